Context: an optimization exercise on an open-source flow, tuned for small area and a short achievable clock period. The choices shown serve that exercise and are no tape-out recipe.
Where RTL was checked, it was by simulation tests only, not by an equivalence proof against the original.
The runs stand in the order in which they began. Some may have run side by side, so a run need not build on the results above it, and the first need not be the original design.
Not every run is shown, and edits may drop behaviour that the tests do not exercise.
Only the layout flow was run in runs 12, 27 and 41; the RTL was not checked for function there.
Power is estimated from default activity; no workload was simulated. No driver is modelled on the clock port, so clocking that relies on it looks cheaper here than on a real chip.

$ cat flow/constraint.sdc
create_clock -name core_clock -period 8.0 [get_ports {clk}]
set_input_delay 1.6000 -clock core_clock [delete_from_list [all_inputs] [get_ports {clk}]]
set_output_delay 1.6000 -clock core_clock [all_outputs]
set_load 0.01 [all_outputs]
$ cat flow/config.mk
export PLATFORM = sky130hd
export DESIGN_NAME = btb_sat
export DESIGN_NICKNAME = btb_sat
export VERILOG_FILES = /design/flow/design.v
export SDC_FILE = /design/flow/constraint.sdc
export NUM_CORES = 4
export LEC_CHECK = 0
export CAP_MARGIN = 20
export CORE_MARGIN = 2
export CORE_UTILIZATION = 40
export SETUP_SLACK_MARGIN = 0.2
export SLEW_MARGIN = 20
$ cat flow/run.sh
#!/bin/bash
# synth_recipe.tcl (not shown) runs the flow's synth.tcl, then flattens the netlist and writes it again
# the make line also repeats each setting of config.mk as NAME=value (left out here)
make -C /OpenROAD-flow-scripts/flow DESIGN_CONFIG=/design/flow/config.mk WORK_HOME=/design/flow/orfs CLKGATE_MAP_FILE= SYNTH_SCRIPT=/design/flow/synth_recipe.tcl finish
$ cat flow/design.v
module btb_sat #(
   parameter int ENTRIES  = 8,
   parameter int IDX_W    = 3,
   parameter int PC_W     = 32,
   parameter int CNT_W    = 2,
   parameter int CNT_INIT = 2
) (
   input  logic            clk,
   input  logic            reset,
   input  logic [PC_W-1:0] pc_in,
   output logic            hit,
   output logic            token,
   output logic [PC_W-1:0] next_pc_out,
   input  logic            is_req_pc,
   input  logic [PC_W-1:0] req_pc,
   input  logic [PC_W-1:0] predict_target,
   input  logic            req_taken,
   input  logic            flush
);
   localparam logic [CNT_W-1:0] CNT_MAX = '1;
   localparam logic [CNT_W-1:0] CNT_ALLOC = CNT_W'(CNT_INIT);
   logic             valid  [ENTRIES];
   logic [PC_W-1:0]  tag    [ENTRIES];
   logic [PC_W-1:0]  target [ENTRIES];
   logic [CNT_W-1:0] cnt    [ENTRIES];
   logic [IDX_W-1:0] rr_ptr;
   logic             f_hit;
   logic [IDX_W-1:0] f_idx;
   logic             u_hit;
   logic [IDX_W-1:0] u_idx;
   logic             free_found;
   logic [IDX_W-1:0] free_idx;
   logic [IDX_W-1:0] victim;
   function automatic logic [CNT_W-1:0] sat_inc(input logic [CNT_W-1:0] c);
      sat_inc = (c == CNT_MAX) ? c : c + CNT_W'(1);
   endfunction
   function automatic logic [CNT_W-1:0] sat_dec(input logic [CNT_W-1:0] c);
      sat_dec = (c == '0) ? c : c - CNT_W'(1);
   endfunction
   always_comb begin
      f_hit      = 1'b0;
      f_idx      = '0;
      u_hit      = 1'b0;
      u_idx      = '0;
      free_found = 1'b0;
      free_idx   = '0;
      for (int i = ENTRIES - 1; i >= 0; i--) begin
         if (valid[i] && (tag[i] == pc_in)) begin
            f_hit = 1'b1;
            f_idx = IDX_W'(i);
         end
         if (valid[i] && (tag[i] == req_pc)) begin
            u_hit = 1'b1;
            u_idx = IDX_W'(i);
         end
         if (!valid[i]) begin
            free_found = 1'b1;
            free_idx   = IDX_W'(i);
         end
      end
   end
   assign victim = free_found ? free_idx : rr_ptr;
   always_comb begin
      hit         = f_hit;
      token       = f_hit && cnt[f_idx][CNT_W-1];
      next_pc_out = pc_in;
      if (token) begin
         next_pc_out = target[f_idx];
      end
   end
   always_ff @(posedge clk) begin
      if (reset) begin
         for (int i = 0; i < ENTRIES; i++) begin
            valid[i]  <= 1'b0;
            tag[i]    <= '0;
            target[i] <= '0;
            cnt[i]    <= '0;
         end
         rr_ptr <= '0;
      end else if (flush) begin
         for (int i = 0; i < ENTRIES; i++) begin
            valid[i] <= 1'b0;
         end
         rr_ptr <= '0;
      end else if (is_req_pc) begin
         if (u_hit) begin
            if (req_taken) begin
               cnt[u_idx]    <= sat_inc(cnt[u_idx]);
               target[u_idx] <= predict_target;
            end else begin
               cnt[u_idx] <= sat_dec(cnt[u_idx]);
            end
         end else if (req_taken) begin
            valid[victim]  <= 1'b1;
            tag[victim]    <= req_pc;
            target[victim] <= predict_target;
            cnt[victim]    <= CNT_ALLOC;
            if (!free_found) begin
               rr_ptr <= rr_ptr + IDX_W'(1);
            end
         end
      end
   end
endmodule
==> results of run 1 <==
[worst min-delay path, stage by stage (launching register included)]
cell	delay [ns]
dfxtp_1	0.34
xnor2_1	0.16
nor3_1	0.04
[cell usage after synthesis (14+ instances only)]
| master | count |
|---|---|
| and2_1 | 500 |
| nor3_1 | 54 |
| inv_1 | 21 |
| nand4b_1 | 18 |
| mux2i_1 | 197 |
| nand2b_1 | 46 |
| nand3_1 | 36 |
| or2_2 | 20 |
| edfxtp_1 | 528 |
| o21ai_0 | 17 |
| nor4_1 | 170 |
| nand2_1 | 59 |
| xor2_1 | 369 |
| xnor2_1 | 133 |
| buf_2 | 17 |
| mux2_2 | 65 |
| nor2_1 | 42 |
| clkbuf_1 | 152 |
| nand4_1 | 62 |
| or4_1 | 14 |
[state kept, by name (all words and copies together), names as in the netlist]
name	flops
cnt	16
rr_ptr	3
tag	256
target	256
valid	8
[power groups by stage]
stage	combinational, mW	clock (mW)	sequential [mW]
final	0.777	2.98	3.26
after floorplan	0.391	0	3.30
after global placement	0.763	0	3.32
after CTS	0.765	3.01	3.26
after global routing	0.809	3.12	3.27
after detailed placement	0.761	0	3.32
[cell usage in the layout, fill, tap and decap left out, types with 5 or more instances in the layout]
cell,synthesis,final
edfxtp_1,528,528
and2_1,500,500
xor2_1,369,369
mux2i_1,197,197
nor4_1,170,169
buf_4,0,134
xnor2_1,133,132
clkdlybuf4s50_1,0,117
clkbuf_16,0,68
mux2_2,65,65
nand4_1,62,62
nand2_1,59,59
nor3_1,54,54
nand2b_1,46,46
nor2_1,42,38
nand3_1,36,36
buf_12,0,26
inv_1,21,21
or2_2,20,20
nand4b_1,18,18
o21ai_0,17,17
clkinv_1,2,16
or4_1,14,14
nor4b_1,12,12
a21oi_1,12,12
clkinv_2,0,12
or3_1,11,11
clkbuf_1,152,11
dfxtp_1,11,11
a21o_1,10,10
dlymetal6s2s_1,0,9
o2111ai_1,8,8
a221oi_1,8,8
buf_2,17,8
a211oi_1,7,7
bufinv_16,0,6
nand3b_1,5,5
[per-stage QoR]
step	util, %	hold slack, ns	setup WS (ns)	instances
6_report	47.7	0.587	0.237	3952
5_1_grt	47.7	0.618	0.206	3952
4_1_cts	47.6	0.584	0.235	3950
3_5_place_dp	44.9	0.573	0.250	3831
3_3_place_gp	44.9	0.565	0.274	3831
2_1_floorplan	-	0.511	1.61	2676
[final timing paths]
check	startpoint	endpoint	slack (ns)
worst max-delay path	pc_in[21]	next_pc_out[6]	0.24
worst min-delay path	rr_ptr[2]	rr_ptr[2]	0.59
worst max register to register	tag[2][8]	target[6][1]	3.48
worst min register to register	rr_ptr[2]	rr_ptr[2]	0.59
[kinds of logic after synthesis]
group,after synthesis,synth area share [%]
AO/OA/AOI/OAI,91,2.20
buffers and inverters,205,2.62
adder cells (fa/ha/maj),2,0.0761
multiplexers,262,8.66
AND/OR/NAND/NOR,1075,20.9
flip-flops,539,51.5
XOR/XNOR,502,14.1
[what timing repair did]
item / 4_1_cts / 5_1_grt
resized for setup: 0 / 14
hold endpoints to repair: 0 / 0
hold buffers: 0 / 0
setup buffers: 0 / 1
endpoints found under the setup margin: 0 / 32
[layout make-up]
class | instances | area, um2 | share of cell area (%)
Timing Repair Buffer | 299 | 2920 | 7.91
Inverter | 23 | 86.3 | 0.234
Sequential cell | 539 | 16100 | 43.6
Tap cell | 1040 | 1300 | 3.53
Clock inverter | 41 | 395 | 1.07
Clock buffer | 78 | 1720 | 4.66
Multi-Input combinational cell | 1932 | 14400 | 39.0
[layer usage]
| metal | wire (um) | track usage (%) |
|---|---|---|
| met1 | 52000 | 41.1 |
| met2 | 55400 | 46.6 |
| met5 | 0 | 0 |
| met3 | 8340 | 3.59 |
| met4 | 5020 | 11.2 |
==> reports/metrics.yaml, run 1 <==
netlist_instances: 2676
antenna_cells: 0
vdd_drop_max_mv: 0.138
path_max_fanout: 21
hold_class: "register to register"
nNetsFinal: 2963
min_period_ns: 7.76
yosysUniqueCellTypes: 69
root_buffer: "clkbuf_16"
post_synth.cell_area_avg_um2: 11.7
dr.pass1.iters: 5
slew_headroom_pct: 16.7
rsz0062_at_grt: "no"
internal_power_mw: 5.20
leakage_nw: 14.4
critical_path_depth: 14
viasPerCell: 5.81
cts_tree: "done"
criticalPathCategory: "input port to output port"
worstHoldPathCells: 2
grt_pass1_vias: 22800
fp-row-count: 102
drtIter0Drc: 2429
synth_area_leaders: "edfxtp_1, xor2_1, and2_1"
cp-end-kind: "output port"
swShare_pct: 25.9
maxCapViolCount: 0
status: "finished clean"
seqPwrFrac_pct: 46.5
combPwrFrac_pct: 11.1
fmax_mhz: 129
final_antenna_net_count: 0
stdcell_area_mm2: 0.0369
crit_chain: "clkdlybuf4s50_1 > xor2_1 > nor4_1 > nand4_1 > or4_1 > o21ai_0 > nand2_1 > a311oi_4 > buf_12 > mux2_2 > o221a_2 > buf_12 > mux2_2 > clkdlybuf4s50_1"
antenna_found_initial: 6
reg2regPathDepth: 10
start_util_pct: 40.4
crit_buf_inv: 4
setup_viol: 0
grt-ovfl-total: 0
coreArea_mm2: 0.0773
fp.dieW_um: 283
hpwl_um: 84100
tns_ns: 0
numCtsBuffers: 66
synth_nets: 2778
startpoint_type: "input port"
die_h_um: 283
critPathRequiredTime_ns: 6.40
finalPower_mw: 7.02
hold_violations: 0
critPathTopFamily: "buffers and inverters"
num_vias: 23000
slowest_stage: "clkdlybuf4s50_1"
tightestPinTransition_ns: 1.25
area_growth_pct: 18.2
drt-wirelength-per-cell_um: 30.5
cts.path.max_buffers: 3
design.die.area_mm2: 0.0803
finalCritPeriodShare_pct: 97.0
pwr-share-clk_pct: 42.5
drv_slew: 0
place_congestion: 1.02
synth_top_area_share_pct: 50.8
ys.flop_type: "edfxtp_1"
max_stage_delay_ns: 0.80
yosysSeqAreaShare_pct: 51.5
insertion_delay_ns: 0.62
placed_cell_area_mm2: 0.0347
syn_area_mm2: 0.0312
synth-seq-cells: 539
crit_arrival_ns: 6.16
clock-sinks: 539
ys_async_sr_fraction_pct: 0
synth_edf_count: 528
track_usage_pct: 29.4
grt_pass1_wl_um: 169000
drive_above_1_share_pct: 13.0
fillers: 7051
yosysWarningCount: 1
grt_max_degree: 65
cts_htree_levels: 3
power.switching_mw: 1.82
finClkSkew_ns: 0.0230
cts.clk_slew.worst_paths_ns: 0.05
portBuffers: 134
drc: 0
yosys.area.top_type: "edfxtp_1"
powerDensity_mw_per_mm2: 190
wl_um: 121000
ioPinCount: 135
==> run 2, diff against run 1 <==
==> flow/design.v (replaced) <==
module btb_sat #(
   parameter int ENTRIES  = 8,
   parameter int IDX_W    = 3,
   parameter int PC_W     = 32,
   parameter int CNT_W    = 2,
   parameter int CNT_INIT = 2
) (
   input  logic            clk,
   input  logic            reset,
   input  logic [PC_W-1:0] pc_in,
   output logic            hit,
   output logic            token,
   output logic [PC_W-1:0] next_pc_out,
   input  logic            is_req_pc,
   input  logic [PC_W-1:0] req_pc,
   input  logic [PC_W-1:0] predict_target,
   input  logic            req_taken,
   input  logic            flush
);
   logic [PC_W-1:0]  tag    [ENTRIES];
   logic [PC_W-1:0]  target [ENTRIES];
   logic [CNT_W-1:0] cnt    [ENTRIES];
   logic [IDX_W-1:0] ptr;
   logic             full;
   logic [ENTRIES-1:0] valid;
   logic [ENTRIES-1:0] f_match;
   logic [ENTRIES-1:0] f_sel;
   logic [ENTRIES-1:0] u_match;
   logic               u_hit;
   logic               alloc;
   logic [PC_W-1:0]    f_target;
   always_comb begin
      for (int i = 0; i < ENTRIES; i++) begin
         valid[i]   = full || (ptr > IDX_W'(i));
         f_match[i] = valid[i] && (tag[i] == pc_in);
         f_sel[i]   = f_match[i] && cnt[i][CNT_W-1];
         u_match[i] = valid[i] && (tag[i] == req_pc);
      end
   end
   assign u_hit = |u_match;
   assign alloc = is_req_pc && req_taken && !u_hit;
   always_comb begin
      f_target = '0;
      for (int i = 0; i < ENTRIES; i++) begin
         f_target = f_target | ({PC_W{f_sel[i]}} & target[i]);
      end
   end
   assign hit         = |f_match;
   assign token       = |f_sel;
   assign next_pc_out = token ? f_target : pc_in;
   always_ff @(posedge clk) begin
      if (reset || flush) begin
         ptr  <= '0;
         full <= 1'b0;
      end else if (alloc) begin
         ptr <= ptr + IDX_W'(1);
         if (ptr == IDX_W'(ENTRIES - 1)) begin
            full <= 1'b1;
         end
      end
   end
   always_ff @(posedge clk) begin
      for (int i = 0; i < ENTRIES; i++) begin
         if (is_req_pc) begin
            if (u_match[i]) begin
               if (req_taken) begin
                  tag[i]    <= req_pc;
                  target[i] <= predict_target;
                  if (cnt[i] != '1) cnt[i] <= cnt[i] + CNT_W'(1);
               end else begin
                  if (cnt[i] != '0) cnt[i] <= cnt[i] - CNT_W'(1);
               end
            end else if (alloc && ptr == IDX_W'(i)) begin
               tag[i]    <= req_pc;
               target[i] <= predict_target;
               cnt[i]    <= CNT_W'(CNT_INIT);
            end
         end
      end
   end
endmodule
==> run 2 against run 1 <==
First-iteration DRC count decreased by 21%. Critical path type unchanged. Total power decreased by 14%. Global-route usage decreased by 3.5 points. Still clean on timing, DRC and antenna. Largest power group unchanged. Combinational power decreased by 42%. Critical endpoint is now next_pc_out[14]. Sequential share of layout area increased by 11 points. Highest routed layer unchanged.
==> reports/metrics.yaml, run 2 <==
netlist_instances: 1710  # -36%
powerDensity_mw_per_mm2: 206  # +8.3%
final_core_util_pct: 47.8  # +0.052 points
ioPinCount: 135  # unchanged
yosysMostFrequentCell: "edfxtp_1"
synth_comb_area_leader: "XOR/XNOR gates"
criticalPathCategory: "input port to output port"
stdcell_area_mm2: 0.0294  # -20%
ys_async_sr_fraction_pct: 0  # unchanged
status: "finished clean"
portBuffers: 134  # unchanged
muxShareOfSynthArea_pct: 0.0404  # -8.6 points
placed_cell_area_mm2: 0.0276  # -20%
start_util_pct: 40.3  # -0.065 points
grt_pass1_wl_um: 117000  # -31%
path_max_fanout: 35  # +67%
tns_ns: 0  # unchanged
fp.dieW_um: 253  # -11%
track_usage_pct: 25.9  # -3.5 points
layout_commonest_cell: "edfxtp_1"
cts_resized: 0  # unchanged
fp-row-count: 91  # -11%
cts.path.max_buffers: 3  # unchanged
synth-simple-area-share_pct: 8.14  # -13 points
min_period_ns: 7.24  # -0.526 ns
synth_edf_count: 528  # unchanged
synth-seq-cells: 532  # -1.3%
yosys.area.top_type: "edfxtp_1"
grt_pass1_vias: 15900  # -30%
cts_htree_levels: 2  # -1
hold_class: "register to register"
r2r_slack_ns: 3.66  # +0.18 ns
slew_headroom_pct: 17.3  # +0.68 points
insertion_delay_ns: 0.64  # +0.02 ns
grt-ovfl-total: 0  # unchanged
viasPerCell: 5.85  # +0.70%
synth_top_area_share_pct: 64.0  # +13 points
drt-wirelength-per-cell_um: 30.4  # -0.51%
yosysUniqueCellTypes: 47  # -32%
design.die.area_mm2: 0.0640  # -20%
cts.clk_slew.worst_paths_ns: 0.06  # about the same
cp-end-kind: "output port"
synth-compound-area-share_pct: 6.06  # +3.9 points
leakage_nw: 9.39  # -35%
finClkSkew_ns: 0.0413  # +0.0183 ns
antenna_cells: 0  # unchanged
synth_nets: 1817  # -35%
post_synth.cell_area_avg_um2: 14.5  # +24%
finalWorstSetupSlack_ns: 0.763  # +0.526 ns
crit_arrival_ns: 5.64  # -0.52 ns
reg2regPathDepth: 11  # +1
cts_tree: "done"
synthTopCellsByCount: "edfxtp_1, xor2_1, xnor2_1"
largestRegisters: "tag: 256 flops, target: 256 flops, cnt: 16 flops"
setup_viol: 0  # unchanged
finalCritPeriodShare_pct: 90.5  # -6.6 points
yosysSeqAreaShare_pct: 64.3  # +13 points
syn_area_mm2: 0.0248  # -21%
root_buffer: "clkbuf_16"
fmax_mhz: 138  # +7.3%
synth_fa_ha_area_share_pct: 0.303  # +0.23 points
coreArea_mm2: 0.0615  # -21%
hold_violations: 0  # unchanged
drive_above_1_share_pct: 10.1  # -2.9 points
ys.flop_type: "edfxtp_1"
place_congestion: 0.941  # -7.7%
critPathRequiredTime_ns: 6.40  # about the same
timing.hold.ws_ns: 0.624  # +0.0378 ns
pre_cts_ws_ns: 0.838  # +0.588 ns
final_antenna_net_count: 0  # unchanged
fillers: 5409  # -23%
clock-sinks: 532  # -1.3%
grt_max_degree: 65  # unchanged
numCtsBuffers: 56  # -15%
timing.hold.worst.start: "cnt[2][0]"
area_growth_pct: 18.5
tightestPinTransition_ns: 1.24  # -0.0102 ns
postCtsSetupBuffers: 0  # unchanged
synth_area_leaders: "edfxtp_1, xor2_1, xnor2_1"
yosysWarningCount: 4  # +3
timing.rr.end: "target[7][26]"
layout_common_cells: "edfxtp_1, xor2_1, xnor2_1"
maxCapViolCount: 0  # unchanged
finalPower_mw: 6.06  # -14%
synth_xor_area_share_pct: 18.7  # +4.6 points
antenna_found_initial: 0  # -6
drv_slew: 0  # unchanged
hpwl_um: 55600  # -34%
drc: 0  # unchanged
num_vias: 16000  # -30%
rsz0062_at_grt: "no"
rr_startpoint: "ptr[0]"
vdd_drop_max_mv: 0.177  # +28%
wl_um: 83100  # -31%
hold_end: "cnt[2][0]"
worstHoldPathCells: 1  # -1
nNetsFinal: 2009  # -32%
drtIter0Drc: 1910  # -21%
ctsHoldBuffers: 0  # unchanged
finalNonFillerCells: 2737  # -31%
die_h_um: 253  # -11%
placed_cells: 2633  # -31%
dr.pass1.iters: 5  # unchanged
startpoint_type: "input port"
-- run 2: kinds of logic after synthesis --
family                   count (synthesis)
flip-flops                             532
XOR/XNOR                               529
AND/OR/NAND/NOR                        339
AO/OA/AOI/OAI                          191
buffers and inverters                  112
adder cells (fa/ha/maj)                  6
multiplexers                             1
-- run 2: worst max-delay path by stage --
stage	start	end	slack [ns]	cells after the start
after floorplan	req_pc[25]	tag[3][0]	0.36	6
after global placement	pc_in[31]	next_pc_out[14]	0.77	11
after detailed placement	pc_in[7]	next_pc_out[27]	0.84	11
after CTS	pc_in[7]	next_pc_out[27]	0.85	11
after global routing	pc_in[7]	next_pc_out[27]	0.72	11
final	pc_in[24]	next_pc_out[14]	0.76	12
-- run 2: layout make-up --
| cell class | count | area [um2] | share of cell area [%] |
|---|---|---|---|
| repair buffers | 237 | 2290 | 7.80 |
| clock buffers | 72 | 1480 | 5.05 |
| well taps | 790 | 988 | 3.37 |
| multi-input cells | 1066 | 8380 | 28.5 |
| clock inverters | 31 | 263 | 0.895 |
| flip-flops and latches | 532 | 15900 | 54.3 |
| inverters | 9 | 33.8 | 0.115 |
-- run 2: critical path, stage by stage --
cell             delay, ns
clkdlybuf4s50_1       1.28
buf_4                 0.25
xnor2_1               0.14
nand2_1               0.08
nor4_1                0.52
and4_2                0.39
nor4_1                0.12
nand2_2               0.16
buf_12                0.22
nand4_1               0.16
o21a_1                0.16
clkdlybuf4s50_1       0.49
-- run 2: metal layers --
layer	up-vias	GRT usage, %	part of all wire, %
li1	6848	-	-
met1	8186	34.9	41
met2	800	41.7	47
met3	173	3.88	7.4
met4	0	11.1	4.8
met5	-	0	0
-- run 2: report_power, final --
| part | leakage (nW) | internal [mW] | switching [mW] |
|---|---|---|---|
| Clock | 0.846 | 1.40 | 1.10 |
| Combinational | 3.71 | 0.169 | 0.284 |
| Sequential | 4.83 | 3.09 | 0.0121 |
| Total | 9.39 | 4.66 | 1.40 |
==> run 3, diff against run 2 <==
--- a/flow/config.mk
+++ b/flow/config.mk
@@ -5,8 +5,9 @@
 export SDC_FILE = /design/flow/constraint.sdc
 export NUM_CORES = 4
 export LEC_CHECK = 0
+export ABC_CLOCK_PERIOD_IN_PS = 4000
 export CAP_MARGIN = 20
 export CORE_MARGIN = 2
 export CORE_UTILIZATION = 40
-export SETUP_SLACK_MARGIN = 0.2
+export SETUP_SLACK_MARGIN = 3.0
 export SLEW_MARGIN = 20
==> run 3 against run 2 <==
Still clean on timing, DRC and antenna. Clock power is 6% higher. Register-to-register slack better by 0.07 ns. First-iteration DRC count is 9.9% higher. Cell count is 5.4% higher. Sequential power hardly changed. Critical endpoint is now next_pc_out[29]. Largest cell class unchanged. Highest routed layer is now met5.
==> reports/metrics.yaml, run 3 <==
cp-end-kind: "output port"
layout_commonest_cell: "edfxtp_1"
placed_cells: 2636  # +0.11%
yosysSeqAreaShare_pct: 64.3  # unchanged
synth_nets: 1817  # unchanged
grt_pass1_wl_um: 131000  # +12%
numCtsBuffers: 57  # +1.8%
seqPwrFrac_pct: 49.3  # -1.8 points
design.die.area_mm2: 0.0640  # unchanged
combPwrFrac_pct: 8.1  # +0.6 points
ys_async_sr_fraction_pct: 0  # unchanged
place_congestion: 1.00  # +6.3%
drtIter0Drc: 2099  # +9.9%
power.switching_mw: 1.48  # +5.9%
root_buffer: "clkbuf_16"
fp.dieW_um: 253  # unchanged
reg2regPathDepth: 13  # +2
die_h_um: 253  # unchanged
startpoint_type: "input port"
min_period_ns: 5.82  # -1.41 ns
drc: 0  # unchanged
vdd_drop_max_mv: 0.180  # +1.9%
status: "finished clean"
clock-sinks: 532  # unchanged
hold_class: "register to register"
critPathRequiredTime_ns: 6.40  # about the same
coreArea_mm2: 0.0615  # unchanged
setup_viol: 0  # unchanged
ioPinCount: 135  # unchanged
worstHoldPathCells: 1  # unchanged
track_usage_pct: 29.5  # +3.6 points
portBuffers: 134  # unchanged
finClkSkew_ns: 0.0535  # +0.0122 ns
ys.flop_type: "edfxtp_1"
powerDensity_mw_per_mm2: 196  # -5.1%
largestRegisters: "tag: 256 flops, target: 256 flops, cnt: 16 flops"
dr.pass1.iters: 5  # unchanged
fp-row-count: 91  # unchanged
synth_top_area_share_pct: 64.0  # unchanged
finalCritPeriodShare_pct: 72.8  # -18 points
viasPerCell: 6.03  # +3.1%
area_growth_pct: 29.5
leakage_nw: 10.8  # +15%
internal_power_mw: 4.80  # +3.1%
layout_common_cells: "edfxtp_1, xor2_1, xnor2_1"
synth_edf_count: 528  # unchanged
criticalPathCategory: "input port to output port"
drv_slew: 0  # unchanged
maxCapViolCount: 0  # unchanged
synth-seq-cells: 532  # unchanged
swShare_pct: 23.6  # +0.49 points
start_util_pct: 40.3  # unchanged
antenna_found_initial: 1  # +1
cts.clk_slew.worst_paths_ns: 0.05  # about the same
finalNonFillerCells: 2884  # +5.4%
grt-ovfl-total: 0  # unchanged
tightestPinTransition_ns: 1.14  # -0.0973 ns
fillers: 5118  # -5.4%
insertion_delay_ns: 0.65  # about the same
yosysMostFrequentCell: "edfxtp_1"
grt_pass1_vias: 17100  # +7.4%
cts.path.max_buffers: 3  # unchanged
nNetsFinal: 2156  # +7.3%
yosysWarningCount: 4  # unchanged
drive_above_1_share_pct: 23.9  # +14 points
path_max_fanout: 8  # -77%
fmax_mhz: 172  # +24%
tns_ns: 0  # unchanged
slew_headroom_pct: 24.1  # +6.7 points
rsz0062_at_grt: "yes"
yosys.area.top_type: "edfxtp_1"
ctsHoldBuffers: 0  # unchanged
yosysUniqueCellTypes: 47  # unchanged
pwr-share-clk_pct: 42.5  # +1.1 points
netlist_instances: 1710  # unchanged
synthTopCellsByCount: "edfxtp_1, xor2_1, xnor2_1"
num_vias: 17400  # +8.7%
hold_violations: 0  # unchanged
wl_um: 95600  # +15%
final_antenna_net_count: 0  # unchanged
crit_arrival_ns: 4.22  # -1.42 ns
cts_htree_levels: 2  # unchanged
syn_area_mm2: 0.0248  # unchanged
synth_area_leaders: "edfxtp_1, xor2_1, xnor2_1"
cts_tree: "done"
hpwl_um: 57600  # +3.5%
grt_max_degree: 65  # unchanged
post_synth.cell_area_avg_um2: 14.5  # unchanged
drt-wirelength-per-cell_um: 33.2  # +9.1%
[run 3: what timing repair did]
action                     CTS  global route
setup endpoints to repair  551           352
pin swaps                   58            23
setup buffers               94            24
gates resized for setup    470            79
cloned                      22             4
[run 3: kinds of logic (layout without fill, tap and decap cells)]
family	count (synthesis)	count (layout)	synth area share, %
buffers and inverters	112	494	2.48
AND/OR/NAND/NOR	339	339	8.14
adder cells (fa/ha/maj)	6	6	0.303
multiplexers	1	1	0.0404
flip-flops	532	532	64.3
AO/OA/AOI/OAI	191	192	6.06
XOR/XNOR	529	529	18.7
other	0	1	0
[run 3: metrics by stage]
step                cell area, um2  setup WS, ns  total power [mW]  util (%)  hold slack [ns]
floorplan                    25100          2.96              3.36         -            0.557
global placement             27700         0.577              3.61      45.0            0.600
detailed placement           27700         0.591              3.61      45.0            0.620
CTS                          31500          2.24              6.27      51.3            0.631
global route                 32100          2.13              6.42      52.2            0.643
finish                       32100          2.18              6.28      52.2            0.632
[run 3: power groups by stage]
stage / combinational [mW] / sequential [mW] / clock, mW
finish: 0.512 / 3.10 / 2.67
global route: 0.524 / 3.10 / 2.80
CTS: 0.488 / 3.10 / 2.69
detailed placement: 0.451 / 3.16 / 0
global placement: 0.452 / 3.16 / 0
floorplan: 0.209 / 3.15 / 0
[run 3: worst max-delay path, cell delays in order]
cell	delay [ns]
buf_2	0.15
buf_12	0.17
xor2_2	0.22
nor4_2	0.29
nand3_4	0.15
nor4_4	0.44
buf_4	0.19
a2111oi_4	0.03
nand2_2	0.11
buf_12	0.14
buf_12	0.15
nand4_1	0.17
o21a_1	0.22
buf_2	0.16
[run 3: cell type report]
type | instances | area [um2] | area share (%)
flip-flops and latches | 532 | 15900 | 49.6
multi-input cells | 1067 | 8990 | 28.0
repair buffers | 382 | 4300 | 13.4
clock buffers | 69 | 1490 | 4.65
well taps | 790 | 988 | 3.08
clock inverters | 34 | 363 | 1.13
inverters | 9 | 33.8 | 0.105
diodes | 1 | 2.50 | 0.00779
[run 3: per-layer routing]
metal / GRT usage, % / routed length [um] / up-vias
met5: 0 / 8 / -
met4: 19.4 / 7270 / 2
met3: 4.78 / 7900 / 296
met2: 45.8 / 43200 / 1096
met1: 38.2 / 37300 / 8852
li1: - / - / 7149
[run 3: worst paths after layout]
path / start / end / slack [ns]
worst max-delay path: pc_in[19] / next_pc_out[29] / 2.18
worst min-delay path: cnt[3][0] / cnt[3][0] / 0.63
worst max register to register: ptr[0] / target[4][10] / 3.73
worst min register to register: cnt[3][0] / cnt[3][0] / 0.63
==> run 4, diff against run 3 <==
--- a/flow/config.mk
+++ b/flow/config.mk
@@ -8,6 +8,6 @@
 export ABC_CLOCK_PERIOD_IN_PS = 4000
 export CAP_MARGIN = 20
 export CORE_MARGIN = 2
-export CORE_UTILIZATION = 40
+export CORE_UTILIZATION = 65
 export SETUP_SLACK_MARGIN = 3.0
 export SLEW_MARGIN = 20
==> run 4 against run 3 <==
Register-to-register slack better by 0.14 ns. Die area decreased by 38%. Largest cell class unchanged. Worst setup slack got worse by 0.016 ns. First-iteration DRC count increased by 20%. Still clean on timing, DRC and antenna.
==> reports/metrics.yaml, run 4 <==
fp-row-count: 71  # -22%
drive_above_1_share_pct: 21.9  # -2.1 points
critPathTopFamily: "buffers and inverters"
fp.dieW_um: 199  # -21%
num_vias: 17900  # +2.8%
r2r_slack_ns: 3.87  # +0.14 ns
synth-seq-cells: 532  # unchanged
cts.clk_slew.worst_paths_ns: 0.06  # about the same
status: "finished clean"
insertion_delay_ns: 0.62  # -0.03 ns
final_antenna_net_count: 0  # unchanged
timing.hold.ws_ns: 0.626  # -0.00591 ns
synth_edf_count: 528  # unchanged
placed_cell_area_mm2: 0.0272  # -1.6%
grt_max_degree: 65  # unchanged
drt-wirelength-per-cell_um: 34.7  # +4.8%
dr.pass1.iters: 6  # +1
yosysWarningCount: 4  # unchanged
grt_pass1_wl_um: 124000  # -5.6%
cts_tree: "done"
synth_area_leaders: "edfxtp_1, xor2_1, xnor2_1"
cp-end-kind: "output port"
portBuffers: 134  # unchanged
crit_chain: "buf_2 > buf_8 > xor2_1 > nor4_1 > buf_4 > nand2_1 > nor4_4 > buf_6 > buf_6 > buf_16 > a22o_1 > a221oi_1 > nand4_1 > o21a_1 > buf_2"
critPathRequiredTime_ns: 6.40  # about the same
crit_buf_inv: 7  # +1
startpoint_type: "input port"
root_buffer: "clkbuf_16"
ys_async_sr_fraction_pct: 0  # unchanged
tns_ns: 0  # unchanged
stdcell_area_mm2: 0.0308  # -4.2%
min_period_ns: 5.84  # +0.0162 ns
pre_cts_ws_ns: 0.877  # +0.286 ns
die_h_um: 199  # -21%
drc: 0  # unchanged
ctsHoldBuffers: 0  # unchanged
grt-ovfl-total: 0  # unchanged
drv_slew: 0  # unchanged
yosysMostFrequentCell: "edfxtp_1"
synth_nets: 1817  # unchanged
finalWorstSetupSlack_ns: 2.16  # -0.0162 ns
setup_viol: 0  # unchanged
viasPerCell: 6.98  # +16%
leakage_nw: 10.4  # -4.2%
hpwl_um: 53500  # -7.1%
post_synth.cell_area_avg_um2: 14.5  # unchanged
synthTopCellsByCount: "edfxtp_1, xor2_1, xnor2_1"
finalPower_mw: 6.05  # -3.6%
reg2regPathDepth: 12  # -1
powerDensity_mw_per_mm2: 197  # +0.55%
rsz0062_at_grt: "yes"
netlist_instances: 1710  # unchanged
syn_area_mm2: 0.0248  # unchanged
worstHoldPathCells: 1  # unchanged
fmax_mhz: 171  # -0.28%
drtIter0Drc: 2513  # +20%
synth_top_area_share_pct: 64.0  # unchanged
start_util_pct: 66.0  # +26 points
grt_pass1_vias: 17500  # +2.5%
layout_commonest_cell: "edfxtp_1"
coreArea_mm2: 0.0376  # -39%
maxCapViolCount: 0  # unchanged
layout_common_cells: "edfxtp_1, xor2_1, xnor2_1"
tightestPinTransition_ns: 1.08  # -0.0579 ns
final_core_util_pct: 81.9  # +30 points
yosysUniqueCellTypes: 47  # unchanged
antenna_found_initial: 1  # unchanged
criticalPathCategory: "input port to output port"
cts_htree_levels: 2  # unchanged
ioPinCount: 135  # unchanged
cts.path.max_buffers: 3  # unchanged
area_growth_pct: 24.1
hold_class: "register to register"
placed_cells: 2355  # -11%
max_stage_delay_ns: 0.43  # about the same
yosys.area.top_type: "edfxtp_1"
clock-sinks: 532  # unchanged
finalNonFillerCells: 2564  # -11%
slowest_stage: "a221oi_1"
hold_violations: 0  # unchanged
vdd_drop_max_mv: 0.209  # +16%
nNetsFinal: 2117  # -1.8%
track_usage_pct: 45.6  # +16 points
finalCritPeriodShare_pct: 73.0  # +0.20 points
largestRegisters: "tag: 256 flops, target: 256 flops, cnt: 16 flops"
path_max_fanout: 7  # -1
finClkSkew_ns: 0.0213  # -0.0322 ns
yosysSeqAreaShare_pct: 64.3  # unchanged
ys.flop_type: "edfxtp_1"
slew_headroom_pct: 27.4  # +3.3 points
numCtsBuffers: 53  # -7.0%
place_congestion: 0.987  # -1.3%
crit_arrival_ns: 4.24  # +0.02 ns
critical_path_depth: 15  # +1
wl_um: 89100  # -6.8%
design.die.area_mm2: 0.0397  # -38%
-- run 4: cell families (layout without fill, tap and decap cells) --
| group | count (synthesis) | in the layout | share of synthesized area, % |
|---|---|---|---|
| buf+inv | 112 | 452 | 2.48 |
| flops | 532 | 532 | 64.3 |
| fa+ha+maj | 6 | 6 | 0.303 |
| other cells | 0 | 1 | 0 |
| xor+xnor | 529 | 529 | 18.7 |
| simple gates | 339 | 339 | 8.14 |
| mux | 1 | 1 | 0.0404 |
| compound gates | 191 | 193 | 6.06 |
-- run 4: layout make-up --
class,count,area (um2)
Tap cell,511,639
Antenna cell,1,2.50
Fill cell,2022,6810
Timing Repair Buffer,346,3590
Clock inverter,33,304
Sequential cell,532,15900
Inverter,9,33.8
Multi-Input combinational cell,1068,8880
Clock buffer,64,1390
-- run 4: worst paths after layout --
check | start | end
setup reg to reg | ptr[0] | tag[3][30]
setup / recovery | pc_in[15] | next_pc_out[24]
hold / removal | cnt[2][0] | cnt[2][0]
hold reg to reg | cnt[2][0] | cnt[2][0]
-- run 4: what timing repair did --
action,CTS,global route
cloned,15,1
endpoints found under the setup margin,558,421
resized for setup,448,93
setup buffers,70,25
pin swaps,30,36
-- run 4: report_power, final --
group	internal [mW]	switching, mW
Clock	1.37	1.10
Combinational	0.179	0.306
Sequential	3.08	0.0137
Total	4.63	1.42
-- run 4: layer usage --
metal / share of wire [%] / GRT usage, % / wire length (um) / vias up
met3: 12 / 10.7 / 10800 / 415
met2: 45 / 67.6 / 40200 / 1567
met5: 0.0090 / 0 / 8 / -
li1: - / - / - / 7062
met4: 8.7 / 36.2 / 7770 / 2
met1: 34 / 58.0 / 30300 / 8838
==> run 5, diff against run 4 <==
==> flow/config.mk (replaced) <==
export PLATFORM = sky130hd
export DESIGN_NAME = btb_sat
export DESIGN_NICKNAME = btb_sat
export VERILOG_FILES = /design/flow/design.v
export SDC_FILE = /design/flow/constraint.sdc
export NUM_CORES = 4
export LEC_CHECK = 0
export ABC_CLOCK_PERIOD_IN_PS = 2500
export CAP_MARGIN = 20
export CORE_MARGIN = 2
export CORE_UTILIZATION = 75
export SETUP_SLACK_MARGIN = 5.0
export SLEW_MARGIN = 20
==> run 5 against run 4 <==
The flow now stops in 4_1_cts. Area after synthesis unchanged. Synthesized cell count unchanged.
==> reports/metrics.yaml, run 5 <==
place_congestion: 1.01  # +2.3%
yosysMostFrequentCell: "edfxtp_1"
cts_resized: 987  # +120%
ctsHoldBuffers: 0  # unchanged
fp-row-count: 66  # -7.0%
post_synth.cell_area_avg_um2: 14.5  # unchanged
postCtsSetupBuffers: 258  # +270%
yosysUniqueCellTypes: 47  # unchanged
tool.error: "[ERROR DPL-0038] Utilization greater than 100%, impossible to legalize"
placed_cell_area_mm2: 0.0272  # about the same
status: "stopped before the end"
clock-sinks: 532  # unchanged
cts_htree_levels: 2  # unchanged
yosysWarningCount: 4  # unchanged
synth_edf_count: 528  # unchanged
ys.flop_type: "edfxtp_1"
ioPinCount: 135  # unchanged
root_buffer: "clkbuf_16"
synth_nets: 1817  # unchanged
portBuffers: 134  # unchanged
fp.dieW_um: 186  # -6.8%
placed_cells: 2266  # -3.8%
yosys.area.top_type: "edfxtp_1"
synth_top_area_share_pct: 64.0  # unchanged
yosysSeqAreaShare_pct: 64.3  # unchanged
start_util_pct: 76.2  # +10 points
numCtsBuffers: 51  # -3.8%
stop_stage: "4_1_cts"
synth-seq-cells: 532  # unchanged
syn_area_mm2: 0.0248  # unchanged
die_h_um: 186  # -6.8%
synth_area_leaders: "edfxtp_1, xor2_1, xnor2_1"
cts.path.max_buffers: 3  # unchanged
synthTopCellsByCount: "edfxtp_1, xor2_1, xnor2_1"
hpwl_um: 51900  # -2.9%
ys_async_sr_fraction_pct: 0  # unchanged
netlist_instances: 1710  # unchanged
[run 5: power by group through the flow]
stage	clock [mW]	combinational, mW	sequential (mW)
after detailed placement	0	0.428	3.16
after floorplan	0	0.230	3.15
after global placement	0	0.421	3.16
[run 5: cells by family after synthesis]
family | share of synthesized area [%]
buffers and inverters | 2.48
XOR/XNOR | 18.7
adder cells (fa/ha/maj) | 0.303
flip-flops | 64.3
AND/OR/NAND/NOR | 8.14
multiplexers | 0.0404
AO/OA/AOI/OAI | 6.06
[run 5: how the worst max path moves through the flow]
stage	from	endpoint	slack [ns]	cells past startpoint
after detailed placement	pc_in[14]	next_pc_out[13]	0.82	11
after global placement	pc_in[14]	next_pc_out[13]	0.88	11
after floorplan	pc_in[29]	next_pc_out[13]	2.95	8
[run 5: metrics by stage]
| step | utilization [%] | setup WS [ns] |
|---|---|---|
| 2_1_floorplan | - | 2.95 |
| 3_3_place_gp | 83.5 | 0.885 |
| 3_5_place_dp | 83.6 | 0.822 |
==> run 6, diff against run 5 <==
==> flow/config.mk (replaced) <==
export PLATFORM = sky130hd
export DESIGN_NAME = btb_sat
export DESIGN_NICKNAME = btb_sat
export VERILOG_FILES = /design/flow/design.v
export SDC_FILE = /design/flow/constraint.sdc
export NUM_CORES = 4
export LEC_CHECK = 0
export ABC_CLOCK_PERIOD_IN_PS = 4000
export CAP_MARGIN = 20
export CORE_MARGIN = 2
export CORE_UTILIZATION = 65
export CTS_BUF_LIST = sky130_fd_sc_hd__clkbuf_8
export CTS_CLUSTER_SIZE = 30
export SETUP_SLACK_MARGIN = 3.0
export SLEW_MARGIN = 20
==> run 6 against run 5 <==
Now clean on timing, DRC and antenna. Area after synthesis did not move. Synthesized cell count unchanged.
==> reports/metrics.yaml, run 6 <==
design.die.area_mm2: 0.0397
synth-seq-cells: 532  # unchanged
vdd_drop_max_mv: 0.212
rsz0062_at_grt: "yes"
crit_chain: "buf_12 > buf_8 > xor2_1 > nor4_2 > nand4_1 > nor4_4 > buf_4 > buf_12 > buf_12 > a221oi_1 > nand4_1 > o21a_1 > buf_2"
wl_met2_um: 41300
path_max_fanout: 6
cts.path.max_buffers: 3  # unchanged
drt-wirelength-per-cell_um: 35.2
yosysMostFrequentCell: "edfxtp_1"
track_usage_pct: 46.2
yosysSeqAreaShare_pct: 64.3  # unchanged
numCtsBuffers: 85  # +67%
drive_above_1_share_pct: 25.2
startpoint_type: "input port"
netlist_instances: 1710  # unchanged
syn_area_mm2: 0.0248  # unchanged
swShare_pct: 25.8
start_util_pct: 66.0  # -10 points
drtIter0Drc: 2816
layout_common_cells: "edfxtp_1, xor2_1, xnor2_1"
layout_commonest_cell: "edfxtp_1"
synth_area_leaders: "edfxtp_1, xor2_1, xnor2_1"
min_period_ns: 5.85
grt-ovfl-total: 0
hpwl_um: 53500  # +3.0%
dr.pass1.iters: 8
drv_slew: 0
ys_async_sr_fraction_pct: 0  # unchanged
setup_viol: 0
critical_path_depth: 13
fp.dieW_um: 199  # +7.3%
cp-end-kind: "output port"
internal_power_mw: 4.30
max_stage_delay_ns: 0.44
die_h_um: 199  # +7.3%
crit_arrival_ns: 4.25
root_buffer: "clkbuf_8"
tightestPinTransition_ns: 1.31
ioPinCount: 135  # unchanged
portBuffers: 134  # unchanged
antenna_found_initial: 1
finClkSkew_ns: 0.0567
finalPower_mw: 5.80
combPwrFrac_pct: 9.0
slowest_stage: "nor4_2"
pwr-share-clk_pct: 37.5
worstHoldPathCells: 1
grt_max_degree: 65
synth_edf_count: 528  # unchanged
ys.flop_type: "edfxtp_1"
place_congestion: 0.987  # -2.3%
powerDensity_mw_per_mm2: 184
fp-row-count: 71  # +7.6%
synthTopCellsByCount: "edfxtp_1, xor2_1, xnor2_1"
finalWorstSetupSlack_ns: 2.16
met1Wirelength_um: 30200
finalCritPeriodShare_pct: 73.1
cts.clk_slew.worst_paths_ns: 0.06
leakage_nw: 10.8
power.switching_mw: 1.50
grt_pass1_vias: 17900
synth_top_area_share_pct: 64.0  # unchanged
post_synth.cell_area_avg_um2: 14.5  # unchanged
grt_pass1_wl_um: 125000
fmax_mhz: 171
hold_class: "register to register"
crit_buf_inv: 6
critPathRequiredTime_ns: 6.40
yosys.area.top_type: "edfxtp_1"
cts_tree: "done"
drc: 0
largestRegisters: "tag: 256 flops, target: 256 flops, cnt: 16 flops"
yosysUniqueCellTypes: 47  # unchanged
synth_nets: 1817  # unchanged
cts_htree_levels: 3  # +1
antenna_cells: 0
wl_um: 94200
coreArea_mm2: 0.0376
status: "finished clean"
area_growth_pct: 26.9
maxCapViolCount: 0
nNetsFinal: 2204
worst_path_most_repeated_cell: "buf_12"
tns_ns: 0
yosysWarningCount: 4  # unchanged
num_vias: 18700
insertion_delay_ns: 0.74
pre_cts_ws_ns: 0.877  # +0.0549 ns
stdcell_area_mm2: 0.0315
criticalPathCategory: "input port to output port"
reg2regPathDepth: 10
met3_wirelength_um: 13600
highest_layer: "met5"
placed_cell_area_mm2: 0.0272  # about the same
critPathTopFamily: "simple AND/OR/NAND/NOR gates"
final_antenna_net_count: 0
slew_headroom_pct: 12.4
hold_violations: 0
final_core_util_pct: 83.7
viasPerCell: 6.99
clock-sinks: 532  # unchanged
seqPwrFrac_pct: 53.5
run 6: cell type report:
type	count	area, um2
Fill cell	1924	6110
Tap cell	511	639
Inverter	9	33.8
Multi-Input combinational cell	1068	9050
Clock inverter	68	344
Sequential cell	532	15900
Timing Repair Buffer	401	4300
Clock buffer	85	1170
run 6: cells by family (layout without fill, tap and decap cells):
kind of cell	after synthesis	count (layout)	share of synthesized area [%]
buffers and inverters	112	563	2.48
xor gates and xnor gates	529	529	18.7
and+or+nand+nor	339	339	8.14
adders and majority gates	6	6	0.303
AOI/OAI and AO/OA	191	193	6.06
DFF	532	532	64.3
muxes	1	1	0.0404
run 6: repair_timing:
action / CTS / global route
hold buffers: 0 / 0
gates resized for setup: 464 / 155
hold endpoints to repair: 0 / 0
setup endpoints to repair: 550 / 364
setup buffers: 93 / 56
pin swaps: 39 / 61
cloned: 15 / 2
run 6: through the flow:
stage	hold slack, ns	cells
2_1_floorplan	0.557	1710
3_3_place_gp	0.603	2355
3_5_place_dp	0.616	2355
4_1_cts	0.624	2616
5_1_grt	0.636	2674
6_report	0.626	2674
run 6: power groups by stage:
stage	clock [mW]	sequential [mW]	combinational [mW]
6_report	2.17	3.10	0.522
5_1_grt	2.27	3.10	0.527
4_1_cts	2.13	3.10	0.450
3_5_place_dp	0	3.16	0.432
3_3_place_gp	0	3.15	0.430
2_1_floorplan	0	3.15	0.209
run 6: routing by layer:
layer  vias up  GRT usage (%)
met5         -              0
met4         2           36.1
met3       495           13.5
met2      1880           67.4
met1      9069           58.1
li1       7250              -
run 6: worst paths after layout:
path	startpoint	end	slack (ns)
worst min register to register	cnt[2][0]	cnt[2][0]	0.63
worst min-delay path	cnt[2][0]	cnt[2][0]	0.63
worst max-delay path	pc_in[5]	next_pc_out[0]	2.16
worst max register to register	ptr[2]	tag[5][29]	3.96
==> run 7, diff against run 6 <==
--- a/flow/config.mk
+++ b/flow/config.mk
@@ -8,8 +8,7 @@
 export ABC_CLOCK_PERIOD_IN_PS = 4000
 export CAP_MARGIN = 20
 export CORE_MARGIN = 2
-export CORE_UTILIZATION = 65
-export CTS_BUF_LIST = sky130_fd_sc_hd__clkbuf_8
-export CTS_CLUSTER_SIZE = 30
+export CORE_UTILIZATION = 70
+export PLACE_DENSITY = 0.8
 export SETUP_SLACK_MARGIN = 3.0
 export SLEW_MARGIN = 20
==> run 7 against run 6 <==
The layout now fails its checks (capacitance limit, slew limit). Largest power group unchanged. Core utilization rose by 6.1 points. Design area down 0.92%. Total power rose by 6.2%. First-iteration DRC count is 25% higher. Cell count decreased by 6.1%. Die area decreased by 7.0%. Sequential share of layout area up 0.47 points. Synthesized cell count is the same. Combinational power rose by 3%. Sequential power barely moved. Wire length rose by 9.6%.
==> reports/metrics.yaml, run 7 <==
met3_wirelength_um: 18400  # +35%
leakage_nw: 10.5  # -3.1%
drive_above_1_share_pct: 23.0  # -2.2 points
fp.dieW_um: 192  # -3.6%
ys.flop_type: "edfxtp_1"
synth-seq-cells: 532  # unchanged
grt_pass1_vias: 18600  # +3.6%
fmax_mhz: 149  # -13%
numCtsBuffers: 52  # -39%
syn_area_mm2: 0.0248  # unchanged
grt_max_degree: 65  # unchanged
maxCapViolCount: 1  # +1
tns_ns: 0  # unchanged
ys_async_sr_fraction_pct: 0  # unchanged
grt-ovfl-total: 0  # unchanged
yosysUniqueCellTypes: 47  # unchanged
coreArea_mm2: 0.0347  # -7.6%
final_antenna_net_count: 0  # unchanged
fp-row-count: 68  # -4.2%
insertion_delay_ns: 0.67  # -0.07 ns
viasPerCell: 7.87  # +13%
drc: 0  # unchanged
cts_htree_levels: 2  # -1
min_period_ns: 6.72  # +0.871 ns
yosysWarningCount: 4  # unchanged
synth_area_leaders: "edfxtp_1, xor2_1, xnor2_1"
grt_pass1_wl_um: 131000  # +4.7%
cp-end-kind: "output port"
place_congestion: 1.03  # +4.5%
layout_common_cells: "edfxtp_1, xor2_1, xnor2_1"
placed_cells: 2283  # -3.1%
wl_um: 103000  # +9.6%
synth_nets: 1817  # unchanged
so_faults: "capacitance limit, slew limit"
synthTopCellsByCount: "edfxtp_1, xor2_1, xnor2_1"
critPathRequiredTime_ns: 6.40  # about the same
crit_arrival_ns: 5.12  # +0.87 ns
highest_layer: "met5"
slew_headroom_pct: -1.27  # -14 points
drt-wirelength-per-cell_um: 41.1  # +17%
antenna_found_initial: 8  # +7
hold_class: "register to register"
design.die.area_mm2: 0.0369  # -7.0%
rsz0062_at_grt: "yes"
layout_commonest_cell: "edfxtp_1"
wl_met2_um: 42700  # +3.4%
netlist_instances: 1710  # unchanged
nNetsFinal: 2121  # -3.8%
yosys.area.top_type: "edfxtp_1"
finalCritPeriodShare_pct: 83.9  # +11 points
start_util_pct: 71.4  # +5.4 points
post_synth.cell_area_avg_um2: 14.5  # unchanged
status: "finished with violations"
yosysMostFrequentCell: "edfxtp_1"
path_max_fanout: 9  # +3
finClkSkew_ns: 0.0565  # -0.000289 ns
num_vias: 19800  # +5.7%
powerDensity_mw_per_mm2: 197  # +7.2%
drv_slew: 2  # +2
clock-sinks: 532  # unchanged
portBuffers: 134  # unchanged
multiInputGateArea_mm2: 0.00922  # +1.9%
met1Wirelength_um: 30000  # -0.66%
criticalPathCategory: "input port to output port"
cts.path.max_buffers: 3  # unchanged
largestRegisters: "tag: 256 flops, target: 256 flops, cnt: 16 flops"
fillers: 1212  # -37%
area_growth_pct: 25.8
drtIter0Drc: 3521  # +25%
die_h_um: 192  # -3.6%
startpoint_type: "input port"
ioPinCount: 135  # unchanged
cts.clk_slew.worst_paths_ns: 0.06  # about the same
track_usage_pct: 51.7  # +5.5 points
ctsHoldBuffers: 0  # unchanged
hold_violations: 0  # unchanged
synth_edf_count: 528  # unchanged
dr.pass1.iters: 9  # +1
vdd_drop_max_mv: 0.259  # +22%
cts_tree: "done"
hpwl_um: 51200  # -4.2%
yosysSeqAreaShare_pct: 64.3  # unchanged
synth_top_area_share_pct: 64.0  # unchanged
seqCellArea_mm2: 0.0159  # unchanged
root_buffer: "clkbuf_16"
setup_viol: 0  # unchanged
finalNonFillerCells: 2510  # -6.1%
tightestPinTransition_ns: 1.51  # +0.194 ns
==> run 7: per-layer routing <==
metal  vias up  global-route usage [%]
li1       7055                       -
met1      9293                    62.1
met2      2572                    74.5
met3       842                    18.2
met4         4                    44.6
met5         -                       0
==> run 7: final timing paths <==
kind              from               to  slack, ns  cells after the start
max           pc_in[6]  next_pc_out[16]       1.28                     15
max reg2reg     ptr[0]       tag[6][25]       2.89                     11
min reg2reg  cnt[3][0]        cnt[3][0]       0.64                      1
min          cnt[3][0]        cnt[3][0]       0.64                      1
==> run 7: repair_timing <==
| item | CTS | global route |
|---|---|---|
| resized for setup | 532 | 82 |
| setup buffers | 81 | 35 |
| setup endpoints to repair | 548 | 548 |
| cloned | 15 | 0 |
| pin swaps | 45 | 37 |
==> run 7: cell families after synthesis <==
logic type	count (synthesis)	synth area share, %
DFF	532	64.3
and+or+nand+nor	339	8.14
buffers and inverters	112	2.48
xor gates and xnor gates	529	18.7
AOI/OAI and AO/OA	191	6.06
adders and majority gates	6	0.303
muxes	1	0.0404
==> run 7: critical path: stages <==
cell and delay [ns]:
buf_8 0.17, xor2_1 0.77, nor4_4 0.12, nand4_1 0.26, nor4_4 0.07, buf_4 0.16
nor4_4 0.61, nand2_2 0.24, buf_4 0.20, buf_6 0.13, buf_16 0.14, buf_12 0.14
buf_4 0.13, o21a_1 0.20, buf_2 0.15
==> run 7: power by group <==
| group | total (mW) | leakage [nW] | switching (mW) | internal, mW |
|---|---|---|---|---|
| combinational | 0.536 | 4.83 | 0.346 | 0.190 |
| sequential | 3.10 | 4.83 | 0.0182 | 3.08 |
| clock | 2.52 | 0.804 | 1.16 | 1.36 |
==> run 7: through the flow <==
stage               total power [mW]  util [%]  hold WS (ns)  area, um2  setup WS (ns)
floorplan                       3.36         -         0.557      25100           2.96
global placement                3.57      77.8         0.597      27000          0.688
detailed placement              3.58      77.8         0.614      27000          0.619
CTS                             5.97      87.5         0.624      30400           2.25
global route                    6.20      89.8         0.655      31200           1.43
finish                          6.15      89.8         0.636      31200           1.28
==> run 7: layout make-up <==
cell class	instances	area share, %
Sequential cell	532	51.1
Multi-Input combinational cell	1067	29.6
Timing Repair Buffer	352	12.1
Clock buffer	61	4.28
Tap cell	455	1.83
Clock inverter	29	0.951
Inverter	9	0.108
Antenna cell	5	0.0401
==> run 8, diff against run 7 <==
==> flow/flow/run.sh (new file) <==
#!/bin/bash
set -euo pipefail
export BUFFER_PORTS_ARGS="-buffer_cell sky130_fd_sc_hd__buf_2"
export RECOVER_POWER=100
bash standard.sh > standard.log 2>&1
==> flow/standard.sh (new file) <==
#!/bin/bash
# synth_recipe.tcl (not shown) runs the flow's synth.tcl, then flattens the netlist and writes it again
# the make line also repeats each setting of config.mk as NAME=value (left out here)
make -C /OpenROAD-flow-scripts/flow DESIGN_CONFIG=/design/flow/config.mk WORK_HOME=/design/flow/orfs CLKGATE_MAP_FILE= SYNTH_SCRIPT=/design/flow/synth_recipe.tcl "${@:-finish}"
--- a/flow/config.mk
+++ b/flow/config.mk
@@ -8,7 +8,6 @@
 export ABC_CLOCK_PERIOD_IN_PS = 4000
 export CAP_MARGIN = 20
 export CORE_MARGIN = 2
-export CORE_UTILIZATION = 70
-export PLACE_DENSITY = 0.8
+export CORE_UTILIZATION = 65
 export SETUP_SLACK_MARGIN = 3.0
 export SLEW_MARGIN = 20
removed: flow/run.sh
==> run 8 against run 7 <==
The layout still fails its checks (capacitance limit, slew limit). Core utilization decreased by 12 points. Critical path type unchanged. Largest power group unchanged. Via count shrank 15%. Die area up 7.5%. Sequential share of layout area is 3.4 points higher. Non-clock buffer count is 111 lower.
==> reports/metrics.yaml, run 8 <==
fp-row-count: 71  # +4.4%
portBuffers: 134  # unchanged
grt_pass1_wl_um: 116000  # -11%
grt_max_degree: 65  # unchanged
clock-sinks: 532  # unchanged
min_period_ns: 6.55  # -0.165 ns
numCtsBuffers: 53  # +1.9%
r2r_slack_ns: 2.83  # -0.06 ns
synth_top_area_share_pct: 64.0  # unchanged
hold_class: "register to register"
num_vias: 16900  # -15%
drc: 0  # unchanged
yosysMostFrequentCell: "edfxtp_1"
ioPinCount: 135  # unchanged
vdd_drop_max_mv: 0.224  # -14%
antenna_cells: 0  # -5
timing.hold.worst.start: "cnt[3][0]"
nNetsFinal: 2011  # -5.2%
cts.clk_slew.worst_paths_ns: 0.06  # about the same
cp-end-kind: "output port"
hold_end: "cnt[3][0]"
synth_area_leaders: "edfxtp_1, xor2_1, xnor2_1"
dr.pass1.iters: 6  # -3
timing.rr.end: "tag[6][14]"
largestRegisters: "tag: 256 flops, target: 256 flops, cnt: 16 flops"
place_congestion: 0.996  # -3.5%
drive_above_1_share_pct: 14.6  # -8.4 points
viasPerCell: 6.86  # -13%
criticalPathCategory: "input port to output port"
cts_tree: "done"
post_synth.cell_area_avg_um2: 14.5  # unchanged
path_max_fanout: 16  # +7
drt-wirelength-per-cell_um: 34.4  # -16%
tns_ns: 0  # unchanged
yosys.area.top_type: "edfxtp_1"
reg2regPathDepth: 9  # -2
coreArea_mm2: 0.0376  # +8.3%
status: "finished with violations"
insertion_delay_ns: 0.61  # -0.06 ns
synth_edf_count: 528  # unchanged
startpoint_type: "input port"
finalCritPeriodShare_pct: 81.9  # -2.1 points
wl_um: 84500  # -18%
die_h_um: 199  # +3.7%
muxShareOfSynthArea_pct: 0.0404  # unchanged
critPathRequiredTime_ns: 6.40  # about the same
ys.flop_type: "edfxtp_1"
final_antenna_net_count: 0  # unchanged
antenna_found_initial: 0  # -8
leakage_nw: 9.41  # -10%
synth-seq-cells: 532  # unchanged
synth_nets: 1817  # unchanged
design.die.area_mm2: 0.0397  # +7.5%
synth_xor_area_share_pct: 18.7  # unchanged
grt-ovfl-total: 0  # unchanged
powerDensity_mw_per_mm2: 199  # +0.77%
cts_htree_levels: 2  # unchanged
setup_viol: 0  # unchanged
root_buffer: "clkbuf_16"
fp.dieW_um: 199  # +3.7%
synthTopCellsByCount: "edfxtp_1, xor2_1, xnor2_1"
drv_slew: 144  # +142
syn_area_mm2: 0.0248  # unchanged
slew_headroom_pct: -29.4  # -28 points
start_util_pct: 66.0  # -5.4 points
cts.path.max_buffers: 3  # unchanged
fillers: 2275  # +88%
synth-compound-area-share_pct: 6.06  # unchanged
synth_fa_ha_area_share_pct: 0.303  # unchanged
hold_violations: 0  # unchanged
ys_async_sr_fraction_pct: 0  # unchanged
drtIter0Drc: 2116  # -40%
grt_pass1_vias: 16300  # -12%
crit_arrival_ns: 4.95  # -0.17 ns
finalPower_mw: 5.82  # -5.5%
hpwl_um: 49100  # -4.1%
yosysSeqAreaShare_pct: 64.3  # unchanged
rr_startpoint: "ptr[0]"
yosysWarningCount: 4  # unchanged
maxCapViolCount: 8  # +7
timing.hold.ws_ns: 0.621  # -0.0149 ns
layout_commonest_cell: "edfxtp_1"
track_usage_pct: 42.7  # -9.0 points
tightestPinTransition_ns: 1.94  # +0.434 ns
fmax_mhz: 153  # +2.5%
yosysUniqueCellTypes: 47  # unchanged
so_faults: "capacitance limit, slew limit"
rsz0062_at_grt: "yes"
final_core_util_pct: 77.8  # -12 points
synth-simple-area-share_pct: 8.14  # unchanged
finClkSkew_ns: 0.0224  # -0.0340 ns
synth_comb_area_leader: "XOR/XNOR gates"
layout_common_cells: "edfxtp_1, xor2_1, xnor2_1"
worstHoldPathCells: 1  # unchanged
netlist_instances: 1710  # unchanged
area_growth_pct: 17.9
run 8: cell types whose count changed in the layout (fill, tap and decap cells not counted), sizes merged:
cell / delta
bufbuf: -1
clkdlybuf4s15: -2
clkinvlp: +2
dlygate4sd2: -18
diode: -5
buf: -147
clkdlybuf4s50: -48
nor4b: -1
clkbuf: +118
inv: -1
bufinv: -5
clkinv: -4
a21boi: +1
run 8: kinds of logic (layout without fill, tap and decap cells):
group | count (synthesis) | after routing
multiplexers | 1 | 1
buffers and inverters | 112 | 345
XOR/XNOR | 529 | 529
AO/OA/AOI/OAI | 191 | 192
flip-flops | 532 | 532
AND/OR/NAND/NOR | 339 | 339
adder cells (fa/ha/maj) | 6 | 6
run 8: what timing repair did:
item                                   CTS  global route
pin swaps                               54            13
gates cloned                            11             5
setup buffers                           47            15
gates resized for setup                211            25
endpoints found under the hold margin    0             0
hold buffers                             0             0
setup endpoints to repair              419           342
run 8: worst max path at each step:
stage	to	slack, ns	cells after the start	startpoint
after floorplan	next_pc_out[11]	2.96	9	pc_in[29]
after global placement	next_pc_out[15]	1.27	12	pc_in[6]
after detailed placement	next_pc_out[15]	1.24	12	pc_in[6]
after CTS	next_pc_out[13]	2.51	14	pc_in[9]
after global routing	next_pc_out[21]	1.37	14	pc_in[5]
final	next_pc_out[31]	1.45	13	pc_in[5]
run 8: critical path, stage by stage:
cell	delay, ns
buf_16	0.13
buf_4	0.14
xor2_1	0.14
nor4_1	0.43
nand2_1	0.30
nor4_1	0.28
clkbuf_1	0.42
nor4_4	0.09
nand2_1	0.14
clkbuf_1	0.64
buf_16	0.26
o21a_1	0.18
clkbuf_1	0.17
run 8: layer usage:
| metal | up-vias | global-route usage (%) | wire length (um) |
|---|---|---|---|
| li1 | 6863 | - | - |
| met2 | 1340 | 64.7 | 37700 |
| met1 | 8303 | 54.2 | 29200 |
| met3 | 344 | 9.64 | 10100 |
| met4 | 0 | 32.0 | 7480 |
| met5 | - | 0 | 0 |
run 8: layout make-up:
class	count	area, um2	area share [%]
Multi-Input combinational cell	1067	8830	30.2
Clock inverter	21	108	0.368
Inverter	9	33.8	0.116
Tap cell	511	639	2.19
Timing Repair Buffer	241	2240	7.67
Sequential cell	532	15900	54.5
Clock buffer	74	1450	4.95
run 8: per-stage QoR:
step,instance area [um2],setup slack [ns],cells
after floorplan,25100,2.96,1710
after CTS,29100,2.51,2435
after global routing,29200,1.37,2455
after global placement,25900,1.27,2282
after detailed placement,25900,1.24,2282
final,29200,1.45,2455
run 8: power breakdown:
group          switching (mW)  total, mW  leakage, nW  internal (mW)
Combinational           0.290      0.427         3.83          0.137
Sequential             0.0127       3.10         4.83           3.09
Clock                    1.03       2.29        0.753           1.25
==> run 9, diff against run 8 <==
==> flow/flow/run.sh (replaced) <==
#!/bin/bash
set -euo pipefail
export BUFFER_PORTS_ARGS="-buffer_cell sky130_fd_sc_hd__buf_2"
bash standard.sh > standard.log 2>&1
==> run 9 against run 8 <==
Now clean on timing, DRC and antenna. Cell count unchanged. Wire length about the same. Critical path depth unchanged. Clock power about the same. Count of clock-buffer cells in the layout unchanged. Total power increased by 0.19%. Sequential power about the same. Area after synthesis unchanged. Synthesized cell count unchanged. Combinational power increased by 2%. Critical path type unchanged. Critical endpoint is now next_pc_out[4]. Largest power group unchanged.
==> reports/metrics.yaml, run 9 <==
status: "finished clean"
hpwl_um: 49100  # unchanged
fillers: 2193  # -3.6%
wl_um: 84500  # about the same
grt-ovfl-total: 0  # unchanged
track_usage_pct: 42.7  # unchanged
swShare_pct: 23.0  # +0.024 points
setup_viol: 0  # unchanged
fp-row-count: 71  # unchanged
wl_met2_um: 37700  # -0.10%
yosysUniqueCellTypes: 47  # unchanged
netlist_instances: 1710  # unchanged
placed_cells: 2282  # unchanged
hold_violations: 0  # unchanged
powerDensity_mw_per_mm2: 198  # -0.72%
synth_top_area_share_pct: 64.0  # unchanged
dr.pass1.iters: 5  # -1
combPwrFrac_pct: 7.5  # +0.2 points
slew_headroom_pct: 15.7  # +45 points
coreArea_mm2: 0.0376  # unchanged
ioPinCount: 135  # unchanged
vdd_drop_max_mv: 0.223  # -0.12%
finClkSkew_ns: 0.0227  # +0.000294 ns
finalPower_mw: 5.83  # +0.19%
met1Wirelength_um: 29100  # -0.23%
insertion_delay_ns: 0.61  # about the same
largestRegisters: "tag: 256 flops, target: 256 flops, cnt: 16 flops"
hold_class: "register to register"
power.switching_mw: 1.34  # +0.29%
seqPwrFrac_pct: 53.2  # about the same
nNetsFinal: 2011  # unchanged
highest_layer: "met5"
worstHoldPathCells: 1  # unchanged
design.die.area_mm2: 0.0397  # unchanged
yosys.area.top_type: "edfxtp_1"
final_antenna_net_count: 0  # unchanged
layout_common_cells: "edfxtp_1, xor2_1, xnor2_1"
synth_fa_ha_area_share_pct: 0.303  # unchanged
antenna_cells: 0  # unchanged
synth_edf_count: 528  # unchanged
grt_max_degree: 65  # unchanged
numCtsBuffers: 53  # unchanged
multiInputGateArea_mm2: 0.00892  # +1.0%
timing.hold.ws_ns: 0.625  # +0.00423 ns
final_core_util_pct: 78.5  # +0.71 points
reg2regPathDepth: 11  # +2
stdcell_area_mm2: 0.0295  # +0.91%
start_util_pct: 66.0  # unchanged
path_max_fanout: 8  # -8
critPathRequiredTime_ns: 6.40  # about the same
yosysMostFrequentCell: "edfxtp_1"
met3_wirelength_um: 10000  # -0.73%
ys_async_sr_fraction_pct: 0  # unchanged
synth_area_leaders: "edfxtp_1, xor2_1, xnor2_1"
pre_cts_ws_ns: 1.24  # unchanged
cts_tree: "done"
pwr-share-clk_pct: 39.3  # about the same
internal_power_mw: 4.49  # +0.16%
cts_htree_levels: 2  # unchanged
finalWorstSetupSlack_ns: 2.38  # +0.931 ns
synth-seq-cells: 532  # unchanged
maxCapViolCount: 0  # -8
viasPerCell: 6.93  # +0.94%
cts.path.max_buffers: 3  # unchanged
yosysSeqAreaShare_pct: 64.3  # unchanged
num_vias: 17000  # +0.94%
crit_arrival_ns: 4.02  # -0.93 ns
drt-wirelength-per-cell_um: 34.4  # about the same
root_buffer: "clkbuf_16"
synth-compound-area-share_pct: 6.06  # unchanged
cts.clk_slew.worst_paths_ns: 0.06  # about the same
ys.flop_type: "edfxtp_1"
synthTopCellsByCount: "edfxtp_1, xor2_1, xnor2_1"
finalCritPeriodShare_pct: 70.2  # -12 points
cp-end-kind: "output port"
layout_commonest_cell: "edfxtp_1"
synth_xor_area_share_pct: 18.7  # unchanged
antenna_found_initial: 1  # +1
yosysWarningCount: 4  # unchanged
ctsHoldBuffers: 0  # unchanged
muxShareOfSynthArea_pct: 0.0404  # unchanged
tns_ns: 0  # unchanged
rsz0062_at_grt: "yes"
leakage_nw: 9.75  # +3.6%
startpoint_type: "input port"
tightestPinTransition_ns: 1.25  # -0.688 ns
area_growth_pct: 19.0
placed_cell_area_mm2: 0.0259  # unchanged
finalNonFillerCells: 2455  # unchanged
syn_area_mm2: 0.0248  # unchanged
drtIter0Drc: 2127  # +0.52%
synth_comb_area_leader: "XOR/XNOR gates"
min_period_ns: 5.62  # -0.931 ns
drc: 0  # unchanged
seqCellArea_mm2: 0.0159  # unchanged
portBuffers: 134  # unchanged
fp.dieW_um: 199  # unchanged
drive_above_1_share_pct: 20.2  # +5.6 points
fmax_mhz: 178  # +17%
grt_pass1_wl_um: 116000  # unchanged
synth-simple-area-share_pct: 8.14  # unchanged
die_h_um: 199  # unchanged
clock-sinks: 532  # unchanged
post_synth.cell_area_avg_um2: 14.5  # unchanged
criticalPathCategory: "input port to output port"
grt_pass1_vias: 16300  # unchanged
synth_nets: 1817  # unchanged
drv_slew: 0  # -100%
place_congestion: 0.996  # unchanged
run 9: cell counts after synthesis:
No cell type changed its count.
run 9: cell type report:
class	count	area share, %
Sequential cell	532	54.0
Multi-Input combinational cell	1067	30.2
Inverter	9	0.115
Timing Repair Buffer	241	8.20
Clock buffer	74	4.90
Tap cell	511	2.17
Clock inverter	21	0.365
run 9: path summary, 6_finish.rpt:
path              from              to  slack, ns
min reg2reg  cnt[3][0]       cnt[3][0]       0.62
max           pc_in[5]  next_pc_out[4]       2.38
max reg2reg     ptr[0]      tag[6][14]       3.64
min          cnt[3][0]       cnt[3][0]       0.62
run 9: cell families (layout without fill, tap and decap cells):
group	after synthesis	in the layout
flip-flops	532	532
multiplexers	1	1
AND/OR/NAND/NOR	339	339
adder cells (fa/ha/maj)	6	6
AO/OA/AOI/OAI	191	192
buffers and inverters	112	345
XOR/XNOR	529	529
run 9: power groups by stage:
stage / combinational (mW) / clock, mW / sequential [mW]
after global routing: 0.446 / 2.39 / 3.10
after floorplan: 0.209 / 0 / 3.15
after global placement: 0.368 / 0 / 3.16
after CTS: 0.414 / 2.29 / 3.10
after detailed placement: 0.370 / 0 / 3.16
final: 0.436 / 2.29 / 3.10
run 9: worst max-delay path, stage by stage:
cell,delay (ns)
buf_16,0.13
xor2_1,0.18
nor4_4,0.44
nand2_1,0.26
nor4_4,0.33
buf_4,0.18
a2111oi_4,0.04
nand2_2,0.15
buf_12,0.16
buf_16,0.16
nand4_1,0.11
o21a_1,0.13
buf_2,0.13
run 9: timing repair:
| item | in CTS | in global routing |
|---|---|---|
| setup buffers | 47 | 15 |
| pin swaps | 54 | 13 |
| resized for setup | 211 | 25 |
| setup endpoints to repair | 419 | 342 |
| endpoints found under the hold margin | 0 | 0 |
| gates cloned | 11 | 5 |
run 9: routing by layer:
metal	track usage, %	vias to the layer above
li1	-	6870
met1	54.2	8379
met2	64.7	1389
met3	9.64	368
met4	32.0	2
met5	0	-
==> run 10, diff against run 9 <==
==> flow/flow/run.sh (replaced) <==
#!/bin/bash
set -euo pipefail
export BUFFER_PORTS_ARGS="-buffer_cell sky130_fd_sc_hd__buf_2"
export CTS_ARGS="-sink_clustering_enable -repair_clock_nets -dont_use_dummy_load -sink_clustering_size 30 -sink_clustering_max_diameter 100"
bash standard.sh > standard.log 2>&1
--- a/flow/config.mk
+++ b/flow/config.mk
@@ -9,5 +9,5 @@
 export CAP_MARGIN = 20
 export CORE_MARGIN = 2
 export CORE_UTILIZATION = 65
-export SETUP_SLACK_MARGIN = 3.0
+export SETUP_SLACK_MARGIN = 4.5
 export SLEW_MARGIN = 20
==> run 10 against run 9 <==
Still clean on timing, DRC and antenna. Die area did not move. Combinational power rose by 32%. Critical path depth did not move. Synthesized cell count did not move. Count of clock-buffer cells in the layout fell by 53. Total power fell by 14%. Critical endpoint is now next_pc_out[28]. Largest cell class unchanged.
==> reports/metrics.yaml, run 10 <==
dr.pass1.iters: 7  # +2
tightestPinTransition_ns: 1.05  # -0.203 ns
startpoint_type: "input port"
power.switching_mw: 1.21  # -9.6%
synth_top_area_share_pct: 64.0  # unchanged
synthTopCellsByCount: "edfxtp_1, xor2_1, xnor2_1"
grt_pass1_vias: 17900  # +9.8%
ioPinCount: 135  # unchanged
yosysSeqAreaShare_pct: 64.3  # unchanged
final_core_util_pct: 89.3  # +11 points
seqPwrFrac_pct: 62.1  # +8.9 points
viasPerCell: 7.53  # +8.7%
grt_max_degree: 34  # -48%
finalCritPeriodShare_pct: 77.0  # +6.7 points
hold_violations: 0  # unchanged
swShare_pct: 24.3  # +1.3 points
hpwl_um: 49100  # about the same
drc: 0  # unchanged
crit_arrival_ns: 4.56  # +0.54 ns
largestRegisters: "tag: 256 flops, target: 256 flops, cnt: 16 flops"
synth_comb_area_leader: "XOR/XNOR gates"
cts_htree_levels: 1  # -1
synth-seq-cells: 532  # unchanged
layout_common_cells: "edfxtp_1, xor2_1, xnor2_1"
place_congestion: 0.959  # -3.6%
timing.hold.ws_ns: 0.653  # +0.0281 ns
num_vias: 19500  # +15%
cts.clk_slew.worst_paths_ns: 0.11  # +0.05 ns
drtIter0Drc: 3456  # +62%
grt_pass1_wl_um: 131000  # +13%
fmax_mhz: 162  # -8.7%
yosysMostFrequentCell: "edfxtp_1"
finalNonFillerCells: 2586  # +5.3%
drt-wirelength-per-cell_um: 41.1  # +20%
root_buffer: "clkbuf_16"
numCtsBuffers: 21  # -60%
slew_headroom_pct: 29.9  # +14 points
synth_nets: 1817  # unchanged
pwr-share-clk_pct: 26.4  # -13 points
final_antenna_net_count: 0  # unchanged
leakage_nw: 11.3  # +16%
portBuffers: 134  # unchanged
area_growth_pct: 35.3
grt-ovfl-total: 0  # unchanged
coreArea_mm2: 0.0376  # unchanged
internal_power_mw: 3.77  # -16%
min_period_ns: 6.16  # +0.538 ns
ctsHoldBuffers: 0  # unchanged
synth_fa_ha_area_share_pct: 0.303  # unchanged
antenna_found_initial: 4  # +3
path_max_fanout: 11  # +3
fp-row-count: 71  # unchanged
yosysWarningCount: 4  # unchanged
yosys.area.top_type: "edfxtp_1"
cts.path.max_buffers: 3  # unchanged
drv_slew: 0  # unchanged
post_synth.cell_area_avg_um2: 14.5  # unchanged
clock-sinks: 532  # unchanged
combPwrFrac_pct: 11.5  # +4.0 points
wl_um: 106000  # +26%
vdd_drop_max_mv: 0.194  # -13%
drive_above_1_share_pct: 31.6  # +11 points
placed_cells: 2279  # -0.13%
insertion_delay_ns: 0.59  # -0.02 ns
nNetsFinal: 2182  # +8.5%
track_usage_pct: 48.6  # +5.9 points
muxShareOfSynthArea_pct: 0.0404  # unchanged
fillers: 1398  # -36%
ys_async_sr_fraction_pct: 0  # unchanged
tns_ns: 0  # unchanged
netlist_instances: 1710  # unchanged
start_util_pct: 66.0  # unchanged
setup_viol: 0  # unchanged
synth_edf_count: 528  # unchanged
maxCapViolCount: 0  # unchanged
synth-compound-area-share_pct: 6.06  # unchanged
hold_class: "register to register"
syn_area_mm2: 0.0248  # unchanged
cp-end-kind: "output port"
layout_commonest_cell: "edfxtp_1"
criticalPathCategory: "input port to output port"
cts_tree: "done"
powerDensity_mw_per_mm2: 149  # -25%
ys.flop_type: "edfxtp_1"
critPathRequiredTime_ns: 6.40  # about the same
finalPower_mw: 4.98  # -14%
finClkSkew_ns: 0.0263  # +0.00362 ns
synth-simple-area-share_pct: 8.14  # unchanged
yosysUniqueCellTypes: 47  # unchanged
synth_xor_area_share_pct: 18.7  # unchanged
die_h_um: 199  # unchanged
rsz0062_at_grt: "yes"
status: "finished clean"
design.die.area_mm2: 0.0397  # unchanged
synth_area_leaders: "edfxtp_1, xor2_1, xnor2_1"
fp.dieW_um: 199  # unchanged
[run 10: cell counts after synthesis]
No cell type changed its count.
[run 10: critical path: stages]
cell       delay, ns
buf_6           0.24
xor2_4          0.16
nor4_4          0.88
nand2_2         0.18
nor4_4          0.26
buf_6           0.17
a2111oi_4       0.04
nand2_2         0.13
buf_4           0.15
buf_12          0.14
nand4_1         0.21
o21a_1          0.21
buf_2           0.16
[run 10: final timing paths]
check                 start         endpoint  slack (ns)  cells past startpoint
setup / recovery  pc_in[21]  next_pc_out[28]        1.84                     13
hold / removal    cnt[3][0]        cnt[3][0]        0.65                      1
setup reg to reg     ptr[0]    target[4][25]        3.51                     18
hold reg to reg   cnt[3][0]        cnt[3][0]        0.65                      1
[run 10: per-stage QoR]
| stage | instance area, um2 | setup WS, ns |
|---|---|---|
| after floorplan | 25600 | 2.95 |
| after global placement | 26100 | 1.32 |
| after detailed placement | 26100 | 1.32 |
| after CTS | 32000 | 2.42 |
| after global routing | 33500 | 1.90 |
| final | 33500 | 1.84 |
[run 10: power by group through the flow]
stage	Clock (mW)	Combinational, mW	Sequential (mW)
after floorplan	0	0.228	3.15
after global placement	0	0.367	3.15
after detailed placement	0	0.370	3.16
after CTS	1.28	0.482	3.09
after global routing	1.36	0.570	3.10
final	1.31	0.574	3.10
[run 10: routing by layer]
metal	vias up	track usage, %	share of wire [%]
met5	-	0	0.028
met2	2168	72.2	42
met4	4	39.6	11
met1	9384	58.5	29
met3	787	15.4	17
li1	7137	-	-
[run 10: kinds of logic after synthesis]
| family | Yosys count |
|---|---|
| adders and majority gates | 6 |
| AOI/OAI and AO/OA | 191 |
| muxes | 1 |
| xor gates and xnor gates | 529 |
| and+or+nand+nor | 339 |
| DFF | 532 |
| buffers and inverters | 112 |
[run 10: layout make-up]
cell class	instances	area (um2)	area share (%)
Antenna cell	2	5.00	0.0149
Clock buffer	21	526	1.57
Inverter	9	33.8	0.101
Multi-Input combinational cell	1067	9930	29.6
Sequential cell	532	15900	47.5
Tap cell	511	639	1.91
Timing Repair Buffer	444	6480	19.3
[run 10: repair_timing]
item | CTS | global route
setup buffers | 144 | 65
gates cloned | 66 | 9
setup endpoints to repair | 570 | 569
gates resized for setup | 494 | 161
pin swaps | 62 | 67
==> run 11, diff against run 10 <==
==> flow/flow/run.sh (replaced) <==
#!/bin/bash
set -euo pipefail
export BUFFER_PORTS_ARGS="-buffer_cell sky130_fd_sc_hd__buf_2"
export CTS_ARGS="-sink_clustering_enable -repair_clock_nets -dont_use_dummy_load -sink_clustering_size 20 -sink_clustering_max_diameter 80"
bash standard.sh > standard.log 2>&1
--- a/flow/config.mk
+++ b/flow/config.mk
@@ -9,5 +9,5 @@
 export CAP_MARGIN = 20
 export CORE_MARGIN = 2
 export CORE_UTILIZATION = 65
-export SETUP_SLACK_MARGIN = 4.5
+export SETUP_SLACK_MARGIN = 2.5
 export SLEW_MARGIN = 20
==> run 11 against run 10 <==
Largest cell class unchanged. Maximum frequency increased by 9.8%. Clock power increased by 29%. Flip-flop and latch count unchanged. Register-to-register slack improved by 0.16 ns. Global-route usage decreased by 7.9 points. Via count decreased by 15%. Still clean. Sequential share of layout area increased by 7.9 points. Clock skew increased by 0.028 ns. Critical endpoint is now next_pc_out[2]. Highest routed layer is now met4. Cell count decreased by 8.0%. Worst setup slack improved by 0.55 ns.
==> reports/metrics.yaml, run 11 <==
synth_top_area_share_pct: 64.0  # unchanged
finalCritPeriodShare_pct: 70.1  # -6.8 points
drv_slew: 0  # unchanged
yosys.area.top_type: "edfxtp_1"
synth_area_leaders: "edfxtp_1, xor2_1, xnor2_1"
wl_um: 82600  # -22%
cts.path.max_buffers: 3  # unchanged
start_util_pct: 66.0  # unchanged
criticalPathCategory: "input port to output port"
cts_tree: "done"
slew_headroom_pct: 29.5  # -0.35 points
critPathRequiredTime_ns: 6.40  # about the same
grt_max_degree: 65  # +91%
synth-simple-area-share_pct: 8.14  # unchanged
antenna_cells: 0  # -2
hpwl_um: 48700  # -0.97%
placed_cells: 2275  # -0.18%
status: "finished clean"
final_antenna_net_count: 0  # unchanged
synth-seq-cells: 532  # unchanged
place_congestion: 0.984  # +2.6%
ys_async_sr_fraction_pct: 0  # unchanged
fp.dieW_um: 199  # unchanged
vdd_drop_max_mv: 0.255  # +31%
netlist_instances: 1710  # unchanged
muxShareOfSynthArea_pct: 0.0404  # unchanged
track_usage_pct: 40.6  # -7.9 points
startpoint_type: "input port"
drtIter0Drc: 2209  # -36%
finalNonFillerCells: 2379  # -8.0%
min_period_ns: 5.61  # -0.548 ns
area_growth_pct: 16.1
grt_pass1_vias: 15900  # -11%
crit_arrival_ns: 4.01  # -0.55 ns
synth-compound-area-share_pct: 6.06  # unchanged
tns_ns: 0  # unchanged
yosysUniqueCellTypes: 47  # unchanged
finClkSkew_ns: 0.0547  # +0.0284 ns
nNetsFinal: 1977  # -9.4%
leakage_nw: 9.32  # -18%
synth_xor_area_share_pct: 18.7  # unchanged
synth_comb_area_leader: "XOR/XNOR gates"
grt-ovfl-total: 0  # unchanged
synth_nets: 1817  # unchanged
dr.pass1.iters: 5  # -2
tightestPinTransition_ns: 1.06  # +0.00740 ns
drc: 0  # unchanged
fp-row-count: 71  # unchanged
yosysWarningCount: 4  # unchanged
portBuffers: 134  # unchanged
powerDensity_mw_per_mm2: 181  # +22%
viasPerCell: 6.99  # -7.3%
yosysMostFrequentCell: "edfxtp_1"
antenna_found_initial: 0  # -4
yosysSeqAreaShare_pct: 64.3  # unchanged
cp-end-kind: "output port"
hold_class: "register to register"
layout_commonest_cell: "edfxtp_1"
numCtsBuffers: 36  # +71%
synth_edf_count: 528  # unchanged
ioPinCount: 135  # unchanged
fmax_mhz: 178  # +9.8%
layout_common_cells: "edfxtp_1, xor2_1, xnor2_1"
synth_fa_ha_area_share_pct: 0.303  # unchanged
syn_area_mm2: 0.0248  # unchanged
fillers: 2320  # +66%
ys.flop_type: "edfxtp_1"
drive_above_1_share_pct: 18.9  # -13 points
root_buffer: "clkbuf_16"
rsz0062_at_grt: "yes"
maxCapViolCount: 0  # unchanged
cts.clk_slew.worst_paths_ns: 0.07  # -0.04 ns
path_max_fanout: 9  # -2
largestRegisters: "tag: 256 flops, target: 256 flops, cnt: 16 flops"
clock-sinks: 532  # unchanged
die_h_um: 199  # unchanged
design.die.area_mm2: 0.0397  # unchanged
synthTopCellsByCount: "edfxtp_1, xor2_1, xnor2_1"
insertion_delay_ns: 0.59  # about the same
hold_violations: 0  # unchanged
num_vias: 16600  # -15%
grt_pass1_wl_um: 111000  # -15%
setup_viol: 0  # unchanged
post_synth.cell_area_avg_um2: 14.5  # unchanged
drt-wirelength-per-cell_um: 34.7  # -16%
cts_htree_levels: 2  # +1
coreArea_mm2: 0.0376  # unchanged
==> run 11: cells by family after synthesis <==
family,Yosys count
flip-flops,532
XOR/XNOR,529
AND/OR/NAND/NOR,339
AO/OA/AOI/OAI,191
buffers and inverters,112
adder cells (fa/ha/maj),6
multiplexers,1
==> run 11: path summary, 6_finish.rpt <==
kind | slack (ns) | depth (start not counted) | from | endpoint
max | 2.39 | 14 | pc_in[13] | next_pc_out[2]
min | 0.62 | 1 | cnt[5][0] | cnt[5][0]
max reg2reg | 3.67 | 12 | ptr[1] | tag[6][9]
min reg2reg | 0.62 | 1 | cnt[5][0] | cnt[5][0]
==> run 11: report_power, final <==
part / switching, mW / internal (mW) / total [mW]
registers: 0.0128 / 3.08 / 3.09
logic: 0.291 / 0.142 / 0.433
clock network: 0.892 / 0.800 / 1.69
==> run 11: critical path: stages <==
cell     delay, ns
buf_12        0.14
xor2_1        0.16
nor4_2        0.37
nand3_2       0.12
buf_6         0.15
nor4_4        0.33
buf_4         0.18
nor4_4        0.05
nand2_4       0.17
buf_6         0.13
buf_6         0.11
nand4_1       0.15
o21a_1        0.17
buf_2         0.14
==> run 11: repair_timing <==
| action | CTS | global route |
|---|---|---|
| pin swaps | 30 | 33 |
| setup buffers | 24 | 28 |
| hold buffers | 0 | 0 |
| gates cloned | 5 | 11 |
| resized for setup | 178 | 59 |
| setup endpoints to repair | 34 | 240 |
| hold endpoints to repair | 0 | 0 |
==> run 11: layout make-up <==
| class | instances | area (um2) | share of cell area [%] |
|---|---|---|---|
| Sequential cell | 532 | 15900 | 55.4 |
| Multi-Input combinational cell | 1066 | 8990 | 31.2 |
| Timing Repair Buffer | 225 | 2280 | 7.92 |
| Clock buffer | 36 | 901 | 3.13 |
| Tap cell | 511 | 639 | 2.22 |
| Inverter | 9 | 33.8 | 0.117 |
==> run 11: per-layer routing <==
| layer | GRT usage (%) | routed length, um | vias up |
|---|---|---|---|
| li1 | - | - | 6724 |
| met1 | 53.5 | 29200 | 8355 |
| met2 | 62.4 | 38000 | 1230 |
| met3 | 7.80 | 9060 | 309 |
| met4 | 26.4 | 6280 | 0 |
| met5 | 0 | 0 | - |
==> run 11: stage by stage <==
stage	power (mW)	util, %	worst slack (ns)	area, um2	hold WS, ns
6_report	5.22	76.6	2.39	28800	0.625
5_1_grt	5.32	76.6	2.37	28800	0.654
4_1_cts	5.19	74.4	2.48	28000	0.622
3_5_place_dp	3.53	68.9	1.56	25900	0.613
3_3_place_gp	3.52	68.8	1.59	25900	0.604
2_1_floorplan	3.36	-	2.85	24800	0.557
==> run 12, diff against run 11 <==
--- a/flow/design.v
+++ b/flow/design.v
@@ -18,7 +18,7 @@
    input  logic            flush
 );
    logic [PC_W-1:0]  tag    [ENTRIES];
-   logic [PC_W-1:0]  target [ENTRIES];
+   logic [PC_W-1:0]  tdiff  [ENTRIES];   
    logic [CNT_W-1:0] cnt    [ENTRIES];
    logic [IDX_W-1:0] ptr;
    logic             full;
@@ -28,7 +28,8 @@
    logic [ENTRIES-1:0] u_match;
    logic               u_hit;
    logic               alloc;
-   logic [PC_W-1:0]    f_target;
+   logic [PC_W-1:0]    f_tdiff;
+   logic [PC_W-1:0]    new_tdiff;
    always_comb begin
       for (int i = 0; i < ENTRIES; i++) begin
          valid[i]   = full || (ptr > IDX_W'(i));
@@ -40,14 +41,15 @@
    assign u_hit = |u_match;
    assign alloc = is_req_pc && req_taken && !u_hit;
    always_comb begin
-      f_target = '0;
+      f_tdiff = '0;
       for (int i = 0; i < ENTRIES; i++) begin
-         f_target = f_target | ({PC_W{f_sel[i]}} & target[i]);
+         f_tdiff = f_tdiff | ({PC_W{f_sel[i]}} & tdiff[i]);
       end
    end
    assign hit         = |f_match;
    assign token       = |f_sel;
-   assign next_pc_out = token ? f_target : pc_in;
+   assign next_pc_out = pc_in ^ f_tdiff;
+   assign new_tdiff   = predict_target ^ req_pc;
    always_ff @(posedge clk) begin
       if (reset || flush) begin
          ptr  <= '0;
@@ -65,14 +67,14 @@
             if (u_match[i]) begin
                if (req_taken) begin
                   tag[i]    <= req_pc;
-                  target[i] <= predict_target;
+                  tdiff[i]  <= new_tdiff;
                   if (cnt[i] != '1) cnt[i] <= cnt[i] + CNT_W'(1);
                end else begin
                   if (cnt[i] != '0) cnt[i] <= cnt[i] - CNT_W'(1);
                end
             end else if (alloc && ptr == IDX_W'(i)) begin
                tag[i]    <= req_pc;
-               target[i] <= predict_target;
+               tdiff[i]  <= new_tdiff;
                cnt[i]    <= CNT_W'(CNT_INIT);
             end
          end
--- a/flow/config.mk
+++ b/flow/config.mk
@@ -9,5 +9,5 @@
 export CAP_MARGIN = 20
 export CORE_MARGIN = 2
 export CORE_UTILIZATION = 65
-export SETUP_SLACK_MARGIN = 2.5
+export SETUP_SLACK_MARGIN = 3.0
 export SLEW_MARGIN = 20
==> run 12 against run 11 <==
Critical endpoint is now next_pc_out[11]. Flip-flop and latch count unchanged. Area after synthesis increased by 1.8%. Worst setup slack improved by 0.067 ns. Critical path type unchanged. Design area increased by 8.0%. Maximum frequency increased by 1.2%. Still clean. Register-to-register slack improved by 0.05 ns. Sequential share of layout area decreased by 4.1 points. Sequential power about the same. Clock skew increased by 0.010 ns. Synthesized cell count increased by 2.7%. Clock power about the same. Hold slack got worse by 0.028 ns.
==> reports/metrics.yaml, run 12 <==
ys.flop_type: "edfxtp_1"
synth_area_leaders: "edfxtp_1, xor2_1, nor4_1"
drtIter0Drc: 2970  # +34%
tightestPinTransition_ns: 1.08  # +0.0196 ns
die_h_um: 201  # +0.86%
rsz0062_at_grt: "yes"
slew_headroom_pct: 28.2  # -1.3 points
yosysWarningCount: 4  # unchanged
layout_commonest_cell: "edfxtp_1"
portBuffers: 134  # unchanged
crit_arrival_ns: 3.94  # -0.07 ns
ctsHoldBuffers: 0  # unchanged
numCtsBuffers: 35  # -2.8%
wl_um: 92200  # +12%
largestRegisters: "tag: 256 flops, tdiff: 256 flops, cnt: 16 flops"
coreArea_mm2: 0.0385  # +2.4%
viasPerCell: 7.18  # +2.8%
crit_chain: "buf_8 > xor2_2 > nor4_4 > nand2_2 > nor4_4 > buf_6 > buf_4 > buf_12 > a22o_1 > a221oi_2 > nand3_1 > xor2_2 > buf_2"
final_antenna_net_count: 0  # unchanged
grt_max_degree: 65  # unchanged
design.die.area_mm2: 0.0404  # +1.7%
startpoint_type: "input port"
drc: 0  # unchanged
grt-ovfl-total: 0  # unchanged
drv_slew: 0  # unchanged
yosysUniqueCellTypes: 50  # +6.4%
antenna_found_initial: 0  # unchanged
critPathRequiredTime_ns: 6.40  # about the same
drive_above_1_share_pct: 27.5  # +8.6 points
maxCapViolCount: 0  # unchanged
vdd_drop_max_mv: 0.196  # -23%
cts.path.max_buffers: 3  # unchanged
synth_top_area_share_pct: 62.9  # -1.1 points
cts_htree_levels: 2  # unchanged
max_stage_delay_ns: 0.47  # +0.10 ns
yosysSeqAreaShare_pct: 63.2  # -1.1 points
synthTopCellsByCount: "edfxtp_1, xor2_1, nor4_1"
syn_area_mm2: 0.0252  # +1.8%
path_max_fanout: 9  # unchanged
insertion_delay_ns: 0.58  # about the same
start_util_pct: 65.6  # -0.39 points
fmax_mhz: 180  # +1.2%
slowest_stage: "nor4_4"
layout_common_cells: "edfxtp_1, xor2_1, xnor2_1"
post_synth.cell_area_avg_um2: 14.4  # -0.90%
yosys.area.top_type: "edfxtp_1"
cts_tree: "done"
finalPower_mw: 5.33  # +2.1%
synth-seq-cells: 532  # unchanged
grt_pass1_wl_um: 125000  # +12%
finalCritPeriodShare_pct: 69.3  # -0.84 points
tns_ns: 0  # unchanged
min_period_ns: 5.54  # -0.0670 ns
leakage_nw: 10.7  # +15%
powerDensity_mw_per_mm2: 172  # -5.4%
root_buffer: "clkbuf_16"
netlist_instances: 1756  # +2.7%
clock-sinks: 532  # unchanged
cp-end-kind: "output port"
area_growth_pct: 23.2
dr.pass1.iters: 6  # +1
ys_async_sr_fraction_pct: 0  # unchanged
cts.clk_slew.worst_paths_ns: 0.08  # about the same
fp.dieW_um: 201  # +0.86%
critPathTopFamily: "simple AND/OR/NAND/NOR gates"
nNetsFinal: 2081  # +5.3%
track_usage_pct: 44.4  # +3.8 points
num_vias: 17900  # +7.6%
yosysMostFrequentCell: "edfxtp_1"
setup_viol: 0  # unchanged
criticalPathCategory: "input port to output port"
antenna_cells: 0  # unchanged
hold_class: "register to register"
fp-row-count: 72  # +1.4%
crit_buf_inv: 5  # -1
hpwl_um: 49400  # +1.5%
synth_nets: 1863  # +2.5%
grt_pass1_vias: 16800  # +5.9%
synth_edf_count: 528  # unchanged
finClkSkew_ns: 0.0652  # +0.0104 ns
status: "finished clean"
hold_violations: 0  # unchanged
ioPinCount: 135  # unchanged
place_congestion: 0.944  # -4.1%
drt-wirelength-per-cell_um: 37.0  # +6.7%
-- run 12: worst paths after layout --
kind,startpoint,end,slack (ns),cells past startpoint
setup / recovery,pc_in[5],next_pc_out[11],2.46,13
hold / removal,full,full,0.60,2
setup reg to reg,ptr[1],tdiff[4][9],3.72,12
hold reg to reg,full,full,0.60,2
-- run 12: where the power goes --
group          internal [mW]  switching [mW]  total [mW]  leakage (nW)
sequential              3.11          0.0144        3.12          4.83
clock                  0.779           0.895        1.67         0.431
combinational          0.170           0.366       0.535          5.43
total                   4.05            1.28        5.33          10.7
-- run 12: area by class of cell --
type | instances | area, um2
Clock buffer | 35 | 876
Multi-Input combinational cell | 1121 | 10400
Inverter | 11 | 41.3
Timing Repair Buffer | 273 | 3200
Tap cell | 518 | 648
Sequential cell | 532 | 15900
Fill cell | 2106 | 7400
-- run 12: what timing repair did --
item / CTS / global route
pin swaps: 78 / 87
setup endpoints to repair: 471 / 401
setup buffers: 70 / 21
resized for setup: 268 / 132
gates cloned: 23 / 5
-- run 12: logic make-up after synthesis --
group | after synthesis | share of synthesized area, %
fa+ha+maj | 6 | 0.298
simple gates | 364 | 8.51
xor+xnor | 593 | 20.6
compound gates | 154 | 4.85
flops | 532 | 63.2
buf+inv | 106 | 2.53
mux | 1 | 0.0397
-- run 12: metal layers --
layer / wire (um) / share of wire, % / track usage, %
met5: 0 / 0 / 0
met4: 5330 / 5.8 / 22.7
met3: 15800 / 17 / 15.4
met2: 39000 / 42 / 62.6
met1: 32100 / 35 / 61.6
-- run 12: tightest hold or removal path: cells and delay by family (launching register included) --
kind | cells | cell delay [ns]
simple gates | 1 | 0.05
compound gates | 1 | 0.15
flops | 1 | 0.36
-- run 12: stage by stage --
stage / setup slack [ns] / area [um2] / hold WS [ns] / instances / util, %
2_1_floorplan: 2.95 / 25900 / 0.539 / 1756 / -
3_3_place_gp: 1.61 / 26600 / 0.580 / 2336 / 69.1
3_5_place_dp: 1.57 / 26600 / 0.583 / 2336 / 69.1
4_1_cts: 2.51 / 30100 / 0.596 / 2464 / 78.2
5_1_grt: 2.45 / 31100 / 0.639 / 2490 / 80.8
6_report: 2.46 / 31100 / 0.597 / 2490 / 80.8
==> run 13, diff against run 12 <==
--- a/flow/design.v
+++ b/flow/design.v
@@ -18,7 +18,7 @@
    input  logic            flush
 );
    logic [PC_W-1:0]  tag    [ENTRIES];
-   logic [PC_W-1:0]  tdiff  [ENTRIES];   
+   logic [PC_W-1:0]  target [ENTRIES];
    logic [CNT_W-1:0] cnt    [ENTRIES];
    logic [IDX_W-1:0] ptr;
    logic             full;
@@ -28,8 +28,7 @@
    logic [ENTRIES-1:0] u_match;
    logic               u_hit;
    logic               alloc;
-   logic [PC_W-1:0]    f_tdiff;
-   logic [PC_W-1:0]    new_tdiff;
+   logic [PC_W-1:0]    f_target;
    always_comb begin
       for (int i = 0; i < ENTRIES; i++) begin
          valid[i]   = full || (ptr > IDX_W'(i));
@@ -41,15 +40,14 @@
    assign u_hit = |u_match;
    assign alloc = is_req_pc && req_taken && !u_hit;
    always_comb begin
-      f_tdiff = '0;
+      f_target = '0;
       for (int i = 0; i < ENTRIES; i++) begin
-         f_tdiff = f_tdiff | ({PC_W{f_sel[i]}} & tdiff[i]);
+         f_target = f_target | ({PC_W{f_sel[i]}} & target[i]);
       end
    end
    assign hit         = |f_match;
    assign token       = |f_sel;
-   assign next_pc_out = pc_in ^ f_tdiff;
-   assign new_tdiff   = predict_target ^ req_pc;
+   assign next_pc_out = token ? f_target : pc_in;
    always_ff @(posedge clk) begin
       if (reset || flush) begin
          ptr  <= '0;
@@ -67,14 +65,14 @@
             if (u_match[i]) begin
                if (req_taken) begin
                   tag[i]    <= req_pc;
-                  tdiff[i]  <= new_tdiff;
+                  target[i] <= predict_target;
                   if (cnt[i] != '1) cnt[i] <= cnt[i] + CNT_W'(1);
                end else begin
                   if (cnt[i] != '0) cnt[i] <= cnt[i] - CNT_W'(1);
                end
             end else if (alloc && ptr == IDX_W'(i)) begin
                tag[i]    <= req_pc;
-               tdiff[i]  <= new_tdiff;
+               target[i] <= predict_target;
                cnt[i]    <= CNT_W'(CNT_INIT);
             end
          end
--- a/flow/config.mk
+++ b/flow/config.mk
@@ -9,5 +9,5 @@
 export CAP_MARGIN = 20
 export CORE_MARGIN = 2
 export CORE_UTILIZATION = 65
-export SETUP_SLACK_MARGIN = 3.0
+export SETUP_SLACK_MARGIN = 1.5
 export SLEW_MARGIN = 20
==> run 13 against run 12 <==
Worst setup slack got worse by 0.93 ns. Clock power fell by 2%. Sequential share of layout area rose by 8.3 points. Sequential power barely moved. Largest power group unchanged.
==> reports/metrics.yaml, run 13 <==
status: "finished clean"
grt_pass1_wl_um: 109000  # -13%
num_vias: 15700  # -12%
finClkSkew_ns: 0.0641  # -0.00107 ns
grt-ovfl-total: 0  # unchanged
place_congestion: 0.975  # +3.3%
synth_edf_count: 528  # unchanged
use_met1_pct: 52.2  # -9.4 points
synth-seq-cells: 532  # unchanged
finalCritPeriodShare_pct: 81.0  # +12 points
ys_async_sr_fraction_pct: 0  # unchanged
layout_common_cells: "edfxtp_1, xor2_1, xnor2_1"
viasPerCell: 6.81  # -5.2%
maxCapViolCount: 0  # unchanged
cp-end-kind: "output port"
timing.hold.worst.start: "cnt[5][0]"
ioPinCount: 135  # unchanged
yosysWarningCount: 4  # unchanged
cts.clk_slew.worst_paths_ns: 0.08  # about the same
seqCellArea_mm2: 0.0159  # unchanged
netlist_instances: 1710  # -2.6%
nNetsFinal: 1910  # -8.2%
timing.rr.end: "target[6][8]"
grt_busiest_layer: "met2"
final_antenna_net_count: 0  # unchanged
fp-row-count: 71  # -1.4%
cts_tree: "done"
drive_above_1_share_pct: 12.0  # -15 points
slew_headroom_pct: 22.7  # -5.6 points
cts_htree_levels: 2  # unchanged
setup_viol: 0  # unchanged
numCtsBuffers: 34  # -2.9%
insertion_delay_ns: 0.58  # about the same
powerDensity_mw_per_mm2: 191  # +11%
area_growth_pct: 7.90
antenna_cells: 0  # unchanged
r2r_slack_ns: 2.87  # -0.85 ns
stdcell_area_mm2: 0.0267  # -14%
portBuffers: 134  # unchanged
hpwl_um: 49100  # -0.50%
grt_max_degree: 65  # unchanged
drv_slew: 0  # unchanged
startpoint_type: "input port"
rr_startpoint: "ptr[0]"
grtUsageMet2_pct: 61.3  # -1.3 points
drt-wirelength-per-cell_um: 33.3  # -10%
critPathRequiredTime_ns: 6.40  # about the same
synth_area_leaders: "edfxtp_1, xor2_1, xnor2_1"
syn_area_mm2: 0.0248  # -1.7%
yosysSeqAreaShare_pct: 64.3  # +1.1 points
min_period_ns: 6.48  # +0.934 ns
postCtsSetupBuffers: 0  # -100%
antenna_found_initial: 1  # +1
hold_end: "cnt[5][0]"
fp.dieW_um: 199  # -0.85%
vdd_drop_max_mv: 0.195  # -0.25%
rsz0062_at_grt: "no"
multiInputGateArea_mm2: 0.00842  # -19%
track_usage_pct: 39.8  # -4.6 points
criticalPathCategory: "input port to output port"
cts.path.max_buffers: 3  # unchanged
clock-sinks: 532  # unchanged
start_util_pct: 66.0  # +0.39 points
yosys.area.top_type: "edfxtp_1"
die_h_um: 199  # -0.85%
synth_top_area_share_pct: 64.0  # +1.1 points
ctsHoldBuffers: 0  # unchanged
yosysMostFrequentCell: "edfxtp_1"
placed_cell_area_mm2: 0.0258  # -2.8%
hold_class: "register to register"
wl_um: 76900  # -17%
synth_nets: 1817  # -2.5%
root_buffer: "clkbuf_16"
reg2regPathDepth: 11  # -1
path_max_fanout: 32  # +23
yosysUniqueCellTypes: 47  # -6.0%
drc: 0  # unchanged
tns_ns: 0  # unchanged
crit_arrival_ns: 4.88  # +0.94 ns
leakage_nw: 8.57  # -20%
layout_commonest_cell: "edfxtp_1"
drtIter0Drc: 1734  # -42%
finalPower_mw: 5.10  # -4.3%
hold_violations: 0  # unchanged
ys.flop_type: "edfxtp_1"
fmax_mhz: 154  # -14%
post_synth.cell_area_avg_um2: 14.5  # +0.91%
design.die.area_mm2: 0.0397  # -1.7%
coreArea_mm2: 0.0376  # -2.3%
synthTopCellsByCount: "edfxtp_1, xor2_1, xnor2_1"
largestRegisters: "tag: 256 flops, target: 256 flops, cnt: 16 flops"
grt_pass1_vias: 15600  # -7.4%
dr.pass1.iters: 5  # -1
final_core_util_pct: 71.2  # -9.6 points
fillers: 2519  # +20%
grt_use_met3_pct: 6.87  # -8.5 points
worstHoldPathCells: 1  # -1
tightestPinTransition_ns: 1.15  # +0.0732 ns
[run 13: cell count changes after synthesis, moves of 6 or more]
| cell | before | now |
|---|---|---|
| xor2_1 | 506 | 343 |
| buf_6 | 15 | 1 |
| nand4_1 | 38 | 83 |
| nand2b_1 | 0 | 6 |
| o21a_1 | 0 | 33 |
| and3_1 | 0 | 7 |
| buf_2 | 46 | 62 |
| nor4_1 | 132 | 96 |
| nand2_1 | 48 | 42 |
| buf_4 | 19 | 29 |
| xnor2_1 | 87 | 186 |
| nand3_1 | 70 | 30 |
[run 13: critical path, cell delays in order]
cell      delay [ns]
buf_2           0.40
xor2_1          0.13
nor4_1          0.50
nand3_1         0.30
nor4_4          0.51
buf_4           0.55
a22o_1          0.23
a221oi_1        0.05
nand4_1         0.20
o21a_1          0.20
buf_2           0.15
[run 13: cell families (layout without fill, tap and decap cells)]
| family | Yosys count | in the layout | synth area share, % |
|---|---|---|---|
| multiplexers | 1 | 1 | 0.0404 |
| buffers and inverters | 112 | 202 | 2.48 |
| XOR/XNOR | 529 | 529 | 18.7 |
| flip-flops | 532 | 532 | 64.3 |
| AND/OR/NAND/NOR | 339 | 340 | 8.14 |
| AO/OA/AOI/OAI | 191 | 191 | 6.06 |
| adder cells (fa/ha/maj) | 6 | 6 | 0.303 |
[run 13: routing by layer]
layer | vias up | wire length (um)
met5 | - | 14
met2 | 1016 | 35300
met4 | 2 | 5850
li1 | 6594 | -
met3 | 243 | 7570
met1 | 7882 | 28200
[run 13: metrics by stage]
| step | cells | hold slack (ns) | setup WS (ns) |
|---|---|---|---|
| after floorplan | 1710 | 0.557 | 1.76 |
| after global placement | 2277 | 0.604 | 1.52 |
| after detailed placement | 2277 | 0.612 | 1.43 |
| after CTS | 2312 | 0.624 | 1.57 |
| after global routing | 2312 | 0.661 | 1.55 |
| final | 2312 | 0.631 | 1.52 |
[run 13: power breakdown]
| part | internal [mW] | switching (mW) |
|---|---|---|
| registers | 3.08 | 0.0134 |
| logic | 0.110 | 0.269 |
| clock network | 0.758 | 0.872 |
[run 13: final cells by class]
cell class,count,share of cell area [%]
clock buffer,34,3.18
inverter,9,0.126
multi-input combinational,1067,31.5
sequential,532,59.6
tap,511,2.39
timing repair buffer,159,3.26
[run 13: worst max path at each step]
| stage | startpoint | cells after the start | to |
|---|---|---|---|
| 2_1_floorplan | req_pc[28] | 6 | tag[0][0] |
| 3_3_place_gp | pc_in[15] | 11 | next_pc_out[21] |
| 3_5_place_dp | pc_in[15] | 11 | next_pc_out[6] |
| 4_1_cts | pc_in[7] | 11 | next_pc_out[6] |
| 5_1_grt | pc_in[24] | 11 | next_pc_out[21] |
| 6_report | pc_in[27] | 11 | next_pc_out[21] |
[run 13: timing repair]
action,in CTS,in global routing
gates resized for setup,7,2
cloned,1,0
pin swaps,1,0
endpoints found under the setup margin,17,12
==> run 14, diff against run 13 <==
--- a/flow/config.mk
+++ b/flow/config.mk
@@ -9,5 +9,5 @@
 export CAP_MARGIN = 20
 export CORE_MARGIN = 2
 export CORE_UTILIZATION = 65
-export SETUP_SLACK_MARGIN = 1.5
+export SETUP_SLACK_MARGIN = 2.0
 export SLEW_MARGIN = 20
==> run 14 against run 13 <==
Still clean on timing, DRC and antenna. Via count is 1.0% higher. Design area increased by 1.1%. Combinational power up 3%. Synthesized cell count unchanged. Register-to-register slack improved by 0.05 ns. Critical path type unchanged.
==> reports/metrics.yaml, run 14 <==
finalWorstSetupSlack_ns: 1.99  # +0.469 ns
final_antenna_net_count: 0  # unchanged
fillers: 2518  # -0.040%
criticalPathCategory: "input port to output port"
hpwl_um: 48000  # -2.2%
cp-end-kind: "output port"
hold_class: "register to register"
grt_max_degree: 65  # unchanged
drt-wirelength-per-cell_um: 33.0  # -0.91%
fmax_mhz: 166  # +7.8%
cts.clk_slew.worst_paths_ns: 0.08  # about the same
final_core_util_pct: 72.0  # +0.79 points
startpoint_type: "input port"
synthTopCellsByCount: "edfxtp_1, xor2_1, xnor2_1"
powerDensity_mw_per_mm2: 189  # -0.89%
status: "finished clean"
portBuffers: 134  # unchanged
synth_edf_count: 528  # unchanged
area_growth_pct: 9.09
grt_pass1_wl_um: 108000  # -1.4%
yosysUniqueCellTypes: 47  # unchanged
yosysWarningCount: 4  # unchanged
tightestPinTransition_ns: 1.12  # -0.0291 ns
ioPinCount: 135  # unchanged
wl_um: 76300  # -0.87%
r2r_slack_ns: 2.92  # +0.05 ns
antenna_found_initial: 4  # +3
track_usage_pct: 39.1  # -0.63 points
num_vias: 15900  # +1.0%
insertion_delay_ns: 0.59  # about the same
ys.flop_type: "edfxtp_1"
die_h_um: 199  # unchanged
fp.dieW_um: 199  # unchanged
yosys.area.top_type: "edfxtp_1"
synth-simple-area-share_pct: 8.14  # unchanged
viasPerCell: 6.87  # +0.97%
synth_xor_area_share_pct: 18.7  # unchanged
numCtsBuffers: 34  # unchanged
design.die.area_mm2: 0.0397  # unchanged
timing.hold.ws_ns: 0.625  # -0.00620 ns
muxShareOfSynthArea_pct: 0.0404  # unchanged
pre_cts_ws_ns: 1.37  # -0.0581 ns
coreArea_mm2: 0.0376  # unchanged
fp-row-count: 71  # unchanged
start_util_pct: 66.0  # unchanged
synth_fa_ha_area_share_pct: 0.303  # unchanged
synth_top_area_share_pct: 64.0  # unchanged
leakage_nw: 8.64  # +0.80%
drtIter0Drc: 1913  # +10%
finalCritPeriodShare_pct: 75.1  # -5.9 points
place_congestion: 0.978  # +0.23%
cts_htree_levels: 2  # unchanged
ys_async_sr_fraction_pct: 0  # unchanged
root_buffer: "clkbuf_16"
synth-compound-area-share_pct: 6.06  # unchanged
grt_pass1_vias: 15500  # -0.26%
drive_above_1_share_pct: 12.9  # +0.89 points
finClkSkew_ns: 0.0724  # +0.00829 ns
synth_nets: 1817  # unchanged
tns_ns: 0  # unchanged
crit_arrival_ns: 4.41  # -0.47 ns
min_period_ns: 6.01  # -0.469 ns
drc: 0  # unchanged
max_stage_delay_ns: 0.59  # +0.04 ns
slew_headroom_pct: 25.1  # +2.5 points
rsz0062_at_grt: "no"
path_max_fanout: 42  # +31%
syn_area_mm2: 0.0248  # unchanged
netlist_instances: 1710  # unchanged
yosysMostFrequentCell: "edfxtp_1"
layout_common_cells: "edfxtp_1, xor2_1, xnor2_1"
drv_slew: 0  # unchanged
crit_chain: "clkbuf_4 > xor2_1 > nor4_1 > nand3_1 > nor4_4 > a2111oi_4 > nand2_4 > buf_12 > nand4_1 > o21a_1 > buf_2"
dr.pass1.iters: 6  # +1
finalPower_mw: 5.11  # +0.21%
slowest_stage: "xor2_1"
synth_comb_area_leader: "XOR/XNOR gates"
setup_viol: 0  # unchanged
maxCapViolCount: 0  # unchanged
largestRegisters: "tag: 256 flops, target: 256 flops, cnt: 16 flops"
nNetsFinal: 1910  # unchanged
cts_tree: "done"
grt-ovfl-total: 0  # unchanged
layout_commonest_cell: "edfxtp_1"
vdd_drop_max_mv: 0.254  # +30%
post_synth.cell_area_avg_um2: 14.5  # unchanged
yosysSeqAreaShare_pct: 64.3  # unchanged
synth_area_leaders: "edfxtp_1, xor2_1, xnor2_1"
cts.path.max_buffers: 3  # unchanged
critPathRequiredTime_ns: 6.40  # about the same
clock-sinks: 532  # unchanged
hold_violations: 0  # unchanged
synth-seq-cells: 532  # unchanged
## run 14: cell counts after synthesis
Identical to the previous run, type by type.
## run 14: path summary, 6_finish.rpt
check | startpoint | cells after the start | to
max | pc_in[14] | 11 | next_pc_out[9]
min | full | 2 | full
max reg2reg | ptr[0] | 11 | tag[1][7]
min reg2reg | full | 2 | full
## run 14: cells by family (layout without fill, tap and decap cells)
logic type | after synthesis | after routing
DFF | 532 | 532
xor gates and xnor gates | 529 | 529
and+or+nand+nor | 339 | 340
AOI/OAI and AO/OA | 191 | 192
buffers and inverters | 112 | 201
adders and majority gates | 6 | 6
muxes | 1 | 1
other | 0 | 1
## run 14: timing repair
item / CTS / global route
setup endpoints to repair: 33 / 71
hold buffers: 0 / 0
setup buffers: 1 / 0
pin swaps: 2 / 1
resized for setup: 49 / 27
cloned: 1 / 1
## run 14: per-stage QoR
| stage | area [um2] | cells |
|---|---|---|
| 4_1_cts | 26900 | 2311 |
| 2_1_floorplan | 24800 | 1710 |
| 3_3_place_gp | 25800 | 2274 |
| 5_1_grt | 27000 | 2312 |
| 6_report | 27000 | 2313 |
| 3_5_place_dp | 25800 | 2275 |
## run 14: critical path, delay by kind of cell
family	cells	cell delay, ns
buffers and inverters	3	0.67
XOR/XNOR	1	0.59
AND/OR/NAND/NOR	5	0.83
AO/OA/AOI/OAI	2	0.66
## run 14: layout make-up
| type | count | area [um2] | area share (%) |
|---|---|---|---|
| well taps | 511 | 639 | 2.36 |
| repair buffers | 158 | 1010 | 3.72 |
| clock buffers | 34 | 851 | 3.15 |
| diodes | 1 | 2.50 | 0.00925 |
| flip-flops and latches | 532 | 15900 | 58.9 |
| inverters | 9 | 33.8 | 0.125 |
| multi-input cells | 1068 | 8570 | 31.7 |
## run 14: power breakdown
group | switching (mW) | internal (mW)
Sequential | 0.0120 | 3.08
Combinational | 0.276 | 0.115
Clock | 0.872 | 0.758
Total | 1.16 | 3.95
## run 14: layer usage
| layer | vias up | track usage [%] | part of all wire [%] | wire (um) |
|---|---|---|---|---|
| met1 | 7903 | 51.1 | 36 | 27500 |
| met5 | - | 0 | 0.033 | 25 |
| met3 | 268 | 7.11 | 11 | 8140 |
| met2 | 1113 | 59.8 | 45 | 34500 |
| li1 | 6609 | - | - | - |
| met4 | 4 | 27.6 | 8.0 | 6080 |
==> run 15, diff against run 14 <==
--- a/flow/config.mk
+++ b/flow/config.mk
@@ -9,5 +9,5 @@
 export CAP_MARGIN = 20
 export CORE_MARGIN = 2
 export CORE_UTILIZATION = 65
-export SETUP_SLACK_MARGIN = 2.0
+export SETUP_SLACK_MARGIN = 3.0
 export SLEW_MARGIN = 20
==> run 15 against run 14 <==
Sequential power about the same. Area after synthesis did not move. Global-route usage increased by 2.6 points. First-iteration DRC count increased by 13%. Non-clock buffer count grew 62. Critical endpoint is now next_pc_out[31].
==> reports/metrics.yaml, run 15 <==
powerDensity_mw_per_mm2: 178  # -6.0%
tns_ns: 0  # unchanged
coreArea_mm2: 0.0376  # unchanged
cp-end-kind: "output port"
leakage_nw: 9.21  # +6.6%
synth_area_leaders: "edfxtp_1, xor2_1, xnor2_1"
synth-seq-cells: 532  # unchanged
synth_nets: 1817  # unchanged
layout_commonest_cell: "edfxtp_1"
power.switching_mw: 1.16  # +0.37%
status: "finished clean"
pre_cts_ws_ns: 1.24  # -0.124 ns
pwr-share-clk_pct: 30.5  # -1.4 points
synth_top_area_share_pct: 64.0  # unchanged
slew_headroom_pct: 17.0  # -8.1 points
wl_met2_um: 37900  # +9.7%
finalCritPeriodShare_pct: 70.2  # -4.9 points
fp.dieW_um: 199  # unchanged
syn_area_mm2: 0.0248  # unchanged
post_synth.cell_area_avg_um2: 14.5  # unchanged
cts_tree: "done"
fp-row-count: 71  # unchanged
setup_viol: 0  # unchanged
met3_wirelength_um: 9170  # +13%
dr.pass1.iters: 6  # unchanged
drc: 0  # unchanged
swShare_pct: 23.0  # +0.28 points
wl_um: 82900  # +8.7%
viasPerCell: 7.02  # +2.2%
final_core_util_pct: 75.9  # +3.9 points
stdcell_area_mm2: 0.0285  # +5.4%
insertion_delay_ns: 0.62  # +0.03 ns
start_util_pct: 66.0  # unchanged
yosysMostFrequentCell: "edfxtp_1"
finClkSkew_ns: 0.0478  # -0.0246 ns
crit_arrival_ns: 4.01  # -0.40 ns
drtIter0Drc: 2160  # +13%
die_h_um: 199  # unchanged
final_antenna_net_count: 0  # unchanged
numCtsBuffers: 31  # -8.8%
met1Wirelength_um: 29600  # +7.5%
synth_edf_count: 528  # unchanged
internal_power_mw: 3.90  # -1.2%
startpoint_type: "input port"
yosysUniqueCellTypes: 47  # unchanged
ioPinCount: 135  # unchanged
grt_pass1_vias: 15800  # +1.8%
num_vias: 16600  # +4.7%
place_congestion: 0.996  # +1.9%
finalWorstSetupSlack_ns: 2.39  # +0.395 ns
ys.flop_type: "edfxtp_1"
area_growth_pct: 15.0
antenna_cells: 0  # -1
yosys.area.top_type: "edfxtp_1"
yosysSeqAreaShare_pct: 64.3  # unchanged
grt_max_degree: 65  # unchanged
drv_slew: 0  # unchanged
synthTopCellsByCount: "edfxtp_1, xor2_1, xnor2_1"
combPwrFrac_pct: 8.5  # +0.9 points
seqPwrFrac_pct: 61.0  # +0.5 points
cts_htree_levels: 1  # -1
cts.path.max_buffers: 3  # unchanged
grt_pass1_wl_um: 114000  # +5.9%
antenna_found_initial: 1  # -3
hold_violations: 0  # unchanged
fmax_mhz: 178  # +7.0%
cts.clk_slew.worst_paths_ns: 0.08  # about the same
critPathRequiredTime_ns: 6.40  # about the same
ys_async_sr_fraction_pct: 0  # unchanged
root_buffer: "clkbuf_16"
yosysWarningCount: 4  # unchanged
portBuffers: 134  # unchanged
drt-wirelength-per-cell_um: 35.0  # +6.0%
layout_common_cells: "edfxtp_1, xor2_1, xnor2_1"
nNetsFinal: 1969  # +3.1%
netlist_instances: 1710  # unchanged
clock-sinks: 532  # unchanged
vdd_drop_max_mv: 0.265  # +4.3%
largestRegisters: "tag: 256 flops, target: 256 flops, cnt: 16 flops"
track_usage_pct: 41.7  # +2.6 points
design.die.area_mm2: 0.0397  # unchanged
path_max_fanout: 9  # -79%
rsz0062_at_grt: "yes"
maxCapViolCount: 0  # unchanged
ctsHoldBuffers: 0  # unchanged
highest_layer: "met5"
min_period_ns: 5.61  # -0.395 ns
tightestPinTransition_ns: 1.23  # +0.113 ns
hpwl_um: 49100  # +2.2%
grt-ovfl-total: 0  # unchanged
placed_cell_area_mm2: 0.0259  # +0.28%
criticalPathCategory: "input port to output port"
drive_above_1_share_pct: 18.2  # +5.3 points
hold_class: "register to register"
==> run 15: metrics by stage <==
| stage | cells | hold WS, ns | total power [mW] |
|---|---|---|---|
| global route | 2371 | 0.656 | 5.16 |
| finish | 2371 | 0.631 | 5.07 |
| global placement | 2282 | 0.604 | 3.52 |
| floorplan | 1710 | 0.557 | 3.36 |
| CTS | 2356 | 0.623 | 5.04 |
| detailed placement | 2282 | 0.610 | 3.53 |
==> run 15: power groups by stage <==
stage	combinational, mW	sequential, mW	clock, mW
after floorplan	0.209	3.15	0
after global placement	0.368	3.16	0
after detailed placement	0.370	3.16	0
after CTS	0.405	3.09	1.54
after global routing	0.440	3.09	1.62
final	0.431	3.09	1.54
==> run 15: layout make-up <==
cell class / count / area, um2
Clock buffer: 31 / 776
Fill cell: 2324 / 9070
Inverter: 9 / 33.8
Multi-Input combinational cell: 1068 / 8960
Sequential cell: 532 / 15900
Tap cell: 511 / 639
Timing Repair Buffer: 220 / 2170
==> run 15: cells by family after synthesis <==
| kind of cell | after synthesis | share of synthesized area, % |
|---|---|---|
| adder cells (fa/ha/maj) | 6 | 0.303 |
| XOR/XNOR | 529 | 18.7 |
| buffers and inverters | 112 | 2.48 |
| AO/OA/AOI/OAI | 191 | 6.06 |
| AND/OR/NAND/NOR | 339 | 8.14 |
| flip-flops | 532 | 64.3 |
| multiplexers | 1 | 0.0404 |
==> run 15: final timing paths <==
| path | from | endpoint | slack, ns | cells past startpoint |
|---|---|---|---|---|
| setup / recovery | pc_in[6] | next_pc_out[31] | 2.39 | 13 |
| hold / removal | cnt[7][0] | cnt[7][0] | 0.63 | 1 |
| setup reg to reg | ptr[0] | tag[6][18] | 3.25 | 11 |
| hold reg to reg | cnt[7][0] | cnt[7][0] | 0.63 | 1 |
==> run 15: per-layer routing <==
metal	track usage, %	vias up
met3	8.41	286
met2	63.9	1255
met4	28.0	2
li1	-	6712
met5	0	-
met1	54.4	8392
==> run 15: worst max-delay path, stage by stage <==
cell and delay (ns):
buf_12 0.14, xor2_4 0.17, nor4_4 0.56, nand3_2 0.23, nor4_4 0.20, buf_6 0.16
nor4_2 0.04, nand2_2 0.12, buf_12 0.14, buf_16 0.14, nand4_1 0.13, o21a_1 0.17
buf_2 0.15
==> run 15: repair_timing <==
action / CTS / global route
resized for setup: 190 / 43
gates cloned: 10 / 4
setup buffers: 33 / 11
endpoints found under the setup margin: 410 / 306
pin swaps: 23 / 24
==> run 16, diff against run 15 <==
==> flow/config.mk (replaced) <==
export PLATFORM = sky130hd
export DESIGN_NAME = btb_sat
export DESIGN_NICKNAME = btb_sat
export VERILOG_FILES = /design/flow/design.v
export SDC_FILE = /design/flow/constraint.sdc
export NUM_CORES = 4
export LEC_CHECK = 0
export CAP_MARGIN = 20
export CORE_MARGIN = 2
export CORE_UTILIZATION = 55
export SETUP_SLACK_MARGIN = 3.0
export SLEW_MARGIN = 20
==> run 16 against run 15 <==
Area after synthesis did not move. Hold slack got worse by 0.0035 ns. Register-to-register slack improved by 0.57 ns. Worst setup slack got worse by 0.094 ns. Die area rose by 18%. Critical path depth rose by 4. Global-route usage fell by 5.6 points. Core utilization fell by 7.6 points. First-iteration DRC count rose by 11%. Wire length rose by 7.9%. Critical endpoint is now token. Largest power group unchanged.
==> reports/metrics.yaml, run 16 <==
slew_headroom_pct: 43.9  # +27 points
synth_edf_count: 528  # unchanged
finalNonFillerCells: 2558  # +7.9%
synthTopCellsByCount: "edfxtp_1, xor2_1, xnor2_1"
portBuffers: 134  # unchanged
path_max_fanout: 9  # unchanged
slowest_stage: "nor4_4"
syn_area_mm2: 0.0248  # unchanged
final_antenna_net_count: 0  # unchanged
ys.flop_type: "edfxtp_1"
track_usage_pct: 36.1  # -5.6 points
synth_top_area_share_pct: 64.0  # unchanged
synth_nets: 1817  # unchanged
coreArea_mm2: 0.0443  # +18%
finalWorstSetupSlack_ns: 2.29  # -0.0936 ns
timing.hold.worst.start: "cnt[5][0]"
rsz0062_at_grt: "yes"
die_h_um: 216  # +8.5%
stdcell_area_mm2: 0.0302  # +6.1%
grt_max_degree: 65  # unchanged
numCtsBuffers: 38  # +23%
viasPerCell: 6.63  # -5.6%
insertion_delay_ns: 0.59  # -0.03 ns
tns_ns: 0  # unchanged
cts_htree_levels: 2  # +1
min_period_ns: 5.71  # +0.0936 ns
powerDensity_mw_per_mm2: 176  # -0.75%
pre_cts_ws_ns: 1.28  # +0.0342 ns
num_vias: 16900  # +1.8%
layout_commonest_cell: "edfxtp_1"
reg2regPathDepth: 9  # -2
crit_path_start: "pc_in[1]"
root_buffer: "clkbuf_16"
rr_startpoint: "ptr[0]"
criticalPathCategory: "input port to output port"
yosysUniqueCellTypes: 47  # unchanged
netlist_instances: 1710  # unchanged
antenna_found_initial: 1  # unchanged
place_congestion: 0.969  # -2.7%
cts_tree: "done"
drive_above_1_share_pct: 24.4  # +6.2 points
placed_cells: 2363  # +3.5%
fp-row-count: 77  # +8.5%
endpoint: "token"
crit_arrival_ns: 4.11  # +0.10 ns
largestRegisters: "tag: 256 flops, target: 256 flops, cnt: 16 flops"
finClkSkew_ns: 0.0558  # +0.00803 ns
drt-wirelength-per-cell_um: 35.0  # about the same
setup_viol: 0  # unchanged
design.die.area_mm2: 0.0468  # +18%
yosysWarningCount: 4  # unchanged
grt_pass1_vias: 16000  # +1.4%
fp.dieW_um: 216  # +8.5%
fmax_mhz: 175  # -1.6%
maxCapViolCount: 0  # unchanged
worst_path_most_repeated_cell: "buf_4"
hold_class: "register to register"
grt-ovfl-total: 0  # unchanged
yosysSeqAreaShare_pct: 64.3  # unchanged
hpwl_um: 50100  # +1.9%
area_growth_pct: 22.0
antenna_cells: 0  # unchanged
grt_pass1_wl_um: 118000  # +3.7%
ioPinCount: 135  # unchanged
drtIter0Drc: 2403  # +11%
dr.pass1.iters: 6  # unchanged
r2r_slack_ns: 3.82  # +0.57 ns
yosys.area.top_type: "edfxtp_1"
finalCritPeriodShare_pct: 71.3  # +1.2 points
critPathRequiredTime_ns: 6.40  # about the same
wl_um: 89400  # +7.9%
worstHoldPathCells: 1  # unchanged
synth-seq-cells: 532  # unchanged
drv_slew: 0  # unchanged
leakage_nw: 10.0  # +8.9%
status: "finished clean"
nNetsFinal: 2075  # +5.4%
startpoint_type: "input port"
hold_violations: 0  # unchanged
ys_async_sr_fraction_pct: 0  # unchanged
synth_area_leaders: "edfxtp_1, xor2_1, xnor2_1"
vdd_drop_max_mv: 0.232  # -13%
drc: 0  # unchanged
cp-end-kind: "output port"
post_synth.cell_area_avg_um2: 14.5  # unchanged
clock-sinks: 532  # unchanged
yosysMostFrequentCell: "edfxtp_1"
crit_chain: "buf_12 > xor2_1 > nor4_4 > buf_4 > buf_4 > buf_4 > buf_4 > buf_4 > buf_4 > buf_4 > buf_4 > buf_4 > nand2_1 > nor4_2 > a21oi_2 > nand3_1 > buf_2"
max_stage_delay_ns: 0.37  # -0.19 ns
placed_cell_area_mm2: 0.0260  # +0.40%
start_util_pct: 55.9  # -10 points
cts.path.max_buffers: 3  # unchanged
layout_common_cells: "edfxtp_1, xor2_1, xnor2_1"
timing.rr.end: "tag[6][7]"
cts.clk_slew.worst_paths_ns: 0.05  # -0.03 ns
tightestPinTransition_ns: 0.842  # -0.391 ns
run 16: stage by stage:
stage / hold WS (ns) / util, % / total power [mW]
4_1_cts: 0.626 / 64.6 / 5.28
2_1_floorplan: 0.557 / - / 3.36
5_1_grt: 0.649 / 68.3 / 5.44
3_5_place_dp: 0.617 / 58.7 / 3.53
6_report: 0.627 / 68.3 / 5.34
3_3_place_gp: 0.603 / 58.7 / 3.53
run 16: critical path, delay by kind of cell:
kind / cells / cell delay [ns]
AO/OA/AOI/OAI: 1 / 0.13
XOR/XNOR: 1 / 0.20
buffers and inverters: 11 / 1.26
AND/OR/NAND/NOR: 4 / 0.91
run 16: worst min path at each step:
stage / end / slack, ns
3_5_place_dp: cnt[0][0] / 0.62
5_1_grt: cnt[5][0] / 0.65
2_1_floorplan: full / 0.56
6_report: cnt[5][0] / 0.63
4_1_cts: cnt[0][0] / 0.63
3_3_place_gp: cnt[3][0] / 0.60
run 16: area by class of cell:
class,count,area [um2]
Sequential cell,532,15900
Fill cell,3100,14100
Multi-Input combinational cell,1068,9210
Timing Repair Buffer,319,3380
Clock buffer,38,951
Tap cell,592,741
Inverter,9,33.8
run 16: metal layers:
| layer | up-vias | share of wire, % | track usage (%) |
|---|---|---|---|
| met5 | - | 0.015 | 0 |
| met4 | 2 | 6.5 | 21.3 |
| met3 | 264 | 9.7 | 5.77 |
| met2 | 1159 | 46 | 56.7 |
| met1 | 8614 | 38 | 47.9 |
| li1 | 6908 | - | - |
run 16: report_power, final:
group / internal (mW) / total [mW] / switching [mW]
Combinational: 0.171 / 0.476 / 0.305
Clock: 0.843 / 1.77 / 0.923
Sequential: 3.08 / 3.09 / 0.0132
run 16: repair_timing:
item	in CTS	in global routing
gates resized for setup	182	138
endpoints found under the setup margin	340	339
setup buffers	73	60
hold buffers	0	0
pin swaps	27	46
cloned	10	14
run 16: cell families (layout without fill, tap and decap cells):
family                   after synthesis  after routing  share of synthesized area (%)
flip-flops                           532            532                           64.3
AND/OR/NAND/NOR                      339            341                           8.14
multiplexers                           1              1                         0.0404
XOR/XNOR                             529            529                           18.7
buffers and inverters                112            366                           2.48
adder cells (fa/ha/maj)                6              6                          0.303
AO/OA/AOI/OAI                        191            191                           6.06
==> run 17, diff against run 16 <==
--- a/flow/config.mk
+++ b/flow/config.mk
@@ -7,6 +7,7 @@
 export LEC_CHECK = 0
 export CAP_MARGIN = 20
 export CORE_MARGIN = 2
-export CORE_UTILIZATION = 55
+export CORE_UTILIZATION = 65
 export SETUP_SLACK_MARGIN = 3.0
 export SLEW_MARGIN = 20
+export TNS_END_PERCENT = 20
==> run 17 against run 16 <==
Critical endpoint is now next_pc_out[10]. Clock power down 7%. Count of clock-buffer cells in the layout fell by 4. Combinational power is 7.8% lower. Synthesized cell count unchanged. First-iteration DRC count shrank 7.4%. Wire length down 5.1%. Largest power group unchanged. Design area is 4.2% lower. Register-to-register slack got worse by 0.13 ns. Highest routed layer is now met4. Via count down 1.6%. Sequential share of layout area is 2.3 points higher.
==> reports/metrics.yaml, run 17 <==
maxCapViolCount: 0  # unchanged
slowest_stage: "nor4_4"
fp.dieW_um: 199  # -7.9%
grt_max_degree: 65  # unchanged
area_growth_pct: 16.9
synth_nets: 1817  # unchanged
design.die.area_mm2: 0.0397  # -15%
finalWorstSetupSlack_ns: 2.31  # +0.0158 ns
cts.clk_slew.worst_paths_ns: 0.07  # +0.02 ns
syn_area_mm2: 0.0248  # unchanged
place_congestion: 1.00  # +3.3%
slew_headroom_pct: 34.7  # -9.2 points
hold_class: "register to register"
worst_path_most_repeated_cell: "buf_12"
fillers: 2228  # -28%
cts_tree: "done"
drc: 0  # unchanged
vdd_drop_max_mv: 0.219  # -5.5%
die_h_um: 199  # -7.9%
start_util_pct: 66.0  # +10 points
timing.rr.end: "tag[6][25]"
crit_chain: "buf_6 > buf_12 > buf_12 > xor2_1 > nor4_1 > nand3_1 > nor4_4 > buf_4 > a2111oi_4 > buf_4 > nand2_8 > buf_12 > buf_16 > nand4_1 > o21a_1 > buf_2"
clock-sinks: 532  # unchanged
crit_arrival_ns: 4.09  # -0.02 ns
root_buffer: "clkbuf_16"
criticalPathCategory: "input port to output port"
post_synth.cell_area_avg_um2: 14.5  # unchanged
antenna_found_initial: 1  # unchanged
ys.flop_type: "edfxtp_1"
synth_area_leaders: "edfxtp_1, xor2_1, xnor2_1"
tns_ns: 0  # unchanged
drv_slew: 0  # unchanged
layout_common_cells: "edfxtp_1, xor2_1, xnor2_1"
max_stage_delay_ns: 0.30  # -0.07 ns
synthTopCellsByCount: "edfxtp_1, xor2_1, xnor2_1"
timing.hold.worst.start: "cnt[5][0]"
dr.pass1.iters: 8  # +2
synth-seq-cells: 532  # unchanged
final_antenna_net_count: 0  # unchanged
critPathRequiredTime_ns: 6.40  # about the same
finalPower_mw: 5.17  # -3.1%
yosysMostFrequentCell: "edfxtp_1"
wl_um: 84900  # -5.1%
yosysSeqAreaShare_pct: 64.3  # unchanged
final_core_util_pct: 77.1  # +8.8 points
status: "finished clean"
rr_startpoint: "ptr[0]"
yosysUniqueCellTypes: 47  # unchanged
reg2regPathDepth: 12  # +3
nNetsFinal: 1994  # -3.9%
r2r_slack_ns: 3.69  # -0.13 ns
finClkSkew_ns: 0.0820  # +0.0262 ns
pre_cts_ws_ns: 1.34  # +0.0627 ns
ioPinCount: 135  # unchanged
rsz0062_at_grt: "yes"
cts.path.max_buffers: 3  # unchanged
leakage_nw: 9.43  # -6.0%
yosysWarningCount: 4  # unchanged
synth_edf_count: 528  # unchanged
viasPerCell: 6.96  # +5.0%
drive_above_1_share_pct: 19.4  # -5.1 points
hpwl_um: 50200  # +0.24%
grt-ovfl-total: 0  # unchanged
num_vias: 16700  # -1.6%
portBuffers: 134  # unchanged
setup_viol: 0  # unchanged
track_usage_pct: 43.2  # +7.1 points
fmax_mhz: 176  # +0.28%
synth_top_area_share_pct: 64.0  # unchanged
drtIter0Drc: 2224  # -7.4%
grt_pass1_wl_um: 117000  # -0.94%
tightestPinTransition_ns: 0.980  # +0.138 ns
drt-wirelength-per-cell_um: 35.4  # +1.3%
path_max_fanout: 7  # -2
powerDensity_mw_per_mm2: 178  # +1.2%
startpoint_type: "input port"
layout_commonest_cell: "edfxtp_1"
grt_pass1_vias: 16300  # +1.7%
hold_violations: 0  # unchanged
largestRegisters: "tag: 256 flops, target: 256 flops, cnt: 16 flops"
netlist_instances: 1710  # unchanged
yosys.area.top_type: "edfxtp_1"
finalCritPeriodShare_pct: 71.1  # -0.20 points
insertion_delay_ns: 0.59  # about the same
ys_async_sr_fraction_pct: 0  # unchanged
coreArea_mm2: 0.0376  # -15%
fp-row-count: 71  # -7.8%
worstHoldPathCells: 1  # unchanged
min_period_ns: 5.69  # -0.0158 ns
cp-end-kind: "output port"
hold_end: "cnt[5][0]"
cts_htree_levels: 2  # unchanged
numCtsBuffers: 34  # -11%
==> run 17: worst max-delay path, delay by kind of cell <==
kind / cells / cell delay (ns)
buf+inv: 8 / 1.18
simple gates: 5 / 0.96
compound gates: 2 / 0.19
xor+xnor: 1 / 0.13
==> run 17: area by class of cell <==
cell class | instances | area (um2) | share of cell area, %
Antenna cell | 1 | 2.50 | 0.00864
Clock buffer | 34 | 851 | 2.94
Inverter | 9 | 33.8 | 0.117
Multi-Input combinational cell | 1067 | 8960 | 30.9
Sequential cell | 532 | 15900 | 55.0
Tap cell | 511 | 639 | 2.21
Timing Repair Buffer | 243 | 2540 | 8.77
==> run 17: cell families (layout without fill, tap and decap cells) <==
group / after synthesis / count (layout) / synth area share (%)
other cells: 0 / 1 / 0
mux: 1 / 1 / 0.0404
flops: 532 / 532 / 64.3
fa+ha+maj: 6 / 6 / 0.303
simple gates: 339 / 340 / 8.14
xor+xnor: 529 / 529 / 18.7
buf+inv: 112 / 286 / 2.48
compound gates: 191 / 191 / 6.06
==> run 17: worst max path at each step <==
stage,depth (start not counted),slack [ns],end,startpoint
floorplan,6,2.11,tag[7][0],req_pc[25]
global placement,11,1.36,next_pc_out[17],pc_in[27]
detailed placement,11,1.34,next_pc_out[17],pc_in[27]
CTS,15,2.42,next_pc_out[29],pc_in[8]
global route,16,2.23,next_pc_out[29],pc_in[2]
finish,16,2.31,next_pc_out[10],pc_in[29]
==> run 17: through the flow <==
step / area [um2] / cells / hold slack (ns)
global route: 29000 / 2396 / 0.652
floorplan: 24800 / 1710 / 0.557
CTS: 28700 / 2386 / 0.631
finish: 29000 / 2397 / 0.628
global placement: 25900 / 2281 / 0.605
detailed placement: 25900 / 2281 / 0.607
==> run 17: per-layer routing <==
layer,vias up,global-route usage [%],share of wire (%),wire (um)
met5,-,0,0,0
met4,0,31.1,8.6,7320
met2,1270,66.8,46,39000
met1,8314,54.9,35,29400
met3,321,8.69,11,9090
li1,6767,-,-,-
==> run 17: power by group <==
part / switching (mW) / internal, mW
Combinational: 0.296 / 0.143
Clock: 0.879 / 0.757
Sequential: 0.0132 / 3.08
Total: 1.19 / 3.98
==> run 17: what timing repair did <==
item / 4_1_cts / 5_1_grt
resized for setup: 222 / 21
pin swaps: 46 / 13
endpoints found under the setup margin: 502 / 539
hold buffers: 0 / 0
setup buffers: 54 / 7
cloned: 17 / 3
==> run 18, diff against run 17 <==
==> flow/flow/run.sh (replaced) <==
#!/bin/bash
set -euo pipefail
here=$(cd "$(dirname "$0")" && pwd)
export BUFFER_PORTS_ARGS="-buffer_cell sky130_fd_sc_hd__buf_2"
export CTS_ARGS="-sink_clustering_enable -repair_clock_nets -dont_use_dummy_load -sink_clustering_size 20 -sink_clustering_max_diameter 80"
export PRE_IO_PLACEMENT_TCL="$here/io.tcl"
bash standard.sh > standard.log 2>&1
==> flow/flow/io.tcl (new file) <==
# Pin regions: the zero-latency fetch path (pc_in -> next_pc_out/hit/token) on
# the bottom edge, the update port on the top edge.
set fetch {hit token}
set upd {is_req_pc req_taken}
for {set b 0} {$b < 32} {incr b} {
  lappend fetch "pc_in\[$b\]" "next_pc_out\[$b\]"
  lappend upd "req_pc\[$b\]" "predict_target\[$b\]"
}
set_io_pin_constraint -pin_names $fetch -region bottom:*
set_io_pin_constraint -pin_names $upd -region top:*
--- a/flow/config.mk
+++ b/flow/config.mk
@@ -5,9 +5,9 @@
 export SDC_FILE = /design/flow/constraint.sdc
 export NUM_CORES = 4
 export LEC_CHECK = 0
+export ABC_CLOCK_PERIOD_IN_PS = 4000
 export CAP_MARGIN = 20
 export CORE_MARGIN = 2
 export CORE_UTILIZATION = 65
 export SETUP_SLACK_MARGIN = 3.0
 export SLEW_MARGIN = 20
-export TNS_END_PERCENT = 20
==> run 18 against run 17 <==
Hold slack got worse by 0.0057 ns. Global-route usage rose by 2.5 points. Clock power shrank 6%. Critical path depth decreased by 2. Non-clock buffer count grew 33. Die area unchanged. Core utilization rose by 1.3 points. Maximum frequency down 0.24%. Flip-flop and latch count stayed put. Register-to-register slack got worse by 0.27 ns. Sequential power is essentially flat. Critical path type unchanged.
==> reports/metrics.yaml, run 18 <==
status: "finished clean"
fmax_mhz: 175  # -0.24%
track_usage_pct: 45.7  # +2.5 points
numCtsBuffers: 31  # -8.8%
nNetsFinal: 2028  # +1.7%
hold_violations: 0  # unchanged
layout_common_cells: "edfxtp_1, xor2_1, xnor2_1"
leakage_nw: 9.70  # +2.9%
area_growth_pct: 18.8
netlist_instances: 1710  # unchanged
yosysMostFrequentCell: "edfxtp_1"
grt_max_degree: 65  # unchanged
cp-end-kind: "output port"
maxCapViolCount: 0  # unchanged
fillers: 2223  # -0.22%
root_buffer: "clkbuf_16"
powerDensity_mw_per_mm2: 173  # -2.9%
dr.pass1.iters: 8  # unchanged
yosysUniqueCellTypes: 47  # unchanged
grt-ovfl-total: 0  # unchanged
ctsHoldBuffers: 0  # unchanged
antenna_found_initial: 4  # +3
wl_um: 90800  # +7.0%
drc: 0  # unchanged
synth_nets: 1817  # unchanged
cts_tree: "done"
synthTopCellsByCount: "edfxtp_1, xor2_1, xnor2_1"
die_h_um: 199  # unchanged
drt-wirelength-per-cell_um: 37.3  # +5.4%
cts.clk_slew.worst_paths_ns: 0.06  # about the same
yosysWarningCount: 4  # unchanged
fp-row-count: 71  # unchanged
critPathRequiredTime_ns: 6.40  # about the same
crit_arrival_ns: 4.10  # about the same
num_vias: 17200  # +3.1%
synth_area_leaders: "edfxtp_1, xor2_1, xnor2_1"
finalCritPeriodShare_pct: 71.3  # +0.17 points
hpwl_um: 57400  # +14%
startpoint_type: "input port"
syn_area_mm2: 0.0248  # unchanged
rsz0062_at_grt: "yes"
fp.dieW_um: 199  # unchanged
yosys.area.top_type: "edfxtp_1"
drtIter0Drc: 2644  # +19%
start_util_pct: 66.0  # unchanged
place_congestion: 1.01  # +0.82%
viasPerCell: 7.06  # +1.5%
min_period_ns: 5.70  # +0.0136 ns
post_synth.cell_area_avg_um2: 14.5  # unchanged
cts.path.max_buffers: 3  # unchanged
tns_ns: 0  # unchanged
clock-sinks: 532  # unchanged
grt_pass1_wl_um: 123000  # +4.8%
design.die.area_mm2: 0.0397  # unchanged
timing.hold.ws_ns: 0.622  # -0.00574 ns
insertion_delay_ns: 0.62  # +0.03 ns
drv_slew: 0  # unchanged
ys.flop_type: "edfxtp_1"
final_antenna_net_count: 0  # unchanged
largestRegisters: "tag: 256 flops, target: 256 flops, cnt: 16 flops"
portBuffers: 134  # unchanged
final_core_util_pct: 78.4  # +1.3 points
yosysSeqAreaShare_pct: 64.3  # unchanged
synth-seq-cells: 532  # unchanged
finClkSkew_ns: 0.0557  # -0.0262 ns
tightestPinTransition_ns: 1.09  # +0.110 ns
ioPinCount: 135  # unchanged
criticalPathCategory: "input port to output port"
slew_headroom_pct: 27.0  # -7.6 points
synth_edf_count: 528  # unchanged
cts_htree_levels: 1  # -1
coreArea_mm2: 0.0376  # unchanged
ys_async_sr_fraction_pct: 0  # unchanged
path_max_fanout: 15  # +8
hold_class: "register to register"
layout_commonest_cell: "edfxtp_1"
setup_viol: 0  # unchanged
synth_top_area_share_pct: 64.0  # unchanged
drive_above_1_share_pct: 22.7  # +3.3 points
vdd_drop_max_mv: 0.181  # -17%
grt_pass1_vias: 16400  # +0.58%
run 18: worst paths after layout:
| check | end | from | slack (ns) | cells past startpoint |
|---|---|---|---|---|
| setup / recovery | next_pc_out[18] | pc_in[10] | 2.30 | 14 |
| hold / removal | cnt[5][0] | cnt[5][0] | 0.62 | 1 |
| setup reg to reg | tag[3][31] | ptr[0] | 3.42 | 11 |
| hold reg to reg | cnt[5][0] | cnt[5][0] | 0.62 | 1 |
run 18: final cells by class:
| type | instances | area [um2] | area share, % |
|---|---|---|---|
| antenna | 4 | 10.0 | 0.0340 |
| clock buffer | 31 | 776 | 2.63 |
| inverter | 9 | 33.8 | 0.115 |
| multi-input combinational | 1071 | 9230 | 31.4 |
| sequential | 532 | 15900 | 54.1 |
| tap | 511 | 639 | 2.17 |
| timing repair buffer | 276 | 2820 | 9.58 |
run 18: report_power, final:
group	internal, mW	switching [mW]	total [mW]
combinational	0.159	0.308	0.467
clock	0.684	0.852	1.54
sequential	3.08	0.0174	3.10
total	3.92	1.18	5.10
run 18: metrics by stage:
stage / cell area (um2) / setup slack [ns] / power (mW) / instances
final: 29400 / 2.30 / 5.10 / 2434
after floorplan: 25100 / 2.96 / 3.36 / 1710
after global placement: 26000 / 1.36 / 3.54 / 2290
after CTS: 28800 / 2.42 / 5.05 / 2402
after global routing: 29400 / 2.27 / 5.19 / 2433
after detailed placement: 26000 / 1.30 / 3.55 / 2290
run 18: critical path, cell delays in order:
cell      delay, ns
buf_12         0.11
buf_12         0.15
xor2_1         0.16
nor4_2         0.43
nand3_2        0.16
nor4_4         0.33
buf_6          0.21
buf_12         0.14
buf_16         0.17
buf_4          0.14
a221oi_2       0.07
nand4_1        0.12
o21a_1         0.15
buf_2          0.13
run 18: routing by layer:
metal	wire length (um)	GRT usage [%]	up-vias
met4	9780	39.0	0
met2	41800	71.5	1454
li1	-	-	6850
met1	29200	54.4	8458
met5	0	0	-
met3	9970	9.42	419
run 18: cell families (layout without fill, tap and decap cells):
kind of cell               after synthesis  after routing  synth area share, %
AOI/OAI and AO/OA                      191            191                 6.06
adders and majority gates                6              6                0.303
xor gates and xnor gates               529            529                 18.7
buffers and inverters                  112            316                 2.48
and+or+nand+nor                        339            344                 8.14
DFF                                    532            532                 64.3
muxes                                    1              1               0.0404
other                                    0              4                    0
run 18: timing repair:
item	CTS	global route
pin swaps	45	30
setup endpoints to repair	145	508
setup buffers	64	25
resized for setup	240	60
cloned	17	3
==> run 19, diff against run 18 <==
==> flow/flow/run.sh (replaced) <==
#!/bin/bash
set -euo pipefail
export BUFFER_PORTS_ARGS="-buffer_cell sky130_fd_sc_hd__buf_2"
export CTS_ARGS="-sink_clustering_enable -repair_clock_nets -dont_use_dummy_load -sink_clustering_size 20 -sink_clustering_max_diameter 80"
bash standard.sh > standard.log 2>&1
--- a/flow/config.mk
+++ b/flow/config.mk
@@ -9,5 +9,6 @@
 export CAP_MARGIN = 20
 export CORE_MARGIN = 2
 export CORE_UTILIZATION = 65
+export PLACE_DENSITY = 0.75
 export SETUP_SLACK_MARGIN = 3.0
 export SLEW_MARGIN = 20
removed: flow/flow/io.tcl
==> run 19 against run 18 <==
Clock power up 9%. Flip-flop and latch count stayed put. Area after synthesis stayed put. Total power is 2.2% higher. Wire length fell by 4.2%. Maximum frequency fell by 1.2%. Critical path type unchanged. Largest cell class unchanged.
==> reports/metrics.yaml, run 19 <==
critPathRequiredTime_ns: 6.40  # about the same
grt_max_degree: 65  # unchanged
cts.clk_slew.worst_paths_ns: 0.08  # +0.02 ns
drt-wirelength-per-cell_um: 36.4  # -2.5%
synth_area_leaders: "edfxtp_1, xor2_1, xnor2_1"
ioPinCount: 135  # unchanged
met3_wirelength_um: 11300  # +13%
final_core_util_pct: 77.2  # -1.2 points
final_antenna_net_count: 0  # unchanged
crit_arrival_ns: 4.17  # +0.07 ns
pre_cts_ws_ns: 1.25  # -0.0507 ns
largestRegisters: "tag: 256 flops, target: 256 flops, cnt: 16 flops"
coreArea_mm2: 0.0376  # unchanged
cts_htree_levels: 2  # +1
cts_tree: "done"
clock-sinks: 532  # unchanged
ys_async_sr_fraction_pct: 0  # unchanged
synthTopCellsByCount: "edfxtp_1, xor2_1, xnor2_1"
track_usage_pct: 44.3  # -1.3 points
yosys.area.top_type: "edfxtp_1"
finalCritPeriodShare_pct: 72.2  # +0.85 points
fmax_mhz: 173  # -1.2%
status: "finished clean"
wl_met2_um: 38200  # -8.6%
wl_um: 87000  # -4.2%
stdcell_area_mm2: 0.0290  # -1.5%
slew_headroom_pct: 26.4  # -0.61 points
grt_pass1_vias: 16300  # -0.74%
synth-seq-cells: 532  # unchanged
worstHoldPathCells: 2  # +1
drive_above_1_share_pct: 20.7  # -2.0 points
yosysMostFrequentCell: "edfxtp_1"
cp-end-kind: "output port"
hold_class: "register to register"
startpoint_type: "input port"
vdd_drop_max_mv: 0.246  # +36%
viasPerCell: 7.13  # +1.0%
drc: 0  # unchanged
insertion_delay_ns: 0.58  # -0.04 ns
yosysWarningCount: 4  # unchanged
post_synth.cell_area_avg_um2: 14.5  # unchanged
die_h_um: 199  # unchanged
start_util_pct: 66.0  # unchanged
finClkSkew_ns: 0.0396  # -0.0162 ns
num_vias: 17100  # -0.69%
synth_edf_count: 528  # unchanged
grt_pass1_wl_um: 119000  # -2.6%
hpwl_um: 54100  # -5.8%
antenna_cells: 0  # -4
fillers: 2256  # +1.5%
finalPower_mw: 5.21  # +2.2%
min_period_ns: 5.77  # +0.0684 ns
numCtsBuffers: 35  # +13%
placed_cell_area_mm2: 0.0260  # about the same
dr.pass1.iters: 6  # -2
portBuffers: 134  # unchanged
area_growth_pct: 17.0
antenna_found_initial: 3  # -1
seqCellArea_mm2: 0.0159  # unchanged
reg2regPathDepth: 12  # +1
nNetsFinal: 1991  # -1.8%
met1Wirelength_um: 29400  # +0.69%
design.die.area_mm2: 0.0397  # unchanged
netlist_instances: 1710  # unchanged
layout_common_cells: "edfxtp_1, xor2_1, xnor2_1"
tightestPinTransition_ns: 1.10  # +0.0110 ns
layout_commonest_cell: "edfxtp_1"
grt-ovfl-total: 0  # unchanged
tns_ns: 0  # unchanged
hold_violations: 0  # unchanged
yosysSeqAreaShare_pct: 64.3  # unchanged
multiInputGateArea_mm2: 0.00920  # -0.33%
highest_layer: "met5"
rsz0062_at_grt: "yes"
path_max_fanout: 9  # -6
synth_top_area_share_pct: 64.0  # unchanged
fp.dieW_um: 199  # unchanged
drv_slew: 0  # unchanged
powerDensity_mw_per_mm2: 180  # +3.8%
yosysUniqueCellTypes: 47  # unchanged
root_buffer: "clkbuf_16"
cts.path.max_buffers: 3  # unchanged
setup_viol: 0  # unchanged
syn_area_mm2: 0.0248  # unchanged
place_congestion: 1.06  # +5.4%
finalWorstSetupSlack_ns: 2.23  # -0.0684 ns
fp-row-count: 71  # unchanged
maxCapViolCount: 0  # unchanged
leakage_nw: 9.44  # -2.7%
drtIter0Drc: 2512  # -5.0%
synth_nets: 1817  # unchanged
ys.flop_type: "edfxtp_1"
criticalPathCategory: "input port to output port"
[run 19: cell counts after synthesis]
No cell type changed its count.
[run 19: routing by layer]
metal	vias up	global-route usage [%]
met5	-	0
met4	6	32.7
met3	369	9.16
met2	1508	66.0
met1	8433	58.1
li1	6747	-
[run 19: repair_timing]
action / in CTS / in global routing
setup endpoints to repair: 402 / 205
setup buffers: 41 / 21
cloned: 14 / 2
pin swaps: 32 / 30
gates resized for setup: 174 / 58
hold buffers: 0 / 0
[run 19: power by group]
part | switching [mW] | internal, mW
Combinational | 0.301 | 0.137
Sequential | 0.0149 | 3.08
Clock | 0.900 | 0.780
[run 19: worst max-delay path, cell delays in order]
cell	delay, ns
buf_4	0.26
xor2_1	0.13
nor4_2	0.43
nand4_1	0.27
nor4_4	0.37
buf_4	0.19
a2111oi_4	0.06
nand2_4	0.18
buf_12	0.14
buf_16	0.12
nand4_1	0.10
o21a_1	0.15
buf_2	0.14
[run 19: final cells by class]
class / count / share of cell area, %
clock buffers: 35 / 3.02
repair buffers: 237 / 7.99
well taps: 511 / 2.20
multi-input cells: 1069 / 31.7
inverters: 9 / 0.116
flip-flops and latches: 532 / 54.9
[run 19: final timing paths]
check	from	end	slack, ns
min reg2reg	full	full	0.63
max reg2reg	ptr[0]	target[6][29]	3.39
max	pc_in[21]	next_pc_out[2]	2.23
min	full	full	0.63
[run 19: per-stage QoR]
step           hold slack, ns  cells
6_report                0.629   2393
5_1_grt                 0.656   2393
4_1_cts                 0.630   2369
3_5_place_dp            0.617   2279
3_3_place_gp            0.602   2279
2_1_floorplan           0.557   1710
[run 19: logic make-up after synthesis]
group	Yosys count	synth area share, %
buf+inv	112	2.48
xor+xnor	529	18.7
flops	532	64.3
mux	1	0.0404
compound gates	191	6.06
fa+ha+maj	6	0.303
simple gates	339	8.14
==> run 20, diff against run 19 <==
--- a/flow/config.mk
+++ b/flow/config.mk
@@ -9,6 +9,6 @@
 export CAP_MARGIN = 20
 export CORE_MARGIN = 2
 export CORE_UTILIZATION = 65
-export PLACE_DENSITY = 0.75
+export GPL_ROUTABILITY_DRIVEN = 0
 export SETUP_SLACK_MARGIN = 3.0
 export SLEW_MARGIN = 20
==> run 20 against run 19 <==
Sequential power about the same. Die area is the same. Clock skew is 0.0075 ns higher. Maximum frequency fell by 4.7%. First-iteration DRC count decreased by 11%. Total power down 2.5%. Core utilization up 0.58 points. Sequential share of layout area fell by 0.41 points. Largest cell class unchanged. Largest power group unchanged. Highest routed layer is now met4.
==> reports/metrics.yaml, run 20 <==
final_core_util_pct: 77.8  # +0.58 points
r2r_slack_ns: 3.69  # +0.30 ns
finClkSkew_ns: 0.0470  # +0.00745 ns
placed_cells: 2276  # -0.13%
power.switching_mw: 1.17  # -3.7%
finalCritPeriodShare_pct: 75.7  # +3.5 points
status: "finished clean"
netlist_instances: 1710  # unchanged
critPathRequiredTime_ns: 6.40  # about the same
nNetsFinal: 2012  # +1.1%
path_max_fanout: 10  # +1
ys_async_sr_fraction_pct: 0  # unchanged
grt_max_degree: 65  # unchanged
ctsHoldBuffers: 0  # unchanged
powerDensity_mw_per_mm2: 174  # -3.3%
antenna_cells: 0  # unchanged
rsz0062_at_grt: "yes"
die_h_um: 199  # unchanged
yosysMostFrequentCell: "edfxtp_1"
synth_area_leaders: "edfxtp_1, xor2_1, xnor2_1"
drt-wirelength-per-cell_um: 35.2  # -3.2%
drv_slew: 0  # unchanged
synth_edf_count: 528  # unchanged
leakage_nw: 9.58  # +1.5%
track_usage_pct: 42.2  # -2.1 points
ys.flop_type: "edfxtp_1"
synth-seq-cells: 532  # unchanged
clock-sinks: 532  # unchanged
maxCapViolCount: 0  # unchanged
synth_nets: 1817  # unchanged
hold_end: "full"
layout_common_cells: "edfxtp_1, xor2_1, xnor2_1"
slew_headroom_pct: 24.2  # -2.2 points
layout_commonest_cell: "edfxtp_1"
hpwl_um: 48200  # -11%
dr.pass1.iters: 6  # unchanged
pwr-share-clk_pct: 30.4  # -1.8 points
syn_area_mm2: 0.0248  # unchanged
cts_tree: "done"
start_util_pct: 66.0  # unchanged
swShare_pct: 23.0  # -0.28 points
ioPinCount: 135  # unchanged
tns_ns: 0  # unchanged
insertion_delay_ns: 0.63  # +0.05 ns
design.die.area_mm2: 0.0397  # unchanged
hold_violations: 0  # unchanged
setup_viol: 0  # unchanged
seqCellArea_mm2: 0.0159  # unchanged
reg2regPathDepth: 12  # unchanged
combPwrFrac_pct: 8.7  # +0.3 points
post_synth.cell_area_avg_um2: 14.5  # unchanged
rr_startpoint: "ptr[0]"
placed_cell_area_mm2: 0.0259  # -0.30%
finalNonFillerCells: 2414  # +0.88%
num_vias: 17000  # -0.52%
internal_power_mw: 3.91  # -2.2%
cp-end-kind: "output port"
multiInputGateArea_mm2: 0.00908  # -1.3%
area_growth_pct: 17.9
yosysSeqAreaShare_pct: 64.3  # unchanged
fillers: 2215  # -1.8%
antenna_found_initial: 0  # -3
drc: 0  # unchanged
numCtsBuffers: 31  # -11%
startpoint_type: "input port"
fmax_mhz: 165  # -4.7%
final_antenna_net_count: 0  # unchanged
synth_top_area_share_pct: 64.0  # unchanged
timing.rr.end: "target[7][29]"
yosys.area.top_type: "edfxtp_1"
grt_pass1_wl_um: 115000  # -3.5%
cts_htree_levels: 1  # -1
tightestPinTransition_ns: 1.14  # +0.0356 ns
fp-row-count: 71  # unchanged
hold_class: "register to register"
drtIter0Drc: 2246  # -11%
timing.hold.ws_ns: 0.622  # -0.00731 ns
drive_above_1_share_pct: 21.3  # +0.67 points
criticalPathCategory: "input port to output port"
timing.hold.worst.start: "full"
grt_pass1_vias: 16000  # -1.6%
min_period_ns: 6.06  # +0.284 ns
grt-ovfl-total: 0  # unchanged
yosysUniqueCellTypes: 47  # unchanged
synthTopCellsByCount: "edfxtp_1, xor2_1, xnor2_1"
seqPwrFrac_pct: 60.9  # +1.5 points
worstHoldPathCells: 2  # unchanged
portBuffers: 134  # unchanged
vdd_drop_max_mv: 0.226  # -8.1%
viasPerCell: 7.03  # -1.4%
coreArea_mm2: 0.0376  # unchanged
yosysWarningCount: 4  # unchanged
largestRegisters: "tag: 256 flops, target: 256 flops, cnt: 16 flops"
root_buffer: "clkbuf_16"
fp.dieW_um: 199  # unchanged
crit_arrival_ns: 4.46  # +0.29 ns
cts.path.max_buffers: 3  # unchanged
wl_um: 85000  # -2.3%
cts.clk_slew.worst_paths_ns: 0.07  # about the same
stdcell_area_mm2: 0.0292  # +0.75%
run 20: cell types whose count changed in the layout (fill, tap and decap cells not counted), sizes merged:
cell / change
a21boi: -1
buf: +27
bufbuf: -1
clkbuf: -2
nand2: -2
run 20: layout make-up:
cell class | count | share of cell area (%)
Timing Repair Buffer | 265 | 9.44
Inverter | 9 | 0.116
Clock buffer | 31 | 2.65
Multi-Input combinational cell | 1066 | 31.1
Tap cell | 511 | 2.19
Sequential cell | 532 | 54.5
run 20: power groups by stage:
stage / clock (mW) / combinational [mW] / sequential, mW
global placement: 0 / 0.366 / 3.15
finish: 1.54 / 0.443 / 3.09
global route: 1.63 / 0.450 / 3.09
floorplan: 0 / 0.209 / 3.15
CTS: 1.54 / 0.412 / 3.09
detailed placement: 0 / 0.369 / 3.16
run 20: per-stage QoR:
stage	worst slack, ns	power (mW)
6_report	1.94	5.08
5_1_grt	1.97	5.17
4_1_cts	2.43	5.04
3_5_place_dp	1.29	3.52
3_3_place_gp	1.34	3.52
2_1_floorplan	2.96	3.36
run 20: logic make-up after synthesis:
logic type               share of synthesized area (%)
buffers and inverters                             2.48
XOR/XNOR                                          18.7
AO/OA/AOI/OAI                                     6.06
flip-flops                                        64.3
AND/OR/NAND/NOR                                   8.14
multiplexers                                    0.0404
adder cells (fa/ha/maj)                          0.303
run 20: routing by layer:
layer / GRT usage [%] / wire length, um
met1: 55.1 / 29500
met2: 63.3 / 37700
met3: 9.00 / 10600
met4: 30.3 / 7180
met5: 0 / 0
run 20: how the worst max path moves through the flow:
stage	from	to	slack (ns)	cells past startpoint
4_1_cts	pc_in[28]	next_pc_out[2]	2.43	13
2_1_floorplan	pc_in[29]	next_pc_out[11]	2.96	9
3_5_place_dp	pc_in[29]	next_pc_out[15]	1.29	12
5_1_grt	pc_in[20]	next_pc_out[31]	1.97	16
3_3_place_gp	pc_in[29]	next_pc_out[15]	1.34	12
6_report	pc_in[15]	next_pc_out[31]	1.94	14
run 20: worst max-delay path, stage by stage:
cell and delay, ns:
buf_6 0.15, xor2_1 0.32, nor4_1 0.11, nand3_1 0.16, nor3_4 0.07, buf_4 0.16, a2111oi_4 0.70, nand2_2 0.22
buf_12 0.20, buf_4 0.14, buf_12 0.13, buf_16 0.15, o21a_1 0.19, buf_2 0.14
run 20: timing repair:
item                                    in CTS  in global routing
endpoints found under the setup margin     503                 98
gates resized for setup                    206                 64
setup buffers                               65                 24
pin swaps                                   31                 27
gates cloned                                13                  5
==> run 21, diff against run 20 <==
==> flow/flow/run.sh (replaced) <==
#!/bin/bash
set -euo pipefail
export BUFFER_PORTS_ARGS="-buffer_cell sky130_fd_sc_hd__buf_2"
export CTS_ARGS="-sink_clustering_enable -repair_clock_nets -dont_use_dummy_load -sink_clustering_size 20 -sink_clustering_max_diameter 80"
PLATFORM_DONT_USE="sky130_fd_sc_hd__probe_p_8 sky130_fd_sc_hd__probec_p_8 sky130_fd_sc_hd__lpflow_bleeder_1 sky130_fd_sc_hd__lpflow_clkbufkapwr_1 sky130_fd_sc_hd__lpflow_clkbufkapwr_16 sky130_fd_sc_hd__lpflow_clkbufkapwr_2 sky130_fd_sc_hd__lpflow_clkbufkapwr_4 sky130_fd_sc_hd__lpflow_clkbufkapwr_8 sky130_fd_sc_hd__lpflow_clkinvkapwr_1 sky130_fd_sc_hd__lpflow_clkinvkapwr_16 sky130_fd_sc_hd__lpflow_clkinvkapwr_2 sky130_fd_sc_hd__lpflow_clkinvkapwr_4 sky130_fd_sc_hd__lpflow_clkinvkapwr_8 sky130_fd_sc_hd__lpflow_decapkapwr_12 sky130_fd_sc_hd__lpflow_decapkapwr_3 sky130_fd_sc_hd__lpflow_decapkapwr_4 sky130_fd_sc_hd__lpflow_decapkapwr_6 sky130_fd_sc_hd__lpflow_decapkapwr_8 sky130_fd_sc_hd__lpflow_inputiso0n_1 sky130_fd_sc_hd__lpflow_inputiso0p_1 sky130_fd_sc_hd__lpflow_inputiso1n_1 sky130_fd_sc_hd__lpflow_inputiso1p_1 sky130_fd_sc_hd__lpflow_inputisolatch_1 sky130_fd_sc_hd__lpflow_isobufsrc_1 sky130_fd_sc_hd__lpflow_isobufsrc_16 sky130_fd_sc_hd__lpflow_isobufsrc_2 sky130_fd_sc_hd__lpflow_isobufsrc_4 sky130_fd_sc_hd__lpflow_isobufsrc_8 sky130_fd_sc_hd__lpflow_isobufsrckapwr_16 sky130_fd_sc_hd__lpflow_lsbuf_lh_hl_isowell_tap_1 sky130_fd_sc_hd__lpflow_lsbuf_lh_hl_isowell_tap_2 sky130_fd_sc_hd__lpflow_lsbuf_lh_hl_isowell_tap_4 sky130_fd_sc_hd__lpflow_lsbuf_lh_isowell_4 sky130_fd_sc_hd__lpflow_lsbuf_lh_isowell_tap_1 sky130_fd_sc_hd__lpflow_lsbuf_lh_isowell_tap_2 sky130_fd_sc_hd__lpflow_lsbuf_lh_isowell_tap_4"
EXTRA_DONT_USE="sky130_fd_sc_hd__nor4_1 sky130_fd_sc_hd__nor4_2 sky130_fd_sc_hd__nor4_4 sky130_fd_sc_hd__nor4b_1 sky130_fd_sc_hd__nor4b_2 sky130_fd_sc_hd__nor4b_4 sky130_fd_sc_hd__nor4bb_1 sky130_fd_sc_hd__nor4bb_2 sky130_fd_sc_hd__nor4bb_4"
bash standard.sh "DONT_USE_CELLS=$PLATFORM_DONT_USE $EXTRA_DONT_USE" finish > standard.log 2>&1
--- a/flow/config.mk
+++ b/flow/config.mk
@@ -9,6 +9,5 @@
 export CAP_MARGIN = 20
 export CORE_MARGIN = 2
 export CORE_UTILIZATION = 65
-export GPL_ROUTABILITY_DRIVEN = 0
 export SETUP_SLACK_MARGIN = 3.0
 export SLEW_MARGIN = 20
==> run 21 against run 20 <==
Still clean. First-iteration DRC count shrank 2.9%. Count of clock-buffer cells in the layout grew 3. Sequential power is essentially flat. Design area shrank 1.1%. Synthesized cell count shrank 0.35%.
==> reports/metrics.yaml, run 21 <==
place_congestion: 0.935
syn_area_mm2: 0.0250  # +0.88%
drv_slew: 0  # unchanged
startpoint_type: "input port"
drc: 0  # unchanged
layout_commonest_cell: "edfxtp_1"
post_synth.cell_area_avg_um2: 14.7  # +1.2%
cts_tree: "done"
power.switching_mw: 1.18  # +0.62%
ctsHoldBuffers: 0  # unchanged
design.die.area_mm2: 0.0401  # +0.86%
numCtsBuffers: 34  # +9.7%
synth_top_area_share_pct: 63.4  # -0.56 points
internal_power_mw: 4.02  # +2.8%
start_util_pct: 66.2  # +0.27 points
yosysWarningCount: 4  # unchanged
hold_violations: 0  # unchanged
vdd_drop_max_mv: 0.257  # +14%
portBuffers: 134  # unchanged
timing.rr.end: "target[4][11]"
setup_viol: 0  # unchanged
cp-end-kind: "output port"
leakage_nw: 8.85  # -7.6%
max_stage_delay_ns: 0.38  # -0.32 ns
r2r_slack_ns: 3.65  # -0.04 ns
tns_ns: 0  # unchanged
cts_htree_levels: 2  # +1
final_antenna_net_count: 0  # unchanged
slowest_stage: "a2111oi_4"
fp-row-count: 71  # unchanged
antenna_found_initial: 1  # +1
wl_um: 81800  # -3.7%
crit_chain: "buf_12 > xnor2_4 > nand4_1 > a2111oi_4 > and4_4 > buf_12 > nor2_4 > nand3_4 > buf_12 > buf_16 > nand4_1 > o21a_1 > buf_2"
min_period_ns: 5.41  # -0.648 ns
ioPinCount: 135  # unchanged
area_growth_pct: 15.6
swShare_pct: 22.7  # -0.37 points
yosysUniqueCellTypes: 54  # +15%
largestRegisters: "tag: 256 flops, target: 256 flops, cnt: 16 flops"
grt_max_degree: 65  # unchanged
cts.path.max_buffers: 3  # unchanged
fp.dieW_um: 200  # +0.43%
synth_edf_count: 528  # unchanged
synth-seq-cells: 532  # unchanged
dr.pass1.iters: 6  # unchanged
insertion_delay_ns: 0.57  # -0.06 ns
clock-sinks: 532  # unchanged
worstHoldPathCells: 2  # unchanged
maxCapViolCount: 0  # unchanged
nNetsFinal: 1959  # -2.6%
num_vias: 16400  # -3.4%
netlist_instances: 1704  # -0.35%
ys.flop_type: "edfxtp_1"
antenna_cells: 0  # unchanged
cts.clk_slew.worst_paths_ns: 0.09  # +0.02 ns
rsz0062_at_grt: "yes"
hold_class: "register to register"
hold_end: "full"
layout_common_cells: "edfxtp_1, xnor2_1, nand4_1"
status: "finished clean"
worst_path_most_repeated_cell: "buf_12"
criticalPathCategory: "input port to output port"
critPathRequiredTime_ns: 6.40  # about the same
placed_cells: 2258  # -0.79%
root_buffer: "clkbuf_16"
grt-ovfl-total: 0  # unchanged
powerDensity_mw_per_mm2: 180  # +3.4%
synth_nets: 1811  # -0.33%
ys_async_sr_fraction_pct: 0  # unchanged
drive_above_1_share_pct: 19.8  # -1.5 points
final_core_util_pct: 76.6  # -1.2 points
reg2regPathDepth: 7  # -5
path_max_fanout: 9  # -1
synthTopCellsByCount: "edfxtp_1, xnor2_1, nand4_1"
grt_pass1_wl_um: 116000  # +0.95%
synth_area_leaders: "edfxtp_1, xnor2_1, nand4_1"
slew_headroom_pct: 29.0  # +4.8 points
hpwl_um: 48100  # -0.29%
yosysSeqAreaShare_pct: 63.7  # -0.56 points
coreArea_mm2: 0.0378  # +0.47%
yosys.area.top_type: "edfxtp_1"
combPwrFrac_pct: 8.9  # +0.2 points
finClkSkew_ns: 0.0447  # -0.00234 ns
drtIter0Drc: 2180  # -2.9%
viasPerCell: 6.95  # -1.2%
rr_startpoint: "ptr[2]"
timing.hold.worst.start: "full"
die_h_um: 200  # +0.43%
crit_arrival_ns: 3.81  # -0.65 ns
drt-wirelength-per-cell_um: 34.7  # -1.6%
finalCritPeriodShare_pct: 67.6  # -8.1 points
tightestPinTransition_ns: 1.06  # -0.0721 ns
finalNonFillerCells: 2361  # -2.2%
yosysMostFrequentCell: "edfxtp_1"
seqPwrFrac_pct: 59.5  # -1.4 points
track_usage_pct: 41.0  # -1.2 points
pwr-share-clk_pct: 31.6  # +1.2 points
grt_pass1_vias: 16400  # +2.3%
fmax_mhz: 185  # +12%
run 21: kinds of logic (layout without fill, tap and decap cells):
group                      count (synthesis)  after routing  synth area share, %
AOI/OAI and AO/OA                        195            195                 6.24
xor gates and xnor gates                 529            529                 18.5
adders and majority gates                  6              6                0.300
buffers and inverters                    116            261                 2.92
DFF                                      532            532                 63.7
muxes                                      1              1               0.0400
and+or+nand+nor                          325            326                 8.24
run 21: critical path, delay by kind of cell:
family / cells / cell delay [ns]
buf+inv: 5 / 0.76
xor+xnor: 1 / 0.13
compound gates: 2 / 0.51
simple gates: 5 / 0.80
run 21: final cells by class:
cell class              instances  area (um2)
inverters                       7        26.3
multi-input cells            1057        9160
clock buffers                  34         851
fillers                      2316        8840
repair buffers                220        2300
flip-flops and latches        532       15900
well taps                     511         639
run 21: worst max-delay path by stage:
stage | startpoint | to | slack, ns | depth (start not counted)
2_1_floorplan | pc_in[12] | next_pc_out[28] | 2.97 | 11
3_3_place_gp | pc_in[27] | next_pc_out[21] | 1.69 | 12
3_5_place_dp | pc_in[27] | next_pc_out[22] | 1.67 | 12
4_1_cts | pc_in[20] | next_pc_out[6] | 2.66 | 12
5_1_grt | pc_in[3] | next_pc_out[6] | 2.52 | 13
6_report | pc_in[3] | next_pc_out[2] | 2.59 | 13
run 21: power groups by stage:
| stage | clock [mW] | sequential, mW | combinational [mW] |
|---|---|---|---|
| CTS | 1.64 | 3.09 | 0.437 |
| finish | 1.64 | 3.09 | 0.460 |
| detailed placement | 0 | 3.16 | 0.387 |
| global route | 1.72 | 3.10 | 0.474 |
| global placement | 0 | 3.16 | 0.385 |
| floorplan | 0 | 3.15 | 0.230 |
run 21: through the flow:
stage	hold slack (ns)	power [mW]	cell area, um2	setup slack [ns]
4_1_cts	0.583	5.17	28600	2.66
6_report	0.590	5.20	28900	2.59
3_3_place_gp	0.559	3.54	25900	1.69
5_1_grt	0.607	5.29	28900	2.52
2_1_floorplan	0.529	3.38	25100	2.97
3_5_place_dp	0.566	3.54	25900	1.67
run 21: metal layers:
metal	wire length, um	share of wire (%)	GRT usage, %	up-vias
met5	13	0.016	0	-
met4	5780	7.1	26.7	2
met3	8690	11	7.27	242
li1	-	-	-	6693
met2	38100	47	63.6	1175
met1	29300	36	54.1	8291
run 21: repair_timing:
| action | 4_1_cts | 5_1_grt |
|---|---|---|
| resized for setup | 247 | 41 |
| setup endpoints to repair | 36 | 42 |
| setup buffers | 45 | 13 |
| pin swaps | 38 | 11 |
| cloned | 11 | 0 |
==> run 22, diff against run 21 <==
==> flow/flow/run.sh (replaced) <==
#!/bin/bash
set -euo pipefail
export BUFFER_PORTS_ARGS="-buffer_cell sky130_fd_sc_hd__buf_2"
export CTS_ARGS="-sink_clustering_enable -repair_clock_nets -dont_use_dummy_load -sink_clustering_size 20 -sink_clustering_max_diameter 80"
PLATFORM_DONT_USE="sky130_fd_sc_hd__probe_p_8 sky130_fd_sc_hd__probec_p_8 sky130_fd_sc_hd__lpflow_bleeder_1 sky130_fd_sc_hd__lpflow_clkbufkapwr_1 sky130_fd_sc_hd__lpflow_clkbufkapwr_16 sky130_fd_sc_hd__lpflow_clkbufkapwr_2 sky130_fd_sc_hd__lpflow_clkbufkapwr_4 sky130_fd_sc_hd__lpflow_clkbufkapwr_8 sky130_fd_sc_hd__lpflow_clkinvkapwr_1 sky130_fd_sc_hd__lpflow_clkinvkapwr_16 sky130_fd_sc_hd__lpflow_clkinvkapwr_2 sky130_fd_sc_hd__lpflow_clkinvkapwr_4 sky130_fd_sc_hd__lpflow_clkinvkapwr_8 sky130_fd_sc_hd__lpflow_decapkapwr_12 sky130_fd_sc_hd__lpflow_decapkapwr_3 sky130_fd_sc_hd__lpflow_decapkapwr_4 sky130_fd_sc_hd__lpflow_decapkapwr_6 sky130_fd_sc_hd__lpflow_decapkapwr_8 sky130_fd_sc_hd__lpflow_inputiso0n_1 sky130_fd_sc_hd__lpflow_inputiso0p_1 sky130_fd_sc_hd__lpflow_inputiso1n_1 sky130_fd_sc_hd__lpflow_inputiso1p_1 sky130_fd_sc_hd__lpflow_inputisolatch_1 sky130_fd_sc_hd__lpflow_isobufsrc_1 sky130_fd_sc_hd__lpflow_isobufsrc_16 sky130_fd_sc_hd__lpflow_isobufsrc_2 sky130_fd_sc_hd__lpflow_isobufsrc_4 sky130_fd_sc_hd__lpflow_isobufsrc_8 sky130_fd_sc_hd__lpflow_isobufsrckapwr_16 sky130_fd_sc_hd__lpflow_lsbuf_lh_hl_isowell_tap_1 sky130_fd_sc_hd__lpflow_lsbuf_lh_hl_isowell_tap_2 sky130_fd_sc_hd__lpflow_lsbuf_lh_hl_isowell_tap_4 sky130_fd_sc_hd__lpflow_lsbuf_lh_isowell_4 sky130_fd_sc_hd__lpflow_lsbuf_lh_isowell_tap_1 sky130_fd_sc_hd__lpflow_lsbuf_lh_isowell_tap_2 sky130_fd_sc_hd__lpflow_lsbuf_lh_isowell_tap_4"
EXTRA_DONT_USE="sky130_fd_sc_hd__nor4_1 sky130_fd_sc_hd__nor4_2 sky130_fd_sc_hd__nor4_4 sky130_fd_sc_hd__nor4b_1 sky130_fd_sc_hd__nor4b_2 sky130_fd_sc_hd__nor4b_4 sky130_fd_sc_hd__nor4bb_1 sky130_fd_sc_hd__nor4bb_2 sky130_fd_sc_hd__nor4bb_4 sky130_fd_sc_hd__a2111oi_0 sky130_fd_sc_hd__a2111oi_1 sky130_fd_sc_hd__a2111oi_2 sky130_fd_sc_hd__a2111oi_4 sky130_fd_sc_hd__a2111o_1 sky130_fd_sc_hd__a2111o_2 sky130_fd_sc_hd__a2111o_4 sky130_fd_sc_hd__or4_1 sky130_fd_sc_hd__or4_2 sky130_fd_sc_hd__or4_4 sky130_fd_sc_hd__or4b_1 sky130_fd_sc_hd__or4b_2 sky130_fd_sc_hd__or4b_4 sky130_fd_sc_hd__or4bb_1 sky130_fd_sc_hd__or4bb_2 sky130_fd_sc_hd__or4bb_4"
bash standard.sh "DONT_USE_CELLS=$PLATFORM_DONT_USE $EXTRA_DONT_USE" finish > standard.log 2>&1
==> run 22 against run 21 <==
Cell count increased by 0.76%. Design area is 0.29% higher. Combinational power rose by 0.9%. Area after synthesis is 0.27% higher. Worst setup slack got worse by 0.0019 ns. Sequential share of layout area decreased by 0.16 points. Largest power group unchanged.
==> reports/metrics.yaml, run 22 <==
critPathTopFamily: "simple AND/OR/NAND/NOR gates"
grt_pass1_vias: 16300  # -0.38%
ctsHoldBuffers: 0  # unchanged
timing.rr.end: "target[1][8]"
layout_commonest_cell: "edfxtp_1"
antenna_cells: 0  # unchanged
hold_class: "register to register"
tightestPinTransition_ns: 1.16  # +0.0905 ns
min_period_ns: 5.41  # +0.00189 ns
placed_cell_area_mm2: 0.0260  # +0.66%
critPathRequiredTime_ns: 6.40  # about the same
layout_common_cells: "edfxtp_1, xnor2_1, nand4_1"
finalCritPeriodShare_pct: 67.6  # about the same
cp-end-kind: "output port"
crit_path_start: "pc_in[28]"
ioPinCount: 135  # unchanged
crit_buf_inv: 3  # -2
power.switching_mw: 1.16  # -1.8%
yosysSeqAreaShare_pct: 63.6  # -0.17 points
final_antenna_net_count: 0  # unchanged
fillers: 2288  # -1.2%
setup_viol: 0  # unchanged
num_vias: 16600  # +1.2%
drive_above_1_share_pct: 19.3  # -0.51 points
root_buffer: "clkbuf_16"
ys_async_sr_fraction_pct: 0  # unchanged
yosysWarningCount: 4  # unchanged
cts.clk_slew.worst_paths_ns: 0.08  # about the same
hold_violations: 0  # unchanged
finClkSkew_ns: 0.0326  # -0.0121 ns
largestRegisters: "tag: 256 flops, target: 256 flops, cnt: 16 flops"
synth-seq-cells: 532  # unchanged
startpoint_type: "input port"
clock-sinks: 532  # unchanged
timing.hold.ws_ns: 0.629  # +0.0396 ns
multiInputGateArea_mm2: 0.00910  # -0.66%
design.die.area_mm2: 0.0402  # +0.27%
start_util_pct: 66.3  # about the same
synth_top_area_share_pct: 63.2  # -0.17 points
insertion_delay_ns: 0.61  # +0.04 ns
coreArea_mm2: 0.0378  # +0.24%
maxCapViolCount: 0  # unchanged
grt_pass1_wl_um: 116000  # about the same
worst_path_most_repeated_cell: "nand4_1"
slew_headroom_pct: 23.0  # -6.0 points
powerDensity_mw_per_mm2: 176  # -2.1%
reg2regPathDepth: 13  # +6
synthTopCellsByCount: "edfxtp_1, xnor2_1, nand4_1"
stdcell_area_mm2: 0.0290  # +0.29%
rsz0062_at_grt: "yes"
grt_max_degree: 65  # unchanged
slowest_stage: "and4bb_1"
criticalPathCategory: "input port to output port"
yosysUniqueCellTypes: 49  # -9.3%
place_congestion: 0.960  # +2.6%
portBuffers: 134  # unchanged
internal_power_mw: 3.95  # -1.8%
leakage_nw: 8.93  # +0.94%
finalWorstSetupSlack_ns: 2.59  # -0.00189 ns
rr_startpoint: "ptr[0]"
hpwl_um: 48200  # +0.26%
status: "finished clean"
yosys.area.top_type: "edfxtp_1"
combPwrFrac_pct: 9.1  # +0.2 points
post_synth.cell_area_avg_um2: 14.6  # -0.66%
crit_chain: "buf_16 > xnor2_1 > nand4_1 > and4bb_1 > and4_4 > buf_12 > a22o_1 > a221oi_2 > nand4_1 > o21a_1 > buf_2"
synth_area_leaders: "edfxtp_1, xnor2_1, nand4_1"
netlist_instances: 1720  # +0.94%
nNetsFinal: 1977  # +0.92%
drv_slew: 0  # unchanged
seqCellArea_mm2: 0.0159  # unchanged
synth_nets: 1827  # +0.88%
seqPwrFrac_pct: 60.6  # +1.1 points
pre_cts_ws_ns: 1.91  # +0.238 ns
finalNonFillerCells: 2379  # +0.76%
max_stage_delay_ns: 0.30  # -0.08 ns
drc: 0  # unchanged
placed_cells: 2276  # +0.80%
crit_arrival_ns: 3.81  # about the same
r2r_slack_ns: 3.68  # +0.03 ns
cts.path.max_buffers: 3  # unchanged
grt-ovfl-total: 0  # unchanged
area_growth_pct: 15.6  # about the same
tns_ns: 0  # unchanged
yosysMostFrequentCell: "edfxtp_1"
viasPerCell: 6.98  # +0.46%
antenna_found_initial: 2  # +1
track_usage_pct: 40.8  # -0.20 points
path_max_fanout: 16  # +7
vdd_drop_max_mv: 0.202  # -22%
endpoint: "next_pc_out[21]"
critical_path_depth: 11  # -2
cts_htree_levels: 1  # -1
ys.flop_type: "edfxtp_1"
die_h_um: 200  # +0.13%
wl_um: 83200  # +1.7%
cts_tree: "done"
fp-row-count: 71  # unchanged
pwr-share-clk_pct: 30.3  # -1.3 points
swShare_pct: 22.7  # about the same
drt-wirelength-per-cell_um: 35.0  # +0.90%
synth_edf_count: 528  # unchanged
numCtsBuffers: 31  # -8.8%
fp.dieW_um: 200  # +0.13%
fmax_mhz: 185  # about the same
dr.pass1.iters: 8  # +2
drtIter0Drc: 2313  # +6.1%
syn_area_mm2: 0.0251  # +0.27%
-- run 22: worst min path at each step --
stage,startpoint,endpoint,slack (ns),cells after the start
finish,cnt[2][0],cnt[2][0],0.63,1
floorplan,full,full,0.56,2
detailed placement,cnt[2][0],cnt[2][0],0.62,1
CTS,cnt[2][0],cnt[2][0],0.63,1
global route,cnt[2][0],cnt[2][0],0.65,1
global placement,cnt[4][0],cnt[4][0],0.61,1
-- run 22: cell type report --
class | instances | area share [%]
timing repair buffer | 224 | 8.66
tap | 511 | 2.20
multi-input combinational | 1072 | 31.4
clock buffer | 31 | 2.68
sequential | 532 | 55.0
inverter | 9 | 0.116
-- run 22: what timing repair did --
action	4_1_cts	5_1_grt
gates cloned	16	5
setup endpoints to repair	137	162
resized for setup	231	23
pin swaps	39	27
setup buffers	42	8
-- run 22: logic make-up after synthesis --
kind of cell             synth area share [%]
XOR/XNOR                                 18.5
AND/OR/NAND/NOR                          8.59
flip-flops                               63.6
buffers and inverters                    2.62
adder cells (fa/ha/maj)                 0.299
AO/OA/AOI/OAI                            6.46
-- run 22: worst reg2reg max path, stage by stage (launching register included) --
cell and delay, ns:
dfxtp_1 0.59, ha_1 0.28, ha_1 0.20, inv_1 0.05, a41oi_1 0.20, buf_4 0.19, nor3_1 0.07, nand4_1 0.33
nand3_1 0.20, nor3_4 0.41, buf_4 0.21, nand4_1 0.17, a21boi_4 0.16, buf_4 0.78
-- run 22: power by group through the flow --
stage,registers [mW],logic (mW),clock network (mW)
floorplan,3.16,0.226,0
global placement,3.16,0.388,0
detailed placement,3.16,0.391,0
CTS,3.09,0.443,1.54
global route,3.09,0.475,1.63
finish,3.09,0.464,1.55
-- run 22: layer usage --
layer / wire length [um] / up-vias / global-route usage (%)
met5: 27 / - / 0
met4: 6170 / 4 / 25.7
met3: 9210 / 272 / 6.83
met2: 38400 / 1267 / 63.8
met1: 29400 / 8303 / 54.0
li1: - / 6758 / -
-- run 22: metrics by stage --
step / total power [mW] / util [%]
detailed placement: 3.55 / 68.8
CTS: 5.08 / 75.6
global route: 5.20 / 76.6
finish: 5.10 / 76.6
floorplan: 3.38 / -
global placement: 3.54 / 68.7
==> run 23, diff against run 22 <==
==> flow/flow/run.sh (replaced) <==
#!/bin/bash
set -euo pipefail
export BUFFER_PORTS_ARGS="-buffer_cell sky130_fd_sc_hd__buf_2"
export CTS_ARGS="-sink_clustering_enable -repair_clock_nets -dont_use_dummy_load -sink_clustering_size 20 -sink_clustering_max_diameter 80"
PLATFORM_DONT_USE="sky130_fd_sc_hd__probe_p_8 sky130_fd_sc_hd__probec_p_8 sky130_fd_sc_hd__lpflow_bleeder_1 sky130_fd_sc_hd__lpflow_clkbufkapwr_1 sky130_fd_sc_hd__lpflow_clkbufkapwr_16 sky130_fd_sc_hd__lpflow_clkbufkapwr_2 sky130_fd_sc_hd__lpflow_clkbufkapwr_4 sky130_fd_sc_hd__lpflow_clkbufkapwr_8 sky130_fd_sc_hd__lpflow_clkinvkapwr_1 sky130_fd_sc_hd__lpflow_clkinvkapwr_16 sky130_fd_sc_hd__lpflow_clkinvkapwr_2 sky130_fd_sc_hd__lpflow_clkinvkapwr_4 sky130_fd_sc_hd__lpflow_clkinvkapwr_8 sky130_fd_sc_hd__lpflow_decapkapwr_12 sky130_fd_sc_hd__lpflow_decapkapwr_3 sky130_fd_sc_hd__lpflow_decapkapwr_4 sky130_fd_sc_hd__lpflow_decapkapwr_6 sky130_fd_sc_hd__lpflow_decapkapwr_8 sky130_fd_sc_hd__lpflow_inputiso0n_1 sky130_fd_sc_hd__lpflow_inputiso0p_1 sky130_fd_sc_hd__lpflow_inputiso1n_1 sky130_fd_sc_hd__lpflow_inputiso1p_1 sky130_fd_sc_hd__lpflow_inputisolatch_1 sky130_fd_sc_hd__lpflow_isobufsrc_1 sky130_fd_sc_hd__lpflow_isobufsrc_16 sky130_fd_sc_hd__lpflow_isobufsrc_2 sky130_fd_sc_hd__lpflow_isobufsrc_4 sky130_fd_sc_hd__lpflow_isobufsrc_8 sky130_fd_sc_hd__lpflow_isobufsrckapwr_16 sky130_fd_sc_hd__lpflow_lsbuf_lh_hl_isowell_tap_1 sky130_fd_sc_hd__lpflow_lsbuf_lh_hl_isowell_tap_2 sky130_fd_sc_hd__lpflow_lsbuf_lh_hl_isowell_tap_4 sky130_fd_sc_hd__lpflow_lsbuf_lh_isowell_4 sky130_fd_sc_hd__lpflow_lsbuf_lh_isowell_tap_1 sky130_fd_sc_hd__lpflow_lsbuf_lh_isowell_tap_2 sky130_fd_sc_hd__lpflow_lsbuf_lh_isowell_tap_4"
EXTRA_DONT_USE="sky130_fd_sc_hd__nor4_1 sky130_fd_sc_hd__nor4_2 sky130_fd_sc_hd__nor4_4 sky130_fd_sc_hd__nor4b_1 sky130_fd_sc_hd__nor4b_2 sky130_fd_sc_hd__nor4b_4 sky130_fd_sc_hd__nor4bb_1 sky130_fd_sc_hd__nor4bb_2 sky130_fd_sc_hd__nor4bb_4"
bash standard.sh "DONT_USE_CELLS=$PLATFORM_DONT_USE $EXTRA_DONT_USE" finish > standard.log 2>&1
--- a/flow/config.mk
+++ b/flow/config.mk
@@ -9,5 +9,5 @@
 export CAP_MARGIN = 20
 export CORE_MARGIN = 2
 export CORE_UTILIZATION = 65
-export SETUP_SLACK_MARGIN = 3.0
+export SETUP_SLACK_MARGIN = 3.5
 export SLEW_MARGIN = 20
==> run 23 against run 22 <==
Still clean on timing, DRC and antenna. First-iteration DRC count increased by 2.4%. Synthesized cell count shrank 0.93%. Cell count decreased by 0.17%. Combinational power grew 2%. Clock power is 6% higher.
==> reports/metrics.yaml, run 23 <==
status: "finished clean"
synth_area_leaders: "edfxtp_1, xnor2_1, nand4_1"
synthTopCellsByCount: "edfxtp_1, xnor2_1, nand4_1"
powerDensity_mw_per_mm2: 178  # +1.4%
setup_viol: 0  # unchanged
syn_area_mm2: 0.0250  # -0.27%
drive_above_1_share_pct: 21.6  # +2.3 points
hold_violations: 0  # unchanged
ys.flop_type: "edfxtp_1"
die_h_um: 200  # -0.13%
fp-row-count: 71  # unchanged
yosys.area.top_type: "edfxtp_1"
clock-sinks: 532  # unchanged
place_congestion: 0.962  # +0.24%
yosysUniqueCellTypes: 54  # +10%
synth_nets: 1811  # -0.88%
hold_class: "register to register"
insertion_delay_ns: 0.58  # -0.03 ns
timing.hold.worst.start: "full"
placed_cell_area_mm2: 0.0259  # -0.71%
cp-end-kind: "output port"
track_usage_pct: 42.3  # +1.5 points
dr.pass1.iters: 5  # -3
ys_async_sr_fraction_pct: 0  # unchanged
synth-seq-cells: 532  # unchanged
area_growth_pct: 17.0
timing.hold.ws_ns: 0.589  # -0.0406 ns
root_buffer: "clkbuf_16"
criticalPathCategory: "input port to output port"
cts_tree: "done"
cts.path.max_buffers: 3  # unchanged
viasPerCell: 7.08  # +1.4%
largestRegisters: "tag: 256 flops, target: 256 flops, cnt: 16 flops"
fillers: 2217  # -3.1%
ioPinCount: 135  # unchanged
crit_arrival_ns: 3.81  # about the same
stdcell_area_mm2: 0.0292  # +0.86%
fmax_mhz: 185  # about the same
vdd_drop_max_mv: 0.214  # +5.9%
drt-wirelength-per-cell_um: 35.7  # +2.1%
finalCritPeriodShare_pct: 67.6  # about the same
yosysSeqAreaShare_pct: 63.7  # +0.17 points
hpwl_um: 47400  # -1.5%
rr_startpoint: "ptr[0]"
layout_commonest_cell: "edfxtp_1"
critPathRequiredTime_ns: 6.40  # about the same
synth_top_area_share_pct: 63.4  # +0.17 points
rsz0062_at_grt: "yes"
antenna_found_initial: 3  # +1
drc: 0  # unchanged
design.die.area_mm2: 0.0401  # -0.26%
fp.dieW_um: 200  # -0.13%
crit_path_start: "pc_in[15]"
drv_slew: 0  # unchanged
muxShareOfSynthArea_pct: 0.0400  # +0.040 points
path_max_fanout: 6  # -10
leakage_nw: 9.07  # +1.5%
synth_comb_area_leader: "XOR/XNOR gates"
nNetsFinal: 1972  # -0.25%
synth_fa_ha_area_share_pct: 0.300  # +0.00081 points
tns_ns: 0  # unchanged
layout_common_cells: "edfxtp_1, xnor2_1, nand4_1"
cts.clk_slew.worst_paths_ns: 0.07  # about the same
finClkSkew_ns: 0.0627  # +0.0301 ns
netlist_instances: 1704  # -0.93%
yosysMostFrequentCell: "edfxtp_1"
coreArea_mm2: 0.0378  # -0.23%
drtIter0Drc: 2368  # +2.4%
grt_max_degree: 65  # unchanged
num_vias: 16800  # +1.2%
start_util_pct: 66.2  # about the same
tightestPinTransition_ns: 0.827  # -0.328 ns
grt_pass1_wl_um: 119000  # +2.6%
finalPower_mw: 5.22  # +2.3%
synth-simple-area-share_pct: 8.24  # -0.35 points
grt_pass1_vias: 16400  # +0.61%
synth-compound-area-share_pct: 6.24  # -0.21 points
cts_htree_levels: 2  # +1
grt-ovfl-total: 0  # unchanged
portBuffers: 134  # unchanged
synth_xor_area_share_pct: 18.5  # +0.050 points
synth_edf_count: 528  # unchanged
post_synth.cell_area_avg_um2: 14.7  # +0.67%
numCtsBuffers: 34  # +9.7%
min_period_ns: 5.41  # +0.000180 ns
wl_um: 84800  # +1.9%
yosysWarningCount: 4  # unchanged
final_antenna_net_count: 0  # unchanged
startpoint_type: "input port"
maxCapViolCount: 0  # unchanged
slew_headroom_pct: 44.9  # +22 points
## run 23: changes by cell type in the layout (fill, tap and decap cells not counted), sizes merged, moves of 3 or more
cell | before | now
a2111oi | 0 | 7
and4 | 42 | 35
nor2 | 50 | 43
buf | 213 | 219
o21a | 36 | 42
xnor2 | 510 | 504
xor2 | 19 | 25
nand4 | 144 | 139
nand3 | 24 | 20
bufbuf | 7 | 4
nand2 | 14 | 17
## run 23: final timing paths
path                     end  cells past startpoint  slack (ns)
max          next_pc_out[31]                     14        2.59
min reg2reg             full                      2        0.59
max reg2reg        tag[2][4]                      8        4.34
min                     full                      2        0.59
## run 23: final cells by class
cell class,count,area (um2),share of cell area (%)
Sequential cell,532,15900,54.5
Multi-Input combinational cell,1064,9340,31.9
Timing Repair Buffer,226,2450,8.38
Clock buffer,34,851,2.91
Tap cell,511,639,2.19
Inverter,7,26.3,0.0898
Antenna cell,1,2.50,0.00856
## run 23: cell families (layout without fill, tap and decap cells)
group           count (synthesis)  count (layout)
compound gates                195             199
xor+xnor                      529             529
fa+ha+maj                       6               6
buf+inv                       116             267
flops                         532             532
mux                             1               1
other cells                     0               1
simple gates                  325             329
## run 23: repair_timing
| item | 4_1_cts | 5_1_grt |
|---|---|---|
| hold buffers | 0 | 0 |
| endpoints found under the setup margin | 521 | 510 |
| pin swaps | 34 | 14 |
| setup buffers | 50 | 15 |
| gates resized for setup | 272 | 36 |
| gates cloned | 20 | 1 |
## run 23: power breakdown
group	leakage, nW	total [mW]	internal [mW]	switching (mW)
clock network	0.419	1.65	0.758	0.891
registers	4.84	3.09	3.08	0.0131
logic	3.81	0.475	0.192	0.283
## run 23: worst max-delay path: stages
cell	delay, ns
buf_16	0.13
xnor2_2	0.13
nand4_1	0.12
buf_6	0.15
a2111oi_4	0.33
and4_4	0.30
a2111oi_4	0.06
buf_6	0.15
buf_6	0.13
nand3_4	0.16
buf_12	0.17
nand4_1	0.08
o21a_1	0.13
buf_2	0.14
## run 23: per-layer routing
| metal | routed length (um) | up-vias | part of all wire, % | GRT usage (%) |
|---|---|---|---|---|
| li1 | - | 6746 | - | - |
| met1 | 29500 | 8379 | 35 | 54.8 |
| met2 | 38600 | 1366 | 46 | 64.6 |
| met3 | 10100 | 315 | 12 | 8.41 |
| met4 | 6600 | 4 | 7.8 | 30.1 |
| met5 | 32 | - | 0.038 | 0 |
## run 23: per-stage QoR
step	cells	utilization, %	worst slack [ns]
after floorplan	1704	-	2.97
after global placement	2254	68.5	1.66
after detailed placement	2254	68.5	1.57
after CTS	2358	76.5	2.66
after global routing	2374	77.5	2.53
final	2375	77.5	2.59
==> run 24, diff against run 23 <==
--- a/flow/config.mk
+++ b/flow/config.mk
@@ -9,5 +9,5 @@
 export CAP_MARGIN = 20
 export CORE_MARGIN = 2
 export CORE_UTILIZATION = 65
-export SETUP_SLACK_MARGIN = 3.5
+export SETUP_SLACK_MARGIN = 2.0
 export SLEW_MARGIN = 20
==> run 24 against run 23 <==
Global-route usage is 2.3 points lower. Critical endpoint is now next_pc_out[21]. Clock skew is 0.010 ns higher. Critical path depth is 3 lower.
==> reports/metrics.yaml, run 24 <==
critPathRequiredTime_ns: 6.40  # about the same
cp-end-kind: "output port"
fp-row-count: 71  # unchanged
coreArea_mm2: 0.0378  # unchanged
timing.hold.ws_ns: 0.598  # +0.00881 ns
synth_top_area_share_pct: 63.4  # unchanged
use_met1_pct: 53.2  # -1.7 points
hold_violations: 0  # unchanged
syn_area_mm2: 0.0250  # unchanged
criticalPathCategory: "input port to output port"
cts_htree_levels: 2  # unchanged
place_congestion: 0.988  # +2.6%
grtUsageMet2_pct: 61.5  # -3.1 points
grt_pass1_wl_um: 113000  # -5.0%
rsz0062_at_grt: "no"
tightestPinTransition_ns: 1.14  # +0.316 ns
largestRegisters: "tag: 256 flops, target: 256 flops, cnt: 16 flops"
leakage_nw: 8.01  # -12%
synth_comb_area_leader: "XOR/XNOR gates"
drv_slew: 0  # unchanged
hpwl_um: 50500  # +6.6%
layout_common_cells: "edfxtp_1, xnor2_1, nand4_1"
finClkSkew_ns: 0.0731  # +0.0104 ns
die_h_um: 200  # unchanged
status: "finished clean"
setup_viol: 0  # unchanged
tns_ns: 0  # unchanged
stdcell_area_mm2: 0.0270  # -7.8%
grt_use_met3_pct: 7.91  # -0.50 points
grt-ovfl-total: 0  # unchanged
vdd_drop_max_mv: 0.217  # +1.4%
crit_arrival_ns: 4.39  # +0.58 ns
synth_edf_count: 528  # unchanged
synth_fa_ha_area_share_pct: 0.300  # unchanged
design.die.area_mm2: 0.0401  # unchanged
synthTopCellsByCount: "edfxtp_1, xnor2_1, nand4_1"
ys_async_sr_fraction_pct: 0  # unchanged
synth_xor_area_share_pct: 18.5  # unchanged
synth-compound-area-share_pct: 6.24  # unchanged
yosysUniqueCellTypes: 54  # unchanged
powerDensity_mw_per_mm2: 191  # +6.9%
maxCapViolCount: 0  # unchanged
portBuffers: 134  # unchanged
yosysMostFrequentCell: "edfxtp_1"
min_period_ns: 5.99  # +0.575 ns
drc: 0  # unchanged
final_antenna_net_count: 0  # unchanged
wl_um: 79400  # -6.4%
synth_area_leaders: "edfxtp_1, xnor2_1, nand4_1"
area_growth_pct: 7.80
fmax_mhz: 167  # -9.6%
synth-simple-area-share_pct: 8.24  # unchanged
grt_busiest_layer: "met2"
cts_tree: "done"
placed_cell_area_mm2: 0.0258  # about the same
path_max_fanout: 16  # +10
startpoint_type: "input port"
synth-seq-cells: 532  # unchanged
finalCritPeriodShare_pct: 74.8  # +7.2 points
antenna_found_initial: 5  # +2
muxShareOfSynthArea_pct: 0.0400  # unchanged
drive_above_1_share_pct: 13.5  # -8.1 points
cts.path.max_buffers: 3  # unchanged
layout_commonest_cell: "edfxtp_1"
grt_pass1_vias: 15700  # -4.2%
num_vias: 15900  # -5.4%
slew_headroom_pct: 23.8  # -21 points
ctsHoldBuffers: 0  # unchanged
netlist_instances: 1704  # unchanged
hold_class: "register to register"
cts.clk_slew.worst_paths_ns: 0.08  # about the same
fp.dieW_um: 200  # unchanged
numCtsBuffers: 34  # unchanged
yosysSeqAreaShare_pct: 63.7  # unchanged
drt-wirelength-per-cell_um: 34.5  # -3.5%
grt_max_degree: 65  # unchanged
track_usage_pct: 40.0  # -2.3 points
synth_nets: 1811  # unchanged
nNetsFinal: 1899  # -3.7%
drtIter0Drc: 1962  # -17%
final_core_util_pct: 71.4  # -6.1 points
ys.flop_type: "edfxtp_1"
ioPinCount: 135  # unchanged
yosys.area.top_type: "edfxtp_1"
yosysWarningCount: 4  # unchanged
post_synth.cell_area_avg_um2: 14.7  # unchanged
dr.pass1.iters: 5  # unchanged
insertion_delay_ns: 0.58  # about the same
root_buffer: "clkbuf_16"
viasPerCell: 6.90  # -2.5%
start_util_pct: 66.2  # unchanged
clock-sinks: 532  # unchanged
[run 24: cell counts after synthesis]
No cell type changed its count.
[run 24: where the power goes]
| group | switching (mW) | leakage (nW) | total [mW] | internal [mW] |
|---|---|---|---|---|
| registers | 0.0127 | 4.84 | 3.09 | 3.08 |
| logic | 0.272 | 2.75 | 0.406 | 0.134 |
| clock network | 0.883 | 0.419 | 1.64 | 0.758 |
| total | 1.17 | 8.01 | 5.14 | 3.97 |
[run 24: kinds of logic after synthesis]
family	count (synthesis)
flip-flops	532
XOR/XNOR	529
AO/OA/AOI/OAI	195
buffers and inverters	116
multiplexers	1
AND/OR/NAND/NOR	325
adder cells (fa/ha/maj)	6
[run 24: timing repair]
action	4_1_cts	5_1_grt
setup endpoints to repair	32	32
cloned	4	0
resized for setup	20	10
pin swaps	4	1
setup buffers	3	1
[run 24: worst max-delay path, stage by stage]
cell and delay, ns:
buf_2 0.43, xnor2_2 0.24, nand4_1 0.13, nor2_1 0.50
and4_4 0.37, a2111oi_4 0.04, buf_4 0.20, nand3_4 0.30
nand4_1 0.19, o21a_1 0.18, buf_2 0.15
[run 24: layout make-up]
cell class / count / area (um2)
diodes: 2 / 5.00
inverters: 7 / 26.3
multi-input cells: 1060 / 8570
well taps: 511 / 639
repair buffers: 157 / 930
fillers: 2551 / 10800
clock buffers: 34 / 851
flip-flops and latches: 532 / 15900
[run 24: layer usage]
metal,vias up,share of wire [%]
li1,6574,-
met5,-,0.048
met3,230,11
met4,6,7.0
met2,1095,45
met1,7992,37
[run 24: worst paths after layout]
| path | start | endpoint | slack [ns] | cells past startpoint |
|---|---|---|---|---|
| min | full | full | 0.60 | 2 |
| max | pc_in[3] | next_pc_out[21] | 2.01 | 11 |
| min reg2reg | full | full | 0.60 | 2 |
| max reg2reg | ptr[1] | tag[2][23] | 3.62 | 9 |
[run 24: metrics by stage]
stage,total power [mW],cells,setup WS [ns]
after floorplan,3.38,1704,2.06
after global placement,3.55,2258,1.56
after detailed placement,3.55,2258,1.51
after CTS,5.13,2299,2.01
after global routing,5.24,2301,2.00
final,5.14,2303,2.01
==> run 25, diff against run 24 <==
--- a/flow/config.mk
+++ b/flow/config.mk
@@ -9,5 +9,5 @@
 export CAP_MARGIN = 20
 export CORE_MARGIN = 2
 export CORE_UTILIZATION = 65
-export SETUP_SLACK_MARGIN = 2.0
+export SETUP_SLACK_MARGIN = 2.8
 export SLEW_MARGIN = 20
==> run 25 against run 24 <==
Still clean on timing, DRC and antenna. Wire length is 3.4% higher. Total power is 0.52% higher. Register-to-register slack worse by 0.13 ns. Synthesized cell count stayed put. Sequential power hardly changed. Design area is 4.9% higher. Critical path depth stayed put. Cell count is 1.4% higher. Critical path type unchanged. Critical endpoint is now next_pc_out[2]. Largest cell class unchanged.
==> reports/metrics.yaml, run 25 <==
status: "finished clean"
insertion_delay_ns: 0.56  # -0.02 ns
layout_common_cells: "edfxtp_1, xnor2_1, nand4_1"
start_util_pct: 66.2  # unchanged
cts_htree_levels: 2  # unchanged
grt_use_met3_pct: 7.34  # -0.57 points
syn_area_mm2: 0.0250  # unchanged
yosysSeqAreaShare_pct: 63.7  # unchanged
maxCapViolCount: 0  # unchanged
synth_top_area_share_pct: 63.4  # unchanged
critPathRequiredTime_ns: 6.40  # about the same
cts.path.max_buffers: 3  # unchanged
area_growth_pct: 13.1
fp.dieW_um: 200  # unchanged
grt_pass1_wl_um: 115000  # +1.4%
ys.flop_type: "edfxtp_1"
layout_commonest_cell: "edfxtp_1"
design.die.area_mm2: 0.0401  # unchanged
synth_nets: 1811  # unchanged
use_met1_pct: 52.4  # -0.71 points
yosysWarningCount: 4  # unchanged
finalCritPeriodShare_pct: 68.5  # -6.3 points
final_core_util_pct: 74.9  # +3.5 points
vdd_drop_max_mv: 0.182  # -16%
tns_ns: 0  # unchanged
clock-sinks: 532  # unchanged
wl_um: 82100  # +3.4%
synthTopCellsByCount: "edfxtp_1, xnor2_1, nand4_1"
cts.clk_slew.worst_paths_ns: 0.09  # about the same
rsz0062_at_grt: "yes"
grtUsageMet2_pct: 63.4  # +1.9 points
drv_slew: 0  # unchanged
yosys.area.top_type: "edfxtp_1"
antenna_found_initial: 0  # -5
viasPerCell: 6.95  # +0.62%
dr.pass1.iters: 5  # unchanged
crit_arrival_ns: 3.88  # -0.51 ns
netlist_instances: 1704  # unchanged
synth-seq-cells: 532  # unchanged
ioPinCount: 135  # unchanged
drive_above_1_share_pct: 17.7  # +4.1 points
timing.hold.worst.start: "full"
grt_pass1_vias: 15900  # +0.74%
crit_path_start: "pc_in[16]"
grt_busiest_layer: "met2"
grt-ovfl-total: 0  # unchanged
die_h_um: 200  # unchanged
finalPower_mw: 5.17  # +0.52%
criticalPathCategory: "input port to output port"
path_max_fanout: 9  # -7
tightestPinTransition_ns: 1.13  # -0.0123 ns
drtIter0Drc: 2136  # +8.9%
cp-end-kind: "output port"
hold_violations: 0  # unchanged
synth_edf_count: 528  # unchanged
min_period_ns: 5.48  # -0.504 ns
coreArea_mm2: 0.0378  # unchanged
largestRegisters: "tag: 256 flops, target: 256 flops, cnt: 16 flops"
leakage_nw: 8.53  # +6.5%
track_usage_pct: 40.4  # +0.37 points
timing.hold.ws_ns: 0.581  # -0.0171 ns
fp-row-count: 71  # unchanged
numCtsBuffers: 34  # unchanged
drc: 0  # unchanged
grt_max_degree: 65  # unchanged
root_buffer: "clkbuf_16"
slew_headroom_pct: 24.4  # +0.54 points
synth_area_leaders: "edfxtp_1, xnor2_1, nand4_1"
powerDensity_mw_per_mm2: 183  # -4.2%
place_congestion: 0.985  # -0.26%
cts_tree: "done"
num_vias: 16200  # +2.1%
drt-wirelength-per-cell_um: 35.1  # +1.9%
yosysMostFrequentCell: "edfxtp_1"
startpoint_type: "input port"
nNetsFinal: 1933  # +1.8%
hold_class: "register to register"
post_synth.cell_area_avg_um2: 14.7  # unchanged
hpwl_um: 48700  # -3.7%
fmax_mhz: 182  # +9.2%
final_antenna_net_count: 0  # unchanged
fillers: 2334  # -8.5%
setup_viol: 0  # unchanged
ys_async_sr_fraction_pct: 0  # unchanged
finClkSkew_ns: 0.0388  # -0.0343 ns
yosysUniqueCellTypes: 54  # unchanged
rr_startpoint: "ptr[2]"
ctsHoldBuffers: 0  # unchanged
portBuffers: 134  # unchanged
run 25: cell counts after synthesis:
No cell type changed its count.
run 25: area by class of cell:
class	count	area, um2	area share, %
clock buffer	34	851	3.01
timing repair buffer	192	1900	6.72
sequential	532	15900	56.3
inverter	7	26.3	0.0929
tap	511	639	2.26
multi-input combinational	1059	8930	31.6
antenna	1	2.50	0.00885
run 25: repair_timing:
item	in CTS	in global routing
resized for setup	165	51
cloned	8	7
setup buffers	14	14
endpoints found under the setup margin	34	33
pin swaps	23	21
run 25: cell families (layout without fill, tap and decap cells):
kind of cell | Yosys count | after routing | synth area share, %
AO/OA/AOI/OAI | 195 | 195 | 6.24
XOR/XNOR | 529 | 529 | 18.5
adder cells (fa/ha/maj) | 6 | 6 | 0.300
buffers and inverters | 116 | 233 | 2.92
flip-flops | 532 | 532 | 63.7
multiplexers | 1 | 1 | 0.0400
other | 0 | 1 | 0
AND/OR/NAND/NOR | 325 | 328 | 8.24
run 25: layer usage:
layer,vias up,share of wire (%),wire [um]
met1,8159,35,29000
met5,-,0,0
met2,1167,47,38300
met4,0,7.2,5910
met3,248,11,8820
li1,6651,-,-
run 25: critical path: stages:
cell and delay (ns):
buf_6 0.17, xnor2_2 0.20, and4_1 0.28, and4bb_1 0.22
and4_4 0.24, nor2_4 0.31, nand3_4 0.21, buf_12 0.21
nand4_1 0.14, o21a_1 0.15, buf_2 0.13
run 25: metrics by stage:
step	instances	cell area, um2	worst slack (ns)
after global routing	2335	28300	2.48
after floorplan	1704	25100	2.91
after CTS	2314	27700	2.56
final	2336	28300	2.52
after detailed placement	2258	25800	1.65
after global placement	2258	25800	1.77
run 25: worst paths after layout:
| path | slack (ns) | depth (start not counted) | endpoint |
|---|---|---|---|
| hold reg to reg | 0.58 | 2 | full |
| setup / recovery | 2.52 | 11 | next_pc_out[2] |
| hold / removal | 0.58 | 2 | full |
| setup reg to reg | 3.49 | 8 | target[2][20] |
run 25: where the power goes:
part / switching [mW] / internal (mW) / leakage [nW]
clock network: 0.874 / 0.759 / 0.419
registers: 0.0132 / 3.08 / 4.84
logic: 0.276 / 0.163 / 3.27
==> run 26, diff against run 25 <==
--- a/flow/config.mk
+++ b/flow/config.mk
@@ -9,5 +9,5 @@
 export CAP_MARGIN = 20
 export CORE_MARGIN = 2
 export CORE_UTILIZATION = 65
-export SETUP_SLACK_MARGIN = 2.8
+export SETUP_SLACK_MARGIN = 2.5
 export SLEW_MARGIN = 20
==> run 26 against run 25 <==
Still clean. Synthesized cell count stayed put. Via count shrank 0.73%. Maximum frequency down 1.7%. Non-clock buffer count down 4. Highest routed layer is now met5.
==> reports/metrics.yaml, run 26 <==
crit_chain: "buf_6 > xnor2_1 > nand4_1 > nor3_4 > and4_4 > a2111oi_4 > clkbuf_16 > nand3_4 > buf_12 > nand4_1 > o21a_1 > buf_2"
antenna_found_initial: 4  # +4
critPathRequiredTime_ns: 6.40  # about the same
path_max_fanout: 9  # unchanged
grt_max_degree: 65  # unchanged
final_core_util_pct: 73.6  # -1.3 points
pre_cts_ws_ns: 1.51  # -0.137 ns
yosysWarningCount: 4  # unchanged
fmax_mhz: 179  # -1.7%
r2r_slack_ns: 3.48  # about the same
min_period_ns: 5.58  # +0.0955 ns
seqPwrFrac_pct: 61.1  # +1.2 points
vdd_drop_max_mv: 0.216  # +19%
rsz0062_at_grt: "yes"
reg2regPathDepth: 8  # unchanged
timing.hold.worst.start: "full"
layout_common_cells: "edfxtp_1, xnor2_1, nand4_1"
hold_end: "full"
layout_commonest_cell: "edfxtp_1"
insertion_delay_ns: 0.62  # +0.06 ns
fp.dieW_um: 200  # unchanged
cts.path.max_buffers: 3  # unchanged
slowest_stage: "nand4_1"
place_congestion: 1.03  # +4.1%
drive_above_1_share_pct: 16.7  # -0.93 points
finalCritPeriodShare_pct: 69.7  # +1.2 points
final_antenna_net_count: 0  # unchanged
pwr-share-clk_pct: 30.5  # -1.1 points
area_growth_pct: 11.1
numCtsBuffers: 31  # -8.8%
power.switching_mw: 1.15  # -1.5%
design.die.area_mm2: 0.0401  # unchanged
portBuffers: 134  # unchanged
tightestPinTransition_ns: 1.17  # +0.0358 ns
fp-row-count: 71  # unchanged
grt-ovfl-total: 0  # unchanged
synthTopCellsByCount: "edfxtp_1, xnor2_1, nand4_1"
grt_pass1_wl_um: 113000  # -1.5%
hpwl_um: 51100  # +5.0%
start_util_pct: 66.2  # unchanged
combPwrFrac_pct: 8.4  # about the same
timing.rr.end: "target[2][12]"
largestRegisters: "tag: 256 flops, target: 256 flops, cnt: 16 flops"
coreArea_mm2: 0.0378  # unchanged
drtIter0Drc: 2255  # +5.6%
nNetsFinal: 1927  # -0.31%
max_stage_delay_ns: 0.38  # +0.07 ns
placed_cell_area_mm2: 0.0259  # +0.11%
synth_top_area_share_pct: 63.4  # unchanged
root_buffer: "clkbuf_16"
drv_slew: 0  # unchanged
worst_path_most_repeated_cell: "nand4_1"
cp-end-kind: "output port"
cts.clk_slew.worst_paths_ns: 0.08  # about the same
criticalPathCategory: "input port to output port"
dr.pass1.iters: 6  # +1
status: "finished clean"
internal_power_mw: 3.92  # -2.1%
timing.hold.ws_ns: 0.587  # +0.00612 ns
powerDensity_mw_per_mm2: 182  # -0.19%
grt_pass1_vias: 15700  # -0.86%
wl_um: 80100  # -2.4%
yosys.area.top_type: "edfxtp_1"
setup_viol: 0  # unchanged
yosysMostFrequentCell: "edfxtp_1"
hold_violations: 0  # unchanged
synth_edf_count: 528  # unchanged
maxCapViolCount: 0  # unchanged
cts_htree_levels: 1  # -1
swShare_pct: 22.6  # +0.11 points
yosysUniqueCellTypes: 54  # unchanged
yosysSeqAreaShare_pct: 63.7  # unchanged
drc: 0  # unchanged
synth-seq-cells: 532  # unchanged
slew_headroom_pct: 22.0  # -2.4 points
hold_class: "register to register"
cts_tree: "done"
die_h_um: 200  # unchanged
worstHoldPathCells: 2  # unchanged
ys_async_sr_fraction_pct: 0  # unchanged
rr_startpoint: "ptr[2]"
post_synth.cell_area_avg_um2: 14.7  # unchanged
crit_arrival_ns: 3.98  # +0.10 ns
ioPinCount: 135  # unchanged
drt-wirelength-per-cell_um: 34.4  # -2.1%
synth_nets: 1811  # unchanged
track_usage_pct: 39.7  # -0.68 points
startpoint_type: "input port"
finClkSkew_ns: 0.0412  # +0.00235 ns
leakage_nw: 8.39  # -1.7%
fillers: 2415  # +3.5%
syn_area_mm2: 0.0250  # unchanged
netlist_instances: 1704  # unchanged
ys.flop_type: "edfxtp_1"
synth_area_leaders: "edfxtp_1, xnor2_1, nand4_1"
viasPerCell: 6.91  # -0.48%
clock-sinks: 532  # unchanged
num_vias: 16100  # -0.73%
tns_ns: 0  # unchanged
finalWorstSetupSlack_ns: 2.42  # -0.0955 ns
stdcell_area_mm2: 0.0278  # -1.8%
[run 26: worst max path at each step]
stage | end | start | depth (start not counted)
2_1_floorplan | tag[1][0] | req_pc[23] | 10
3_3_place_gp | next_pc_out[8] | pc_in[31] | 11
3_5_place_dp | next_pc_out[8] | pc_in[6] | 11
4_1_cts | next_pc_out[6] | pc_in[12] | 12
5_1_grt | next_pc_out[4] | pc_in[19] | 12
6_report | next_pc_out[4] | pc_in[11] | 12
[run 26: power groups by stage]
stage	clock network [mW]	registers [mW]	logic [mW]
detailed placement	0	3.16	0.390
floorplan	0	3.15	0.229
global placement	0	3.15	0.387
finish	1.54	3.09	0.428
global route	1.63	3.10	0.441
CTS	1.54	3.09	0.404
[run 26: area by class of cell]
cell class | count | area, um2 | share of cell area [%]
multi-input cells | 1060 | 8850 | 31.8
flip-flops and latches | 532 | 15900 | 57.3
diodes | 1 | 2.50 | 0.00900
inverters | 7 | 26.3 | 0.0946
clock buffers | 31 | 776 | 2.79
repair buffers | 188 | 1560 | 5.62
well taps | 511 | 639 | 2.30
[run 26: cells by family (layout without fill, tap and decap cells)]
logic type	count (synthesis)	after routing	share of synthesized area, %
AO/OA/AOI/OAI	195	195	6.24
AND/OR/NAND/NOR	325	329	8.24
flip-flops	532	532	63.7
buffers and inverters	116	226	2.92
other	0	1	0
multiplexers	1	1	0.0400
adder cells (fa/ha/maj)	6	6	0.300
XOR/XNOR	529	529	18.5
[run 26: stage by stage]
| stage | cells | power (mW) |
|---|---|---|
| 6_report | 2330 | 5.06 |
| 5_1_grt | 2329 | 5.16 |
| 4_1_cts | 2314 | 5.04 |
| 3_5_place_dp | 2262 | 3.55 |
| 3_3_place_gp | 2262 | 3.54 |
| 2_1_floorplan | 1704 | 3.38 |
[run 26: worst max-delay path, delay by kind of cell]
kind | cells | cell delay [ns]
compound gates | 2 | 0.21
simple gates | 5 | 1.27
buf+inv | 4 | 0.64
xor+xnor | 1 | 0.22
[run 26: repair_timing]
item,4_1_cts,5_1_grt
setup endpoints to repair,33,32
hold buffers,0,0
pin swaps,9,14
setup buffers,17,13
cloned,4,2
gates resized for setup,98,66
[run 26: per-layer routing]
metal / track usage, % / up-vias / part of all wire, %
met1: 54.1 / 8020 / 36
met2: 60.7 / 1180 / 45
met4: 24.5 / 4 / 7.4
li1: - / 6638 / -
met5: 0 / - / 0.020
met3: 6.39 / 264 / 11
==> run 27, diff against run 26 <==
--- a/flow/design.v
+++ b/flow/design.v
@@ -18,7 +18,7 @@
    input  logic            flush
 );
    logic [PC_W-1:0]  tag    [ENTRIES];
-   logic [PC_W-1:0]  target [ENTRIES];
+   logic [PC_W-1:0]  tdiff  [ENTRIES];   
    logic [CNT_W-1:0] cnt    [ENTRIES];
    logic [IDX_W-1:0] ptr;
    logic             full;
@@ -28,7 +28,8 @@
    logic [ENTRIES-1:0] u_match;
    logic               u_hit;
    logic               alloc;
-   logic [PC_W-1:0]    f_target;
+   logic [PC_W-1:0]    f_tdiff;
+   logic [PC_W-1:0]    new_tdiff;
    always_comb begin
       for (int i = 0; i < ENTRIES; i++) begin
          valid[i]   = full || (ptr > IDX_W'(i));
@@ -40,14 +41,15 @@
    assign u_hit = |u_match;
    assign alloc = is_req_pc && req_taken && !u_hit;
    always_comb begin
-      f_target = '0;
+      f_tdiff = '0;
       for (int i = 0; i < ENTRIES; i++) begin
-         f_target = f_target | ({PC_W{f_sel[i]}} & target[i]);
+         f_tdiff = f_tdiff | ({PC_W{f_sel[i]}} & tdiff[i]);
       end
    end
    assign hit         = |f_match;
    assign token       = |f_sel;
-   assign next_pc_out = token ? f_target : pc_in;
+   assign next_pc_out = pc_in ^ f_tdiff;
+   assign new_tdiff   = predict_target ^ req_pc;
    always_ff @(posedge clk) begin
       if (reset || flush) begin
          ptr  <= '0;
@@ -65,14 +67,14 @@
             if (u_match[i]) begin
                if (req_taken) begin
                   tag[i]    <= req_pc;
-                  target[i] <= predict_target;
+                  tdiff[i]  <= new_tdiff;
                   if (cnt[i] != '1) cnt[i] <= cnt[i] + CNT_W'(1);
                end else begin
                   if (cnt[i] != '0) cnt[i] <= cnt[i] - CNT_W'(1);
                end
             end else if (alloc && ptr == IDX_W'(i)) begin
                tag[i]    <= req_pc;
-               target[i] <= predict_target;
+               tdiff[i]  <= new_tdiff;
                cnt[i]    <= CNT_W'(CNT_INIT);
             end
          end
==> run 27 against run 26 <==
Count of clock-buffer cells in the layout stayed put. Core utilization is 1.1 points lower. Cell count is 2.8% higher. Synthesized cell count is 3.8% higher. Register-to-register slack worse by 0.31 ns. Critical endpoint is now next_pc_out[0].
==> reports/metrics.yaml, run 27 <==
status: "finished clean"
cts.path.max_buffers: 3  # unchanged
design.die.area_mm2: 0.0404  # +0.93%
fillers: 2550  # +5.6%
grt_pass1_wl_um: 112000  # -1.1%
criticalPathCategory: "input port to output port"
powerDensity_mw_per_mm2: 183  # +0.68%
hpwl_um: 49600  # -2.9%
max_stage_delay_ns: 0.50  # +0.12 ns
reg2regPathDepth: 10  # +2
worstHoldPathCells: 2  # unchanged
ioPinCount: 135  # unchanged
setup_viol: 0  # unchanged
startpoint_type: "input port"
finalPower_mw: 5.11  # +0.98%
final_core_util_pct: 72.5  # -1.1 points
root_buffer: "clkbuf_16"
ys.flop_type: "edfxtp_1"
slew_headroom_pct: 29.0  # +7.0 points
insertion_delay_ns: 0.61  # about the same
area_growth_pct: 10.4
cts.clk_slew.worst_paths_ns: 0.09  # about the same
drv_slew: 0  # unchanged
yosysWarningCount: 4  # unchanged
finalNonFillerCells: 2396  # +2.8%
timing.hold.worst.start: "full"
synth_edf_count: 528  # unchanged
fp-row-count: 72  # +1.4%
coreArea_mm2: 0.0385  # +1.9%
fp.dieW_um: 201  # +0.46%
drive_above_1_share_pct: 14.1  # -2.6 points
timing.hold.ws_ns: 0.602  # +0.0155 ns
numCtsBuffers: 31  # unchanged
critPathRequiredTime_ns: 6.40  # about the same
cp-end-kind: "output port"
placed_cells: 2343  # +3.6%
hold_violations: 0  # unchanged
ys_async_sr_fraction_pct: 0  # unchanged
syn_area_mm2: 0.0252  # +0.95%
cts_tree: "done"
largestRegisters: "tag: 256 flops, tdiff: 256 flops, cnt: 16 flops"
grtUsageMet2_pct: 60.9  # +0.25 points
maxCapViolCount: 0  # unchanged
fmax_mhz: 180  # +0.36%
synth_top_area_share_pct: 62.8  # -0.60 points
clock-sinks: 532  # unchanged
leakage_nw: 8.62  # +2.8%
finalCritPeriodShare_pct: 69.5  # -0.25 points
slowest_stage: "a2111oi_1"
vdd_drop_max_mv: 0.246  # +14%
layout_commonest_cell: "edfxtp_1"
final_antenna_net_count: 0  # unchanged
cts_htree_levels: 1  # unchanged
grt_max_degree: 65  # unchanged
use_met1_pct: 56.2  # +2.1 points
post_synth.cell_area_avg_um2: 14.3  # -2.8%
yosysSeqAreaShare_pct: 63.1  # -0.60 points
grt_use_met3_pct: 6.70  # +0.31 points
critPathTopFamily: "compound AO/OA/AOI/OAI gates"
timing.rr.end: "tag[1][25]"
num_vias: 16300  # +1.1%
nNetsFinal: 1986  # +3.1%
netlist_instances: 1769  # +3.8%
tns_ns: 0  # unchanged
rsz0062_at_grt: "yes"
drt-wirelength-per-cell_um: 33.0  # -3.9%
yosysUniqueCellTypes: 54  # unchanged
crit_buf_inv: 4  # unchanged
hold_class: "register to register"
dr.pass1.iters: 5  # -1
crit_arrival_ns: 3.96  # -0.02 ns
crit_path_start: "pc_in[12]"
start_util_pct: 65.6  # -0.61 points
r2r_slack_ns: 3.17  # -0.31 ns
wl_um: 79200  # -1.2%
drc: 0  # unchanged
tightestPinTransition_ns: 1.06  # -0.103 ns
place_congestion: 1.01  # -1.7%
drtIter0Drc: 2386  # +5.8%
grt_busiest_layer: "met2"
grt_pass1_vias: 15700  # -0.13%
hold_end: "full"
rr_startpoint: "ptr[0]"
viasPerCell: 6.80  # -1.7%
synth-seq-cells: 532  # unchanged
portBuffers: 134  # unchanged
die_h_um: 201  # +0.46%
track_usage_pct: 39.2  # -0.47 points
path_max_fanout: 21  # +12
grt-ovfl-total: 0  # unchanged
yosys.area.top_type: "edfxtp_1"
layout_common_cells: "edfxtp_1, xnor2_1, nand4_1"
finClkSkew_ns: 0.0390  # -0.00219 ns
synth_area_leaders: "edfxtp_1, xnor2_1, nand4_1"
antenna_found_initial: 2  # -2
synth_nets: 1876  # +3.6%
synthTopCellsByCount: "edfxtp_1, xnor2_1, nand4_1"
crit_chain: "buf_16 > buf_4 > xnor2_1 > nand4_1 > a2111oi_1 > and4_4 > buf_8 > a22o_1 > a221oi_1 > nand3_1 > xor2_1 > buf_2"
min_period_ns: 5.56  # -0.0201 ns
yosysMostFrequentCell: "edfxtp_1"
[run 27: cell count changes in the layout (fill, tap and decap cells not counted), moves of 8 or more]
cell     previous run  this run
o21a_1             36         3
buf_4              36        27
xnor2_2            17         4
nand4_2             9         1
buf_12             19         7
xor2_1             25        84
inv_1               6        15
nand3_1            16        48
nand4_1           130       138
a22oi_2             0        10
xnor2_1           483       502
a22oi_1            65        54
[run 27: cell type report]
class	instances	area, um2	area share [%]
Sequential cell	532	15900	57.2
Multi-Input combinational cell	1121	9000	32.3
Clock buffer	31	776	2.78
Antenna cell	1	2.50	0.00898
Timing Repair Buffer	178	1450	5.22
Inverter	15	56.3	0.202
Tap cell	518	648	2.33
[run 27: power by group]
| group | switching [mW] | leakage (nW) | internal (mW) | total, mW |
|---|---|---|---|---|
| logic | 0.315 | 3.40 | 0.155 | 0.470 |
| clock network | 0.842 | 0.382 | 0.683 | 1.53 |
| registers | 0.0130 | 4.84 | 3.11 | 3.12 |
| total | 1.17 | 8.62 | 3.94 | 5.11 |
[run 27: how the worst max path moves through the flow]
stage / slack (ns) / cells past startpoint / to
6_report: 2.44 / 12 / next_pc_out[0]
5_1_grt: 2.28 / 12 / next_pc_out[0]
4_1_cts: 2.44 / 12 / next_pc_out[23]
3_5_place_dp: 1.64 / 10 / next_pc_out[19]
3_3_place_gp: 1.71 / 11 / next_pc_out[26]
2_1_floorplan: 1.94 / 7 / tag[7][0]
[run 27: through the flow]
stage,setup slack [ns],area (um2)
final,2.44,27900
after global routing,2.28,27900
after CTS,2.44,27700
after detailed placement,1.64,26300
after global placement,1.71,26300
after floorplan,1.94,25300
[run 27: tightest hold or removal path, delay by kind of cell, from the launching register on]
family / cells / cell delay [ns]
flops: 1 / 0.35
compound gates: 1 / 0.16
simple gates: 1 / 0.06
[run 27: cell families (layout without fill, tap and decap cells)]
kind of cell,count (synthesis),count (layout),synth area share (%)
buf+inv,117,224,2.42
compound gates,162,162,5.12
simple gates,358,359,8.31
mux,1,1,0.0397
xor+xnor,593,593,20.7
other cells,0,1,0
fa+ha+maj,6,6,0.297
flops,532,532,63.1
[run 27: repair_timing]
item	CTS	global route
hold buffers	0	0
pin swaps	22	7
setup buffers	17	2
setup endpoints to repair	33	72
cloned	2	0
resized for setup	102	35
[run 27: per-layer routing]
layer / wire (um) / vias to the layer above
li1: - / 6790
met3: 9570 / 199
met4: 3510 / 0
met5: 0 / -
met1: 29800 / 8104
met2: 36300 / 1189
==> run 28, diff against run 27 <==
--- a/flow/design.v
+++ b/flow/design.v
@@ -18,7 +18,7 @@
    input  logic            flush
 );
    logic [PC_W-1:0]  tag    [ENTRIES];
-   logic [PC_W-1:0]  tdiff  [ENTRIES];   
+   logic [PC_W-1:0]  target [ENTRIES];
    logic [CNT_W-1:0] cnt    [ENTRIES];
    logic [IDX_W-1:0] ptr;
    logic             full;
@@ -28,8 +28,7 @@
    logic [ENTRIES-1:0] u_match;
    logic               u_hit;
    logic               alloc;
-   logic [PC_W-1:0]    f_tdiff;
-   logic [PC_W-1:0]    new_tdiff;
+   logic [PC_W-1:0]    f_target;
    always_comb begin
       for (int i = 0; i < ENTRIES; i++) begin
          valid[i]   = full || (ptr > IDX_W'(i));
@@ -41,15 +40,14 @@
    assign u_hit = |u_match;
    assign alloc = is_req_pc && req_taken && !u_hit;
    always_comb begin
-      f_tdiff = '0;
+      f_target = '0;
       for (int i = 0; i < ENTRIES; i++) begin
-         f_tdiff = f_tdiff | ({PC_W{f_sel[i]}} & tdiff[i]);
+         f_target = f_target | ({PC_W{f_sel[i]}} & target[i]);
       end
    end
    assign hit         = |f_match;
    assign token       = |f_sel;
-   assign next_pc_out = pc_in ^ f_tdiff;
-   assign new_tdiff   = predict_target ^ req_pc;
+   assign next_pc_out = token ? f_target : pc_in;
    always_ff @(posedge clk) begin
       if (reset || flush) begin
          ptr  <= '0;
@@ -67,14 +65,14 @@
             if (u_match[i]) begin
                if (req_taken) begin
                   tag[i]    <= req_pc;
-                  tdiff[i]  <= new_tdiff;
+                  target[i] <= predict_target;
                   if (cnt[i] != '1) cnt[i] <= cnt[i] + CNT_W'(1);
                end else begin
                   if (cnt[i] != '0) cnt[i] <= cnt[i] - CNT_W'(1);
                end
             end else if (alloc && ptr == IDX_W'(i)) begin
                tag[i]    <= req_pc;
-               tdiff[i]  <= new_tdiff;
+               target[i] <= predict_target;
                cnt[i]    <= CNT_W'(CNT_INIT);
             end
          end
==> flow/flow/run.sh (replaced) <==
#!/bin/bash
set -euo pipefail
export BUFFER_PORTS_ARGS="-buffer_cell sky130_fd_sc_hd__buf_1"
export CTS_ARGS="-sink_clustering_enable -repair_clock_nets -dont_use_dummy_load -sink_clustering_size 20 -sink_clustering_max_diameter 80"
PLATFORM_DONT_USE="sky130_fd_sc_hd__probe_p_8 sky130_fd_sc_hd__probec_p_8 sky130_fd_sc_hd__lpflow_bleeder_1 sky130_fd_sc_hd__lpflow_clkbufkapwr_1 sky130_fd_sc_hd__lpflow_clkbufkapwr_16 sky130_fd_sc_hd__lpflow_clkbufkapwr_2 sky130_fd_sc_hd__lpflow_clkbufkapwr_4 sky130_fd_sc_hd__lpflow_clkbufkapwr_8 sky130_fd_sc_hd__lpflow_clkinvkapwr_1 sky130_fd_sc_hd__lpflow_clkinvkapwr_16 sky130_fd_sc_hd__lpflow_clkinvkapwr_2 sky130_fd_sc_hd__lpflow_clkinvkapwr_4 sky130_fd_sc_hd__lpflow_clkinvkapwr_8 sky130_fd_sc_hd__lpflow_decapkapwr_12 sky130_fd_sc_hd__lpflow_decapkapwr_3 sky130_fd_sc_hd__lpflow_decapkapwr_4 sky130_fd_sc_hd__lpflow_decapkapwr_6 sky130_fd_sc_hd__lpflow_decapkapwr_8 sky130_fd_sc_hd__lpflow_inputiso0n_1 sky130_fd_sc_hd__lpflow_inputiso0p_1 sky130_fd_sc_hd__lpflow_inputiso1n_1 sky130_fd_sc_hd__lpflow_inputiso1p_1 sky130_fd_sc_hd__lpflow_inputisolatch_1 sky130_fd_sc_hd__lpflow_isobufsrc_1 sky130_fd_sc_hd__lpflow_isobufsrc_16 sky130_fd_sc_hd__lpflow_isobufsrc_2 sky130_fd_sc_hd__lpflow_isobufsrc_4 sky130_fd_sc_hd__lpflow_isobufsrc_8 sky130_fd_sc_hd__lpflow_isobufsrckapwr_16 sky130_fd_sc_hd__lpflow_lsbuf_lh_hl_isowell_tap_1 sky130_fd_sc_hd__lpflow_lsbuf_lh_hl_isowell_tap_2 sky130_fd_sc_hd__lpflow_lsbuf_lh_hl_isowell_tap_4 sky130_fd_sc_hd__lpflow_lsbuf_lh_isowell_4 sky130_fd_sc_hd__lpflow_lsbuf_lh_isowell_tap_1 sky130_fd_sc_hd__lpflow_lsbuf_lh_isowell_tap_2 sky130_fd_sc_hd__lpflow_lsbuf_lh_isowell_tap_4"
EXTRA_DONT_USE="sky130_fd_sc_hd__nor4_1 sky130_fd_sc_hd__nor4_2 sky130_fd_sc_hd__nor4_4 sky130_fd_sc_hd__nor4b_1 sky130_fd_sc_hd__nor4b_2 sky130_fd_sc_hd__nor4b_4 sky130_fd_sc_hd__nor4bb_1 sky130_fd_sc_hd__nor4bb_2 sky130_fd_sc_hd__nor4bb_4"
bash standard.sh "DONT_USE_CELLS=$PLATFORM_DONT_USE $EXTRA_DONT_USE" finish > standard.log 2>&1
==> run 28 against run 27 <==
Still clean. Worst setup slack got worse by 0.0081 ns. Core utilization increased by 2.4 points. Wire length increased by 2.1%. Die area decreased by 0.92%. Global-route usage decreased by 0.066 points. Area after synthesis decreased by 0.94%. Clock power about the same. Clock skew increased by 0.0037 ns. Total power decreased by 1.2%. Via count increased by 1.1%. Register-to-register slack improved by 0.51 ns. Synthesized cell count decreased by 3.7%. Critical path type unchanged. Highest routed layer is now met5.
==> reports/metrics.yaml, run 28 <==
layout_commonest_cell: "edfxtp_1"
yosysSeqAreaShare_pct: 63.7  # +0.60 points
largestRegisters: "tag: 256 flops, target: 256 flops, cnt: 16 flops"
ioPinCount: 135  # unchanged
antenna_found_initial: 2  # unchanged
tns_ns: 0  # unchanged
finClkSkew_ns: 0.0427  # +0.00372 ns
drtIter0Drc: 2342  # -1.8%
criticalPathCategory: "input port to output port"
dr.pass1.iters: 7  # +2
start_util_pct: 66.2  # +0.61 points
nNetsFinal: 1996  # +0.50%
timing.hold.worst.start: "full"
rr_startpoint: "ptr[2]"
crit_chain: "buf_8 > buf_6 > xnor2_1 > nand4_1 > a2111oi_2 > and4_4 > buf_4 > clkbuf_16 > a22oi_1 > nand4_1 > o21a_1 > buf_2"
grt-ovfl-total: 0  # unchanged
ys_async_sr_fraction_pct: 0  # unchanged
drive_above_1_share_pct: 15.6  # +1.5 points
setup_viol: 0  # unchanged
finalCritPeriodShare_pct: 69.6  # +0.10 points
synth_edf_count: 528  # unchanged
yosysWarningCount: 4  # unchanged
drc: 0  # unchanged
reg2regPathDepth: 8  # -2
slew_headroom_pct: 20.9  # -8.0 points
syn_area_mm2: 0.0250  # -0.94%
clock-sinks: 532  # unchanged
stdcell_area_mm2: 0.0283  # +1.4%
tightestPinTransition_ns: 1.19  # +0.123 ns
cts.path.max_buffers: 3  # unchanged
synth_fa_ha_area_share_pct: 0.300  # +0.0028 points
hpwl_um: 52000  # +4.7%
hold_end: "full"
synthTopCellsByCount: "edfxtp_1, xnor2_1, nand4_1"
combPwrFrac_pct: 9.0  # -0.2 points
area_growth_pct: 13.0
grt_max_degree: 65  # unchanged
place_congestion: 0.970  # -3.8%
cp-end-kind: "output port"
status: "finished clean"
final_core_util_pct: 74.8  # +2.4 points
wl_um: 80800  # +2.1%
yosys.area.top_type: "edfxtp_1"
track_usage_pct: 39.2  # -0.066 points
critPathTopFamily: "buffers and inverters"
fmax_mhz: 180  # -0.15%
ys.flop_type: "edfxtp_1"
portBuffers: 134  # unchanged
grt_pass1_wl_um: 112000  # -0.15%
synth_top_area_share_pct: 63.4  # +0.60 points
internal_power_mw: 3.92  # -0.72%
slowest_stage: "a2111oi_2"
viasPerCell: 6.86  # +0.99%
synth_xor_area_share_pct: 18.5  # -2.2 points
cts_htree_levels: 1  # unchanged
numCtsBuffers: 30  # -3.2%
cts.clk_slew.worst_paths_ns: 0.08  # about the same
worst_path_most_repeated_cell: "nand4_1"
synth_nets: 1811  # -3.5%
swShare_pct: 22.5  # -0.35 points
insertion_delay_ns: 0.61  # about the same
synth_comb_area_leader: "XOR/XNOR gates"
placed_cell_area_mm2: 0.0262  # -0.65%
r2r_slack_ns: 3.68  # +0.51 ns
min_period_ns: 5.56  # +0.00808 ns
synth_area_leaders: "edfxtp_1, xnor2_1, nand4_1"
crit_buf_inv: 5  # +1
layout_common_cells: "edfxtp_1, xnor2_1, nand4_1"
leakage_nw: 8.48  # -1.7%
crit_arrival_ns: 3.96  # about the same
fp-row-count: 71  # -1.4%
finalPower_mw: 5.05  # -1.2%
post_synth.cell_area_avg_um2: 14.7  # +2.8%
worstHoldPathCells: 2  # unchanged
pwr-share-clk_pct: 29.8  # about the same
drv_slew: 0  # unchanged
synth-simple-area-share_pct: 8.24  # -0.066 points
fillers: 2381  # -6.6%
hold_class: "register to register"
ctsHoldBuffers: 0  # unchanged
root_buffer: "clkbuf_16"
synth-seq-cells: 532  # unchanged
design.die.area_mm2: 0.0401  # -0.92%
synth-compound-area-share_pct: 6.24  # +1.1 points
netlist_instances: 1704  # -3.7%
grt_pass1_vias: 15800  # +0.87%
hold_violations: 0  # unchanged
max_stage_delay_ns: 0.40  # -0.10 ns
muxShareOfSynthArea_pct: 0.0400  # +0.00038 points
coreArea_mm2: 0.0378  # -1.9%
vdd_drop_max_mv: 0.235  # -4.5%
cts_tree: "done"
multiInputGateArea_mm2: 0.00878  # -2.4%
fp.dieW_um: 200  # -0.46%
die_h_um: 200  # -0.46%
startpoint_type: "input port"
drt-wirelength-per-cell_um: 33.7  # +2.0%
num_vias: 16500  # +1.1%
powerDensity_mw_per_mm2: 179  # -2.5%
seqCellArea_mm2: 0.0159  # unchanged
seqPwrFrac_pct: 61.2  # +0.2 points
final_antenna_net_count: 0  # unchanged
power.switching_mw: 1.14  # -2.7%
path_max_fanout: 16  # -24%
rsz0062_at_grt: "yes"
maxCapViolCount: 0  # unchanged
timing.rr.end: "tag[2][26]"
critPathRequiredTime_ns: 6.40  # about the same
yosysUniqueCellTypes: 54  # unchanged
yosysMostFrequentCell: "edfxtp_1"
==> run 28: through the flow <==
stage,setup WS [ns],hold WS (ns),std cells
floorplan,2.56,0.529,1704
global placement,1.45,0.561,2323
detailed placement,1.40,0.573,2323
CTS,2.48,0.587,2374
global route,2.37,0.640,2398
finish,2.44,0.591,2399
==> run 28: cells by family (layout without fill, tap and decap cells) <==
kind of cell	count (synthesis)	after routing
buffers and inverters	116	298
muxes	1	1
AOI/OAI and AO/OA	195	195
adders and majority gates	6	6
DFF	532	532
xor gates and xnor gates	529	529
other	0	1
and+or+nand+nor	325	326
==> run 28: cell type report <==
cell class | instances | share of cell area (%)
repair buffers | 261 | 7.51
clock buffers | 30 | 2.66
diodes | 1 | 0.00886
well taps | 511 | 2.26
flip-flops and latches | 532 | 56.4
inverters | 7 | 0.0930
multi-input cells | 1057 | 31.1
==> run 28: layer usage <==
layer | GRT usage [%] | share of wire, %
met1 | 53.2 | 37
met2 | 61.3 | 46
met3 | 5.40 | 10
met4 | 22.7 | 7.0
met5 | 0 | 0.026
==> run 28: worst max-delay path by stage <==
stage          slack, ns  startpoint  depth (start not counted)               to
2_1_floorplan       2.56  req_pc[23]                         10        tag[1][0]
3_3_place_gp        1.45    pc_in[8]                         11  next_pc_out[15]
3_5_place_dp        1.40    pc_in[7]                         11  next_pc_out[17]
4_1_cts             2.48    pc_in[0]                         10  next_pc_out[12]
5_1_grt             2.37   pc_in[21]                         13  next_pc_out[21]
6_report            2.44    pc_in[5]                         12  next_pc_out[20]
==> run 28: worst reg2reg max path, cell delays in order, from the launching register on <==
cell,delay (ns)
dfxtp_1,0.43
nor2_1,0.77
a2111oi_0,0.27
nand4_1,0.45
and3_1,0.24
and4b_4,0.36
and4_1,0.28
o21a_4,0.77
buf_4,0.45
==> run 28: power groups by stage <==
stage	registers, mW	logic (mW)	clock network, mW
5_1_grt	3.10	0.467	1.60
6_report	3.09	0.455	1.51
4_1_cts	3.09	0.424	1.51
3_3_place_gp	3.16	0.404	0
2_1_floorplan	3.15	0.229	0
3_5_place_dp	3.16	0.406	0
==> run 28: timing repair <==
item	in CTS	in global routing
cloned	4	5
gates resized for setup	185	76
setup buffers	17	19
pin swaps	14	25
setup endpoints to repair	34	33
==> run 29, diff against run 28 <==
==> flow/flow/run.sh (replaced) <==
#!/bin/bash
set -euo pipefail
export BUFFER_PORTS_ARGS="-buffer_cell sky130_fd_sc_hd__buf_2"
export CTS_ARGS="-sink_clustering_enable -repair_clock_nets -dont_use_dummy_load -sink_clustering_size 25 -sink_clustering_max_diameter 90"
PLATFORM_DONT_USE="sky130_fd_sc_hd__probe_p_8 sky130_fd_sc_hd__probec_p_8 sky130_fd_sc_hd__lpflow_bleeder_1 sky130_fd_sc_hd__lpflow_clkbufkapwr_1 sky130_fd_sc_hd__lpflow_clkbufkapwr_16 sky130_fd_sc_hd__lpflow_clkbufkapwr_2 sky130_fd_sc_hd__lpflow_clkbufkapwr_4 sky130_fd_sc_hd__lpflow_clkbufkapwr_8 sky130_fd_sc_hd__lpflow_clkinvkapwr_1 sky130_fd_sc_hd__lpflow_clkinvkapwr_16 sky130_fd_sc_hd__lpflow_clkinvkapwr_2 sky130_fd_sc_hd__lpflow_clkinvkapwr_4 sky130_fd_sc_hd__lpflow_clkinvkapwr_8 sky130_fd_sc_hd__lpflow_decapkapwr_12 sky130_fd_sc_hd__lpflow_decapkapwr_3 sky130_fd_sc_hd__lpflow_decapkapwr_4 sky130_fd_sc_hd__lpflow_decapkapwr_6 sky130_fd_sc_hd__lpflow_decapkapwr_8 sky130_fd_sc_hd__lpflow_inputiso0n_1 sky130_fd_sc_hd__lpflow_inputiso0p_1 sky130_fd_sc_hd__lpflow_inputiso1n_1 sky130_fd_sc_hd__lpflow_inputiso1p_1 sky130_fd_sc_hd__lpflow_inputisolatch_1 sky130_fd_sc_hd__lpflow_isobufsrc_1 sky130_fd_sc_hd__lpflow_isobufsrc_16 sky130_fd_sc_hd__lpflow_isobufsrc_2 sky130_fd_sc_hd__lpflow_isobufsrc_4 sky130_fd_sc_hd__lpflow_isobufsrc_8 sky130_fd_sc_hd__lpflow_isobufsrckapwr_16 sky130_fd_sc_hd__lpflow_lsbuf_lh_hl_isowell_tap_1 sky130_fd_sc_hd__lpflow_lsbuf_lh_hl_isowell_tap_2 sky130_fd_sc_hd__lpflow_lsbuf_lh_hl_isowell_tap_4 sky130_fd_sc_hd__lpflow_lsbuf_lh_isowell_4 sky130_fd_sc_hd__lpflow_lsbuf_lh_isowell_tap_1 sky130_fd_sc_hd__lpflow_lsbuf_lh_isowell_tap_2 sky130_fd_sc_hd__lpflow_lsbuf_lh_isowell_tap_4"
EXTRA_DONT_USE="sky130_fd_sc_hd__nor4_1 sky130_fd_sc_hd__nor4_2 sky130_fd_sc_hd__nor4_4 sky130_fd_sc_hd__nor4b_1 sky130_fd_sc_hd__nor4b_2 sky130_fd_sc_hd__nor4b_4 sky130_fd_sc_hd__nor4bb_1 sky130_fd_sc_hd__nor4bb_2 sky130_fd_sc_hd__nor4bb_4"
bash standard.sh "DONT_USE_CELLS=$PLATFORM_DONT_USE $EXTRA_DONT_USE" finish > standard.log 2>&1
--- a/flow/config.mk
+++ b/flow/config.mk
@@ -7,6 +7,7 @@
 export LEC_CHECK = 0
 export ABC_CLOCK_PERIOD_IN_PS = 4000
 export CAP_MARGIN = 20
+export CORE_ASPECT_RATIO = 0.5
 export CORE_MARGIN = 2
 export CORE_UTILIZATION = 65
 export SETUP_SLACK_MARGIN = 2.5
==> run 29 against run 28 <==
Still clean on timing, DRC and antenna. Clock power fell by 5%. Wire length rose by 6.8%. Global-route usage rose by 2.9 points. Clock skew rose by 0.0051 ns. Flip-flop and latch count did not move. Core utilization fell by 1.6 points. Area after synthesis did not move. Count of clock-buffer cells in the layout fell by 5. Worst setup slack got worse by 0.062 ns. Critical endpoint is now next_pc_out[1].
==> reports/metrics.yaml, run 29 <==
cts_htree_levels: 1  # unchanged
nNetsFinal: 1910  # -4.3%
ys.flop_type: "edfxtp_1"
setup_viol: 0  # unchanged
antenna_found_initial: 4  # +2
viasPerCell: 7.30  # +6.4%
numCtsBuffers: 25  # -17%
fmax_mhz: 178  # -1.1%
final_core_util_pct: 73.3  # -1.6 points
hpwl_um: 52100  # +0.37%
dr.pass1.iters: 6  # -1
r2r_slack_ns: 3.44  # -0.24 ns
portBuffers: 134  # unchanged
clock-sinks: 532  # unchanged
synth-seq-cells: 532  # unchanged
die_h_um: 143  # -29%
rsz0062_at_grt: "yes"
yosys.area.top_type: "edfxtp_1"
grt-ovfl-total: 0  # unchanged
grt_pass1_wl_um: 117000  # +5.0%
drt-wirelength-per-cell_um: 37.1  # +10%
tightestPinTransition_ns: 1.12  # -0.0616 ns
finalWorstSetupSlack_ns: 2.37  # -0.0618 ns
yosysUniqueCellTypes: 54  # unchanged
cts_tree: "done"
vdd_drop_max_mv: 0.221  # -5.9%
drv_slew: 0  # unchanged
area_growth_pct: 10.4
place_congestion: 0.990  # +2.0%
final_antenna_net_count: 0  # unchanged
cp-end-kind: "output port"
synth_top_area_share_pct: 63.4  # unchanged
wl_um: 86400  # +6.8%
fillers: 2272  # -4.6%
met1Wirelength_um: 31500  # +6.4%
drive_above_1_share_pct: 15.5  # -0.086 points
finalCritPeriodShare_pct: 70.3  # +0.77 points
met3_wirelength_um: 12000  # +47%
yosysWarningCount: 4  # unchanged
finClkSkew_ns: 0.0478  # +0.00508 ns
leakage_nw: 8.23  # -2.9%
hold_class: "register to register"
status: "finished clean"
hold_violations: 0  # unchanged
syn_area_mm2: 0.0250  # unchanged
yosysSeqAreaShare_pct: 63.7  # unchanged
powerDensity_mw_per_mm2: 180  # +0.50%
synth_area_leaders: "edfxtp_1, xnor2_1, nand4_1"
design.die.area_mm2: 0.0402  # +0.24%
drc: 0  # unchanged
min_period_ns: 5.63  # +0.0618 ns
maxCapViolCount: 0  # unchanged
largestRegisters: "tag: 256 flops, target: 256 flops, cnt: 16 flops"
slew_headroom_pct: 25.0  # +4.1 points
layout_common_cells: "edfxtp_1, xnor2_1, nand4_1"
cts.path.max_buffers: 3  # unchanged
grt_max_degree: 65  # unchanged
critPathRequiredTime_ns: 6.40  # about the same
fp.dieW_um: 281  # +41%
fp-row-count: 50  # -30%
drtIter0Drc: 3239  # +38%
cts.clk_slew.worst_paths_ns: 0.10  # +0.02 ns
layout_commonest_cell: "edfxtp_1"
root_buffer: "clkbuf_16"
num_vias: 17000  # +3.1%
tns_ns: 0  # unchanged
crit_arrival_ns: 4.03  # +0.07 ns
insertion_delay_ns: 0.62  # about the same
coreArea_mm2: 0.0377  # -0.25%
synthTopCellsByCount: "edfxtp_1, xnor2_1, nand4_1"
ioPinCount: 135  # unchanged
start_util_pct: 66.4  # +0.17 points
startpoint_type: "input port"
highest_layer: "met4"
criticalPathCategory: "input port to output port"
post_synth.cell_area_avg_um2: 14.7  # unchanged
path_max_fanout: 10  # -6
synth_edf_count: 528  # unchanged
yosysMostFrequentCell: "edfxtp_1"
ctsHoldBuffers: 0  # unchanged
netlist_instances: 1704  # unchanged
ys_async_sr_fraction_pct: 0  # unchanged
wl_met2_um: 37800  # +1.4%
synth_nets: 1811  # unchanged
track_usage_pct: 42.1  # +2.9 points
pre_cts_ws_ns: 1.45  # +0.0527 ns
grt_pass1_vias: 15900  # +0.68%
-- run 29: final timing paths --
path	from	endpoint	cells after the start
hold reg to reg	full	full	2
setup / recovery	pc_in[7]	next_pc_out[1]	12
setup reg to reg	ptr[1]	tag[1][20]	9
hold / removal	full	full	2
-- run 29: what timing repair did --
item,in CTS,in global routing
setup buffers,15,2
gates cloned,7,4
pin swaps,9,11
endpoints found under the setup margin,34,32
endpoints found under the hold margin,0,0
gates resized for setup,122,42
-- run 29: layout make-up --
type / count / area, um2 / share of cell area [%]
inverters: 7 / 26.3 / 0.0952
repair buffers: 176 / 1540 / 5.58
diodes: 4 / 10.0 / 0.0363
clock buffers: 25 / 626 / 2.27
well taps: 520 / 651 / 2.36
flip-flops and latches: 532 / 15900 / 57.7
multi-input cells: 1061 / 8820 / 31.9
-- run 29: report_power, final --
part	switching (mW)	total, mW	leakage (nW)	internal [mW]
registers	0.0148	3.10	4.84	3.08
logic	0.279	0.428	3.09	0.149
clock network	0.878	1.44	0.308	0.560
total	1.17	4.96	8.23	3.79
-- run 29: cell families (layout without fill, tap and decap cells) --
| kind of cell | Yosys count | count (layout) | share of synthesized area (%) |
|---|---|---|---|
| buf+inv | 116 | 208 | 2.92 |
| flops | 532 | 532 | 63.7 |
| simple gates | 325 | 330 | 8.24 |
| xor+xnor | 529 | 529 | 18.5 |
| fa+ha+maj | 6 | 6 | 0.300 |
| mux | 1 | 1 | 0.0400 |
| other cells | 0 | 4 | 0 |
| compound gates | 195 | 195 | 6.24 |
-- run 29: through the flow --
| step | total power, mW | std cells | hold slack [ns] | instance area, um2 |
|---|---|---|---|---|
| floorplan | 3.38 | 1704 | 0.529 | 25000 |
| global placement | 3.54 | 2268 | 0.561 | 25900 |
| detailed placement | 3.55 | 2268 | 0.570 | 25900 |
| CTS | 4.90 | 2315 | 0.597 | 27300 |
| global route | 5.03 | 2323 | 0.611 | 27600 |
| finish | 4.96 | 2325 | 0.609 | 27600 |
-- run 29: layer usage --
metal / global-route usage, % / vias to the layer above
met4: 18.4 / 0
met5: 0 / -
met3: 9.46 / 323
met2: 63.0 / 1610
li1: - / 6617
met1: 60.0 / 8431
-- run 29: worst max-delay path, stage by stage --
cell and delay, ns:
buf_6 0.17, xnor2_1 0.29, nand4_1 0.23, nor3_4 0.37, and4_4 0.32, a2111oi_4 0.07, buf_6 0.18, nand3_4 0.12
buf_12 0.16, nand4_1 0.18, o21a_1 0.18, buf_2 0.15
==> run 30, diff against run 29 <==
--- a/flow/config.mk
+++ b/flow/config.mk
@@ -7,7 +7,7 @@
 export LEC_CHECK = 0
 export ABC_CLOCK_PERIOD_IN_PS = 4000
 export CAP_MARGIN = 20
-export CORE_ASPECT_RATIO = 0.5
+export CORE_ASPECT_RATIO = 2.0
 export CORE_MARGIN = 2
 export CORE_UTILIZATION = 65
 export SETUP_SLACK_MARGIN = 2.5
==> run 30 against run 29 <==
Count of clock-buffer cells in the layout unchanged. Total power decreased by 0.37%. Sequential power about the same. Core utilization about the same. Wire length increased by 6.2%. Maximum frequency increased by 0.94%. Global-route usage increased by 4.9 points. Die area unchanged. Via count decreased by 1.0%. Flip-flop and latch count unchanged. First-iteration DRC count decreased by 37%. Worst setup slack improved by 0.053 ns. Critical endpoint is now next_pc_out[27]. Highest routed layer is now met5.
==> reports/metrics.yaml, run 30 <==
die_h_um: 281  # +97%
ys.flop_type: "edfxtp_1"
hold_violations: 0  # unchanged
yosysUniqueCellTypes: 54  # unchanged
crit_buf_inv: 3  # -1
powerDensity_mw_per_mm2: 178  # -1.1%
synthTopCellsByCount: "edfxtp_1, xnor2_1, nand4_1"
track_usage_pct: 47.0  # +4.9 points
pwr-share-clk_pct: 27.8  # -1.2 points
yosysMostFrequentCell: "edfxtp_1"
max_stage_delay_ns: 0.35  # -0.02 ns
critical_path_depth: 11  # -1
nNetsFinal: 1914  # +0.21%
largestRegisters: "tag: 256 flops, target: 256 flops, cnt: 16 flops"
area_growth_pct: 11.2
finalNonFillerCells: 2281  # -1.9%
grt_pass1_vias: 16100  # +0.68%
cts_tree: "done"
ioPinCount: 135  # unchanged
crit_chain: "buf_4 > xnor2_1 > nand4_1 > and4bb_1 > and4_2 > buf_12 > a22o_1 > a221oi_1 > nand4_2 > o21a_1 > buf_2"
placed_cells: 2212  # -2.5%
yosysWarningCount: 4  # unchanged
viasPerCell: 7.37  # +0.86%
startpoint_type: "input port"
layout_common_cells: "edfxtp_1, xnor2_1, nand4_1"
hpwl_um: 59500  # +14%
drtIter0Drc: 2048  # -37%
finalWorstSetupSlack_ns: 2.43  # +0.0525 ns
r2r_slack_ns: 3.62  # +0.18 ns
slowest_stage: "a221oi_1"
status: "finished clean"
fillers: 2471  # +8.8%
ys_async_sr_fraction_pct: 0  # unchanged
synth_edf_count: 528  # unchanged
portBuffers: 134  # unchanged
synth_area_leaders: "edfxtp_1, xnor2_1, nand4_1"
drc: 0  # unchanged
cts.clk_slew.worst_paths_ns: 0.11  # about the same
reg2regPathDepth: 9  # unchanged
seqPwrFrac_pct: 62.6  # +0.2 points
coreArea_mm2: 0.0379  # +0.66%
antenna_found_initial: 16  # +12
tns_ns: 0  # unchanged
num_vias: 16800  # -1.0%
drv_slew: 0  # unchanged
power.switching_mw: 1.14  # -2.4%
dr.pass1.iters: 5  # -1
combPwrFrac_pct: 9.5  # +0.9 points
grt_max_degree: 65  # unchanged
final_core_util_pct: 73.3  # about the same
drive_above_1_share_pct: 17.1  # +1.5 points
tightestPinTransition_ns: 1.18  # +0.0578 ns
critPathRequiredTime_ns: 6.40  # about the same
rr_startpoint: "ptr[1]"
finClkSkew_ns: 0.0678  # +0.0200 ns
internal_power_mw: 3.80  # +0.25%
critPathTopFamily: "simple AND/OR/NAND/NOR gates"
placed_cell_area_mm2: 0.0258  # -0.20%
vdd_drop_max_mv: 0.302  # +37%
root_buffer: "clkbuf_16"
finalPower_mw: 4.94  # -0.37%
grt-ovfl-total: 0  # unchanged
design.die.area_mm2: 0.0402  # unchanged
crit_arrival_ns: 3.97  # -0.06 ns
finalCritPeriodShare_pct: 69.7  # -0.66 points
min_period_ns: 5.57  # -0.0525 ns
clock-sinks: 532  # unchanged
insertion_delay_ns: 0.59  # -0.03 ns
path_max_fanout: 32  # +22
layout_commonest_cell: "edfxtp_1"
timing.hold.ws_ns: 0.612  # +0.00310 ns
cts.path.max_buffers: 3  # unchanged
hold_end: "full"
final_antenna_net_count: 0  # unchanged
setup_viol: 0  # unchanged
netlist_instances: 1704  # unchanged
worstHoldPathCells: 2  # unchanged
criticalPathCategory: "input port to output port"
swShare_pct: 23.1  # -0.48 points
rsz0062_at_grt: "yes"
yosys.area.top_type: "edfxtp_1"
slew_headroom_pct: 20.6  # -4.4 points
pre_cts_ws_ns: 1.68  # +0.231 ns
numCtsBuffers: 25  # unchanged
syn_area_mm2: 0.0250  # unchanged
grt_pass1_wl_um: 126000  # +7.3%
cp-end-kind: "output port"
synth_top_area_share_pct: 63.4  # unchanged
hold_class: "register to register"
post_synth.cell_area_avg_um2: 14.7  # unchanged
drt-wirelength-per-cell_um: 40.2  # +8.2%
timing.rr.end: "target[4][7]"
ctsHoldBuffers: 0  # unchanged
synth-seq-cells: 532  # unchanged
place_congestion: 1.07  # +8.4%
stdcell_area_mm2: 0.0278  # +0.71%
fp.dieW_um: 143  # -49%
wl_um: 91700  # +6.2%
timing.hold.worst.start: "full"
start_util_pct: 66.0  # -0.44 points
fp-row-count: 101  # +100%
maxCapViolCount: 0  # unchanged
fmax_mhz: 179  # +0.94%
synth_nets: 1811  # unchanged
yosysSeqAreaShare_pct: 63.7  # unchanged
cts_htree_levels: 1  # unchanged
leakage_nw: 8.35  # +1.5%
-- run 30: cell types whose count changed in the layout (fill, tap and decap cells not counted), sizes merged --
cell   change
buf        +8
nand3      -4
diode      +9
-- run 30: power by group through the flow --
stage               clock (mW)  combinational (mW)  sequential (mW)
finish                    1.38               0.471             3.10
global route              1.45               0.480             3.10
CTS                       1.38               0.431             3.09
detailed placement           0               0.412             3.16
global placement             0               0.408             3.16
floorplan                    0               0.229             3.15
-- run 30: how the worst max path moves through the flow --
stage / from / slack [ns] / to
2_1_floorplan: req_pc[23] / 2.56 / tag[1][0]
3_3_place_gp: pc_in[10] / 1.74 / next_pc_out[15]
3_5_place_dp: pc_in[11] / 1.68 / next_pc_out[15]
4_1_cts: pc_in[25] / 2.51 / next_pc_out[21]
5_1_grt: pc_in[21] / 2.38 / next_pc_out[27]
6_report: pc_in[21] / 2.43 / next_pc_out[27]
-- run 30: final cells by class --
cell class,count,area (um2),area share [%]
Clock buffer,25,626,2.25
Sequential cell,532,15900,57.3
Timing Repair Buffer,184,1590,5.72
Antenna cell,13,32.5,0.117
Tap cell,463,579,2.08
Inverter,7,26.3,0.0945
Multi-Input combinational cell,1057,9010,32.4
-- run 30: cell families after synthesis --
family | share of synthesized area [%]
fa+ha+maj | 0.300
buf+inv | 2.92
compound gates | 6.24
mux | 0.0400
xor+xnor | 18.5
flops | 63.7
simple gates | 8.24
-- run 30: worst register-to-register path: cells and delay by family (launching register included) --
kind | cells | cell delay, ns
flip-flops | 1 | 0.61
adder cells (fa/ha/maj) | 2 | 0.59
AO/OA/AOI/OAI | 2 | 0.55
AND/OR/NAND/NOR | 4 | 1.34
buffers and inverters | 1 | 0.81
-- run 30: layer usage --
layer  global-route usage (%)  routed length, um
met2                     73.5              44500
met1                     49.4              26500
met5                        0                 22
met4                     45.0              11600
met3                     14.6               9060
-- run 30: timing repair --
action / 4_1_cts / 5_1_grt
setup buffers: 11 / 11
cloned: 4 / 4
pin swaps: 15 / 23
gates resized for setup: 124 / 68
endpoints found under the setup margin: 34 / 125
==> run 31, diff against run 30 <==
--- a/flow/config.mk
+++ b/flow/config.mk
@@ -7,7 +7,6 @@
 export LEC_CHECK = 0
 export ABC_CLOCK_PERIOD_IN_PS = 4000
 export CAP_MARGIN = 20
-export CORE_ASPECT_RATIO = 2.0
 export CORE_MARGIN = 2
 export CORE_UTILIZATION = 65
 export SETUP_SLACK_MARGIN = 2.5
==> run 31 against run 30 <==
Critical endpoint is now next_pc_out[4]. Largest power group unchanged. Count of clock-buffer cells in the layout stayed put. Clock skew down 0.034 ns. Still clean. Highest routed layer unchanged. Total power down 0.53%.
==> reports/metrics.yaml, run 31 <==
leakage_nw: 8.35  # about the same
critPathRequiredTime_ns: 6.40  # about the same
area_growth_pct: 10.6
fmax_mhz: 181  # +0.68%
die_h_um: 200  # -29%
ys_async_sr_fraction_pct: 0  # unchanged
slew_headroom_pct: 26.1  # +5.5 points
design.die.area_mm2: 0.0401  # -0.24%
grt_pass1_wl_um: 113000  # -10%
r2r_slack_ns: 3.58  # -0.04 ns
yosysUniqueCellTypes: 54  # unchanged
finalCritPeriodShare_pct: 69.2  # -0.47 points
synth_area_leaders: "edfxtp_1, xnor2_1, nand4_1"
crit_arrival_ns: 3.94  # -0.03 ns
synthTopCellsByCount: "edfxtp_1, xnor2_1, nand4_1"
hold_violations: 0  # unchanged
timing.rr.end: "target[2][21]"
yosysWarningCount: 4  # unchanged
synth_edf_count: 528  # unchanged
placed_cells: 2262  # +2.3%
clock-sinks: 532  # unchanged
finalNonFillerCells: 2333  # +2.3%
final_antenna_net_count: 0  # unchanged
fp.dieW_um: 200  # +40%
setup_viol: 0  # unchanged
vdd_drop_max_mv: 0.167  # -45%
netlist_instances: 1704  # unchanged
fp-row-count: 71  # -30%
final_core_util_pct: 73.2  # -0.081 points
cts_tree: "done"
powerDensity_mw_per_mm2: 178  # about the same
start_util_pct: 66.2  # +0.27 points
ys.flop_type: "edfxtp_1"
numCtsBuffers: 25  # unchanged
grt_pass1_vias: 15700  # -2.4%
yosys.area.top_type: "edfxtp_1"
tightestPinTransition_ns: 1.11  # -0.0735 ns
post_synth.cell_area_avg_um2: 14.7  # unchanged
grt-ovfl-total: 0  # unchanged
syn_area_mm2: 0.0250  # unchanged
num_vias: 16200  # -3.7%
largestRegisters: "tag: 256 flops, target: 256 flops, cnt: 16 flops"
portBuffers: 134  # unchanged
hpwl_um: 51100  # -14%
track_usage_pct: 39.7  # -7.3 points
min_period_ns: 5.54  # -0.0374 ns
insertion_delay_ns: 0.59  # about the same
wl_um: 80100  # -13%
dr.pass1.iters: 6  # +1
maxCapViolCount: 0  # unchanged
place_congestion: 1.03  # -4.4%
cts_htree_levels: 1  # unchanged
status: "finished clean"
ioPinCount: 135  # unchanged
criticalPathCategory: "input port to output port"
cts.path.max_buffers: 3  # unchanged
endpoint: "next_pc_out[4]"
yosysSeqAreaShare_pct: 63.7  # unchanged
viasPerCell: 6.93  # -5.9%
reg2regPathDepth: 8  # -1
yosysMostFrequentCell: "edfxtp_1"
layout_common_cells: "edfxtp_1, xnor2_1, nand4_1"
synth_top_area_share_pct: 63.4  # unchanged
drt-wirelength-per-cell_um: 34.3  # -15%
cp-end-kind: "output port"
hold_class: "register to register"
synth-seq-cells: 532  # unchanged
finClkSkew_ns: 0.0333  # -0.0344 ns
rsz0062_at_grt: "yes"
finalPower_mw: 4.92  # -0.53%
layout_commonest_cell: "edfxtp_1"
drc: 0  # unchanged
drive_above_1_share_pct: 16.8  # -0.23 points
drv_slew: 0  # unchanged
path_max_fanout: 9  # -72%
root_buffer: "clkbuf_16"
drtIter0Drc: 2139  # +4.4%
rr_startpoint: "ptr[2]"
nNetsFinal: 1927  # +0.68%
tns_ns: 0  # unchanged
startpoint_type: "input port"
grt_max_degree: 65  # unchanged
cts.clk_slew.worst_paths_ns: 0.10  # about the same
timing.hold.ws_ns: 0.596  # -0.0165 ns
crit_path_start: "pc_in[27]"
antenna_found_initial: 6  # -10
synth_nets: 1811  # unchanged
coreArea_mm2: 0.0378  # -0.41%
[run 31: final cells by class]
type,instances,area [um2]
inverter,7,26.3
tap,511,639
timing repair buffer,194,1590
sequential,532,15900
clock buffer,25,626
multi-input combinational,1060,8830
antenna,4,10.0
fill,2418,10100
[run 31: worst max-delay path: stages]
cell       delay, ns
buf_4           0.24
xnor2_1         0.16
nand4_1         0.36
nor3_4          0.29
and4_4          0.30
a2111oi_4       0.07
buf_4           0.17
nand3_4         0.14
buf_12          0.18
nand4_1         0.15
o21a_1          0.14
buf_2           0.13
[run 31: worst min path at each step]
stage | slack [ns] | endpoint | cells after the start | from
2_1_floorplan | 0.53 | full | 2 | full
3_3_place_gp | 0.56 | full | 2 | full
3_5_place_dp | 0.57 | full | 2 | full
4_1_cts | 0.59 | full | 2 | full
5_1_grt | 0.64 | full | 2 | full
6_report | 0.60 | full | 2 | full
[run 31: cells by family after synthesis]
logic type | share of synthesized area [%]
buffers and inverters | 2.92
xor gates and xnor gates | 18.5
AOI/OAI and AO/OA | 6.24
DFF | 63.7
and+or+nand+nor | 8.24
adders and majority gates | 0.300
muxes | 0.0400
[run 31: per-stage QoR]
step	area, um2	worst slack, ns
floorplan	25000	2.56
global placement	25900	1.56
detailed placement	25900	1.51
CTS	27200	2.48
global route	27600	2.42
finish	27700	2.46
[run 31: per-layer routing]
layer	global-route usage [%]	vias up	wire, um
met5	0	-	23
met4	25.4	4	5910
met3	6.07	259	8430
met2	60.6	1224	36300
met1	54.1	8047	29400
li1	-	6639	-
[run 31: timing repair]
item                                    in CTS  in global routing
setup buffers                               19                 17
gates cloned                                 5                  1
endpoints found under the setup margin      33                 32
hold buffers                                 0                  0
resized for setup                          109                 53
pin swaps                                   11                 13
[run 31: report_power, final]
| group | total (mW) | switching [mW] | internal [mW] |
|---|---|---|---|
| sequential | 3.09 | 0.0127 | 3.08 |
| clock | 1.39 | 0.832 | 0.560 |
| combinational | 0.433 | 0.276 | 0.157 |
| total | 4.92 | 1.12 | 3.80 |
==> run 32, diff against run 31 <==
==> flow/flow/run.sh (replaced) <==
#!/bin/bash
set -euo pipefail
export BUFFER_PORTS_ARGS="-buffer_cell sky130_fd_sc_hd__buf_2"
export CTS_ARGS="-sink_clustering_enable -repair_clock_nets -dont_use_dummy_load -sink_clustering_size 25 -sink_clustering_max_diameter 90"
PLATFORM_DONT_USE="sky130_fd_sc_hd__probe_p_8 sky130_fd_sc_hd__probec_p_8 sky130_fd_sc_hd__lpflow_bleeder_1 sky130_fd_sc_hd__lpflow_clkbufkapwr_1 sky130_fd_sc_hd__lpflow_clkbufkapwr_16 sky130_fd_sc_hd__lpflow_clkbufkapwr_2 sky130_fd_sc_hd__lpflow_clkbufkapwr_4 sky130_fd_sc_hd__lpflow_clkbufkapwr_8 sky130_fd_sc_hd__lpflow_clkinvkapwr_1 sky130_fd_sc_hd__lpflow_clkinvkapwr_16 sky130_fd_sc_hd__lpflow_clkinvkapwr_2 sky130_fd_sc_hd__lpflow_clkinvkapwr_4 sky130_fd_sc_hd__lpflow_clkinvkapwr_8 sky130_fd_sc_hd__lpflow_decapkapwr_12 sky130_fd_sc_hd__lpflow_decapkapwr_3 sky130_fd_sc_hd__lpflow_decapkapwr_4 sky130_fd_sc_hd__lpflow_decapkapwr_6 sky130_fd_sc_hd__lpflow_decapkapwr_8 sky130_fd_sc_hd__lpflow_inputiso0n_1 sky130_fd_sc_hd__lpflow_inputiso0p_1 sky130_fd_sc_hd__lpflow_inputiso1n_1 sky130_fd_sc_hd__lpflow_inputiso1p_1 sky130_fd_sc_hd__lpflow_inputisolatch_1 sky130_fd_sc_hd__lpflow_isobufsrc_1 sky130_fd_sc_hd__lpflow_isobufsrc_16 sky130_fd_sc_hd__lpflow_isobufsrc_2 sky130_fd_sc_hd__lpflow_isobufsrc_4 sky130_fd_sc_hd__lpflow_isobufsrc_8 sky130_fd_sc_hd__lpflow_isobufsrckapwr_16 sky130_fd_sc_hd__lpflow_lsbuf_lh_hl_isowell_tap_1 sky130_fd_sc_hd__lpflow_lsbuf_lh_hl_isowell_tap_2 sky130_fd_sc_hd__lpflow_lsbuf_lh_hl_isowell_tap_4 sky130_fd_sc_hd__lpflow_lsbuf_lh_isowell_4 sky130_fd_sc_hd__lpflow_lsbuf_lh_isowell_tap_1 sky130_fd_sc_hd__lpflow_lsbuf_lh_isowell_tap_2 sky130_fd_sc_hd__lpflow_lsbuf_lh_isowell_tap_4"
EXTRA_DONT_USE="sky130_fd_sc_hd__nor4_1 sky130_fd_sc_hd__nor4_2 sky130_fd_sc_hd__nor4_4 sky130_fd_sc_hd__nor4b_1 sky130_fd_sc_hd__nor4b_2 sky130_fd_sc_hd__nor4b_4 sky130_fd_sc_hd__nor4bb_1 sky130_fd_sc_hd__nor4bb_2 sky130_fd_sc_hd__nor4bb_4 sky130_fd_sc_hd__and4_1 sky130_fd_sc_hd__and4_2 sky130_fd_sc_hd__and4_4 sky130_fd_sc_hd__and4b_1 sky130_fd_sc_hd__and4b_2 sky130_fd_sc_hd__and4b_4 sky130_fd_sc_hd__and4bb_1 sky130_fd_sc_hd__and4bb_2 sky130_fd_sc_hd__and4bb_4 sky130_fd_sc_hd__a2111oi_0 sky130_fd_sc_hd__a2111oi_1 sky130_fd_sc_hd__a2111oi_2 sky130_fd_sc_hd__a2111oi_4 sky130_fd_sc_hd__a2111o_1 sky130_fd_sc_hd__a2111o_2 sky130_fd_sc_hd__a2111o_4 sky130_fd_sc_hd__or4_1 sky130_fd_sc_hd__or4_2 sky130_fd_sc_hd__or4_4 sky130_fd_sc_hd__or4b_1 sky130_fd_sc_hd__or4b_2 sky130_fd_sc_hd__or4b_4 sky130_fd_sc_hd__or4bb_1 sky130_fd_sc_hd__or4bb_2 sky130_fd_sc_hd__or4bb_4 sky130_fd_sc_hd__nor3_1 sky130_fd_sc_hd__nor3_2 sky130_fd_sc_hd__nor3_4 sky130_fd_sc_hd__nor3b_1 sky130_fd_sc_hd__nor3b_2 sky130_fd_sc_hd__nor3b_4"
bash standard.sh "DONT_USE_CELLS=$PLATFORM_DONT_USE $EXTRA_DONT_USE" finish > standard.log 2>&1
==> run 32 against run 31 <==
Area after synthesis increased by 1.9%. Wire length increased by 5.1%. Count of clock-buffer cells in the layout increased by 1. Largest power group unchanged. Sequential power about the same. Hold slack improved by 0.036 ns. Critical endpoint is now next_pc_out[27]. Critical path type unchanged. Largest cell class unchanged.
==> reports/metrics.yaml, run 32 <==
vdd_drop_max_mv: 0.273  # +63%
cp-end-kind: "output port"
hpwl_um: 54900  # +7.5%
num_vias: 17000  # +4.9%
maxCapViolCount: 0  # unchanged
slew_headroom_pct: 24.8  # -1.3 points
drive_above_1_share_pct: 17.8  # +0.98 points
status: "finished clean"
netlist_instances: 1845  # +8.3%
cts_htree_levels: 1  # unchanged
synth_top_area_share_pct: 62.2  # -1.2 points
final_antenna_net_count: 0  # unchanged
design.die.area_mm2: 0.0408  # +1.9%
fp.dieW_um: 202  # +0.93%
ctsHoldBuffers: 0  # unchanged
startpoint_type: "input port"
fillers: 2423  # +0.21%
drv_slew: 0  # unchanged
antenna_cells: 0  # -4
highest_layer: "met4"
path_max_fanout: 5  # -4
drtIter0Drc: 2269  # +6.1%
yosysUniqueCellTypes: 55  # +1.9%
cts.path.max_buffers: 3  # unchanged
nNetsFinal: 2074  # +7.6%
place_congestion: 1.01  # -1.4%
criticalPathCategory: "input port to output port"
synth_area_leaders: "edfxtp_1, xnor2_1, nand4_1"
cts.clk_slew.worst_paths_ns: 0.10  # about the same
post_synth.cell_area_avg_um2: 13.8  # -5.9%
met1Wirelength_um: 29800  # +1.4%
finalCritPeriodShare_pct: 71.7  # +2.5 points
syn_area_mm2: 0.0255  # +1.9%
grt-ovfl-total: 0  # unchanged
yosysMostFrequentCell: "edfxtp_1"
fp-row-count: 72  # +1.4%
numCtsBuffers: 26  # +4.0%
yosysSeqAreaShare_pct: 62.5  # -1.2 points
seqCellArea_mm2: 0.0159  # unchanged
viasPerCell: 6.83  # -1.4%
wl_met2_um: 38600  # +6.5%
antenna_found_initial: 0  # -6
ys_async_sr_fraction_pct: 0  # unchanged
cts_tree: "done"
crit_arrival_ns: 4.13  # +0.19 ns
synth_edf_count: 528  # unchanged
ys.flop_type: "edfxtp_1"
synthTopCellsByCount: "edfxtp_1, xnor2_1, nand4_1"
synth-seq-cells: 532  # unchanged
grt_pass1_vias: 16600  # +5.9%
fmax_mhz: 174  # -3.4%
drc: 0  # unchanged
rsz0062_at_grt: "yes"
yosysWarningCount: 4  # unchanged
portBuffers: 134  # unchanged
layout_commonest_cell: "edfxtp_1"
drt-wirelength-per-cell_um: 33.9  # -1.2%
critPathRequiredTime_ns: 6.40  # about the same
root_buffer: "clkbuf_16"
clock-sinks: 532  # unchanged
grt_max_degree: 65  # unchanged
insertion_delay_ns: 0.62  # +0.03 ns
leakage_nw: 9.48  # +13%
wl_um: 84200  # +5.1%
die_h_um: 202  # +0.93%
finClkSkew_ns: 0.0900  # +0.0566 ns
met3_wirelength_um: 9190  # +8.9%
min_period_ns: 5.73  # +0.197 ns
tightestPinTransition_ns: 1.13  # +0.0189 ns
setup_viol: 0  # unchanged
synth_nets: 1952  # +7.8%
area_growth_pct: 12.6
hold_class: "register to register"
multiInputGateArea_mm2: 0.00943  # +6.8%
largestRegisters: "tag: 256 flops, target: 256 flops, cnt: 16 flops"
hold_violations: 0  # unchanged
start_util_pct: 65.9  # -0.29 points
grt_pass1_wl_um: 119000  # +5.1%
yosys.area.top_type: "edfxtp_1"
dr.pass1.iters: 5  # -1
layout_common_cells: "edfxtp_1, xnor2_1, nand4_1"
timing.hold.ws_ns: 0.632  # +0.0362 ns
powerDensity_mw_per_mm2: 173  # -2.8%
coreArea_mm2: 0.0386  # +2.4%
tns_ns: 0  # unchanged
ioPinCount: 135  # unchanged
track_usage_pct: 41.5  # +1.8 points
-- run 32: cell types whose count changed after synthesis, sizes merged, moves of 33 or more --
cell / previous run / this run
nor3: 33 / 0
nor2: 43 / 104
nand2: 17 / 59
o2111a: 0 / 37
inv: 7 / 88
and4: 34 / 0
-- run 32: through the flow --
step	setup slack (ns)	power [mW]	util (%)	cell area (um2)	cells
final	2.27	4.96	74.2	28700	2483
after global routing	2.28	5.05	74.2	28700	2483
after CTS	2.37	4.94	73.6	28500	2482
after detailed placement	1.11	3.54	68.6	26500	2420
after global placement	1.15	3.54	68.6	26500	2420
after floorplan	2.84	3.38	-	25500	1845
-- run 32: cells by family after synthesis --
logic type               after synthesis  synth area share, %
AO/OA/AOI/OAI                        186                 6.19
XOR/XNOR                             500                 17.2
multiplexers                          32                 1.86
buffers and inverters                185                 3.40
AND/OR/NAND/NOR                      404                 8.55
flip-flops                           532                 62.5
adder cells (fa/ha/maj)                6                0.295
-- run 32: worst max-delay path, cell delays in order --
cell and delay, ns:
buf_12 0.12, xnor2_2 0.26, nand4_1 0.22, a211oi_4 0.41
nand4_1 0.16, buf_4 0.20, nor2_4 0.15, a211oi_4 0.05
o2111a_2 0.19, buf_12 0.15, buf_12 0.14, mux2_4 0.34
buf_6 0.13
-- run 32: path summary, 6_finish.rpt --
kind	from	endpoint	slack [ns]	cells after the start
setup reg to reg	ptr[2]	tag[6][23]	3.66	9
hold reg to reg	cnt[5][0]	cnt[5][0]	0.63	1
setup / recovery	pc_in[0]	next_pc_out[27]	2.27	13
hold / removal	cnt[5][0]	cnt[5][0]	0.63	1
-- run 32: cell type report --
type / count / share of cell area [%]
Sequential cell: 532 / 55.5
Inverter: 88 / 1.15
Clock buffer: 26 / 2.27
Multi-Input combinational cell: 1129 / 32.9
Tap cell: 518 / 2.26
Timing Repair Buffer: 190 / 5.90
-- run 32: routing by layer --
layer	up-vias	track usage [%]
li1	6985	-
met3	286	7.55
met2	1285	64.3
met4	0	25.9
met5	-	0
met1	8408	55.0
-- run 32: power by group --
group          internal, mW  switching [mW]
clock                 0.581           0.846
sequential             3.08          0.0120
combinational         0.165           0.278
total                  3.82            1.14
-- run 32: timing repair --
| action | CTS | global route |
|---|---|---|
| setup buffers | 34 | 1 |
| pin swaps | 33 | 17 |
| resized for setup | 172 | 40 |
| setup endpoints to repair | 33 | 33 |
| cloned | 2 | 0 |
==> run 33, diff against run 32 <==
==> flow/flow/run.sh (replaced) <==
#!/bin/bash
set -euo pipefail
export BUFFER_PORTS_ARGS="-buffer_cell sky130_fd_sc_hd__buf_2"
export CTS_ARGS="-sink_clustering_enable -repair_clock_nets -dont_use_dummy_load -sink_clustering_size 25 -sink_clustering_max_diameter 90"
PLATFORM_DONT_USE="sky130_fd_sc_hd__probe_p_8 sky130_fd_sc_hd__probec_p_8 sky130_fd_sc_hd__lpflow_bleeder_1 sky130_fd_sc_hd__lpflow_clkbufkapwr_1 sky130_fd_sc_hd__lpflow_clkbufkapwr_16 sky130_fd_sc_hd__lpflow_clkbufkapwr_2 sky130_fd_sc_hd__lpflow_clkbufkapwr_4 sky130_fd_sc_hd__lpflow_clkbufkapwr_8 sky130_fd_sc_hd__lpflow_clkinvkapwr_1 sky130_fd_sc_hd__lpflow_clkinvkapwr_16 sky130_fd_sc_hd__lpflow_clkinvkapwr_2 sky130_fd_sc_hd__lpflow_clkinvkapwr_4 sky130_fd_sc_hd__lpflow_clkinvkapwr_8 sky130_fd_sc_hd__lpflow_decapkapwr_12 sky130_fd_sc_hd__lpflow_decapkapwr_3 sky130_fd_sc_hd__lpflow_decapkapwr_4 sky130_fd_sc_hd__lpflow_decapkapwr_6 sky130_fd_sc_hd__lpflow_decapkapwr_8 sky130_fd_sc_hd__lpflow_inputiso0n_1 sky130_fd_sc_hd__lpflow_inputiso0p_1 sky130_fd_sc_hd__lpflow_inputiso1n_1 sky130_fd_sc_hd__lpflow_inputiso1p_1 sky130_fd_sc_hd__lpflow_inputisolatch_1 sky130_fd_sc_hd__lpflow_isobufsrc_1 sky130_fd_sc_hd__lpflow_isobufsrc_16 sky130_fd_sc_hd__lpflow_isobufsrc_2 sky130_fd_sc_hd__lpflow_isobufsrc_4 sky130_fd_sc_hd__lpflow_isobufsrc_8 sky130_fd_sc_hd__lpflow_isobufsrckapwr_16 sky130_fd_sc_hd__lpflow_lsbuf_lh_hl_isowell_tap_1 sky130_fd_sc_hd__lpflow_lsbuf_lh_hl_isowell_tap_2 sky130_fd_sc_hd__lpflow_lsbuf_lh_hl_isowell_tap_4 sky130_fd_sc_hd__lpflow_lsbuf_lh_isowell_4 sky130_fd_sc_hd__lpflow_lsbuf_lh_isowell_tap_1 sky130_fd_sc_hd__lpflow_lsbuf_lh_isowell_tap_2 sky130_fd_sc_hd__lpflow_lsbuf_lh_isowell_tap_4"
EXTRA_DONT_USE="sky130_fd_sc_hd__nor4_1 sky130_fd_sc_hd__nor4_2 sky130_fd_sc_hd__nor4_4 sky130_fd_sc_hd__nor4b_1 sky130_fd_sc_hd__nor4b_2 sky130_fd_sc_hd__nor4b_4 sky130_fd_sc_hd__nor4bb_1 sky130_fd_sc_hd__nor4bb_2 sky130_fd_sc_hd__nor4bb_4 sky130_fd_sc_hd__and4_1 sky130_fd_sc_hd__and4_2 sky130_fd_sc_hd__and4_4 sky130_fd_sc_hd__and4b_1 sky130_fd_sc_hd__and4b_2 sky130_fd_sc_hd__and4b_4 sky130_fd_sc_hd__and4bb_1 sky130_fd_sc_hd__and4bb_2 sky130_fd_sc_hd__and4bb_4 sky130_fd_sc_hd__a2111oi_0 sky130_fd_sc_hd__a2111oi_1 sky130_fd_sc_hd__a2111oi_2 sky130_fd_sc_hd__a2111oi_4 sky130_fd_sc_hd__a2111o_1 sky130_fd_sc_hd__a2111o_2 sky130_fd_sc_hd__a2111o_4 sky130_fd_sc_hd__or4_1 sky130_fd_sc_hd__or4_2 sky130_fd_sc_hd__or4_4 sky130_fd_sc_hd__or4b_1 sky130_fd_sc_hd__or4b_2 sky130_fd_sc_hd__or4b_4 sky130_fd_sc_hd__or4bb_1 sky130_fd_sc_hd__or4bb_2 sky130_fd_sc_hd__or4bb_4"
bash standard.sh "DONT_USE_CELLS=$PLATFORM_DONT_USE $EXTRA_DONT_USE" finish > standard.log 2>&1
==> run 33 against run 32 <==
Via count is 0.24% higher. Wire length is 3.3% higher. Total power is 0.29% higher. Global-route usage is 1.3 points higher. Highest routed layer is now met5.
==> reports/metrics.yaml, run 33 <==
ys.flop_type: "edfxtp_1"
yosysSeqAreaShare_pct: 62.8  # +0.26 points
fillers: 2548  # +5.2%
hold_violations: 0  # unchanged
viasPerCell: 6.95  # +1.7%
final_core_util_pct: 73.3  # -0.95 points
path_max_fanout: 6  # +1
critPathRequiredTime_ns: 6.40  # about the same
hpwl_um: 57300  # +4.4%
final_antenna_net_count: 0  # unchanged
hold_class: "register to register"
cts_htree_levels: 1  # unchanged
swShare_pct: 23.1  # +0.18 points
slowest_stage: "or3b_4"
leakage_nw: 9.33  # -1.6%
antenna_found_initial: 1  # +1
ioPinCount: 135  # unchanged
drc: 0  # unchanged
min_period_ns: 5.71  # -0.0218 ns
worst_path_most_repeated_cell: "buf_12"
critPathTopFamily: "simple AND/OR/NAND/NOR gates"
start_util_pct: 65.8  # -0.12 points
drv_slew: 0  # unchanged
crit_arrival_ns: 4.11  # -0.02 ns
pwr-share-clk_pct: 28.8  # about the same
num_vias: 17000  # +0.24%
criticalPathCategory: "input port to output port"
startpoint_type: "input port"
cts_tree: "done"
ys_async_sr_fraction_pct: 0  # unchanged
synthTopCellsByCount: "edfxtp_1, xnor2_1, nand4_1"
finalPower_mw: 4.97  # +0.29%
seqCellArea_mm2: 0.0159  # unchanged
seqPwrFrac_pct: 62.2  # about the same
die_h_um: 202  # -0.20%
maxCapViolCount: 0  # unchanged
grt_pass1_vias: 16200  # -2.1%
crit_buf_inv: 3  # -2
cts.clk_slew.worst_paths_ns: 0.11  # about the same
layout_commonest_cell: "edfxtp_1"
insertion_delay_ns: 0.62  # about the same
power.switching_mw: 1.15  # +1.1%
finClkSkew_ns: 0.0692  # -0.0208 ns
stdcell_area_mm2: 0.0283  # -1.5%
synth_top_area_share_pct: 62.5  # +0.25 points
nNetsFinal: 2036  # -1.8%
crit_chain: "buf_12 > xnor2_4 > nand4_1 > or3b_4 > nor3_4 > and2_4 > nor3_2 > and3_4 > buf_12 > mux2_1 > buf_2"
rsz0062_at_grt: "yes"
portBuffers: 134  # unchanged
wl_um: 87000  # +3.3%
pre_cts_ws_ns: 1.53  # +0.427 ns
root_buffer: "clkbuf_16"
fp-row-count: 72  # unchanged
slew_headroom_pct: 21.4  # -3.5 points
grt_pass1_wl_um: 122000  # +2.2%
tightestPinTransition_ns: 1.18  # +0.0520 ns
cp-end-kind: "output port"
cts.path.max_buffers: 3  # unchanged
powerDensity_mw_per_mm2: 176  # +1.8%
vdd_drop_max_mv: 0.263  # -3.5%
finalWorstSetupSlack_ns: 2.29  # +0.0218 ns
clock-sinks: 532  # unchanged
largestRegisters: "tag: 256 flops, target: 256 flops, cnt: 16 flops"
yosysUniqueCellTypes: 53  # -3.6%
synth-seq-cells: 532  # unchanged
finalCritPeriodShare_pct: 71.4  # -0.27 points
drive_above_1_share_pct: 15.6  # -2.2 points
fmax_mhz: 175  # +0.38%
track_usage_pct: 42.8  # +1.3 points
yosys.area.top_type: "edfxtp_1"
setup_viol: 0  # unchanged
synth_edf_count: 528  # unchanged
yosysWarningCount: 4  # unchanged
numCtsBuffers: 26  # unchanged
dr.pass1.iters: 8  # +3
combPwrFrac_pct: 9.0  # about the same
placed_cell_area_mm2: 0.0264  # -0.38%
post_synth.cell_area_avg_um2: 13.9  # +0.96%
drt-wirelength-per-cell_um: 35.5  # +4.9%
grt-ovfl-total: 0  # unchanged
status: "finished clean"
tns_ns: 0  # unchanged
internal_power_mw: 3.83  # about the same
yosysMostFrequentCell: "edfxtp_1"
layout_common_cells: "edfxtp_1, xnor2_1, nand4_1"
max_stage_delay_ns: 0.47  # +0.06 ns
coreArea_mm2: 0.0386  # -0.23%
design.die.area_mm2: 0.0406  # -0.40%
synth_area_leaders: "edfxtp_1, xnor2_1, nand4_1"
grt_max_degree: 65  # unchanged
syn_area_mm2: 0.0254  # -0.41%
place_congestion: 1.07  # +5.7%
netlist_instances: 1820  # -1.4%
drtIter0Drc: 2675  # +18%
synth_nets: 1927  # -1.3%
fp.dieW_um: 202  # -0.20%
multiInputGateArea_mm2: 0.00904  # -4.1%
area_growth_pct: 11.3
## run 33: cell types whose count changed after synthesis, moves of 9 or more
cell | before | now
o2111a_1 | 36 | 26
nand3_1 | 20 | 59
and3_1 | 19 | 7
nand2_1 | 59 | 26
nor3_1 | 0 | 23
inv_1 | 88 | 76
o21a_1 | 10 | 1
a21boi_1 | 1 | 10
nor2_1 | 103 | 77
xor2_1 | 10 | 22
nand4_1 | 124 | 113
a22oi_1 | 37 | 59
## run 33: power groups by stage
stage	clock, mW	sequential [mW]	combinational [mW]
final	1.43	3.09	0.448
after global routing	1.50	3.10	0.460
after CTS	1.42	3.09	0.424
after detailed placement	0	3.16	0.400
after global placement	0	3.16	0.398
after floorplan	0	3.15	0.229
## run 33: through the flow
stage | hold slack, ns | std cells
after floorplan | 0.585 | 1820
after global placement | 0.604 | 2395
after detailed placement | 0.616 | 2395
after CTS | 0.631 | 2441
after global routing | 0.654 | 2445
final | 0.638 | 2447
## run 33: path summary, 6_finish.rpt
check	startpoint	endpoint	slack, ns	depth (start not counted)
hold / removal	cnt[4][0]	cnt[4][0]	0.64	1
setup reg to reg	full	tag[4][3]	3.90	10
setup / recovery	pc_in[1]	next_pc_out[23]	2.29	11
hold reg to reg	cnt[4][0]	cnt[4][0]	0.64	1
## run 33: metal layers
| metal | up-vias | routed length, um | share of wire (%) | GRT usage, % |
|---|---|---|---|---|
| met5 | - | 7 | 0.0080 | 0 |
| met4 | 2 | 5950 | 6.8 | 23.2 |
| met3 | 273 | 11200 | 13 | 9.22 |
| met2 | 1416 | 38300 | 44 | 63.9 |
| met1 | 8426 | 31500 | 36 | 59.4 |
| li1 | 6887 | - | - | - |
## run 33: kinds of logic after synthesis
group,count (synthesis),synth area share (%)
xor gates and xnor gates,511,17.6
and+or+nand+nor,377,8.19
DFF,532,62.8
adders and majority gates,6,0.296
AOI/OAI and AO/OA,182,5.82
buffers and inverters,180,3.41
muxes,32,1.86
## run 33: timing repair
item,4_1_cts,5_1_grt
cloned,5,2
setup buffers,15,1
resized for setup,148,28
setup endpoints to repair,33,32
pin swaps,17,10
hold buffers,0,0
## run 33: final cells by class
class                           instances  share of cell area [%]
Inverter                               77                    1.02
Multi-Input combinational cell       1108                    32.0
Sequential cell                       532                    56.4
Clock buffer                           26                    2.30
Timing Repair Buffer                  184                    5.96
Antenna cell                            2                  0.0177
Tap cell                              518                    2.29
## run 33: worst reg2reg max path: cells and delay by family, from the launching register on
kind	cells	cell delay, ns
flip-flops	1	0.50
AND/OR/NAND/NOR	6	1.49
buffers and inverters	2	1.06
AO/OA/AOI/OAI	2	0.56
==> run 34, diff against run 33 <==
==> flow/flow/run.sh (replaced) <==
#!/bin/bash
set -euo pipefail
export BUFFER_PORTS_ARGS="-buffer_cell sky130_fd_sc_hd__buf_2"
export CTS_ARGS="-sink_clustering_enable -repair_clock_nets -dont_use_dummy_load -sink_clustering_size 25 -sink_clustering_max_diameter 90"
PLATFORM_DONT_USE="sky130_fd_sc_hd__probe_p_8 sky130_fd_sc_hd__probec_p_8 sky130_fd_sc_hd__lpflow_bleeder_1 sky130_fd_sc_hd__lpflow_clkbufkapwr_1 sky130_fd_sc_hd__lpflow_clkbufkapwr_16 sky130_fd_sc_hd__lpflow_clkbufkapwr_2 sky130_fd_sc_hd__lpflow_clkbufkapwr_4 sky130_fd_sc_hd__lpflow_clkbufkapwr_8 sky130_fd_sc_hd__lpflow_clkinvkapwr_1 sky130_fd_sc_hd__lpflow_clkinvkapwr_16 sky130_fd_sc_hd__lpflow_clkinvkapwr_2 sky130_fd_sc_hd__lpflow_clkinvkapwr_4 sky130_fd_sc_hd__lpflow_clkinvkapwr_8 sky130_fd_sc_hd__lpflow_decapkapwr_12 sky130_fd_sc_hd__lpflow_decapkapwr_3 sky130_fd_sc_hd__lpflow_decapkapwr_4 sky130_fd_sc_hd__lpflow_decapkapwr_6 sky130_fd_sc_hd__lpflow_decapkapwr_8 sky130_fd_sc_hd__lpflow_inputiso0n_1 sky130_fd_sc_hd__lpflow_inputiso0p_1 sky130_fd_sc_hd__lpflow_inputiso1n_1 sky130_fd_sc_hd__lpflow_inputiso1p_1 sky130_fd_sc_hd__lpflow_inputisolatch_1 sky130_fd_sc_hd__lpflow_isobufsrc_1 sky130_fd_sc_hd__lpflow_isobufsrc_16 sky130_fd_sc_hd__lpflow_isobufsrc_2 sky130_fd_sc_hd__lpflow_isobufsrc_4 sky130_fd_sc_hd__lpflow_isobufsrc_8 sky130_fd_sc_hd__lpflow_isobufsrckapwr_16 sky130_fd_sc_hd__lpflow_lsbuf_lh_hl_isowell_tap_1 sky130_fd_sc_hd__lpflow_lsbuf_lh_hl_isowell_tap_2 sky130_fd_sc_hd__lpflow_lsbuf_lh_hl_isowell_tap_4 sky130_fd_sc_hd__lpflow_lsbuf_lh_isowell_4 sky130_fd_sc_hd__lpflow_lsbuf_lh_isowell_tap_1 sky130_fd_sc_hd__lpflow_lsbuf_lh_isowell_tap_2 sky130_fd_sc_hd__lpflow_lsbuf_lh_isowell_tap_4"
EXTRA_DONT_USE="sky130_fd_sc_hd__nor4_1 sky130_fd_sc_hd__nor4_2 sky130_fd_sc_hd__nor4_4 sky130_fd_sc_hd__nor4b_1 sky130_fd_sc_hd__nor4b_2 sky130_fd_sc_hd__nor4b_4 sky130_fd_sc_hd__nor4bb_1 sky130_fd_sc_hd__nor4bb_2 sky130_fd_sc_hd__nor4bb_4"
bash standard.sh "DONT_USE_CELLS=$PLATFORM_DONT_USE $EXTRA_DONT_USE" finish > standard.log 2>&1
--- a/flow/config.mk
+++ b/flow/config.mk
@@ -8,6 +8,6 @@
 export ABC_CLOCK_PERIOD_IN_PS = 4000
 export CAP_MARGIN = 20
 export CORE_MARGIN = 2
-export CORE_UTILIZATION = 65
+export CORE_UTILIZATION = 60
 export SETUP_SLACK_MARGIN = 2.5
 export SLEW_MARGIN = 20
==> run 34 against run 33 <==
Still clean. Count of clock-buffer cells in the layout shrank 1. Clock skew down 0.032 ns. Critical path depth increased by 3. Design area is 0.69% lower. Critical path type unchanged.
==> reports/metrics.yaml, run 34 <==
synth_edf_count: 528  # unchanged
drc: 0  # unchanged
finalWorstSetupSlack_ns: 2.39  # +0.107 ns
design.die.area_mm2: 0.0433  # +6.6%
path_max_fanout: 8  # +2
powerDensity_mw_per_mm2: 175  # -0.38%
final_antenna_net_count: 0  # unchanged
drive_above_1_share_pct: 17.1  # +1.6 points
startpoint_type: "input port"
start_util_pct: 61.0  # -4.9 points
grt_max_degree: 65  # unchanged
dr.pass1.iters: 7  # -1
setup_viol: 0  # unchanged
cts_tree: "done"
antenna_found_initial: 2  # +1
coreArea_mm2: 0.0410  # +6.4%
status: "finished clean"
final_core_util_pct: 68.4  # -4.9 points
grtUsageMet2_pct: 58.4  # -5.4 points
hold_class: "register to register"
rsz0062_at_grt: "yes"
synth_nets: 1811  # -6.0%
drv_slew: 0  # unchanged
tns_ns: 0  # unchanged
stdcell_area_mm2: 0.0281  # -0.69%
cts.clk_slew.worst_paths_ns: 0.10  # about the same
leakage_nw: 8.52  # -8.7%
layout_commonest_cell: "edfxtp_1"
ctsHoldBuffers: 0  # unchanged
endpoint: "next_pc_out[23]"
layout_common_cells: "edfxtp_1, xnor2_1, nand4_1"
synth_top_area_share_pct: 63.4  # +0.93 points
min_period_ns: 5.61  # -0.107 ns
finClkSkew_ns: 0.0374  # -0.0318 ns
grt-ovfl-total: 0  # unchanged
crit_arrival_ns: 4.01  # -0.10 ns
yosysUniqueCellTypes: 54  # +1.9%
yosysMostFrequentCell: "edfxtp_1"
synthTopCellsByCount: "edfxtp_1, xnor2_1, nand4_1"
grt_use_met3_pct: 5.33  # -3.9 points
cp-end-kind: "output port"
grt_pass1_vias: 15300  # -5.8%
rr_startpoint: "ptr[0]"
netlist_instances: 1704  # -6.4%
root_buffer: "clkbuf_16"
viasPerCell: 6.83  # -1.6%
numCtsBuffers: 25  # -3.8%
hpwl_um: 51200  # -11%
drtIter0Drc: 2008  # -25%
critPathRequiredTime_ns: 6.40  # about the same
num_vias: 16200  # -4.9%
fp-row-count: 74  # +2.8%
fillers: 2850  # +12%
grt_busiest_layer: "met2"
largestRegisters: "tag: 256 flops, target: 256 flops, cnt: 16 flops"
fp.dieW_um: 208  # +3.2%
wl_um: 83300  # -4.2%
ys_async_sr_fraction_pct: 0  # unchanged
nNetsFinal: 1941  # -4.7%
crit_path_start: "pc_in[13]"
r2r_slack_ns: 3.75  # -0.15 ns
post_synth.cell_area_avg_um2: 14.7  # +5.2%
use_met1_pct: 52.3  # -7.1 points
drt-wirelength-per-cell_um: 35.2  # -0.94%
pre_cts_ws_ns: 1.46  # -0.0772 ns
maxCapViolCount: 0  # unchanged
synth_area_leaders: "edfxtp_1, xnor2_1, nand4_1"
place_congestion: 0.946  # -12%
clock-sinks: 532  # unchanged
yosysWarningCount: 4  # unchanged
yosys.area.top_type: "edfxtp_1"
timing.rr.end: "target[1][14]"
ys.flop_type: "edfxtp_1"
die_h_um: 208  # +3.2%
criticalPathCategory: "input port to output port"
placed_cell_area_mm2: 0.0259  # -1.8%
portBuffers: 134  # unchanged
hold_violations: 0  # unchanged
track_usage_pct: 37.8  # -5.0 points
insertion_delay_ns: 0.60  # -0.02 ns
reg2regPathDepth: 10  # unchanged
syn_area_mm2: 0.0250  # -1.5%
ioPinCount: 135  # unchanged
fmax_mhz: 178  # +1.9%
grt_pass1_wl_um: 115000  # -5.5%
cts_htree_levels: 1  # unchanged
area_growth_pct: 12.2
vdd_drop_max_mv: 0.188  # -29%
slew_headroom_pct: 23.9  # +2.5 points
cts.path.max_buffers: 3  # unchanged
tightestPinTransition_ns: 1.14  # -0.0374 ns
synth-seq-cells: 532  # unchanged
finalCritPeriodShare_pct: 70.1  # -1.3 points
yosysSeqAreaShare_pct: 63.7  # +0.94 points
finalPower_mw: 4.92  # -1.1%
==> run 34: layer usage <==
metal  share of wire (%)  vias to the layer above
met5               0.026                        -
li1                    -                     6670
met3                 9.6                      194
met1                  38                     8229
met2                  46                     1073
met4                 6.5                        4
==> run 34: per-stage QoR <==
| step | hold slack (ns) | cells |
|---|---|---|
| 6_report | 0.627 | 2366 |
| 5_1_grt | 0.660 | 2364 |
| 4_1_cts | 0.622 | 2347 |
| 3_5_place_dp | 0.606 | 2287 |
| 3_3_place_gp | 0.588 | 2287 |
| 2_1_floorplan | 0.529 | 1704 |
==> run 34: power breakdown <==
part	internal, mW	switching, mW
Combinational	0.158	0.277
Clock	0.560	0.832
Sequential	3.08	0.0133
==> run 34: area by class of cell <==
class	count	area (um2)	share of cell area, %
Timing Repair Buffer	205	1890	6.72
Inverter	7	26.3	0.0936
Multi-Input combinational cell	1063	8920	31.8
Antenna cell	2	5.00	0.0178
Tap cell	532	666	2.37
Clock buffer	25	626	2.23
Sequential cell	532	15900	56.8
==> run 34: worst min-delay path by stage <==
stage,from,end,slack [ns],depth (start not counted)
after floorplan,full,full,0.53,2
after global placement,full,full,0.59,2
after detailed placement,full,full,0.61,2
after CTS,full,full,0.62,2
after global routing,cnt[4][0],cnt[4][0],0.66,1
final,full,full,0.63,2
==> run 34: repair_timing <==
item                                    in CTS  in global routing
endpoints found under the setup margin      34                 32
resized for setup                          134                 52
setup buffers                               24                 13
cloned                                      11                  4
pin swaps                                   18                 15
==> run 34: critical path, stage by stage <==
cell and delay [ns]:
buf_8 0.10, buf_12 0.15, xnor2_4 0.15, nand4_1 0.35, nor3_2 0.29, and4_4 0.32
a2111oi_4 0.06, buf_6 0.18, nand3_4 0.19, buf_12 0.14, buf_16 0.11, nand4_1 0.09
o21a_1 0.12, buf_2 0.13
==> run 34: logic make-up (layout without fill, tap and decap cells) <==
logic type	count (synthesis)	in the layout	synth area share (%)
buffers and inverters	116	237	2.92
other	0	2	0
flip-flops	532	532	63.7
XOR/XNOR	529	529	18.5
multiplexers	1	1	0.0400
AND/OR/NAND/NOR	325	332	8.24
AO/OA/AOI/OAI	195	195	6.24
adder cells (fa/ha/maj)	6	6	0.300
==> run 35, diff against run 34 <==
--- a/flow/config.mk
+++ b/flow/config.mk
@@ -8,6 +8,6 @@
 export ABC_CLOCK_PERIOD_IN_PS = 4000
 export CAP_MARGIN = 20
 export CORE_MARGIN = 2
-export CORE_UTILIZATION = 60
+export CORE_UTILIZATION = 68
 export SETUP_SLACK_MARGIN = 2.5
 export SLEW_MARGIN = 20
==> run 35 against run 34 <==
Synthesized cell count is the same. Register-to-register slack lost 0.19 ns. Area after synthesis is the same. Critical path type unchanged. Critical endpoint is now next_pc_out[3]. Largest cell class unchanged. Largest power group unchanged. Highest routed layer is now met4.
==> reports/metrics.yaml, run 35 <==
status: "finished clean"
dr.pass1.iters: 6  # -1
leakage_nw: 8.23  # -3.3%
place_congestion: 0.984  # +4.1%
cts_tree: "done"
fp.dieW_um: 196  # -6.0%
drtIter0Drc: 2190  # +9.1%
finalCritPeriodShare_pct: 69.7  # -0.36 points
num_vias: 16100  # -0.42%
combPwrFrac_pct: 8.5  # -0.3 points
drv_slew: 0  # unchanged
yosysSeqAreaShare_pct: 63.7  # unchanged
vdd_drop_max_mv: 0.255  # +36%
cts_htree_levels: 1  # unchanged
fmax_mhz: 179  # +0.51%
final_antenna_net_count: 0  # unchanged
insertion_delay_ns: 0.63  # +0.03 ns
finalPower_mw: 4.94  # +0.29%
drt-wirelength-per-cell_um: 35.0  # -0.54%
reg2regPathDepth: 6  # -4
numCtsBuffers: 26  # +4.0%
path_max_fanout: 9  # +1
portBuffers: 134  # unchanged
yosysWarningCount: 4  # unchanged
min_period_ns: 5.58  # -0.0287 ns
cts.clk_slew.worst_paths_ns: 0.10  # about the same
start_util_pct: 68.6  # +7.7 points
grt_pass1_wl_um: 111000  # -3.4%
synth_nets: 1811  # unchanged
pre_cts_ws_ns: 1.49  # +0.0312 ns
drive_above_1_share_pct: 15.8  # -1.4 points
ys_async_sr_fraction_pct: 0  # unchanged
design.die.area_mm2: 0.0383  # -12%
syn_area_mm2: 0.0250  # unchanged
worstHoldPathCells: 2  # unchanged
crit_arrival_ns: 3.98  # -0.03 ns
antenna_cells: 0  # -2
track_usage_pct: 41.3  # +3.5 points
pwr-share-clk_pct: 28.8  # +0.5 points
wl_um: 79500  # -4.6%
placed_cells: 2222  # -2.8%
critPathRequiredTime_ns: 6.40  # about the same
ys.flop_type: "edfxtp_1"
drc: 0  # unchanged
yosysUniqueCellTypes: 54  # unchanged
cts.path.max_buffers: 3  # unchanged
fp-row-count: 70  # -5.4%
yosysMostFrequentCell: "edfxtp_1"
maxCapViolCount: 0  # unchanged
largestRegisters: "tag: 256 flops, target: 256 flops, cnt: 16 flops"
yosys.area.top_type: "edfxtp_1"
synthTopCellsByCount: "edfxtp_1, xnor2_1, nand4_1"
finalNonFillerCells: 2270  # -4.1%
grt_max_degree: 65  # unchanged
powerDensity_mw_per_mm2: 180  # +2.5%
layout_common_cells: "edfxtp_1, xnor2_1, nand4_1"
coreArea_mm2: 0.0364  # -11%
viasPerCell: 7.09  # +3.8%
grt_pass1_vias: 15500  # +1.7%
finalWorstSetupSlack_ns: 2.42  # +0.0287 ns
post_synth.cell_area_avg_um2: 14.7  # unchanged
slew_headroom_pct: 23.9  # +0.089 points
cp-end-kind: "output port"
grt-ovfl-total: 0  # unchanged
die_h_um: 196  # -6.0%
tns_ns: 0  # unchanged
antenna_found_initial: 0  # -2
internal_power_mw: 3.81  # +0.32%
clock-sinks: 532  # unchanged
seqPwrFrac_pct: 62.7  # -0.2 points
finClkSkew_ns: 0.0889  # +0.0515 ns
area_growth_pct: 9.80
root_buffer: "clkbuf_16"
swShare_pct: 22.8  # -0.025 points
synth-seq-cells: 532  # unchanged
netlist_instances: 1704  # unchanged
setup_viol: 0  # unchanged
hold_violations: 0  # unchanged
criticalPathCategory: "input port to output port"
synth_area_leaders: "edfxtp_1, xnor2_1, nand4_1"
power.switching_mw: 1.12  # +0.18%
tightestPinTransition_ns: 1.14  # -0.00133 ns
nNetsFinal: 1911  # -1.5%
layout_commonest_cell: "edfxtp_1"
hold_class: "register to register"
ioPinCount: 135  # unchanged
synth_top_area_share_pct: 63.4  # unchanged
hpwl_um: 50700  # -1.1%
synth_edf_count: 528  # unchanged
startpoint_type: "input port"
rsz0062_at_grt: "yes"
[run 35: cell counts after synthesis]
No cell type changed its count.
[run 35: worst max-delay path, stage by stage]
cell and delay, ns:
buf_2 0.12, buf_12 0.15, xnor2_2 0.15, nand4_1 0.29, a2111oi_2 0.37, and4_4 0.37, nor2_4 0.06, nand3_4 0.11
buf_12 0.17, buf_8 0.14, nand4_1 0.13, o21a_1 0.16, buf_2 0.14
[run 35: cells by family (layout without fill, tap and decap cells)]
group / Yosys count / in the layout / share of synthesized area [%]
compound gates: 195 / 195 / 6.24
xor+xnor: 529 / 529 / 18.5
simple gates: 325 / 327 / 8.24
buf+inv: 116 / 212 / 2.92
mux: 1 / 1 / 0.0400
fa+ha+maj: 6 / 6 / 0.300
flops: 532 / 532 / 63.7
[run 35: path summary, 6_finish.rpt]
| check | startpoint | slack, ns | to |
|---|---|---|---|
| worst min-delay path | full | 0.58 | full |
| worst max-delay path | pc_in[15] | 2.42 | next_pc_out[3] |
| worst min register to register | full | 0.58 | full |
| worst max register to register | ptr[0] | 3.56 | target[0][11] |
[run 35: power by group through the flow]
stage                     registers [mW]  logic [mW]  clock network [mW]
after floorplan                     3.15       0.229                   0
after global placement              3.16       0.386                   0
after detailed placement            3.16       0.388                   0
after CTS                           3.09       0.403                1.41
after global routing                3.10       0.433                1.49
final                               3.09       0.421                1.42
[run 35: final cells by class]
cell class | instances | area, um2
sequential | 532 | 15900
fill | 2215 | 8980
multi-input combinational | 1058 | 8750
timing repair buffer | 179 | 1510
clock buffer | 26 | 651
tap | 468 | 586
inverter | 7 | 26.3
[run 35: repair_timing]
| action | in CTS | in global routing |
|---|---|---|
| hold buffers | 0 | 0 |
| pin swaps | 10 | 4 |
| setup buffers | 10 | 3 |
| setup endpoints to repair | 34 | 32 |
| hold endpoints to repair | 0 | 0 |
| cloned | 5 | 4 |
| gates resized for setup | 115 | 42 |
[run 35: metal layers]
metal	GRT usage, %	vias to the layer above	share of wire [%]
met5	0	-	0
met4	24.7	0	7.5
met3	6.24	227	10
met2	65.3	1234	47
met1	55.2	8042	35
li1	-	6599	-
[run 35: metrics by stage]
stage,cell area (um2),util (%),hold WS (ns)
after detailed placement,25800,70.9,0.563
after CTS,27200,74.5,0.584
final,27500,75.4,0.583
after floorplan,25000,-,0.529
after global routing,27500,75.4,0.644
after global placement,25800,70.9,0.560
==> run 36, diff against run 35 <==
--- a/flow/flow/run.sh
+++ b/flow/flow/run.sh
@@ -4,4 +4,5 @@
 export CTS_ARGS="-sink_clustering_enable -repair_clock_nets -dont_use_dummy_load -sink_clustering_size 25 -sink_clustering_max_diameter 90"
 PLATFORM_DONT_USE="sky130_fd_sc_hd__probe_p_8 sky130_fd_sc_hd__probec_p_8 sky130_fd_sc_hd__lpflow_bleeder_1 sky130_fd_sc_hd__lpflow_clkbufkapwr_1 sky130_fd_sc_hd__lpflow_clkbufkapwr_16 sky130_fd_sc_hd__lpflow_clkbufkapwr_2 sky130_fd_sc_hd__lpflow_clkbufkapwr_4 sky130_fd_sc_hd__lpflow_clkbufkapwr_8 sky130_fd_sc_hd__lpflow_clkinvkapwr_1 sky130_fd_sc_hd__lpflow_clkinvkapwr_16 sky130_fd_sc_hd__lpflow_clkinvkapwr_2 sky130_fd_sc_hd__lpflow_clkinvkapwr_4 sky130_fd_sc_hd__lpflow_clkinvkapwr_8 sky130_fd_sc_hd__lpflow_decapkapwr_12 sky130_fd_sc_hd__lpflow_decapkapwr_3 sky130_fd_sc_hd__lpflow_decapkapwr_4 sky130_fd_sc_hd__lpflow_decapkapwr_6 sky130_fd_sc_hd__lpflow_decapkapwr_8 sky130_fd_sc_hd__lpflow_inputiso0n_1 sky130_fd_sc_hd__lpflow_inputiso0p_1 sky130_fd_sc_hd__lpflow_inputiso1n_1 sky130_fd_sc_hd__lpflow_inputiso1p_1 sky130_fd_sc_hd__lpflow_inputisolatch_1 sky130_fd_sc_hd__lpflow_isobufsrc_1 sky130_fd_sc_hd__lpflow_isobufsrc_16 sky130_fd_sc_hd__lpflow_isobufsrc_2 sky130_fd_sc_hd__lpflow_isobufsrc_4 sky130_fd_sc_hd__lpflow_isobufsrc_8 sky130_fd_sc_hd__lpflow_isobufsrckapwr_16 sky130_fd_sc_hd__lpflow_lsbuf_lh_hl_isowell_tap_1 sky130_fd_sc_hd__lpflow_lsbuf_lh_hl_isowell_tap_2 sky130_fd_sc_hd__lpflow_lsbuf_lh_hl_isowell_tap_4 sky130_fd_sc_hd__lpflow_lsbuf_lh_isowell_4 sky130_fd_sc_hd__lpflow_lsbuf_lh_isowell_tap_1 sky130_fd_sc_hd__lpflow_lsbuf_lh_isowell_tap_2 sky130_fd_sc_hd__lpflow_lsbuf_lh_isowell_tap_4"
 EXTRA_DONT_USE="sky130_fd_sc_hd__nor4_1 sky130_fd_sc_hd__nor4_2 sky130_fd_sc_hd__nor4_4 sky130_fd_sc_hd__nor4b_1 sky130_fd_sc_hd__nor4b_2 sky130_fd_sc_hd__nor4b_4 sky130_fd_sc_hd__nor4bb_1 sky130_fd_sc_hd__nor4bb_2 sky130_fd_sc_hd__nor4bb_4"
+export GLOBAL_PLACEMENT_ARGS="-timing_driven_net_weight_max 10 -timing_driven_nets_percentage 30"
 bash standard.sh "DONT_USE_CELLS=$PLATFORM_DONT_USE $EXTRA_DONT_USE" finish > standard.log 2>&1
--- a/flow/config.mk
+++ b/flow/config.mk
@@ -8,6 +8,6 @@
 export ABC_CLOCK_PERIOD_IN_PS = 4000
 export CAP_MARGIN = 20
 export CORE_MARGIN = 2
-export CORE_UTILIZATION = 68
+export CORE_UTILIZATION = 65
 export SETUP_SLACK_MARGIN = 2.5
 export SLEW_MARGIN = 20
==> run 36 against run 35 <==
Still clean on timing, DRC and antenna. Register-to-register slack worse by 0.03 ns. Core utilization down 2.5 points. Count of clock-buffer cells in the layout unchanged. Total power is 0.42% higher. Area after synthesis stayed put. Cell count grew 2.2%. Clock power about the same. Sequential share of layout area decreased by 0.092 points. Sequential power is essentially flat. Non-clock buffer count rose by 3. Largest cell class unchanged.
==> reports/metrics.yaml, run 36 <==
status: "finished clean"
rsz0062_at_grt: "yes"
insertion_delay_ns: 0.62  # about the same
yosys.area.top_type: "edfxtp_1"
viasPerCell: 7.61  # +7.3%
yosysWarningCount: 4  # unchanged
finalCritPeriodShare_pct: 69.6  # about the same
yosysSeqAreaShare_pct: 63.7  # unchanged
cts_htree_levels: 1  # unchanged
multiInputGateArea_mm2: 0.00869  # -0.67%
wl_um: 99700  # +25%
synth_fa_ha_area_share_pct: 0.300  # unchanged
powerDensity_mw_per_mm2: 180  # +0.26%
synth-seq-cells: 532  # unchanged
layout_commonest_cell: "edfxtp_1"
layout_common_cells: "edfxtp_1, xnor2_1, nand4_1"
slowest_stage: "and4b_1"
fillers: 2260  # +2.0%
crit_arrival_ns: 3.97  # about the same
area_growth_pct: 9.97
tightestPinTransition_ns: 1.15  # +0.0129 ns
dr.pass1.iters: 5  # -1
numCtsBuffers: 26  # unchanged
finalWorstSetupSlack_ns: 2.43  # +0.00548 ns
clock-sinks: 532  # unchanged
hold_class: "register to register"
tns_ns: 0  # unchanged
die_h_um: 200  # +2.2%
finClkSkew_ns: 0.0661  # -0.0228 ns
start_util_pct: 66.2  # -2.4 points
pre_cts_ws_ns: 1.38  # -0.114 ns
syn_area_mm2: 0.0250  # unchanged
critPathRequiredTime_ns: 6.40  # about the same
drt-wirelength-per-cell_um: 43.0  # +23%
ys.flop_type: "edfxtp_1"
path_max_fanout: 17  # +8
maxCapViolCount: 0  # unchanged
portBuffers: 134  # unchanged
fp-row-count: 71  # +1.4%
grt-ovfl-total: 0  # unchanged
synth-compound-area-share_pct: 6.24  # unchanged
crit_chain: "buf_4 > xnor2_1 > nand4_1 > and4b_1 > and4_4 > buf_12 > nor2_4 > nand3_4 > buf_4 > nand4_1 > o21a_1 > buf_2"
hpwl_um: 65900  # +30%
coreArea_mm2: 0.0378  # +3.6%
drv_slew: 0  # unchanged
vdd_drop_max_mv: 0.274  # +7.5%
cts.clk_slew.worst_paths_ns: 0.11  # about the same
ys_async_sr_fraction_pct: 0  # unchanged
synth-simple-area-share_pct: 8.24  # unchanged
criticalPathCategory: "input port to output port"
design.die.area_mm2: 0.0401  # +4.5%
synth_area_leaders: "edfxtp_1, xnor2_1, nand4_1"
ioPinCount: 135  # unchanged
synthTopCellsByCount: "edfxtp_1, xnor2_1, nand4_1"
min_period_ns: 5.57  # -0.00548 ns
slew_headroom_pct: 23.1  # -0.86 points
cts_tree: "done"
drc: 0  # unchanged
hold_violations: 0  # unchanged
ctsHoldBuffers: 0  # unchanged
cts.path.max_buffers: 3  # unchanged
setup_viol: 0  # unchanged
synth_comb_area_leader: "XOR/XNOR gates"
num_vias: 17700  # +9.7%
muxShareOfSynthArea_pct: 0.0400  # unchanged
drive_above_1_share_pct: 15.3  # -0.49 points
grt_pass1_vias: 16700  # +7.2%
leakage_nw: 8.21  # -0.27%
final_antenna_net_count: 0  # unchanged
netlist_instances: 1704  # unchanged
startpoint_type: "input port"
largestRegisters: "tag: 256 flops, target: 256 flops, cnt: 16 flops"
nNetsFinal: 1917  # +0.31%
synth_edf_count: 528  # unchanged
yosysUniqueCellTypes: 54  # unchanged
post_synth.cell_area_avg_um2: 14.7  # unchanged
synth_xor_area_share_pct: 18.5  # unchanged
fmax_mhz: 179  # about the same
grt_max_degree: 65  # unchanged
synth_nets: 1811  # unchanged
place_congestion: 1.08  # +9.9%
drtIter0Drc: 3243  # +48%
synth_top_area_share_pct: 63.4  # unchanged
track_usage_pct: 49.0  # +7.6 points
cp-end-kind: "output port"
finalNonFillerCells: 2320  # +2.2%
seqCellArea_mm2: 0.0159  # unchanged
max_stage_delay_ns: 0.35  # -0.02 ns
placed_cells: 2258  # +1.6%
fp.dieW_um: 200  # +2.2%
yosysMostFrequentCell: "edfxtp_1"
root_buffer: "clkbuf_16"
grt_pass1_wl_um: 136000  # +22%
antenna_found_initial: 3  # +3
==> run 36: cell count changes in the layout (fill, tap and decap cells not counted), sizes merged <==
cell | previous run | this run
and4 | 34 | 36
buf | 174 | 177
diode | 0 | 1
nand3 | 19 | 20
==> run 36: per-stage QoR <==
stage	utilization (%)	instance area, um2	hold WS (ns)	power [mW]
final	72.8	27500	0.619	4.96
after global routing	72.8	27500	0.651	5.03
after CTS	71.9	27100	0.603	4.88
after detailed placement	68.4	25800	0.593	3.55
after global placement	68.4	25800	0.579	3.54
after floorplan	-	25000	0.529	3.38
==> run 36: final timing paths <==
kind	start	endpoint	slack (ns)	cells after the start
worst max-delay path	pc_in[23]	next_pc_out[23]	2.43	12
worst min-delay path	full	full	0.62	2
worst max register to register	ptr[1]	tag[5][30]	3.53	10
worst min register to register	full	full	0.62	2
==> run 36: report_power, final <==
part / leakage (nW) / internal, mW / total (mW) / switching (mW)
Sequential: 4.84 / 3.08 / 3.10 / 0.0196
Clock: 0.320 / 0.581 / 1.43 / 0.853
Combinational: 3.05 / 0.144 / 0.421 / 0.277
==> run 36: layout make-up <==
class | count | share of cell area, %
Tap cell | 511 | 2.32
Clock buffer | 26 | 2.37
Antenna cell | 1 | 0.00910
Inverter | 7 | 0.0955
Timing Repair Buffer | 182 | 5.67
Multi-Input combinational cell | 1061 | 31.6
Sequential cell | 532 | 57.9
==> run 36: per-layer routing <==
metal / share of wire (%) / up-vias / wire length, um / global-route usage (%)
met3: 16 / 462 / 15900 / 13.5
met5: 0.024 / - / 24 / 0
met2: 42 / 2037 / 42200 / 73.2
met4: 9.1 / 4 / 9050 / 27.9
met1: 33 / 8556 / 32500 / 65.2
li1: - / 6606 / - / -
==> run 36: cell families after synthesis <==
| family | count (synthesis) |
|---|---|
| AOI/OAI and AO/OA | 195 |
| xor gates and xnor gates | 529 |
| adders and majority gates | 6 |
| buffers and inverters | 116 |
| DFF | 532 |
| muxes | 1 |
| and+or+nand+nor | 325 |
==> run 36: repair_timing <==
item | CTS | global route
pin swaps | 11 | 12
endpoints found under the hold margin | 0 | 0
cloned | 7 | 3
resized for setup | 85 | 48
setup buffers | 16 | 9
endpoints found under the setup margin | 34 | 32
==> run 36: worst max-delay path, delay by kind of cell <==
family          cells  cell delay [ns]
buf+inv             4             0.76
simple gates        6             1.25
xor+xnor            1             0.16
compound gates      1             0.17
==> run 37, diff against run 36 <==
==> flow/flow/run.sh (replaced) <==
#!/bin/bash
set -euo pipefail
export BUFFER_PORTS_ARGS="-buffer_cell sky130_fd_sc_hd__buf_2"
export CTS_ARGS="-sink_clustering_enable -repair_clock_nets -dont_use_dummy_load -sink_clustering_size 25 -sink_clustering_max_diameter 90"
PLATFORM_DONT_USE="sky130_fd_sc_hd__probe_p_8 sky130_fd_sc_hd__probec_p_8 sky130_fd_sc_hd__lpflow_bleeder_1 sky130_fd_sc_hd__lpflow_clkbufkapwr_1 sky130_fd_sc_hd__lpflow_clkbufkapwr_16 sky130_fd_sc_hd__lpflow_clkbufkapwr_2 sky130_fd_sc_hd__lpflow_clkbufkapwr_4 sky130_fd_sc_hd__lpflow_clkbufkapwr_8 sky130_fd_sc_hd__lpflow_clkinvkapwr_1 sky130_fd_sc_hd__lpflow_clkinvkapwr_16 sky130_fd_sc_hd__lpflow_clkinvkapwr_2 sky130_fd_sc_hd__lpflow_clkinvkapwr_4 sky130_fd_sc_hd__lpflow_clkinvkapwr_8 sky130_fd_sc_hd__lpflow_decapkapwr_12 sky130_fd_sc_hd__lpflow_decapkapwr_3 sky130_fd_sc_hd__lpflow_decapkapwr_4 sky130_fd_sc_hd__lpflow_decapkapwr_6 sky130_fd_sc_hd__lpflow_decapkapwr_8 sky130_fd_sc_hd__lpflow_inputiso0n_1 sky130_fd_sc_hd__lpflow_inputiso0p_1 sky130_fd_sc_hd__lpflow_inputiso1n_1 sky130_fd_sc_hd__lpflow_inputiso1p_1 sky130_fd_sc_hd__lpflow_inputisolatch_1 sky130_fd_sc_hd__lpflow_isobufsrc_1 sky130_fd_sc_hd__lpflow_isobufsrc_16 sky130_fd_sc_hd__lpflow_isobufsrc_2 sky130_fd_sc_hd__lpflow_isobufsrc_4 sky130_fd_sc_hd__lpflow_isobufsrc_8 sky130_fd_sc_hd__lpflow_isobufsrckapwr_16 sky130_fd_sc_hd__lpflow_lsbuf_lh_hl_isowell_tap_1 sky130_fd_sc_hd__lpflow_lsbuf_lh_hl_isowell_tap_2 sky130_fd_sc_hd__lpflow_lsbuf_lh_hl_isowell_tap_4 sky130_fd_sc_hd__lpflow_lsbuf_lh_isowell_4 sky130_fd_sc_hd__lpflow_lsbuf_lh_isowell_tap_1 sky130_fd_sc_hd__lpflow_lsbuf_lh_isowell_tap_2 sky130_fd_sc_hd__lpflow_lsbuf_lh_isowell_tap_4"
EXTRA_DONT_USE="sky130_fd_sc_hd__nor4_1 sky130_fd_sc_hd__nor4_2 sky130_fd_sc_hd__nor4_4 sky130_fd_sc_hd__nor4b_1 sky130_fd_sc_hd__nor4b_2 sky130_fd_sc_hd__nor4b_4 sky130_fd_sc_hd__nor4bb_1 sky130_fd_sc_hd__nor4bb_2 sky130_fd_sc_hd__nor4bb_4"
export GLOBAL_PLACEMENT_ARGS="-timing_driven_net_weight_max 5 -timing_driven_nets_percentage 20"
bash standard.sh "DONT_USE_CELLS=$PLATFORM_DONT_USE $EXTRA_DONT_USE" finish > standard.log 2>&1
==> run 37 against run 36 <==
Still clean on timing, DRC and antenna. Hold slack lost 0.039 ns. Critical path depth down 1. Non-clock buffer count decreased by 10. Total power down 0.90%. Sequential power barely moved. Largest cell class unchanged. Highest routed layer unchanged.
==> reports/metrics.yaml, run 37 <==
slowest_stage: "nor2_2"
post_synth.cell_area_avg_um2: 14.7  # unchanged
yosysUniqueCellTypes: 54  # unchanged
hold_violations: 0  # unchanged
viasPerCell: 7.15  # -6.1%
timing.rr.end: "target[2][8]"
largestRegisters: "tag: 256 flops, target: 256 flops, cnt: 16 flops"
leakage_nw: 8.20  # about the same
finalPower_mw: 4.91  # -0.90%
cts_htree_levels: 1  # unchanged
portBuffers: 134  # unchanged
criticalPathCategory: "input port to output port"
wl_um: 85300  # -14%
ys_async_sr_fraction_pct: 0  # unchanged
rsz0062_at_grt: "yes"
place_congestion: 1.08  # -0.41%
critical_path_depth: 11  # -1
syn_area_mm2: 0.0250  # unchanged
crit_arrival_ns: 3.90  # -0.07 ns
dr.pass1.iters: 5  # unchanged
slew_headroom_pct: 23.9  # +0.80 points
fmax_mhz: 182  # +1.2%
timing.hold.worst.start: "full"
synth_top_area_share_pct: 63.4  # unchanged
crit_path_start: "pc_in[17]"
critPathRequiredTime_ns: 6.40  # about the same
numCtsBuffers: 25  # -3.8%
tightestPinTransition_ns: 1.14  # -0.0120 ns
area_growth_pct: 9.56
ioPinCount: 135  # unchanged
fillers: 2441  # +8.0%
synth-compound-area-share_pct: 6.24  # unchanged
final_antenna_net_count: 0  # unchanged
min_period_ns: 5.50  # -0.0672 ns
drtIter0Drc: 2367  # -27%
maxCapViolCount: 0  # unchanged
die_h_um: 200  # unchanged
antenna_found_initial: 5  # +2
design.die.area_mm2: 0.0401  # unchanged
yosysWarningCount: 4  # unchanged
powerDensity_mw_per_mm2: 179  # -0.53%
hpwl_um: 54600  # -17%
finalCritPeriodShare_pct: 68.8  # -0.84 points
r2r_slack_ns: 3.70  # +0.17 ns
path_max_fanout: 16  # -1
root_buffer: "clkbuf_16"
reg2regPathDepth: 9  # -1
drive_above_1_share_pct: 15.1  # -0.19 points
hold_class: "register to register"
vdd_drop_max_mv: 0.219  # -20%
yosys.area.top_type: "edfxtp_1"
synth_fa_ha_area_share_pct: 0.300  # unchanged
synth_edf_count: 528  # unchanged
synth_xor_area_share_pct: 18.5  # unchanged
drc: 0  # unchanged
insertion_delay_ns: 0.60  # -0.02 ns
yosysMostFrequentCell: "edfxtp_1"
muxShareOfSynthArea_pct: 0.0400  # unchanged
synth_nets: 1811  # unchanged
max_stage_delay_ns: 0.36  # about the same
tns_ns: 0  # unchanged
synthTopCellsByCount: "edfxtp_1, xnor2_1, nand4_1"
grt_pass1_vias: 15400  # -7.3%
synth_area_leaders: "edfxtp_1, xnor2_1, nand4_1"
synth_comb_area_leader: "XOR/XNOR gates"
endpoint: "next_pc_out[22]"
fp-row-count: 71  # unchanged
num_vias: 16500  # -6.5%
ys.flop_type: "edfxtp_1"
drt-wirelength-per-cell_um: 36.9  # -14%
worst_path_most_repeated_cell: "nand4_1"
layout_common_cells: "edfxtp_1, xnor2_1, nand4_1"
start_util_pct: 66.2  # unchanged
finClkSkew_ns: 0.0389  # -0.0272 ns
status: "finished clean"
cts.clk_slew.worst_paths_ns: 0.11  # about the same
crit_chain: "buf_8 > xnor2_1 > nand4_1 > nor2_2 > and4_4 > buf_6 > a22o_1 > a221oi_1 > nand4_1 > o21a_1 > buf_2"
rr_startpoint: "tag[7][11]"
cts_tree: "done"
synth-simple-area-share_pct: 8.24  # unchanged
clock-sinks: 532  # unchanged
fp.dieW_um: 200  # unchanged
critPathTopFamily: "simple AND/OR/NAND/NOR gates"
nNetsFinal: 1907  # -0.52%
synth-seq-cells: 532  # unchanged
coreArea_mm2: 0.0378  # unchanged
grt-ovfl-total: 0  # unchanged
cp-end-kind: "output port"
ctsHoldBuffers: 0  # unchanged
setup_viol: 0  # unchanged
layout_commonest_cell: "edfxtp_1"
drv_slew: 0  # unchanged
worstHoldPathCells: 2  # unchanged
grt_max_degree: 65  # unchanged
track_usage_pct: 41.9  # -7.1 points
yosysSeqAreaShare_pct: 63.7  # unchanged
grt_pass1_wl_um: 118000  # -13%
cts.path.max_buffers: 3  # unchanged
crit_buf_inv: 3  # -1
startpoint_type: "input port"
netlist_instances: 1704  # unchanged
-- run 37: timing repair --
action	CTS	global route
endpoints found under the setup margin	33	32
pin swaps	10	12
gates resized for setup	99	47
hold endpoints to repair	0	0
setup buffers	9	3
cloned	8	3
-- run 37: metrics by stage --
stage | worst slack (ns) | instances | hold slack [ns] | cell area (um2) | utilization (%)
finish | 2.50 | 2311 | 0.581 | 27400 | 72.6
CTS | 2.50 | 2302 | 0.581 | 27100 | 71.7
floorplan | 2.56 | 1704 | 0.529 | 25000 | -
global route | 2.43 | 2309 | 0.606 | 27400 | 72.6
detailed placement | 1.56 | 2260 | 0.567 | 25800 | 68.5
global placement | 1.64 | 2260 | 0.570 | 25800 | 68.5
-- run 37: worst min-delay path by stage --
stage / slack, ns / to
floorplan: 0.53 / full
global placement: 0.57 / full
detailed placement: 0.57 / full
CTS: 0.58 / full
global route: 0.61 / full
finish: 0.58 / full
-- run 37: routing by layer --
metal / routed length [um] / track usage, % / part of all wire [%]
met1: 30000 / 57.7 / 35
met2: 38500 / 63.8 / 45
met3: 10800 / 7.57 / 13
met4: 5860 / 23.7 / 6.9
met5: 42 / 0 / 0.049
-- run 37: cells by family after synthesis --
group,after synthesis
mux,1
simple gates,325
fa+ha+maj,6
buf+inv,116
xor+xnor,529
compound gates,195
flops,532
-- run 37: power breakdown --
| part | internal [mW] | leakage, nW | switching, mW | total [mW] |
|---|---|---|---|---|
| clock network | 0.560 | 0.308 | 0.830 | 1.39 |
| logic | 0.149 | 3.06 | 0.278 | 0.427 |
| registers | 3.08 | 4.84 | 0.0145 | 3.09 |
| total | 3.79 | 8.20 | 1.12 | 4.91 |
-- run 37: cell type report --
class / instances / area [um2] / area share [%]
Tap cell: 511 / 639 / 2.33
Antenna cell: 2 / 5.00 / 0.0183
Clock buffer: 25 / 626 / 2.28
Multi-Input combinational cell: 1062 / 8740 / 31.9
Sequential cell: 532 / 15900 / 58.2
Timing Repair Buffer: 172 / 1430 / 5.20
Inverter: 7 / 26.3 / 0.0959
-- run 37: worst reg2reg max path, cell delays in order, from the launching register on --
cell      delay [ns]
edfxtp_1        0.43
xnor2_1         0.63
nand4_1         0.37
and4b_1         0.34
nand4b_1        0.45
and3_1          0.40
and4b_4         0.27
and4_1          0.24
o21a_4          0.34
buf_4           0.38
==> run 38, diff against run 37 <==
--- a/flow/config.mk
+++ b/flow/config.mk
@@ -8,6 +8,6 @@
 export ABC_CLOCK_PERIOD_IN_PS = 4000
 export CAP_MARGIN = 20
 export CORE_MARGIN = 2
-export CORE_UTILIZATION = 65
+export CORE_UTILIZATION = 68
 export SETUP_SLACK_MARGIN = 2.5
 export SLEW_MARGIN = 20
==> run 38 against run 37 <==
Total power increased by 0.43%. Register-to-register slack got worse by 0.37 ns. Design area decreased by 0.14%. Critical path type unchanged. Largest power group unchanged.
==> reports/metrics.yaml, run 38 <==
fp-row-count: 70  # -1.4%
min_period_ns: 5.54  # +0.0335 ns
place_congestion: 1.05  # -2.6%
drv_slew: 0  # unchanged
drt-wirelength-per-cell_um: 37.7  # +2.2%
slew_headroom_pct: 22.0  # -1.9 points
drc: 0  # unchanged
crit_arrival_ns: 3.94  # +0.04 ns
tightestPinTransition_ns: 1.17  # +0.0286 ns
yosysSeqAreaShare_pct: 63.7  # unchanged
wl_um: 85200  # about the same
netlist_instances: 1704  # unchanged
layout_commonest_cell: "edfxtp_1"
timing.hold.ws_ns: 0.592  # +0.0116 ns
startpoint_type: "input port"
pwr-share-clk_pct: 28.4  # about the same
cp-end-kind: "output port"
grt_pass1_wl_um: 118000  # +0.36%
drtIter0Drc: 2719  # +15%
yosysUniqueCellTypes: 54  # unchanged
design.die.area_mm2: 0.0383  # -4.3%
yosysWarningCount: 4  # unchanged
timing.rr.end: "target[1][11]"
yosys.area.top_type: "edfxtp_1"
numCtsBuffers: 25  # unchanged
antenna_found_initial: 2  # -3
ys_async_sr_fraction_pct: 0  # unchanged
fmax_mhz: 181  # -0.61%
track_usage_pct: 44.7  # +2.8 points
root_buffer: "clkbuf_16"
coreArea_mm2: 0.0364  # -3.5%
setup_viol: 0  # unchanged
endpoint: "next_pc_out[1]"
synth_top_area_share_pct: 63.4  # unchanged
insertion_delay_ns: 0.61  # about the same
syn_area_mm2: 0.0250  # unchanged
crit_path_start: "pc_in[22]"
worstHoldPathCells: 2  # unchanged
rr_startpoint: "ptr[2]"
grt_pass1_vias: 15700  # +1.4%
powerDensity_mw_per_mm2: 180  # +0.57%
rsz0062_at_grt: "yes"
dr.pass1.iters: 5  # unchanged
internal_power_mw: 3.79  # about the same
ioPinCount: 135  # unchanged
ys.flop_type: "edfxtp_1"
area_growth_pct: 9.40
hold_violations: 0  # unchanged
vdd_drop_max_mv: 0.227  # +3.5%
fp.dieW_um: 196  # -2.2%
criticalPathCategory: "input port to output port"
cts.clk_slew.worst_paths_ns: 0.11  # about the same
yosysMostFrequentCell: "edfxtp_1"
start_util_pct: 68.6  # +2.4 points
drive_above_1_share_pct: 15.4  # +0.33 points
maxCapViolCount: 0  # unchanged
cts_htree_levels: 1  # unchanged
largestRegisters: "tag: 256 flops, target: 256 flops, cnt: 16 flops"
layout_common_cells: "edfxtp_1, xnor2_1, nand4_1"
combPwrFrac_pct: 8.9  # +0.2 points
swShare_pct: 23.1  # +0.28 points
portBuffers: 134  # unchanged
fillers: 2212  # -9.4%
finClkSkew_ns: 0.0370  # -0.00190 ns
cts.path.max_buffers: 3  # unchanged
seqPwrFrac_pct: 62.8  # -0.2 points
tns_ns: 0  # unchanged
grt-ovfl-total: 0  # unchanged
synth_edf_count: 528  # unchanged
finalCritPeriodShare_pct: 69.2  # +0.42 points
die_h_um: 196  # -2.2%
leakage_nw: 8.16  # -0.54%
final_antenna_net_count: 0  # unchanged
power.switching_mw: 1.14  # +1.7%
grt_max_degree: 65  # unchanged
critPathRequiredTime_ns: 6.40  # about the same
reg2regPathDepth: 8  # -1
nNetsFinal: 1901  # -0.31%
synth_nets: 1811  # unchanged
r2r_slack_ns: 3.33  # -0.37 ns
status: "finished clean"
synthTopCellsByCount: "edfxtp_1, xnor2_1, nand4_1"
cts_tree: "done"
num_vias: 16500  # +0.067%
clock-sinks: 532  # unchanged
hold_class: "register to register"
synth_area_leaders: "edfxtp_1, xnor2_1, nand4_1"
hpwl_um: 55500  # +1.6%
path_max_fanout: 8  # -8
post_synth.cell_area_avg_um2: 14.7  # unchanged
synth-seq-cells: 532  # unchanged
antenna_cells: 0  # -2
ctsHoldBuffers: 0  # unchanged
viasPerCell: 7.32  # +2.3%
-- run 38: cell count changes in the layout (fill, tap and decap cells not counted), sizes merged --
cell    delta
bufbuf     -1
buf        +1
nand3      -4
diode      -2
clkbuf     -2
-- run 38: worst min-delay path by stage --
| stage | start | to | slack [ns] |
|---|---|---|---|
| after global placement | full | full | 0.56 |
| final | full | full | 0.59 |
| after CTS | full | full | 0.60 |
| after global routing | full | full | 0.62 |
| after detailed placement | full | full | 0.58 |
| after floorplan | full | full | 0.53 |
-- run 38: layout make-up --
type / instances / area [um2] / area share (%)
Multi-Input combinational cell: 1058 / 8810 / 32.2
Inverter: 7 / 26.3 / 0.0960
Tap cell: 468 / 586 / 2.14
Clock buffer: 25 / 626 / 2.29
Sequential cell: 532 / 15900 / 58.2
Timing Repair Buffer: 170 / 1370 / 5.01
-- run 38: timing repair --
action | 4_1_cts | 5_1_grt
hold endpoints to repair | 0 | 0
setup buffers | 9 | 3
cloned | 5 | 1
pin swaps | 12 | 21
endpoints found under the setup margin | 33 | 32
resized for setup | 111 | 52
-- run 38: layer usage --
layer / wire length (um) / global-route usage, %
met2: 37600 / 67.5
met5: 21 / 0
met4: 5990 / 24.7
met3: 11600 / 8.65
met1: 30000 / 62.1
-- run 38: through the flow --
| step | cells | area, um2 | util [%] | setup slack (ns) | total power [mW] |
|---|---|---|---|---|---|
| floorplan | 1704 | 25000 | - | 2.56 | 3.38 |
| global placement | 2217 | 25800 | 70.8 | 1.60 | 3.55 |
| detailed placement | 2217 | 25800 | 70.8 | 1.55 | 3.55 |
| CTS | 2256 | 27100 | 74.3 | 2.49 | 4.90 |
| global route | 2260 | 27400 | 75.1 | 2.47 | 5.01 |
| finish | 2260 | 27400 | 75.1 | 2.46 | 4.93 |
-- run 38: power by group through the flow --
stage	sequential [mW]	combinational [mW]	clock [mW]
after floorplan	3.15	0.229	0
after global placement	3.16	0.393	0
after detailed placement	3.16	0.396	0
after CTS	3.09	0.414	1.39
after global routing	3.10	0.446	1.47
final	3.10	0.437	1.40
-- run 38: cells by family after synthesis --
| group | synth area share, % |
|---|---|
| buf+inv | 2.92 |
| compound gates | 6.24 |
| flops | 63.7 |
| mux | 0.0400 |
| fa+ha+maj | 0.300 |
| simple gates | 8.24 |
| xor+xnor | 18.5 |
-- run 38: worst max-delay path, cell delays in order --
cell and delay (ns):
buf_4 0.14, buf_12 0.16, xnor2_1 0.14, nand4_1 0.28, nor3_1 0.23, buf_4 0.15, and4_4 0.28, nor2_4 0.08
nand3_4 0.11, buf_8 0.15, buf_6 0.12, nand4_1 0.18, o21a_1 0.16, buf_2 0.13
==> run 39, diff against run 38 <==
--- a/flow/config.mk
+++ b/flow/config.mk
@@ -8,6 +8,6 @@
 export ABC_CLOCK_PERIOD_IN_PS = 4000
 export CAP_MARGIN = 20
 export CORE_MARGIN = 2
-export CORE_UTILIZATION = 68
-export SETUP_SLACK_MARGIN = 2.5
+export CORE_UTILIZATION = 65
+export SETUP_SLACK_MARGIN = 2.2
 export SLEW_MARGIN = 20
==> run 39 against run 38 <==
Still clean on timing, DRC and antenna. Register-to-register slack better by 0.34 ns. Global-route usage is 3.6 points lower. Clock power hardly changed. Clock skew is 0.0087 ns higher. Sequential power hardly changed. Hold slack worse by 0.0086 ns.
==> reports/metrics.yaml, run 39 <==
tightestPinTransition_ns: 1.15  # -0.0250 ns
hold_end: "full"
die_h_um: 200  # +2.2%
hold_class: "register to register"
largestRegisters: "tag: 256 flops, target: 256 flops, cnt: 16 flops"
max_stage_delay_ns: 0.34  # +0.06 ns
drt-wirelength-per-cell_um: 36.2  # -4.1%
timing.hold.worst.start: "full"
yosysMostFrequentCell: "edfxtp_1"
root_buffer: "clkbuf_16"
maxCapViolCount: 0  # unchanged
critical_path_depth: 12  # -2
cp-end-kind: "output port"
r2r_slack_ns: 3.67  # +0.34 ns
clock-sinks: 532  # unchanged
nNetsFinal: 1894  # -0.37%
finClkSkew_ns: 0.0457  # +0.00871 ns
yosys.area.top_type: "edfxtp_1"
fp.dieW_um: 200  # +2.2%
portBuffers: 134  # unchanged
startpoint_type: "input port"
start_util_pct: 66.2  # -2.4 points
criticalPathCategory: "input port to output port"
cts_htree_levels: 1  # unchanged
cts.path.max_buffers: 3  # unchanged
final_antenna_net_count: 0  # unchanged
num_vias: 16200  # -1.8%
status: "finished clean"
leakage_nw: 7.91  # -3.1%
fillers: 2526  # +14%
wl_um: 83100  # -2.5%
ys.flop_type: "edfxtp_1"
synth_edf_count: 528  # unchanged
critPathRequiredTime_ns: 6.40  # about the same
hold_violations: 0  # unchanged
synth_nets: 1811  # unchanged
grt_pass1_wl_um: 116000  # -2.1%
synth_area_leaders: "edfxtp_1, xnor2_1, nand4_1"
path_max_fanout: 22  # +14
rsz0062_at_grt: "yes"
crit_buf_inv: 4  # -2
fp-row-count: 71  # +1.4%
critPathTopFamily: "simple AND/OR/NAND/NOR gates"
design.die.area_mm2: 0.0401  # +4.5%
slew_headroom_pct: 23.6  # +1.7 points
yosysWarningCount: 4  # unchanged
grt_pass1_vias: 15300  # -2.3%
cts.clk_slew.worst_paths_ns: 0.10  # about the same
internal_power_mw: 3.78  # -0.37%
ctsHoldBuffers: 0  # unchanged
layout_common_cells: "edfxtp_1, xnor2_1, nand4_1"
setup_viol: 0  # unchanged
timing.hold.ws_ns: 0.584  # -0.00856 ns
drtIter0Drc: 2284  # -16%
grt-ovfl-total: 0  # unchanged
netlist_instances: 1704  # unchanged
fmax_mhz: 172  # -4.9%
place_congestion: 1.08  # +2.7%
dr.pass1.iters: 5  # unchanged
ioPinCount: 135  # unchanged
synthTopCellsByCount: "edfxtp_1, xnor2_1, nand4_1"
drc: 0  # unchanged
crit_chain: "buf_2 > buf_4 > xnor2_1 > nand4_1 > and4bb_1 > and4_1 > nor2_4 > nand3_4 > buf_6 > nand4_1 > o21a_1 > buf_2"
placed_cell_area_mm2: 0.0258  # +0.16%
slowest_stage: "nor2_4"
drv_slew: 0  # unchanged
seqPwrFrac_pct: 63.2  # +0.4 points
track_usage_pct: 41.2  # -3.6 points
crit_arrival_ns: 4.22  # +0.28 ns
pwr-share-clk_pct: 28.3  # about the same
timing.rr.end: "target[2][8]"
finalCritPeriodShare_pct: 72.8  # +3.6 points
coreArea_mm2: 0.0378  # +3.6%
combPwrFrac_pct: 8.4  # -0.5 points
synth-seq-cells: 532  # unchanged
post_synth.cell_area_avg_um2: 14.7  # unchanged
rr_startpoint: "tag[7][11]"
hpwl_um: 54600  # -1.6%
layout_commonest_cell: "edfxtp_1"
insertion_delay_ns: 0.60  # about the same
worstHoldPathCells: 2  # unchanged
numCtsBuffers: 25  # unchanged
antenna_found_initial: 4  # +2
yosysUniqueCellTypes: 54  # unchanged
seqCellArea_mm2: 0.0159  # unchanged
vdd_drop_max_mv: 0.217  # -4.1%
power.switching_mw: 1.12  # -2.0%
cts_tree: "done"
tns_ns: 0  # unchanged
drive_above_1_share_pct: 13.3  # -2.1 points
syn_area_mm2: 0.0250  # unchanged
min_period_ns: 5.82  # +0.287 ns
powerDensity_mw_per_mm2: 183  # +1.3%
viasPerCell: 7.07  # -3.4%
synth_top_area_share_pct: 63.4  # unchanged
stdcell_area_mm2: 0.0268  # -2.0%
swShare_pct: 22.8  # -0.30 points
area_growth_pct: 7.17
yosysSeqAreaShare_pct: 63.7  # unchanged
multiInputGateArea_mm2: 0.00856  # -2.9%
reg2regPathDepth: 9  # +1
ys_async_sr_fraction_pct: 0  # unchanged
grt_max_degree: 65  # unchanged
-- run 39: power by group through the flow --
| stage | sequential [mW] | combinational, mW | clock [mW] |
|---|---|---|---|
| 2_1_floorplan | 3.15 | 0.229 | 0 |
| 3_3_place_gp | 3.16 | 0.390 | 0 |
| 3_5_place_dp | 3.16 | 0.393 | 0 |
| 4_1_cts | 3.09 | 0.398 | 1.38 |
| 5_1_grt | 3.10 | 0.424 | 1.47 |
| 6_report | 3.09 | 0.413 | 1.39 |
-- run 39: worst reg2reg max path, cell delays in order (launching register included) --
cell	delay, ns
edfxtp_1	0.43
xnor2_1	0.65
nand4_1	0.37
and4b_1	0.34
nand4b_1	0.46
and3_1	0.41
and4b_4	0.27
and4_1	0.24
o21a_4	0.34
buf_4	0.39
-- run 39: layer usage --
layer | part of all wire, % | global-route usage, %
met5 | 0.048 | 0
met1 | 35 | 56.7
met2 | 45 | 62.4
met3 | 13 | 7.79
met4 | 7.1 | 23.0
-- run 39: what timing repair did --
action,in CTS,in global routing
setup buffers,2,4
resized for setup,35,31
pin swaps,3,1
setup endpoints to repair,32,32
cloned,3,1
-- run 39: through the flow --
| step | utilization, % | power, mW | cells | worst slack (ns) |
|---|---|---|---|---|
| final | 71.0 | 4.90 | 2297 | 2.18 |
| after global routing | 71.0 | 4.99 | 2296 | 2.19 |
| after CTS | 70.6 | 4.87 | 2290 | 2.21 |
| after detailed placement | 68.5 | 3.55 | 2260 | 1.56 |
| after global placement | 68.5 | 3.55 | 2260 | 1.64 |
| after floorplan | - | 3.38 | 1704 | 2.56 |
-- run 39: worst max path at each step --
stage / from / endpoint / slack [ns]
6_report: pc_in[23] / next_pc_out[21] / 2.18
3_5_place_dp: pc_in[5] / next_pc_out[21] / 1.56
3_3_place_gp: pc_in[7] / next_pc_out[21] / 1.64
2_1_floorplan: req_pc[23] / tag[1][0] / 2.56
4_1_cts: pc_in[23] / next_pc_out[22] / 2.21
5_1_grt: pc_in[23] / next_pc_out[21] / 2.19
-- run 39: area by class of cell --
class                   instances  share of cell area (%)
multi-input cells            1060                    31.9
repair buffers                161                    3.76
well taps                     511                    2.39
clock buffers                  25                    2.33
diodes                          1                 0.00934
flip-flops and latches        532                    59.5
inverters                       7                  0.0980
-- run 39: cell families after synthesis --
kind of cell             after synthesis  share of synthesized area, %
multiplexers                           1                        0.0400
adder cells (fa/ha/maj)                6                         0.300
XOR/XNOR                             529                          18.5
AO/OA/AOI/OAI                        195                          6.24
AND/OR/NAND/NOR                      325                          8.24
flip-flops                           532                          63.7
buffers and inverters                116                          2.92
==> run 40, diff against run 39 <==
--- a/flow/config.mk
+++ b/flow/config.mk
@@ -9,5 +9,5 @@
 export CAP_MARGIN = 20
 export CORE_MARGIN = 2
 export CORE_UTILIZATION = 65
-export SETUP_SLACK_MARGIN = 2.2
+export SETUP_SLACK_MARGIN = 2.8
 export SLEW_MARGIN = 20
==> run 40 against run 39 <==
Still clean. Die area unchanged. Critical path depth rose by 1. Critical path type unchanged. Largest power group unchanged. Total power is 1.1% higher. Critical endpoint is now next_pc_out[2].
==> reports/metrics.yaml, run 40 <==
status: "finished clean"
finalNonFillerCells: 2344  # +2.0%
fp.dieW_um: 200  # unchanged
hold_violations: 0  # unchanged
timing.hold.worst.start: "cnt[7][0]"
power.switching_mw: 1.14  # +1.8%
grt-ovfl-total: 0  # unchanged
area_growth_pct: 13.1
placed_cells: 2260  # unchanged
combPwrFrac_pct: 9.2  # +0.8 points
maxCapViolCount: 0  # unchanged
layout_commonest_cell: "edfxtp_1"
cts_htree_levels: 1  # unchanged
clock-sinks: 532  # unchanged
critPathRequiredTime_ns: 6.40  # about the same
netlist_instances: 1704  # unchanged
antenna_found_initial: 5  # +1
swShare_pct: 23.0  # +0.17 points
pwr-share-clk_pct: 28.3  # about the same
cts.clk_slew.worst_paths_ns: 0.09  # about the same
syn_area_mm2: 0.0250  # unchanged
hpwl_um: 55000  # +0.77%
fp-row-count: 71  # unchanged
synth-seq-cells: 532  # unchanged
num_vias: 16800  # +3.7%
yosysMostFrequentCell: "edfxtp_1"
pre_cts_ws_ns: 1.39  # -0.165 ns
drv_slew: 0  # unchanged
cts.path.max_buffers: 3  # unchanged
seqPwrFrac_pct: 62.6  # -0.6 points
yosysSeqAreaShare_pct: 63.7  # unchanged
leakage_nw: 8.57  # +8.3%
reg2regPathDepth: 9  # unchanged
fmax_mhz: 181  # +5.7%
drive_above_1_share_pct: 18.5  # +5.3 points
insertion_delay_ns: 0.62  # +0.02 ns
setup_viol: 0  # unchanged
slowest_stage: "a2111oi_2"
die_h_um: 200  # unchanged
post_synth.cell_area_avg_um2: 14.7  # unchanged
crit_chain: "buf_16 > xnor2_2 > nand4_1 > a2111oi_2 > and4_4 > buf_12 > a2111oi_4 > buf_4 > nand3_4 > buf_12 > nand4_1 > o21a_1 > buf_2"
synth_nets: 1811  # unchanged
ioPinCount: 135  # unchanged
grt_pass1_wl_um: 122000  # +5.9%
powerDensity_mw_per_mm2: 175  # -4.2%
hold_class: "register to register"
layout_common_cells: "edfxtp_1, xnor2_1, nand4_1"
worstHoldPathCells: 1  # -1
cp-end-kind: "output port"
crit_arrival_ns: 3.91  # -0.31 ns
synth_top_area_share_pct: 63.4  # unchanged
cts_tree: "done"
grt_pass1_vias: 16400  # +7.5%
hold_end: "cnt[7][0]"
portBuffers: 134  # unchanged
final_antenna_net_count: 0  # unchanged
viasPerCell: 7.18  # +1.6%
slew_headroom_pct: 21.6  # -2.1 points
min_period_ns: 5.51  # -0.314 ns
track_usage_pct: 43.5  # +2.3 points
max_stage_delay_ns: 0.44  # +0.10 ns
synth_area_leaders: "edfxtp_1, xnor2_1, nand4_1"
internal_power_mw: 3.81  # +0.83%
vdd_drop_max_mv: 0.253  # +16%
finClkSkew_ns: 0.0728  # +0.0271 ns
synthTopCellsByCount: "edfxtp_1, xnor2_1, nand4_1"
rr_startpoint: "ptr[1]"
path_max_fanout: 7  # -68%
criticalPathCategory: "input port to output port"
root_buffer: "clkbuf_16"
coreArea_mm2: 0.0378  # unchanged
finalCritPeriodShare_pct: 68.9  # -3.9 points
synth_edf_count: 528  # unchanged
startpoint_type: "input port"
yosysWarningCount: 4  # unchanged
rsz0062_at_grt: "yes"
drc: 0  # unchanged
numCtsBuffers: 25  # unchanged
yosysUniqueCellTypes: 54  # unchanged
drtIter0Drc: 2452  # +7.4%
tns_ns: 0  # unchanged
dr.pass1.iters: 5  # unchanged
start_util_pct: 66.2  # unchanged
yosys.area.top_type: "edfxtp_1"
design.die.area_mm2: 0.0401  # unchanged
drt-wirelength-per-cell_um: 37.4  # +3.3%
timing.rr.end: "target[2][23]"
ys.flop_type: "edfxtp_1"
grt_max_degree: 65  # unchanged
largestRegisters: "tag: 256 flops, target: 256 flops, cnt: 16 flops"
wl_um: 87600  # +5.4%
nNetsFinal: 1938  # +2.3%
tightestPinTransition_ns: 1.18  # +0.0310 ns
ys_async_sr_fraction_pct: 0  # unchanged
place_congestion: 1.04  # -3.5%
ctsHoldBuffers: 0  # unchanged
r2r_slack_ns: 3.74  # +0.07 ns
finalWorstSetupSlack_ns: 2.49  # +0.314 ns
==> run 40: cell counts after synthesis <==
Identical to the previous run, type by type.
==> run 40: area by class of cell <==
| cell class | count | area [um2] |
|---|---|---|
| timing repair buffer | 205 | 1980 |
| inverter | 7 | 26.3 |
| multi-input combinational | 1060 | 9050 |
| antenna | 4 | 10.0 |
| fill | 2345 | 9480 |
| clock buffer | 25 | 626 |
| sequential | 532 | 15900 |
| tap | 511 | 639 |
==> run 40: routing by layer <==
metal	up-vias	wire length (um)	part of all wire, %	GRT usage, %
met5	-	4	0.0046	0
met4	2	5830	6.7	22.3
met3	290	11200	13	8.70
met2	1493	39800	45	67.8
met1	8384	30800	35	58.6
li1	6670	-	-	-
==> run 40: worst max-delay path by stage <==
stage | start | depth (start not counted) | end
floorplan | pc_in[1] | 11 | next_pc_out[10]
global placement | pc_in[8] | 10 | next_pc_out[2]
detailed placement | pc_in[8] | 10 | next_pc_out[2]
CTS | pc_in[26] | 12 | next_pc_out[29]
global route | pc_in[15] | 13 | next_pc_out[0]
finish | pc_in[15] | 13 | next_pc_out[2]
==> run 40: cells by family after synthesis <==
family / count (synthesis) / synth area share [%]
flops: 532 / 63.7
compound gates: 195 / 6.24
mux: 1 / 0.0400
xor+xnor: 529 / 18.5
fa+ha+maj: 6 / 0.300
simple gates: 325 / 8.24
buf+inv: 116 / 2.92
==> run 40: power by group through the flow <==
stage / clock network, mW / logic, mW / registers (mW)
floorplan: 0 / 0.229 / 3.15
global placement: 0 / 0.391 / 3.16
detailed placement: 0 / 0.394 / 3.16
CTS: 1.38 / 0.432 / 3.09
global route: 1.46 / 0.464 / 3.10
finish: 1.40 / 0.454 / 3.10
==> run 40: critical path, delay by kind of cell <==
family | cells | cell delay (ns)
XOR/XNOR | 1 | 0.18
buffers and inverters | 5 | 0.69
AO/OA/AOI/OAI | 3 | 0.64
AND/OR/NAND/NOR | 4 | 0.77
==> run 40: repair_timing <==
action | 4_1_cts | 5_1_grt
endpoints found under the setup margin | 34 | 94
setup buffers | 40 | 5
pin swaps | 23 | 9
cloned | 8 | 1
hold endpoints to repair | 0 | 0
gates resized for setup | 205 | 33
==> run 40: through the flow <==
stage | hold WS, ns | area, um2 | total power [mW] | util, %
2_1_floorplan | 0.529 | 25100 | 3.38 | -
3_3_place_gp | 0.572 | 25900 | 3.55 | 68.5
3_5_place_dp | 0.614 | 25900 | 3.55 | 68.5
4_1_cts | 0.634 | 28000 | 4.91 | 74.2
5_1_grt | 0.668 | 28300 | 5.02 | 74.9
6_report | 0.636 | 28300 | 4.95 | 74.9
==> run 41, diff against run 40 <==
--- a/flow/design.v
+++ b/flow/design.v
@@ -18,7 +18,7 @@
    input  logic            flush
 );
    logic [PC_W-1:0]  tag    [ENTRIES];
-   logic [PC_W-1:0]  target [ENTRIES];
+   logic [PC_W-1:0]  tdiff  [ENTRIES];   
    logic [CNT_W-1:0] cnt    [ENTRIES];
    logic [IDX_W-1:0] ptr;
    logic             full;
@@ -28,7 +28,8 @@
    logic [ENTRIES-1:0] u_match;
    logic               u_hit;
    logic               alloc;
-   logic [PC_W-1:0]    f_target;
+   logic [PC_W-1:0]    f_tdiff;
+   logic [PC_W-1:0]    new_tdiff;
    always_comb begin
       for (int i = 0; i < ENTRIES; i++) begin
          valid[i]   = full || (ptr > IDX_W'(i));
@@ -40,14 +41,15 @@
    assign u_hit = |u_match;
    assign alloc = is_req_pc && req_taken && !u_hit;
    always_comb begin
-      f_target = '0;
+      f_tdiff = '0;
       for (int i = 0; i < ENTRIES; i++) begin
-         f_target = f_target | ({PC_W{f_sel[i]}} & target[i]);
+         f_tdiff = f_tdiff | ({PC_W{f_sel[i]}} & tdiff[i]);
       end
    end
    assign hit         = |f_match;
    assign token       = |f_sel;
-   assign next_pc_out = token ? f_target : pc_in;
+   assign next_pc_out = pc_in ^ f_tdiff;
+   assign new_tdiff   = predict_target ^ req_pc;
    always_ff @(posedge clk) begin
       if (reset || flush) begin
          ptr  <= '0;
@@ -65,14 +67,14 @@
             if (u_match[i]) begin
                if (req_taken) begin
                   tag[i]    <= req_pc;
-                  target[i] <= predict_target;
+                  tdiff[i]  <= new_tdiff;
                   if (cnt[i] != '1) cnt[i] <= cnt[i] + CNT_W'(1);
                end else begin
                   if (cnt[i] != '0) cnt[i] <= cnt[i] - CNT_W'(1);
                end
             end else if (alloc && ptr == IDX_W'(i)) begin
                tag[i]    <= req_pc;
-               target[i] <= predict_target;
+               tdiff[i]  <= new_tdiff;
                cnt[i]    <= CNT_W'(CNT_INIT);
             end
          end
--- a/flow/config.mk
+++ b/flow/config.mk
@@ -9,5 +9,5 @@
 export CAP_MARGIN = 20
 export CORE_MARGIN = 2
 export CORE_UTILIZATION = 65
-export SETUP_SLACK_MARGIN = 2.8
+export SETUP_SLACK_MARGIN = 2.5
 export SLEW_MARGIN = 20
==> run 41 against run 40 <==
Sequential power barely moved. Count of clock-buffer cells in the layout did not move. Combinational power rose by 4.4%. Wire length fell by 6.4%. Highest routed layer is now met4. Still clean on timing, DRC and antenna.
==> reports/metrics.yaml, run 41 <==
fmax_mhz: 176  # -2.8%
startpoint_type: "input port"
crit_arrival_ns: 4.07  # +0.16 ns
seqPwrFrac_pct: 62.6  # about the same
crit_buf_inv: 5  # unchanged
leakage_nw: 8.87  # +3.5%
yosysUniqueCellTypes: 54  # unchanged
drc: 0  # unchanged
root_buffer: "clkbuf_16"
yosys.area.top_type: "edfxtp_1"
post_synth.cell_area_avg_um2: 14.3  # -2.8%
dr.pass1.iters: 6  # +1
grt_pass1_vias: 15700  # -4.3%
drv_slew: 0  # unchanged
area_growth_pct: 11.8
grt_max_degree: 65  # unchanged
cts.path.max_buffers: 3  # unchanged
vdd_drop_max_mv: 0.192  # -24%
synthTopCellsByCount: "edfxtp_1, xnor2_1, nand4_1"
drtIter0Drc: 2646  # +7.9%
yosysSeqAreaShare_pct: 63.1  # -0.60 points
final_antenna_net_count: 0  # unchanged
power.switching_mw: 1.16  # +2.3%
final_core_util_pct: 73.4  # -1.5 points
cts.clk_slew.worst_paths_ns: 0.11  # +0.02 ns
die_h_um: 201  # +0.46%
coreArea_mm2: 0.0385  # +1.9%
yosysMostFrequentCell: "edfxtp_1"
syn_area_mm2: 0.0252  # +0.95%
critPathRequiredTime_ns: 6.40  # about the same
layout_commonest_cell: "edfxtp_1"
hold_class: "register to register"
crit_chain: "buf_16 > xor2_2 > a2111oi_2 > or4b_1 > nand3b_1 > nor2_4 > buf_12 > buf_12 > buf_8 > a22oi_2 > nand3_1 > xor2_1 > buf_2"
design.die.area_mm2: 0.0404  # +0.93%
start_util_pct: 65.6  # -0.61 points
hpwl_um: 50800  # -7.5%
synth_top_area_share_pct: 62.8  # -0.60 points
layout_common_cells: "edfxtp_1, xnor2_1, nand4_1"
ys.flop_type: "edfxtp_1"
internal_power_mw: 3.82  # +0.40%
hold_violations: 0  # unchanged
synth_xor_area_share_pct: 20.7  # +2.2 points
nNetsFinal: 2026  # +4.5%
yosysWarningCount: 4  # unchanged
place_congestion: 1.02  # -1.7%
fp.dieW_um: 201  # +0.46%
track_usage_pct: 39.9  # -3.6 points
portBuffers: 134  # unchanged
fillers: 2508  # +7.0%
num_vias: 16600  # -1.2%
rsz0062_at_grt: "yes"
synth_area_leaders: "edfxtp_1, xnor2_1, nand4_1"
muxShareOfSynthArea_pct: 0.0397  # -0.00038 points
viasPerCell: 6.83  # -4.9%
synth_edf_count: 528  # unchanged
cts_tree: "done"
synth-compound-area-share_pct: 5.12  # -1.1 points
cts_htree_levels: 1  # unchanged
grt_pass1_wl_um: 114000  # -7.1%
powerDensity_mw_per_mm2: 177  # +1.0%
synth_fa_ha_area_share_pct: 0.297  # -0.0028 points
drt-wirelength-per-cell_um: 33.6  # -10%
setup_viol: 0  # unchanged
tns_ns: 0  # unchanged
ys_async_sr_fraction_pct: 0  # unchanged
slew_headroom_pct: 26.1  # +4.6 points
worst_path_most_repeated_cell: "buf_12"
pwr-share-clk_pct: 27.9  # -0.4 points
drive_above_1_share_pct: 16.7  # -1.8 points
combPwrFrac_pct: 9.5  # +0.3 points
status: "finished clean"
ctsHoldBuffers: 0  # unchanged
netlist_instances: 1769  # +3.8%
swShare_pct: 23.3  # +0.33 points
ioPinCount: 135  # unchanged
tightestPinTransition_ns: 1.11  # -0.0686 ns
finalCritPeriodShare_pct: 70.9  # +2.0 points
cp-end-kind: "output port"
path_max_fanout: 6  # -1
fp-row-count: 72  # +1.4%
synth-seq-cells: 532  # unchanged
clock-sinks: 532  # unchanged
antenna_found_initial: 1  # -4
finalPower_mw: 4.99  # +0.83%
critPathTopFamily: "simple AND/OR/NAND/NOR gates"
min_period_ns: 5.67  # +0.160 ns
wl_um: 82000  # -6.4%
slowest_stage: "or4b_1"
synth_comb_area_leader: "XOR/XNOR gates"
max_stage_delay_ns: 0.46  # +0.02 ns
finClkSkew_ns: 0.0517  # -0.0211 ns
criticalPathCategory: "input port to output port"
numCtsBuffers: 25  # unchanged
insertion_delay_ns: 0.61  # about the same
synth_nets: 1876  # +3.6%
synth-simple-area-share_pct: 8.31  # +0.066 points
largestRegisters: "tag: 256 flops, tdiff: 256 flops, cnt: 16 flops"
maxCapViolCount: 0  # unchanged
grt-ovfl-total: 0  # unchanged
==> run 41: cell count changes in the layout (fill, tap and decap cells not counted), moves of 8 or more <==
cell and delta:
a22oi_1 -17, xnor2_1 +21, buf_4 +38, nand4_1 +8
buf_12 -18, o21a_1 -33, a221oi_2 -12, xor2_1 +59
inv_1 +9, nand3_1 +30, a221oi_1 +12, xnor2_2 -12
a22oi_2 +16
==> run 41: path summary, 6_finish.rpt <==
path,startpoint,end,slack [ns],cells past startpoint
setup reg to reg,ptr[0],tag[4][6],3.04,9
setup / recovery,pc_in[19],next_pc_out[17],2.33,13
hold / removal,full,full,0.58,2
hold reg to reg,full,full,0.58,2
==> run 41: per-stage QoR <==
stage	hold WS, ns	setup slack (ns)	area (um2)	instances
3_3_place_gp	0.561	1.68	26300	2346
5_1_grt	0.608	2.30	28200	2435
6_report	0.582	2.33	28200	2436
4_1_cts	0.575	2.41	27700	2405
3_5_place_dp	0.566	1.61	26300	2346
2_1_floorplan	0.529	1.94	25300	1769
==> run 41: cell families (layout without fill, tap and decap cells) <==
logic type      count (synthesis)  count (layout)
xor+xnor                      593             593
flops                         532             532
simple gates                  358             361
compound gates                162             163
buf+inv                       117             261
fa+ha+maj                       6               6
mux                             1               1
other cells                     0               1
==> run 41: power by group through the flow <==
stage / logic [mW] / clock network (mW) / registers, mW
after floorplan: 0.261 / 0 / 3.18
after global placement: 0.429 / 0 / 3.18
after detailed placement: 0.433 / 0 / 3.18
after CTS: 0.450 / 1.38 / 3.12
after global routing: 0.488 / 1.48 / 3.12
final: 0.474 / 1.39 / 3.12
==> run 41: repair_timing <==
item                                   in CTS  in global routing
resized for setup                         103                 53
endpoints found under the hold margin       0                  0
setup buffers                              29                 28
setup endpoints to repair                  33                274
pin swaps                                  21                 40
gates cloned                                5                  2
==> run 41: routing by layer <==
| metal | track usage [%] | up-vias | wire, um |
|---|---|---|---|
| met5 | 0 | - | 0 |
| met4 | 16.2 | 0 | 3850 |
| met3 | 7.94 | 205 | 11000 |
| met2 | 60.8 | 1311 | 36600 |
| met1 | 56.9 | 8260 | 30600 |
| li1 | - | 6863 | - |
==> run 41: final cells by class <==
class,instances,area (um2),area share (%)
multi-input cells,1124,9150,32.4
inverters,15,56.3,0.199
flip-flops and latches,532,15900,56.5
repair buffers,221,1810,6.41
clock buffers,25,626,2.22
diodes,1,2.50,0.00887
well taps,518,648,2.30
==> run 41: worst register-to-register path: stages (launching register included) <==
cell and delay [ns]:
dfxtp_1 0.58, ha_1 0.28, ha_1 0.19, o21a_1 0.54
nor3_1 0.14, nand4_1 0.42, o311ai_0 0.50, nor3_4 0.59
and4_1 0.53, o21a_2 0.82
==> run 42, diff against run 41 <==
--- a/flow/design.v
+++ b/flow/design.v
@@ -18,7 +18,7 @@
    input  logic            flush
 );
    logic [PC_W-1:0]  tag    [ENTRIES];
-   logic [PC_W-1:0]  tdiff  [ENTRIES];   
+   logic [PC_W-1:0]  target [ENTRIES];
    logic [CNT_W-1:0] cnt    [ENTRIES];
    logic [IDX_W-1:0] ptr;
    logic             full;
@@ -28,8 +28,7 @@
    logic [ENTRIES-1:0] u_match;
    logic               u_hit;
    logic               alloc;
-   logic [PC_W-1:0]    f_tdiff;
-   logic [PC_W-1:0]    new_tdiff;
+   logic [PC_W-1:0]    f_target;
    always_comb begin
       for (int i = 0; i < ENTRIES; i++) begin
          valid[i]   = full || (ptr > IDX_W'(i));
@@ -41,15 +40,14 @@
    assign u_hit = |u_match;
    assign alloc = is_req_pc && req_taken && !u_hit;
    always_comb begin
-      f_tdiff = '0;
+      f_target = '0;
       for (int i = 0; i < ENTRIES; i++) begin
-         f_tdiff = f_tdiff | ({PC_W{f_sel[i]}} & tdiff[i]);
+         f_target = f_target | ({PC_W{f_sel[i]}} & target[i]);
       end
    end
    assign hit         = |f_match;
    assign token       = |f_sel;
-   assign next_pc_out = pc_in ^ f_tdiff;
-   assign new_tdiff   = predict_target ^ req_pc;
+   assign next_pc_out = token ? f_target : pc_in;
    always_ff @(posedge clk) begin
       if (reset || flush) begin
          ptr  <= '0;
@@ -67,14 +65,14 @@
             if (u_match[i]) begin
                if (req_taken) begin
                   tag[i]    <= req_pc;
-                  tdiff[i]  <= new_tdiff;
+                  target[i] <= predict_target;
                   if (cnt[i] != '1) cnt[i] <= cnt[i] + CNT_W'(1);
                end else begin
                   if (cnt[i] != '0) cnt[i] <= cnt[i] - CNT_W'(1);
                end
             end else if (alloc && ptr == IDX_W'(i)) begin
                tag[i]    <= req_pc;
-               tdiff[i]  <= new_tdiff;
+               target[i] <= predict_target;
                cnt[i]    <= CNT_W'(CNT_INIT);
             end
          end
==> flow/flow/run.sh (replaced) <==
#!/bin/bash
set -euo pipefail
export BUFFER_PORTS_ARGS="-buffer_cell sky130_fd_sc_hd__buf_2"
export CTS_ARGS="-sink_clustering_enable -repair_clock_nets -dont_use_dummy_load -sink_clustering_size 25 -sink_clustering_max_diameter 90"
PLATFORM_DONT_USE="sky130_fd_sc_hd__probe_p_8 sky130_fd_sc_hd__probec_p_8 sky130_fd_sc_hd__lpflow_bleeder_1 sky130_fd_sc_hd__lpflow_clkbufkapwr_1 sky130_fd_sc_hd__lpflow_clkbufkapwr_16 sky130_fd_sc_hd__lpflow_clkbufkapwr_2 sky130_fd_sc_hd__lpflow_clkbufkapwr_4 sky130_fd_sc_hd__lpflow_clkbufkapwr_8 sky130_fd_sc_hd__lpflow_clkinvkapwr_1 sky130_fd_sc_hd__lpflow_clkinvkapwr_16 sky130_fd_sc_hd__lpflow_clkinvkapwr_2 sky130_fd_sc_hd__lpflow_clkinvkapwr_4 sky130_fd_sc_hd__lpflow_clkinvkapwr_8 sky130_fd_sc_hd__lpflow_decapkapwr_12 sky130_fd_sc_hd__lpflow_decapkapwr_3 sky130_fd_sc_hd__lpflow_decapkapwr_4 sky130_fd_sc_hd__lpflow_decapkapwr_6 sky130_fd_sc_hd__lpflow_decapkapwr_8 sky130_fd_sc_hd__lpflow_inputiso0n_1 sky130_fd_sc_hd__lpflow_inputiso0p_1 sky130_fd_sc_hd__lpflow_inputiso1n_1 sky130_fd_sc_hd__lpflow_inputiso1p_1 sky130_fd_sc_hd__lpflow_inputisolatch_1 sky130_fd_sc_hd__lpflow_isobufsrc_1 sky130_fd_sc_hd__lpflow_isobufsrc_16 sky130_fd_sc_hd__lpflow_isobufsrc_2 sky130_fd_sc_hd__lpflow_isobufsrc_4 sky130_fd_sc_hd__lpflow_isobufsrc_8 sky130_fd_sc_hd__lpflow_isobufsrckapwr_16 sky130_fd_sc_hd__lpflow_lsbuf_lh_hl_isowell_tap_1 sky130_fd_sc_hd__lpflow_lsbuf_lh_hl_isowell_tap_2 sky130_fd_sc_hd__lpflow_lsbuf_lh_hl_isowell_tap_4 sky130_fd_sc_hd__lpflow_lsbuf_lh_isowell_4 sky130_fd_sc_hd__lpflow_lsbuf_lh_isowell_tap_1 sky130_fd_sc_hd__lpflow_lsbuf_lh_isowell_tap_2 sky130_fd_sc_hd__lpflow_lsbuf_lh_isowell_tap_4"
EXTRA_DONT_USE="sky130_fd_sc_hd__nor4_1 sky130_fd_sc_hd__nor4_2 sky130_fd_sc_hd__nor4_4 sky130_fd_sc_hd__nor4b_1 sky130_fd_sc_hd__nor4b_2 sky130_fd_sc_hd__nor4b_4 sky130_fd_sc_hd__nor4bb_1 sky130_fd_sc_hd__nor4bb_2 sky130_fd_sc_hd__nor4bb_4 sky130_fd_sc_hd__a2111oi_0 sky130_fd_sc_hd__a2111oi_1 sky130_fd_sc_hd__a2111oi_2 sky130_fd_sc_hd__a2111oi_4 sky130_fd_sc_hd__a2111o_1 sky130_fd_sc_hd__a2111o_2 sky130_fd_sc_hd__a2111o_4 sky130_fd_sc_hd__or4_1 sky130_fd_sc_hd__or4_2 sky130_fd_sc_hd__or4_4 sky130_fd_sc_hd__or4b_1 sky130_fd_sc_hd__or4b_2 sky130_fd_sc_hd__or4b_4 sky130_fd_sc_hd__or4bb_1 sky130_fd_sc_hd__or4bb_2 sky130_fd_sc_hd__or4bb_4"
export GLOBAL_PLACEMENT_ARGS="-timing_driven_net_weight_max 5 -timing_driven_nets_percentage 20"
bash standard.sh "DONT_USE_CELLS=$PLATFORM_DONT_USE $EXTRA_DONT_USE" finish > standard.log 2>&1
==> run 42 against run 41 <==
Still clean on timing, DRC and antenna. Flip-flop and latch count is the same. Maximum frequency increased by 2.4%. Via count fell by 2.4%. Non-clock buffer count fell by 56.
==> reports/metrics.yaml, run 42 <==
drive_above_1_share_pct: 14.9  # -1.8 points
cts.path.max_buffers: 3  # unchanged
antenna_found_initial: 3  # +2
synth-seq-cells: 532  # unchanged
dr.pass1.iters: 8  # +2
combPwrFrac_pct: 8.6  # -0.9 points
power.switching_mw: 1.12  # -4.0%
grt-ovfl-total: 0  # unchanged
coreArea_mm2: 0.0378  # -1.6%
num_vias: 16200  # -2.4%
cp-end-kind: "output port"
ys.flop_type: "edfxtp_1"
cts_htree_levels: 1  # unchanged
yosysSeqAreaShare_pct: 63.6  # +0.43 points
clock-sinks: 532  # unchanged
root_buffer: "clkbuf_16"
swShare_pct: 22.8  # -0.54 points
netlist_instances: 1720  # -2.8%
synth_edf_count: 528  # unchanged
yosysWarningCount: 4  # unchanged
ys_async_sr_fraction_pct: 0  # unchanged
track_usage_pct: 40.7  # +0.80 points
tns_ns: 0  # unchanged
hpwl_um: 53600  # +5.3%
path_max_fanout: 16  # +10
cts_tree: "done"
seqPwrFrac_pct: 63.1  # +0.5 points
insertion_delay_ns: 0.60  # about the same
crit_arrival_ns: 3.94  # -0.13 ns
tightestPinTransition_ns: 1.03  # -0.0765 ns
layout_commonest_cell: "edfxtp_1"
startpoint_type: "input port"
finClkSkew_ns: 0.0297  # -0.0220 ns
place_congestion: 1.08  # +6.1%
portBuffers: 134  # unchanged
min_period_ns: 5.54  # -0.131 ns
yosysUniqueCellTypes: 49  # -9.3%
internal_power_mw: 3.78  # -1.0%
finalNonFillerCells: 2315  # -5.0%
drv_slew: 0  # unchanged
drc: 0  # unchanged
area_growth_pct: 9.04
criticalPathCategory: "input port to output port"
synth_area_leaders: "edfxtp_1, xnor2_1, nand4_1"
cts.clk_slew.worst_paths_ns: 0.09  # -0.02 ns
fp-row-count: 71  # -1.4%
placed_cells: 2277  # -2.9%
leakage_nw: 8.18  # -7.8%
setup_viol: 0  # unchanged
grt_pass1_wl_um: 116000  # +1.7%
drtIter0Drc: 2258  # -15%
hold_violations: 0  # unchanged
synth_nets: 1827  # -2.6%
maxCapViolCount: 0  # unchanged
nNetsFinal: 1913  # -5.6%
fillers: 2561  # +2.1%
yosysMostFrequentCell: "edfxtp_1"
hold_class: "register to register"
start_util_pct: 66.3  # +0.63 points
pwr-share-clk_pct: 28.3  # +0.4 points
slew_headroom_pct: 30.7  # +4.6 points
die_h_um: 200  # -0.33%
largestRegisters: "tag: 256 flops, target: 256 flops, cnt: 16 flops"
synth_top_area_share_pct: 63.2  # +0.43 points
fmax_mhz: 180  # +2.4%
powerDensity_mw_per_mm2: 179  # +1.5%
layout_common_cells: "edfxtp_1, xnor2_1, nand4_1"
fp.dieW_um: 200  # -0.33%
status: "finished clean"
antenna_cells: 0  # -1
grt_pass1_vias: 15800  # +0.65%
drt-wirelength-per-cell_um: 35.5  # +5.5%
ioPinCount: 135  # unchanged
finalCritPeriodShare_pct: 69.3  # -1.6 points
r2r_slack_ns: 3.33  # +0.29 ns
syn_area_mm2: 0.0251  # -0.67%
viasPerCell: 7.02  # +2.7%
final_antenna_net_count: 0  # unchanged
synthTopCellsByCount: "edfxtp_1, xnor2_1, nand4_1"
ctsHoldBuffers: 0  # unchanged
yosys.area.top_type: "edfxtp_1"
vdd_drop_max_mv: 0.224  # +17%
wl_um: 82200  # +0.26%
design.die.area_mm2: 0.0402  # -0.66%
critPathRequiredTime_ns: 6.40  # about the same
grt_max_degree: 50  # -23%
rsz0062_at_grt: "yes"
numCtsBuffers: 25  # unchanged
post_synth.cell_area_avg_um2: 14.6  # +2.2%
-- run 42: cell type report --
class / instances / area, um2 / area share, %
flip-flops and latches: 532 / 15900 / 58.3
multi-input cells: 1073 / 8880 / 32.5
repair buffers: 165 / 1220 / 4.48
well taps: 511 / 639 / 2.34
clock buffers: 25 / 626 / 2.29
inverters: 9 / 33.8 / 0.124
-- run 42: power by group through the flow --
stage	Sequential, mW	Clock (mW)	Combinational, mW
final	3.09	1.39	0.421
after global routing	3.10	1.48	0.432
after CTS	3.09	1.39	0.403
after detailed placement	3.16	0	0.395
after global placement	3.16	0	0.390
after floorplan	3.16	0	0.225
-- run 42: worst paths after layout --
| path | startpoint | to | cells after the start |
|---|---|---|---|
| hold / removal | cnt[1][0] | cnt[1][0] | 1 |
| hold reg to reg | cnt[1][0] | cnt[1][0] | 1 |
| setup / recovery | pc_in[12] | next_pc_out[8] | 11 |
| setup reg to reg | ptr[0] | target[2][18] | 11 |
-- run 42: cell families (layout without fill, tap and decap cells) --
group                      count (synthesis)  count (layout)  synth area share, %
AOI/OAI and AO/OA                        187             187                 6.46
and+or+nand+nor                          348             351                 8.59
adders and majority gates                  6               6                0.299
buffers and inverters                    118             199                 2.62
xor gates and xnor gates                 529             529                 18.5
DFF                                      532             532                 63.6
-- run 42: routing by layer --
metal / vias to the layer above / GRT usage (%) / routed length [um] / part of all wire [%]
met5: - / 0 / 22 / 0.027
met4: 4 / 25.9 / 6890 / 8.4
met3: 302 / 9.18 / 9680 / 12
li1: 6624 / - / - / -
met1: 8061 / 54.4 / 29800 / 36
met2: 1250 / 60.8 / 35800 / 44
-- run 42: through the flow --
| step | util [%] | power (mW) | setup slack, ns | instance area (um2) | hold WS [ns] |
|---|---|---|---|---|---|
| 2_1_floorplan | - | 3.38 | 1.94 | 25100 | 0.557 |
| 3_3_place_gp | 68.7 | 3.55 | 1.68 | 26000 | 0.606 |
| 3_5_place_dp | 68.8 | 3.55 | 1.54 | 26000 | 0.609 |
| 4_1_cts | 71.5 | 4.88 | 2.50 | 27100 | 0.631 |
| 5_1_grt | 72.2 | 5.01 | 2.49 | 27300 | 0.651 |
| 6_report | 72.2 | 4.90 | 2.46 | 27300 | 0.634 |
-- run 42: repair_timing --
action | CTS | global route
setup endpoints to repair | 33 | 32
cloned | 3 | 2
setup buffers | 7 | 0
pin swaps | 7 | 4
gates resized for setup | 74 | 35
-- run 42: critical path, stage by stage --
cell and delay [ns]:
buf_6 0.16, xnor2_1 0.28, nand4_1 0.34, nor3_2 0.26
and4_2 0.42, nor2_4 0.13, nand4_4 0.12, buf_12 0.18
nand4_1 0.16, o21a_1 0.15, buf_2 0.13
==> run 43, diff against run 42 <==
==> flow/flow/run.sh (replaced) <==
#!/bin/bash
set -euo pipefail
export BUFFER_PORTS_ARGS="-buffer_cell sky130_fd_sc_hd__buf_2"
export CTS_ARGS="-sink_clustering_enable -repair_clock_nets -dont_use_dummy_load -sink_clustering_size 25 -sink_clustering_max_diameter 90"
PLATFORM_DONT_USE="sky130_fd_sc_hd__probe_p_8 sky130_fd_sc_hd__probec_p_8 sky130_fd_sc_hd__lpflow_bleeder_1 sky130_fd_sc_hd__lpflow_clkbufkapwr_1 sky130_fd_sc_hd__lpflow_clkbufkapwr_16 sky130_fd_sc_hd__lpflow_clkbufkapwr_2 sky130_fd_sc_hd__lpflow_clkbufkapwr_4 sky130_fd_sc_hd__lpflow_clkbufkapwr_8 sky130_fd_sc_hd__lpflow_clkinvkapwr_1 sky130_fd_sc_hd__lpflow_clkinvkapwr_16 sky130_fd_sc_hd__lpflow_clkinvkapwr_2 sky130_fd_sc_hd__lpflow_clkinvkapwr_4 sky130_fd_sc_hd__lpflow_clkinvkapwr_8 sky130_fd_sc_hd__lpflow_decapkapwr_12 sky130_fd_sc_hd__lpflow_decapkapwr_3 sky130_fd_sc_hd__lpflow_decapkapwr_4 sky130_fd_sc_hd__lpflow_decapkapwr_6 sky130_fd_sc_hd__lpflow_decapkapwr_8 sky130_fd_sc_hd__lpflow_inputiso0n_1 sky130_fd_sc_hd__lpflow_inputiso0p_1 sky130_fd_sc_hd__lpflow_inputiso1n_1 sky130_fd_sc_hd__lpflow_inputiso1p_1 sky130_fd_sc_hd__lpflow_inputisolatch_1 sky130_fd_sc_hd__lpflow_isobufsrc_1 sky130_fd_sc_hd__lpflow_isobufsrc_16 sky130_fd_sc_hd__lpflow_isobufsrc_2 sky130_fd_sc_hd__lpflow_isobufsrc_4 sky130_fd_sc_hd__lpflow_isobufsrc_8 sky130_fd_sc_hd__lpflow_isobufsrckapwr_16 sky130_fd_sc_hd__lpflow_lsbuf_lh_hl_isowell_tap_1 sky130_fd_sc_hd__lpflow_lsbuf_lh_hl_isowell_tap_2 sky130_fd_sc_hd__lpflow_lsbuf_lh_hl_isowell_tap_4 sky130_fd_sc_hd__lpflow_lsbuf_lh_isowell_4 sky130_fd_sc_hd__lpflow_lsbuf_lh_isowell_tap_1 sky130_fd_sc_hd__lpflow_lsbuf_lh_isowell_tap_2 sky130_fd_sc_hd__lpflow_lsbuf_lh_isowell_tap_4"
EXTRA_DONT_USE="sky130_fd_sc_hd__nor4_1 sky130_fd_sc_hd__nor4_2 sky130_fd_sc_hd__nor4_4 sky130_fd_sc_hd__nor4b_1 sky130_fd_sc_hd__nor4b_2 sky130_fd_sc_hd__nor4b_4 sky130_fd_sc_hd__nor4bb_1 sky130_fd_sc_hd__nor4bb_2 sky130_fd_sc_hd__nor4bb_4"
export GLOBAL_PLACEMENT_ARGS="-timing_driven_net_weight_max 8 -timing_driven_nets_percentage 15"
bash standard.sh "DONT_USE_CELLS=$PLATFORM_DONT_USE $EXTRA_DONT_USE" finish > standard.log 2>&1
==> run 43 against run 42 <==
Combinational power grew 3%. Sequential power is essentially flat. Global-route usage grew 1.8 points. Highest routed layer unchanged. Register-to-register slack gained 0.28 ns. Total power grew 0.50%. Count of clock-buffer cells in the layout is the same. Sequential share of layout area is essentially flat. Core utilization grew 0.21 points. Largest power group unchanged. Wire length grew 5.1%. Worst setup slack lost 0.011 ns.
==> reports/metrics.yaml, run 43 <==
synth_edf_count: 528  # unchanged
max_stage_delay_ns: 0.36  # -0.06 ns
yosysUniqueCellTypes: 54  # +10%
timing.hold.ws_ns: 0.601  # -0.0323 ns
finClkSkew_ns: 0.0606  # +0.0309 ns
grt_pass1_wl_um: 120000  # +3.4%
grt-ovfl-total: 0  # unchanged
crit_chain: "buf_4 > xnor2_1 > nand4_1 > nor3_4 > and4_4 > a2111oi_4 > buf_6 > buf_4 > nand3_4 > nand4_2 > o21a_1 > buf_2"
root_buffer: "clkbuf_16"
drc: 0  # unchanged
synth_nets: 1811  # -0.88%
drive_above_1_share_pct: 15.6  # +0.73 points
netlist_instances: 1704  # -0.93%
drt-wirelength-per-cell_um: 37.5  # +5.6%
yosys.area.top_type: "edfxtp_1"
coreArea_mm2: 0.0378  # -0.23%
final_antenna_net_count: 0  # unchanged
cts.path.max_buffers: 3  # unchanged
fmax_mhz: 180  # -0.21%
min_period_ns: 5.55  # +0.0115 ns
ys.flop_type: "edfxtp_1"
synth_area_leaders: "edfxtp_1, xnor2_1, nand4_1"
wl_um: 86400  # +5.1%
synth_top_area_share_pct: 63.4  # +0.17 points
leakage_nw: 8.20  # +0.28%
drv_slew: 0  # unchanged
ys_async_sr_fraction_pct: 0  # unchanged
antenna_found_initial: 4  # +1
critPathTopFamily: "simple AND/OR/NAND/NOR gates"
setup_viol: 0  # unchanged
grt_max_degree: 65  # +30%
fp-row-count: 71  # unchanged
worst_path_most_repeated_cell: "buf_4"
reg2regPathDepth: 7  # -4
criticalPathCategory: "input port to output port"
place_congestion: 1.08  # unchanged
cts_tree: "done"
synth-seq-cells: 532  # unchanged
critical_path_depth: 12  # +1
drtIter0Drc: 2599  # +15%
design.die.area_mm2: 0.0401  # -0.26%
status: "finished clean"
synthTopCellsByCount: "edfxtp_1, xnor2_1, nand4_1"
finalCritPeriodShare_pct: 69.4  # +0.14 points
crit_arrival_ns: 3.95  # about the same
syn_area_mm2: 0.0250  # -0.27%
layout_commonest_cell: "edfxtp_1"
numCtsBuffers: 25  # unchanged
slowest_stage: "nor3_4"
cp-end-kind: "output port"
critPathRequiredTime_ns: 6.40  # about the same
hold_class: "register to register"
largestRegisters: "tag: 256 flops, target: 256 flops, cnt: 16 flops"
clock-sinks: 532  # unchanged
fp.dieW_um: 200  # -0.13%
layout_common_cells: "edfxtp_1, xnor2_1, nand4_1"
powerDensity_mw_per_mm2: 180  # +0.45%
die_h_um: 200  # -0.13%
startpoint_type: "input port"
tightestPinTransition_ns: 1.13  # +0.102 ns
start_util_pct: 66.2  # about the same
hpwl_um: 58000  # +8.3%
track_usage_pct: 42.5  # +1.8 points
crit_buf_inv: 4  # +1
portBuffers: 134  # unchanged
hold_violations: 0  # unchanged
yosysSeqAreaShare_pct: 63.7  # +0.17 points
tns_ns: 0  # unchanged
area_growth_pct: 9.40
nNetsFinal: 1899  # -0.73%
worstHoldPathCells: 2  # +1
grt_pass1_vias: 15700  # -0.80%
num_vias: 16700  # +2.7%
ioPinCount: 135  # unchanged
path_max_fanout: 9  # -7
viasPerCell: 7.24  # +3.2%
cts.clk_slew.worst_paths_ns: 0.11  # +0.02 ns
dr.pass1.iters: 5  # -3
ctsHoldBuffers: 0  # unchanged
maxCapViolCount: 0  # unchanged
yosysWarningCount: 4  # unchanged
rsz0062_at_grt: "yes"
yosysMostFrequentCell: "edfxtp_1"
slew_headroom_pct: 24.4  # -6.3 points
cts_htree_levels: 1  # unchanged
post_synth.cell_area_avg_um2: 14.7  # +0.67%
vdd_drop_max_mv: 0.217  # -3.2%
insertion_delay_ns: 0.60  # about the same
[run 43: final timing paths]
path                   start             end  slack (ns)
setup / recovery   pc_in[12]  next_pc_out[5]        2.45
hold reg to reg         full            full        0.60
hold / removal          full            full        0.60
setup reg to reg  tag[6][13]       tag[6][4]        3.61
[run 43: per-layer routing]
metal  vias to the layer above  GRT usage [%]  routed length [um]
met5                         -              0                  23
met4                         4           22.8                5820
met3                       264           8.02               10800
met2                      1472           64.1               38600
met1                      8367           59.3               31100
li1                       6566              -                   -
[run 43: cell type report]
class,count,area [um2]
antenna,2,5.00
tap,511,639
multi-input combinational,1060,8870
inverter,7,26.3
timing repair buffer,166,1250
fill,2447,10400
sequential,532,15900
clock buffer,25,626
[run 43: where the power goes]
| part | internal (mW) | leakage [nW] | total [mW] | switching (mW) |
|---|---|---|---|---|
| clock network | 0.560 | 0.308 | 1.40 | 0.837 |
| logic | 0.148 | 3.06 | 0.433 | 0.285 |
| registers | 3.08 | 4.84 | 3.10 | 0.0161 |
[run 43: worst register-to-register path, delay by kind of cell (launching register included)]
kind	cells	cell delay [ns]
flip-flops	1	0.48
buffers and inverters	1	0.77
XOR/XNOR	1	0.50
AO/OA/AOI/OAI	1	0.88
AND/OR/NAND/NOR	4	1.33
[run 43: cell families after synthesis]
kind of cell               Yosys count  share of synthesized area [%]
AOI/OAI and AO/OA                  195                           6.24
xor gates and xnor gates           529                           18.5
adders and majority gates            6                          0.300
buffers and inverters              116                           2.92
DFF                                532                           63.7
muxes                                1                         0.0400
and+or+nand+nor                    325                           8.24
[run 43: repair_timing]
action	4_1_cts	5_1_grt
setup endpoints to repair	34	32
resized for setup	110	40
setup buffers	4	5
cloned	3	2
pin swaps	7	10
[run 43: metrics by stage]
step | area (um2) | power [mW] | std cells | utilization (%) | worst slack, ns
global placement | 25900 | 3.56 | 2260 | 68.5 | 1.60
detailed placement | 25900 | 3.56 | 2260 | 68.5 | 1.60
finish | 27400 | 4.93 | 2303 | 72.5 | 2.45
floorplan | 25000 | 3.38 | 1704 | - | 2.56
CTS | 27000 | 4.88 | 2292 | 71.6 | 2.48
global route | 27400 | 5.01 | 2301 | 72.4 | 2.44
==> run 44, diff against run 43 <==
==> flow/flow/run.sh (replaced) <==
#!/bin/bash
set -euo pipefail
export BUFFER_PORTS_ARGS="-buffer_cell sky130_fd_sc_hd__buf_2"
export CTS_ARGS="-sink_clustering_enable -repair_clock_nets -dont_use_dummy_load -sink_clustering_size 25 -sink_clustering_max_diameter 90"
PLATFORM_DONT_USE="sky130_fd_sc_hd__probe_p_8 sky130_fd_sc_hd__probec_p_8 sky130_fd_sc_hd__lpflow_bleeder_1 sky130_fd_sc_hd__lpflow_clkbufkapwr_1 sky130_fd_sc_hd__lpflow_clkbufkapwr_16 sky130_fd_sc_hd__lpflow_clkbufkapwr_2 sky130_fd_sc_hd__lpflow_clkbufkapwr_4 sky130_fd_sc_hd__lpflow_clkbufkapwr_8 sky130_fd_sc_hd__lpflow_clkinvkapwr_1 sky130_fd_sc_hd__lpflow_clkinvkapwr_16 sky130_fd_sc_hd__lpflow_clkinvkapwr_2 sky130_fd_sc_hd__lpflow_clkinvkapwr_4 sky130_fd_sc_hd__lpflow_clkinvkapwr_8 sky130_fd_sc_hd__lpflow_decapkapwr_12 sky130_fd_sc_hd__lpflow_decapkapwr_3 sky130_fd_sc_hd__lpflow_decapkapwr_4 sky130_fd_sc_hd__lpflow_decapkapwr_6 sky130_fd_sc_hd__lpflow_decapkapwr_8 sky130_fd_sc_hd__lpflow_inputiso0n_1 sky130_fd_sc_hd__lpflow_inputiso0p_1 sky130_fd_sc_hd__lpflow_inputiso1n_1 sky130_fd_sc_hd__lpflow_inputiso1p_1 sky130_fd_sc_hd__lpflow_inputisolatch_1 sky130_fd_sc_hd__lpflow_isobufsrc_1 sky130_fd_sc_hd__lpflow_isobufsrc_16 sky130_fd_sc_hd__lpflow_isobufsrc_2 sky130_fd_sc_hd__lpflow_isobufsrc_4 sky130_fd_sc_hd__lpflow_isobufsrc_8 sky130_fd_sc_hd__lpflow_isobufsrckapwr_16 sky130_fd_sc_hd__lpflow_lsbuf_lh_hl_isowell_tap_1 sky130_fd_sc_hd__lpflow_lsbuf_lh_hl_isowell_tap_2 sky130_fd_sc_hd__lpflow_lsbuf_lh_hl_isowell_tap_4 sky130_fd_sc_hd__lpflow_lsbuf_lh_isowell_4 sky130_fd_sc_hd__lpflow_lsbuf_lh_isowell_tap_1 sky130_fd_sc_hd__lpflow_lsbuf_lh_isowell_tap_2 sky130_fd_sc_hd__lpflow_lsbuf_lh_isowell_tap_4"
EXTRA_DONT_USE="sky130_fd_sc_hd__nor4_1 sky130_fd_sc_hd__nor4_2 sky130_fd_sc_hd__nor4_4 sky130_fd_sc_hd__nor4b_1 sky130_fd_sc_hd__nor4b_2 sky130_fd_sc_hd__nor4b_4 sky130_fd_sc_hd__nor4bb_1 sky130_fd_sc_hd__nor4bb_2 sky130_fd_sc_hd__nor4bb_4"
export GLOBAL_PLACEMENT_ARGS="-timing_driven_net_weight_max 3 -timing_driven_nets_percentage 20"
bash standard.sh "DONT_USE_CELLS=$PLATFORM_DONT_USE $EXTRA_DONT_USE" finish > standard.log 2>&1
==> run 44 against run 43 <==
Cell count increased by 0.17%. Worst setup slack improved by 0.014 ns. Clock power about the same. Combinational power decreased by 3%. Critical path type unchanged. Largest cell class unchanged.
==> reports/metrics.yaml, run 44 <==
num_vias: 15900  # -4.9%
cts_tree: "done"
finalCritPeriodShare_pct: 69.2  # -0.17 points
numCtsBuffers: 25  # unchanged
cts.clk_slew.worst_paths_ns: 0.10  # about the same
reg2regPathDepth: 8  # +1
wl_um: 77400  # -10%
max_stage_delay_ns: 0.51  # +0.15 ns
startpoint_type: "input port"
grt-ovfl-total: 0  # unchanged
viasPerCell: 6.87  # -5.0%
timing.rr.end: "target[4][11]"
drtIter0Drc: 2016  # -22%
cp-end-kind: "output port"
leakage_nw: 8.16  # -0.60%
root_buffer: "clkbuf_16"
grt_pass1_wl_um: 109000  # -8.4%
synth-compound-area-share_pct: 6.24  # unchanged
tightestPinTransition_ns: 1.36  # +0.229 ns
ys.flop_type: "edfxtp_1"
antenna_found_initial: 3  # -1
yosysSeqAreaShare_pct: 63.7  # unchanged
dr.pass1.iters: 5  # unchanged
synth_xor_area_share_pct: 18.5  # unchanged
final_core_util_pct: 72.4  # about the same
final_antenna_net_count: 0  # unchanged
area_growth_pct: 9.38  # about the same
pre_cts_ws_ns: 1.67  # +0.0677 ns
fp-row-count: 71  # unchanged
placed_cells: 2258  # -0.088%
fp.dieW_um: 200  # unchanged
insertion_delay_ns: 0.59  # about the same
ioPinCount: 135  # unchanged
hold_class: "register to register"
crit_chain: "buf_8 > xnor2_1 > nand4_1 > nor2_1 > and4_4 > buf_8 > a22o_1 > a221oi_1 > nand4_1 > o21a_1 > buf_2"
drt-wirelength-per-cell_um: 33.5  # -11%
r2r_slack_ns: 3.45  # -0.16 ns
start_util_pct: 66.2  # unchanged
finalNonFillerCells: 2307  # +0.17%
min_period_ns: 5.54  # -0.0138 ns
fillers: 2517  # +2.9%
crit_arrival_ns: 3.94  # about the same
stdcell_area_mm2: 0.0274  # about the same
critPathRequiredTime_ns: 6.40  # about the same
hold_end: "full"
largestRegisters: "tag: 256 flops, target: 256 flops, cnt: 16 flops"
multiInputGateArea_mm2: 0.00875  # -1.3%
drv_slew: 0  # unchanged
yosysUniqueCellTypes: 54  # unchanged
hpwl_um: 47800  # -18%
finalWorstSetupSlack_ns: 2.46  # +0.0138 ns
ys_async_sr_fraction_pct: 0  # unchanged
crit_buf_inv: 3  # -1
yosys.area.top_type: "edfxtp_1"
ctsHoldBuffers: 0  # unchanged
track_usage_pct: 38.4  # -4.1 points
powerDensity_mw_per_mm2: 179  # -0.70%
slew_headroom_pct: 8.81  # -16 points
worstHoldPathCells: 2  # unchanged
placed_cell_area_mm2: 0.0258  # -0.11%
status: "finished clean"
path_max_fanout: 32  # +23
post_synth.cell_area_avg_um2: 14.7  # unchanged
slowest_stage: "xnor2_1"
seqCellArea_mm2: 0.0159  # unchanged
tns_ns: 0  # unchanged
setup_viol: 0  # unchanged
portBuffers: 134  # unchanged
cts.path.max_buffers: 3  # unchanged
synth_area_leaders: "edfxtp_1, xnor2_1, nand4_1"
vdd_drop_max_mv: 0.221  # +1.9%
timing.hold.worst.start: "full"
criticalPathCategory: "input port to output port"
finalPower_mw: 4.89  # -0.72%
synth_top_area_share_pct: 63.4  # unchanged
synth-seq-cells: 532  # unchanged
yosysMostFrequentCell: "edfxtp_1"
synthTopCellsByCount: "edfxtp_1, xnor2_1, nand4_1"
layout_common_cells: "edfxtp_1, xnor2_1, nand4_1"
maxCapViolCount: 0  # unchanged
synth_comb_area_leader: "XOR/XNOR gates"
coreArea_mm2: 0.0378  # unchanged
netlist_instances: 1704  # unchanged
clock-sinks: 532  # unchanged
yosysWarningCount: 4  # unchanged
syn_area_mm2: 0.0250  # unchanged
die_h_um: 200  # unchanged
layout_commonest_cell: "edfxtp_1"
synth_fa_ha_area_share_pct: 0.300  # unchanged
grt_max_degree: 65  # unchanged
finClkSkew_ns: 0.0420  # -0.0186 ns
cts_htree_levels: 1  # unchanged
timing.hold.ws_ns: 0.586  # -0.0154 ns
drive_above_1_share_pct: 14.9  # -0.77 points
hold_violations: 0  # unchanged
rr_startpoint: "ptr[2]"
nNetsFinal: 1904  # +0.26%
design.die.area_mm2: 0.0401  # unchanged
synth_edf_count: 528  # unchanged
rsz0062_at_grt: "yes"
drc: 0  # unchanged
synth_nets: 1811  # unchanged
muxShareOfSynthArea_pct: 0.0400  # unchanged
critPathTopFamily: "simple AND/OR/NAND/NOR gates"
place_congestion: 0.959  # -12%
fmax_mhz: 181  # +0.25%
synth-simple-area-share_pct: 8.24  # unchanged
grt_pass1_vias: 15400  # -1.7%
[run 44: cell count changes in the layout (fill, tap and decap cells not counted), sizes merged]
| cell | delta |
|---|---|
| clkbuf | -1 |
| diode | -1 |
| buf | +4 |
| nand3 | +2 |
[run 44: timing repair]
action                                  4_1_cts  5_1_grt
endpoints found under the setup margin       33       32
gates cloned                                  6        1
resized for setup                            88       69
pin swaps                                     6       15
setup buffers                                10        4
[run 44: power by group]
group,total [mW],leakage [nW],internal (mW),switching [mW]
logic,0.419,3.01,0.151,0.268
clock network,1.38,0.308,0.559,0.819
registers,3.09,4.84,3.08,0.0137
total,4.89,8.16,3.79,1.10
[run 44: worst register-to-register path, cell delays in order, from the launching register on]
cell       delay (ns)
dfxtp_1          0.42
nor2_1           1.06
a2111oi_0        0.31
nand4_1          0.53
and3_1           0.25
and4b_4          0.36
and4_1           0.28
o21a_4           0.14
buf_4            0.73
[run 44: how the worst max path moves through the flow]
stage                from              end  cells after the start
6_report        pc_in[15]  next_pc_out[20]                     11
5_1_grt            ptr[2]  next_pc_out[26]                     10
4_1_cts          pc_in[6]  next_pc_out[31]                     11
3_5_place_dp     pc_in[6]  next_pc_out[14]                     11
3_3_place_gp    pc_in[29]  next_pc_out[14]                     11
2_1_floorplan  req_pc[23]        tag[1][0]                     10
[run 44: final cells by class]
cell class / count / share of cell area, %
flip-flops and latches: 532 / 58.3
diodes: 1 / 0.00915
inverters: 7 / 0.0961
clock buffers: 25 / 2.29
multi-input cells: 1062 / 32.0
repair buffers: 169 / 5.01
well taps: 511 / 2.34
[run 44: logic make-up after synthesis]
kind of cell,count (synthesis)
compound gates,195
fa+ha+maj,6
simple gates,325
xor+xnor,529
buf+inv,116
mux,1
flops,532
[run 44: routing by layer]
metal | track usage [%] | share of wire (%) | up-vias
li1 | - | - | 6588
met1 | 51.9 | 37 | 8018
met2 | 59.8 | 47 | 1035
met3 | 5.40 | 9.3 | 214
met4 | 23.2 | 6.8 | 4
met5 | 0 | 0.027 | -

-- port drivers added, routing unchanged --
The results above use ideal ports. As a check the final layouts listed here were re-extracted and re-timed, cells and wires unchanged. Step 1 assumes that a clkbuf_16 drives the clock port and a buf_2 every other input. Step 2 adds t to the input delays and takes it off the output delays; t is the mean of the earliest and latest rising clock arrival at the registers after step 1. Input paths then give back, and output paths get back, about the clock's delay inside the block. Slacks: no drivers / after step 1 / after step 2; pairs: no drivers / after step 1.
run | shift t [ns] | setup slack, ns | worst slew at a driven data input, ns
run 1 | 0.667 | 0.237 / 0.205 / 0.205 | 0.09
run 2 | 0.679 | 0.763 / 0.739 / 0.739 | 0.08
run 3 | 0.686 | 2.177 / 2.131 / 2.131 | 0.07
run 4 | 0.670 | 2.161 / 2.131 / 2.131 | 0.09
run 6 | 0.765 | 2.155 / 2.106 / 2.106 | 0.09
run 7 | 0.695 | 1.284 / 1.210 / 1.210 | 0.11
run 8 | 0.654 | 1.449 / 1.388 / 0.877 | 0.13
run 9 | 0.659 | 2.381 / 2.295 / 2.295 | 0.13
run 10 | 0.634 | 1.843 / 1.773 / 1.773 | 0.11
run 11 | 0.622 | 2.391 / 2.333 / 2.183 | 0.09
run 12 | 0.603 | 2.458 / 2.406 / 2.406 | 0.19
run 13 | 0.605 | 1.524 / 1.502 / 1.502 | 0.06
run 14 | 0.613 | 1.992 / 1.957 / 1.607 | 0.07
run 15 | 0.657 | 2.387 / 2.324 / 2.324 | 0.10
run 16 | 0.626 | 2.294 / 2.238 / 2.238 | 0.22
run 17 | 0.605 | 2.309 / 2.263 / 2.131 | 0.10
run 18 | 0.657 | 2.296 / 2.244 / 2.244 | 0.15
run 19 | 0.620 | 2.227 / 2.198 / 2.198 | 0.08
run 20 | 0.655 | 1.943 / 1.840 / 1.840 | 0.14
run 21 | 0.608 | 2.592 / 2.514 / 2.514 | 0.11
run 22 | 0.659 | 2.590 / 2.506 / 2.446 | 0.18
run 23 | 0.609 | 2.590 / 2.435 / 2.435 | 0.19
run 24 | 0.609 | 2.015 / 1.988 / 1.988 | 0.06
run 25 | 0.602 | 2.519 / 2.465 / 2.351 | 0.10
run 26 | 0.659 | 2.423 / 2.392 / 2.167 | 0.07
run 27 | 0.645 | 2.443 / 2.383 / 2.126 | 0.10
run 28 | 0.643 | 2.435 / 2.396 / 2.069 | 0.06
run 29 | 0.653 | 2.373 / 2.340 / 2.025 | 0.11
run 30 | 0.613 | 2.426 / 2.388 / 1.967 | 0.13
run 31 | 0.637 | 2.463 / 2.416 / 2.242 | 0.08
run 32 | 0.636 | 2.266 / 2.214 / 2.088 | 0.09
run 33 | 0.647 | 2.288 / 2.238 / 2.238 | 0.07
run 34 | 0.636 | 2.395 / 2.344 / 2.344 | 0.09
run 35 | 0.641 | 2.423 / 2.402 / 2.171 | 0.09
run 36 | 0.645 | 2.429 / 2.386 / 2.145 | 0.09
run 37 | 0.635 | 2.496 / 2.457 / 2.194 | 0.08
run 38 | 0.645 | 2.463 / 2.433 / 1.884 | 0.07
run 39 | 0.635 | 2.175 / 2.152 / 2.152 | 0.07
run 40 | 0.647 | 2.489 / 2.427 / 2.257 | 0.15
run 41 | 0.645 | 2.329 / 2.260 / 1.992 | 0.10
run 42 | 0.651 | 2.459 / 2.426 / 2.020 | 0.07
run 43 | 0.631 | 2.448 / 2.420 / 2.176 | 0.07
run 44 | 0.624 | 2.462 / 2.423 / 2.423 | 0.08
The setup slack of run 38, which loses most, moves by -0.030 ns with the drivers and by -0.579 ns with both steps.
